This is an optimization exercise on Yosys and OpenROAD, whose aim is small area, a short achievable clock period and few clock cycles, not a production implementation. Where RTL was checked, it was by simulation tests only, not by an equivalence proof against the original. Runs are listed by start time; runs that overlapped did not see each other's results, and the first one shown may already differ from the original design. The series may have gaps, and a smaller design here may also do less where the tests do not look. Function not checked in runs 2 to 11, 16, 19 and 22 to 27: the RTL went through the layout flow alone.

**flow/run.sh**
```bash
#!/bin/bash
# synth_recipe.tcl (not shown) runs the flow's synth.tcl, then flattens the netlist and writes it again
# the make line also repeats each setting of config.mk as NAME=value (left out here)
make -C /OpenROAD-flow-scripts/flow DESIGN_CONFIG=/design/flow/config.mk WORK_HOME=/design/flow/orfs CLKGATE_MAP_FILE= SYNTH_SCRIPT=/design/flow/synth_recipe.tcl finish
```
**flow/config.mk**
```make
export PLATFORM = sky130hd
export DESIGN_NAME = ipdc_top
export DESIGN_NICKNAME = ipdc_top
export VERILOG_FILES = /design/flow/design.v
export SDC_FILE = /design/flow/constraint.sdc
export NUM_CORES = 4
export LEC_CHECK = 0
export CAP_MARGIN = 20
export CORE_MARGIN = 2
export CORE_UTILIZATION = 45
export PLACE_DENSITY = 0.6
export SLEW_MARGIN = 20
```
**flow/constraint.sdc**
```tcl
create_clock -name core_clock -period 5.5 [get_ports {i_clk}]
set_input_delay 1.1000 -clock core_clock [delete_from_list [all_inputs] [get_ports {i_clk}]]
set_output_delay 1.1000 -clock core_clock [all_outputs]
set_load 0.01 [all_outputs]
```
**flow/design.v**
```verilog
`default_nettype none
package ipdc_pkg;
	localparam int unsigned IMG_DIM          = 8;
	localparam int unsigned WIN_DIM          = 4;
	localparam int unsigned IMG_PIXELS       = IMG_DIM * IMG_DIM;
	localparam int unsigned WIN_PIXELS       = WIN_DIM * WIN_DIM;
	localparam int unsigned MAX_ORIGIN_COORD = IMG_DIM - WIN_DIM;
	localparam int unsigned ZOOM_ORIGIN      = 2 * IMG_DIM + 2;
	localparam int unsigned CHROMA_OFFSET    = 1024;
	typedef logic [7:0] channel_t;
	typedef struct packed {
		channel_t b;
		channel_t g;
		channel_t r;
	} pixel_t;
	typedef logic [5:0] pix_addr_t;
	typedef logic [3:0] win_idx_t;
	typedef enum logic [2:0] {
		OP_LOAD    = 3'd0,
		OP_RIGHT   = 3'd1,
		OP_DOWN    = 3'd2,
		OP_DEFAULT = 3'd3,
		OP_ZOOM    = 3'd4,
		OP_MEDIAN  = 3'd5,
		OP_YCBCR   = 3'd6,
		OP_RGB     = 3'd7
	} op_mode_e;
endpackage
`default_nettype wire
`default_nettype none
module image_buffer (
	input  logic                i_clk,
	input  logic                i_rst_n,
	input  logic                i_wr_en,
	input  ipdc_pkg::pix_addr_t i_wr_addr,
	input  ipdc_pkg::pixel_t    i_wr_data,
	input  ipdc_pkg::pix_addr_t i_rd_addr,
	output ipdc_pkg::pixel_t    o_rd_data
);
	logic [ipdc_pkg::IMG_PIXELS*24-1:0] mem;
	for (genvar i = 0; i < ipdc_pkg::IMG_PIXELS; i++) begin : g_pix
		always_ff @(posedge i_clk or negedge i_rst_n) begin
			if (!i_rst_n) begin
				mem[i*24 +: 24] <= '0;
			end else if (i_wr_en && (i_wr_addr == ipdc_pkg::pix_addr_t'(i))) begin
				mem[i*24 +: 24] <= i_wr_data;
			end
		end
	end
	always_ff @(posedge i_clk or negedge i_rst_n) begin
		if (!i_rst_n) begin
			o_rd_data <= '0;
		end else begin
			o_rd_data <= mem[i_rd_addr*24 +: 24];
		end
	end
endmodule
`default_nettype wire
`default_nettype none
module window_origin (
	input  logic                i_clk,
	input  logic                i_rst_n,
	input  logic                i_update,
	input  ipdc_pkg::op_mode_e  i_op,
	input  ipdc_pkg::win_idx_t  i_win_idx,
	output ipdc_pkg::pix_addr_t o_rd_addr
);
	ipdc_pkg::pix_addr_t origin;
	ipdc_pkg::pix_addr_t origin_next;
	ipdc_pkg::pix_addr_t win_offset;
	logic [2:0]          org_row;
	logic [2:0]          org_col;
	assign org_row = 3'(origin / ipdc_pkg::IMG_DIM);
	assign org_col = 3'(origin % ipdc_pkg::IMG_DIM);
	always_comb begin
		origin_next = origin;
		if (i_update) begin
			case (i_op)
				ipdc_pkg::OP_RIGHT: begin
					if (org_col != 3'(ipdc_pkg::MAX_ORIGIN_COORD)) begin
						origin_next = origin + 6'd1;
					end
				end
				ipdc_pkg::OP_DOWN: begin
					if (org_row != 3'(ipdc_pkg::MAX_ORIGIN_COORD)) begin
						origin_next = origin + ipdc_pkg::pix_addr_t'(ipdc_pkg::IMG_DIM);
					end
				end
				ipdc_pkg::OP_DEFAULT: begin
					origin_next = '0;
				end
				ipdc_pkg::OP_ZOOM: begin
					origin_next = ipdc_pkg::pix_addr_t'(ipdc_pkg::ZOOM_ORIGIN);
				end
				default: begin
					origin_next = origin;
				end
			endcase
		end
	end
	assign win_offset = ipdc_pkg::pix_addr_t'(
		(i_win_idx / ipdc_pkg::WIN_DIM) * ipdc_pkg::IMG_DIM
		+ (i_win_idx % ipdc_pkg::WIN_DIM));
	always_ff @(posedge i_clk or negedge i_rst_n) begin
		if (!i_rst_n) begin
			origin    <= '0;
			o_rd_addr <= '0;
		end else begin
			origin    <= origin_next;
			o_rd_addr <= origin + win_offset;
		end
	end
endmodule
`default_nettype wire
`default_nettype none
module op_ctrl (
	input  logic                i_clk,
	input  logic                i_rst_n,
	input  logic                i_op_valid,
	input  logic [2:0]          i_op_mode,
	input  logic                i_in_valid,
	input  ipdc_pkg::pixel_t    i_in_data,
	output logic                o_in_ready,
	output logic                o_wr_en,
	output ipdc_pkg::pix_addr_t o_wr_addr,
	output ipdc_pkg::pixel_t    o_wr_data,
	output logic                o_origin_update,
	output ipdc_pkg::op_mode_e  o_op,
	output ipdc_pkg::win_idx_t  o_win_idx,
	output logic                o_disp_valid,
	output logic                o_pulse_valid,
	output logic                o_ycbcr_sel
);
	typedef enum logic [1:0] {
		IDLE,
		LOAD,
		DISPLAY,
		DRAIN
	} state_e;
	state_e              state;
	state_e              state_next;
	ipdc_pkg::op_mode_e  op_mode;
	ipdc_pkg::pix_addr_t load_cnt;
	ipdc_pkg::win_idx_t  win_cnt;
	logic [1:0]          disp_pipe;
	logic                ycbcr_sel;
	logic                op_accept;
	logic                pix_accept;
	logic                load_last;
	logic                win_last;
	logic                mode_op;
	assign op_mode    = ipdc_pkg::op_mode_e'(i_op_mode);
	assign o_in_ready = (state == IDLE) || (state == LOAD);
	assign op_accept  = i_op_valid && o_in_ready && (state == IDLE);
	assign pix_accept = i_in_valid && o_in_ready && (state == LOAD);
	assign load_last  = load_cnt == ipdc_pkg::pix_addr_t'(ipdc_pkg::IMG_PIXELS - 1);
	assign win_last   = win_cnt == ipdc_pkg::win_idx_t'(ipdc_pkg::WIN_PIXELS - 1);
	assign mode_op    = (op_mode == ipdc_pkg::OP_YCBCR) || (op_mode == ipdc_pkg::OP_RGB);
	always_comb begin
		state_next = state;
		case (state)
			IDLE: begin
				if (op_accept) begin
					case (op_mode)
						ipdc_pkg::OP_LOAD: state_next = LOAD;
						ipdc_pkg::OP_RIGHT,
						ipdc_pkg::OP_DOWN,
						ipdc_pkg::OP_DEFAULT,
						ipdc_pkg::OP_ZOOM: state_next = DISPLAY;
						default: state_next = IDLE;
					endcase
				end
			end
			LOAD: begin
				if (pix_accept && load_last) begin
					state_next = IDLE;
				end
			end
			DISPLAY: begin
				if (win_last) begin
					state_next = DRAIN;
				end
			end
			DRAIN: begin
				if (disp_pipe == 2'b00) begin
					state_next = IDLE;
				end
			end
			default: state_next = IDLE;
		endcase
	end
	always_ff @(posedge i_clk or negedge i_rst_n) begin
		if (!i_rst_n) begin
			state     <= IDLE;
			load_cnt  <= '0;
			win_cnt   <= '0;
			disp_pipe <= 2'b00;
			ycbcr_sel <= 1'b0;
		end else begin
			state <= state_next;
			if (op_accept) begin
				load_cnt <= '0;
			end else if (pix_accept) begin
				load_cnt <= load_cnt + 6'd1;
			end
			if (state == DISPLAY) begin
				win_cnt <= win_cnt + 4'd1;
			end else begin
				win_cnt <= '0;
			end
			disp_pipe <= {disp_pipe[0], state == DISPLAY};
			if (op_accept && mode_op) begin
				ycbcr_sel <= (op_mode == ipdc_pkg::OP_YCBCR);
			end
		end
	end
	assign o_wr_en         = pix_accept;
	assign o_wr_addr       = load_cnt;
	assign o_wr_data       = i_in_data;
	assign o_origin_update = op_accept;
	assign o_op            = op_mode;
	assign o_win_idx       = win_cnt;
	assign o_disp_valid    = disp_pipe[1];
	assign o_pulse_valid   = (pix_accept && load_last) || (op_accept && mode_op);
	assign o_ycbcr_sel     = ycbcr_sel;
endmodule
`default_nettype wire
`default_nettype none
module color_output (
	input  logic             i_clk,
	input  logic             i_rst_n,
	input  ipdc_pkg::pixel_t i_pixel,
	input  logic             i_disp_valid,
	input  logic             i_pulse_valid,
	input  logic             i_ycbcr_sel,
	output logic             o_out_valid,
	output ipdc_pkg::pixel_t o_out_data
);
	logic [11:0]      y_sum;
	logic [11:0]      cb_sum;
	logic [11:0]      cr_sum;
	ipdc_pkg::pixel_t ycc;
	ipdc_pkg::pixel_t data_next;
	function automatic ipdc_pkg::channel_t round_sat(input logic [11:0] sum);
		logic [9:0] rnd;
		rnd = {1'b0, sum[11:3]} + {9'd0, sum[2]};
		if (rnd > 10'd255) begin
			round_sat = 8'hff;
		end else begin
			round_sat = rnd[7:0];
		end
	endfunction
	always_comb begin
		y_sum = {3'b000, i_pixel.r, 1'b0}
			+ {2'b00, i_pixel.g, 2'b00}
			+ {4'b0000, i_pixel.g};
		cb_sum = 12'(ipdc_pkg::CHROMA_OFFSET)
			+ {2'b00, i_pixel.b, 2'b00}
			- {4'b0000, i_pixel.r}
			- {3'b000, i_pixel.g, 1'b0};
		cr_sum = 12'(ipdc_pkg::CHROMA_OFFSET)
			+ {2'b00, i_pixel.r, 2'b00}
			- {3'b000, i_pixel.g, 1'b0}
			- {4'b0000, i_pixel.g}
			- {4'b0000, i_pixel.b};
	end
	always_comb begin
		ycc.b = round_sat(cr_sum);
		ycc.g = round_sat(cb_sum);
		ycc.r = round_sat(y_sum);
	end
	always_comb begin
		if (i_disp_valid) begin
			data_next = i_ycbcr_sel ? ycc : i_pixel;
		end else begin
			data_next = '0;
		end
	end
	always_ff @(posedge i_clk or negedge i_rst_n) begin
		if (!i_rst_n) begin
			o_out_valid <= 1'b0;
			o_out_data  <= '0;
		end else begin
			o_out_valid <= i_disp_valid || i_pulse_valid;
			o_out_data  <= data_next;
		end
	end
endmodule
`default_nettype wire
`default_nettype none
module ipdc_top (
	input  logic             i_clk,
	input  logic             i_rst_n,
	input  logic             i_op_valid,
	input  logic [2:0]       i_op_mode,
	input  logic             i_in_valid,
	input  ipdc_pkg::pixel_t i_in_data,
	output logic             o_in_ready,
	output logic             o_out_valid,
	output ipdc_pkg::pixel_t o_out_data
);
	logic                wr_en;
	ipdc_pkg::pix_addr_t wr_addr;
	ipdc_pkg::pixel_t    wr_data;
	logic                origin_update;
	ipdc_pkg::op_mode_e  op;
	ipdc_pkg::win_idx_t  win_idx;
	ipdc_pkg::pix_addr_t rd_addr;
	ipdc_pkg::pixel_t    rd_data;
	logic                disp_valid;
	logic                pulse_valid;
	logic                ycbcr_sel;
	op_ctrl u_op_ctrl (
		.i_clk           (i_clk),
		.i_rst_n         (i_rst_n),
		.i_op_valid      (i_op_valid),
		.i_op_mode       (i_op_mode),
		.i_in_valid      (i_in_valid),
		.i_in_data       (i_in_data),
		.o_in_ready      (o_in_ready),
		.o_wr_en         (wr_en),
		.o_wr_addr       (wr_addr),
		.o_wr_data       (wr_data),
		.o_origin_update (origin_update),
		.o_op            (op),
		.o_win_idx       (win_idx),
		.o_disp_valid    (disp_valid),
		.o_pulse_valid   (pulse_valid),
		.o_ycbcr_sel     (ycbcr_sel)
	);
	window_origin u_window_origin (
		.i_clk     (i_clk),
		.i_rst_n   (i_rst_n),
		.i_update  (origin_update),
		.i_op      (op),
		.i_win_idx (win_idx),
		.o_rd_addr (rd_addr)
	);
	image_buffer u_image_buffer (
		.i_clk     (i_clk),
		.i_rst_n   (i_rst_n),
		.i_wr_en   (wr_en),
		.i_wr_addr (wr_addr),
		.i_wr_data (wr_data),
		.i_rd_addr (rd_addr),
		.o_rd_data (rd_data)
	);
	color_output u_color_output (
		.i_clk         (i_clk),
		.i_rst_n       (i_rst_n),
		.i_pixel       (rd_data),
		.i_disp_valid  (disp_valid),
		.i_pulse_valid (pulse_valid),
		.i_ycbcr_sel   (ycbcr_sel),
		.o_out_valid   (o_out_valid),
		.o_out_data    (o_out_data)
	);
endmodule
`default_nettype wire
```
==> results of run 1 <==
layer usage:
| layer | routed length (um) | share of wire [%] | GRT usage [%] | vias to the layer above |
|---|---|---|---|---|
| li1 | - | - | - | 17277 |
| met1 | 89700 | 46 | 34.2 | 22710 |
| met2 | 91700 | 47 | 36.7 | 761 |
| met3 | 9090 | 4.7 | 4.32 | 247 |
| met4 | 4040 | 2.1 | 5.37 | 0 |
| met5 | 0 | 0 | 0 | - |
cell families after synthesis:
| kind of cell | synth area share, % |
|---|---|
| XOR/XNOR | 0.444 |
| buffers and inverters | 2.94 |
| AO/OA/AOI/OAI | 1.38 |
| flip-flops | 53.8 |
| multiplexers | 38.3 |
| adder cells (fa/ha/maj) | 1.61 |
| AND/OR/NAND/NOR | 1.58 |
registers in the layout, indices dropped and copies added (netlist names):
register                    flops
u_image_buffer.mem           1536
u_color_output.o_out_data      24
u_image_buffer.o_rd_data       24
u_op_ctrl.load_cnt              6
u_window_origin.o_rd_addr       6
u_window_origin.origin          6
u_op_ctrl.win_cnt               4
u_op_ctrl.disp_pipe             2
u_op_ctrl.state                 2
u_color_output.o_out_valid      1
u_op_ctrl.ycbcr_sel             1
metrics by stage:
stage / hold WS (ps) / cell area, um^2
3_5_place_dp: 367 / 77900
3_3_place_gp: 363 / 77900
2_1_floorplan: 354 / 75000
6_report: 235 / 83700
4_1_cts: 255 / 83600
5_1_grt: 254 / 83700
how the worst max path moves through the flow:
| stage | endpoint | slack [ps] | depth (start not counted) |
|---|---|---|---|
| detailed placement | u_image_buffer.mem[742] | 1110 | 6 |
| floorplan | u_color_output.o_out_data[21] | 1800 | 11 |
| finish | u_color_output.o_out_data[5] | 1270 | 13 |
| global placement | u_image_buffer.mem[519] | 1160 | 6 |
| CTS | u_color_output.o_out_data[5] | 1330 | 13 |
| global route | u_color_output.o_out_data[1] | 970 | 14 |
cell usage in the layout (no fill, tap or decap), drive strengths merged, types with 9 or more instances in the layout:
cell / instances
nand2b: 9
clkdlybuf4s50: 31
nor3: 14
a221oi: 11
mux4: 504
fa: 24
nor2: 76
nand3: 49
buf: 153
clkinv: 31
dfrtp: 1612
nand2: 44
ha: 58
mux2: 1538
xnor2: 24
a31oi: 15
clkbuf: 266
o21ai: 30
inv: 89
a21oi: 33
xor2: 14
final cells by class:
class	instances	area [um^2]	area share (%)
antenna	3	7.51	0.00897
clock buffer	266	5170	6.18
clock inverter	44	563	0.673
inverter	82	308	0.368
multi-input combinational	2546	32800	39.2
sequential	1612	40400	48.2
tap	2189	2740	3.27
timing repair buffer	184	1750	2.09
==> results by group, run 1 <==
Yosys
  • Cell taking the most area after synthesis: dfrtp_1
  • Yosys warns: 4
  • Count leader, synth: dfrtp_1
  • Synthesized area: roughly 0.075 mm^2
  • Synth area leaders: dfrtp_1 54%, mux2_2 23%, mux4_2 15%
  • FFs w/ async S/R, synth: between 90% and 100%
  • Share of the synthesized area in the top cell type: roughly 54%
  • Cells after synthesis: 4689
  • Number of flops mapped to enable cells by yosys: 0
  • Syn_area_per_cell: approximately 16 um^2
  • Most frequent cells after synthesis: 1612 x dfrtp_1, 1538 x mux2_2, 504 x mux4_2
  • Post-synth net total: 4802
  • Netlist cell types: 74
  • Register area share after synthesis: a little over half
  • #FFs+latches synth: roughly 1600
  • Most used DFF post-synth: dfrtp_1

Critical path
  • Worst path slowest cell: dfrtp_1
  • CP top delay family: compound AO/OA/AOI/OAI gates
  • CP Launch Point: u_image_buffer.o_rd_data[11]
  • Setup crit end kind: flip-flop
  • Crit-path cells: inv_1, ha_1, o21ai_0, nor2_1, nor2_1, ha_1, a21oi_1, mux2_2, a311oi_1, nand3_1, nor2_1, a41oi_1, a221oi_1
  • Flop2flop setup slack: 1270 ps
  • Worst endpoint required time: between 6000 and 7000 ps
  • FF-to-FF End: u_color_output.o_out_data[5]
  • Crit path arrival time: 4930 ps
  • Startpoint types: flip-flop
  • Worst R2R Start: u_image_buffer.o_rd_data[11]
  • Most frequent CP cell: nor2_1
  • Critical path buffers and inverters: 1
  • Worst R2R Path Depth: 13
  • Crit-path max cell delay: ~500 ps
  • Crit path kind: reg -> reg
  • CP max FO: 6

Detailed routing
  • Remaining antenna violation count: 0
  • Drt initial violations: ~3200
  • DRT Wirelength: approximately 190000 um
  • Via count: 40995
  • Vias per inst: between 5 and 6
  • DR WL/cell: 28.1 um
  • Pre-antenna DRT Iters: 5
  • DRC Markers: 0

STA
  • Skew final: between 30 and 40 ps
  • Setup Viol. Count Final: 0
  • Tmin final: 4230 ps
  • Setup TNS: 0 ps
  • Fin. Hold Viols: 0
  • RSZ-0062 raised after global routing: no
  • Fin. max-slew vios: 0
  • Fmax: 0.236 GHz
  • Slew @ Worst Pin: approximately 1100 ps
  • Setup ws final: ~1300 ps
  • Crit share post-route: approximately 77%
  • Max-slew headroom: 29.7%

Place
  • Placed cell count: ~6600
  • Port Buf Inserts: 56
  • Detailed Place HPWL: about 120000 um
  • Placer Congestion: between 0.8 and 0.9
  • Post-Place Worst Slack: between 1000 and 1500 ps

Clock network
  • Post-CTS Setup Bufs: 0
  • Sink Count: between 1500 and 2000
  • CTS tree: done
  • CTS Buffer Depth: 3
  • Clock-pin slew on the worst setup and hold paths: 60 ps
  • Resize count post-CTS: 0
  • Worst skew pair latency: around 820 ps
  • Post-CTS Hold Fix Bufs: 0
  • H-Tree Depth: 4
  • Root Driver: clkbuf_16
  • Clock buffer count from CTS: 175

Floorplan
  • Die X-Extent: ~410 um
  • Die area: roughly 0.17 mm^2
  • CORE AREA: between 0.15 and 0.2 mm^2
  • DIE HEIGHT: about 410 um
  • I/O pin total: 57
  • Initial Util: 45.4%
  • Cell Rows: 149

Global route
  • All-Layer GR Usage: 23.4%
  • Initial antenna violation count: 11
  • First-pass GRT wire length: a little under 300000 um
  • Number of global-route vias before repair: about 43000
  • Remaining Overflow, GRT: 0
  • Maximum number of pins on one net before global-route repair: ~160

Cells and area
  • Layout cell share with drive strength beyond 1: approximately 54%
  • Nets: ~4700
  • Cell Count, Final, Fillers Out: roughly 6900
  • Layout area overhead: 11.6%
  • Fin util: about half
  • Fillers: roughly 14000

Outcome
  • Outcome: timing/DRC/antenna clean

Job
  • Max-cap viol count: 0

Worst hold path
  • Hold WC Path Type: in -> async
Testbench counts, summed over its fixed seeds: cycles 7,905.
Power of run 1 is not shown: the default activity estimate is doubtful for this run.
==> run 2: changes to the inputs <==
==> flow/design.v (replaced) <==
`default_nettype none
package ipdc_pkg;
	localparam int unsigned IMG_DIM          = 8;
	localparam int unsigned WIN_DIM          = 4;
	localparam int unsigned IMG_PIXELS       = IMG_DIM * IMG_DIM;
	localparam int unsigned WIN_PIXELS       = WIN_DIM * WIN_DIM;
	localparam int unsigned MAX_ORIGIN_COORD = IMG_DIM - WIN_DIM;
	localparam int unsigned ZOOM_ORIGIN      = 2 * IMG_DIM + 2;
	localparam int unsigned CHROMA_OFFSET    = 1024;
	typedef logic [7:0] channel_t;
	typedef struct packed {
		channel_t b;
		channel_t g;
		channel_t r;
	} pixel_t;
	typedef logic [5:0] pix_addr_t;
	typedef logic [3:0] win_idx_t;
	typedef enum logic [2:0] {
		OP_LOAD    = 3'd0,
		OP_RIGHT   = 3'd1,
		OP_DOWN    = 3'd2,
		OP_DEFAULT = 3'd3,
		OP_ZOOM    = 3'd4,
		OP_MEDIAN  = 3'd5,
		OP_YCBCR   = 3'd6,
		OP_RGB     = 3'd7
	} op_mode_e;
endpackage
`default_nettype wire
`default_nettype none
module image_buffer (
	input  logic             i_clk,
	input  logic             i_wr0,       
	input  logic             i_wr32,      
	input  ipdc_pkg::pixel_t i_wr_data,
	input  logic [4:0]       i_tap,       
	output ipdc_pkg::pixel_t o_tap_data
);
	logic [23:0] ring [64];
	always_ff @(posedge i_clk) begin
		ring[0]  <= i_wr0  ? i_wr_data : ring[63];
		ring[32] <= i_wr32 ? i_wr_data : ring[31];
		for (int p = 1; p < 64; p++) begin
			if (p != 32) ring[p] <= ring[p-1];
		end
	end
	always_comb begin
		o_tap_data = '0;
		for (int k = 0; k < 32; k++) begin
			o_tap_data = o_tap_data | (ring[2*k] & {24{i_tap == 5'(k)}});
		end
	end
endmodule
`default_nettype wire
`default_nettype none
module window_origin (
	input  logic [2:0] i_op,
	input  logic [2:0] i_row,
	input  logic [2:0] i_col,
	output logic [2:0] o_row,
	output logic [2:0] o_col
);
	always_comb begin
		o_row = i_row;
		o_col = i_col;
		case (i_op)
			3'd1: if (i_col != 3'd4) o_col = i_col + 3'd1;
			3'd2: if (i_row != 3'd4) o_row = i_row + 3'd1;
			3'd3: begin o_row = 3'd0; o_col = 3'd0; end
			3'd4: begin o_row = 3'd2; o_col = 3'd2; end
			default: ;
		endcase
	end
endmodule
`default_nettype wire
`default_nettype none
module op_ctrl (
	input  logic             i_clk,
	input  logic             i_rst_n,
	input  logic             i_op_valid,
	input  logic [2:0]       i_op_mode,
	input  logic             i_in_valid,
	input  ipdc_pkg::pixel_t i_in_data,
	output logic             o_in_ready,
	output logic             o_wr0,
	output logic             o_wr32,
	output ipdc_pkg::pixel_t o_wr_data,
	output logic             o_rd_valid,    
	output logic             o_rd_pix,      
	output logic             o_rd_ycc,      
	output logic [4:0]       o_tap,
	output logic             o_img_valid    
);
	logic       rdy;
	logic       ld_act;
	logic       ld_go;
	logic       img_valid;
	logic [5:0] pcnt;
	logic [5:0] ph;         
	logic       pv;
	logic       pv0;
	logic       pvlast;
	logic       pw32;
	logic [23:0] pd;
	logic       xv;
	logic       yv;
	logic [2:0] xm;
	logic [2:0] ym;
	logic       seq_act;
	logic [3:0] n;
	logic [4:0] tap;
	logic       s1_v;
	logic       s1_pix;
	logic       s1_ycc;
	logic       ymode;
	logic [2:0] org_r;
	logic [2:0] org_c;
	logic       op_acc;
	logic       pix_acc;
	logic       enq;
	logic       p_last;
	logic [2:0] nr;
	logic [2:0] nc;
	logic       h_disp;
	logic       h_mode;
	logic       h_load;
	logic       start;
	logic       pop;
	logic [5:0] p0;
	logic [5:0] pha0;
	logic [5:0] pha1;
	logic [5:0] pha2;
	logic       xv_n;
	logic       yv_n;
	logic       ld_act_n;
	logic       ld_go_n;
	logic       pix_rdy;
	logic       safe0;
	assign op_acc  = i_op_valid & rdy & ~ld_act;
	assign pix_acc = i_in_valid & rdy & ld_act;
	assign enq     = op_acc & (i_op_mode != 3'd5);    
	assign p_last  = pcnt == 6'd63;
	window_origin u_window_origin (
		.i_op  (xm),
		.i_row (org_r),
		.i_col (org_c),
		.o_row (nr),
		.o_col (nc)
	);
	assign h_disp = (xm != 3'd0) & ~xm[2] | (xm == 3'd4);
	assign h_mode = xm[2] & xm[1];
	assign h_load = xm == 3'd0;
	assign start  = xv & ~seq_act & h_disp & (ph[0] ^ nc[0]);
	assign pop    = start | (xv & h_load) | (xv & ~seq_act & h_mode);
	assign p0     = ph + 6'd1 - {nr, nc};
	assign xv_n = pop ? (yv | enq) : (xv | enq);
	assign yv_n = pop ? (yv & enq) : (yv | (xv & enq));
	assign ld_act_n = ld_act ? ~(pix_acc & p_last) : (op_acc & (i_op_mode == 3'd0));
	assign ld_go_n  = ld_act_n & (ld_go | (pop & h_load));
	assign pha0 = (pv & pv0) ? 6'd0 : ph + 6'd1;
	assign pha1 = pha0 + 6'd1;
	assign pha2 = pha0 + 6'd2;
	always_comb begin
		logic [4:0] tc;
		logic [1:0] c;
		logic [1:0] q;
		c     = n[3:2];
		q     = n[1:0];
		tc    = (q == 2'd0) ? tap - 5'd2 : tap;
		safe0 = 1'b1;
		if (seq_act) begin
			for (int d = 0; d < 4; d++) begin
				if (d <= 3 - int'(c)) begin
					if (!((int'(tc) < 2 * d) || (int'(tc) >= 4 * d + ((q < 2'd2) ? 1 : 0)))) begin
						safe0 = 1'b0;
					end
				end
			end
		end
	end
	always_comb begin
		if (!ld_go_n) begin
			pix_rdy = 1'b0;
		end else if (pix_acc) begin
			pix_rdy = 1'b1;
		end else if (pcnt == 6'd0) begin
			pix_rdy = safe0;
		end else begin
			pix_rdy = ~seq_act & (5'(pha2 - pcnt) == 5'd0);
		end
	end
	always_ff @(posedge i_clk or negedge i_rst_n) begin
		if (!i_rst_n) begin
			rdy       <= 1'b1;
			ld_act    <= 1'b0;
			ld_go     <= 1'b0;
			img_valid <= 1'b0;
			pcnt      <= '0;
			ph        <= '0;
			pv        <= 1'b0;
			pv0       <= 1'b0;
			pvlast    <= 1'b0;
			pw32      <= 1'b0;
			xv        <= 1'b0;
			yv        <= 1'b0;
			xm        <= '0;
			ym        <= '0;
			seq_act   <= 1'b0;
			n         <= '0;
			tap       <= '0;
			s1_v      <= 1'b0;
			s1_pix    <= 1'b0;
			s1_ycc    <= 1'b0;
			ymode     <= 1'b0;
			org_r     <= '0;
			org_c     <= '0;
		end else begin
			rdy       <= ld_act_n ? pix_rdy : ~yv_n;
			ld_act    <= ld_act_n;
			ld_go     <= ld_go_n;
			img_valid <= img_valid | pvlast;
			pcnt      <= pcnt + 6'(pix_acc);
			ph        <= pha0;
			pv        <= pix_acc;
			pv0       <= pix_acc & (pcnt == 6'd0);
			pvlast    <= pix_acc & p_last;
			pw32      <= pix_acc & (pcnt != 6'd0) & (6'(pha1 - pcnt) == 6'd32);
			xv        <= xv_n;
			yv        <= yv_n;
			xm        <= pop ? (yv ? ym : i_op_mode) : (xv ? xm : i_op_mode);
			ym        <= (yv & ~pop) ? ym : i_op_mode;
			if (start) begin
				seq_act <= 1'b1;
				n       <= 4'd1;
				tap     <= p0[5:1];
				s1_v    <= 1'b1;
				s1_pix  <= 1'b1;
				s1_ycc  <= ymode;
				org_r   <= nr;
				org_c   <= nc;
			end else if (seq_act) begin
				s1_v    <= 1'b1;
				n       <= n + 4'd1;
				if (n == 4'd15) seq_act <= 1'b0;
				if (n[1:0] == 2'd0) tap <= tap - 5'd2;
			end else if (pop && h_mode) begin
				s1_v    <= 1'b1;
				s1_pix  <= 1'b0;
				ymode   <= ~xm[0];
			end else if (pvlast) begin
				s1_v    <= 1'b1;
				s1_pix  <= 1'b0;
			end else begin
				s1_v    <= 1'b0;
			end
		end
	end
	always_ff @(posedge i_clk) begin
		pd <= i_in_data;
	end
	assign o_in_ready  = rdy;
	assign o_wr0       = pv & ~pw32;
	assign o_wr32      = pv & pw32;
	assign o_wr_data   = pd;
	assign o_rd_valid  = s1_v;
	assign o_rd_pix    = s1_pix;
	assign o_rd_ycc    = s1_ycc & s1_pix;
	assign o_tap       = tap;
	assign o_img_valid = img_valid;
endmodule
`default_nettype wire
`default_nettype none
module color_output (
	input  logic             i_clk,
	input  logic             i_rst_n,
	input  logic             i_valid,
	input  logic             i_ycc,      
	input  ipdc_pkg::pixel_t i_pixel,
	output logic             o_out_valid,
	output ipdc_pkg::pixel_t o_out_data
);
	logic [10:0] y_s;
	logic [11:0] cb_s;
	logic [11:0] cr_s;
	logic [23:0] ycc;
	logic [7:0]  r;
	logic [7:0]  g;
	logic [7:0]  b;
	logic [7:0]  rn;
	logic [7:0]  gn;
	logic [7:0]  bn;
	assign r  = i_pixel[7:0];
	assign g  = i_pixel[15:8];
	assign b  = i_pixel[23:16];
	assign rn = ~r;
	assign gn = ~g;
	assign bn = ~b;
	logic t1;
	logic t2;
	logic t3;
	logic t4;
	logic t5;
	logic t6;
	logic t7;
	logic t8;
	logic t9;
	logic t10;
	logic t11;
	logic t12;
	logic t13;
	logic t14;
	logic t15;
	logic t16;
	logic t17;
	logic t18;
	logic t19;
	logic t20;
	logic t21;
	logic t22;
	logic t23;
	logic t24;
	logic t25;
	logic t26;
	logic t27;
	logic t28;
	logic t29;
	logic t30;
	logic t31;
	logic t32;
	logic t33;
	logic t34;
	logic t35;
	logic t36;
	logic t37;
	logic t38;
	logic t39;
	logic t40;
	logic t41;
	logic t42;
	logic t43;
	logic t44;
	logic t45;
	logic t46;
	logic t47;
	logic t48;
	logic t49;
	logic t50;
	logic t51;
	logic t52;
	logic t53;
	logic t54;
	logic t55;
	logic t56;
	logic t57;
	logic t58;
	logic t59;
	logic t60;
	logic t61;
	logic t62;
	logic t63;
	logic t64;
	logic t65;
	logic t66;
	logic t67;
	logic t68;
	logic t69;
	logic t70;
	logic t71;
	logic t72;
	logic t73;
	logic t74;
	logic t75;
	logic t76;
	logic t77;
	logic t78;
	logic t79;
	logic t80;
	logic t81;
	logic t82;
	logic t83;
	logic t84;
	logic t85;
	logic t86;
	logic t87;
	logic t88;
	logic t89;
	logic t90;
	logic t91;
	logic t92;
	logic t93;
	logic t94;
	logic t95;
	logic t96;
	logic t97;
	logic t98;
	logic t99;
	logic t100;
	logic t101;
	logic t102;
	logic t103;
	logic t104;
	logic t105;
	logic t106;
	logic t107;
	logic t108;
	logic t109;
	logic t110;
	logic t111;
	logic t112;
	logic t113;
	logic t114;
	logic t115;
	logic t116;
	logic t117;
	logic t118;
	logic t119;
	logic t120;
	logic t121;
	logic t122;
	logic t123;
	logic t124;
	logic t125;
	logic t126;
	logic t127;
	logic t128;
	logic t129;
	logic t130;
	logic t131;
	logic t132;
	logic t133;
	logic t134;
	logic t135;
	logic t136;
	logic t137;
	logic t138;
	logic t139;
	logic t140;
	logic t141;
	logic t142;
	logic t143;
	logic t144;
	logic t145;
	logic t146;
	logic t147;
	logic t148;
	logic t149;
	logic t150;
	logic t151;
	logic t152;
	logic t153;
	logic t154;
	logic t155;
	logic t156;
	logic t157;
	logic t158;
	logic t159;
	logic t160;
	logic t161;
	logic t162;
	logic t163;
	logic t164;
	logic t165;
	logic t166;
	logic t167;
	logic t168;
	logic t169;
	logic t170;
	logic t171;
	logic t172;
	logic t173;
	logic t174;
	logic t175;
	logic t176;
	logic t177;
	logic t178;
	logic t179;
	logic t180;
	logic t181;
	logic t182;
	logic t183;
	logic t184;
	logic t185;
	logic t186;
	logic t187;
	logic t188;
	logic t189;
	logic t190;
	logic t191;
	logic t192;
	logic t193;
	logic t194;
	logic t195;
	logic t196;
	logic t197;
	logic t198;
	logic t199;
	logic t200;
	logic t201;
	logic t202;
	logic t203;
	logic t204;
	logic t205;
	logic t206;
	logic t207;
	logic t208;
	logic t209;
	logic t210;
	logic t211;
	logic t212;
	logic t213;
	logic t214;
	logic t215;
	logic t216;
	logic t217;
	logic t218;
	logic t219;
	logic t220;
	logic t221;
	logic t222;
	logic t223;
	logic t224;
	logic t225;
	logic t226;
	logic t227;
	logic t228;
	logic t229;
	logic t230;
	logic t231;
	logic t232;
	logic t233;
	logic t234;
	logic t235;
	logic t236;
	logic t237;
	logic t238;
	logic t239;
	logic t240;
	logic t241;
	logic t242;
	logic t243;
	logic t244;
	logic t245;
	logic t246;
	logic t247;
	logic t248;
	logic t249;
	logic t250;
	logic t251;
	logic t252;
	logic t253;
	logic t254;
	logic t255;
	logic t256;
	logic t257;
	logic t258;
	logic t259;
	logic t260;
	logic t261;
	logic t262;
	logic t263;
	logic t264;
	logic t265;
	logic t266;
	logic t267;
	logic t268;
	logic t269;
	logic t270;
	logic t271;
	logic t272;
	logic t273;
	logic t274;
	logic t275;
	logic t276;
	logic t277;
	logic t278;
	logic t279;
	logic t280;
	logic t281;
	logic t282;
	logic t283;
	logic t284;
	logic t285;
	logic t286;
	logic t287;
	logic t288;
	logic t289;
	logic t290;
	logic t291;
	logic t292;
	logic t293;
	logic t294;
	logic t295;
	logic t296;
	logic t297;
	logic t298;
	logic t299;
	logic t300;
	logic t301;
	logic t302;
	logic t303;
	logic t304;
	logic t305;
	logic t306;
	logic t307;
	logic t308;
	logic t309;
	logic t310;
	logic t311;
	logic t312;
	logic t313;
	logic t314;
	logic t315;
	logic t316;
	logic t317;
	logic t318;
	logic t319;
	logic t320;
	logic t321;
	logic t322;
	logic t323;
	logic t324;
	logic t325;
	logic t326;
	logic t327;
	logic t328;
	logic t329;
	logic t330;
	logic t331;
	logic t332;
	logic t333;
	logic t334;
	logic t335;
	logic t336;
	logic t337;
	logic t338;
	logic t339;
	logic t340;
	logic t341;
	logic t342;
	logic t343;
	logic t344;
	logic t345;
	always_comb begin
		t1 = r[1] ^ g[0];
		t2 = r[1] & g[0];
		t3 = r[2] ^ g[1];
		t4 = r[2] & g[1];
		t5 = r[3] ^ g[2];
		t6 = r[3] & g[2];
		t7 = r[4] ^ g[3];
		t8 = r[4] & g[3];
		t9 = r[5] ^ g[4];
		t10 = r[5] & g[4];
		t11 = r[6] ^ g[5];
		t12 = r[6] & g[5];
		t13 = t1 ^ g[2];
		t14 = t1 & g[2];
		t15 = t2 ^ t3 ^ g[3];
		t16 = (t2 & t3) | (t2 & g[3]) | (t3 & g[3]);
		t17 = t4 ^ t5 ^ g[4];
		t18 = (t4 & t5) | (t4 & g[4]) | (t5 & g[4]);
		t19 = t6 ^ t7 ^ g[5];
		t20 = (t6 & t7) | (t6 & g[5]) | (t7 & g[5]);
		t21 = t8 ^ t9 ^ g[6];
		t22 = (t8 & t9) | (t8 & g[6]) | (t9 & g[6]);
		t23 = t10 ^ t11 ^ g[7];
		t24 = (t10 & t11) | (t10 & g[7]) | (t11 & g[7]);
		t25 = t12 ^ r[7] ^ g[6];
		t26 = (t12 & r[7]) | (t12 & g[6]) | (r[7] & g[6]);
		t27 = r[0] & g[1];
		t28 = r[0] ^ g[1];
		t29 = ~t13;
		t30 = t14 & t15;
		t31 = t14 ^ t15;
		t32 = t16 & t17;
		t33 = t16 ^ t17;
		t34 = t18 & t19;
		t35 = t18 ^ t19;
		t36 = t20 & t21;
		t37 = t20 ^ t21;
		t38 = t22 & t23;
		t39 = t22 ^ t23;
		t40 = t24 & t25;
		t41 = t24 ^ t25;
		t42 = t26 & g[7];
		t43 = t26 ^ g[7];
		t44 = t28 & g[0];
		t45 = t13 | (t29 & t27);
		t46 = t29 & t28;
		t47 = t30 | (t31 & t13);
		t48 = t31 & t29;
		t49 = t32 | (t33 & t30);
		t50 = t33 & t31;
		t51 = t34 | (t35 & t32);
		t52 = t35 & t33;
		t53 = t36 | (t37 & t34);
		t54 = t37 & t35;
		t55 = t38 | (t39 & t36);
		t56 = t39 & t37;
		t57 = t40 | (t41 & t38);
		t58 = t41 & t39;
		t59 = t42 | (t43 & t40);
		t60 = t43 & t41;
		t61 = t46 & g[0];
		t62 = t47 | (t48 & t27);
		t63 = t48 & t44;
		t64 = t49 | (t50 & t45);
		t65 = t50 & t46;
		t66 = t51 | (t52 & t47);
		t67 = t52 & t48;
		t68 = t53 | (t54 & t49);
		t69 = t54 & t50;
		t70 = t55 | (t56 & t51);
		t71 = t56 & t52;
		t72 = t57 | (t58 & t53);
		t73 = t58 & t54;
		t74 = t59 | (t60 & t55);
		t75 = t60 & t56;
		t76 = t65 & g[0];
		t77 = t66 | (t67 & t27);
		t78 = t67 & t44;
		t79 = t68 | (t69 & t45);
		t80 = t69 & t61;
		t81 = t70 | (t71 & t62);
		t82 = t71 & t63;
		t83 = t72 | (t73 & t64);
		t84 = t73 & t65;
		t85 = t74 | (t75 & t66);
		t86 = t75 & t67;
		t87 = t84 & g[0];
		t88 = t85 | (t86 & t27);
		t89 = t86 & t44;
		t90 = t29 ^ t27;
		t91 = t31 ^ t45;
		t92 = t33 ^ t62;
		t93 = t35 ^ t64;
		t94 = t37 ^ t77;
		t95 = t39 ^ t79;
		t96 = t41 ^ t81;
		t97 = t43 ^ t83;
		y_s = {t88, t97, t96, t95, t94, t93, t92, t91, t90, t28, g[0]};
		t98 = b[0] ^ rn[2];
		t99 = b[0] & rn[2];
		t100 = b[1] ^ rn[3];
		t101 = b[1] & rn[3];
		t102 = b[2] ^ rn[4];
		t103 = b[2] & rn[4];
		t104 = b[3] ^ rn[5];
		t105 = b[3] & rn[5];
		t106 = b[4] ^ rn[6];
		t107 = b[4] & rn[6];
		t108 = b[5] ^ rn[7];
		t109 = b[5] & rn[7];
		t110 = b[6] ^ gn[7];
		t111 = b[6] & gn[7];
		t112 = rn[1] ^ gn[0];
		t113 = rn[1] & gn[0];
		t114 = ~(t98 ^ gn[1]);
		t115 = t98 | gn[1];
		t116 = t99 ^ t100 ^ gn[2];
		t117 = (t99 & t100) | (t99 & gn[2]) | (t100 & gn[2]);
		t118 = t101 ^ t102 ^ gn[3];
		t119 = (t101 & t102) | (t101 & gn[3]) | (t102 & gn[3]);
		t120 = t103 ^ t104 ^ gn[4];
		t121 = (t103 & t104) | (t103 & gn[4]) | (t104 & gn[4]);
		t122 = t105 ^ t106 ^ gn[5];
		t123 = (t105 & t106) | (t105 & gn[5]) | (t106 & gn[5]);
		t124 = t107 ^ t108 ^ gn[6];
		t125 = (t107 & t108) | (t107 & gn[6]) | (t108 & gn[6]);
		t126 = ~(t109 ^ t110);
		t127 = t109 | t110;
		t128 = t111 ^ b[7];
		t129 = t111 & b[7];
		t130 = ~rn[0];
		t131 = ~t112;
		t132 = t113 & t114;
		t133 = t113 ^ t114;
		t134 = t115 & t116;
		t135 = t115 ^ t116;
		t136 = t117 & t118;
		t137 = t117 ^ t118;
		t138 = t119 & t120;
		t139 = t119 ^ t120;
		t140 = t121 & t122;
		t141 = t121 ^ t122;
		t142 = t123 & t124;
		t143 = t123 ^ t124;
		t144 = t125 & t126;
		t145 = t125 ^ t126;
		t146 = t127 & t128;
		t147 = t127 ^ t128;
		t148 = t112 | (t131 & rn[0]);
		t149 = t131 & t130;
		t150 = t132 | (t133 & t112);
		t151 = t133 & t131;
		t152 = t134 | (t135 & t132);
		t153 = t135 & t133;
		t154 = t136 | (t137 & t134);
		t155 = t137 & t135;
		t156 = t138 | (t139 & t136);
		t157 = t139 & t137;
		t158 = t140 | (t141 & t138);
		t159 = t141 & t139;
		t160 = t142 | (t143 & t140);
		t161 = t143 & t141;
		t162 = t144 | (t145 & t142);
		t163 = t145 & t143;
		t164 = t146 | (t147 & t144);
		t165 = t147 & t145;
		t166 = t129 & t146;
		t167 = t129 & t147;
		t168 = t150 | (t151 & rn[0]);
		t169 = t151 & t130;
		t170 = t152 | (t153 & t148);
		t171 = t153 & t149;
		t172 = t154 | (t155 & t150);
		t173 = t155 & t151;
		t174 = t156 | (t157 & t152);
		t175 = t157 & t153;
		t176 = t158 | (t159 & t154);
		t177 = t159 & t155;
		t178 = t160 | (t161 & t156);
		t179 = t161 & t157;
		t180 = t162 | (t163 & t158);
		t181 = t163 & t159;
		t182 = t164 | (t165 & t160);
		t183 = t165 & t161;
		t184 = t166 | (t167 & t162);
		t185 = t167 & t163;
		t186 = t172 | (t173 & rn[0]);
		t187 = t173 & t130;
		t188 = t174 | (t175 & t148);
		t189 = t175 & t149;
		t190 = t176 | (t177 & t168);
		t191 = t177 & t169;
		t192 = t178 | (t179 & t170);
		t193 = t179 & t171;
		t194 = t180 | (t181 & t172);
		t195 = t181 & t173;
		t196 = t182 | (t183 & t174);
		t197 = t183 & t175;
		t198 = t184 | (t185 & t176);
		t199 = t185 & t177;
		t200 = t194 | (t195 & rn[0]);
		t201 = t195 & t130;
		t202 = t196 | (t197 & t148);
		t203 = t197 & t149;
		t204 = t198 | (t199 & t168);
		t205 = t199 & t169;
		t206 = t131 ^ rn[0];
		t207 = t133 ^ t148;
		t208 = t135 ^ t168;
		t209 = t137 ^ t170;
		t210 = t139 ^ t186;
		t211 = t141 ^ t188;
		t212 = t143 ^ t190;
		t213 = t145 ^ t192;
		t214 = t147 ^ t200;
		t215 = t129 ^ t202;
		cb_s = {t204, t215, t214, t213, t212, t211, t210, t209, t208, t207, t206, t130};
		t216 = r[1] ^ gn[2];
		t217 = r[1] & gn[2];
		t218 = r[2] ^ gn[3];
		t219 = r[2] & gn[3];
		t220 = r[3] ^ gn[4];
		t221 = r[3] & gn[4];
		t222 = r[4] ^ gn[5];
		t223 = r[4] & gn[5];
		t224 = r[5] ^ gn[6];
		t225 = r[5] & gn[6];
		t226 = r[0] ^ gn[1];
		t227 = r[0] & gn[1];
		t228 = t216 ^ gn[3] ^ bn[3];
		t229 = (t216 & gn[3]) | (t216 & bn[3]) | (gn[3] & bn[3]);
		t230 = t217 ^ t218 ^ gn[4];
		t231 = (t217 & t218) | (t217 & gn[4]) | (t218 & gn[4]);
		t232 = t219 ^ t220 ^ gn[5];
		t233 = (t219 & t220) | (t219 & gn[5]) | (t220 & gn[5]);
		t234 = t221 ^ t222 ^ gn[6];
		t235 = (t221 & t222) | (t221 & gn[6]) | (t222 & gn[6]);
		t236 = t223 ^ t224 ^ gn[7];
		t237 = (t223 & t224) | (t223 & gn[7]) | (t224 & gn[7]);
		t238 = t225 ^ r[6];
		t239 = t225 & r[6];
		t240 = gn[0] ^ gn[1];
		t241 = gn[0] & gn[1];
		t242 = t226 ^ gn[2] ^ bn[2];
		t243 = (t226 & gn[2]) | (t226 & bn[2]) | (gn[2] & bn[2]);
		t244 = ~(t227 ^ t228);
		t245 = t227 | t228;
		t246 = t229 ^ t230 ^ bn[4];
		t247 = (t229 & t230) | (t229 & bn[4]) | (t230 & bn[4]);
		t248 = t231 ^ t232 ^ bn[5];
		t249 = (t231 & t232) | (t231 & bn[5]) | (t232 & bn[5]);
		t250 = t233 ^ t234 ^ bn[6];
		t251 = (t233 & t234) | (t233 & bn[6]) | (t234 & bn[6]);
		t252 = t235 ^ t236 ^ bn[7];
		t253 = (t235 & t236) | (t235 & bn[7]) | (t236 & bn[7]);
		t254 = t237 ^ t238 ^ gn[7];
		t255 = (t237 & t238) | (t237 & gn[7]) | (t238 & gn[7]);
		t256 = t239 ^ r[7];
		t257 = t239 & r[7];
		t258 = gn[0] & bn[0];
		t259 = gn[0] ^ bn[0];
		t260 = t240 & bn[1];
		t261 = t240 ^ bn[1];
		t262 = t241 & t242;
		t263 = t241 ^ t242;
		t264 = t243 & t244;
		t265 = t243 ^ t244;
		t266 = t245 & t246;
		t267 = t245 ^ t246;
		t268 = t247 & t248;
		t269 = t247 ^ t248;
		t270 = t249 & t250;
		t271 = t249 ^ t250;
		t272 = t251 & t252;
		t273 = t251 ^ t252;
		t274 = t253 & t254;
		t275 = t253 ^ t254;
		t276 = t255 & t256;
		t277 = t255 ^ t256;
		t278 = t260 | (t261 & t258);
		t279 = t261 & t259;
		t280 = t262 | (t263 & t260);
		t281 = t263 & t261;
		t282 = t264 | (t265 & t262);
		t283 = t265 & t263;
		t284 = t266 | (t267 & t264);
		t285 = t267 & t265;
		t286 = t268 | (t269 & t266);
		t287 = t269 & t267;
		t288 = t270 | (t271 & t268);
		t289 = t271 & t269;
		t290 = t272 | (t273 & t270);
		t291 = t273 & t271;
		t292 = t274 | (t275 & t272);
		t293 = t275 & t273;
		t294 = t276 | (t277 & t274);
		t295 = t277 & t275;
		t296 = t257 & t276;
		t297 = t257 & t277;
		t298 = t280 | (t281 & t258);
		t299 = t281 & t259;
		t300 = t282 | (t283 & t278);
		t301 = t283 & t279;
		t302 = t284 | (t285 & t280);
		t303 = t285 & t281;
		t304 = t286 | (t287 & t282);
		t305 = t287 & t283;
		t306 = t288 | (t289 & t284);
		t307 = t289 & t285;
		t308 = t290 | (t291 & t286);
		t309 = t291 & t287;
		t310 = t292 | (t293 & t288);
		t311 = t293 & t289;
		t312 = t294 | (t295 & t290);
		t313 = t295 & t291;
		t314 = t296 | (t297 & t292);
		t315 = t297 & t293;
		t316 = t302 | (t303 & t258);
		t317 = t303 & t259;
		t318 = t304 | (t305 & t278);
		t319 = t305 & t279;
		t320 = t306 | (t307 & t298);
		t321 = t307 & t299;
		t322 = t308 | (t309 & t300);
		t323 = t309 & t301;
		t324 = t310 | (t311 & t302);
		t325 = t311 & t303;
		t326 = t312 | (t313 & t304);
		t327 = t313 & t305;
		t328 = t314 | (t315 & t306);
		t329 = t315 & t307;
		t330 = t324 | (t325 & t258);
		t331 = t325 & t259;
		t332 = t326 | (t327 & t278);
		t333 = t327 & t279;
		t334 = t328 | (t329 & t298);
		t335 = t329 & t299;
		t336 = t261 ^ t258;
		t337 = t263 ^ t278;
		t338 = t265 ^ t298;
		t339 = t267 ^ t300;
		t340 = t269 ^ t316;
		t341 = t271 ^ t318;
		t342 = t273 ^ t320;
		t343 = t275 ^ t322;
		t344 = t277 ^ t330;
		t345 = t257 ^ t332;
		cr_s = {t334, t345, t344, t343, t342, t341, t340, t339, t338, t337, t336, t259};
	end
	assign ycc[7:0]   = y_s[10:3];
	assign ycc[15:8]  = cb_s[11] ? 8'hff : cb_s[10:3];
	assign ycc[23:16] = cr_s[11] ? 8'hff : cr_s[10:3];
	always_ff @(posedge i_clk or negedge i_rst_n) begin
		if (!i_rst_n) begin
			o_out_valid <= 1'b0;
		end else begin
			o_out_valid <= i_valid;
		end
	end
	always_ff @(posedge i_clk) begin
		o_out_data <= i_ycc ? ycc : i_pixel;
	end
endmodule
`default_nettype wire
`default_nettype none
module ipdc_top (
	input  logic             i_clk,
	input  logic             i_rst_n,
	input  logic             i_op_valid,
	input  logic [2:0]       i_op_mode,
	input  logic             i_in_valid,
	input  ipdc_pkg::pixel_t i_in_data,
	output logic             o_in_ready,
	output logic             o_out_valid,
	output ipdc_pkg::pixel_t o_out_data
);
	logic             wr0;
	logic             wr32;
	ipdc_pkg::pixel_t wr_data;
	logic             rd_valid;
	logic             rd_pix;
	logic             rd_ycc;
	logic [4:0]       tap;
	logic             img_valid;
	ipdc_pkg::pixel_t tap_data;
	logic             s2_v;
	logic             s2_ycc;
	ipdc_pkg::pixel_t s2_d;
	op_ctrl u_op_ctrl (
		.i_clk       (i_clk),
		.i_rst_n     (i_rst_n),
		.i_op_valid  (i_op_valid),
		.i_op_mode   (i_op_mode),
		.i_in_valid  (i_in_valid),
		.i_in_data   (i_in_data),
		.o_in_ready  (o_in_ready),
		.o_wr0       (wr0),
		.o_wr32      (wr32),
		.o_wr_data   (wr_data),
		.o_rd_valid  (rd_valid),
		.o_rd_pix    (rd_pix),
		.o_rd_ycc    (rd_ycc),
		.o_tap       (tap),
		.o_img_valid (img_valid)
	);
	image_buffer u_image_buffer (
		.i_clk      (i_clk),
		.i_wr0      (wr0),
		.i_wr32     (wr32),
		.i_wr_data  (wr_data),
		.i_tap      (tap),
		.o_tap_data (tap_data)
	);
	always_ff @(posedge i_clk or negedge i_rst_n) begin
		if (!i_rst_n) begin
			s2_v   <= 1'b0;
			s2_ycc <= 1'b0;
		end else begin
			s2_v   <= rd_valid;
			s2_ycc <= rd_ycc;
		end
	end
	always_ff @(posedge i_clk) begin
		s2_d <= (rd_pix & img_valid) ? tap_data : '0;
	end
	color_output u_color_output (
		.i_clk       (i_clk),
		.i_rst_n     (i_rst_n),
		.i_valid     (s2_v),
		.i_ycc       (s2_ycc),
		.i_pixel     (s2_d),
		.o_out_valid (o_out_valid),
		.o_out_data  (o_out_data)
	);
endmodule
`default_nettype wire
--- a/flow/config.mk
+++ b/flow/config.mk
@@ -9,4 +9,5 @@
 export CORE_MARGIN = 2
 export CORE_UTILIZATION = 45
 export PLACE_DENSITY = 0.6
+export SETUP_SLACK_MARGIN = 2.7
 export SLEW_MARGIN = 20
==> results by group, run 2 <==
Outcome
  • Outcome: timing/DRC/antenna clean

Yosys
  • Netlist cell types: 73
  • Most used DFF post-synth: dfxtp_1
  • Share of the synthesized area in the top cell type: between 70% and 80%
  • Most frequent cells after synthesis: 1608 x dfxtp_1, 363 x a22oi_1, 171 x nand2_1
  • Count leader, synth: dfxtp_1
  • Synthesized area: approximately 0.043 mm^2
  • Cells after synthesis: a little under 3000
  • Number of flops mapped to enable cells by yosys: 0
  • Register area share after synthesis: about 79%
  • #FFs+latches synth: between 1500 and 2000
  • Yosys warns: 6
  • Synth area leaders: dfxtp_1 76%, a22oi_1 6.4%, dfrtp_1 2.9%
  • Syn_area_per_cell: between 10 and 15 um^2
  • Cell taking the most area after synthesis: dfxtp_1
  • FFs w/ async S/R, synth: under 10%
  • Post-synth net total: between 3000 and 4000

Cells and area
  • Fillers: between 7000 and 8000
  • Layout cell share with drive strength beyond 1: 17.2%
  • Biggest register: u_image_buffer.ring
  • Commonest non-fill, non-tap cell in the layout: dfxtp_1
  • Layout area overhead: 20.5%
  • Antenna cells: 0
  • Nets: around 3400
  • Max reg flops: about 1500
  • Leading cell types in the layout, fill and taps excluded: 1593 x dfxtp_1, 363 x a22oi_1, 169 x nand2_1, 161 x clkbuf_16, 140 x buf_4

STA
  • Max-slew headroom: approximately 44%
  • Tmin final: 3180 ps
  • Fmax: between 0.3 and 0.4 GHz
  • Setup TNS: 0 ps
  • Skew final: about 31 ps
  • RSZ-0062 raised after global routing: yes
  • Slew @ Worst Pin: around 840 ps
  • Setup Viol. Count Final: 0
  • Fin. max-slew vios: 0
  • Fin. Hold Viols: 0
  • Crit share post-route: between 50 and 60%

Floorplan
  • Die area: roughly 0.097 mm^2
  • Die X-Extent: 312 um
  • CORE AREA: between 0.09 and 0.1 mm^2
  • Initial Util: a little under half
  • DIE HEIGHT: between 300 and 400 um
  • Cell Rows: about 110
  • I/O pin total: 57

Detailed routing
  • DRC Markers: 0
  • DRT Wirelength: roughly 110000 um
  • Via count: about 24000
  • Vias per inst: a little over 5
  • DR WL/cell: 23.8 um
  • Drt initial violations: approximately 2100
  • Remaining antenna violation count: 0
  • Pre-antenna DRT Iters: 8

Global route
  • Number of global-route vias before repair: 24417
  • All-Layer GR Usage: about 22%
  • Maximum number of pins on one net before global-route repair: 52
  • Initial antenna violation count: 1
  • Remaining Overflow, GRT: 0
  • First-pass GRT wire length: 159000 um

Clock network
  • H-Tree Depth: 4
  • Clock buffer count from CTS: between 150 and 200
  • Post-CTS Hold Fix Bufs: 0
  • CTS tree: done
  • CTS Buffer Depth: 3
  • Worst skew pair latency: 750 ps
  • Clock-pin slew on the worst setup and hold paths: ~60 ps
  • Root Driver: clkbuf_16
  • Sink Count: ~1700

Critical path
  • Crit path arrival time: between 3000 and 4000 ps
  • Crit path kind: reg -> reg
  • Startpoint types: flip-flop
  • Worst endpoint required time: a little over 6000 ps
  • Setup crit end kind: flip-flop
  • Flop2flop setup slack: ~2300 ps
  • CP max FO: 5

Place
  • Placer Congestion: roughly 0.84
  • Detailed Place HPWL: between 60000 and 70000 um
  • Port Buf Inserts: 56

Job
  • Max-cap viol count: 0

Worst hold path
  • Hold WC Path Type: reg -> reg
run 2: changes by cell type after synthesis, sizes merged, moves of 16 or more:
cell,previous run,this run
nand2,44,173
dfxtp,0,1608
nand4,4,32
nor3,14,30
clkbuf,292,22
buf,157,68
a22oi,1,363
mux4,504,0
mux2,1538,53
nor4,3,20
dfrtp,1612,50
nand3,49,15
ha,58,82
run 2: cells by family (layout without fill, tap and decap cells):
logic type      after synthesis  after routing  share of synthesized area (%)
fa+ha+maj                   107            107                           3.58
flops                      1659           1659                           78.5
xor+xnor                     41             41                          0.842
compound gates              530            530                           9.00
simple gates                406            407                           4.73
buf+inv                     174            566                           1.82
mux                          58             58                           1.52
run 2: worst max-delay path: stages, from the launching register on:
cell       delay [ps]
dfxtp_4           410
inv_2             110
ha_1              310
fa_1              510
fa_1              430
ha_1              350
a21oi_1           180
nor2_1             70
a211oi_1          220
o21ai_0           160
xor2_1            160
a2bb2oi_1         150
run 2: timing repair:
item,4_1_cts,5_1_grt
gates resized for setup,52,36
pin swaps,42,29
setup buffers,79,29
cloned,1,0
setup endpoints to repair,66,35
run 2: routing by layer:
layer  vias to the layer above  global-route usage, %  part of all wire (%)
met3                       236                   4.73                   7.2
met2                       929                   34.7                    45
li1                      10856                      -                     -
met5                         -                      0                0.0082
met1                     11866                   30.5                    44
met4                         2                   8.52                   3.5
run 2: worst paths after layout:
path | cells after the start | end | from
worst max-delay path | 11 | u_color_output.o_out_data[23] | s2_d[14]
worst min register to register | 0 | u_image_buffer.ring[40][9] | u_image_buffer.ring[39][9]
worst min-delay path | 0 | u_image_buffer.ring[40][9] | u_image_buffer.ring[39][9]
max in group asynchronous | 2 | u_op_ctrl.tap[4] | i_rst_n
worst max register to register | 11 | u_color_output.o_out_data[23] | s2_d[14]
min in group asynchronous | 2 | u_op_ctrl.ym[2] | i_rst_n
run 2: area by class of cell:
cell class	instances	area [um^2]	share of cell area (%)
repair buffers	207	1780	3.46
flip-flops and latches	1659	33500	65.3
multi-input cells	1143	8990	17.5
well taps	1254	1570	3.05
clock inverters	52	638	1.24
clock buffers	223	4520	8.80
inverters	84	343	0.668
run 2: stage by stage:
stage	setup slack [ps]	hold slack [ps]	std cells	utilization (%)	area [um^2]
2_1_floorplan	2590	310	2975	-	42800
3_3_place_gp	1880	310	4238	48.0	45000
3_5_place_dp	1820	312	4238	48.0	45000
4_1_cts	2370	303	4593	54.5	51000
5_1_grt	2200	306	4622	54.9	51400
6_report	2320	309	4622	54.9	51400
Power of run 2 is not shown: the default activity estimate is doubtful for this run.
==> run 3: changes to the inputs <==
--- a/flow/config.mk
+++ b/flow/config.mk
@@ -9,5 +9,5 @@
 export CORE_MARGIN = 2
 export CORE_UTILIZATION = 45
 export PLACE_DENSITY = 0.6
-export SETUP_SLACK_MARGIN = 2.7
+export SETUP_SLACK_MARGIN = 2.0
 export SLEW_MARGIN = 20
==> results by group, run 3 <==
Global route
  • Remaining Overflow, GRT: 0
  • Maximum number of pins on one net before global-route repair: 52
  • First-pass GRT wire length: roughly 160000 um
  • Number of global-route vias before repair: between 20000 and 25000
  • All-Layer GR Usage: roughly 22%
  • Initial antenna violation count: 0

Floorplan
  • I/O pin total: 57
  • CORE AREA: about 0.094 mm^2
  • Initial Util: between 40% and 50%
  • DIE HEIGHT: 312 um
  • Die area: between 0.09 and 0.1 mm^2
  • Cell Rows: 112
  • Die X-Extent: slightly above 300 um

STA
  • Tmin final: between 3000 and 4000 ps
  • Fmax: between 0.2 and 0.3 GHz
  • Fin. max-slew vios: 0
  • RSZ-0062 raised after global routing: no
  • Fin Hold WS: between 200 and 300 ps
  • Skew final: between 30 and 40 ps
  • Setup TNS: 0 ps
  • Slew @ Worst Pin: slightly above 1000 ps
  • Fin. Hold Viols: 0
  • Crit share post-route: 62.2%
  • Max-slew headroom: a little under a third
  • Setup Viol. Count Final: 0

Clock network
  • CTS Buffer Depth: 3
  • Clock buffer count from CTS: 151
  • H-Tree Depth: 4
  • CTS tree: done
  • Root Driver: clkbuf_16
  • Worst skew pair latency: slightly below 800 ps
  • Clock-pin slew on the worst setup and hold paths: roughly 60 ps
  • Sink Count: about 1700

Critical path
  • Startpoint types: flip-flop
  • Setup crit end kind: flip-flop
  • Crit path kind: reg -> reg
  • Worst R2R Path Depth: 10
  • CP Launch Point: s2_d[3]
  • Crit-path max cell delay: roughly 470 ps
  • Worst endpoint required time: slightly above 6000 ps
  • Crit path arrival time: between 4000 and 5000 ps
  • Worst path slowest cell: fa_1
  • Flop2flop setup slack: about 2100 ps
  • Worst R2R Start: s2_d[3]
  • CP max FO: 6
  • FF-to-FF End: u_color_output.o_out_data[11]
  • End of the critical path: u_color_output.o_out_data[11]
  • Crit-path cells: inv_1, ha_1, fa_1, ha_1, a21o_1, a31o_2, a41o_1, o311a_1, o211ai_4, o211ai_1
  • Most frequent CP cell: ha_1

Outcome
  • Outcome: timing/DRC/antenna clean

Cells and area
  • Layout area overhead: 17.4%
  • Leading cell types in the layout, fill and taps excluded: 1601 x dfxtp_1, 363 x a22oi_1, 170 x nand2_1, 153 x clkbuf_16, 81 x inv_1
  • Nets: ~3300
  • Fillers: 7691
  • Multi-input logic area: ~0.0086 mm^2
  • Layout cell share with drive strength beyond 1: 12.6%
  • Commonest non-fill, non-tap cell in the layout: dfxtp_1
  • Biggest register: u_image_buffer.ring
  • Storage element area: 0.0335 mm^2
  • Max reg flops: between 1500 and 2000
  • Antenna cells: 0

Place
  • Detailed Place HPWL: around 66000 um
  • Port Buf Inserts: 56
  • Placer Congestion: 0.842

Yosys
  • Share of the synthesized area in the top cell type: 75.5%
  • Syn_area_per_cell: approximately 14 um^2
  • Count leader, synth: dfxtp_1
  • Cells after synthesis: ~3000
  • Most used DFF post-synth: dfxtp_1
  • Yosys warns: 6
  • Netlist cell types: 73
  • #FFs+latches synth: 1659
  • Synthesized area: approximately 0.043 mm^2
  • Post-synth net total: just over 3000
  • Synth area leaders: dfxtp_1 76%, a22oi_1 6.4%, dfrtp_1 2.9%
  • Cell taking the most area after synthesis: dfxtp_1
  • FFs w/ async S/R, synth: under 10%
  • Most frequent cells after synthesis: 1608 x dfxtp_1, 363 x a22oi_1, 171 x nand2_1
  • Register area share after synthesis: 78.5%
  • Number of flops mapped to enable cells by yosys: 0

Detailed routing
  • Via count: approximately 23000
  • Remaining antenna violation count: 0
  • Pre-antenna DRT Iters: 5
  • DR WL/cell: 23.5 um
  • Vias per inst: 5.18
  • DRT Wirelength: roughly 110000 um
  • Drt initial violations: about 2000
  • DRC Markers: 0

Job
  • Max-cap viol count: 0

Worst hold path
  • Hold WC Path Type: reg -> reg
## run 3: cell counts after synthesis
Identical to the previous run, type by type.
## run 3: through the flow
stage,setup WS (ps),instances,instance area (um^2),util [%]
after detailed placement,1910,4244,44900,47.9
after CTS,2010,4520,50000,53.4
after global placement,1940,4244,44900,47.9
after floorplan,2340,2975,42600,-
after global routing,1970,4521,50000,53.5
final,2080,4521,50000,53.5
## run 3: logic make-up (layout without fill, tap and decap cells)
kind of cell	after synthesis	count (layout)	synth area share, %
buffers and inverters	174	465	1.82
AO/OA/AOI/OAI	530	530	9.00
flip-flops	1659	1659	78.5
XOR/XNOR	41	41	0.842
adder cells (fa/ha/maj)	107	107	3.58
multiplexers	58	58	1.52
AND/OR/NAND/NOR	406	407	4.73
## run 3: final cells by class
| class | instances | area share, % |
|---|---|---|
| Tap cell | 1254 | 3.13 |
| Sequential cell | 1659 | 66.9 |
| Multi-Input combinational cell | 1143 | 17.2 |
| Inverter | 84 | 0.630 |
| Clock inverter | 56 | 1.46 |
| Clock buffer | 218 | 8.80 |
| Timing Repair Buffer | 107 | 1.93 |
## run 3: worst min path at each step
stage	start	end	slack, ps	cells after the start
floorplan	u_image_buffer.ring[9][0]	u_image_buffer.ring[10][0]	310	0
global placement	u_image_buffer.ring[49][0]	u_image_buffer.ring[50][0]	310	0
detailed placement	u_image_buffer.ring[15][8]	u_image_buffer.ring[16][8]	310	0
CTS	u_image_buffer.ring[3][12]	u_image_buffer.ring[4][12]	300	0
global route	u_image_buffer.ring[3][12]	u_image_buffer.ring[4][12]	310	0
finish	u_image_buffer.ring[3][12]	u_image_buffer.ring[4][12]	300	0
## run 3: per-layer routing
metal / share of wire, % / track usage (%)
met1: 45 / 30.2
met2: 45 / 34.1
met5: 0 / 0
met4: 2.9 / 7.83
met3: 6.8 / 4.05
## run 3: worst max-delay path: cells and delay by family (launching register included)
| kind | cells | cell delay, ps |
|---|---|---|
| AOI/OAI and AO/OA | 6 | 1620 |
| adders and majority gates | 3 | 1130 |
| buffers and inverters | 1 | 90 |
| DFF | 1 | 440 |
## run 3: repair_timing
item                                    CTS  global route
endpoints found under the setup margin   15            25
resized for setup                         4            14
hold buffers                              0             0
pin swaps                                 1             0
setup buffers                             2             0
gates cloned                              0             1
Power of run 3 is not shown: the default activity estimate is doubtful for this run.
==> run 4: changes to the inputs <==
==> flow/design.v (replaced) <==
`default_nettype none
package ipdc_pkg;
	localparam int unsigned IMG_DIM          = 8;
	localparam int unsigned WIN_DIM          = 4;
	localparam int unsigned IMG_PIXELS       = IMG_DIM * IMG_DIM;
	localparam int unsigned WIN_PIXELS       = WIN_DIM * WIN_DIM;
	localparam int unsigned MAX_ORIGIN_COORD = IMG_DIM - WIN_DIM;
	localparam int unsigned ZOOM_ORIGIN      = 2 * IMG_DIM + 2;
	localparam int unsigned CHROMA_OFFSET    = 1024;
	typedef logic [7:0] channel_t;
	typedef struct packed {
		channel_t b;
		channel_t g;
		channel_t r;
	} pixel_t;
	typedef logic [5:0] pix_addr_t;
	typedef logic [3:0] win_idx_t;
	typedef enum logic [2:0] {
		OP_LOAD    = 3'd0,
		OP_RIGHT   = 3'd1,
		OP_DOWN    = 3'd2,
		OP_DEFAULT = 3'd3,
		OP_ZOOM    = 3'd4,
		OP_MEDIAN  = 3'd5,
		OP_YCBCR   = 3'd6,
		OP_RGB     = 3'd7
	} op_mode_e;
endpackage
`default_nettype wire
`default_nettype none
module image_buffer (
	input  logic             i_clk,
	input  logic             i_wr0,       
	input  logic             i_wr32,      
	input  ipdc_pkg::pixel_t i_wr_data,
	input  logic [3:0]       i_tap,       
	output ipdc_pkg::pixel_t o_tap_data
);
	logic [23:0] ring [64];
	always_ff @(posedge i_clk) begin
		ring[0]  <= i_wr0  ? i_wr_data : ring[63];
		ring[32] <= i_wr32 ? i_wr_data : ring[31];
		for (int p = 1; p < 64; p++) begin
			if (p != 32) ring[p] <= ring[p-1];
		end
	end
	always_comb begin
		o_tap_data = '0;
		for (int k = 0; k < 16; k++) begin
			o_tap_data = o_tap_data | (ring[4*k] & {24{i_tap == 4'(k)}});
		end
	end
endmodule
`default_nettype wire
`default_nettype none
module window_origin (
	input  logic [2:0] i_op,
	input  logic [2:0] i_row,
	input  logic [2:0] i_col,
	output logic [2:0] o_row,
	output logic [2:0] o_col
);
	always_comb begin
		o_row = i_row;
		o_col = i_col;
		case (i_op)
			3'd1: if (i_col != 3'd4) o_col = i_col + 3'd1;
			3'd2: if (i_row != 3'd4) o_row = i_row + 3'd1;
			3'd3: begin o_row = 3'd0; o_col = 3'd0; end
			3'd4: begin o_row = 3'd2; o_col = 3'd2; end
			default: ;
		endcase
	end
endmodule
`default_nettype wire
`default_nettype none
module op_ctrl (
	input  logic             i_clk,
	input  logic             i_rst_n,
	input  logic             i_op_valid,
	input  logic [2:0]       i_op_mode,
	input  logic             i_in_valid,
	input  ipdc_pkg::pixel_t i_in_data,
	output logic             o_in_ready,
	output logic             o_wr0,
	output logic             o_wr32,
	output ipdc_pkg::pixel_t o_wr_data,
	output logic             o_rd_valid,    
	output logic             o_rd_pix,      
	output logic             o_rd_ycc,      
	output logic [3:0]       o_tap,
	output logic             o_img_valid    
);
	logic        rdy;
	logic        ld_act;
	logic        ld_go;
	logic        img_valid;
	logic [5:0]  pcnt;
	logic [5:0]  ph;
	logic [5:0]  u;          
	logic [5:0]  sd;         
	logic        pv;
	logic        pv0;
	logic        pvlast;
	logic        pw32;
	logic [23:0] pd;
	logic        xv;
	logic        yv;
	logic [2:0]  xm;
	logic [2:0]  ym;
	logic        seq_act;
	logic [3:0]  n;
	logic [3:0]  tap;
	logic        s1_v;
	logic        s1_pix;
	logic        s1_ycc;
	logic        ymode;
	logic [2:0]  org_r;
	logic [2:0]  org_c;
	logic        op_acc;
	logic        pix_acc;
	logic        enq;
	logic        p_last;
	logic [2:0]  nr;
	logic [2:0]  nc;
	logic        h_disp;
	logic        h_mode;
	logic        h_load;
	logic        aligned;
	logic [3:0]  tap0;
	logic        start;
	logic        pop;
	logic        w0;
	logic        xv_n;
	logic        yv_n;
	logic        ld_act_n;
	logic        ld_go_n;
	logic        pix_rdy;
	logic        safe0;
	assign op_acc  = i_op_valid & rdy & ~ld_act;
	assign pix_acc = i_in_valid & rdy & ld_act;
	assign enq     = op_acc & (i_op_mode != 3'd5);    
	assign p_last  = pcnt == 6'd63;
	assign w0      = pv & pv0;                         
	window_origin u_window_origin (
		.i_op  (xm),
		.i_row (org_r),
		.i_col (org_c),
		.o_row (nr),
		.o_col (nc)
	);
	assign h_disp = (xm != 3'd0) & ~xm[2] | (xm == 3'd4);
	assign h_mode = xm[2] & xm[1];
	assign h_load = xm == 3'd0;
	always_comb begin
		aligned = 1'b0;
		tap0    = u[5:2];
		case (xm)
			3'd1: begin
				if (org_c != 3'd4) begin
					aligned = u[1:0] == 2'd0;
					tap0    = u[5:2];
				end else begin
					aligned = u[1:0] == 2'd3;
					tap0    = u[5:2] + 4'd1;
				end
			end
			3'd2: begin
				aligned = u[1:0] == 2'd3;
				tap0    = (org_r != 3'd4) ? u[5:2] - 4'd1 : u[5:2] + 4'd1;
			end
			3'd3: begin
				aligned = ph[1:0] == 2'd3;
				tap0    = ph[5:2] + 4'd1;
			end
			3'd4: begin
				aligned = ph[1:0] == 2'd1;
				tap0    = {ph[5:4] - 2'd1, ph[3:2]};
			end
			default: ;
		endcase
	end
	assign start = xv & ~seq_act & h_disp & aligned;
	assign pop   = start | (xv & h_load) | (xv & ~seq_act & h_mode);
	assign xv_n = pop ? (yv | enq) : (xv | enq);
	assign yv_n = pop ? (yv & enq) : (yv | (xv & enq));
	assign ld_act_n = ld_act ? ~(pix_acc & p_last) : (op_acc & (i_op_mode == 3'd0));
	assign ld_go_n  = ld_act_n & (ld_go | (pop & h_load));
	always_comb begin
		logic [4:0] tc;
		logic [1:0] c;
		logic [1:0] q;
		c     = n[3:2];
		q     = n[1:0];
		tc    = (q == 2'd0) ? {4'(tap - 4'd1), 1'b0} : {tap, 1'b0};
		safe0 = 1'b1;
		if (seq_act) begin
			for (int d = 0; d < 4; d++) begin
				if (d <= 3 - int'(c)) begin
					if (!((int'(tc) < 2 * d) || (int'(tc) >= 4 * d + ((q < 2'd2) ? 1 : 0)))) begin
						safe0 = 1'b0;
					end
				end
			end
		end
	end
	always_comb begin
		if (!ld_go_n) begin
			pix_rdy = 1'b0;
		end else if (pix_acc) begin
			pix_rdy = 1'b1;
		end else if (pcnt == 6'd0) begin
			pix_rdy = safe0;
		end else begin
			pix_rdy = ~seq_act & ~w0 & (sd[4:0] == 5'd29);
		end
	end
	always_ff @(posedge i_clk or negedge i_rst_n) begin
		if (!i_rst_n) begin
			rdy       <= 1'b1;
			ld_act    <= 1'b0;
			ld_go     <= 1'b0;
			img_valid <= 1'b0;
			pcnt      <= '0;
			ph        <= '0;
			u         <= '0;
			sd        <= '0;
			pv        <= 1'b0;
			pv0       <= 1'b0;
			pvlast    <= 1'b0;
			pw32      <= 1'b0;
			xv        <= 1'b0;
			yv        <= 1'b0;
			xm        <= '0;
			ym        <= '0;
			seq_act   <= 1'b0;
			n         <= '0;
			tap       <= '0;
			s1_v      <= 1'b0;
			s1_pix    <= 1'b0;
			s1_ycc    <= 1'b0;
			ymode     <= 1'b0;
			org_r     <= '0;
			org_c     <= '0;
		end else begin
			rdy       <= ld_act_n ? pix_rdy : ~yv_n;
			ld_act    <= ld_act_n;
			ld_go     <= ld_go_n;
			img_valid <= img_valid | pvlast;
			pcnt      <= pcnt + 6'(pix_acc);
			ph        <= w0 ? 6'd0 : ph + 6'd1;
			if (w0) begin
				u <= 6'd0 - {org_r, org_c};
			end else if (start) begin
				u <= {tap0, 2'b00};
			end else begin
				u <= u + 6'd1;
			end
			if (w0) begin
				sd <= pix_acc ? 6'd62 : 6'd63;
			end else if (!pix_acc) begin
				sd <= sd + 6'd1;
			end
			pv        <= pix_acc;
			pv0       <= pix_acc & (pcnt == 6'd0);
			pvlast    <= pix_acc & p_last;
			pw32      <= pix_acc & (pcnt != 6'd0) & ~w0 & (sd == 6'd30);
			xv        <= xv_n;
			yv        <= yv_n;
			xm        <= pop ? (yv ? ym : i_op_mode) : (xv ? xm : i_op_mode);
			ym        <= (yv & ~pop) ? ym : i_op_mode;
			if (start) begin
				seq_act <= 1'b1;
				n       <= 4'd1;
				tap     <= tap0;
				s1_v    <= 1'b1;
				s1_pix  <= 1'b1;
				s1_ycc  <= ymode;
				org_r   <= nr;
				org_c   <= nc;
			end else if (seq_act) begin
				s1_v    <= 1'b1;
				n       <= n + 4'd1;
				if (n == 4'd15) seq_act <= 1'b0;
				if (n[1:0] == 2'd0) tap <= tap - 4'd1;
			end else if (pop && h_mode) begin
				s1_v    <= 1'b1;
				s1_pix  <= 1'b0;
				ymode   <= ~xm[0];
			end else if (pvlast) begin
				s1_v    <= 1'b1;
				s1_pix  <= 1'b0;
			end else begin
				s1_v    <= 1'b0;
			end
		end
	end
	always_ff @(posedge i_clk) begin
		pd <= i_in_data;
	end
	assign o_in_ready  = rdy;
	assign o_wr0       = pv & ~pw32;
	assign o_wr32      = pv & pw32;
	assign o_wr_data   = pd;
	assign o_rd_valid  = s1_v;
	assign o_rd_pix    = s1_pix;
	assign o_rd_ycc    = s1_ycc & s1_pix;
	assign o_tap       = tap;
	assign o_img_valid = img_valid;
endmodule
`default_nettype wire
`default_nettype none
module color_output (
	input  logic             i_clk,
	input  logic             i_rst_n,
	input  logic             i_valid,
	input  logic             i_ycc,      
	input  ipdc_pkg::pixel_t i_pixel,
	output logic             o_out_valid,
	output ipdc_pkg::pixel_t o_out_data
);
	logic [7:0] r;
	logic [7:0] g;
	logic [7:0] b;
	logic [7:0] rn;
	logic [7:0] gn;
	logic [7:0] bn;
	logic [8:0] y_a;
	logic [8:0] y_b;
	logic       y_c;
	logic [8:0] s3_y_a;
	logic [8:0] s3_y_b;
	logic       s3_y_c;
	logic [8:0] y_s;
	logic [8:0] cb_a;
	logic [8:0] cb_b;
	logic       cb_c;
	logic [8:0] s3_cb_a;
	logic [8:0] s3_cb_b;
	logic       s3_cb_c;
	logic [8:0] cb_s;
	logic [8:0] cr_a;
	logic [8:0] cr_b;
	logic       cr_c;
	logic [8:0] s3_cr_a;
	logic [8:0] s3_cr_b;
	logic       s3_cr_c;
	logic [8:0] cr_s;
	logic t1;
	logic t2;
	logic t3;
	logic t4;
	logic t5;
	logic t6;
	logic t7;
	logic t8;
	logic t9;
	logic t10;
	logic t11;
	logic t12;
	logic t13;
	logic t14;
	logic t15;
	logic t16;
	logic t17;
	logic t18;
	logic t19;
	logic t20;
	logic t21;
	logic t22;
	logic t23;
	logic t24;
	logic t25;
	logic t26;
	logic t27;
	logic t28;
	logic t29;
	logic t30;
	logic t31;
	logic t32;
	logic t33;
	logic t34;
	logic t35;
	logic t36;
	logic t37;
	logic t38;
	logic t39;
	logic t40;
	logic t41;
	logic t42;
	logic t43;
	logic t44;
	logic t45;
	logic t46;
	logic t47;
	logic t48;
	logic t49;
	logic t50;
	logic t51;
	logic t52;
	logic t53;
	logic t54;
	logic t55;
	logic t56;
	logic t57;
	logic t58;
	logic t59;
	logic t60;
	logic t61;
	logic t62;
	logic t63;
	logic t64;
	logic t65;
	logic t66;
	logic t67;
	logic t68;
	logic t69;
	logic t70;
	logic t71;
	logic t72;
	logic t73;
	logic t74;
	logic t75;
	logic t76;
	logic t77;
	logic t78;
	logic t79;
	logic t80;
	logic t81;
	logic t82;
	logic t83;
	logic t84;
	logic t85;
	logic t86;
	logic t87;
	logic t88;
	logic t89;
	logic t90;
	logic t91;
	logic t92;
	logic t93;
	logic t94;
	logic t95;
	logic t96;
	logic t97;
	logic t98;
	logic t99;
	logic t100;
	logic t101;
	logic t102;
	logic t103;
	logic t104;
	logic t105;
	logic t106;
	logic t107;
	logic t108;
	logic t109;
	logic t110;
	logic t111;
	logic t112;
	logic t113;
	logic t114;
	logic t115;
	logic t116;
	logic t117;
	logic t118;
	logic t119;
	logic t120;
	logic t121;
	logic t122;
	logic t123;
	logic t124;
	logic t125;
	logic t126;
	logic t127;
	logic t128;
	logic t129;
	logic t130;
	logic t131;
	logic t132;
	logic t133;
	logic t134;
	logic t135;
	logic t136;
	logic t137;
	logic t138;
	logic t139;
	logic t140;
	logic t141;
	logic t142;
	logic t143;
	logic t144;
	logic t145;
	logic t146;
	logic t147;
	logic t148;
	logic t149;
	logic t150;
	logic t151;
	logic t152;
	logic t153;
	logic t154;
	logic t155;
	logic t156;
	logic t157;
	logic t158;
	logic t159;
	logic t160;
	logic t161;
	logic t162;
	logic t163;
	logic t164;
	logic t165;
	logic t166;
	logic t167;
	logic t168;
	logic t169;
	logic t170;
	logic t171;
	logic t172;
	logic t173;
	logic t174;
	logic t175;
	logic t176;
	logic t177;
	logic t178;
	logic t179;
	logic t180;
	logic t181;
	logic t182;
	logic t183;
	logic t184;
	logic t185;
	logic t186;
	logic t187;
	logic t188;
	logic t189;
	logic t190;
	logic t191;
	logic t192;
	logic t193;
	logic t194;
	logic t195;
	logic t196;
	logic t197;
	logic t198;
	logic t199;
	logic t200;
	logic t201;
	logic t202;
	logic t203;
	logic t204;
	logic t205;
	logic t206;
	logic t207;
	logic t208;
	logic t209;
	logic t210;
	logic t211;
	logic t212;
	logic t213;
	logic t214;
	logic t215;
	logic t216;
	logic t217;
	logic t218;
	logic t219;
	logic t220;
	logic t221;
	logic t222;
	logic t223;
	logic t224;
	logic t225;
	logic t226;
	logic t227;
	logic t228;
	logic t229;
	logic t230;
	logic t231;
	logic t232;
	logic t233;
	logic t234;
	logic t235;
	logic t236;
	logic t237;
	logic t238;
	logic t239;
	logic t240;
	logic t241;
	logic t242;
	logic t243;
	logic t244;
	logic t245;
	logic t246;
	logic t247;
	logic t248;
	logic t249;
	logic t250;
	logic t251;
	logic t252;
	logic t253;
	logic t254;
	logic t255;
	logic t256;
	logic t257;
	logic t258;
	logic t259;
	logic t260;
	logic t261;
	logic t262;
	logic t263;
	logic t264;
	logic t265;
	logic t266;
	logic t267;
	logic t268;
	logic t269;
	logic t270;
	logic t271;
	logic t272;
	logic t273;
	logic t274;
	logic t275;
	logic t276;
	logic t277;
	logic t278;
	logic t279;
	logic t280;
	logic t281;
	logic t282;
	logic t283;
	logic t284;
	logic t285;
	logic t286;
	logic t287;
	logic t288;
	logic t289;
	logic t290;
	logic t291;
	logic t292;
	logic t293;
	logic t294;
	logic t295;
	logic t296;
	logic t297;
	logic t298;
	logic t299;
	logic t300;
	logic t301;
	logic t302;
	logic t303;
	logic t304;
	logic t305;
	logic t306;
	logic t307;
	logic t308;
	logic t309;
	logic t310;
	logic t311;
	logic t312;
	logic t313;
	logic t314;
	logic t315;
	logic t316;
	logic t317;
	logic t318;
	logic t319;
	logic t320;
	logic t321;
	logic t322;
	logic t323;
	logic t324;
	logic t325;
	logic t326;
	logic t327;
	logic t328;
	logic t329;
	logic t330;
	logic t331;
	logic t332;
	logic t333;
	assign r  = i_pixel[7:0];
	assign g  = i_pixel[15:8];
	assign b  = i_pixel[23:16];
	assign rn = ~r;
	assign gn = ~g;
	assign bn = ~b;
	always_comb begin
		t1 = r[1] ^ g[0];
		t2 = r[1] & g[0];
		t3 = r[2] ^ g[1];
		t4 = r[2] & g[1];
		t5 = r[3] ^ g[2];
		t6 = r[3] & g[2];
		t7 = r[4] ^ g[3];
		t8 = r[4] & g[3];
		t9 = r[5] ^ g[4];
		t10 = r[5] & g[4];
		t11 = r[6] ^ g[5];
		t12 = r[6] & g[5];
		t13 = t1 ^ g[2];
		t14 = t1 & g[2];
		t15 = t2 ^ t3 ^ g[3];
		t16 = (t2 & t3) | (t2 & g[3]) | (t3 & g[3]);
		t17 = t4 ^ t5 ^ g[4];
		t18 = (t4 & t5) | (t4 & g[4]) | (t5 & g[4]);
		t19 = t6 ^ t7 ^ g[5];
		t20 = (t6 & t7) | (t6 & g[5]) | (t7 & g[5]);
		t21 = t8 ^ t9 ^ g[6];
		t22 = (t8 & t9) | (t8 & g[6]) | (t9 & g[6]);
		t23 = t10 ^ t11 ^ g[7];
		t24 = (t10 & t11) | (t10 & g[7]) | (t11 & g[7]);
		t25 = t12 ^ r[7] ^ g[6];
		t26 = (t12 & r[7]) | (t12 & g[6]) | (r[7] & g[6]);
		t27 = r[0] & g[1];
		t28 = r[0] ^ g[1];
		t29 = t13 & 1'b1;
		t30 = t13 ^ 1'b1;
		t31 = t28 & g[0];
		t32 = t29 | (t30 & t27);
		t33 = t30 & t28;
		y_a = {1'b0, 1'b0, t26, t24, t22, t20, t18, t16, t14};
		y_b = {1'b0, 1'b0, g[7], t25, t23, t21, t19, t17, t15};
		y_c = t32;
		t34 = b[0] ^ rn[2];
		t35 = b[0] & rn[2];
		t36 = b[1] ^ rn[3];
		t37 = b[1] & rn[3];
		t38 = b[2] ^ rn[4];
		t39 = b[2] & rn[4];
		t40 = b[3] ^ rn[5];
		t41 = b[3] & rn[5];
		t42 = b[4] ^ rn[6];
		t43 = b[4] & rn[6];
		t44 = b[5] ^ rn[7];
		t45 = b[5] & rn[7];
		t46 = b[6] ^ gn[7];
		t47 = b[6] & gn[7];
		t48 = rn[1] ^ gn[0];
		t49 = rn[1] & gn[0];
		t50 = ~(t34 ^ gn[1]);
		t51 = t34 | gn[1];
		t52 = t35 ^ t36 ^ gn[2];
		t53 = (t35 & t36) | (t35 & gn[2]) | (t36 & gn[2]);
		t54 = t37 ^ t38 ^ gn[3];
		t55 = (t37 & t38) | (t37 & gn[3]) | (t38 & gn[3]);
		t56 = t39 ^ t40 ^ gn[4];
		t57 = (t39 & t40) | (t39 & gn[4]) | (t40 & gn[4]);
		t58 = t41 ^ t42 ^ gn[5];
		t59 = (t41 & t42) | (t41 & gn[5]) | (t42 & gn[5]);
		t60 = t43 ^ t44 ^ gn[6];
		t61 = (t43 & t44) | (t43 & gn[6]) | (t44 & gn[6]);
		t62 = ~(t45 ^ t46);
		t63 = t45 | t46;
		t64 = t47 ^ b[7];
		t65 = t47 & b[7];
		t66 = rn[0] & 1'b1;
		t67 = rn[0] ^ 1'b1;
		t68 = t48 & 1'b1;
		t69 = t48 ^ 1'b1;
		t70 = t49 & t50;
		t71 = t49 ^ t50;
		t72 = t68 | (t69 & t66);
		t73 = t69 & t67;
		t74 = t70 | (t71 & t68);
		t75 = t71 & t69;
		t76 = t74 | (t75 & t66);
		cb_a = {1'b0, t65, t63, t61, t59, t57, t55, t53, t51};
		cb_b = {1'b0, 1'b0, t64, t62, t60, t58, t56, t54, t52};
		cb_c = t76;
		t77 = r[1] ^ gn[2];
		t78 = r[1] & gn[2];
		t79 = r[2] ^ gn[3];
		t80 = r[2] & gn[3];
		t81 = r[3] ^ gn[4];
		t82 = r[3] & gn[4];
		t83 = r[4] ^ gn[5];
		t84 = r[4] & gn[5];
		t85 = r[5] ^ gn[6];
		t86 = r[5] & gn[6];
		t87 = r[0] ^ gn[1];
		t88 = r[0] & gn[1];
		t89 = t77 ^ gn[3] ^ bn[3];
		t90 = (t77 & gn[3]) | (t77 & bn[3]) | (gn[3] & bn[3]);
		t91 = t78 ^ t79 ^ gn[4];
		t92 = (t78 & t79) | (t78 & gn[4]) | (t79 & gn[4]);
		t93 = t80 ^ t81 ^ gn[5];
		t94 = (t80 & t81) | (t80 & gn[5]) | (t81 & gn[5]);
		t95 = t82 ^ t83 ^ gn[6];
		t96 = (t82 & t83) | (t82 & gn[6]) | (t83 & gn[6]);
		t97 = t84 ^ t85 ^ gn[7];
		t98 = (t84 & t85) | (t84 & gn[7]) | (t85 & gn[7]);
		t99 = t86 ^ r[6];
		t100 = t86 & r[6];
		t101 = gn[0] ^ gn[1];
		t102 = gn[0] & gn[1];
		t103 = t87 ^ gn[2] ^ bn[2];
		t104 = (t87 & gn[2]) | (t87 & bn[2]) | (gn[2] & bn[2]);
		t105 = ~(t88 ^ t89);
		t106 = t88 | t89;
		t107 = t90 ^ t91 ^ bn[4];
		t108 = (t90 & t91) | (t90 & bn[4]) | (t91 & bn[4]);
		t109 = t92 ^ t93 ^ bn[5];
		t110 = (t92 & t93) | (t92 & bn[5]) | (t93 & bn[5]);
		t111 = t94 ^ t95 ^ bn[6];
		t112 = (t94 & t95) | (t94 & bn[6]) | (t95 & bn[6]);
		t113 = t96 ^ t97 ^ bn[7];
		t114 = (t96 & t97) | (t96 & bn[7]) | (t97 & bn[7]);
		t115 = t98 ^ t99 ^ gn[7];
		t116 = (t98 & t99) | (t98 & gn[7]) | (t99 & gn[7]);
		t117 = t100 ^ r[7];
		t118 = t100 & r[7];
		t119 = gn[0] & bn[0];
		t120 = gn[0] ^ bn[0];
		t121 = t101 & bn[1];
		t122 = t101 ^ bn[1];
		t123 = t102 & t103;
		t124 = t102 ^ t103;
		t125 = t121 | (t122 & t119);
		t126 = t122 & t120;
		t127 = t123 | (t124 & t121);
		t128 = t124 & t122;
		t129 = t127 | (t128 & t119);
		cr_a = {1'b0, t118, t116, t114, t112, t110, t108, t106, t104};
		cr_b = {1'b0, 1'b0, t117, t115, t113, t111, t109, t107, t105};
		cr_c = t129;
	end
	logic s3_v;
	always_ff @(posedge i_clk or negedge i_rst_n) begin
		if (!i_rst_n) begin
			s3_v        <= 1'b0;
			o_out_valid <= 1'b0;
		end else begin
			s3_v        <= i_valid;
			o_out_valid <= s3_v;
		end
	end
	always_ff @(posedge i_clk) begin
		s3_y_a <= i_ycc ? y_a : {1'b0, r};
		s3_y_b <= i_ycc ? y_b : 9'd0;
		s3_y_c <= i_ycc & y_c;
		s3_cb_a <= i_ycc ? cb_a : {1'b0, g};
		s3_cb_b <= i_ycc ? cb_b : 9'd0;
		s3_cb_c <= i_ycc & cb_c;
		s3_cr_a <= i_ycc ? cr_a : {1'b0, b};
		s3_cr_b <= i_ycc ? cr_b : 9'd0;
		s3_cr_c <= i_ycc & cr_c;
	end
	always_comb begin
		t130 = s3_y_a[0] & s3_y_b[0];
		t131 = s3_y_a[0] ^ s3_y_b[0];
		t132 = s3_y_a[1] & s3_y_b[1];
		t133 = s3_y_a[1] ^ s3_y_b[1];
		t134 = s3_y_a[2] & s3_y_b[2];
		t135 = s3_y_a[2] ^ s3_y_b[2];
		t136 = s3_y_a[3] & s3_y_b[3];
		t137 = s3_y_a[3] ^ s3_y_b[3];
		t138 = s3_y_a[4] & s3_y_b[4];
		t139 = s3_y_a[4] ^ s3_y_b[4];
		t140 = s3_y_a[5] & s3_y_b[5];
		t141 = s3_y_a[5] ^ s3_y_b[5];
		t142 = s3_y_a[6] & s3_y_b[6];
		t143 = s3_y_a[6] ^ s3_y_b[6];
		t144 = s3_y_a[7] & s3_y_b[7];
		t145 = s3_y_a[7] ^ s3_y_b[7];
		t146 = s3_y_a[8] & s3_y_b[8];
		t147 = s3_y_a[8] ^ s3_y_b[8];
		t148 = t130 | (t131 & s3_y_c);
		t149 = t132 | (t133 & t130);
		t150 = t133 & t131;
		t151 = t134 | (t135 & t132);
		t152 = t135 & t133;
		t153 = t136 | (t137 & t134);
		t154 = t137 & t135;
		t155 = t138 | (t139 & t136);
		t156 = t139 & t137;
		t157 = t140 | (t141 & t138);
		t158 = t141 & t139;
		t159 = t142 | (t143 & t140);
		t160 = t143 & t141;
		t161 = t144 | (t145 & t142);
		t162 = t145 & t143;
		t163 = t146 | (t147 & t144);
		t164 = t147 & t145;
		t165 = t149 | (t150 & s3_y_c);
		t166 = t151 | (t152 & t148);
		t167 = t153 | (t154 & t149);
		t168 = t154 & t150;
		t169 = t155 | (t156 & t151);
		t170 = t156 & t152;
		t171 = t157 | (t158 & t153);
		t172 = t158 & t154;
		t173 = t159 | (t160 & t155);
		t174 = t160 & t156;
		t175 = t161 | (t162 & t157);
		t176 = t162 & t158;
		t177 = t163 | (t164 & t159);
		t178 = t164 & t160;
		t179 = t167 | (t168 & s3_y_c);
		t180 = t169 | (t170 & t148);
		t181 = t171 | (t172 & t165);
		t182 = t173 | (t174 & t166);
		t183 = t175 | (t176 & t167);
		t184 = t176 & t168;
		t185 = t177 | (t178 & t169);
		t186 = t178 & t170;
		t187 = t183 | (t184 & s3_y_c);
		t188 = t185 | (t186 & t148);
		t189 = t131 ^ s3_y_c;
		t190 = t133 ^ t148;
		t191 = t135 ^ t165;
		t192 = t137 ^ t166;
		t193 = t139 ^ t179;
		t194 = t141 ^ t180;
		t195 = t143 ^ t181;
		t196 = t145 ^ t182;
		t197 = t147 ^ t187;
		y_s = {t197, t196, t195, t194, t193, t192, t191, t190, t189};
		t198 = s3_cb_a[0] & s3_cb_b[0];
		t199 = s3_cb_a[0] ^ s3_cb_b[0];
		t200 = s3_cb_a[1] & s3_cb_b[1];
		t201 = s3_cb_a[1] ^ s3_cb_b[1];
		t202 = s3_cb_a[2] & s3_cb_b[2];
		t203 = s3_cb_a[2] ^ s3_cb_b[2];
		t204 = s3_cb_a[3] & s3_cb_b[3];
		t205 = s3_cb_a[3] ^ s3_cb_b[3];
		t206 = s3_cb_a[4] & s3_cb_b[4];
		t207 = s3_cb_a[4] ^ s3_cb_b[4];
		t208 = s3_cb_a[5] & s3_cb_b[5];
		t209 = s3_cb_a[5] ^ s3_cb_b[5];
		t210 = s3_cb_a[6] & s3_cb_b[6];
		t211 = s3_cb_a[6] ^ s3_cb_b[6];
		t212 = s3_cb_a[7] & s3_cb_b[7];
		t213 = s3_cb_a[7] ^ s3_cb_b[7];
		t214 = s3_cb_a[8] & s3_cb_b[8];
		t215 = s3_cb_a[8] ^ s3_cb_b[8];
		t216 = t198 | (t199 & s3_cb_c);
		t217 = t200 | (t201 & t198);
		t218 = t201 & t199;
		t219 = t202 | (t203 & t200);
		t220 = t203 & t201;
		t221 = t204 | (t205 & t202);
		t222 = t205 & t203;
		t223 = t206 | (t207 & t204);
		t224 = t207 & t205;
		t225 = t208 | (t209 & t206);
		t226 = t209 & t207;
		t227 = t210 | (t211 & t208);
		t228 = t211 & t209;
		t229 = t212 | (t213 & t210);
		t230 = t213 & t211;
		t231 = t214 | (t215 & t212);
		t232 = t215 & t213;
		t233 = t217 | (t218 & s3_cb_c);
		t234 = t219 | (t220 & t216);
		t235 = t221 | (t222 & t217);
		t236 = t222 & t218;
		t237 = t223 | (t224 & t219);
		t238 = t224 & t220;
		t239 = t225 | (t226 & t221);
		t240 = t226 & t222;
		t241 = t227 | (t228 & t223);
		t242 = t228 & t224;
		t243 = t229 | (t230 & t225);
		t244 = t230 & t226;
		t245 = t231 | (t232 & t227);
		t246 = t232 & t228;
		t247 = t235 | (t236 & s3_cb_c);
		t248 = t237 | (t238 & t216);
		t249 = t239 | (t240 & t233);
		t250 = t241 | (t242 & t234);
		t251 = t243 | (t244 & t235);
		t252 = t244 & t236;
		t253 = t245 | (t246 & t237);
		t254 = t246 & t238;
		t255 = t251 | (t252 & s3_cb_c);
		t256 = t253 | (t254 & t216);
		t257 = t199 ^ s3_cb_c;
		t258 = t201 ^ t216;
		t259 = t203 ^ t233;
		t260 = t205 ^ t234;
		t261 = t207 ^ t247;
		t262 = t209 ^ t248;
		t263 = t211 ^ t249;
		t264 = t213 ^ t250;
		t265 = t215 ^ t255;
		cb_s = {t265, t264, t263, t262, t261, t260, t259, t258, t257};
		t266 = s3_cr_a[0] & s3_cr_b[0];
		t267 = s3_cr_a[0] ^ s3_cr_b[0];
		t268 = s3_cr_a[1] & s3_cr_b[1];
		t269 = s3_cr_a[1] ^ s3_cr_b[1];
		t270 = s3_cr_a[2] & s3_cr_b[2];
		t271 = s3_cr_a[2] ^ s3_cr_b[2];
		t272 = s3_cr_a[3] & s3_cr_b[3];
		t273 = s3_cr_a[3] ^ s3_cr_b[3];
		t274 = s3_cr_a[4] & s3_cr_b[4];
		t275 = s3_cr_a[4] ^ s3_cr_b[4];
		t276 = s3_cr_a[5] & s3_cr_b[5];
		t277 = s3_cr_a[5] ^ s3_cr_b[5];
		t278 = s3_cr_a[6] & s3_cr_b[6];
		t279 = s3_cr_a[6] ^ s3_cr_b[6];
		t280 = s3_cr_a[7] & s3_cr_b[7];
		t281 = s3_cr_a[7] ^ s3_cr_b[7];
		t282 = s3_cr_a[8] & s3_cr_b[8];
		t283 = s3_cr_a[8] ^ s3_cr_b[8];
		t284 = t266 | (t267 & s3_cr_c);
		t285 = t268 | (t269 & t266);
		t286 = t269 & t267;
		t287 = t270 | (t271 & t268);
		t288 = t271 & t269;
		t289 = t272 | (t273 & t270);
		t290 = t273 & t271;
		t291 = t274 | (t275 & t272);
		t292 = t275 & t273;
		t293 = t276 | (t277 & t274);
		t294 = t277 & t275;
		t295 = t278 | (t279 & t276);
		t296 = t279 & t277;
		t297 = t280 | (t281 & t278);
		t298 = t281 & t279;
		t299 = t282 | (t283 & t280);
		t300 = t283 & t281;
		t301 = t285 | (t286 & s3_cr_c);
		t302 = t287 | (t288 & t284);
		t303 = t289 | (t290 & t285);
		t304 = t290 & t286;
		t305 = t291 | (t292 & t287);
		t306 = t292 & t288;
		t307 = t293 | (t294 & t289);
		t308 = t294 & t290;
		t309 = t295 | (t296 & t291);
		t310 = t296 & t292;
		t311 = t297 | (t298 & t293);
		t312 = t298 & t294;
		t313 = t299 | (t300 & t295);
		t314 = t300 & t296;
		t315 = t303 | (t304 & s3_cr_c);
		t316 = t305 | (t306 & t284);
		t317 = t307 | (t308 & t301);
		t318 = t309 | (t310 & t302);
		t319 = t311 | (t312 & t303);
		t320 = t312 & t304;
		t321 = t313 | (t314 & t305);
		t322 = t314 & t306;
		t323 = t319 | (t320 & s3_cr_c);
		t324 = t321 | (t322 & t284);
		t325 = t267 ^ s3_cr_c;
		t326 = t269 ^ t284;
		t327 = t271 ^ t301;
		t328 = t273 ^ t302;
		t329 = t275 ^ t315;
		t330 = t277 ^ t316;
		t331 = t279 ^ t317;
		t332 = t281 ^ t318;
		t333 = t283 ^ t323;
		cr_s = {t333, t332, t331, t330, t329, t328, t327, t326, t325};
	end
	always_ff @(posedge i_clk) begin
		o_out_data[7:0]   <= y_s[8]  ? 8'hff : y_s[7:0];
		o_out_data[15:8]  <= cb_s[8] ? 8'hff : cb_s[7:0];
		o_out_data[23:16] <= cr_s[8] ? 8'hff : cr_s[7:0];
	end
endmodule
`default_nettype wire
`default_nettype none
module ipdc_top (
	input  logic             i_clk,
	input  logic             i_rst_n,
	input  logic             i_op_valid,
	input  logic [2:0]       i_op_mode,
	input  logic             i_in_valid,
	input  ipdc_pkg::pixel_t i_in_data,
	output logic             o_in_ready,
	output logic             o_out_valid,
	output ipdc_pkg::pixel_t o_out_data
);
	logic             wr0;
	logic             wr32;
	ipdc_pkg::pixel_t wr_data;
	logic             rd_valid;
	logic             rd_pix;
	logic             rd_ycc;
	logic [3:0]       tap;
	logic             img_valid;
	ipdc_pkg::pixel_t tap_data;
	logic             s2_v;
	logic             s2_ycc;
	ipdc_pkg::pixel_t s2_d;
	op_ctrl u_op_ctrl (
		.i_clk       (i_clk),
		.i_rst_n     (i_rst_n),
		.i_op_valid  (i_op_valid),
		.i_op_mode   (i_op_mode),
		.i_in_valid  (i_in_valid),
		.i_in_data   (i_in_data),
		.o_in_ready  (o_in_ready),
		.o_wr0       (wr0),
		.o_wr32      (wr32),
		.o_wr_data   (wr_data),
		.o_rd_valid  (rd_valid),
		.o_rd_pix    (rd_pix),
		.o_rd_ycc    (rd_ycc),
		.o_tap       (tap),
		.o_img_valid (img_valid)
	);
	image_buffer u_image_buffer (
		.i_clk      (i_clk),
		.i_wr0      (wr0),
		.i_wr32     (wr32),
		.i_wr_data  (wr_data),
		.i_tap      (tap),
		.o_tap_data (tap_data)
	);
	always_ff @(posedge i_clk or negedge i_rst_n) begin
		if (!i_rst_n) begin
			s2_v   <= 1'b0;
			s2_ycc <= 1'b0;
		end else begin
			s2_v   <= rd_valid;
			s2_ycc <= rd_ycc;
		end
	end
	always_ff @(posedge i_clk) begin
		s2_d <= (rd_pix & img_valid) ? tap_data : '0;
	end
	color_output u_color_output (
		.i_clk       (i_clk),
		.i_rst_n     (i_rst_n),
		.i_valid     (s2_v),
		.i_ycc       (s2_ycc),
		.i_pixel     (s2_d),
		.o_out_valid (o_out_valid),
		.o_out_data  (o_out_data)
	);
endmodule
`default_nettype wire
--- a/flow/config.mk
+++ b/flow/config.mk
@@ -9,5 +9,5 @@
 export CORE_MARGIN = 2
 export CORE_UTILIZATION = 45
 export PLACE_DENSITY = 0.6
-export SETUP_SLACK_MARGIN = 2.0
+export SETUP_SLACK_MARGIN = 3.0
 export SLEW_MARGIN = 20
==> results by group, run 4 <==
Cells and area
  • Layout cell share with drive strength beyond 1: approximately 13%
  • Storage element area: approximately 0.035 mm^2
  • Commonest non-fill, non-tap cell in the layout: dfxtp_1
  • Leading cell types in the layout, fill and taps excluded: 1656 x dfxtp_1, 161 x clkbuf_16, 95 x nand2_1, 81 x inv_1, 74 x ha_1
  • Layout area overhead: 18.0%
  • Antenna cells: 0
  • Multi-input logic area: just over 0.007 mm^2
  • Fillers: 7623
  • Max reg flops: 1536
  • Biggest register: u_image_buffer.ring
  • Nets: between 3000 and 4000

STA
  • Skew final: ~35 ps
  • Setup TNS: 0 ps
  • RSZ-0062 raised after global routing: yes
  • Setup Viol. Count Final: 0
  • Max-slew headroom: 46.6%
  • Fmax: 0.398 GHz
  • Crit share post-route: 45.7%
  • Setup ws final: around 3000 ps
  • Fin. Hold Viols: 0
  • Tmin final: 2510 ps
  • Fin. max-slew vios: 0
  • Slew @ Worst Pin: between 800 and 900 ps

Critical path
  • CP top delay family: buffers and inverters
  • Crit-path cells: inv_1, ha_4, buf_4, and3_4, buf_6, a22o_1, a221oi_1, and3_1, a31oi_1
  • Worst R2R Path Depth: 9
  • Critical path buffers and inverters: 3
  • Crit-path max cell delay: roughly 450 ps
  • Worst endpoint required time: around 6200 ps
  • Worst path slowest cell: dfrtp_2
  • Flop2flop setup slack: between 2000 and 3000 ps
  • Setup crit end kind: flip-flop
  • Crit path kind: reg -> reg
  • CP Launch Point: u_op_ctrl.tap[1]
  • Worst R2R Start: u_op_ctrl.tap[1]
  • CP max FO: 12
  • FF-to-FF End: s2_d[10]
  • Crit path arrival time: 3160 ps
  • Startpoint types: flip-flop

Yosys
  • Synth area leaders: dfxtp_1 78%, dfrtp_1 3.7%, ha_1 2.3%
  • Cells after synthesis: ~2800
  • Register area share after synthesis: between 80% and 90%
  • Most frequent cells after synthesis: 1656 x dfxtp_1, 96 x nand2_1, 81 x inv_1
  • Number of flops mapped to enable cells by yosys: 0
  • Most used DFF post-synth: dfxtp_1
  • Count leader, synth: dfxtp_1
  • Syn_area_per_cell: roughly 15 um^2
  • #FFs+latches synth: approximately 1700
  • Netlist cell types: 77
  • FFs w/ async S/R, synth: about 3.7%
  • Post-synth net total: just under 3000
  • Share of the synthesized area in the top cell type: roughly 78%
  • Cell taking the most area after synthesis: dfxtp_1
  • Synthesized area: 0.0424 mm^2
  • Yosys warns: 6

Floorplan
  • Die X-Extent: ~310 um
  • DIE HEIGHT: 311 um
  • Die area: roughly 0.097 mm^2
  • Initial Util: between 40 and 50%
  • I/O pin total: 57
  • CORE AREA: slightly above 0.09 mm^2
  • Cell Rows: 112

Detailed routing
  • Pre-antenna DRT Iters: 7
  • Remaining antenna violation count: 0
  • DRC Markers: 0
  • DRT Wirelength: approximately 85000 um
  • Via count: approximately 21000
  • Vias per inst: around 4.8
  • DR WL/cell: roughly 19 um
  • Drt initial violations: ~1500

Worst hold path
  • Worst Hold Path Cells: 0
  • Hold worst-path end: u_image_buffer.ring[36][11]
  • Hold_sp: u_image_buffer.ring[35][11]
  • Hold WC Path Type: reg -> reg

Clock network
  • Sink Count: about 1700
  • Post-CTS Hold Fix Bufs: 0
  • Clock buffer count from CTS: 157
  • Worst skew pair latency: about 750 ps
  • Clock-pin slew on the worst setup and hold paths: around 60 ps
  • H-Tree Depth: 4
  • CTS tree: done
  • CTS Buffer Depth: 3
  • Root Driver: clkbuf_16

Global route
  • Remaining Overflow, GRT: 0
  • Number of global-route vias before repair: about 21000
  • Maximum number of pins on one net before global-route repair: 69
  • Initial antenna violation count: 1
  • All-Layer GR Usage: 17.4%
  • First-pass GRT wire length: between 100000 and 150000 um

Place
  • Detailed Place HPWL: just over 50000 um
  • Port Buf Inserts: 56
  • Post-Place Worst Slack: about 2300 ps
  • Placer Congestion: 0.836

Outcome
  • Outcome: timing/DRC/antenna clean

Job
  • Max-cap viol count: 0
-- run 4: cell count changes in the layout (fill, tap and decap cells not counted), moves of 18 or more --
cell / previous run / this run
a221oi_1: 9 / 37
a222oi_1: 1 / 19
a22o_1: 9 / 47
a22oi_1: 363 / 62
a31oi_1: 15 / 34
clkdlybuf4s50_1: 55 / 29
dfxtp_1: 1601 / 1656
dlygate4sd2_1: 0 / 23
nand2_1: 170 / 95
nand4_1: 32 / 6
nor2_4: 28 / 2
o21ai_0: 28 / 49
-- run 4: logic make-up (layout without fill, tap and decap cells) --
logic type / Yosys count / in the layout / synth area share [%]
buf+inv: 162 / 476 / 1.61
xor+xnor: 42 / 42 / 0.868
compound gates: 376 / 376 / 6.54
mux: 76 / 76 / 1.98
simple gates: 305 / 305 / 3.59
flops: 1719 / 1719 / 81.9
fa+ha+maj: 103 / 103 / 3.48
-- run 4: worst max-delay path by stage --
stage                       to  slack [ps]  cells past startpoint
floorplan             s2_d[20]        3200                     11
global placement      s2_d[10]        2460                      9
detailed placement    s2_d[10]        2300                      9
CTS                   s2_d[10]        2920                      9
global route        o_in_ready        2920                      1
finish                s2_d[10]        2990                      9
-- run 4: final cells by class --
class                   count  area share [%]
inverters                  82           0.615
clock inverters            57            1.41
clock buffers             227            9.27
flip-flops and latches   1719            69.5
multi-input cells         902            14.2
repair buffers            110            1.93
well taps                1254            3.14
-- run 4: routing by layer --
metal | global-route usage (%) | wire length (um) | part of all wire, % | vias to the layer above
met2 | 27.3 | 38300 | 45 | 515
li1 | - | - | - | 9772
met1 | 24.2 | 40400 | 48 | 10257
met3 | 3.52 | 3930 | 4.6 | 145
met5 | 0 | 0 | 0 | -
met4 | 5.94 | 1970 | 2.3 | 0
-- run 4: stage by stage --
step | hold WS (ps) | cell area, um^2 | utilization, % | cells
final | 299 | 50000 | 53.6 | 4351
after global placement | 310 | 44400 | 47.6 | 4043
after detailed placement | 312 | 44400 | 47.6 | 4043
after CTS | 295 | 49900 | 53.4 | 4334
after floorplan | 310 | 42400 | - | 2783
after global routing | 298 | 50000 | 53.6 | 4351
-- run 4: what timing repair did --
action                     in CTS  in global routing
setup endpoints to repair      78                 34
resized for setup              60                 13
hold endpoints to repair        0                  0
setup buffers                   7                 17
gates cloned                    0                  0
pin swaps                       4                  4
Power of run 4 is not shown: the default activity estimate is doubtful for this run.
==> run 5: changes to the inputs <==
--- a/flow/config.mk
+++ b/flow/config.mk
@@ -7,7 +7,7 @@
 export LEC_CHECK = 0
 export CAP_MARGIN = 20
 export CORE_MARGIN = 2
-export CORE_UTILIZATION = 45
-export PLACE_DENSITY = 0.6
+export CORE_UTILIZATION = 60
+export PLACE_DENSITY = 0.7
 export SETUP_SLACK_MARGIN = 3.0
 export SLEW_MARGIN = 20
==> results by group, run 5 <==
Yosys
  • Simple-gate share of the synthesized area: 3.59%
  • Synthesized area: 0.0424 mm^2
  • Post-synth net total: 2917
  • Synth area leaders: dfxtp_1 78%, dfrtp_1 3.7%, ha_1 2.3%
  • Yosys warns: 6
  • FFs w/ async S/R, synth: ~3.7%
  • Most frequent cells after synthesis: 1656 x dfxtp_1, 96 x nand2_1, 81 x inv_1
  • Xor and xnor area share after synthesis: 0.868%
  • Syn_area_per_cell: about 15 um^2
  • Number of flops mapped to enable cells by yosys: 0
  • Main combinational cell family by area after synthesis: compound AO/OA/AOI/OAI gates
  • Most used DFF post-synth: dfxtp_1
  • #FFs+latches synth: 1719
  • Register area share after synthesis: about 82%
  • Share of the synthesized area in the top cell type: 78.2%
  • Compound-Gate Fraction of Synth Area: approximately 6.5%
  • Count leader, synth: dfxtp_1
  • Cells after synthesis: 2783
  • Netlist cell types: 77
  • Post-synthesis adder-cell area fraction: under 10%
  • Post-synthesis mux area share: 1.98%
  • Cell taking the most area after synthesis: dfxtp_1

Place
  • Port Buf Inserts: 56
  • Detailed Place HPWL: approximately 52000 um
  • Post-Place Worst Slack: between 2000 and 2500 ps
  • Placer Congestion: 0.882

Worst hold path
  • Hold WC Path Type: reg -> reg

Detailed routing
  • Drt initial violations: ~1800
  • DR WL/cell: 21.0 um
  • Vias per inst: about 5.2
  • DRC Markers: 0
  • Via count: between 20000 and 25000
  • Remaining antenna violation count: 0
  • Pre-antenna DRT Iters: 6
  • DRT Wirelength: about 85000 um

STA
  • Crit share post-route: 45.5%
  • Fin Hold WS: 309 ps
  • Setup TNS: 0 ps
  • RSZ-0062 raised after global routing: yes
  • Skew final: approximately 28 ps
  • Fin. Hold Viols: 0
  • Fmax: 0.400 GHz
  • Slew @ Worst Pin: 809 ps
  • Max-slew headroom: between 40% and 50%
  • Setup ws final: between 2000 and 3000 ps
  • Fin. max-slew vios: 0
  • Tmin final: between 2000 and 3000 ps
  • Setup Viol. Count Final: 0

Critical path
  • Setup crit end kind: output pin
  • Startpoint types: flip-flop
  • Crit path kind: reg -> out
  • CP top delay family: flip-flops
  • Crit path arrival time: around 1400 ps
  • Worst path slowest cell: dfstp_2
  • Crit-path cells: buf_6
  • CP max FO: 2
  • Worst endpoint required time: 4400 ps
  • Crit-path max cell delay: around 560 ps
  • Critical path buffers and inverters: 1

Global route
  • Initial antenna violation count: 2
  • First-pass GRT wire length: around 130000 um
  • Remaining Overflow, GRT: 0
  • All-Layer GR Usage: 23.3%
  • Maximum number of pins on one net before global-route repair: 69
  • Number of global-route vias before repair: roughly 21000

Job
  • Max-cap viol count: 0

Cells and area
  • Antenna cells: 0
  • Max reg flops: between 1500 and 2000
  • Nets: about 3100
  • Biggest register: u_image_buffer.ring
  • Layout area overhead: 16.1%
  • Leading cell types in the layout, fill and taps excluded: 1656 x dfxtp_1, 153 x clkbuf_16, 94 x nand2_1, 80 x inv_1, 73 x ha_1
  • Layout cell share with drive strength beyond 1: between 10% and 20%
  • Commonest non-fill, non-tap cell in the layout: dfxtp_1
  • Fin util: 70.3%

Clock network
  • Clock buffer count from CTS: 150
  • Clock-pin slew on the worst setup and hold paths: around 60 ps
  • Worst skew pair latency: between 700 and 800 ps
  • CTS Buffer Depth: 3
  • H-Tree Depth: 4
  • Root Driver: clkbuf_16
  • CTS tree: done
  • Sink Count: around 1700

Floorplan
  • Initial Util: between 60% and 70%
  • DIE HEIGHT: 270 um
  • CORE AREA: between 0.07 and 0.08 mm^2
  • Cell Rows: 97
  • I/O pin total: 57
  • Die area: 0.0728 mm^2
  • Die X-Extent: roughly 270 um

Outcome
  • Outcome: timing/DRC/antenna clean
## run 5: worst paths after layout
path | end | depth (start not counted) | start | slack [ps]
max in group asynchronous | u_op_ctrl.tap[2] | 2 | i_rst_n | 4330
min | u_image_buffer.ring[40][11] | 0 | u_image_buffer.ring[39][11] | 310
max | o_in_ready | 1 | u_op_ctrl.rdy | 3000
min reg2reg | u_image_buffer.ring[40][11] | 0 | u_image_buffer.ring[39][11] | 310
max reg2reg | s2_d[2] | 7 | u_op_ctrl.tap[3] | 3050
min in group asynchronous | u_op_ctrl.xv | 2 | i_rst_n | 540
## run 5: repair_timing
| item | CTS | global route |
|---|---|---|
| pin swaps | 3 | 5 |
| setup buffers | 5 | 19 |
| resized for setup | 73 | 14 |
| hold buffers | 0 | 0 |
| setup endpoints to repair | 79 | 42 |
## run 5: cell families (layout without fill, tap and decap cells)
| kind of cell | after synthesis | after routing |
|---|---|---|
| AOI/OAI and AO/OA | 376 | 376 |
| xor gates and xnor gates | 42 | 42 |
| adders and majority gates | 103 | 103 |
| buffers and inverters | 162 | 460 |
| DFF | 1719 | 1719 |
| muxes | 76 | 76 |
| and+or+nand+nor | 305 | 305 |
## run 5: worst register-to-register path: stages, from the launching register on
cell and delay (ps):
dfrtp_1 370, buf_6 340, inv_2 280, and3_2 410, buf_4 280, a22o_1 270
a221oi_1 220, a31oi_1 140
## run 5: area by class of cell
| type | instances | area [um^2] |
|---|---|---|
| Clock buffer | 215 | 4320 |
| Clock inverter | 54 | 569 |
| Fill cell | 4509 | 20800 |
| Inverter | 82 | 312 |
| Multi-Input combinational cell | 902 | 7150 |
| Sequential cell | 1719 | 34700 |
| Tap cell | 940 | 1180 |
| Timing Repair Buffer | 109 | 955 |
## run 5: routing by layer
metal	global-route usage, %	vias to the layer above	routed length [um]
li1	-	9752	-
met1	31.8	10319	37600
met2	37.3	737	39500
met3	5.04	168	5300
met4	7.79	0	2210
met5	0	-	0
## run 5: through the flow
step           cells  area, um^2
2_1_floorplan   2783       42400
3_3_place_gp    3728       44000
3_5_place_dp    3728       44000
4_1_cts         4002       49000
5_1_grt         4021       49200
6_report        4021       49200
Power of run 5 is not shown: the default activity estimate is doubtful for this run.
==> run 6: changes to the inputs <==
--- a/flow/design.v
+++ b/flow/design.v
@@ -47,7 +47,7 @@
 	always_comb begin
 		o_tap_data = '0;
 		for (int k = 0; k < 16; k++) begin
-			o_tap_data = o_tap_data | (ring[4*k] & {24{i_tap == 4'(k)}});
+			o_tap_data = o_tap_data | (ring[4*k+1] & {24{i_tap == 4'(k)}});
 		end
 	end
 endmodule
@@ -92,6 +92,7 @@
 	output logic             o_img_valid    
 );
 	logic        rdy;
+	logic        nrdy;       
 	logic        ld_act;
 	logic        ld_go;
 	logic        img_valid;
@@ -99,11 +100,7 @@
 	logic [5:0]  ph;
 	logic [5:0]  u;          
 	logic [5:0]  sd;         
-	logic        pv;
-	logic        pv0;
 	logic        pvlast;
-	logic        pw32;
-	logic [23:0] pd;
 	logic        xv;
 	logic        yv;
 	logic [2:0]  xm;
@@ -131,17 +128,20 @@
 	logic        start;
 	logic        pop;
 	logic        w0;
+	logic        at32;
 	logic        xv_n;
 	logic        yv_n;
 	logic        ld_act_n;
 	logic        ld_go_n;
 	logic        pix_rdy;
 	logic        safe0;
+	assign rdy     = ~nrdy;
 	assign op_acc  = i_op_valid & rdy & ~ld_act;
 	assign pix_acc = i_in_valid & rdy & ld_act;
 	assign enq     = op_acc & (i_op_mode != 3'd5);    
 	assign p_last  = pcnt == 6'd63;
-	assign w0      = pv & pv0;                         
+	assign w0      = pix_acc & (pcnt == 6'd0);         
+	assign at32    = (pcnt != 6'd0) & (sd == 6'd31);
 	window_origin u_window_origin (
 		.i_op  (xm),
 		.i_row (org_r),
@@ -157,24 +157,19 @@
 		tap0    = u[5:2];
 		case (xm)
 			3'd1: begin
-				if (org_c != 3'd4) begin
-					aligned = u[1:0] == 2'd0;
-					tap0    = u[5:2];
-				end else begin
-					aligned = u[1:0] == 2'd3;
-					tap0    = u[5:2] + 4'd1;
-				end
+				aligned = (org_c != 3'd4) ? (u[1:0] == 2'd1) : (u[1:0] == 2'd0);
+				tap0    = u[5:2];
 			end
 			3'd2: begin
-				aligned = u[1:0] == 2'd3;
-				tap0    = (org_r != 3'd4) ? u[5:2] - 4'd1 : u[5:2] + 4'd1;
+				aligned = u[1:0] == 2'd0;
+				tap0    = (org_r != 3'd4) ? u[5:2] - 4'd2 : u[5:2];
 			end
 			3'd3: begin
-				aligned = ph[1:0] == 2'd3;
-				tap0    = ph[5:2] + 4'd1;
+				aligned = ph[1:0] == 2'd0;
+				tap0    = ph[5:2];
 			end
 			3'd4: begin
-				aligned = ph[1:0] == 2'd1;
+				aligned = ph[1:0] == 2'd2;
 				tap0    = {ph[5:4] - 2'd1, ph[3:2]};
 			end
 			default: ;
@@ -187,17 +182,17 @@
 	assign ld_act_n = ld_act ? ~(pix_acc & p_last) : (op_acc & (i_op_mode == 3'd0));
 	assign ld_go_n  = ld_act_n & (ld_go | (pop & h_load));
 	always_comb begin
-		logic [4:0] tc;
+		logic [5:0] pc;
 		logic [1:0] c;
 		logic [1:0] q;
 		c     = n[3:2];
 		q     = n[1:0];
-		tc    = (q == 2'd0) ? {4'(tap - 4'd1), 1'b0} : {tap, 1'b0};
+		pc    = (q == 2'd0) ? {4'(tap - 4'd1), 2'b01} : {tap, 2'b01};
 		safe0 = 1'b1;
 		if (seq_act) begin
 			for (int d = 0; d < 4; d++) begin
 				if (d <= 3 - int'(c)) begin
-					if (!((int'(tc) < 2 * d) || (int'(tc) >= 4 * d + ((q < 2'd2) ? 1 : 0)))) begin
+					if (!((int'(pc) < 4 * d) || (int'(pc) >= 8 * d + 3 - int'(q)))) begin
 						safe0 = 1'b0;
 					end
 				end
@@ -212,12 +207,12 @@
 		end else if (pcnt == 6'd0) begin
 			pix_rdy = safe0;
 		end else begin
-			pix_rdy = ~seq_act & ~w0 & (sd[4:0] == 5'd29);
+			pix_rdy = ~seq_act & (sd[4:0] == 5'd30);
 		end
 	end
 	always_ff @(posedge i_clk or negedge i_rst_n) begin
 		if (!i_rst_n) begin
-			rdy       <= 1'b1;
+			nrdy      <= 1'b0;
 			ld_act    <= 1'b0;
 			ld_go     <= 1'b0;
 			img_valid <= 1'b0;
@@ -225,10 +220,7 @@
 			ph        <= '0;
 			u         <= '0;
 			sd        <= '0;
-			pv        <= 1'b0;
-			pv0       <= 1'b0;
 			pvlast    <= 1'b0;
-			pw32      <= 1'b0;
 			xv        <= 1'b0;
 			yv        <= 1'b0;
 			xm        <= '0;
@@ -243,7 +235,7 @@
 			org_r     <= '0;
 			org_c     <= '0;
 		end else begin
-			rdy       <= ld_act_n ? pix_rdy : ~yv_n;
+			nrdy      <= ld_act_n ? ~pix_rdy : yv_n;
 			ld_act    <= ld_act_n;
 			ld_go     <= ld_go_n;
 			img_valid <= img_valid | pvlast;
@@ -252,19 +244,16 @@
 			if (w0) begin
 				u <= 6'd0 - {org_r, org_c};
 			end else if (start) begin
-				u <= {tap0, 2'b00};
+				u <= {tap0, 2'b01};
 			end else begin
 				u <= u + 6'd1;
 			end
 			if (w0) begin
-				sd <= pix_acc ? 6'd62 : 6'd63;
+				sd <= 6'd63;
 			end else if (!pix_acc) begin
 				sd <= sd + 6'd1;
 			end
-			pv        <= pix_acc;
-			pv0       <= pix_acc & (pcnt == 6'd0);
 			pvlast    <= pix_acc & p_last;
-			pw32      <= pix_acc & (pcnt != 6'd0) & ~w0 & (sd == 6'd30);
 			xv        <= xv_n;
 			yv        <= yv_n;
 			xm        <= pop ? (yv ? ym : i_op_mode) : (xv ? xm : i_op_mode);
@@ -295,13 +284,10 @@
 			end
 		end
 	end
-	always_ff @(posedge i_clk) begin
-		pd <= i_in_data;
-	end
 	assign o_in_ready  = rdy;
-	assign o_wr0       = pv & ~pw32;
-	assign o_wr32      = pv & pw32;
-	assign o_wr_data   = pd;
+	assign o_wr0       = pix_acc & ~at32;
+	assign o_wr32      = pix_acc & at32;
+	assign o_wr_data   = i_in_data;
 	assign o_rd_valid  = s1_v;
 	assign o_rd_pix    = s1_pix;
 	assign o_rd_ycc    = s1_ycc & s1_pix;
--- a/flow/config.mk
+++ b/flow/config.mk
@@ -8,6 +8,9 @@
 export CAP_MARGIN = 20
 export CORE_MARGIN = 2
 export CORE_UTILIZATION = 60
+export CTS_BUF_LIST = sky130_fd_sc_hd__clkbuf_8
+export CTS_CLUSTER_DIAMETER = 50
+export CTS_CLUSTER_SIZE = 20
 export PLACE_DENSITY = 0.7
 export SETUP_SLACK_MARGIN = 3.0
 export SLEW_MARGIN = 20
==> results by group, run 6 <==
Outcome
  • Outcome: timing/DRC/antenna clean

STA
  • Slew @ Worst Pin: between 700 and 800 ps
  • RSZ-0062 raised after global routing: yes
  • Tmin final: 2460 ps
  • Setup TNS: 0 ps
  • Fin. Hold Viols: 0
  • Fin. max-slew vios: 0
  • Max-slew headroom: 47.8%
  • Fmax: between 0.4 and 0.5 GHz
  • Crit share post-route: between 40 and 50%
  • Setup Viol. Count Final: 0
  • Skew final: about 28 ps

Yosys
  • Yosys warns: 6
  • FFs w/ async S/R, synth: 3.55%
  • Cells after synthesis: 2715
  • Most used DFF post-synth: dfxtp_1
  • Synthesized area: roughly 0.042 mm^2
  • Count leader, synth: dfxtp_1
  • Syn_area_per_cell: 15.3 um^2
  • Register area share after synthesis: about 82%
  • Netlist cell types: 65
  • Number of flops mapped to enable cells by yosys: 0
  • #FFs+latches synth: ~1700
  • Cell taking the most area after synthesis: dfxtp_1
  • Share of the synthesized area in the top cell type: approximately 80%
  • Most frequent cells after synthesis: 1632 x dfxtp_1, 81 x ha_1, 80 x inv_1, 80 x nand2_1, 66 x a22oi_1
  • Synth area leaders: dfxtp_1 79%, dfrtp_1 3.6%, ha_1 2.4%
  • Post-synth net total: 2852

Detailed routing
  • Vias per inst: 5.13
  • Metal1 wirelength: 36900 um
  • Via count: 19774
  • DR WL/cell: just over 20 um
  • DRC Markers: 0
  • DRT Wirelength: between 70000 and 80000 um
  • Pre-antenna DRT Iters: 5
  • Met2 WL: about 36000 um
  • DR top layer: met4
  • Remaining antenna violation count: 0
  • Metal3 WL: 4070 um
  • Drt initial violations: about 1800

Clock network
  • Post-CTS Hold Fix Bufs: 0
  • CTS Buffer Depth: 3
  • CTS tree: done
  • Root Driver: clkbuf_8
  • Clock buffer count from CTS: about 110
  • Clock-pin slew on the worst setup and hold paths: 100 ps
  • Worst skew pair latency: between 700 and 800 ps
  • H-Tree Depth: 3
  • Sink Count: 1692

Critical path
  • Worst R2R Path Depth: 7
  • Worst R2R Start: u_op_ctrl.tap[0]
  • Crit path kind: reg -> out
  • Setup crit end kind: output pin
  • FF-to-FF End: s2_d[13]
  • End of the critical path: o_in_ready
  • Flop2flop setup slack: 3050 ps
  • Crit path arrival time: roughly 1400 ps
  • CP Launch Point: u_op_ctrl.nrdy
  • CP max FO: 2
  • Worst endpoint required time: about 4400 ps
  • Startpoint types: flip-flop

Floorplan
  • Die area: just over 0.07 mm^2
  • DIE HEIGHT: approximately 270 um
  • CORE AREA: 0.0686 mm^2
  • Die X-Extent: between 200 and 300 um
  • I/O pin total: 57
  • Cell Rows: between 90 and 100
  • Initial Util: around 61%

Cells and area
  • Regs by FF count: u_image_buffer.ring (1536), s2_d (24), u_color_output.o_out_data (24)
  • Commonest non-fill, non-tap cell in the layout: dfxtp_1
  • Layout cell share with drive strength beyond 1: between 10% and 20%
  • Max reg flops: around 1500
  • Leading cell types in the layout, fill and taps excluded: 1632 x dfxtp_1, 113 x clkbuf_8, 90 x inv_1, 80 x nand2_1, 77 x ha_1
  • Nets: roughly 3000
  • Layout area overhead: 10.1%
  • Biggest register: u_image_buffer.ring

Global route
  • Initial antenna violation count: 1
  • Number of global-route vias before repair: a little over 20000
  • All-Layer GR Usage: roughly 22%
  • Maximum number of pins on one net before global-route repair: 64
  • Remaining Overflow, GRT: 0
  • First-pass GRT wire length: around 120000 um

Place
  • Detailed Place HPWL: just under 50000 um
  • Port Buf Inserts: 56
  • Placer Congestion: around 0.82

Worst hold path
  • Hold WC Path Type: reg -> reg
  • Hold_sp: u_image_buffer.ring[40][1]

Job
  • Max-cap viol count: 0
==> run 6: worst max-delay path: stages, from the launching register on <==
cell and delay, ps:
dfrtp_1 430, inv_2 90, buf_6 100
==> run 6: area by class of cell <==
| cell class | count | area [um^2] |
|---|---|---|
| clock inverters | 55 | 584 |
| clock buffers | 113 | 1560 |
| well taps | 931 | 1160 |
| fillers | 4653 | 22800 |
| multi-input cells | 875 | 6920 |
| inverters | 82 | 309 |
| diodes | 1 | 2.50 |
| repair buffers | 102 | 1020 |
| flip-flops and latches | 1692 | 34200 |
==> run 6: per-layer routing <==
layer | track usage (%) | up-vias
met4 | 7.44 | 0
met3 | 3.17 | 135
li1 | - | 9371
met5 | 0 | -
met1 | 31.9 | 9703
met2 | 35.5 | 565
==> run 6: stage by stage <==
step | util [%] | hold WS, ps | worst slack, ps | instances | area, um^2
3_3_place_gp | 63.0 | 309 | 1820 | 3661 | 43200
4_1_cts | 66.4 | 318 | 2980 | 3839 | 45600
5_1_grt | 66.7 | 313 | 2980 | 3851 | 45700
3_5_place_dp | 63.0 | 312 | 1760 | 3661 | 43200
2_1_floorplan | - | 310 | 3050 | 2715 | 41500
6_report | 66.7 | 313 | 3040 | 3851 | 45700
==> run 6: cells by family (layout without fill, tap and decap cells) <==
logic type	count (synthesis)	count (layout)	share of synthesized area, %
flops	1692	1692	82.2
fa+ha+maj	106	106	3.64
xor+xnor	40	40	0.843
buf+inv	149	352	1.45
other cells	0	1	0
compound gates	372	372	6.46
simple gates	283	284	3.41
mux	73	73	1.94
==> run 6: worst min-delay path by stage <==
stage	endpoint	slack [ps]	cells after the start
3_5_place_dp	u_image_buffer.ring[20][11]	310	0
3_3_place_gp	u_image_buffer.ring[35][6]	310	0
2_1_floorplan	u_image_buffer.ring[11][0]	310	0
4_1_cts	u_image_buffer.ring[24][13]	320	0
5_1_grt	u_image_buffer.ring[41][1]	310	0
6_report	u_image_buffer.ring[41][1]	310	0
==> run 6: repair_timing <==
action	CTS	global route
setup buffers	9	10
setup endpoints to repair	105	60
gates cloned	1	1
pin swaps	0	2
gates resized for setup	79	16
Power of run 6 is not shown: the default activity estimate is doubtful for this run.
==> run 7: changes to the inputs <==
--- a/flow/config.mk
+++ b/flow/config.mk
@@ -8,9 +8,6 @@
 export CAP_MARGIN = 20
 export CORE_MARGIN = 2
 export CORE_UTILIZATION = 60
-export CTS_BUF_LIST = sky130_fd_sc_hd__clkbuf_8
-export CTS_CLUSTER_DIAMETER = 50
-export CTS_CLUSTER_SIZE = 20
 export PLACE_DENSITY = 0.7
 export SETUP_SLACK_MARGIN = 3.0
 export SLEW_MARGIN = 20
==> results by group, run 7 <==
Outcome
  • Outcome: timing/DRC/antenna clean

Place
  • Detailed Place HPWL: just under 50000 um
  • Post-DP Area: ~0.043 mm^2
  • Port Buf Inserts: 56
  • Placer Congestion: ~0.82
  • Placed cell count: ~3700

Critical path
  • Startpoint types: flip-flop
  • Crit-path max cell delay: about 400 ps
  • Crit path arrival time: 1340 ps
  • Worst path slowest cell: dfrtp_1
  • Worst endpoint required time: approximately 4400 ps
  • Worst R2R Start: u_op_ctrl.tap[0]
  • Crit-path cells: inv_2, buf_2
  • CP max FO: 2
  • CP Launch Point: u_op_ctrl.nrdy
  • Crit path kind: reg -> out
  • Setup crit end kind: output pin

Yosys
  • Register area share after synthesis: slightly above 80%
  • Cell taking the most area after synthesis: dfxtp_1
  • Share of the synthesized area in the top cell type: between 70% and 80%
  • Number of flops mapped to enable cells by yosys: 0
  • Syn_area_per_cell: 15.3 um^2
  • Most frequent cells after synthesis: 1632 x dfxtp_1, 81 x ha_1, 80 x inv_1, 80 x nand2_1, 66 x a22oi_1
  • Yosys warns: 6
  • #FFs+latches synth: about 1700
  • Cells after synthesis: 2715
  • FFs w/ async S/R, synth: 3.55%
  • Most used DFF post-synth: dfxtp_1
  • Post-synth net total: approximately 2900
  • Synth area leaders: dfxtp_1 79%, dfrtp_1 3.6%, ha_1 2.4%
  • Netlist cell types: 65
  • Count leader, synth: dfxtp_1
  • Synthesized area: about 0.042 mm^2

Global route
  • Maximum number of pins on one net before global-route repair: between 60 and 70
  • Number of global-route vias before repair: 21209
  • Initial antenna violation count: 0
  • First-pass GRT wire length: roughly 130000 um
  • Remaining Overflow, GRT: 0
  • All-Layer GR Usage: 23.9%

Clock network
  • Sink Count: 1692
  • CTS tree: done
  • Post-CTS Hold Fix Bufs: 0
  • CTS Buffer Depth: 3
  • Clock buffer count from CTS: between 100 and 150
  • Clock-pin slew on the worst setup and hold paths: about 70 ps
  • Worst skew pair latency: about 740 ps
  • Root Driver: clkbuf_16
  • H-Tree Depth: 4

Cells and area
  • Storage element area: about 0.034 mm^2
  • Leading cell types in the layout, fill and taps excluded: 1632 x dfxtp_1, 158 x clkbuf_16, 80 x nand2_1, 79 x inv_1, 77 x ha_1
  • Cell Count, Final, Fillers Out: approximately 4000
  • Finished Cell Area: slightly below 0.05 mm^2
  • Max reg flops: 1536
  • Fillers: ~4200
  • Regs by FF count: u_image_buffer.ring (1536), s2_d (24), u_color_output.o_out_data (24)
  • Multi-input logic area: 0.00694 mm^2
  • Biggest register: u_image_buffer.ring
  • Nets: approximately 3000
  • Layout area overhead: 17.2%
  • Layout cell share with drive strength beyond 1: 13.6%
  • Commonest non-fill, non-tap cell in the layout: dfxtp_1

Floorplan
  • DIE HEIGHT: approximately 270 um
  • Die X-Extent: roughly 270 um
  • Die area: 0.0714 mm^2
  • Initial Util: about 60%
  • CORE AREA: ~0.069 mm^2
  • I/O pin total: 57
  • Cell Rows: 96

Detailed routing
  • Remaining antenna violation count: 0
  • DRC Markers: 0
  • DR WL/cell: 21.2 um
  • Vias per inst: 5.16
  • DRT Wirelength: roughly 84000 um
  • Via count: just over 20000
  • Drt initial violations: ~1800
  • Pre-antenna DRT Iters: 6

STA
  • Fmax: 0.409 GHz
  • Tmin final: around 2400 ps
  • Slew @ Worst Pin: around 790 ps
  • Max-slew headroom: between 40% and 50%
  • RSZ-0062 raised after global routing: yes
  • Fin. max-slew vios: 0
  • Crit share post-route: 44.4%
  • Setup Viol. Count Final: 0
  • Skew final: ~22 ps
  • Fin. Hold Viols: 0
  • Setup TNS: 0 ps

Worst hold path
  • Hold WC Path Type: reg -> reg
  • Hold_sp: u_image_buffer.ring[39][8]

Job
  • Max-cap viol count: 0
run 7: cell counts after synthesis:
Identical to the previous run, type by type.
run 7: what timing repair did:
item                                    4_1_cts  5_1_grt
pin swaps                                     1        2
resized for setup                            76       16
endpoints found under the setup margin      104       52
gates cloned                                  1        2
setup buffers                                17       16
run 7: cell type report:
| class | instances | share of cell area (%) |
|---|---|---|
| Clock buffer | 215 | 9.22 |
| Clock inverter | 53 | 1.07 |
| Timing Repair Buffer | 116 | 2.21 |
| Inverter | 82 | 0.637 |
| Tap cell | 931 | 2.39 |
| Sequential cell | 1692 | 70.2 |
| Multi-Input combinational cell | 876 | 14.2 |
| Antenna cell | 1 | 0.00514 |
run 7: critical path: cells and delay by family (launching register included):
kind	cells	cell delay [ps]
buffers and inverters	2	210
flip-flops	1	410
run 7: cell families after synthesis:
logic type      share of synthesized area [%]
buf+inv                                  1.45
mux                                      1.94
compound gates                           6.46
fa+ha+maj                                3.64
simple gates                             3.41
flops                                    82.2
xor+xnor                                0.843
run 7: metal layers:
| layer | global-route usage, % | up-vias | routed length (um) |
|---|---|---|---|
| met5 | 0 | - | 0 |
| met4 | 9.98 | 0 | 2860 |
| met3 | 4.87 | 192 | 5200 |
| met2 | 37.8 | 675 | 38800 |
| met1 | 32.2 | 10036 | 37100 |
| li1 | - | 9547 | - |
run 7: final timing paths:
kind                                         endpoint  slack (ps)  cells after the start
hold / removal             u_image_buffer.ring[40][8]         310                      0
max in group asynchronous            u_op_ctrl.tap[3]        4410                      2
setup reg to reg                             s2_d[13]        3070                      8
min in group asynchronous             u_op_ctrl.ph[1]         510                      2
hold reg to reg            u_image_buffer.ring[40][8]         310                      0
setup / recovery                           o_in_ready        3060                      2
run 7: through the flow:
| step | hold slack, ps | util (%) | setup WS, ps |
|---|---|---|---|
| after CTS | 310 | 70.7 | 2970 |
| after floorplan | 310 | - | 3050 |
| after detailed placement | 312 | 63.0 | 1760 |
| final | 311 | 71.0 | 3060 |
| after global routing | 317 | 71.0 | 2990 |
| after global placement | 309 | 63.0 | 1820 |
Power of run 7 is not shown: the default activity estimate is doubtful for this run.
==> run 8: changes to the inputs <==
--- a/flow/design.v
+++ b/flow/design.v
@@ -33,7 +33,7 @@
 	input  logic             i_wr0,       
 	input  logic             i_wr32,      
 	input  ipdc_pkg::pixel_t i_wr_data,
-	input  logic [3:0]       i_tap,       
+	input  logic [15:0]      i_sel,       
 	output ipdc_pkg::pixel_t o_tap_data
 );
 	logic [23:0] ring [64];
@@ -47,7 +47,7 @@
 	always_comb begin
 		o_tap_data = '0;
 		for (int k = 0; k < 16; k++) begin
-			o_tap_data = o_tap_data | (ring[4*k+1] & {24{i_tap == 4'(k)}});
+			o_tap_data = o_tap_data | (ring[4*k+1] & {24{i_sel[k]}});
 		end
 	end
 endmodule
@@ -86,10 +86,8 @@
 	output logic             o_wr32,
 	output ipdc_pkg::pixel_t o_wr_data,
 	output logic             o_rd_valid,    
-	output logic             o_rd_pix,      
 	output logic             o_rd_ycc,      
-	output logic [3:0]       o_tap,
-	output logic             o_img_valid    
+	output logic [15:0]      o_sel          
 );
 	logic        rdy;
 	logic        nrdy;       
@@ -105,15 +103,25 @@
 	logic        yv;
 	logic [2:0]  xm;
 	logic [2:0]  ym;
+	logic        xr;         
+	logic        xd;         
+	logic        xf;         
+	logic        xz;         
+	logic        xl;         
+	logic        xc;         
+	logic [2:0]  xm_n;
 	logic        seq_act;
 	logic [3:0]  n;
 	logic [3:0]  tap;
+	logic [15:0] sel;        
 	logic        s1_v;
 	logic        s1_pix;
 	logic        s1_ycc;
 	logic        ymode;
 	logic [2:0]  org_r;
 	logic [2:0]  org_c;
+	logic        r_sat;      
+	logic        c_sat;      
 	logic        op_acc;
 	logic        pix_acc;
 	logic        enq;
@@ -135,6 +143,12 @@
 	logic        ld_go_n;
 	logic        pix_rdy;
 	logic        safe0;
+	logic [15:0] oh_u;
+	logic [15:0] oh_ph;
+	logic [15:0] sel0;
+	logic        rdy_hold;
+	logic        rdy_enq;
+	logic        rdy_load;
 	assign rdy     = ~nrdy;
 	assign op_acc  = i_op_valid & rdy & ~ld_act;
 	assign pix_acc = i_in_valid & rdy & ld_act;
@@ -149,34 +163,34 @@
 		.o_row (nr),
 		.o_col (nc)
 	);
-	assign h_disp = (xm != 3'd0) & ~xm[2] | (xm == 3'd4);
-	assign h_mode = xm[2] & xm[1];
-	assign h_load = xm == 3'd0;
+	assign h_disp = xr | xd | xf | xz;
+	assign h_mode = xc;
+	assign h_load = xl;
+	assign aligned = (xr & (c_sat ? (u[1:0] == 2'd0) : (u[1:0] == 2'd1)))
+		| (xd & (u[1:0] == 2'd0))
+		| (xf & (ph[1:0] == 2'd0))
+		| (xz & (ph[1:0] == 2'd2));
 	always_comb begin
-		aligned = 1'b0;
-		tap0    = u[5:2];
-		case (xm)
-			3'd1: begin
-				aligned = (org_c != 3'd4) ? (u[1:0] == 2'd1) : (u[1:0] == 2'd0);
-				tap0    = u[5:2];
-			end
-			3'd2: begin
-				aligned = u[1:0] == 2'd0;
-				tap0    = (org_r != 3'd4) ? u[5:2] - 4'd2 : u[5:2];
-			end
-			3'd3: begin
-				aligned = ph[1:0] == 2'd0;
-				tap0    = ph[5:2];
-			end
-			3'd4: begin
-				aligned = ph[1:0] == 2'd2;
-				tap0    = {ph[5:4] - 2'd1, ph[3:2]};
-			end
-			default: ;
-		endcase
+		tap0 = u[5:2];
+		if (xd & ~r_sat) tap0 = u[5:2] - 4'd2;
+		if (xf)          tap0 = ph[5:2];
+		if (xz)          tap0 = {ph[5:4] - 2'd1, ph[3:2]};
+	end
+	always_comb begin
+		for (int k = 0; k < 16; k++) begin
+			oh_u[k]  = u[5:2] == 4'(k);
+			oh_ph[k] = ph[5:2] == 4'(k);
+		end
+		for (int k = 0; k < 16; k++) begin
+			sel0[k] = ((xr | (xd & r_sat)) & oh_u[k])
+				| ((xd & ~r_sat) & oh_u[(k + 2) % 16])
+				| (xf & oh_ph[k])
+				| (xz & oh_ph[(k + 4) % 16]);
+		end
 	end
-	assign start = xv & ~seq_act & h_disp & aligned;
+	assign start = xv & ~seq_act & aligned;
 	assign pop   = start | (xv & h_load) | (xv & ~seq_act & h_mode);
+	assign xm_n = pop ? (yv ? ym : i_op_mode) : (xv ? xm : i_op_mode);
 	assign xv_n = pop ? (yv | enq) : (xv | enq);
 	assign yv_n = pop ? (yv & enq) : (yv | (xv & enq));
 	assign ld_act_n = ld_act ? ~(pix_acc & p_last) : (op_acc & (i_op_mode == 3'd0));
@@ -200,16 +214,19 @@
 		end
 	end
 	always_comb begin
-		if (!ld_go_n) begin
+		if (!(ld_go | (pop & h_load))) begin
 			pix_rdy = 1'b0;
-		end else if (pix_acc) begin
-			pix_rdy = 1'b1;
 		end else if (pcnt == 6'd0) begin
 			pix_rdy = safe0;
 		end else begin
 			pix_rdy = ~seq_act & (sd[4:0] == 5'd30);
 		end
 	end
+	assign rdy_hold = pop | ~yv;                        
+	assign rdy_enq  = ~(pop ? yv : (yv | xv));           
+	assign rdy_load = ld_act ? (pix_acc | pix_rdy)
+		: (op_acc ? ((i_op_mode == 3'd0) ? 1'b0 : (i_op_mode == 3'd5) ? rdy_hold : rdy_enq)
+			: rdy_hold);
 	always_ff @(posedge i_clk or negedge i_rst_n) begin
 		if (!i_rst_n) begin
 			nrdy      <= 1'b0;
@@ -224,6 +241,15 @@
 			xv        <= 1'b0;
 			yv        <= 1'b0;
 			xm        <= '0;
+			xr        <= 1'b0;
+			xd        <= 1'b0;
+			xf        <= 1'b0;
+			xz        <= 1'b0;
+			xl        <= 1'b0;
+			xc        <= 1'b0;
+			sel       <= '0;
+			r_sat     <= 1'b0;
+			c_sat     <= 1'b0;
 			ym        <= '0;
 			seq_act   <= 1'b0;
 			n         <= '0;
@@ -235,7 +261,7 @@
 			org_r     <= '0;
 			org_c     <= '0;
 		end else begin
-			nrdy      <= ld_act_n ? ~pix_rdy : yv_n;
+			nrdy      <= ~rdy_load;
 			ld_act    <= ld_act_n;
 			ld_go     <= ld_go_n;
 			img_valid <= img_valid | pvlast;
@@ -256,12 +282,23 @@
 			pvlast    <= pix_acc & p_last;
 			xv        <= xv_n;
 			yv        <= yv_n;
-			xm        <= pop ? (yv ? ym : i_op_mode) : (xv ? xm : i_op_mode);
+			xm        <= xm_n;
+			if (pop | ~xv) begin
+				xr <= xm_n == 3'd1;
+				xd <= xm_n == 3'd2;
+				xf <= xm_n == 3'd3;
+				xz <= xm_n == 3'd4;
+				xl <= xm_n == 3'd0;
+				xc <= xm_n[2] & xm_n[1];
+			end
 			ym        <= (yv & ~pop) ? ym : i_op_mode;
 			if (start) begin
 				seq_act <= 1'b1;
 				n       <= 4'd1;
 				tap     <= tap0;
+				sel     <= img_valid ? sel0 : 16'd0;
+				r_sat   <= nr == 3'd4;
+				c_sat   <= nc == 3'd4;
 				s1_v    <= 1'b1;
 				s1_pix  <= 1'b1;
 				s1_ycc  <= ymode;
@@ -271,16 +308,22 @@
 				s1_v    <= 1'b1;
 				n       <= n + 4'd1;
 				if (n == 4'd15) seq_act <= 1'b0;
-				if (n[1:0] == 2'd0) tap <= tap - 4'd1;
+				if (n[1:0] == 2'd0) begin
+					tap <= tap - 4'd1;
+					sel <= {sel[0], sel[15:1]};
+				end
 			end else if (pop && h_mode) begin
 				s1_v    <= 1'b1;
 				s1_pix  <= 1'b0;
+				sel     <= '0;
 				ymode   <= ~xm[0];
 			end else if (pvlast) begin
 				s1_v    <= 1'b1;
 				s1_pix  <= 1'b0;
+				sel     <= '0;
 			end else begin
 				s1_v    <= 1'b0;
+				sel     <= '0;
 			end
 		end
 	end
@@ -289,10 +332,8 @@
 	assign o_wr32      = pix_acc & at32;
 	assign o_wr_data   = i_in_data;
 	assign o_rd_valid  = s1_v;
-	assign o_rd_pix    = s1_pix;
 	assign o_rd_ycc    = s1_ycc & s1_pix;
-	assign o_tap       = tap;
-	assign o_img_valid = img_valid;
+	assign o_sel       = sel;
 endmodule
 `default_nettype wire
 `default_nettype none
@@ -1064,10 +1105,8 @@
 	logic             wr32;
 	ipdc_pkg::pixel_t wr_data;
 	logic             rd_valid;
-	logic             rd_pix;
 	logic             rd_ycc;
-	logic [3:0]       tap;
-	logic             img_valid;
+	logic [15:0]      sel;
 	ipdc_pkg::pixel_t tap_data;
 	logic             s2_v;
 	logic             s2_ycc;
@@ -1084,17 +1123,15 @@
 		.o_wr32      (wr32),
 		.o_wr_data   (wr_data),
 		.o_rd_valid  (rd_valid),
-		.o_rd_pix    (rd_pix),
 		.o_rd_ycc    (rd_ycc),
-		.o_tap       (tap),
-		.o_img_valid (img_valid)
+		.o_sel       (sel)
 	);
 	image_buffer u_image_buffer (
 		.i_clk      (i_clk),
 		.i_wr0      (wr0),
 		.i_wr32     (wr32),
 		.i_wr_data  (wr_data),
-		.i_tap      (tap),
+		.i_sel      (sel),
 		.o_tap_data (tap_data)
 	);
 	always_ff @(posedge i_clk or negedge i_rst_n) begin
@@ -1107,7 +1144,7 @@
 		end
 	end
 	always_ff @(posedge i_clk) begin
-		s2_d <= (rd_pix & img_valid) ? tap_data : '0;
+		s2_d <= tap_data;
 	end
 	color_output u_color_output (
 		.i_clk       (i_clk),
--- a/flow/config.mk
+++ b/flow/config.mk
@@ -8,6 +8,9 @@
 export CAP_MARGIN = 20
 export CORE_MARGIN = 2
 export CORE_UTILIZATION = 60
+export CTS_BUF_LIST = sky130_fd_sc_hd__clkbuf_8
+export CTS_CLUSTER_DIAMETER = 50
+export CTS_CLUSTER_SIZE = 16
 export PLACE_DENSITY = 0.7
-export SETUP_SLACK_MARGIN = 3.0
+export SETUP_SLACK_MARGIN = 3.2
 export SLEW_MARGIN = 20
==> results by group, run 8 <==
Place
  • Placer Congestion: about 0.84
  • Detailed Place HPWL: about 46000 um
  • Port Buf Inserts: 56

Outcome
  • Outcome: timing/DRC/antenna clean

Yosys
  • Register area share after synthesis: around 81%
  • Netlist cell types: 65
  • Share of the synthesized area in the top cell type: between 70% and 80%
  • Cells after synthesis: approximately 2800
  • Most frequent cells after synthesis: 1632 x dfxtp_1, 102 x a22o_1, 97 x a221oi_1, 97 x nand2_1, 94 x inv_1
  • Synthesized area: around 0.043 mm^2
  • #FFs+latches synth: 1716
  • FFs w/ async S/R, synth: just under 5%
  • Synth area leaders: dfxtp_1 76%, dfrtp_1 4.9%, ha_1 2.3%
  • Syn_area_per_cell: 15.1 um^2
  • Number of flops mapped to enable cells by yosys: 0
  • Cell taking the most area after synthesis: dfxtp_1
  • Count leader, synth: dfxtp_1
  • Most used DFF post-synth: dfxtp_1
  • Yosys warns: 6
  • Post-synth net total: ~3000

STA
  • RSZ-0062 raised after global routing: yes
  • Crit share post-route: 44.2%
  • Setup Viol. Count Final: 0
  • Fmax: between 0.4 and 0.5 GHz
  • Slew @ Worst Pin: around 1100 ps
  • Tmin final: approximately 2400 ps
  • Fin. max-slew vios: 0
  • Skew final: 23.4 ps
  • Max-slew headroom: around 30%
  • Setup TNS: 0 ps
  • Fin. Hold Viols: 0

Detailed routing
  • Vias per inst: 5.18
  • DRC Markers: 0
  • DRT Wirelength: around 77000 um
  • Via count: ~20000
  • DR WL/cell: 19.5 um
  • Remaining antenna violation count: 0
  • Drt initial violations: roughly 1200
  • Pre-antenna DRT Iters: 8

Clock network
  • CTS tree: done
  • Post-CTS Hold Fix Bufs: 0
  • Clock-pin slew on the worst setup and hold paths: 90 ps
  • Worst skew pair latency: a little under 800 ps
  • Clock buffer count from CTS: about 130
  • Sink Count: about 1700
  • CTS Buffer Depth: 3
  • Root Driver: clkbuf_8
  • H-Tree Depth: 4

Cells and area
  • Biggest register: u_image_buffer.ring
  • Fillers: 4827
  • Leading cell types in the layout, fill and taps excluded: 1626 x dfxtp_1, 137 x clkbuf_8, 102 x a22o_1, 100 x inv_1
  • Nets: around 3100
  • Layout area overhead: 9.57%
  • Regs by FF count: u_image_buffer.ring (1536), s2_d (24), u_color_output.o_out_data (24)
  • Commonest non-fill, non-tap cell in the layout: dfxtp_1
  • Max reg flops: approximately 1500
  • Layout cell share with drive strength beyond 1: 11.2%

Critical path
  • Worst endpoint required time: about 4400 ps
  • Crit path kind: reg -> out
  • CP max FO: 3
  • Setup crit end kind: output pin
  • Startpoint types: flip-flop
  • Crit path arrival time: ~1300 ps
  • Worst R2R Path Depth: 8

Global route
  • All-Layer GR Usage: between 20% and 30%
  • Maximum number of pins on one net before global-route repair: between 60 and 70
  • Number of global-route vias before repair: ~21000
  • Remaining Overflow, GRT: 0
  • First-pass GRT wire length: approximately 120000 um
  • Initial antenna violation count: 3

Floorplan
  • Cell Rows: 97
  • Die area: approximately 0.073 mm^2
  • Die X-Extent: 271 um
  • CORE AREA: about 0.070 mm^2
  • DIE HEIGHT: 271 um
  • I/O pin total: 57
  • Initial Util: 60.8%

Worst hold path
  • Hold WC Path Type: in -> async

Job
  • Max-cap viol count: 0
-- run 8: changes by cell type after synthesis, moves of 22 or more --
cell | previous run | this run
nand4_1 | 4 | 28
buf_2 | 30 | 2
a31oi_1 | 32 | 6
dfrtp_1 | 60 | 84
a221oi_1 | 40 | 97
o21ai_0 | 51 | 73
clkbuf_1 | 32 | 78
a22oi_1 | 66 | 6
mux2_2 | 60 | 35
a22o_1 | 44 | 102
-- run 8: layout make-up --
cell class / count / area (um^2) / share of cell area [%]
well taps: 940 / 1180 / 2.51
clock buffers: 137 / 1890 / 4.03
diodes: 1 / 2.50 / 0.00535
inverters: 95 / 357 / 0.762
multi-input cells: 940 / 7340 / 15.7
clock inverters: 37 / 323 / 0.690
repair buffers: 104 / 930 / 1.99
flip-flops and latches: 1716 / 34800 / 74.3
-- run 8: per-stage QoR --
| stage | hold WS, ps | instances | setup WS (ps) | utilization (%) | cell area (um^2) |
|---|---|---|---|---|---|
| global placement | 310 | 3767 | 1650 | 63.0 | 44300 |
| global route | 232 | 3970 | 2980 | 66.6 | 46800 |
| CTS | 194 | 3960 | 2980 | 66.3 | 46600 |
| floorplan | 310 | 2838 | 3270 | - | 42700 |
| detailed placement | 312 | 3767 | 1550 | 63.0 | 44300 |
| finish | 259 | 3970 | 3070 | 66.6 | 46800 |
-- run 8: layer usage --
metal	GRT usage [%]	routed length (um)
met1	30.0	36400
met2	33.6	35600
met3	3.94	3430
met4	7.21	1820
met5	0	0
-- run 8: what timing repair did --
action	in CTS	in global routing
setup buffers	17	9
setup endpoints to repair	116	115
gates resized for setup	130	36
gates cloned	2	0
pin swaps	5	11
-- run 8: cell families after synthesis --
logic type | Yosys count | synth area share (%)
compound gates | 425 | 7.29
xor+xnor | 34 | 0.697
fa+ha+maj | 104 | 3.49
buf+inv | 183 | 1.69
flops | 1716 | 81.4
mux | 66 | 1.88
simple gates | 310 | 3.55
-- run 8: final timing paths --
check                                            start  slack (ps)                          end
max in group asynchronous                      i_rst_n        4190             u_op_ctrl.tap[0]
hold reg to reg            u_image_buffer.ring[20][14]         320  u_image_buffer.ring[21][14]
hold / removal                                 i_rst_n         260               u_op_ctrl.u[0]
setup / recovery                        u_op_ctrl.nrdy        3070                   o_in_ready
min in group core_clock    u_image_buffer.ring[20][14]         320  u_image_buffer.ring[21][14]
setup reg to reg                        u_op_ctrl.u[0]        3210                 u_op_ctrl.xc
-- run 8: critical path, cell delays in order, from the launching register on --
cell and delay (ps):
dfrtp_1 380, inv_2 80, buf_6 100
Power of run 8 is not shown: the default activity estimate is doubtful for this run.
==> run 9: changes to the inputs <==
--- a/flow/config.mk
+++ b/flow/config.mk
@@ -12,5 +12,5 @@
 export CTS_CLUSTER_DIAMETER = 50
 export CTS_CLUSTER_SIZE = 16
 export PLACE_DENSITY = 0.7
-export SETUP_SLACK_MARGIN = 3.2
+export SETUP_SLACK_MARGIN = 3.0
 export SLEW_MARGIN = 20
==> results by group, run 9 <==
Yosys
  • Cells after synthesis: around 2800
  • Post-synthesis adder-cell area fraction: around 3.5%
  • Post-synthesis mux area share: 1.88%
  • Synthesized area: ~0.043 mm^2
  • Synth area leaders: dfxtp_1 76%, dfrtp_1 4.9%, ha_1 2.3%
  • Count leader, synth: dfxtp_1
  • #FFs+latches synth: ~1700
  • Most frequent cells after synthesis: 1632 x dfxtp_1, 102 x a22o_1, 97 x a221oi_1, 97 x nand2_1, 94 x inv_1
  • Syn_area_per_cell: 15.1 um^2
  • Xor and xnor area share after synthesis: less than 1%
  • Number of flops mapped to enable cells by yosys: 0
  • Simple-gate share of the synthesized area: under 10%
  • Yosys warns: 6
  • Share of the synthesized area in the top cell type: between 70 and 80%
  • Most used DFF post-synth: dfxtp_1
  • Compound-Gate Fraction of Synth Area: 7.29%
  • Register area share after synthesis: a little over 80%
  • Netlist cell types: 65
  • FFs w/ async S/R, synth: under 10%
  • Cell taking the most area after synthesis: dfxtp_1
  • Post-synth net total: ~3000
  • Main combinational cell family by area after synthesis: compound AO/OA/AOI/OAI gates

STA
  • Fin. max-slew vios: 0
  • Fmax: roughly 0.4 GHz
  • Fin. Hold Viols: 0
  • Tmin final: 2430 ps
  • Skew final: between 20 and 25 ps
  • Setup Viol. Count Final: 0
  • Slew @ Worst Pin: roughly 1100 ps
  • RSZ-0062 raised after global routing: yes
  • Setup TNS: 0 ps
  • Crit share post-route: ~44%
  • Max-slew headroom: 29.3%

Cells and area
  • Regs by FF count: u_image_buffer.ring (1536), s2_d (24), u_color_output.o_out_data (24)
  • Fillers: 4855
  • Commonest non-fill, non-tap cell in the layout: dfxtp_1
  • Storage element area: between 0.03 and 0.04 mm^2
  • Leading cell types in the layout, fill and taps excluded: 1629 x dfxtp_1, 137 x clkbuf_8, 103 x inv_1, 102 x a22o_1
  • Max reg flops: approximately 1500
  • Nets: just over 3000
  • Layout area overhead: 8.95%
  • Biggest register: u_image_buffer.ring
  • Multi-input logic area: ~0.0073 mm^2
  • Layout cell share with drive strength beyond 1: 9.77%

Place
  • Placer Congestion: between 0.8 and 0.9
  • Detailed Place HPWL: 46400 um
  • Port Buf Inserts: 56

Detailed routing
  • DRC Markers: 0
  • DRT Wirelength: around 77000 um
  • Remaining antenna violation count: 0
  • Via count: just over 20000
  • DR WL/cell: between 15 and 20 um
  • Vias per inst: 5.18
  • Pre-antenna DRT Iters: 7
  • Drt initial violations: approximately 1200

Clock network
  • Root Driver: clkbuf_8
  • H-Tree Depth: 4
  • Sink Count: 1716
  • Clock-pin slew on the worst setup and hold paths: 90 ps
  • CTS Buffer Depth: 3
  • Clock buffer count from CTS: roughly 130
  • Worst skew pair latency: 790 ps
  • CTS tree: done

Floorplan
  • Cell Rows: 97
  • Initial Util: 60.8%
  • I/O pin total: 57
  • DIE HEIGHT: about 270 um
  • Die X-Extent: between 200 and 300 um
  • CORE AREA: between 0.07 and 0.08 mm^2
  • Die area: about 0.073 mm^2

Critical path
  • Worst endpoint required time: 4400 ps
  • CP max FO: 3
  • Setup crit end kind: output pin
  • Startpoint types: flip-flop
  • Crit path kind: reg -> out
  • Crit path arrival time: around 1300 ps

Global route
  • All-Layer GR Usage: 21.2%
  • Initial antenna violation count: 4
  • Number of global-route vias before repair: about 21000
  • Maximum number of pins on one net before global-route repair: 68
  • First-pass GRT wire length: around 120000 um
  • Remaining Overflow, GRT: 0

Job
  • Max-cap viol count: 0

Worst hold path
  • Hold WC Path Type: in -> async

Outcome
  • Outcome: timing/DRC/antenna clean
run 9: cell count changes in the layout (fill, tap and decap cells not counted), moves of 4 or more:
cell             before  now
buf_6                13    3
buf_4                38   27
clkdlybuf4s15_2       0    9
dfrtp_2               6    2
buf_2                19   13
dfrtp_1              78   82
run 9: routing by layer:
metal	vias up	global-route usage (%)	wire, um
met1	10028	29.8	36700
met3	151	4.06	3200
li1	9774	-	-
met2	503	33.2	35000
met5	-	0	0
met4	0	7.31	1820
run 9: cells by family (layout without fill, tap and decap cells):
group	count (synthesis)	in the layout
and+or+nand+nor	310	311
adders and majority gates	104	104
DFF	1716	1716
buffers and inverters	183	354
muxes	66	66
AOI/OAI and AO/OA	425	425
other	0	2
xor gates and xnor gates	34	34
run 9: worst paths after layout:
kind	to	cells after the start	slack, ps	start
hold reg to reg	u_image_buffer.ring[53][2]	0	320	u_image_buffer.ring[52][2]
min in group core_clock	u_image_buffer.ring[53][2]	0	320	u_image_buffer.ring[52][2]
max in group asynchronous	u_op_ctrl.n[1]	2	4190	i_rst_n
hold / removal	u_op_ctrl.u[0]	1	260	i_rst_n
setup / recovery	o_in_ready	2	3070	u_op_ctrl.nrdy
setup reg to reg	u_op_ctrl.c_sat	8	3100	u_op_ctrl.u[0]
run 9: what timing repair did:
item	4_1_cts	5_1_grt
cloned	1	0
hold buffers	0	0
gates resized for setup	95	13
pin swaps	2	1
endpoints found under the setup margin	95	37
setup buffers	8	0
run 9: cell type report:
type	count	share of cell area (%)
Timing Repair Buffer	85	1.59
Antenna cell	2	0.0108
Inverter	95	0.766
Clock buffer	137	4.05
Sequential cell	1716	74.7
Clock inverter	37	0.694
Tap cell	940	2.53
Multi-Input combinational cell	940	15.6
run 9: critical path, cell delays in order, from the launching register on:
cell,delay [ps]
dfrtp_1,380
inv_2,80
buf_6,100
run 9: per-stage QoR:
stage | setup slack [ps] | cell area [um^2] | utilization, % | cells | hold slack [ps]
after floorplan | 3270 | 42700 | - | 2838 | 310
after global placement | 1650 | 44300 | 63.0 | 3767 | 310
after detailed placement | 1550 | 44300 | 63.0 | 3767 | 312
after CTS | 2980 | 46500 | 66.2 | 3950 | 194
after global routing | 2980 | 46500 | 66.2 | 3952 | 227
final | 3070 | 46500 | 66.2 | 3952 | 260
Power of run 9 is not shown: the default activity estimate is doubtful for this run.
==> run 10: changes to the inputs <==
--- a/flow/config.mk
+++ b/flow/config.mk
@@ -7,10 +7,10 @@
 export LEC_CHECK = 0
 export CAP_MARGIN = 20
 export CORE_MARGIN = 2
-export CORE_UTILIZATION = 60
+export CORE_UTILIZATION = 70
 export CTS_BUF_LIST = sky130_fd_sc_hd__clkbuf_8
 export CTS_CLUSTER_DIAMETER = 50
 export CTS_CLUSTER_SIZE = 16
-export PLACE_DENSITY = 0.7
-export SETUP_SLACK_MARGIN = 3.0
+export PLACE_DENSITY = 0.8
+export SETUP_SLACK_MARGIN = 3.2
 export SLEW_MARGIN = 20
==> results by group, run 10 <==
Global route
  • Number of global-route vias before repair: 21649
  • Maximum number of pins on one net before global-route repair: 85
  • First-pass GRT wire length: approximately 120000 um
  • Remaining Overflow, GRT: 0
  • Initial antenna violation count: 3
  • All-Layer GR Usage: a little over a quarter

Cells and area
  • Fillers: ~3300
  • Storage element area: roughly 0.035 mm^2
  • Fin util: between 70% and 80%
  • Biggest register: u_image_buffer.ring
  • Regs by FF count: u_image_buffer.ring (1536), s2_d (24), u_color_output.o_out_data (24)
  • Layout area overhead: 8.21%
  • Layout cell share with drive strength beyond 1: about a tenth
  • Nets: 3106
  • Max reg flops: around 1500
  • Commonest non-fill, non-tap cell in the layout: dfxtp_1
  • Multi-input logic area: between 0.007 and 0.008 mm^2
  • Leading cell types in the layout, fill and taps excluded: 1621 x dfxtp_1, 123 x clkbuf_8, 102 x a22o_1, 100 x inv_1

Place
  • Port Buf Inserts: 56
  • Detailed Place HPWL: approximately 49000 um
  • Placer Congestion: around 0.9
  • Post-Place Worst Slack: 1690 ps

Yosys
  • Share of the synthesized area in the top cell type: between 70% and 80%
  • Number of flops mapped to enable cells by yosys: 0
  • Synthesized area: 0.0427 mm^2
  • Most frequent cells after synthesis: 1632 x dfxtp_1, 102 x a22o_1, 97 x a221oi_1, 97 x nand2_1, 94 x inv_1
  • FFs w/ async S/R, synth: around 4.9%
  • Post-synth net total: roughly 3000
  • Cell taking the most area after synthesis: dfxtp_1
  • Most used DFF post-synth: dfxtp_1
  • Register area share after synthesis: roughly four fifths
  • Cells after synthesis: ~2800
  • Synth area leaders: dfxtp_1 76%, dfrtp_1 4.9%, ha_1 2.3%
  • Count leader, synth: dfxtp_1
  • Syn_area_per_cell: between 15 and 20 um^2
  • #FFs+latches synth: approximately 1700
  • Netlist cell types: 65
  • Yosys warns: 6

Clock network
  • CTS Buffer Depth: 3
  • Root Driver: clkbuf_8
  • Sink Count: roughly 1700
  • Clock buffer count from CTS: between 100 and 150
  • Worst skew pair latency: approximately 760 ps
  • H-Tree Depth: 3
  • Clock-pin slew on the worst setup and hold paths: about 90 ps
  • CTS tree: done

Critical path
  • Worst R2R Path Depth: 3
  • CP max FO: 2
  • Critical path buffers and inverters: 2
  • CP top delay family: flip-flops
  • FF-to-FF End: s2_d[5]
  • Setup crit end kind: output pin
  • Worst R2R Start: u_op_ctrl.sel[8]
  • Crit path kind: reg -> out
  • Startpoint types: flip-flop
  • Worst endpoint required time: ~4400 ps
  • Crit path arrival time: between 1000 and 1500 ps
  • Crit-path max cell delay: approximately 390 ps
  • Crit-path cells: inv_2, buf_6
  • Worst path slowest cell: dfrtp_1
  • Flop2flop setup slack: approximately 3200 ps

Worst hold path
  • Hold worst-path end: u_image_buffer.ring[36][17]
  • Hold_sp: u_image_buffer.ring[35][17]
  • Hold WC Path Type: reg -> reg
  • Worst Hold Path Cells: 0

Detailed routing
  • Vias per inst: 5.52
  • Remaining antenna violation count: 0
  • DRC Markers: 0
  • Drt initial violations: around 1600
  • Pre-antenna DRT Iters: 9
  • Via count: 20864
  • DRT Wirelength: around 80000 um
  • DR WL/cell: 21.4 um

Floorplan
  • I/O pin total: 57
  • Cell Rows: 90
  • CORE AREA: 0.0604 mm^2
  • Die area: about 0.063 mm^2
  • Initial Util: between 70% and 80%
  • DIE HEIGHT: about 250 um
  • Die X-Extent: about 250 um

STA
  • Skew final: approximately 25 ps
  • Tmin final: roughly 2400 ps
  • Setup ws final: between 3000 and 4000 ps
  • Fin. max-slew vios: 0
  • Crit share post-route: approximately 44%
  • Fmax: roughly 0.42 GHz
  • Fin Hold WS: 315 ps
  • Slew @ Worst Pin: around 1200 ps
  • Max-slew headroom: between 20% and 30%
  • RSZ-0062 raised after global routing: yes
  • Setup Viol. Count Final: 0
  • Fin. Hold Viols: 0
  • Setup TNS: 0 ps

Outcome
  • Outcome: timing/DRC/antenna clean

Job
  • Max-cap viol count: 0
[run 10: what timing repair did]
item,in CTS,in global routing
gates resized for setup,130,36
gates cloned,1,1
pin swaps,5,7
endpoints found under the setup margin,111,97
setup buffers,12,9
hold buffers,0,0
[run 10: metal layers]
| metal | global-route usage (%) | share of wire (%) | vias up |
|---|---|---|---|
| met4 | 7.84 | 2.6 | 0 |
| met5 | 0 | 0 | - |
| li1 | - | - | 9754 |
| met2 | 43.6 | 48 | 572 |
| met3 | 4.12 | 4.5 | 175 |
| met1 | 35.4 | 45 | 10363 |
[run 10: worst max-delay path by stage]
stage / startpoint / cells past startpoint / to / slack [ps]
floorplan: u_op_ctrl.n[1] / 9 / u_op_ctrl.nrdy / 3270
global placement: i_in_valid / 6 / u_image_buffer.ring[32][3] / 1690
CTS: u_op_ctrl.nrdy / 2 / o_in_ready / 3060
detailed placement: i_in_valid / 6 / u_image_buffer.ring[32][12] / 1690
global route: u_op_ctrl.nrdy / 2 / o_in_ready / 3050
finish: u_op_ctrl.nrdy / 2 / o_in_ready / 3110
[run 10: cell type report]
cell class / count / area share (%)
flip-flops and latches: 1716 / 75.3
multi-input cells: 940 / 15.9
repair buffers: 98 / 1.94
clock inverters: 24 / 0.344
inverters: 95 / 0.771
clock buffers: 123 / 3.66
well taps: 782 / 2.12
diodes: 1 / 0.00541
[run 10: metrics by stage]
stage          instance area (um^2)  cells
6_report                      46200   3779
5_1_grt                       46200   3779
4_1_cts                       46000   3768
3_5_place_dp                  44000   3608
3_3_place_gp                  44000   3608
2_1_floorplan                 42700   2838
[run 10: cell families after synthesis]
family          synth area share [%]
fa+ha+maj                       3.49
buf+inv                         1.69
mux                             1.88
xor+xnor                       0.697
compound gates                  7.29
simple gates                    3.55
flops                           81.4
[run 10: worst register-to-register path: stages, from the launching register on]
cell	delay (ps)
dfrtp_1	830
buf_4	460
a221oi_1	370
nand4_1	360
Power of run 10 is not shown: the default activity estimate is doubtful for this run.
==> run 11: changes to the inputs <==
==> flow/config.mk (replaced) <==
export PLATFORM = sky130hd
export DESIGN_NAME = ipdc_top
export DESIGN_NICKNAME = ipdc_top
export VERILOG_FILES = /design/flow/design.v
export SDC_FILE = /design/flow/constraint.sdc
export NUM_CORES = 4
export LEC_CHECK = 0
export CAP_MARGIN = 20
export CORE_MARGIN = 2
export CORE_UTILIZATION = 60
export CTS_BUF_LIST = sky130_fd_sc_hd__clkbuf_16
export CTS_CLUSTER_DIAMETER = 60
export CTS_CLUSTER_SIZE = 36
export PLACE_DENSITY = 0.7
export SETUP_SLACK_MARGIN = 3.2
export SLEW_MARGIN = 20
==> results by group, run 11 <==
Global route
  • GRT met1 Usage: roughly 30%
  • Met3 usage: roughly 3%
  • Maximum number of pins on one net before global-route repair: 68
  • Number of global-route vias before repair: approximately 20000
  • First-pass GRT wire length: 118000 um
  • Routing usage on met2: roughly a third
  • GRT Max-Usage Layer: met2
  • Initial antenna violation count: 4
  • Remaining Overflow, GRT: 0
  • All-Layer GR Usage: around a fifth

STA
  • Fin. max-slew vios: 0
  • Fmax: approximately 0.44 GHz
  • RSZ-0062 raised after global routing: yes
  • Fin. Hold Viols: 0
  • Skew final: about 44 ps
  • Max-slew headroom: between 30% and 40%
  • Slew @ Worst Pin: 1040 ps
  • Fin Hold WS: just under 300 ps
  • Setup TNS: 0 ps
  • Setup Viol. Count Final: 0
  • Tmin final: 2280 ps
  • Crit share post-route: roughly two fifths

Critical path
  • CP top delay family: flip-flops
  • Startpoint types: flip-flop
  • Setup crit end kind: output pin
  • Crit path kind: reg -> out
  • Worst path slowest cell: dfrtp_1
  • Crit path arrival time: between 1000 and 1500 ps
  • Crit-path cells: buf_2
  • Critical path buffers and inverters: 1
  • CP max FO: 1
  • Crit-path max cell delay: 390 ps
  • Worst endpoint required time: approximately 4400 ps

Detailed routing
  • Drt initial violations: between 1000 and 1500
  • DR WL/cell: roughly 20 um
  • Vias per inst: approximately 5.2
  • Remaining antenna violation count: 0
  • DRC Markers: 0
  • Via count: approximately 20000
  • DRT Wirelength: about 77000 um
  • Pre-antenna DRT Iters: 5

Job
  • Max-cap viol count: 0

Floorplan
  • DIE HEIGHT: 271 um
  • Cell Rows: between 90 and 100
  • CORE AREA: approximately 0.070 mm^2
  • Die area: 0.0733 mm^2
  • I/O pin total: 57
  • Initial Util: 60.8%
  • Die X-Extent: between 200 and 300 um

Yosys
  • Synthesized area: around 0.043 mm^2
  • Share of the synthesized area in the top cell type: between 70% and 80%
  • Number of flops mapped to enable cells by yosys: 0
  • Most frequent cells after synthesis: 1632 x dfxtp_1, 102 x a22o_1, 97 x a221oi_1, 97 x nand2_1, 94 x inv_1
  • Register area share after synthesis: 81.4%
  • FFs w/ async S/R, synth: under 10%
  • Cell taking the most area after synthesis: dfxtp_1
  • Cells after synthesis: between 2000 and 3000
  • Yosys warns: 6
  • Count leader, synth: dfxtp_1
  • Syn_area_per_cell: about 15 um^2
  • Most used DFF post-synth: dfxtp_1
  • Netlist cell types: between 60 and 70
  • Post-synth net total: around 3000
  • Synth area leaders: dfxtp_1 76%, dfrtp_1 4.9%, ha_1 2.3%
  • #FFs+latches synth: ~1700

Clock network
  • CTS tree: done
  • Post-CTS Hold Fix Bufs: 0
  • Sink Count: between 1500 and 2000
  • Worst skew pair latency: about 640 ps
  • Clock-pin slew on the worst setup and hold paths: 120 ps
  • Root Driver: clkbuf_16
  • CTS Buffer Depth: 3
  • H-Tree Depth: 3
  • Clock buffer count from CTS: 71

Cells and area
  • Multi-input logic area: about 0.0073 mm^2
  • Regs by FF count: u_image_buffer.ring (1536), s2_d (24), u_color_output.o_out_data (24)
  • Biggest register: u_image_buffer.ring
  • Fillers: 4831
  • Nets: approximately 3000
  • Commonest non-fill, non-tap cell in the layout: dfxtp_1
  • Leading cell types in the layout, fill and taps excluded: 1630 x dfxtp_1, 102 x a22o_1, 97 x a221oi_1, 97 x nand2_1, 91 x inv_1
  • Layout area overhead: 10.0%
  • Layout cell share with drive strength beyond 1: a little under a tenth
  • Max reg flops: 1536
  • Storage element area: about 0.035 mm^2

Place
  • Port Buf Inserts: 56
  • Detailed Place HPWL: 46400 um
  • Placer Congestion: about 0.84

Worst hold path
  • Hold WC Path Type: reg -> reg

Outcome
  • Outcome: timing/DRC/antenna clean
run 11: cells by family after synthesis:
logic type | count (synthesis) | share of synthesized area [%]
compound gates | 425 | 7.29
simple gates | 310 | 3.55
fa+ha+maj | 104 | 3.49
mux | 66 | 1.88
buf+inv | 183 | 1.69
xor+xnor | 34 | 0.697
flops | 1716 | 81.4
run 11: routing by layer:
metal	wire, um	up-vias
li1	-	9693
met4	1510	2
met1	36600	9900
met2	35500	436
met3	3200	109
met5	18	-
run 11: worst paths after layout:
| check | startpoint | end | slack [ps] | cells after the start |
|---|---|---|---|---|
| max | u_color_output.o_out_valid | o_out_valid | 3220 | 1 |
| min | u_image_buffer.ring[52][2] | u_image_buffer.ring[53][2] | 290 | 0 |
| max reg2reg | u_op_ctrl.pcnt[3] | u_image_buffer.ring[0][4] | 3250 | 6 |
| min reg2reg | u_image_buffer.ring[52][2] | u_image_buffer.ring[53][2] | 290 | 0 |
| max in group asynchronous | i_rst_n | u_op_ctrl.n[1] | 4040 | 2 |
| min in group asynchronous | i_rst_n | u_op_ctrl.ph[5] | 390 | 1 |
run 11: area by class of cell:
class	instances	share of cell area, %
Antenna cell	1	0.00533
Clock buffer	77	4.10
Clock inverter	43	1.35
Inverter	95	0.759
Multi-Input combinational cell	940	15.6
Sequential cell	1716	74.0
Tap cell	940	2.50
Timing Repair Buffer	97	1.65
run 11: stage by stage:
| stage | instances | instance area (um^2) | setup WS (ps) | util [%] |
|---|---|---|---|---|
| detailed placement | 3767 | 44300 | 1550 | 63.0 |
| global placement | 3767 | 44300 | 1650 | 63.0 |
| floorplan | 2838 | 42700 | 3270 | - |
| finish | 3909 | 47000 | 3220 | 66.9 |
| global route | 3908 | 47000 | 3180 | 66.9 |
| CTS | 3901 | 46900 | 3150 | 66.8 |
run 11: what timing repair did:
action | CTS | global route
pin swaps | 5 | 7
setup buffers | 13 | 7
cloned | 1 | 0
endpoints found under the hold margin | 0 | 0
setup endpoints to repair | 119 | 78
gates resized for setup | 114 | 31
Power of run 11 is not shown: the default activity estimate is doubtful for this run.
==> run 12: changes to the inputs <==
--- a/flow/design.v
+++ b/flow/design.v
@@ -44,12 +44,14 @@
 			if (p != 32) ring[p] <= ring[p-1];
 		end
 	end
-	always_comb begin
-		o_tap_data = '0;
-		for (int k = 0; k < 16; k++) begin
-			o_tap_data = o_tap_data | (ring[4*k+1] & {24{i_sel[k]}});
-		end
+	logic [23:0] tap_and [16];
+	for (genvar k = 0; k < 16; k++) begin : g_tap
+		assign tap_and[k] = ring[4*k+1] & {24{i_sel[k]}};
 	end
+	assign o_tap_data = tap_and[0] | tap_and[1] | tap_and[2] | tap_and[3]
+		| tap_and[4] | tap_and[5] | tap_and[6] | tap_and[7]
+		| tap_and[8] | tap_and[9] | tap_and[10] | tap_and[11]
+		| tap_and[12] | tap_and[13] | tap_and[14] | tap_and[15];
 endmodule
 `default_nettype wire
 `default_nettype none
@@ -176,17 +178,13 @@
 		if (xf)          tap0 = ph[5:2];
 		if (xz)          tap0 = {ph[5:4] - 2'd1, ph[3:2]};
 	end
-	always_comb begin
-		for (int k = 0; k < 16; k++) begin
-			oh_u[k]  = u[5:2] == 4'(k);
-			oh_ph[k] = ph[5:2] == 4'(k);
-		end
-		for (int k = 0; k < 16; k++) begin
-			sel0[k] = ((xr | (xd & r_sat)) & oh_u[k])
-				| ((xd & ~r_sat) & oh_u[(k + 2) % 16])
-				| (xf & oh_ph[k])
-				| (xz & oh_ph[(k + 4) % 16]);
-		end
+	for (genvar k = 0; k < 16; k++) begin : g_sel0
+		assign oh_u[k]  = u[5:2] == 4'(k);
+		assign oh_ph[k] = ph[5:2] == 4'(k);
+		assign sel0[k]  = ((xr | (xd & r_sat)) & oh_u[k])
+			| ((xd & ~r_sat) & oh_u[(k + 2) % 16])
+			| (xf & oh_ph[k])
+			| (xz & oh_ph[(k + 4) % 16]);
 	end
 	assign start = xv & ~seq_act & aligned;
 	assign pop   = start | (xv & h_load) | (xv & ~seq_act & h_mode);
@@ -195,24 +193,18 @@
 	assign yv_n = pop ? (yv & enq) : (yv | (xv & enq));
 	assign ld_act_n = ld_act ? ~(pix_acc & p_last) : (op_acc & (i_op_mode == 3'd0));
 	assign ld_go_n  = ld_act_n & (ld_go | (pop & h_load));
-	always_comb begin
-		logic [5:0] pc;
-		logic [1:0] c;
-		logic [1:0] q;
-		c     = n[3:2];
-		q     = n[1:0];
-		pc    = (q == 2'd0) ? {4'(tap - 4'd1), 2'b01} : {tap, 2'b01};
-		safe0 = 1'b1;
-		if (seq_act) begin
-			for (int d = 0; d < 4; d++) begin
-				if (d <= 3 - int'(c)) begin
-					if (!((int'(pc) < 4 * d) || (int'(pc) >= 8 * d + 3 - int'(q)))) begin
-						safe0 = 1'b0;
-					end
-				end
-			end
-		end
-	end
+	logic [5:0] pc;         
+	logic [1:0] sc;
+	logic [1:0] sq;
+	logic [3:0] fail;
+	assign sc = n[3:2];
+	assign sq = n[1:0];
+	assign pc = (sq == 2'd0) ? {4'(tap - 4'd1), 2'b01} : {tap, 2'b01};
+	assign fail[0] = pc < 6'(2'd3 - sq);
+	assign fail[1] = (sc <= 2'd2) & (pc >= 6'd4)  & (pc < 6'd11 - 6'(sq));
+	assign fail[2] = (sc <= 2'd1) & (pc >= 6'd8)  & (pc < 6'd19 - 6'(sq));
+	assign fail[3] = (sc == 2'd0) & (pc >= 6'd12) & (pc < 6'd27 - 6'(sq));
+	assign safe0   = ~seq_act | (fail == 4'd0);
 	always_comb begin
 		if (!(ld_go | (pop & h_load))) begin
 			pix_rdy = 1'b0;
@@ -236,27 +228,13 @@
 			pcnt      <= '0;
 			ph        <= '0;
 			u         <= '0;
-			sd        <= '0;
 			pvlast    <= 1'b0;
 			xv        <= 1'b0;
 			yv        <= 1'b0;
-			xm        <= '0;
-			xr        <= 1'b0;
-			xd        <= 1'b0;
-			xf        <= 1'b0;
-			xz        <= 1'b0;
-			xl        <= 1'b0;
-			xc        <= 1'b0;
-			sel       <= '0;
 			r_sat     <= 1'b0;
 			c_sat     <= 1'b0;
-			ym        <= '0;
 			seq_act   <= 1'b0;
-			n         <= '0;
-			tap       <= '0;
 			s1_v      <= 1'b0;
-			s1_pix    <= 1'b0;
-			s1_ycc    <= 1'b0;
 			ymode     <= 1'b0;
 			org_r     <= '0;
 			org_c     <= '0;
@@ -274,59 +252,62 @@
 			end else begin
 				u <= u + 6'd1;
 			end
-			if (w0) begin
-				sd <= 6'd63;
-			end else if (!pix_acc) begin
-				sd <= sd + 6'd1;
-			end
 			pvlast    <= pix_acc & p_last;
 			xv        <= xv_n;
 			yv        <= yv_n;
-			xm        <= xm_n;
-			if (pop | ~xv) begin
-				xr <= xm_n == 3'd1;
-				xd <= xm_n == 3'd2;
-				xf <= xm_n == 3'd3;
-				xz <= xm_n == 3'd4;
-				xl <= xm_n == 3'd0;
-				xc <= xm_n[2] & xm_n[1];
-			end
-			ym        <= (yv & ~pop) ? ym : i_op_mode;
 			if (start) begin
 				seq_act <= 1'b1;
-				n       <= 4'd1;
-				tap     <= tap0;
-				sel     <= img_valid ? sel0 : 16'd0;
 				r_sat   <= nr == 3'd4;
 				c_sat   <= nc == 3'd4;
 				s1_v    <= 1'b1;
-				s1_pix  <= 1'b1;
-				s1_ycc  <= ymode;
 				org_r   <= nr;
 				org_c   <= nc;
 			end else if (seq_act) begin
 				s1_v    <= 1'b1;
-				n       <= n + 4'd1;
 				if (n == 4'd15) seq_act <= 1'b0;
-				if (n[1:0] == 2'd0) begin
-					tap <= tap - 4'd1;
-					sel <= {sel[0], sel[15:1]};
-				end
 			end else if (pop && h_mode) begin
 				s1_v    <= 1'b1;
-				s1_pix  <= 1'b0;
-				sel     <= '0;
 				ymode   <= ~xm[0];
 			end else if (pvlast) begin
 				s1_v    <= 1'b1;
-				s1_pix  <= 1'b0;
-				sel     <= '0;
 			end else begin
 				s1_v    <= 1'b0;
-				sel     <= '0;
 			end
 		end
 	end
+	always_ff @(posedge i_clk) begin
+		if (w0) begin
+			sd <= 6'd63;
+		end else if (!pix_acc) begin
+			sd <= sd + 6'd1;
+		end
+		xm <= xm_n;
+		if (pop | ~xv) begin
+			xr <= xm_n == 3'd1;
+			xd <= xm_n == 3'd2;
+			xf <= xm_n == 3'd3;
+			xz <= xm_n == 3'd4;
+			xl <= xm_n == 3'd0;
+			xc <= xm_n[2] & xm_n[1];
+		end
+		ym <= (yv & ~pop) ? ym : i_op_mode;
+		if (start) begin
+			n      <= 4'd1;
+			tap    <= tap0;
+			sel    <= img_valid ? sel0 : 16'd0;
+			s1_pix <= 1'b1;
+			s1_ycc <= ymode;
+		end else if (seq_act) begin
+			n      <= n + 4'd1;
+			if (n[1:0] == 2'd0) begin
+				tap <= tap - 4'd1;
+				sel <= {sel[0], sel[15:1]};
+			end
+		end else begin
+			s1_pix <= 1'b0;
+			sel    <= '0;
+		end
+	end
 	assign o_in_ready  = rdy;
 	assign o_wr0       = pix_acc & ~at32;
 	assign o_wr32      = pix_acc & at32;
--- a/flow/config.mk
+++ b/flow/config.mk
@@ -9,8 +9,8 @@
 export CORE_MARGIN = 2
 export CORE_UTILIZATION = 60
 export CTS_BUF_LIST = sky130_fd_sc_hd__clkbuf_16
-export CTS_CLUSTER_DIAMETER = 60
-export CTS_CLUSTER_SIZE = 36
+export CTS_CLUSTER_DIAMETER = 50
+export CTS_CLUSTER_SIZE = 30
 export PLACE_DENSITY = 0.7
-export SETUP_SLACK_MARGIN = 3.2
+export SETUP_SLACK_MARGIN = 3.4
 export SLEW_MARGIN = 20
==> results by group, run 12 <==
Outcome
  • Outcome: timing/DRC/antenna clean

Clock network
  • Clock buffer count from CTS: 103
  • Clock-pin slew on the worst setup and hold paths: approximately 100 ps
  • H-Tree Depth: 3
  • Post-CTS Hold Fix Bufs: 0
  • CTS Buffer Depth: 3
  • Root Driver: clkbuf_16
  • CTS tree: done
  • Sink Count: ~1700
  • Worst skew pair latency: approximately 670 ps

Detailed routing
  • Remaining antenna violation count: 0
  • DRT Wirelength: 77800 um
  • Pre-antenna DRT Iters: 5
  • Drt initial violations: between 1000 and 1500
  • Vias per inst: between 5 and 6
  • Via count: slightly above 20000
  • DRC Markers: 0
  • DR WL/cell: 19.7 um

STA
  • Fin. Hold Viols: 0
  • Slew @ Worst Pin: 960 ps
  • Fmax: between 0.4 and 0.5 GHz
  • Setup Viol. Count Final: 0
  • Skew final: ~30 ps
  • Tmin final: 2300 ps
  • Fin. max-slew vios: 0
  • Max-slew headroom: between 30 and 40%
  • RSZ-0062 raised after global routing: yes
  • Setup TNS: 0 ps
  • Crit share post-route: 41.8%
  • Fin Hold WS: between 300 and 400 ps

Global route
  • Maximum number of pins on one net before global-route repair: 66
  • First-pass GRT wire length: 119000 um
  • All-Layer GR Usage: a little over a fifth
  • Remaining Overflow, GRT: 0
  • Initial antenna violation count: 3
  • Number of global-route vias before repair: around 20000

Yosys
  • Most frequent cells after synthesis: 1646 x dfxtp_1, 101 x a22o_1, 97 x a221oi_1
  • Cells after synthesis: between 2000 and 3000
  • Netlist cell types: 62
  • Synthesized area: 0.0424 mm^2
  • Register area share after synthesis: a little over 80%
  • FFs w/ async S/R, synth: 2.33%
  • Number of flops mapped to enable cells by yosys: 30
  • Yosys warns: 7
  • Cell taking the most area after synthesis: dfxtp_1
  • Post-synth net total: between 2000 and 3000
  • Syn_area_per_cell: roughly 15 um^2
  • Synth area leaders: dfxtp_1 78%, dfrtp_1 2.4%, ha_1 2.3%
  • Count leader, synth: dfxtp_1
  • Share of the synthesized area in the top cell type: between 70% and 80%
  • #FFs+latches synth: ~1700
  • Most used DFF post-synth: dfxtp_1

Cells and area
  • Biggest register: u_image_buffer.ring
  • Antenna cells: 0
  • Fin util: between 60% and 70%
  • Nets: slightly above 3000
  • Storage element area: roughly 0.035 mm^2
  • Layout area overhead: 14.8%
  • Finished Cell Area: approximately 0.049 mm^2
  • Layout cell share with drive strength beyond 1: 13.6%
  • Multi-input logic area: 0.00726 mm^2
  • Fillers: 4527
  • Regs by FF count: u_image_buffer.ring (1536), s2_d (24), u_color_output.o_out_data (24)
  • Leading cell types in the layout, fill and taps excluded: 1636 x dfxtp_1, 107 x clkbuf_16, 101 x a22o_1, 97 x a221oi_1, 88 x nand2_1
  • Commonest non-fill, non-tap cell in the layout: dfxtp_1
  • Max reg flops: between 1500 and 2000

Critical path
  • Startpoint types: flip-flop
  • Crit path arrival time: ~1200 ps
  • Worst path slowest cell: dfrtp_1
  • CP max FO: 3
  • Crit path kind: reg -> out
  • Worst endpoint required time: 4400 ps
  • Crit-path max cell delay: 380 ps
  • Setup crit end kind: output pin
  • Flop2flop setup slack: between 3000 and 4000 ps
  • Crit-path cells: inv_2, buf_6

Place
  • Post-DP Area: 0.0440 mm^2
  • Placer Congestion: about 0.85
  • Port Buf Inserts: between 50 and 60
  • Detailed Place HPWL: around 45000 um

Floorplan
  • Cell Rows: between 90 and 100
  • Initial Util: 60.6%
  • Die X-Extent: between 200 and 300 um
  • CORE AREA: 0.0699 mm^2
  • I/O pin total: 57
  • Die area: just over 0.07 mm^2
  • DIE HEIGHT: between 200 and 300 um

Job
  • Max-cap viol count: 0

Worst hold path
  • Hold WC Path Type: reg -> reg
==> run 12: stage by stage <==
stage,setup slack [ps],std cells
finish,3200,3944
global route,3130,3944
CTS,3120,3929
detailed placement,2100,3701
global placement,2110,3701
floorplan,3120,2767
==> run 12: area by class of cell <==
type | count | share of cell area (%)
Clock inverter | 87 | 2.50
Timing Repair Buffer | 124 | 2.25
Clock buffer | 107 | 5.51
Sequential cell | 1716 | 71.7
Multi-Input combinational cell | 882 | 14.9
Tap cell | 940 | 2.42
Inverter | 88 | 0.697
==> run 12: path summary, 6_finish.rpt <==
| check | endpoint | cells after the start | startpoint |
|---|---|---|---|
| max | o_in_ready | 2 | u_op_ctrl.nrdy |
| min | u_image_buffer.ring[17][23] | 0 | u_image_buffer.ring[16][23] |
| max reg2reg | u_op_ctrl.xz | 8 | u_op_ctrl.u[0] |
| min reg2reg | u_image_buffer.ring[17][23] | 0 | u_image_buffer.ring[16][23] |
| max in group asynchronous | u_op_ctrl.org_c[0] | 1 | i_rst_n |
| min in group asynchronous | u_op_ctrl.ph[4] | 1 | i_rst_n |
==> run 12: layer usage <==
layer	part of all wire (%)	GRT usage (%)	vias up	wire [um]
met5	0	0	-	0
met4	2.4	6.32	0	1850
met3	3.5	2.86	131	2740
met2	47	34.8	434	36600
met1	47	29.7	9938	36700
li1	-	-	9659	-
==> run 12: worst max-delay path, delay by kind of cell (launching register included) <==
| kind | cells | cell delay [ps] |
|---|---|---|
| buf+inv | 2 | 180 |
| flops | 1 | 380 |
==> run 12: repair_timing <==
action,CTS,global route
cloned,2,1
pin swaps,11,20
setup buffers,32,14
hold endpoints to repair,0,0
gates resized for setup,137,89
endpoints found under the setup margin,150,103
==> run 12: logic make-up (layout without fill, tap and decap cells) <==
logic type               Yosys count  after routing  synth area share [%]
multiplexers                      66             66                  1.72
flip-flops                      1716           1716                  82.3
buffers and inverters            170            406                  1.54
AND/OR/NAND/NOR                  303            304                  3.49
AO/OA/AOI/OAI                    374            374                  6.77
adder cells (fa/ha/maj)          102            102                  3.46
XOR/XNOR                          36             36                 0.744
Testbench counts for the RTL of run 12, summed over its fixed seeds: cycles 6,749.
Power of run 12 is not shown: the default activity estimate is doubtful for this run.
==> run 13: changes to the inputs <==
--- a/flow/config.mk
+++ b/flow/config.mk
@@ -9,8 +9,8 @@
 export CORE_MARGIN = 2
 export CORE_UTILIZATION = 60
 export CTS_BUF_LIST = sky130_fd_sc_hd__clkbuf_16
-export CTS_CLUSTER_DIAMETER = 50
-export CTS_CLUSTER_SIZE = 30
+export CTS_CLUSTER_DIAMETER = 60
+export CTS_CLUSTER_SIZE = 36
 export PLACE_DENSITY = 0.7
 export SETUP_SLACK_MARGIN = 3.4
 export SLEW_MARGIN = 20
==> results by group, run 13 <==
Global route
  • Remaining Overflow, GRT: 0
  • Number of global-route vias before repair: between 15000 and 20000
  • All-Layer GR Usage: between 20% and 30%
  • First-pass GRT wire length: roughly 120000 um
  • Initial antenna violation count: 2
  • Maximum number of pins on one net before global-route repair: 66

Detailed routing
  • DRT Wirelength: a little under 80000 um
  • DRC Markers: 0
  • Remaining antenna violation count: 0
  • Pre-antenna DRT Iters: 6
  • DR WL/cell: about 20 um
  • Via count: approximately 20000
  • Vias per inst: around 5
  • Drt initial violations: around 1300

Yosys
  • Netlist cell types: between 60 and 70
  • #FFs+latches synth: 1716
  • Yosys warns: 7
  • Number of flops mapped to enable cells by yosys: 30
  • Most frequent cells after synthesis: 1646 x dfxtp_1, 101 x a22o_1, 97 x a221oi_1
  • Synth area leaders: dfxtp_1 78%, dfrtp_1 2.4%, ha_1 2.3%
  • Post-synth net total: just under 3000
  • Count leader, synth: dfxtp_1
  • Synthesized area: ~0.042 mm^2
  • Syn_area_per_cell: 15.3 um^2
  • Most used DFF post-synth: dfxtp_1
  • Cell taking the most area after synthesis: dfxtp_1
  • Register area share after synthesis: about 80%
  • FFs w/ async S/R, synth: under 10%
  • Cells after synthesis: about 2800
  • Share of the synthesized area in the top cell type: a little under 80%

Worst hold path
  • Hold_sp: u_image_buffer.ring[4][21]
  • Hold WC Path Type: reg -> reg

Critical path
  • Startpoint types: flip-flop
  • Crit-path cells: inv_2, buf_6
  • Crit path arrival time: 1200 ps
  • Crit-path max cell delay: a little under 400 ps
  • Worst path slowest cell: dfrtp_1
  • Setup crit end kind: output pin
  • Worst endpoint required time: 4400 ps
  • Worst R2R Start: u_op_ctrl.u[1]
  • Crit path kind: reg -> out
  • CP max FO: 3
  • CP Launch Point: u_op_ctrl.nrdy

Cells and area
  • Biggest register: u_image_buffer.ring
  • Fillers: around 4700
  • Antenna cells: 0
  • Multi-input logic area: about 0.0073 mm^2
  • Nets: 3024
  • Max reg flops: around 1500
  • Leading cell types in the layout, fill and taps excluded: 1636 x dfxtp_1, 101 x a22o_1, 97 x a221oi_1, 87 x nand2_1, 80 x inv_1
  • Layout cell share with drive strength beyond 1: about an eighth
  • Commonest non-fill, non-tap cell in the layout: dfxtp_1
  • Regs by FF count: u_image_buffer.ring (1536), s2_d (24), u_color_output.o_out_data (24)
  • Layout area overhead: 11.8%
  • Storage element area: 0.0349 mm^2

STA
  • RSZ-0062 raised after global routing: yes
  • Skew final: approximately 48 ps
  • Fmax: ~0.44 GHz
  • Setup Viol. Count Final: 0
  • Crit share post-route: roughly two fifths
  • Tmin final: around 2300 ps
  • Fin. max-slew vios: 0
  • Max-slew headroom: a little over a third
  • Fin. Hold Viols: 0
  • Slew @ Worst Pin: slightly below 1000 ps
  • Setup TNS: 0 ps

Clock network
  • Clock-pin slew on the worst setup and hold paths: about 120 ps
  • H-Tree Depth: 3
  • Root Driver: clkbuf_16
  • Sink Count: roughly 1700
  • Post-CTS Hold Fix Bufs: 0
  • Clock buffer count from CTS: slightly below 70
  • Worst skew pair latency: about 650 ps
  • CTS tree: done
  • CTS Buffer Depth: 3

Floorplan
  • Cell Rows: 97
  • Initial Util: between 60% and 70%
  • CORE AREA: approximately 0.070 mm^2
  • I/O pin total: 57
  • Die area: 0.0727 mm^2
  • Die X-Extent: 270 um
  • DIE HEIGHT: 270 um

Place
  • Port Buf Inserts: 56
  • Detailed Place HPWL: 45000 um
  • Placer Congestion: 0.849

Job
  • Max-cap viol count: 0

Outcome
  • Outcome: timing/DRC/antenna clean
-- run 13: layout make-up --
cell class	count	area share (%)
Sequential cell	1716	73.7
Multi-Input combinational cell	882	15.5
Clock buffer	73	3.86
Timing Repair Buffer	135	2.59
Tap cell	940	2.48
Clock inverter	36	1.19
Inverter	88	0.724
-- run 13: worst max-delay path: cells and delay by family (launching register included) --
kind | cells | cell delay [ps]
buffers and inverters | 2 | 180
flip-flops | 1 | 390
-- run 13: path summary, 6_finish.rpt --
| check | to | slack (ps) | cells after the start |
|---|---|---|---|
| worst max-delay path | o_in_ready | 3200 | 2 |
| worst min-delay path | u_image_buffer.ring[5][21] | 310 | 0 |
| worst max register to register | u_op_ctrl.xz | 3220 | 9 |
| worst min register to register | u_image_buffer.ring[5][21] | 310 | 0 |
| max in group asynchronous | u_op_ctrl.org_c[1] | 4230 | 1 |
| min in group asynchronous | s2_ycc | 610 | 1 |
-- run 13: what timing repair did --
item	CTS	global route
gates cloned	2	1
setup buffers	28	29
resized for setup	147	114
pin swaps	12	35
endpoints found under the setup margin	155	101
-- run 13: kinds of logic after synthesis --
logic type                 count (synthesis)  share of synthesized area (%)
AOI/OAI and AO/OA                        374                           6.77
buffers and inverters                    170                           1.54
and+or+nand+nor                          303                           3.49
xor gates and xnor gates                  36                          0.744
muxes                                     66                           1.72
DFF                                     1716                           82.3
adders and majority gates                102                           3.46
-- run 13: through the flow --
step | area (um^2) | hold slack (ps) | cells | setup WS, ps | util, %
4_1_cts | 46800 | 323 | 3840 | 3140 | 66.9
3_5_place_dp | 44000 | 312 | 3701 | 2100 | 63.0
2_1_floorplan | 42500 | 310 | 2767 | 3120 | -
6_report | 47300 | 312 | 3870 | 3200 | 67.7
5_1_grt | 47300 | 318 | 3870 | 3080 | 67.7
3_3_place_gp | 44000 | 310 | 3701 | 2110 | 63.0
-- run 13: per-layer routing --
layer  vias to the layer above  share of wire [%]  track usage, %  wire length [um]
li1                       9532                  -               -                 -
met4                         2                2.2            5.64              1680
met5                         -              0.016               0                12
met1                      9783                 48            30.0             36700
met3                       128                4.5            2.90              3430
met2                       476                 46            33.3             35200
Power of run 13 is not shown: the default activity estimate is doubtful for this run.
==> run 14: changes to the inputs <==
==> flow/config.mk (replaced) <==
export PLATFORM = sky130hd
export DESIGN_NAME = ipdc_top
export DESIGN_NICKNAME = ipdc_top
export VERILOG_FILES = /design/flow/design.v
export SDC_FILE = /design/flow/constraint.sdc
export NUM_CORES = 4
export LEC_CHECK = 0
export CAP_MARGIN = 20
export CORE_MARGIN = 2
export CORE_UTILIZATION = 70
export CTS_BUF_LIST = sky130_fd_sc_hd__clkbuf_16
export CTS_CLUSTER_DIAMETER = 50
export CTS_CLUSTER_SIZE = 30
export PLACE_DENSITY = 0.8
export SETUP_SLACK_MARGIN = 3.2
export SLEW_MARGIN = 20
==> results by group, run 14 <==
Yosys
  • Synth area leaders: dfxtp_1 78%, dfrtp_1 2.4%, ha_1 2.3%
  • FFs w/ async S/R, synth: between 2 and 2.5%
  • Netlist cell types: 62
  • Count leader, synth: dfxtp_1
  • #FFs+latches synth: about 1700
  • Most frequent cells after synthesis: 1646 x dfxtp_1, 101 x a22o_1, 97 x a221oi_1
  • Post-synth net total: 2900
  • Cells after synthesis: between 2000 and 3000
  • Number of flops mapped to enable cells by yosys: 30
  • Yosys warns: 7
  • Register area share after synthesis: 82.3%
  • Syn_area_per_cell: approximately 15 um^2
  • Cell taking the most area after synthesis: dfxtp_1
  • Most used DFF post-synth: dfxtp_1
  • Synthesized area: approximately 0.042 mm^2
  • Share of the synthesized area in the top cell type: 77.8%

Critical path
  • Crit-path max cell delay: 720 ps
  • Flop2flop setup slack: between 3000 and 4000 ps
  • CP top delay family: flip-flops
  • Worst R2R Path Depth: 4
  • Crit path arrival time: 2750 ps
  • Critical path buffers and inverters: 1
  • Setup crit end kind: flip-flop
  • Crit path kind: reg -> reg
  • Worst endpoint required time: roughly 5900 ps
  • FF-to-FF End: s2_d[10]
  • Worst path slowest cell: edfxtp_1
  • Startpoint types: flip-flop
  • Crit-path cells: buf_4, a22o_1, a221oi_1, nand4_1
  • CP max FO: 16
  • Worst R2R Start: u_op_ctrl.sel[7]

Clock network
  • Sink Count: approximately 1700
  • CTS tree: done
  • Root Driver: clkbuf_16
  • Clock-pin slew on the worst setup and hold paths: between 100 and 150 ps
  • Clock buffer count from CTS: 91
  • Worst skew pair latency: about 660 ps
  • Post-CTS Hold Fix Bufs: 0
  • H-Tree Depth: 3
  • CTS Buffer Depth: 3

Worst hold path
  • Hold worst-path end: u_image_buffer.ring[9][18]
  • Hold WC Path Type: reg -> reg
  • Worst Hold Path Cells: 0
  • Hold_sp: u_image_buffer.ring[8][18]

Place
  • Placed cell count: roughly 3500
  • Detailed Place HPWL: about 47000 um
  • Port Buf Inserts: 56
  • Placer Congestion: roughly 0.9

STA
  • Fin. max-slew vios: 0
  • Slew @ Worst Pin: 914 ps
  • Max-slew headroom: 39.0%
  • Skew final: about 36 ps
  • Setup Viol. Count Final: 0
  • Setup TNS: 0 ps
  • RSZ-0062 raised after global routing: yes
  • Fin. Hold Viols: 0
  • Crit share post-route: a little over two fifths
  • Tmin final: about 2300 ps
  • Fmax: about 0.43 GHz

Detailed routing
  • Via count: 20718
  • DRT Wirelength: ~84000 um
  • Pre-antenna DRT Iters: 7
  • Vias per inst: approximately 5.6
  • Drt initial violations: approximately 1600
  • DRC Markers: 0
  • Remaining antenna violation count: 0
  • DR WL/cell: 22.6 um

Cells and area
  • Cell Count, Final, Fillers Out: approximately 3700
  • Antenna cells: 0
  • Nets: 3010
  • Biggest register: u_image_buffer.ring
  • Commonest non-fill, non-tap cell in the layout: dfxtp_1
  • Regs by FF count: u_image_buffer.ring (1536), s2_d (24), u_color_output.o_out_data (24)
  • Layout cell share with drive strength beyond 1: roughly 10%
  • Max reg flops: between 1500 and 2000
  • Layout area overhead: 11.3%
  • Leading cell types in the layout, fill and taps excluded: 1645 x dfxtp_1, 101 x a22o_1, 97 x a221oi_1, 96 x clkbuf_16, 89 x nand2_1

Floorplan
  • Cell Rows: 90
  • CORE AREA: roughly 0.060 mm^2
  • I/O pin total: 57
  • Die area: roughly 0.062 mm^2
  • Initial Util: a little over two thirds
  • Die X-Extent: 250 um
  • DIE HEIGHT: around 250 um

Global route
  • All-Layer GR Usage: ~27%
  • Remaining Overflow, GRT: 0
  • Initial antenna violation count: 2
  • First-pass GRT wire length: 128000 um
  • Number of global-route vias before repair: about 22000
  • Maximum number of pins on one net before global-route repair: 66

Outcome
  • Outcome: timing/DRC/antenna clean

Job
  • Max-cap viol count: 0
-- run 14: cell counts after synthesis --
No cell type changed its count.
-- run 14: kinds of logic after synthesis --
group,count (synthesis),synth area share [%]
compound gates,374,6.77
simple gates,303,3.49
fa+ha+maj,102,3.46
buf+inv,170,1.54
mux,66,1.72
flops,1716,82.3
xor+xnor,36,0.744
-- run 14: area by class of cell --
cell class | count | area (um^2)
well taps | 782 | 978
inverters | 88 | 337
clock buffers | 96 | 2400
flip-flops and latches | 1716 | 34900
fillers | 3101 | 13000
multi-input cells | 881 | 6960
repair buffers | 99 | 801
clock inverters | 68 | 815
-- run 14: metrics by stage --
step / util [%] / worst slack [ps] / cell area, um^2 / hold slack, ps
5_1_grt: 78.4 / 3120 / 47100 / 315
4_1_cts: 78.1 / 3190 / 47000 / 306
6_report: 78.4 / 3170 / 47100 / 308
2_1_floorplan: - / 3120 / 42400 / 310
3_3_place_gp: 72.7 / 2220 / 43700 / 310
3_5_place_dp: 72.7 / 2160 / 43700 / 312
-- run 14: repair_timing --
action	CTS	global route
pin swaps	3	6
gates cloned	1	0
resized for setup	117	19
setup endpoints to repair	114	47
setup buffers	8	15
-- run 14: worst max-delay path by stage --
stage	cells after the start	startpoint	slack, ps	endpoint
floorplan	6	i_in_valid	3120	u_image_buffer.ring[32][10]
global placement	5	i_in_valid	2220	u_image_buffer.ring[0][9]
detailed placement	7	i_in_valid	2160	u_image_buffer.ring[32][12]
CTS	1	u_color_output.o_out_valid	3190	o_out_valid
global route	9	u_op_ctrl.u[0]	3120	u_op_ctrl.xl
finish	4	u_op_ctrl.sel[7]	3170	s2_d[10]
-- run 14: per-layer routing --
layer,track usage (%),share of wire [%]
met2,45.8,49
met4,9.05,2.8
met5,0,0
met3,3.54,4.9
met1,36.6,44
Power of run 14 is not shown: the default activity estimate is doubtful for this run.
==> run 15: changes to the inputs <==
--- a/flow/config.mk
+++ b/flow/config.mk
@@ -7,10 +7,10 @@
 export LEC_CHECK = 0
 export CAP_MARGIN = 20
 export CORE_MARGIN = 2
-export CORE_UTILIZATION = 70
+export CORE_UTILIZATION = 60
 export CTS_BUF_LIST = sky130_fd_sc_hd__clkbuf_16
 export CTS_CLUSTER_DIAMETER = 50
 export CTS_CLUSTER_SIZE = 30
-export PLACE_DENSITY = 0.8
+export PLACE_DENSITY = 0.7
 export SETUP_SLACK_MARGIN = 3.2
 export SLEW_MARGIN = 20
==> results by group, run 15 <==
Clock network
  • Sink Count: roughly 1700
  • Root Driver: clkbuf_16
  • Clock-pin slew on the worst setup and hold paths: roughly 100 ps
  • Worst skew pair latency: approximately 680 ps
  • H-Tree Depth: 3
  • CTS tree: done
  • Clock buffer count from CTS: 104
  • CTS Buffer Depth: 3

Global route
  • Initial antenna violation count: 1
  • All-Layer GR Usage: a little over a fifth
  • First-pass GRT wire length: 119000 um
  • Number of global-route vias before repair: ~20000
  • Maximum number of pins on one net before global-route repair: 66
  • Remaining Overflow, GRT: 0

Floorplan
  • Die X-Extent: approximately 270 um
  • I/O pin total: 57
  • Die area: 0.0727 mm^2
  • Cell Rows: 97
  • DIE HEIGHT: around 270 um
  • CORE AREA: 0.0699 mm^2
  • Initial Util: approximately three fifths

Yosys
  • Post-synthesis mux area share: 1.72%
  • Post-synthesis adder-cell area fraction: under 10%
  • FFs w/ async S/R, synth: under 10%
  • Number of flops mapped to enable cells by yosys: 30
  • Syn_area_per_cell: approximately 15 um^2
  • Synthesized area: between 0.04 and 0.05 mm^2
  • Count leader, synth: dfxtp_1
  • #FFs+latches synth: about 1700
  • Most used DFF post-synth: dfxtp_1
  • Share of the synthesized area in the top cell type: just under 80%
  • Most frequent cells after synthesis: 1646 x dfxtp_1, 101 x a22o_1, 97 x a221oi_1
  • Netlist cell types: between 60 and 70
  • Register area share after synthesis: between 80% and 90%
  • Post-synth net total: 2900
  • Xor and xnor area share after synthesis: less than 1%
  • Yosys warns: 7
  • Compound-Gate Fraction of Synth Area: between 6 and 7%
  • Synth area leaders: dfxtp_1 78%, dfrtp_1 2.4%, ha_1 2.3%
  • Cell taking the most area after synthesis: dfxtp_1
  • Simple-gate share of the synthesized area: under 10%
  • Cells after synthesis: 2767
  • Main combinational cell family by area after synthesis: compound AO/OA/AOI/OAI gates

Critical path
  • Worst path slowest cell: dfrtp_1
  • Worst endpoint required time: ~4400 ps
  • Crit-path cells: inv_2, buf_6
  • CP top delay family: flip-flops
  • Setup crit end kind: output pin
  • Startpoint types: flip-flop
  • CP max FO: 2
  • Critical path buffers and inverters: 2
  • Crit path arrival time: 1190 ps
  • Crit-path max cell delay: around 380 ps
  • Crit path kind: reg -> out

Cells and area
  • Regs by FF count: u_image_buffer.ring (1536), s2_d (24), u_color_output.o_out_data (24)
  • Layout cell share with drive strength beyond 1: between 10 and 15%
  • Leading cell types in the layout, fill and taps excluded: 1646 x dfxtp_1, 107 x clkbuf_16, 101 x a22o_1, 97 x a221oi_1, 89 x nand2_1
  • Cell Count, Final, Fillers Out: just under 4000
  • Biggest register: u_image_buffer.ring
  • Max reg flops: between 1500 and 2000
  • Layout area overhead: 13.4%
  • Nets: 3021
  • Antenna cells: 0
  • Commonest non-fill, non-tap cell in the layout: dfxtp_1

STA
  • Max-slew headroom: between 20% and 30%
  • Fin. Hold Viols: 0
  • Setup Viol. Count Final: 0
  • Fin. max-slew vios: 0
  • Fin Hold WS: 306 ps
  • Skew final: ~41 ps
  • Setup TNS: 0 ps
  • Crit share post-route: 41.7%
  • Slew @ Worst Pin: approximately 1100 ps
  • RSZ-0062 raised after global routing: yes
  • Fmax: 0.436 GHz
  • Tmin final: between 2000 and 2500 ps

Detailed routing
  • Drt initial violations: between 1000 and 1500
  • DR WL/cell: 19.8 um
  • DRT Wirelength: between 70000 and 80000 um
  • Remaining antenna violation count: 0
  • Vias per inst: approximately 5
  • Pre-antenna DRT Iters: 6
  • Via count: roughly 20000
  • DRC Markers: 0

Worst hold path
  • Hold WC Path Type: reg -> reg

Place
  • Port Buf Inserts: 56
  • Placed cell count: around 3700
  • Detailed Place HPWL: around 45000 um
  • Placer Congestion: a little over 0.8

Outcome
  • Outcome: timing/DRC/antenna clean

Job
  • Max-cap viol count: 0
## run 15: cell counts after synthesis
Identical to the previous run, type by type.
## run 15: cells by family after synthesis
kind of cell             after synthesis
AO/OA/AOI/OAI                        374
flip-flops                          1716
XOR/XNOR                              36
multiplexers                          66
buffers and inverters                170
adder cells (fa/ha/maj)              102
AND/OR/NAND/NOR                      303
## run 15: worst register-to-register path, stage by stage, from the launching register on
cell      delay [ps]
dfrtp_1          410
inv_2            110
ha_4             140
mux2i_2           70
o2111a_2         310
or2_4            280
a311oi_4         370
inv_2             80
or2_1            230
nor2_1           110
## run 15: final cells by class
class | count | area, um^2
Timing Repair Buffer | 97 | 805
Fill cell | 4665 | 21900
Sequential cell | 1716 | 34900
Clock inverter | 88 | 1260
Multi-Input combinational cell | 881 | 6960
Clock buffer | 106 | 2650
Tap cell | 940 | 1180
Inverter | 88 | 339
## run 15: timing repair
action / CTS / global route
endpoints found under the setup margin: 118 / 72
gates cloned: 1 / 1
resized for setup: 117 / 18
pin swaps: 3 / 7
hold buffers: 0 / 0
setup buffers: 7 / 15
## run 15: final timing paths
check                           cells past startpoint                  startpoint  slack (ps)                    endpoint
worst max-delay path                                2              u_op_ctrl.nrdy        3210                  o_in_ready
worst min-delay path                                0  u_image_buffer.ring[12][0]         310  u_image_buffer.ring[13][0]
worst max register to register                      9              u_op_ctrl.u[1]        3230                u_op_ctrl.xz
worst min register to register                      0  u_image_buffer.ring[12][0]         310  u_image_buffer.ring[13][0]
max in group asynchronous                           1                     i_rst_n        4280           u_op_ctrl.seq_act
min in group asynchronous                           1                     i_rst_n         560           u_op_ctrl.pcnt[3]
## run 15: layer usage
metal,track usage (%),part of all wire [%],vias to the layer above
li1,-,-,9590
met4,6.02,1.9,0
met5,0,0,-
met1,31.3,49,9843
met3,3.38,4.4,109
met2,32.9,45,440
## run 15: per-stage QoR
| stage | worst slack [ps] | area, um^2 | util, % |
|---|---|---|---|
| floorplan | 3120 | 42400 | - |
| global placement | 2130 | 43900 | 62.8 |
| detailed placement | 2070 | 43900 | 62.8 |
| CTS | 3160 | 47800 | 68.4 |
| global route | 3130 | 48000 | 68.7 |
| finish | 3210 | 48000 | 68.7 |
Power of run 15 is not shown: the default activity estimate is doubtful for this run.
==> run 16: changes to the inputs <==
--- a/flow/design.v
+++ b/flow/design.v
@@ -100,6 +100,7 @@
 	logic [5:0]  ph;
 	logic [5:0]  u;          
 	logic [5:0]  sd;         
+	logic [15:0] selc;       
 	logic        pvlast;
 	logic        xv;
 	logic        yv;
@@ -114,7 +115,6 @@
 	logic [2:0]  xm_n;
 	logic        seq_act;
 	logic [3:0]  n;
-	logic [3:0]  tap;
 	logic [15:0] sel;        
 	logic        s1_v;
 	logic        s1_pix;
@@ -157,6 +157,7 @@
 	assign enq     = op_acc & (i_op_mode != 3'd5);    
 	assign p_last  = pcnt == 6'd63;
 	assign w0      = pix_acc & (pcnt == 6'd0);         
+	assign sd      = ph - pcnt;
 	assign at32    = (pcnt != 6'd0) & (sd == 6'd31);
 	window_origin u_window_origin (
 		.i_op  (xm),
@@ -193,17 +194,16 @@
 	assign yv_n = pop ? (yv & enq) : (yv | (xv & enq));
 	assign ld_act_n = ld_act ? ~(pix_acc & p_last) : (op_acc & (i_op_mode == 3'd0));
 	assign ld_go_n  = ld_act_n & (ld_go | (pop & h_load));
-	logic [5:0] pc;         
 	logic [1:0] sc;
 	logic [1:0] sq;
 	logic [3:0] fail;
-	assign sc = n[3:2];
-	assign sq = n[1:0];
-	assign pc = (sq == 2'd0) ? {4'(tap - 4'd1), 2'b01} : {tap, 2'b01};
-	assign fail[0] = pc < 6'(2'd3 - sq);
-	assign fail[1] = (sc <= 2'd2) & (pc >= 6'd4)  & (pc < 6'd11 - 6'(sq));
-	assign fail[2] = (sc <= 2'd1) & (pc >= 6'd8)  & (pc < 6'd19 - 6'(sq));
-	assign fail[3] = (sc == 2'd0) & (pc >= 6'd12) & (pc < 6'd27 - 6'(sq));
+	assign sc   = n[3:2];
+	assign sq   = n[1:0];
+	assign selc = (sq == 2'd0) ? {sel[0], sel[15:1]} : sel;
+	assign fail[0] = ~sq[1] & selc[0];
+	assign fail[1] = (sc <= 2'd2) & (selc[1] | (~sq[1] & selc[2]));
+	assign fail[2] = (sc <= 2'd1) & (selc[2] | selc[3] | (~sq[1] & selc[4]));
+	assign fail[3] = (sc == 2'd0) & (selc[3] | selc[4] | selc[5] | (~sq[1] & selc[6]));
 	assign safe0   = ~seq_act | (fail == 4'd0);
 	always_comb begin
 		if (!(ld_go | (pop & h_load))) begin
@@ -276,11 +276,6 @@
 		end
 	end
 	always_ff @(posedge i_clk) begin
-		if (w0) begin
-			sd <= 6'd63;
-		end else if (!pix_acc) begin
-			sd <= sd + 6'd1;
-		end
 		xm <= xm_n;
 		if (pop | ~xv) begin
 			xr <= xm_n == 3'd1;
@@ -293,14 +288,12 @@
 		ym <= (yv & ~pop) ? ym : i_op_mode;
 		if (start) begin
 			n      <= 4'd1;
-			tap    <= tap0;
 			sel    <= img_valid ? sel0 : 16'd0;
 			s1_pix <= 1'b1;
 			s1_ycc <= ymode;
 		end else if (seq_act) begin
 			n      <= n + 4'd1;
 			if (n[1:0] == 2'd0) begin
-				tap <= tap - 4'd1;
 				sel <= {sel[0], sel[15:1]};
 			end
 		end else begin
==> results by group, run 16 <==
Yosys
  • Synth area leaders: dfxtp_1 78%, dfrtp_1 2.4%, ha_1 2.3%
  • Yosys warns: 7
  • Post-synth net total: between 2000 and 3000
  • Most used DFF post-synth: dfxtp_1
  • Number of flops mapped to enable cells by yosys: 19
  • Cells after synthesis: between 2000 and 3000
  • Register area share after synthesis: between 80% and 90%
  • Syn_area_per_cell: approximately 15 um^2
  • Most frequent cells after synthesis: 1647 x dfxtp_1, 100 x a22o_1, 98 x a221oi_1
  • #FFs+latches synth: 1706
  • FFs w/ async S/R, synth: under 10%
  • Count leader, synth: dfxtp_1
  • Share of the synthesized area in the top cell type: roughly four fifths
  • Cell taking the most area after synthesis: dfxtp_1
  • Synthesized area: between 0.04 and 0.05 mm^2
  • Netlist cell types: 70

Floorplan
  • I/O pin total: between 50 and 60
  • Die area: 0.0724 mm^2
  • Initial Util: about three fifths
  • Cell Rows: 97
  • CORE AREA: around 0.07 mm^2
  • Die X-Extent: approximately 270 um
  • DIE HEIGHT: 269 um

Outcome
  • Outcome: timing/DRC/antenna clean

Clock network
  • Sink Count: between 1500 and 2000
  • Clock buffer count from CTS: between 100 and 150
  • CTS Buffer Depth: 3
  • H-Tree Depth: 3
  • Clock-pin slew on the worst setup and hold paths: 110 ps
  • Root Driver: clkbuf_16
  • Worst skew pair latency: between 600 and 700 ps
  • CTS tree: done
  • Post-CTS Hold Fix Bufs: 0

Global route
  • Maximum number of pins on one net before global-route repair: 67
  • First-pass GRT wire length: approximately 120000 um
  • All-Layer GR Usage: between 20 and 25%
  • Remaining Overflow, GRT: 0
  • Number of global-route vias before repair: 20117
  • Initial antenna violation count: 3

Detailed routing
  • DRT Wirelength: 79500 um
  • Drt initial violations: between 1000 and 1500
  • Via count: ~20000
  • Pre-antenna DRT Iters: 5
  • Vias per inst: roughly 5
  • DRC Markers: 0
  • DR WL/cell: 20.3 um
  • Remaining antenna violation count: 0

Job
  • Max-cap viol count: 0

Cells and area
  • Layout cell share with drive strength beyond 1: 12.5%
  • Regs by FF count: u_image_buffer.ring (1536), s2_d (24), u_color_output.o_out_data (24)
  • Leading cell types in the layout, fill and taps excluded: 1640 x dfxtp_1, 103 x clkbuf_16, 100 x a22o_1, 98 x a221oi_1, 90 x nand2_1
  • Antenna cells: 0
  • Max reg flops: 1536
  • Nets: about 3000
  • Commonest non-fill, non-tap cell in the layout: dfxtp_1
  • Biggest register: u_image_buffer.ring
  • Layout area overhead: 14.0%

STA
  • Setup TNS: 0 ps
  • Fmax: ~0.36 GHz
  • RSZ-0062 raised after global routing: yes
  • Fin. max-slew vios: 0
  • Slew @ Worst Pin: roughly 1100 ps
  • Setup Viol. Count Final: 0
  • Fin. Hold Viols: 0
  • Tmin final: 2740 ps
  • Max-slew headroom: about a quarter
  • Crit share post-route: approximately half
  • Skew final: around 39 ps

Critical path
  • Crit path kind: reg -> reg
  • CP max FO: 11
  • Startpoint types: flip-flop
  • Crit path arrival time: between 3000 and 4000 ps
  • Setup crit end kind: flip-flop
  • Worst endpoint required time: a little over 6000 ps

Worst hold path
  • Hold WC Path Type: reg -> reg

Place
  • Detailed Place HPWL: between 40000 and 50000 um
  • Port Buf Inserts: 56
  • Placer Congestion: 0.860
## run 16: changes by cell type after synthesis, moves of 6 or more
cell / delta
nand3_1: -14
inv_1: +6
nor2_1: +10
nor3_1: -8
clkbuf_1: -6
mux2_1: -7
edfxtp_1: -11
a22oi_1: -6
o21ai_0: +7
a32oi_1: +9
mux2_2: +8
## run 16: what timing repair did
| item | CTS | global route |
|---|---|---|
| gates resized for setup | 157 | 43 |
| setup endpoints to repair | 118 | 85 |
| cloned | 8 | 0 |
| setup buffers | 15 | 7 |
| pin swaps | 8 | 15 |
## run 16: cell type report
type / instances / area (um^2)
fillers: 4562 / 21700
multi-input cells: 887 / 7200
flip-flops and latches: 1706 / 34600
repair inverters: 1 / 5.00
inverters: 92 / 352
repair buffers: 99 / 937
clock buffers: 103 / 2580
well taps: 940 / 1180
clock inverters: 87 / 1240
## run 16: metal layers
metal / vias up / global-route usage (%) / wire [um]
li1: 9589 / - / -
met1: 9841 / 31.5 / 37700
met2: 475 / 35.9 / 36900
met3: 98 / 3.21 / 3480
met4: 0 / 5.74 / 1480
met5: - / 0 / 0
## run 16: worst max-delay path, stage by stage (launching register included)
cell and delay (ps):
dfrtp_2 510, ha_2 420, nor2_1 80, a21oi_1 190
xor2_1 250, nand4_1 170, buf_4 180, nor3_4 150
buf_6 170, buf_12 160, mux2_4 330
## run 16: final timing paths
path | slack [ps] | start | to | cells after the start
max in group asynchronous | 4620 | i_rst_n | u_op_ctrl.ph[3] | 1
min | 300 | u_image_buffer.ring[23][7] | u_image_buffer.ring[24][7] | 0
max reg2reg | 2760 | u_op_ctrl.ph[2] | u_image_buffer.ring[32][21] | 10
max | 2760 | u_op_ctrl.ph[2] | u_image_buffer.ring[32][21] | 10
min in group asynchronous | 430 | i_rst_n | u_op_ctrl.pcnt[5] | 1
min reg2reg | 300 | u_image_buffer.ring[23][7] | u_image_buffer.ring[24][7] | 0
## run 16: cell families after synthesis
group / Yosys count / synth area share, %
muxes: 68 / 1.78
buffers and inverters: 176 / 1.64
xor gates and xnor gates: 34 / 0.707
DFF: 1706 / 82.0
AOI/OAI and AO/OA: 382 / 6.90
adders and majority gates: 105 / 3.58
and+or+nand+nor: 297 / 3.42
## run 16: stage by stage
stage | area, um^2 | std cells | worst slack (ps) | hold WS [ps] | utilization [%]
global route | 48100 | 3915 | 2690 | 315 | 68.9
CTS | 47900 | 3908 | 2730 | 321 | 68.6
floorplan | 42200 | 2768 | 2950 | 310 | -
finish | 48100 | 3915 | 2760 | 304 | 68.9
global placement | 43700 | 3695 | 2490 | 310 | 62.6
detailed placement | 43700 | 3695 | 2330 | 312 | 62.6
Power of run 16 is not shown: the default activity estimate is doubtful for this run.
==> run 17: changes to the inputs <==
--- a/flow/design.v
+++ b/flow/design.v
@@ -157,7 +157,6 @@
 	assign enq     = op_acc & (i_op_mode != 3'd5);    
 	assign p_last  = pcnt == 6'd63;
 	assign w0      = pix_acc & (pcnt == 6'd0);         
-	assign sd      = ph - pcnt;
 	assign at32    = (pcnt != 6'd0) & (sd == 6'd31);
 	window_origin u_window_origin (
 		.i_op  (xm),
@@ -276,6 +275,11 @@
 		end
 	end
 	always_ff @(posedge i_clk) begin
+		if (w0) begin
+			sd <= 6'd63;
+		end else if (!pix_acc) begin
+			sd <= sd + 6'd1;
+		end
 		xm <= xm_n;
 		if (pop | ~xv) begin
 			xr <= xm_n == 3'd1;
==> results by group, run 17 <==
Outcome
  • Outcome: timing/DRC/antenna clean

Critical path
  • Crit path kind: reg -> out
  • Setup crit end kind: output pin
  • Worst endpoint required time: between 4000 and 5000 ps
  • CP Launch Point: u_op_ctrl.nrdy
  • Crit path arrival time: approximately 1200 ps
  • Worst R2R Path Depth: 8
  • Worst R2R Start: u_op_ctrl.u[0]
  • Startpoint types: flip-flop
  • CP max FO: 2

Floorplan
  • Die X-Extent: 269 um
  • DIE HEIGHT: 269 um
  • Die area: between 0.07 and 0.08 mm^2
  • Initial Util: roughly 60%
  • I/O pin total: 57
  • CORE AREA: about 0.070 mm^2
  • Cell Rows: 97

STA
  • Setup TNS: 0 ps
  • Skew final: between 20 and 30 ps
  • Fin. max-slew vios: 0
  • Fin. Hold Viols: 0
  • RSZ-0062 raised after global routing: yes
  • Fmax: 0.431 GHz
  • Slew @ Worst Pin: ~1000 ps
  • Crit share post-route: a little over two fifths
  • Setup Viol. Count Final: 0
  • Tmin final: between 2000 and 2500 ps
  • Max-slew headroom: 33.6%

Detailed routing
  • Drt initial violations: around 1400
  • DR WL/cell: 20.1 um
  • Remaining antenna violation count: 0
  • Pre-antenna DRT Iters: 6
  • Via count: roughly 20000
  • Vias per inst: 5.11
  • DRT Wirelength: 78700 um
  • DRC Markers: 0

Clock network
  • Clock-pin slew on the worst setup and hold paths: between 100 and 150 ps
  • Sink Count: ~1700
  • CTS Buffer Depth: 3
  • Clock buffer count from CTS: 105
  • Post-CTS Hold Fix Bufs: 0
  • H-Tree Depth: 3
  • Root Driver: clkbuf_16
  • CTS tree: done
  • Worst skew pair latency: slightly below 700 ps

Global route
  • Met3 usage: 3.46%
  • First-pass GRT wire length: about 120000 um
  • Number of global-route vias before repair: 20514
  • Initial antenna violation count: 5
  • GRT Max-Usage Layer: met2
  • Maximum number of pins on one net before global-route repair: between 60 and 70
  • Remaining Overflow, GRT: 0
  • GRT met1 Usage: a little under a third
  • Routing usage on met2: between 30% and 40%
  • All-Layer GR Usage: a little over a fifth

Worst hold path
  • Worst Hold Path Cells: 0
  • Hold WC Path Type: reg -> reg
  • Hold_sp: u_image_buffer.ring[4][14]

Place
  • Port Buf Inserts: 56
  • Placer Congestion: a little over 0.8
  • Detailed Place HPWL: around 45000 um

Yosys
  • Count leader, synth: dfxtp_1
  • Syn_area_per_cell: around 15 um^2
  • Cell taking the most area after synthesis: dfxtp_1
  • Share of the synthesized area in the top cell type: about four fifths
  • Number of flops mapped to enable cells by yosys: 19
  • Netlist cell types: 73
  • FFs w/ async S/R, synth: under 10%
  • Cells after synthesis: roughly 2800
  • Register area share after synthesis: 82.2%
  • Synth area leaders: dfxtp_1 78%, dfrtp_1 2.4%, ha_1 2.3%
  • Most used DFF post-synth: dfxtp_1
  • Yosys warns: 7
  • Most frequent cells after synthesis: 1653 x dfxtp_1, 107 x a22o_1, 98 x a221oi_1
  • #FFs+latches synth: about 1700
  • Post-synth net total: approximately 2900
  • Synthesized area: between 0.04 and 0.05 mm^2

Cells and area
  • Fillers: 4543
  • Nets: ~3000
  • Leading cell types in the layout, fill and taps excluded: 1646 x dfxtp_1, 107 x a22o_1, 106 x clkbuf_16, 97 x a221oi_1, 81 x inv_1
  • Biggest register: u_image_buffer.ring
  • Layout cell share with drive strength beyond 1: about 13%
  • Max reg flops: 1536
  • Layout area overhead: 14.3%
  • Regs by FF count: u_image_buffer.ring (1536), s2_d (24), u_color_output.o_out_data (24)
  • Commonest non-fill, non-tap cell in the layout: dfxtp_1

Job
  • Max-cap viol count: 0
## run 17: critical path, stage by stage (launching register included)
cell,delay [ps]
dfrtp_1,380
inv_2,60
buf_6,90
## run 17: per-layer routing
layer	wire [um]	vias up
met5	13	-
met4	1670	2
met2	36300	449
met1	37200	9843
li1	-	9557
met3	3420	119
## run 17: cell type report
class | count | area, um^2 | area share, %
Multi-Input combinational cell | 873 | 7020 | 14.6
Clock inverter | 91 | 1510 | 3.13
Timing Repair Buffer | 102 | 851 | 1.76
Inverter | 86 | 335 | 0.695
Clock buffer | 106 | 2650 | 5.50
Tap cell | 940 | 1180 | 2.44
Antenna cell | 1 | 2.50 | 0.00519
Sequential cell | 1712 | 34700 | 71.9
## run 17: path summary, 6_finish.rpt
check | endpoint | slack, ps
max | o_in_ready | 3180
min | u_image_buffer.ring[5][14] | 300
min reg2reg | u_image_buffer.ring[5][14] | 300
max reg2reg | u_op_ctrl.sel[14] | 3260
max in group asynchronous | u_op_ctrl.seq_act | 4280
min in group asynchronous | u_op_ctrl.org_c[2] | 550
## run 17: logic make-up after synthesis
| family | after synthesis | synth area share [%] |
|---|---|---|
| flip-flops | 1712 | 82.2 |
| XOR/XNOR | 29 | 0.602 |
| multiplexers | 68 | 1.79 |
| AND/OR/NAND/NOR | 291 | 3.34 |
| AO/OA/AOI/OAI | 380 | 7.04 |
| adder cells (fa/ha/maj) | 101 | 3.44 |
| buffers and inverters | 169 | 1.61 |
## run 17: repair_timing
item	4_1_cts	5_1_grt
setup buffers	17	13
gates cloned	4	0
pin swaps	5	8
resized for setup	131	24
endpoints found under the setup margin	121	38
## run 17: metrics by stage
stage / cell area (um^2) / std cells / util, % / hold slack [ps] / worst slack [ps]
floorplan: 42200 / 2750 / - / 310 / 3190
finish: 48200 / 3911 / 69.1 / 302 / 3180
CTS: 48000 / 3897 / 68.8 / 313 / 3150
global route: 48200 / 3910 / 69.1 / 316 / 3140
detailed placement: 43700 / 3679 / 62.6 / 312 / 1770
global placement: 43700 / 3679 / 62.6 / 310 / 1870
Testbench counts for the RTL of run 17, summed over its fixed seeds: cycles 6,749.
Power of run 17 is not shown: the default activity estimate is doubtful for this run.
==> run 18: changes to the inputs <==
--- a/flow/config.mk
+++ b/flow/config.mk
@@ -9,8 +9,8 @@
 export CORE_MARGIN = 2
 export CORE_UTILIZATION = 60
 export CTS_BUF_LIST = sky130_fd_sc_hd__clkbuf_16
-export CTS_CLUSTER_DIAMETER = 50
-export CTS_CLUSTER_SIZE = 30
+export CTS_CLUSTER_DIAMETER = 55
+export CTS_CLUSTER_SIZE = 32
 export PLACE_DENSITY = 0.7
 export SETUP_SLACK_MARGIN = 3.2
 export SLEW_MARGIN = 20
==> results by group, run 18 <==
Clock network
  • CTS tree: done
  • H-Tree Depth: 3
  • Post-CTS Hold Fix Bufs: 0
  • Clock-pin slew on the worst setup and hold paths: around 100 ps
  • Worst skew pair latency: 660 ps
  • Root Driver: clkbuf_16
  • CTS Buffer Depth: 3
  • Clock buffer count from CTS: 86
  • Sink Count: 1712

Global route
  • Initial antenna violation count: 4
  • All-Layer GR Usage: a little over a fifth
  • Number of global-route vias before repair: between 20000 and 25000
  • Remaining Overflow, GRT: 0
  • First-pass GRT wire length: ~120000 um
  • Maximum number of pins on one net before global-route repair: between 60 and 70

Yosys
  • Most used DFF post-synth: dfxtp_1
  • Most frequent cells after synthesis: 1653 x dfxtp_1, 107 x a22o_1, 98 x a221oi_1
  • Number of flops mapped to enable cells by yosys: 19
  • Synthesized area: ~0.042 mm^2
  • Syn_area_per_cell: around 15 um^2
  • Count leader, synth: dfxtp_1
  • Netlist cell types: between 70 and 80
  • Cell taking the most area after synthesis: dfxtp_1
  • Register area share after synthesis: just over 80%
  • Post-synth net total: 2882
  • Cells after synthesis: around 2800
  • FFs w/ async S/R, synth: roughly 2.3%
  • Share of the synthesized area in the top cell type: between 70% and 80%
  • Yosys warns: 7
  • #FFs+latches synth: 1712
  • Synth area leaders: dfxtp_1 78%, dfrtp_1 2.4%, ha_1 2.3%

Floorplan
  • Die area: 0.0724 mm^2
  • I/O pin total: 57
  • Cell Rows: 97
  • Initial Util: roughly three fifths
  • CORE AREA: around 0.07 mm^2
  • DIE HEIGHT: between 200 and 300 um
  • Die X-Extent: approximately 270 um

Detailed routing
  • Vias per inst: 5.11
  • Drt initial violations: roughly 1400
  • Pre-antenna DRT Iters: 6
  • Via count: 19754
  • Remaining antenna violation count: 0
  • DRT Wirelength: around 77000 um
  • DRC Markers: 0
  • DR WL/cell: around 20 um

Cells and area
  • Max reg flops: about 1500
  • Layout area overhead: 12.0%
  • Leading cell types in the layout, fill and taps excluded: 1646 x dfxtp_1, 107 x a22o_1, 97 x a221oi_1, 90 x clkbuf_16, 80 x inv_1
  • Layout cell share with drive strength beyond 1: between 10% and 20%
  • Fillers: between 4000 and 5000
  • Regs by FF count: u_image_buffer.ring (1536), s2_d (24), u_color_output.o_out_data (24)
  • Nets: approximately 3000
  • Biggest register: u_image_buffer.ring
  • Commonest non-fill, non-tap cell in the layout: dfxtp_1
  • Cell Count, Final, Fillers Out: 3863

Critical path
  • CP max FO: 2
  • Crit-path max cell delay: 390 ps
  • Crit path arrival time: approximately 1200 ps
  • Crit-path cells: inv_2, buf_6
  • Crit path kind: reg -> out
  • Startpoint types: flip-flop
  • Setup crit end kind: output pin
  • Worst endpoint required time: around 4400 ps
  • Worst path slowest cell: dfrtp_1

Place
  • Placed cell count: ~3700
  • Detailed Place HPWL: between 40000 and 50000 um
  • Port Buf Inserts: 56
  • Placer Congestion: slightly above 0.8
  • Post-Place Worst Slack: 1770 ps

Worst hold path
  • Hold WC Path Type: reg -> reg

STA
  • Tmin final: about 2300 ps
  • Fin. Hold Viols: 0
  • Max-slew headroom: a little under a third
  • Setup Viol. Count Final: 0
  • Slew @ Worst Pin: between 1000 and 1500 ps
  • Fmax: 0.435 GHz
  • RSZ-0062 raised after global routing: yes
  • Setup TNS: 0 ps
  • Fin. max-slew vios: 0
  • Crit share post-route: 41.8%
  • Setup ws final: around 3200 ps
  • Skew final: approximately 23 ps

Job
  • Max-cap viol count: 0

Outcome
  • Outcome: timing/DRC/antenna clean
==> run 18: cell counts after synthesis <==
Identical to the previous run, type by type.
==> run 18: critical path: cells and delay by family (launching register included) <==
kind                   cells  cell delay, ps
DFF                        1             390
buffers and inverters      2             170
==> run 18: cell families after synthesis <==
group,Yosys count,share of synthesized area [%]
XOR/XNOR,29,0.602
flip-flops,1712,82.2
AO/OA/AOI/OAI,380,7.04
multiplexers,68,1.79
AND/OR/NAND/NOR,291,3.34
buffers and inverters,169,1.61
adder cells (fa/ha/maj),101,3.44
==> run 18: cell type report <==
cell class                 instances  area, um^2  area share, %
tap                              940        1180           2.49
clock inverter                    62         981           2.08
antenna                            1        2.50        0.00530
clock buffer                      90        2250           4.77
inverter                          86         335          0.710
sequential                      1712       34700           73.4
timing repair buffer             100         807           1.71
multi-input combinational        872        7000           14.8
==> run 18: metrics by stage <==
step / cell area, um^2 / hold slack (ps) / util (%)
2_1_floorplan: 42200 / 310 / -
3_3_place_gp: 43700 / 310 / 62.6
3_5_place_dp: 43700 / 312 / 62.6
4_1_cts: 47100 / 309 / 67.5
5_1_grt: 47200 / 321 / 67.7
6_report: 47200 / 313 / 67.7
==> run 18: worst paths after layout <==
| path | start | endpoint | slack, ps | cells after the start |
|---|---|---|---|---|
| max in group asynchronous | i_rst_n | u_op_ctrl.seq_act | 4280 | 1 |
| worst min register to register | u_image_buffer.ring[4][14] | u_image_buffer.ring[5][14] | 310 | 0 |
| min in group asynchronous | i_rst_n | u_op_ctrl.org_c[2] | 580 | 1 |
| worst min-delay path | u_image_buffer.ring[4][14] | u_image_buffer.ring[5][14] | 310 | 0 |
| worst max-delay path | u_op_ctrl.nrdy | o_in_ready | 3200 | 2 |
| worst max register to register | u_op_ctrl.sel[8] | s2_d[8] | 3260 | 4 |
==> run 18: per-layer routing <==
| metal | global-route usage [%] | share of wire [%] |
|---|---|---|
| met5 | 0 | 0.017 |
| met4 | 5.37 | 1.8 |
| met3 | 3.80 | 5.0 |
| met2 | 33.8 | 46 |
| met1 | 30.5 | 47 |
==> run 18: repair_timing <==
action,4_1_cts,5_1_grt
endpoints found under the setup margin,123,55
resized for setup,130,20
pin swaps,5,9
setup buffers,18,10
hold endpoints to repair,0,0
cloned,3,0
Power of run 18 is not shown: the default activity estimate is doubtful for this run.
==> run 19: changes to the inputs <==
--- a/flow/design.v
+++ b/flow/design.v
@@ -94,7 +94,7 @@
 	logic        rdy;
 	logic        nrdy;       
 	logic        ld_act;
-	logic        ld_go;
+	logic [5:0]  q;          
 	logic        img_valid;
 	logic [5:0]  pcnt;
 	logic [5:0]  ph;
@@ -110,7 +110,6 @@
 	logic        xd;         
 	logic        xf;         
 	logic        xz;         
-	logic        xl;         
 	logic        xc;         
 	logic [2:0]  xm_n;
 	logic        seq_act;
@@ -132,7 +131,6 @@
 	logic [2:0]  nc;
 	logic        h_disp;
 	logic        h_mode;
-	logic        h_load;
 	logic        aligned;
 	logic [3:0]  tap0;
 	logic        start;
@@ -142,7 +140,10 @@
 	logic        xv_n;
 	logic        yv_n;
 	logic        ld_act_n;
-	logic        ld_go_n;
+	logic [5:0]  gb;
+	logic [5:0]  tb;
+	logic        safe_b;
+	logic        xdisp;
 	logic        pix_rdy;
 	logic        safe0;
 	logic [15:0] oh_u;
@@ -154,7 +155,7 @@
 	assign rdy     = ~nrdy;
 	assign op_acc  = i_op_valid & rdy & ~ld_act;
 	assign pix_acc = i_in_valid & rdy & ld_act;
-	assign enq     = op_acc & (i_op_mode != 3'd5);    
+	assign enq     = op_acc & (i_op_mode != 3'd5) & (i_op_mode != 3'd0);
 	assign p_last  = pcnt == 6'd63;
 	assign w0      = pix_acc & (pcnt == 6'd0);         
 	assign at32    = (pcnt != 6'd0) & (sd == 6'd31);
@@ -167,32 +168,31 @@
 	);
 	assign h_disp = xr | xd | xf | xz;
 	assign h_mode = xc;
-	assign h_load = xl;
+	assign xdisp  = xv & (xr | xd | xf | xz);
 	assign aligned = (xr & (c_sat ? (u[1:0] == 2'd0) : (u[1:0] == 2'd1)))
 		| (xd & (u[1:0] == 2'd0))
-		| (xf & (ph[1:0] == 2'd0))
-		| (xz & (ph[1:0] == 2'd2));
+		| (xf & (q[1:0] == 2'd0))
+		| (xz & (q[1:0] == 2'd2));
 	always_comb begin
 		tap0 = u[5:2];
 		if (xd & ~r_sat) tap0 = u[5:2] - 4'd2;
-		if (xf)          tap0 = ph[5:2];
-		if (xz)          tap0 = {ph[5:4] - 2'd1, ph[3:2]};
+		if (xf)          tap0 = q[5:2];
+		if (xz)          tap0 = {q[5:4] - 2'd1, q[3:2]};
 	end
 	for (genvar k = 0; k < 16; k++) begin : g_sel0
 		assign oh_u[k]  = u[5:2] == 4'(k);
-		assign oh_ph[k] = ph[5:2] == 4'(k);
+		assign oh_ph[k] = q[5:2] == 4'(k);
 		assign sel0[k]  = ((xr | (xd & r_sat)) & oh_u[k])
 			| ((xd & ~r_sat) & oh_u[(k + 2) % 16])
 			| (xf & oh_ph[k])
 			| (xz & oh_ph[(k + 4) % 16]);
 	end
 	assign start = xv & ~seq_act & aligned;
-	assign pop   = start | (xv & h_load) | (xv & ~seq_act & h_mode);
+	assign pop   = start | (xv & ~seq_act & h_mode);
 	assign xm_n = pop ? (yv ? ym : i_op_mode) : (xv ? xm : i_op_mode);
 	assign xv_n = pop ? (yv | enq) : (xv | enq);
 	assign yv_n = pop ? (yv & enq) : (yv | (xv & enq));
 	assign ld_act_n = ld_act ? ~(pix_acc & p_last) : (op_acc & (i_op_mode == 3'd0));
-	assign ld_go_n  = ld_act_n & (ld_go | (pop & h_load));
 	logic [1:0] sc;
 	logic [1:0] sq;
 	logic [3:0] fail;
@@ -204,13 +204,14 @@
 	assign fail[2] = (sc <= 2'd1) & (selc[2] | selc[3] | (~sq[1] & selc[4]));
 	assign fail[3] = (sc == 2'd0) & (selc[3] | selc[4] | selc[5] | (~sq[1] & selc[6]));
 	assign safe0   = ~seq_act | (fail == 4'd0);
+	assign gb     = {nr, nc} - q - 6'd2;
+	assign tb     = seq_act ? 6'd19 - 6'(n) : 6'd4;
+	assign safe_b = ~xdisp | ((gb >= tb) & (gb <= 6'd36));
 	always_comb begin
-		if (!(ld_go | (pop & h_load))) begin
-			pix_rdy = 1'b0;
-		end else if (pcnt == 6'd0) begin
-			pix_rdy = safe0;
+		if (pcnt == 6'd0) begin
+			pix_rdy = safe0 & safe_b;
 		end else begin
-			pix_rdy = ~seq_act & (sd[4:0] == 5'd30);
+			pix_rdy = ~seq_act & ~xdisp & (sd[4:0] == 5'd30);
 		end
 	end
 	assign rdy_hold = pop | ~yv;                        
@@ -222,7 +223,7 @@
 		if (!i_rst_n) begin
 			nrdy      <= 1'b0;
 			ld_act    <= 1'b0;
-			ld_go     <= 1'b0;
+			q         <= '0;
 			img_valid <= 1'b0;
 			pcnt      <= '0;
 			ph        <= '0;
@@ -240,12 +241,12 @@
 		end else begin
 			nrdy      <= ~rdy_load;
 			ld_act    <= ld_act_n;
-			ld_go     <= ld_go_n;
+			q         <= pvlast ? ph + 6'd1 : q + 6'd1;
 			img_valid <= img_valid | pvlast;
 			pcnt      <= pcnt + 6'(pix_acc);
 			ph        <= w0 ? 6'd0 : ph + 6'd1;
-			if (w0) begin
-				u <= 6'd0 - {org_r, org_c};
+			if (pvlast) begin
+				u <= ph + 6'd1 - {org_r, org_c};
 			end else if (start) begin
 				u <= {tap0, 2'b01};
 			end else begin
@@ -286,7 +287,6 @@
 			xd <= xm_n == 3'd2;
 			xf <= xm_n == 3'd3;
 			xz <= xm_n == 3'd4;
-			xl <= xm_n == 3'd0;
 			xc <= xm_n[2] & xm_n[1];
 		end
 		ym <= (yv & ~pop) ? ym : i_op_mode;
==> results by group, run 19 <==
Clock network
  • H-Tree Depth: 3
  • CTS Buffer Depth: 3
  • Post-CTS Hold Fix Bufs: 0
  • Root Driver: clkbuf_16
  • Clock buffer count from CTS: 87
  • Clock-pin slew on the worst setup and hold paths: around 100 ps
  • Worst skew pair latency: ~660 ps
  • Sink Count: ~1700
  • CTS tree: done

Critical path
  • Worst R2R Path Depth: 16
  • Worst R2R Start: u_op_ctrl.org_c[0]
  • Startpoint types: flip-flop
  • CP max FO: 4
  • FF-to-FF End: u_op_ctrl.nrdy
  • Flop2flop setup slack: 2200 ps
  • Crit path kind: reg -> reg
  • Crit-path cells: ha_4, nand2_2, o21bai_1, a221oi_2, inv_1, ha_1, inv_2, ha_4, a21o_1, a21oi_2, xnor2_2, ha_1, o21ai_1, o21bai_1, mux2_4, o31ai_2
  • Crit-path max cell delay: roughly 460 ps
  • CP Launch Point: u_op_ctrl.org_c[0]
  • Worst endpoint required time: between 6000 and 7000 ps
  • End of the critical path: u_op_ctrl.nrdy
  • Worst path slowest cell: dfrtp_2
  • Crit path arrival time: approximately 3900 ps
  • Setup crit end kind: flip-flop

Floorplan
  • Die area: around 0.074 mm^2
  • Initial Util: between 60% and 70%
  • CORE AREA: ~0.071 mm^2
  • Cell Rows: 98
  • I/O pin total: 57
  • DIE HEIGHT: 272 um
  • Die X-Extent: 272 um

STA
  • Skew final: between 20 and 30 ps
  • Tmin final: 3300 ps
  • Fin. max-slew vios: 0
  • Fmax: 0.303 GHz
  • Fin Hold WS: 308 ps
  • Setup Viol. Count Final: 0
  • Max-slew headroom: 28.2%
  • Crit share post-route: between 50% and 60%
  • RSZ-0062 raised after global routing: yes
  • Slew @ Worst Pin: approximately 1100 ps
  • Fin. Hold Viols: 0
  • Setup TNS: 0 ps

Place
  • Post-DP Area: 0.0447 mm^2
  • Port Buf Inserts: 56
  • Placer Congestion: approximately 0.88
  • Placed cell count: between 3000 and 4000
  • Detailed Place HPWL: around 47000 um

Yosys
  • Synth area leaders: dfxtp_1 77%, ha_1 2.8%, dfrtp_1 2.6%
  • Number of flops mapped to enable cells by yosys: 18
  • Most used DFF post-synth: dfxtp_1
  • Yosys warns: 7
  • Cells after synthesis: ~2900
  • Post-synth net total: approximately 3000
  • FFs w/ async S/R, synth: 2.62%
  • Count leader, synth: dfxtp_1
  • Syn_area_per_cell: approximately 15 um^2
  • Share of the synthesized area in the top cell type: between 70% and 80%
  • Synthesized area: roughly 0.043 mm^2
  • Cell taking the most area after synthesis: dfxtp_1
  • Netlist cell types: between 70 and 80
  • Most frequent cells after synthesis: 1653 x dfxtp_1, 106 x inv_1, 100 x a22o_1
  • Register area share after synthesis: slightly above 80%
  • #FFs+latches synth: between 1500 and 2000

Worst hold path
  • Hold WC Path Type: reg -> reg

Outcome
  • Outcome: timing/DRC/antenna clean

Cells and area
  • Max reg flops: around 1500
  • Commonest non-fill, non-tap cell in the layout: dfxtp_1
  • Cell Count, Final, Fillers Out: about 4000
  • Regs by FF count: u_image_buffer.ring (1536), s2_d (24), u_color_output.o_out_data (24)
  • Finished Cell Area: between 0.04 and 0.05 mm^2
  • Layout cell share with drive strength beyond 1: 12.6%
  • Layout area overhead: 12.5%
  • Nets: between 3000 and 4000
  • Fillers: between 4000 and 5000
  • Biggest register: u_image_buffer.ring
  • Antenna cells: 0
  • Leading cell types in the layout, fill and taps excluded: 1646 x dfxtp_1, 100 x a22o_1, 97 x inv_1, 96 x a221oi_1, 88 x clkbuf_16

Global route
  • Initial antenna violation count: 4
  • First-pass GRT wire length: around 120000 um
  • Maximum number of pins on one net before global-route repair: 65
  • Number of global-route vias before repair: 20681
  • All-Layer GR Usage: a little over a fifth
  • Remaining Overflow, GRT: 0

Detailed routing
  • Pre-antenna DRT Iters: 7
  • DRC Markers: 0
  • DRT Wirelength: between 70000 and 80000 um
  • DR WL/cell: roughly 20 um
  • Drt initial violations: ~1400
  • Vias per inst: between 5 and 6
  • Remaining antenna violation count: 0
  • Via count: 20354

Job
  • Max-cap viol count: 0
[run 19: cell types whose count changed after synthesis, sizes merged, moves of 13 or more]
| cell | before | now |
|---|---|---|
| inv | 85 | 108 |
| a21oi | 40 | 55 |
| ha | 76 | 98 |
| o22ai | 16 | 3 |
| xnor2 | 13 | 29 |
[run 19: worst min path at each step]
stage / from / endpoint / cells past startpoint
6_report: u_image_buffer.ring[47][21] / u_image_buffer.ring[48][21] / 0
5_1_grt: u_image_buffer.ring[20][22] / u_image_buffer.ring[21][22] / 0
4_1_cts: u_image_buffer.ring[47][21] / u_image_buffer.ring[48][21] / 0
3_5_place_dp: u_image_buffer.ring[18][9] / u_image_buffer.ring[19][9] / 0
3_3_place_gp: u_image_buffer.ring[4][5] / u_image_buffer.ring[5][5] / 0
2_1_floorplan: u_image_buffer.ring[10][0] / u_image_buffer.ring[11][0] / 0
[run 19: worst max-delay path, delay by kind of cell, from the launching register on]
family	cells	cell delay (ps)
compound gates	7	1130
xor+xnor	1	140
fa+ha+maj	4	950
buf+inv	2	180
flops	1	460
mux	1	290
simple gates	1	60
[run 19: repair_timing]
item | 4_1_cts | 5_1_grt
cloned | 2 | 0
pin swaps | 23 | 9
endpoints found under the setup margin | 112 | 54
setup buffers | 23 | 17
resized for setup | 123 | 31
[run 19: final cells by class]
type / count / area, um^2 / area share [%]
clock buffers: 88 / 2200 / 4.55
inverters: 108 / 415 / 0.858
repair buffers: 115 / 975 / 2.01
multi-input cells: 945 / 7780 / 16.1
clock inverters: 65 / 1070 / 2.21
well taps: 950 / 1190 / 2.46
flip-flops and latches: 1716 / 34800 / 71.8
[run 19: through the flow]
step	utilization, %	setup slack (ps)
3_3_place_gp	62.7	1870
3_5_place_dp	62.7	1750
2_1_floorplan	-	2480
6_report	67.9	2200
4_1_cts	67.6	2250
5_1_grt	67.9	2080
[run 19: kinds of logic after synthesis]
group | after synthesis | share of synthesized area [%]
XOR/XNOR | 42 | 0.887
AND/OR/NAND/NOR | 307 | 3.57
buffers and inverters | 191 | 1.74
multiplexers | 71 | 1.82
flip-flops | 1716 | 80.8
adder cells (fa/ha/maj) | 125 | 4.11
AO/OA/AOI/OAI | 398 | 7.10
[run 19: metal layers]
layer / share of wire (%) / up-vias / GRT usage (%)
li1: - / 9871 / -
met1: 48 / 9982 / 30.5
met2: 46 / 393 / 34.2
met3: 4.3 / 106 / 3.61
met4: 2.0 / 2 / 6.06
met5: 0.011 / - / 0
Power of run 19 is not shown: the default activity estimate is doubtful for this run.
==> run 20: changes to the inputs <==
--- a/flow/design.v
+++ b/flow/design.v
@@ -141,7 +141,8 @@
 	logic        yv_n;
 	logic        ld_act_n;
 	logic [5:0]  gb;
-	logic [5:0]  tb;
+	logic [5:0]  gb_q;       
+	logic        xchg_q;     
 	logic        safe_b;
 	logic        xdisp;
 	logic        pix_rdy;
@@ -205,13 +206,13 @@
 	assign fail[3] = (sc == 2'd0) & (selc[3] | selc[4] | selc[5] | (~sq[1] & selc[6]));
 	assign safe0   = ~seq_act | (fail == 4'd0);
 	assign gb     = {nr, nc} - q - 6'd2;
-	assign tb     = seq_act ? 6'd19 - 6'(n) : 6'd4;
-	assign safe_b = ~xdisp | ((gb >= tb) & (gb <= 6'd36));
+	assign safe_b = ~xdisp | (~xchg_q & (gb_q != 6'd0) & (gb_q <= 6'd37)
+		& (seq_act ? ((7'(gb_q) + 7'(n) >= 7'd20) & (n >= 4'd3)) : (gb_q >= 6'd5)));
 	always_comb begin
 		if (pcnt == 6'd0) begin
 			pix_rdy = safe0 & safe_b;
 		end else begin
-			pix_rdy = ~seq_act & ~xdisp & (sd[4:0] == 5'd30);
+			pix_rdy = (sd == 6'd62) | (~seq_act & ~xdisp & (sd == 6'd30));
 		end
 	end
 	assign rdy_hold = pop | ~yv;                        
@@ -224,6 +225,7 @@
 			nrdy      <= 1'b0;
 			ld_act    <= 1'b0;
 			q         <= '0;
+			xchg_q    <= 1'b1;
 			img_valid <= 1'b0;
 			pcnt      <= '0;
 			ph        <= '0;
@@ -242,6 +244,7 @@
 			nrdy      <= ~rdy_load;
 			ld_act    <= ld_act_n;
 			q         <= pvlast ? ph + 6'd1 : q + 6'd1;
+			xchg_q    <= pop;
 			img_valid <= img_valid | pvlast;
 			pcnt      <= pcnt + 6'(pix_acc);
 			ph        <= w0 ? 6'd0 : ph + 6'd1;
@@ -282,6 +285,7 @@
 			sd <= sd + 6'd1;
 		end
 		xm <= xm_n;
+		gb_q <= gb;
 		if (pop | ~xv) begin
 			xr <= xm_n == 3'd1;
 			xd <= xm_n == 3'd2;
==> results by group, run 20 <==
Outcome
  • Outcome: timing/DRC/antenna clean

Critical path
  • Crit-path max cell delay: 410 ps
  • Crit path kind: reg -> reg
  • CP max FO: 3
  • Crit-path cells: buf_4, buf_4, o21ai_1, o221ai_2, inv_2, ha_4, inv_2, ha_4, inv_2, fa_2, inv_1, a21o_1, a21oi_2, xnor2_1, xnor2_1
  • Setup crit end kind: flip-flop
  • Worst endpoint required time: ~6000 ps
  • Worst path slowest cell: dfrtp_1
  • Crit path arrival time: between 3000 and 4000 ps
  • Most frequent CP cell: inv_2
  • Startpoint types: flip-flop

Yosys
  • Most frequent cells after synthesis: 1659 x dfxtp_1, 118 x inv_1, 104 x a22o_1
  • Share of the synthesized area in the top cell type: 76.8%
  • Yosys warns: 7
  • Synth area leaders: dfxtp_1 77%, ha_1 2.7%, dfrtp_1 2.6%
  • FFs w/ async S/R, synth: 2.67%
  • Post-synth net total: ~3000
  • Number of flops mapped to enable cells by yosys: 18
  • Synthesized area: approximately 0.043 mm^2
  • Cell taking the most area after synthesis: dfxtp_1
  • Most used DFF post-synth: dfxtp_1
  • #FFs+latches synth: 1723
  • Syn_area_per_cell: about 15 um^2
  • Netlist cell types: 73
  • Cells after synthesis: about 2900
  • Register area share after synthesis: slightly above 80%
  • Count leader, synth: dfxtp_1

Cells and area
  • Max reg flops: approximately 1500
  • Layout area overhead: 12.2%
  • Fillers: between 4000 and 5000
  • Antenna cells: 0
  • Fin util: between 60 and 70%
  • Leading cell types in the layout, fill and taps excluded: 1646 x dfxtp_1, 107 x inv_1, 104 x a22o_1, 97 x a221oi_1, 89 x clkbuf_16
  • Commonest non-fill, non-tap cell in the layout: dfxtp_1
  • Nets: approximately 3100
  • Layout cell share with drive strength beyond 1: around an eighth
  • Regs by FF count: u_image_buffer.ring (1536), s2_d (24), u_color_output.o_out_data (24)
  • Multi-input logic area: 0.00786 mm^2
  • Biggest register: u_image_buffer.ring
  • Storage element area: between 0.03 and 0.04 mm^2

STA
  • Fmax: roughly 0.38 GHz
  • Fin. max-slew vios: 0
  • Fin. Hold Viols: 0
  • Fin Hold WS: ~310 ps
  • Max-slew headroom: between 30 and 40%
  • Setup TNS: 0 ps
  • Tmin final: about 2600 ps
  • Crit share post-route: 47.4%
  • Skew final: ~36 ps
  • Slew @ Worst Pin: roughly 1000 ps
  • Setup Viol. Count Final: 0
  • RSZ-0062 raised after global routing: yes

Clock network
  • CTS tree: done
  • Worst skew pair latency: just under 700 ps
  • Sink Count: between 1500 and 2000
  • H-Tree Depth: 3
  • Root Driver: clkbuf_16
  • Clock-pin slew on the worst setup and hold paths: about 100 ps
  • CTS Buffer Depth: 3
  • Clock buffer count from CTS: about 90

Floorplan
  • Die X-Extent: around 270 um
  • DIE HEIGHT: between 200 and 300 um
  • I/O pin total: 57
  • CORE AREA: 0.0715 mm^2
  • Die area: about 0.074 mm^2
  • Cell Rows: 98
  • Initial Util: 60.5%

Place
  • Detailed Place HPWL: 47700 um
  • Placer Congestion: about 0.86
  • Port Buf Inserts: 56

Worst hold path
  • Hold WC Path Type: reg -> reg

Detailed routing
  • Remaining antenna violation count: 0
  • DR WL/cell: 20.1 um
  • Pre-antenna DRT Iters: 5
  • Vias per inst: 5.16
  • Drt initial violations: between 1000 and 1500
  • Via count: between 20000 and 25000
  • DRC Markers: 0
  • DRT Wirelength: 80300 um

Global route
  • Remaining Overflow, GRT: 0
  • All-Layer GR Usage: a little over a fifth
  • Initial antenna violation count: 2
  • First-pass GRT wire length: about 120000 um
  • Number of global-route vias before repair: approximately 21000
  • Maximum number of pins on one net before global-route repair: 62

Job
  • Max-cap viol count: 0
[run 20: cell types whose count changed after synthesis, moves of 5 or more]
cell	delta
o21ai_0	+5
inv_1	+12
a2111oi_0	+6
dfxtp_1	+6
a211oi_1	-5
nor2_1	-11
a31oi_1	+5
mux2_2	-23
mux2_4	+20
nand3_1	-6
clkbuf_1	+7
[run 20: final timing paths]
check                                        endpoint                        from  slack [ps]  cells past startpoint
max                                 u_op_ctrl.gb_q[5]          u_op_ctrl.org_c[1]        2890                     15
min reg2reg                u_image_buffer.ring[39][6]  u_image_buffer.ring[38][6]         310                      0
min in group asynchronous           u_op_ctrl.pcnt[2]                     i_rst_n         530                      2
min                        u_image_buffer.ring[39][6]  u_image_buffer.ring[38][6]         310                      0
max in group asynchronous             u_op_ctrl.ph[0]                     i_rst_n        4470                      2
max reg2reg                         u_op_ctrl.gb_q[5]          u_op_ctrl.org_c[1]        2890                     15
[run 20: routing by layer]
layer,part of all wire [%],track usage [%]
met3,3.8,3.15
met4,2.4,5.94
met2,46,34.9
met5,0.016,0
met1,48,31.2
[run 20: through the flow]
stage          cell area (um^2)  setup slack [ps]  std cells
6_report                  48500              2890       4001
5_1_grt                   48500              2790       4001
4_1_cts                   48200              2860       3984
3_5_place_dp              44800              1680       3801
3_3_place_gp              44800              1690       3801
2_1_floorplan             43300              2920       2859
[run 20: final cells by class]
cell class | count | share of cell area [%]
well taps | 950 | 2.45
clock inverters | 70 | 1.98
multi-input cells | 934 | 16.2
flip-flops and latches | 1723 | 72.0
clock buffers | 89 | 4.59
repair buffers | 116 | 1.88
inverters | 119 | 0.938
[run 20: cells by family (layout without fill, tap and decap cells)]
logic type / after synthesis / in the layout / share of synthesized area (%)
flops: 1723 / 1723 / 80.7
compound gates: 417 / 417 / 7.28
simple gates: 278 / 279 / 3.22
buf+inv: 203 / 394 / 1.90
fa+ha+maj: 122 / 122 / 4.02
mux: 72 / 72 / 2.00
xor+xnor: 44 / 44 / 0.891
[run 20: timing repair]
item	CTS	global route
setup buffers	23	17
pin swaps	8	24
cloned	1	0
hold buffers	0	0
endpoints found under the setup margin	110	34
endpoints found under the hold margin	0	0
gates resized for setup	140	51
[run 20: worst max-delay path: cells and delay by family (launching register included)]
kind                       cells  cell delay [ps]
AOI/OAI and AO/OA              4              590
xor gates and xnor gates       2              250
adders and majority gates      3              680
buffers and inverters          6              550
DFF                            1              410
Testbench counts for the RTL of run 20, summed over its fixed seeds: cycles 6,640.
Power of run 20 is not shown: the default activity estimate is doubtful for this run.
==> run 21: changes to the inputs <==
--- a/flow/config.mk
+++ b/flow/config.mk
@@ -9,8 +9,8 @@
 export CORE_MARGIN = 2
 export CORE_UTILIZATION = 60
 export CTS_BUF_LIST = sky130_fd_sc_hd__clkbuf_16
-export CTS_CLUSTER_DIAMETER = 55
-export CTS_CLUSTER_SIZE = 32
+export CTS_CLUSTER_DIAMETER = 50
+export CTS_CLUSTER_SIZE = 30
 export PLACE_DENSITY = 0.7
 export SETUP_SLACK_MARGIN = 3.2
 export SLEW_MARGIN = 20
==> results by group, run 21 <==
Clock network
  • Sink Count: roughly 1700
  • Post-CTS Hold Fix Bufs: 0
  • Clock-pin slew on the worst setup and hold paths: approximately 100 ps
  • CTS Buffer Depth: 3
  • Worst skew pair latency: 690 ps
  • Clock buffer count from CTS: roughly 110
  • H-Tree Depth: 3
  • Root Driver: clkbuf_16
  • CTS tree: done

Yosys
  • Post-synth net total: 3012
  • Synthesized area: between 0.04 and 0.05 mm^2
  • Most used DFF post-synth: dfxtp_1
  • Synth area leaders: dfxtp_1 77%, ha_1 2.7%, dfrtp_1 2.6%
  • Number of flops mapped to enable cells by yosys: 18
  • Cell taking the most area after synthesis: dfxtp_1
  • Register area share after synthesis: between 80 and 90%
  • FFs w/ async S/R, synth: 2.67%
  • Share of the synthesized area in the top cell type: 76.8%
  • #FFs+latches synth: ~1700
  • Count leader, synth: dfxtp_1
  • Cells after synthesis: approximately 2900
  • Syn_area_per_cell: about 15 um^2
  • Yosys warns: 7
  • Most frequent cells after synthesis: 1659 x dfxtp_1, 118 x inv_1, 104 x a22o_1
  • Netlist cell types: 73

STA
  • Fmax: around 0.39 GHz
  • Setup Viol. Count Final: 0
  • Crit share post-route: a little under half
  • Setup TNS: 0 ps
  • Skew final: roughly 45 ps
  • Tmin final: between 2000 and 3000 ps
  • Fin. Hold Viols: 0
  • Setup ws final: between 2000 and 3000 ps
  • Fin. max-slew vios: 0
  • RSZ-0062 raised after global routing: yes
  • Max-slew headroom: 31.3%
  • Slew @ Worst Pin: 1030 ps

Cells and area
  • Finished Cell Area: between 0.04 and 0.05 mm^2
  • Leading cell types in the layout, fill and taps excluded: 1647 x dfxtp_1, 113 x inv_1, 110 x clkbuf_16, 104 x a22o_1, 97 x a221oi_1
  • Max reg flops: around 1500
  • Cell Count, Final, Fillers Out: around 4000
  • Layout cell share with drive strength beyond 1: between 10% and 20%
  • Biggest register: u_image_buffer.ring
  • Nets: 3156
  • Commonest non-fill, non-tap cell in the layout: dfxtp_1
  • Regs by FF count: u_image_buffer.ring (1536), s2_d (24), u_color_output.o_out_data (24)
  • Layout area overhead: 14.0%

Place
  • Detailed Place HPWL: ~48000 um
  • Placer Congestion: approximately 0.86
  • Post-Place Worst Slack: between 1500 and 2000 ps
  • Placed cell count: 3801
  • Post-DP Area: 0.0448 mm^2
  • Port Buf Inserts: 56

Global route
  • GRT Max-Usage Layer: met2
  • First-pass GRT wire length: ~120000 um
  • Met3 usage: roughly 3.1%
  • GRT met1 Usage: about 31%
  • Routing usage on met2: about 35%
  • Initial antenna violation count: 2
  • Number of global-route vias before repair: around 21000
  • All-Layer GR Usage: 22.0%
  • Remaining Overflow, GRT: 0
  • Maximum number of pins on one net before global-route repair: 62

Critical path
  • Startpoint types: flip-flop
  • Crit path arrival time: a little over 3000 ps
  • Worst endpoint required time: approximately 6000 ps
  • CP Launch Point: u_op_ctrl.org_c[1]
  • Setup crit end kind: flip-flop
  • Worst R2R Start: u_op_ctrl.org_c[1]
  • CP max FO: 3
  • Crit path kind: reg -> reg

Floorplan
  • Die area: approximately 0.074 mm^2
  • DIE HEIGHT: 272 um
  • Cell Rows: 98
  • Die X-Extent: 272 um
  • CORE AREA: slightly above 0.07 mm^2
  • I/O pin total: between 50 and 60
  • Initial Util: 60.5%

Detailed routing
  • DR WL/cell: 20.0 um
  • Vias per inst: between 5 and 6
  • Via count: 20802
  • DRT Wirelength: slightly above 80000 um
  • Remaining antenna violation count: 0
  • Pre-antenna DRT Iters: 5
  • DRC Markers: 0
  • Drt initial violations: about 1300

Outcome
  • Outcome: timing/DRC/antenna clean

Worst hold path
  • Hold_sp: u_image_buffer.ring[24][1]
  • Hold WC Path Type: reg -> reg

Job
  • Max-cap viol count: 0
[run 21: per-layer routing]
layer	routed length [um]	share of wire, %
met1	38700	48
met4	1960	2.4
met3	2910	3.6
met2	37500	46
met5	13	0.016
[run 21: kinds of logic (layout without fill, tap and decap cells)]
family | after synthesis | count (layout) | synth area share (%)
buffers and inverters | 203 | 439 | 1.90
XOR/XNOR | 44 | 44 | 0.891
flip-flops | 1723 | 1723 | 80.7
multiplexers | 72 | 72 | 2.00
adder cells (fa/ha/maj) | 122 | 122 | 4.02
other | 0 | 1 | 0
AO/OA/AOI/OAI | 417 | 417 | 7.28
AND/OR/NAND/NOR | 278 | 279 | 3.22
[run 21: repair_timing]
item / 4_1_cts / 5_1_grt
cloned: 1 / 0
gates resized for setup: 138 / 52
setup endpoints to repair: 109 / 66
setup buffers: 22 / 21
pin swaps: 8 / 21
[run 21: path summary, 6_finish.rpt]
check | to | slack (ps) | cells past startpoint
setup / recovery | u_op_ctrl.gb_q[5] | 2920 | 15
max in group asynchronous | u_op_ctrl.ph[0] | 4480 | 2
hold reg to reg | u_image_buffer.ring[25][1] | 310 | 0
setup reg to reg | u_op_ctrl.gb_q[5] | 2920 | 15
min in group asynchronous | u_op_ctrl.pcnt[4] | 520 | 2
hold / removal | u_image_buffer.ring[25][1] | 310 | 0
[run 21: metrics by stage]
| stage | hold slack, ps | util (%) |
|---|---|---|
| floorplan | 310 | - |
| global placement | 310 | 62.7 |
| detailed placement | 312 | 62.7 |
| CTS | 303 | 68.4 |
| global route | 301 | 68.9 |
| finish | 312 | 69.0 |
[run 21: area by class of cell]
type,count,area (um^2)
fill,4641,22200
timing repair buffer,119,936
tap,950,1190
inverter,119,455
antenna,1,2.50
sequential,1723,34900
clock inverter,91,1170
clock buffer,110,2750
multi-input combinational,934,7860
[run 21: worst max-delay path, stage by stage, from the launching register on]
cell      delay, ps
dfrtp_1         410
buf_4           140
buf_4           140
o21ai_1         230
o221ai_2        170
inv_2           110
ha_4            200
inv_2            60
ha_4            130
inv_2            40
fa_2            350
inv_1            60
a21o_1          110
a21oi_2          60
xnor2_1         130
xnor2_1         120
Power of run 21 is not shown: the default activity estimate is doubtful for this run.
==> run 22: changes to the inputs <==
--- a/flow/design.v
+++ b/flow/design.v
@@ -97,7 +97,6 @@
 	logic [5:0]  q;          
 	logic        img_valid;
 	logic [5:0]  pcnt;
-	logic [5:0]  ph;
 	logic [5:0]  u;          
 	logic [5:0]  sd;         
 	logic [15:0] selc;       
@@ -205,7 +204,8 @@
 	assign fail[2] = (sc <= 2'd1) & (selc[2] | selc[3] | (~sq[1] & selc[4]));
 	assign fail[3] = (sc == 2'd0) & (selc[3] | selc[4] | selc[5] | (~sq[1] & selc[6]));
 	assign safe0   = ~seq_act | (fail == 4'd0);
-	assign gb     = {nr, nc} - q - 6'd2;
+	assign gb     = ((xf | xz) ? ~q : ~u)
+		+ (xr ? (c_sat ? 6'd63 : 6'd0) : xd ? (r_sat ? 6'd63 : 6'd7) : xf ? 6'd63 : 6'd17);
 	assign safe_b = ~xdisp | (~xchg_q & (gb_q != 6'd0) & (gb_q <= 6'd37)
 		& (seq_act ? ((7'(gb_q) + 7'(n) >= 7'd20) & (n >= 4'd3)) : (gb_q >= 6'd5)));
 	always_comb begin
@@ -228,7 +228,6 @@
 			xchg_q    <= 1'b1;
 			img_valid <= 1'b0;
 			pcnt      <= '0;
-			ph        <= '0;
 			u         <= '0;
 			pvlast    <= 1'b0;
 			xv        <= 1'b0;
@@ -243,13 +242,12 @@
 		end else begin
 			nrdy      <= ~rdy_load;
 			ld_act    <= ld_act_n;
-			q         <= pvlast ? ph + 6'd1 : q + 6'd1;
+			q         <= pvlast ? sd + 6'd1 : q + 6'd1;
 			xchg_q    <= pop;
 			img_valid <= img_valid | pvlast;
 			pcnt      <= pcnt + 6'(pix_acc);
-			ph        <= w0 ? 6'd0 : ph + 6'd1;
 			if (pvlast) begin
-				u <= ph + 6'd1 - {org_r, org_c};
+				u <= sd + 6'd1 - {org_r, org_c};
 			end else if (start) begin
 				u <= {tap0, 2'b01};
 			end else begin
--- a/flow/config.mk
+++ b/flow/config.mk
@@ -9,8 +9,8 @@
 export CORE_MARGIN = 2
 export CORE_UTILIZATION = 60
 export CTS_BUF_LIST = sky130_fd_sc_hd__clkbuf_16
-export CTS_CLUSTER_DIAMETER = 50
-export CTS_CLUSTER_SIZE = 30
+export CTS_CLUSTER_DIAMETER = 55
+export CTS_CLUSTER_SIZE = 32
 export PLACE_DENSITY = 0.7
 export SETUP_SLACK_MARGIN = 3.2
 export SLEW_MARGIN = 20
==> results by group, run 22 <==
Critical path
  • Crit-path max cell delay: approximately 440 ps
  • Crit-path cells: inv_2, buf_6
  • Setup crit end kind: output pin
  • Startpoint types: flip-flop
  • Crit path arrival time: 1280 ps
  • Flop2flop setup slack: ~3200 ps
  • Crit path kind: reg -> out
  • CP max FO: 2
  • Worst endpoint required time: around 4400 ps
  • Worst path slowest cell: dfrtp_1

Floorplan
  • Cell Rows: between 90 and 100
  • I/O pin total: 57
  • DIE HEIGHT: approximately 270 um
  • Initial Util: about three fifths
  • Die area: around 0.074 mm^2
  • CORE AREA: between 0.07 and 0.08 mm^2
  • Die X-Extent: 272 um

Global route
  • GRT Max-Usage Layer: met2
  • Number of global-route vias before repair: between 20000 and 25000
  • Maximum number of pins on one net before global-route repair: 65
  • All-Layer GR Usage: a little over a fifth
  • GRT met1 Usage: a little under a third
  • Routing usage on met2: roughly a third
  • Remaining Overflow, GRT: 0
  • Met3 usage: 2.61%
  • Initial antenna violation count: 2
  • First-pass GRT wire length: approximately 120000 um

Outcome
  • Outcome: timing/DRC/antenna clean

Clock network
  • Clock buffer count from CTS: 92
  • Root Driver: clkbuf_16
  • Clock-pin slew on the worst setup and hold paths: 110 ps
  • H-Tree Depth: 3
  • CTS tree: done
  • Sink Count: between 1500 and 2000
  • Worst skew pair latency: roughly 670 ps
  • CTS Buffer Depth: 3
  • Post-CTS Hold Fix Bufs: 0

Cells and area
  • Fillers: 4689
  • Layout cell share with drive strength beyond 1: roughly 13%
  • Nets: about 3100
  • Cell Count, Final, Fillers Out: between 3000 and 4000
  • Antenna cells: 0
  • Biggest register: u_image_buffer.ring
  • Max reg flops: approximately 1500
  • Regs by FF count: u_image_buffer.ring (1536), s2_d (24), u_color_output.o_out_data (24)
  • Leading cell types in the layout, fill and taps excluded: 1646 x dfxtp_1, 102 x a22o_1, 97 x inv_1, 96 x a221oi_1, 93 x clkbuf_16
  • Commonest non-fill, non-tap cell in the layout: dfxtp_1
  • Layout area overhead: 13.1%

Yosys
  • Cell taking the most area after synthesis: dfxtp_1
  • Share of the synthesized area in the top cell type: approximately 77%
  • Netlist cell types: 75
  • Most used DFF post-synth: dfxtp_1
  • Yosys warns: 7
  • Cells after synthesis: 2849
  • Synthesized area: 0.0430 mm^2
  • Register area share after synthesis: between 80% and 90%
  • #FFs+latches synth: roughly 1700
  • Synth area leaders: dfxtp_1 77%, ha_1 2.6%, dfrtp_1 2.3%
  • Syn_area_per_cell: about 15 um^2
  • Number of flops mapped to enable cells by yosys: 18
  • Count leader, synth: dfxtp_1
  • FFs w/ async S/R, synth: ~2.3%
  • Post-synth net total: about 3000
  • Most frequent cells after synthesis: 1659 x dfxtp_1, 103 x a22o_1, 97 x inv_1

Place
  • Port Buf Inserts: 56
  • Post-Place Worst Slack: between 1500 and 2000 ps
  • Placer Congestion: between 0.8 and 0.9
  • Placed cell count: roughly 3800
  • Detailed Place HPWL: approximately 48000 um

Detailed routing
  • Drt initial violations: about 1500
  • Via count: just over 20000
  • DR WL/cell: around 20 um
  • DRC Markers: 0
  • Vias per inst: between 5 and 6
  • Remaining antenna violation count: 0
  • Pre-antenna DRT Iters: 5
  • DRT Wirelength: between 80000 and 90000 um

STA
  • Tmin final: between 2000 and 2500 ps
  • Crit share post-route: 43.4%
  • Fmax: 0.419 GHz
  • Setup ws final: a little over 3000 ps
  • Skew final: around 32 ps
  • Slew @ Worst Pin: about 1200 ps
  • Setup Viol. Count Final: 0
  • Fin. max-slew vios: 0
  • Max-slew headroom: 20.2%
  • Setup TNS: 0 ps
  • RSZ-0062 raised after global routing: yes
  • Fin. Hold Viols: 0

Worst hold path
  • Hold WC Path Type: reg -> reg

Job
  • Max-cap viol count: 0
==> run 22: cell count changes after synthesis, moves of 5 or more <==
cell       previous run  this run
o21ai_0              67        56
o2bb2ai_1             0         5
nor2_1               52        58
mux2_2               35        57
ha_1                 94        89
inv_2                 1         6
a21oi_1              54        63
inv_1               118        97
mux2_4               20         0
dfrtp_1              45        39
==> run 22: area by class of cell <==
| cell class | instances | area [um^2] | area share (%) |
|---|---|---|---|
| clock buffers | 93 | 2330 | 4.79 |
| clock inverters | 73 | 1260 | 2.59 |
| inverters | 103 | 392 | 0.806 |
| multi-input cells | 946 | 7750 | 16.0 |
| flip-flops and latches | 1717 | 34800 | 71.6 |
| well taps | 950 | 1190 | 2.45 |
| repair buffers | 113 | 887 | 1.83 |
==> run 22: routing by layer <==
metal | vias up | routed length (um)
li1 | 9877 | -
met1 | 10253 | 38600
met2 | 480 | 36600
met3 | 136 | 2920
met4 | 0 | 1910
met5 | - | 0
==> run 22: final timing paths <==
path	cells after the start	endpoint	start
max in group asynchronous	1	u_op_ctrl.u[1]	i_rst_n
setup reg to reg	10	u_op_ctrl.gb_q[5]	u_op_ctrl.xf
min in group asynchronous	1	u_op_ctrl.pcnt[3]	i_rst_n
hold reg to reg	0	u_image_buffer.ring[44][11]	u_image_buffer.ring[43][11]
hold / removal	0	u_image_buffer.ring[44][11]	u_image_buffer.ring[43][11]
setup / recovery	2	o_in_ready	u_op_ctrl.nrdy
==> run 22: kinds of logic (layout without fill, tap and decap cells) <==
kind of cell	count (synthesis)	after routing	synth area share [%]
fa+ha+maj	117	117	3.90
mux	76	76	1.94
compound gates	417	417	7.32
flops	1717	1717	80.9
xor+xnor	43	43	0.877
simple gates	293	293	3.38
buf+inv	186	382	1.69
==> run 22: critical path, delay by kind of cell (launching register included) <==
kind     cells  cell delay, ps
buf+inv      2             190
flops        1             440
==> run 22: stage by stage <==
step	cell area, um^2	utilization, %	hold WS (ps)
final	48600	68.2	313
after global routing	48600	68.2	306
after CTS	48200	67.6	313
after detailed placement	44500	62.5	312
after global placement	44500	62.5	310
after floorplan	43000	-	310
==> run 22: repair_timing <==
action | 4_1_cts | 5_1_grt
gates resized for setup | 134 | 45
endpoints found under the hold margin | 0 | 0
endpoints found under the setup margin | 104 | 75
setup buffers | 12 | 27
pin swaps | 2 | 17
Power of run 22 is not shown: the default activity estimate is doubtful for this run.
==> run 23: changes to the inputs <==
--- a/flow/config.mk
+++ b/flow/config.mk
@@ -9,8 +9,8 @@
 export CORE_MARGIN = 2
 export CORE_UTILIZATION = 60
 export CTS_BUF_LIST = sky130_fd_sc_hd__clkbuf_16
-export CTS_CLUSTER_DIAMETER = 55
-export CTS_CLUSTER_SIZE = 32
+export CTS_CLUSTER_DIAMETER = 50
+export CTS_CLUSTER_SIZE = 30
 export PLACE_DENSITY = 0.7
 export SETUP_SLACK_MARGIN = 3.2
 export SLEW_MARGIN = 20
==> results by group, run 23 <==
Yosys
  • Synthesized area: roughly 0.043 mm^2
  • Cell taking the most area after synthesis: dfxtp_1
  • FFs w/ async S/R, synth: ~2.3%
  • Compound-Gate Fraction of Synth Area: 7.32%
  • Most frequent cells after synthesis: 1659 x dfxtp_1, 103 x a22o_1, 97 x inv_1
  • Simple-gate share of the synthesized area: approximately 3.4%
  • Xor and xnor area share after synthesis: less than 1%
  • Yosys warns: 7
  • Netlist cell types: 75
  • Register area share after synthesis: 80.9%
  • Count leader, synth: dfxtp_1
  • Number of flops mapped to enable cells by yosys: 18
  • Share of the synthesized area in the top cell type: between 70% and 80%
  • #FFs+latches synth: about 1700
  • Post-synth net total: roughly 3000
  • Main combinational cell family by area after synthesis: compound AO/OA/AOI/OAI gates
  • Post-synthesis adder-cell area fraction: between 3 and 4%
  • Post-synthesis mux area share: under 10%
  • Cells after synthesis: 2849
  • Syn_area_per_cell: approximately 15 um^2
  • Most used DFF post-synth: dfxtp_1
  • Synth area leaders: dfxtp_1 77%, ha_1 2.6%, dfrtp_1 2.3%

Detailed routing
  • Drt initial violations: about 1300
  • Remaining antenna violation count: 0
  • Pre-antenna DRT Iters: 6
  • Via count: around 21000
  • DRC Markers: 0
  • Vias per inst: a little over 5
  • DRT Wirelength: about 80000 um
  • DR WL/cell: a little over 20 um

STA
  • Crit share post-route: between 40% and 50%
  • Fmax: roughly 0.42 GHz
  • RSZ-0062 raised after global routing: yes
  • Skew final: roughly 40 ps
  • Fin. Hold Viols: 0
  • Setup Viol. Count Final: 0
  • Fin. max-slew vios: 0
  • Slew @ Worst Pin: about 1200 ps
  • Setup TNS: 0 ps
  • Max-slew headroom: 20.7%
  • Tmin final: ~2400 ps

Clock network
  • Worst skew pair latency: between 700 and 800 ps
  • Clock buffer count from CTS: 109
  • Post-CTS Hold Fix Bufs: 0
  • CTS tree: done
  • Sink Count: between 1500 and 2000
  • CTS Buffer Depth: 3
  • H-Tree Depth: 3
  • Clock-pin slew on the worst setup and hold paths: around 90 ps
  • Root Driver: clkbuf_16

Cells and area
  • Biggest register: u_image_buffer.ring
  • Max reg flops: between 1500 and 2000
  • Leading cell types in the layout, fill and taps excluded: 1645 x dfxtp_1, 109 x clkbuf_16, 102 x a22o_1, 99 x inv_1, 96 x a221oi_1
  • Layout cell share with drive strength beyond 1: 13.0%
  • Nets: 3128
  • Regs by FF count: u_image_buffer.ring (1536), s2_d (24), u_color_output.o_out_data (24)
  • Fillers: around 4600
  • Commonest non-fill, non-tap cell in the layout: dfxtp_1
  • Layout area overhead: 14.4%

Global route
  • GRT Max-Usage Layer: met2
  • Number of global-route vias before repair: roughly 21000
  • GRT met1 Usage: a little under a third
  • Routing usage on met2: about 35%
  • First-pass GRT wire length: 124000 um
  • Met3 usage: under 10%
  • All-Layer GR Usage: between 20% and 30%
  • Initial antenna violation count: 3
  • Maximum number of pins on one net before global-route repair: 65
  • Remaining Overflow, GRT: 0

Critical path
  • FF-to-FF End: u_op_ctrl.gb_q[5]
  • Worst endpoint required time: roughly 4400 ps
  • Setup crit end kind: output pin
  • Flop2flop setup slack: between 3000 and 4000 ps
  • Worst R2R Start: u_op_ctrl.xd
  • CP max FO: 2
  • Crit path kind: reg -> out
  • CP Launch Point: u_op_ctrl.nrdy
  • End of the critical path: o_in_ready
  • Worst R2R Path Depth: 8
  • Crit path arrival time: ~1300 ps
  • Startpoint types: flip-flop

Floorplan
  • I/O pin total: 57
  • DIE HEIGHT: 272 um
  • CORE AREA: between 0.07 and 0.08 mm^2
  • Die X-Extent: between 200 and 300 um
  • Initial Util: ~60%
  • Die area: between 0.07 and 0.08 mm^2
  • Cell Rows: between 90 and 100

Job
  • Max-cap viol count: 0

Place
  • Port Buf Inserts: 56
  • Detailed Place HPWL: 48000 um
  • Placer Congestion: 0.866

Outcome
  • Outcome: timing/DRC/antenna clean

Worst hold path
  • Hold WC Path Type: reg -> reg
[run 23: cell counts after synthesis]
No cell type changed its count.
[run 23: timing repair]
item                       CTS  global route
hold endpoints to repair     0             0
gates resized for setup    137            32
pin swaps                    2            13
setup endpoints to repair  101            74
setup buffers               12            17
[run 23: cells by family after synthesis]
logic type                 after synthesis
DFF                                   1717
AOI/OAI and AO/OA                      417
and+or+nand+nor                        293
buffers and inverters                  186
adders and majority gates              117
muxes                                   76
xor gates and xnor gates                43
[run 23: how the worst min path moves through the flow]
stage,depth (start not counted),end,slack (ps),start
after global routing,0,u_image_buffer.ring[9][8],310,u_image_buffer.ring[8][8]
final,0,u_image_buffer.ring[21][15],300,u_image_buffer.ring[20][15]
after CTS,0,u_image_buffer.ring[11][8],300,u_image_buffer.ring[10][8]
after detailed placement,0,u_image_buffer.ring[24][6],310,u_image_buffer.ring[23][6]
after floorplan,0,u_image_buffer.ring[11][0],310,u_image_buffer.ring[10][0]
after global placement,0,u_image_buffer.ring[39][0],310,u_image_buffer.ring[38][0]
[run 23: worst max-delay path, cell delays in order (launching register included)]
cell	delay (ps)
dfrtp_1	440
inv_2	90
buf_6	100
[run 23: metal layers]
layer	share of wire, %	vias up
met5	0	-
met4	2.4	0
met3	4.0	130
met2	46	458
met1	47	10297
li1	-	9941
[run 23: area by class of cell]
cell class              count  area, um^2  share of cell area [%]
flip-flops and latches   1717       34800                    70.8
multi-input cells         946        7710                    15.7
clock buffers             109        2730                    5.55
clock inverters            98        1540                    3.13
well taps                 950        1190                    2.42
repair buffers            103         812                    1.65
inverters                 103         392                   0.797
diodes                      2        5.00                  0.0102
[run 23: metrics by stage]
step | worst slack, ps | instances | utilization (%) | hold WS, ps | cell area, um^2
2_1_floorplan | 3200 | 2849 | - | 310 | 43000
5_1_grt | 3070 | 4026 | 69.0 | 309 | 49200
3_3_place_gp | 1960 | 3790 | 62.5 | 310 | 44500
4_1_cts | 3080 | 4009 | 68.6 | 299 | 48900
6_report | 3110 | 4028 | 69.0 | 297 | 49200
3_5_place_dp | 1880 | 3790 | 62.5 | 312 | 44500
Power of run 23 is not shown: the default activity estimate is doubtful for this run.
==> run 24: changes to the inputs <==
--- a/flow/design.v
+++ b/flow/design.v
@@ -92,11 +92,11 @@
 	output logic [15:0]      o_sel          
 );
 	logic        rdy;
-	logic        nrdy;       
 	logic        ld_act;
-	logic [5:0]  q;          
+	logic        ld_go;
 	logic        img_valid;
 	logic [5:0]  pcnt;
+	logic [5:0]  ph;
 	logic [5:0]  u;          
 	logic [5:0]  sd;         
 	logic [15:0] selc;       
@@ -109,6 +109,7 @@
 	logic        xd;         
 	logic        xf;         
 	logic        xz;         
+	logic        xl;         
 	logic        xc;         
 	logic [2:0]  xm_n;
 	logic        seq_act;
@@ -130,6 +131,7 @@
 	logic [2:0]  nc;
 	logic        h_disp;
 	logic        h_mode;
+	logic        h_load;
 	logic        aligned;
 	logic [3:0]  tap0;
 	logic        start;
@@ -139,11 +141,7 @@
 	logic        xv_n;
 	logic        yv_n;
 	logic        ld_act_n;
-	logic [5:0]  gb;
-	logic [5:0]  gb_q;       
-	logic        xchg_q;     
-	logic        safe_b;
-	logic        xdisp;
+	logic        ld_go_n;
 	logic        pix_rdy;
 	logic        safe0;
 	logic [15:0] oh_u;
@@ -152,10 +150,9 @@
 	logic        rdy_hold;
 	logic        rdy_enq;
 	logic        rdy_load;
-	assign rdy     = ~nrdy;
 	assign op_acc  = i_op_valid & rdy & ~ld_act;
 	assign pix_acc = i_in_valid & rdy & ld_act;
-	assign enq     = op_acc & (i_op_mode != 3'd5) & (i_op_mode != 3'd0);
+	assign enq     = op_acc & (i_op_mode != 3'd5);    
 	assign p_last  = pcnt == 6'd63;
 	assign w0      = pix_acc & (pcnt == 6'd0);         
 	assign at32    = (pcnt != 6'd0) & (sd == 6'd31);
@@ -168,31 +165,32 @@
 	);
 	assign h_disp = xr | xd | xf | xz;
 	assign h_mode = xc;
-	assign xdisp  = xv & (xr | xd | xf | xz);
+	assign h_load = xl;
 	assign aligned = (xr & (c_sat ? (u[1:0] == 2'd0) : (u[1:0] == 2'd1)))
 		| (xd & (u[1:0] == 2'd0))
-		| (xf & (q[1:0] == 2'd0))
-		| (xz & (q[1:0] == 2'd2));
+		| (xf & (ph[1:0] == 2'd0))
+		| (xz & (ph[1:0] == 2'd2));
 	always_comb begin
 		tap0 = u[5:2];
 		if (xd & ~r_sat) tap0 = u[5:2] - 4'd2;
-		if (xf)          tap0 = q[5:2];
-		if (xz)          tap0 = {q[5:4] - 2'd1, q[3:2]};
+		if (xf)          tap0 = ph[5:2];
+		if (xz)          tap0 = {ph[5:4] - 2'd1, ph[3:2]};
 	end
 	for (genvar k = 0; k < 16; k++) begin : g_sel0
 		assign oh_u[k]  = u[5:2] == 4'(k);
-		assign oh_ph[k] = q[5:2] == 4'(k);
+		assign oh_ph[k] = ph[5:2] == 4'(k);
 		assign sel0[k]  = ((xr | (xd & r_sat)) & oh_u[k])
 			| ((xd & ~r_sat) & oh_u[(k + 2) % 16])
 			| (xf & oh_ph[k])
 			| (xz & oh_ph[(k + 4) % 16]);
 	end
 	assign start = xv & ~seq_act & aligned;
-	assign pop   = start | (xv & ~seq_act & h_mode);
+	assign pop   = start | (xv & h_load) | (xv & ~seq_act & h_mode);
 	assign xm_n = pop ? (yv ? ym : i_op_mode) : (xv ? xm : i_op_mode);
 	assign xv_n = pop ? (yv | enq) : (xv | enq);
 	assign yv_n = pop ? (yv & enq) : (yv | (xv & enq));
 	assign ld_act_n = ld_act ? ~(pix_acc & p_last) : (op_acc & (i_op_mode == 3'd0));
+	assign ld_go_n  = ld_act_n & (ld_go | (pop & h_load));
 	logic [1:0] sc;
 	logic [1:0] sq;
 	logic [3:0] fail;
@@ -204,15 +202,13 @@
 	assign fail[2] = (sc <= 2'd1) & (selc[2] | selc[3] | (~sq[1] & selc[4]));
 	assign fail[3] = (sc == 2'd0) & (selc[3] | selc[4] | selc[5] | (~sq[1] & selc[6]));
 	assign safe0   = ~seq_act | (fail == 4'd0);
-	assign gb     = ((xf | xz) ? ~q : ~u)
-		+ (xr ? (c_sat ? 6'd63 : 6'd0) : xd ? (r_sat ? 6'd63 : 6'd7) : xf ? 6'd63 : 6'd17);
-	assign safe_b = ~xdisp | (~xchg_q & (gb_q != 6'd0) & (gb_q <= 6'd37)
-		& (seq_act ? ((7'(gb_q) + 7'(n) >= 7'd20) & (n >= 4'd3)) : (gb_q >= 6'd5)));
 	always_comb begin
-		if (pcnt == 6'd0) begin
-			pix_rdy = safe0 & safe_b;
+		if (!(ld_go | (pop & h_load))) begin
+			pix_rdy = 1'b0;
+		end else if (pcnt == 6'd0) begin
+			pix_rdy = safe0;
 		end else begin
-			pix_rdy = (sd == 6'd62) | (~seq_act & ~xdisp & (sd == 6'd30));
+			pix_rdy = ~seq_act & (sd[4:0] == 5'd30);
 		end
 	end
 	assign rdy_hold = pop | ~yv;                        
@@ -222,12 +218,12 @@
 			: rdy_hold);
 	always_ff @(posedge i_clk or negedge i_rst_n) begin
 		if (!i_rst_n) begin
-			nrdy      <= 1'b0;
+			rdy       <= 1'b0;
 			ld_act    <= 1'b0;
-			q         <= '0;
-			xchg_q    <= 1'b1;
+			ld_go     <= 1'b0;
 			img_valid <= 1'b0;
 			pcnt      <= '0;
+			ph        <= '0;
 			u         <= '0;
 			pvlast    <= 1'b0;
 			xv        <= 1'b0;
@@ -240,14 +236,14 @@
 			org_r     <= '0;
 			org_c     <= '0;
 		end else begin
-			nrdy      <= ~rdy_load;
+			rdy       <= rdy_load;
 			ld_act    <= ld_act_n;
-			q         <= pvlast ? sd + 6'd1 : q + 6'd1;
-			xchg_q    <= pop;
+			ld_go     <= ld_go_n;
 			img_valid <= img_valid | pvlast;
 			pcnt      <= pcnt + 6'(pix_acc);
-			if (pvlast) begin
-				u <= sd + 6'd1 - {org_r, org_c};
+			ph        <= w0 ? 6'd0 : ph + 6'd1;
+			if (w0) begin
+				u <= 6'd0 - {org_r, org_c};
 			end else if (start) begin
 				u <= {tap0, 2'b01};
 			end else begin
@@ -283,12 +279,12 @@
 			sd <= sd + 6'd1;
 		end
 		xm <= xm_n;
-		gb_q <= gb;
 		if (pop | ~xv) begin
 			xr <= xm_n == 3'd1;
 			xd <= xm_n == 3'd2;
 			xf <= xm_n == 3'd3;
 			xz <= xm_n == 3'd4;
+			xl <= xm_n == 3'd0;
 			xc <= xm_n[2] & xm_n[1];
 		end
 		ym <= (yv & ~pop) ? ym : i_op_mode;
--- a/flow/config.mk
+++ b/flow/config.mk
@@ -9,8 +9,8 @@
 export CORE_MARGIN = 2
 export CORE_UTILIZATION = 60
 export CTS_BUF_LIST = sky130_fd_sc_hd__clkbuf_16
-export CTS_CLUSTER_DIAMETER = 50
-export CTS_CLUSTER_SIZE = 30
+export CTS_CLUSTER_DIAMETER = 55
+export CTS_CLUSTER_SIZE = 32
 export PLACE_DENSITY = 0.7
 export SETUP_SLACK_MARGIN = 3.2
 export SLEW_MARGIN = 20
==> results by group, run 24 <==
Worst hold path
  • Hold WC Path Type: reg -> reg
  • Worst Hold Path Cells: 0
  • Hold worst-path end: u_image_buffer.ring[57][21]
  • Hold_sp: u_image_buffer.ring[56][21]

Cells and area
  • Layout area overhead: 12.2%
  • Biggest register: u_image_buffer.ring
  • Max reg flops: approximately 1500
  • Commonest non-fill, non-tap cell in the layout: dfxtp_1
  • Layout cell share with drive strength beyond 1: about an eighth
  • Regs by FF count: u_image_buffer.ring (1536), s2_d (24), u_color_output.o_out_data (24)
  • Antenna cells: 0
  • Leading cell types in the layout, fill and taps excluded: 1645 x dfxtp_1, 108 x a22o_1, 97 x a221oi_1, 87 x clkbuf_16, 83 x inv_1
  • Nets: 2984

Clock network
  • CTS tree: done
  • Post-CTS Hold Fix Bufs: 0
  • Sink Count: 1712
  • Worst skew pair latency: 660 ps
  • Clock-pin slew on the worst setup and hold paths: ~110 ps
  • CTS Buffer Depth: 3
  • Root Driver: clkbuf_16
  • Clock buffer count from CTS: 86
  • H-Tree Depth: 3

Yosys
  • Most frequent cells after synthesis: 1653 x dfxtp_1, 109 x a22o_1, 98 x a221oi_1
  • FFs w/ async S/R, synth: approximately 2.3%
  • Count leader, synth: dfxtp_1
  • Synthesized area: between 0.04 and 0.05 mm^2
  • Cell taking the most area after synthesis: dfxtp_1
  • Most used DFF post-synth: dfxtp_1
  • Netlist cell types: 70
  • Cells after synthesis: between 2000 and 3000
  • Share of the synthesized area in the top cell type: between 70% and 80%
  • Yosys warns: 7
  • Synth area leaders: dfxtp_1 78%, dfrtp_1 2.4%, a22o_1 2.3%
  • Post-synth net total: 2871
  • #FFs+latches synth: 1712
  • Number of flops mapped to enable cells by yosys: 19
  • Syn_area_per_cell: 15.4 um^2
  • Register area share after synthesis: 82.2%

Critical path
  • Crit path arrival time: 2940 ps
  • Worst R2R Path Depth: 11
  • Flop2flop setup slack: 3070 ps
  • Worst R2R Start: u_op_ctrl.u[0]
  • FF-to-FF End: u_op_ctrl.xf
  • CP max FO: 5
  • Crit path kind: reg -> reg
  • Startpoint types: flip-flop
  • Setup crit end kind: flip-flop
  • Worst endpoint required time: around 6000 ps

Floorplan
  • CORE AREA: approximately 0.070 mm^2
  • Cell Rows: between 90 and 100
  • I/O pin total: 57
  • Die X-Extent: between 200 and 300 um
  • Initial Util: 60.5%
  • Die area: a little over 0.07 mm^2
  • DIE HEIGHT: between 200 and 300 um

STA
  • Max-slew headroom: 29.5%
  • Setup TNS: 0 ps
  • Fin. max-slew vios: 0
  • Skew final: roughly 30 ps
  • Setup Viol. Count Final: 0
  • RSZ-0062 raised after global routing: yes
  • Slew @ Worst Pin: approximately 1100 ps
  • Fmax: just over 0.4 GHz
  • Fin Hold WS: 309 ps
  • Fin. Hold Viols: 0
  • Crit share post-route: around 44%
  • Tmin final: approximately 2400 ps

Detailed routing
  • Metal3 WL: 3040 um
  • Remaining antenna violation count: 0
  • Met2 WL: roughly 36000 um
  • DRT Wirelength: about 77000 um
  • Pre-antenna DRT Iters: 8
  • DR WL/cell: approximately 20 um
  • DRC Markers: 0
  • Vias per inst: between 5 and 6
  • Metal1 wirelength: ~36000 um
  • Via count: between 15000 and 20000
  • Drt initial violations: roughly 1100
  • DR top layer: met5

Place
  • Detailed Place HPWL: between 40000 and 50000 um
  • Port Buf Inserts: 56
  • Placer Congestion: ~0.85

Global route
  • Maximum number of pins on one net before global-route repair: slightly below 70
  • Remaining Overflow, GRT: 0
  • Initial antenna violation count: 4
  • All-Layer GR Usage: 21.1%
  • First-pass GRT wire length: approximately 120000 um
  • Number of global-route vias before repair: ~20000

Outcome
  • Outcome: timing/DRC/antenna clean

Job
  • Max-cap viol count: 0
==> run 24: cell types whose count changed in the layout (fill, tap and decap cells not counted), sizes merged, moves of 18 or more <==
cell	before	now
inv	151	123
clkbuf	109	87
a21oi	63	43
clkinv	41	23
nand2	91	73
==> run 24: per-layer routing <==
layer,track usage [%],vias up
met4,6.56,4
met2,33.7,437
li1,-,9477
met3,3.01,131
met5,0,-
met1,30.2,9787
==> run 24: how the worst max path moves through the flow <==
| stage | start | end | slack [ps] | depth (start not counted) |
|---|---|---|---|---|
| after global placement | i_in_valid | u_image_buffer.ring[0][7] | 1820 | 5 |
| final | u_op_ctrl.u[0] | u_op_ctrl.xf | 3070 | 11 |
| after floorplan | u_op_ctrl.u[0] | u_op_ctrl.sel[14] | 3190 | 9 |
| after CTS | u_op_ctrl.u[0] | u_op_ctrl.u[4] | 3160 | 10 |
| after global routing | u_op_ctrl.u[0] | u_op_ctrl.xf | 2990 | 11 |
| after detailed placement | i_in_valid | u_image_buffer.ring[0][8] | 1770 | 5 |
==> run 24: critical path: stages (launching register included) <==
cell and delay (ps):
dfrtp_1 430, buf_6 140, ha_4 150, mux2_4 300, a211oi_4 350, buf_4 170
buf_4 90, a211oi_1 50, a311oi_2 230, buf_4 210, nand2_2 80, nor2_2 90
==> run 24: what timing repair did <==
item | CTS | global route
pin swaps | 10 | 15
gates cloned | 3 | 0
endpoints found under the hold margin | 0 | 0
gates resized for setup | 143 | 38
setup endpoints to repair | 136 | 88
setup buffers | 23 | 6
==> run 24: final cells by class <==
| class | count | area, um^2 |
|---|---|---|
| clock inverter | 67 | 956 |
| fill | 4639 | 22500 |
| timing repair buffer | 102 | 858 |
| clock buffer | 87 | 2180 |
| tap | 940 | 1180 |
| multi-input combinational | 866 | 7150 |
| inverter | 84 | 322 |
| sequential | 1712 | 34700 |
==> run 24: stage by stage <==
step / worst slack, ps / instance area, um^2 / cells / utilization, %
floorplan: 3190 / 42200 / 2739 / -
global placement: 1820 / 43700 / 3672 / 62.7
detailed placement: 1770 / 43700 / 3672 / 62.7
CTS: 3160 / 47100 / 3852 / 67.5
global route: 2990 / 47300 / 3858 / 67.8
finish: 3070 / 47300 / 3858 / 67.8
==> run 24: cell families after synthesis <==
group / Yosys count / share of synthesized area (%)
flops: 1712 / 82.2
compound gates: 383 / 6.93
simple gates: 282 / 3.36
buf+inv: 164 / 1.54
fa+ha+maj: 101 / 3.44
mux: 69 / 1.99
xor+xnor: 28 / 0.581
Power of run 24 is not shown: the default activity estimate is doubtful for this run.
==> run 25: changes to the inputs <==
--- a/flow/design.v
+++ b/flow/design.v
@@ -93,10 +93,9 @@
 );
 	logic        rdy;
 	logic        ld_act;
-	logic        ld_go;
+	logic [5:0]  q;          
 	logic        img_valid;
 	logic [5:0]  pcnt;
-	logic [5:0]  ph;
 	logic [5:0]  u;          
 	logic [5:0]  sd;         
 	logic [15:0] selc;       
@@ -109,7 +108,6 @@
 	logic        xd;         
 	logic        xf;         
 	logic        xz;         
-	logic        xl;         
 	logic        xc;         
 	logic [2:0]  xm_n;
 	logic        seq_act;
@@ -131,7 +129,6 @@
 	logic [2:0]  nc;
 	logic        h_disp;
 	logic        h_mode;
-	logic        h_load;
 	logic        aligned;
 	logic [3:0]  tap0;
 	logic        start;
@@ -141,7 +138,11 @@
 	logic        xv_n;
 	logic        yv_n;
 	logic        ld_act_n;
-	logic        ld_go_n;
+	logic [5:0]  gb;
+	logic [5:0]  gb_q;       
+	logic        xchg_q;     
+	logic        safe_b;
+	logic        xdisp;
 	logic        pix_rdy;
 	logic        safe0;
 	logic [15:0] oh_u;
@@ -152,7 +153,7 @@
 	logic        rdy_load;
 	assign op_acc  = i_op_valid & rdy & ~ld_act;
 	assign pix_acc = i_in_valid & rdy & ld_act;
-	assign enq     = op_acc & (i_op_mode != 3'd5);    
+	assign enq     = op_acc & (i_op_mode != 3'd5) & (i_op_mode != 3'd0);
 	assign p_last  = pcnt == 6'd63;
 	assign w0      = pix_acc & (pcnt == 6'd0);         
 	assign at32    = (pcnt != 6'd0) & (sd == 6'd31);
@@ -165,32 +166,31 @@
 	);
 	assign h_disp = xr | xd | xf | xz;
 	assign h_mode = xc;
-	assign h_load = xl;
+	assign xdisp  = xv & (xr | xd | xf | xz);
 	assign aligned = (xr & (c_sat ? (u[1:0] == 2'd0) : (u[1:0] == 2'd1)))
 		| (xd & (u[1:0] == 2'd0))
-		| (xf & (ph[1:0] == 2'd0))
-		| (xz & (ph[1:0] == 2'd2));
+		| (xf & (q[1:0] == 2'd0))
+		| (xz & (q[1:0] == 2'd2));
 	always_comb begin
 		tap0 = u[5:2];
 		if (xd & ~r_sat) tap0 = u[5:2] - 4'd2;
-		if (xf)          tap0 = ph[5:2];
-		if (xz)          tap0 = {ph[5:4] - 2'd1, ph[3:2]};
+		if (xf)          tap0 = q[5:2];
+		if (xz)          tap0 = {q[5:4] - 2'd1, q[3:2]};
 	end
 	for (genvar k = 0; k < 16; k++) begin : g_sel0
 		assign oh_u[k]  = u[5:2] == 4'(k);
-		assign oh_ph[k] = ph[5:2] == 4'(k);
+		assign oh_ph[k] = q[5:2] == 4'(k);
 		assign sel0[k]  = ((xr | (xd & r_sat)) & oh_u[k])
 			| ((xd & ~r_sat) & oh_u[(k + 2) % 16])
 			| (xf & oh_ph[k])
 			| (xz & oh_ph[(k + 4) % 16]);
 	end
 	assign start = xv & ~seq_act & aligned;
-	assign pop   = start | (xv & h_load) | (xv & ~seq_act & h_mode);
+	assign pop   = start | (xv & ~seq_act & h_mode);
 	assign xm_n = pop ? (yv ? ym : i_op_mode) : (xv ? xm : i_op_mode);
 	assign xv_n = pop ? (yv | enq) : (xv | enq);
 	assign yv_n = pop ? (yv & enq) : (yv | (xv & enq));
 	assign ld_act_n = ld_act ? ~(pix_acc & p_last) : (op_acc & (i_op_mode == 3'd0));
-	assign ld_go_n  = ld_act_n & (ld_go | (pop & h_load));
 	logic [1:0] sc;
 	logic [1:0] sq;
 	logic [3:0] fail;
@@ -202,13 +202,15 @@
 	assign fail[2] = (sc <= 2'd1) & (selc[2] | selc[3] | (~sq[1] & selc[4]));
 	assign fail[3] = (sc == 2'd0) & (selc[3] | selc[4] | selc[5] | (~sq[1] & selc[6]));
 	assign safe0   = ~seq_act | (fail == 4'd0);
+	assign gb     = ((xf | xz) ? ~q : ~u)
+		+ (xr ? (c_sat ? 6'd63 : 6'd0) : xd ? (r_sat ? 6'd63 : 6'd7) : xf ? 6'd63 : 6'd17);
+	assign safe_b = ~xdisp | (~xchg_q & (gb_q != 6'd0) & (gb_q <= 6'd37)
+		& (seq_act ? ((7'(gb_q) + 7'(n) >= 7'd20) & (n >= 4'd3)) : (gb_q >= 6'd5)));
 	always_comb begin
-		if (!(ld_go | (pop & h_load))) begin
-			pix_rdy = 1'b0;
-		end else if (pcnt == 6'd0) begin
-			pix_rdy = safe0;
+		if (pcnt == 6'd0) begin
+			pix_rdy = safe0 & safe_b;
 		end else begin
-			pix_rdy = ~seq_act & (sd[4:0] == 5'd30);
+			pix_rdy = (sd == 6'd62) | (~seq_act & ~xdisp & (sd == 6'd30));
 		end
 	end
 	assign rdy_hold = pop | ~yv;                        
@@ -220,10 +222,10 @@
 		if (!i_rst_n) begin
 			rdy       <= 1'b0;
 			ld_act    <= 1'b0;
-			ld_go     <= 1'b0;
+			q         <= '0;
+			xchg_q    <= 1'b1;
 			img_valid <= 1'b0;
 			pcnt      <= '0;
-			ph        <= '0;
 			u         <= '0;
 			pvlast    <= 1'b0;
 			xv        <= 1'b0;
@@ -238,12 +240,12 @@
 		end else begin
 			rdy       <= rdy_load;
 			ld_act    <= ld_act_n;
-			ld_go     <= ld_go_n;
+			q         <= pvlast ? sd + 6'd1 : q + 6'd1;
+			xchg_q    <= pop;
 			img_valid <= img_valid | pvlast;
 			pcnt      <= pcnt + 6'(pix_acc);
-			ph        <= w0 ? 6'd0 : ph + 6'd1;
-			if (w0) begin
-				u <= 6'd0 - {org_r, org_c};
+			if (pvlast) begin
+				u <= sd + 6'd1 - {org_r, org_c};
 			end else if (start) begin
 				u <= {tap0, 2'b01};
 			end else begin
@@ -279,12 +281,12 @@
 			sd <= sd + 6'd1;
 		end
 		xm <= xm_n;
+		gb_q <= gb;
 		if (pop | ~xv) begin
 			xr <= xm_n == 3'd1;
 			xd <= xm_n == 3'd2;
 			xf <= xm_n == 3'd3;
 			xz <= xm_n == 3'd4;
-			xl <= xm_n == 3'd0;
 			xc <= xm_n[2] & xm_n[1];
 		end
 		ym <= (yv & ~pop) ? ym : i_op_mode;
==> results by group, run 25 <==
Global route
  • First-pass GRT wire length: roughly 120000 um
  • Remaining Overflow, GRT: 0
  • Number of global-route vias before repair: roughly 21000
  • Maximum number of pins on one net before global-route repair: 65
  • Initial antenna violation count: 2
  • All-Layer GR Usage: 21.8%

Detailed routing
  • Vias per inst: 5.16
  • DR WL/cell: 20.0 um
  • DRT Wirelength: roughly 80000 um
  • Pre-antenna DRT Iters: 6
  • Drt initial violations: about 1200
  • Via count: ~20000
  • DRC Markers: 0
  • Remaining antenna violation count: 0

Clock network
  • CTS Buffer Depth: 3
  • H-Tree Depth: 3
  • Clock buffer count from CTS: just over 90
  • Root Driver: clkbuf_16
  • Clock-pin slew on the worst setup and hold paths: around 110 ps
  • Worst skew pair latency: ~670 ps
  • CTS tree: done
  • Sink Count: 1717

Cells and area
  • Finished Cell Area: roughly 0.049 mm^2
  • Nets: between 3000 and 4000
  • Multi-input logic area: roughly 0.0078 mm^2
  • Biggest register: u_image_buffer.ring
  • Layout cell share with drive strength beyond 1: between 10% and 20%
  • Antenna cells: 0
  • Layout area overhead: 12.7%
  • Fillers: between 4000 and 5000
  • Commonest non-fill, non-tap cell in the layout: dfxtp_1
  • Cell Count, Final, Fillers Out: 3992
  • Leading cell types in the layout, fill and taps excluded: 1648 x dfxtp_1, 108 x inv_1, 103 x a22o_1, 97 x a221oi_1, 94 x clkbuf_16
  • Regs by FF count: u_image_buffer.ring (1536), s2_d (24), u_color_output.o_out_data (24)
  • Storage element area: about 0.035 mm^2
  • Max reg flops: roughly 1500

Critical path
  • Worst endpoint required time: 4400 ps
  • Crit path kind: reg -> out
  • CP max FO: 2
  • Critical path buffers and inverters: 1
  • CP top delay family: flip-flops
  • Crit-path cells: buf_6
  • Crit path arrival time: 1200 ps
  • Setup crit end kind: output pin
  • Crit-path max cell delay: between 400 and 500 ps
  • Startpoint types: flip-flop
  • Worst path slowest cell: dfrtp_1

Floorplan
  • Die area: between 0.07 and 0.08 mm^2
  • Cell Rows: 98
  • I/O pin total: 57
  • DIE HEIGHT: around 270 um
  • Initial Util: 60.4%
  • Die X-Extent: between 200 and 300 um
  • CORE AREA: between 0.07 and 0.08 mm^2

Yosys
  • Synth area leaders: dfxtp_1 77%, ha_1 2.6%, dfrtp_1 2.3%
  • Cells after synthesis: about 2900
  • Post-synth net total: roughly 3000
  • Netlist cell types: 80
  • Number of flops mapped to enable cells by yosys: 18
  • #FFs+latches synth: roughly 1700
  • Yosys warns: 7
  • Most used DFF post-synth: dfxtp_1
  • Syn_area_per_cell: roughly 15 um^2
  • FFs w/ async S/R, synth: ~2.3%
  • Cell taking the most area after synthesis: dfxtp_1
  • Synthesized area: about 0.043 mm^2
  • Register area share after synthesis: 80.8%
  • Most frequent cells after synthesis: 1659 x dfxtp_1, 107 x inv_1, 103 x a22o_1
  • Share of the synthesized area in the top cell type: ~77%
  • Count leader, synth: dfxtp_1

STA
  • Slew @ Worst Pin: between 900 and 1000 ps
  • Setup Viol. Count Final: 0
  • RSZ-0062 raised after global routing: yes
  • Fin. Hold Viols: 0
  • Crit share post-route: between 40% and 50%
  • Max-slew headroom: between 30% and 40%
  • Tmin final: between 2000 and 2500 ps
  • Fmax: around 0.43 GHz
  • Fin. max-slew vios: 0
  • Skew final: ~26 ps
  • Setup TNS: 0 ps

Place
  • Post-DP Area: 0.0446 mm^2
  • Detailed Place HPWL: roughly 48000 um
  • Placer Congestion: approximately 0.85
  • Placed cell count: about 3800
  • Port Buf Inserts: between 50 and 60

Job
  • Max-cap viol count: 0

Worst hold path
  • Hold WC Path Type: reg -> reg

Outcome
  • Outcome: timing/DRC/antenna clean
## run 25: cell types whose count changed after synthesis, moves of 11 or more
cell | before | now
inv_1 | 83 | 107
mux2_4 | 20 | 0
mux2_2 | 38 | 57
o21ai_0 | 55 | 72
nand2_1 | 72 | 86
ha_1 | 76 | 89
nor2_1 | 69 | 56
xnor2_1 | 15 | 26
## run 25: logic make-up (layout without fill, tap and decap cells)
group           after synthesis  count (layout)  share of synthesized area [%]
compound gates              426             426                           7.56
mux                          76              76                           1.93
buf+inv                     191             382                           1.73
xor+xnor                     38              38                          0.773
flops                      1717            1717                           80.8
fa+ha+maj                   118             118                           3.91
simple gates                285             285                           3.32
## run 25: metrics by stage
stage	hold WS [ps]	setup WS (ps)	util (%)
5_1_grt	310	3120	68.1
6_report	303	3200	68.1
4_1_cts	308	3160	67.7
3_5_place_dp	312	1830	62.6
3_3_place_gp	310	1900	62.6
2_1_floorplan	310	3100	-
## run 25: worst paths after layout
| check | from | end | slack (ps) | cells past startpoint |
|---|---|---|---|---|
| worst max-delay path | u_op_ctrl.rdy | o_in_ready | 3200 | 1 |
| worst min-delay path | u_image_buffer.ring[8][14] | u_image_buffer.ring[9][14] | 300 | 0 |
| worst max register to register | u_op_ctrl.u[1] | u_op_ctrl.xr | 3200 | 10 |
| worst min register to register | u_image_buffer.ring[8][14] | u_image_buffer.ring[9][14] | 300 | 0 |
| max in group asynchronous | i_rst_n | u_op_ctrl.seq_act | 4230 | 1 |
| min in group asynchronous | i_rst_n | u_op_ctrl.pcnt[1] | 580 | 1 |
## run 25: final cells by class
type / count / area share [%]
clock inverter: 75 / 2.39
sequential: 1717 / 71.7
inverter: 109 / 0.849
clock buffer: 94 / 4.85
timing repair buffer: 104 / 1.73
multi-input combinational: 943 / 16.0
tap: 950 / 2.45
## run 25: repair_timing
item / CTS / global route
endpoints found under the hold margin: 0 / 0
setup buffers: 17 / 11
resized for setup: 134 / 37
pin swaps: 7 / 10
hold buffers: 0 / 0
setup endpoints to repair: 111 / 67
## run 25: metal layers
| layer | share of wire (%) | track usage [%] | wire length (um) |
|---|---|---|---|
| met2 | 46 | 35.3 | 37100 |
| met3 | 4.1 | 3.10 | 3250 |
| met1 | 47 | 30.7 | 37500 |
| met5 | 0 | 0 | 0 |
| met4 | 2.4 | 6.65 | 1880 |
Power of run 25 is not shown: the default activity estimate is doubtful for this run.
==> run 26: changes to the inputs <==
--- a/flow/design.v
+++ b/flow/design.v
@@ -93,9 +93,10 @@
 );
 	logic        rdy;
 	logic        ld_act;
-	logic [5:0]  q;          
+	logic        ld_go;
 	logic        img_valid;
 	logic [5:0]  pcnt;
+	logic [5:0]  ph;
 	logic [5:0]  u;          
 	logic [5:0]  sd;         
 	logic [15:0] selc;       
@@ -108,8 +109,17 @@
 	logic        xd;         
 	logic        xf;         
 	logic        xz;         
+	logic        xl;         
 	logic        xc;         
 	logic [2:0]  xm_n;
+	logic        yr;         
+	logic        yd;
+	logic        yf;
+	logic        yz;
+	logic        yl;
+	logic        yc;
+	logic [3:0]  uoh;        
+	logic [3:0]  phoh;       
 	logic        seq_act;
 	logic [3:0]  n;
 	logic [15:0] sel;        
@@ -129,6 +139,7 @@
 	logic [2:0]  nc;
 	logic        h_disp;
 	logic        h_mode;
+	logic        h_load;
 	logic        aligned;
 	logic [3:0]  tap0;
 	logic        start;
@@ -138,11 +149,7 @@
 	logic        xv_n;
 	logic        yv_n;
 	logic        ld_act_n;
-	logic [5:0]  gb;
-	logic [5:0]  gb_q;       
-	logic        xchg_q;     
-	logic        safe_b;
-	logic        xdisp;
+	logic        ld_go_n;
 	logic        pix_rdy;
 	logic        safe0;
 	logic [15:0] oh_u;
@@ -153,7 +160,7 @@
 	logic        rdy_load;
 	assign op_acc  = i_op_valid & rdy & ~ld_act;
 	assign pix_acc = i_in_valid & rdy & ld_act;
-	assign enq     = op_acc & (i_op_mode != 3'd5) & (i_op_mode != 3'd0);
+	assign enq     = op_acc & (i_op_mode != 3'd5);    
 	assign p_last  = pcnt == 6'd63;
 	assign w0      = pix_acc & (pcnt == 6'd0);         
 	assign at32    = (pcnt != 6'd0) & (sd == 6'd31);
@@ -166,31 +173,32 @@
 	);
 	assign h_disp = xr | xd | xf | xz;
 	assign h_mode = xc;
-	assign xdisp  = xv & (xr | xd | xf | xz);
-	assign aligned = (xr & (c_sat ? (u[1:0] == 2'd0) : (u[1:0] == 2'd1)))
-		| (xd & (u[1:0] == 2'd0))
-		| (xf & (q[1:0] == 2'd0))
-		| (xz & (q[1:0] == 2'd2));
+	assign h_load = xl;
+	assign aligned = (xr & (c_sat ? uoh[0] : uoh[1]))
+		| (xd & uoh[0])
+		| (xf & phoh[0])
+		| (xz & phoh[2]);
 	always_comb begin
 		tap0 = u[5:2];
 		if (xd & ~r_sat) tap0 = u[5:2] - 4'd2;
-		if (xf)          tap0 = q[5:2];
-		if (xz)          tap0 = {q[5:4] - 2'd1, q[3:2]};
+		if (xf)          tap0 = ph[5:2];
+		if (xz)          tap0 = {ph[5:4] - 2'd1, ph[3:2]};
 	end
 	for (genvar k = 0; k < 16; k++) begin : g_sel0
 		assign oh_u[k]  = u[5:2] == 4'(k);
-		assign oh_ph[k] = q[5:2] == 4'(k);
+		assign oh_ph[k] = ph[5:2] == 4'(k);
 		assign sel0[k]  = ((xr | (xd & r_sat)) & oh_u[k])
 			| ((xd & ~r_sat) & oh_u[(k + 2) % 16])
 			| (xf & oh_ph[k])
 			| (xz & oh_ph[(k + 4) % 16]);
 	end
 	assign start = xv & ~seq_act & aligned;
-	assign pop   = start | (xv & ~seq_act & h_mode);
+	assign pop   = start | (xv & h_load) | (xv & ~seq_act & h_mode);
 	assign xm_n = pop ? (yv ? ym : i_op_mode) : (xv ? xm : i_op_mode);
 	assign xv_n = pop ? (yv | enq) : (xv | enq);
 	assign yv_n = pop ? (yv & enq) : (yv | (xv & enq));
 	assign ld_act_n = ld_act ? ~(pix_acc & p_last) : (op_acc & (i_op_mode == 3'd0));
+	assign ld_go_n  = ld_act_n & (ld_go | (pop & h_load));
 	logic [1:0] sc;
 	logic [1:0] sq;
 	logic [3:0] fail;
@@ -202,15 +210,13 @@
 	assign fail[2] = (sc <= 2'd1) & (selc[2] | selc[3] | (~sq[1] & selc[4]));
 	assign fail[3] = (sc == 2'd0) & (selc[3] | selc[4] | selc[5] | (~sq[1] & selc[6]));
 	assign safe0   = ~seq_act | (fail == 4'd0);
-	assign gb     = ((xf | xz) ? ~q : ~u)
-		+ (xr ? (c_sat ? 6'd63 : 6'd0) : xd ? (r_sat ? 6'd63 : 6'd7) : xf ? 6'd63 : 6'd17);
-	assign safe_b = ~xdisp | (~xchg_q & (gb_q != 6'd0) & (gb_q <= 6'd37)
-		& (seq_act ? ((7'(gb_q) + 7'(n) >= 7'd20) & (n >= 4'd3)) : (gb_q >= 6'd5)));
 	always_comb begin
-		if (pcnt == 6'd0) begin
-			pix_rdy = safe0 & safe_b;
+		if (!(ld_go | (pop & h_load))) begin
+			pix_rdy = 1'b0;
+		end else if (pcnt == 6'd0) begin
+			pix_rdy = safe0;
 		end else begin
-			pix_rdy = (sd == 6'd62) | (~seq_act & ~xdisp & (sd == 6'd30));
+			pix_rdy = ~seq_act & (sd[4:0] == 5'd30);
 		end
 	end
 	assign rdy_hold = pop | ~yv;                        
@@ -222,11 +228,13 @@
 		if (!i_rst_n) begin
 			rdy       <= 1'b0;
 			ld_act    <= 1'b0;
-			q         <= '0;
-			xchg_q    <= 1'b1;
+			ld_go     <= 1'b0;
 			img_valid <= 1'b0;
 			pcnt      <= '0;
+			ph        <= '0;
 			u         <= '0;
+			uoh       <= 4'b0001;
+			phoh      <= 4'b0001;
 			pvlast    <= 1'b0;
 			xv        <= 1'b0;
 			yv        <= 1'b0;
@@ -240,12 +248,20 @@
 		end else begin
 			rdy       <= rdy_load;
 			ld_act    <= ld_act_n;
-			q         <= pvlast ? sd + 6'd1 : q + 6'd1;
-			xchg_q    <= pop;
+			ld_go     <= ld_go_n;
 			img_valid <= img_valid | pvlast;
 			pcnt      <= pcnt + 6'(pix_acc);
-			if (pvlast) begin
-				u <= sd + 6'd1 - {org_r, org_c};
+			ph        <= w0 ? 6'd0 : ph + 6'd1;
+			phoh      <= w0 ? 4'b0001 : {phoh[2:0], phoh[3]};
+			if (w0) begin
+				uoh <= 4'b0001 << 2'(2'd0 - org_c[1:0]);
+			end else if (start) begin
+				uoh <= 4'b0010;
+			end else begin
+				uoh <= {uoh[2:0], uoh[3]};
+			end
+			if (w0) begin
+				u <= 6'd0 - {org_r, org_c};
 			end else if (start) begin
 				u <= {tap0, 2'b01};
 			end else begin
@@ -281,15 +297,30 @@
 			sd <= sd + 6'd1;
 		end
 		xm <= xm_n;
-		gb_q <= gb;
-		if (pop | ~xv) begin
-			xr <= xm_n == 3'd1;
-			xd <= xm_n == 3'd2;
-			xf <= xm_n == 3'd3;
-			xz <= xm_n == 3'd4;
-			xc <= xm_n[2] & xm_n[1];
+		if (pop & yv) begin
+			xr <= yr;
+			xd <= yd;
+			xf <= yf;
+			xz <= yz;
+			xl <= yl;
+			xc <= yc;
+		end else if (pop | ~xv) begin
+			xr <= i_op_mode == 3'd1;
+			xd <= i_op_mode == 3'd2;
+			xf <= i_op_mode == 3'd3;
+			xz <= i_op_mode == 3'd4;
+			xl <= i_op_mode == 3'd0;
+			xc <= i_op_mode[2] & i_op_mode[1];
 		end
 		ym <= (yv & ~pop) ? ym : i_op_mode;
+		if (~yv | pop) begin
+			yr <= i_op_mode == 3'd1;
+			yd <= i_op_mode == 3'd2;
+			yf <= i_op_mode == 3'd3;
+			yz <= i_op_mode == 3'd4;
+			yl <= i_op_mode == 3'd0;
+			yc <= i_op_mode[2] & i_op_mode[1];
+		end
 		if (start) begin
 			n      <= 4'd1;
 			sel    <= img_valid ? sel0 : 16'd0;
--- a/flow/config.mk
+++ b/flow/config.mk
@@ -12,5 +12,5 @@
 export CTS_CLUSTER_DIAMETER = 55
 export CTS_CLUSTER_SIZE = 32
 export PLACE_DENSITY = 0.7
-export SETUP_SLACK_MARGIN = 3.2
+export SETUP_SLACK_MARGIN = 3.3
 export SLEW_MARGIN = 20
==> results by group, run 26 <==
Yosys
  • Cells after synthesis: between 2000 and 3000
  • Netlist cell types: approximately 70
  • Post-synth net total: around 2900
  • Post-synthesis adder-cell area fraction: around 3.3%
  • Post-synthesis mux area share: between 2 and 2.5%
  • Cell taking the most area after synthesis: dfxtp_1
  • Synthesized area: between 0.04 and 0.05 mm^2
  • Most frequent cells after synthesis: 1650 x dfxtp_1, 106 x a22o_1, 96 x a221oi_1
  • Yosys warns: 7
  • Compound-Gate Fraction of Synth Area: just under 7%
  • Count leader, synth: dfxtp_1
  • Simple-gate share of the synthesized area: 3.29%
  • Number of flops mapped to enable cells by yosys: 28
  • FFs w/ async S/R, synth: 2.78%
  • Register area share after synthesis: slightly above 80%
  • Main combinational cell family by area after synthesis: compound AO/OA/AOI/OAI gates
  • Xor and xnor area share after synthesis: less than 1%
  • Synth area leaders: dfxtp_1 77%, dfrtp_1 2.7%, a22o_1 2.2%
  • Most used DFF post-synth: dfxtp_1
  • Syn_area_per_cell: 15.5 um^2
  • Share of the synthesized area in the top cell type: between 70% and 80%
  • #FFs+latches synth: around 1700

Job
  • Max-cap viol count: 0

STA
  • Slew @ Worst Pin: ~760 ps
  • Max-slew headroom: roughly half
  • Setup TNS: 0 ps
  • Fmax: around 0.44 GHz
  • Skew final: about 29 ps
  • Fin. max-slew vios: 0
  • RSZ-0062 raised after global routing: yes
  • Fin. Hold Viols: 0
  • Tmin final: ~2300 ps
  • Crit share post-route: between 40% and 50%
  • Setup Viol. Count Final: 0

Clock network
  • Worst skew pair latency: roughly 650 ps
  • CTS Buffer Depth: 3
  • CTS tree: done
  • Clock buffer count from CTS: 84
  • Sink Count: between 1500 and 2000
  • H-Tree Depth: 3
  • Clock-pin slew on the worst setup and hold paths: roughly 110 ps
  • Post-CTS Hold Fix Bufs: 0
  • Root Driver: clkbuf_16

Detailed routing
  • DRT Wirelength: roughly 77000 um
  • Drt initial violations: roughly 1200
  • DR WL/cell: approximately 20 um
  • DRC Markers: 0
  • Pre-antenna DRT Iters: 5
  • Remaining antenna violation count: 0
  • Vias per inst: about 5.1
  • Via count: approximately 20000

Cells and area
  • Storage element area: 0.0351 mm^2
  • Fillers: ~4800
  • Nets: ~3000
  • Layout area overhead: 11.3%
  • Biggest register: u_image_buffer.ring
  • Max reg flops: ~1500
  • Antenna cells: 0
  • Commonest non-fill, non-tap cell in the layout: dfxtp_1
  • Regs by FF count: u_image_buffer.ring (1536), s2_d (24), u_color_output.o_out_data (24)
  • Leading cell types in the layout, fill and taps excluded: 1639 x dfxtp_1, 106 x a22o_1, 96 x a221oi_1, 89 x clkbuf_16, 84 x inv_1
  • Multi-input logic area: between 0.006 and 0.007 mm^2
  • Layout cell share with drive strength beyond 1: a little over a tenth

Critical path
  • Crit path arrival time: between 1000 and 1500 ps
  • Crit-path cells: buf_2
  • Setup crit end kind: output pin
  • CP max FO: 2
  • Crit-path max cell delay: ~400 ps
  • Worst path slowest cell: dfrtp_1
  • Worst endpoint required time: 4400 ps
  • Crit path kind: reg -> out
  • Critical path buffers and inverters: 1
  • Startpoint types: flip-flop
  • CP top delay family: flip-flops

Outcome
  • Outcome: timing/DRC/antenna clean

Floorplan
  • CORE AREA: ~0.070 mm^2
  • Die X-Extent: roughly 270 um
  • Initial Util: around three fifths
  • DIE HEIGHT: between 200 and 300 um
  • Die area: around 0.073 mm^2
  • Cell Rows: 97
  • I/O pin total: 57

Global route
  • All-Layer GR Usage: a little over a fifth
  • Maximum number of pins on one net before global-route repair: 68
  • Initial antenna violation count: 4
  • Remaining Overflow, GRT: 0
  • First-pass GRT wire length: 119000 um
  • Number of global-route vias before repair: between 20000 and 25000

Place
  • Detailed Place HPWL: between 40000 and 50000 um
  • Port Buf Inserts: 56
  • Placer Congestion: approximately 0.86

Worst hold path
  • Hold WC Path Type: reg -> reg
-- run 26: cell types whose count changed after synthesis, moves of 8 or more --
cell,delta
mux2_2,-11
mux2i_1,-10
ha_1,-15
edfxtp_1,+10
a21o_1,-8
dfxtp_1,-9
inv_1,-27
mux2_4,+20
nand3_1,+8
xnor2_1,-12
o21ai_0,-22
a32oi_1,-9
-- run 26: worst register-to-register path, delay by kind of cell, from the launching register on --
family,cells,cell delay (ps)
AOI/OAI and AO/OA,2,500
buffers and inverters,1,400
DFF,1,680
and+or+nand+nor,1,330
-- run 26: metal layers --
metal / share of wire, % / GRT usage, % / vias to the layer above
li1: - / - / 9511
met3: 3.2 / 2.66 / 110
met2: 46 / 33.6 / 363
met5: 0 / 0 / -
met4: 1.8 / 5.35 / 0
met1: 49 / 31.3 / 9767
-- run 26: worst paths after layout --
path	slack (ps)	cells after the start	endpoint	start
min in group asynchronous	470	1	u_op_ctrl.ph[4]	i_rst_n
setup / recovery	3210	1	o_in_ready	u_op_ctrl.rdy
hold / removal	310	0	u_image_buffer.ring[48][20]	u_image_buffer.ring[47][20]
hold reg to reg	310	0	u_image_buffer.ring[48][20]	u_image_buffer.ring[47][20]
max in group asynchronous	4570	1	u_op_ctrl.org_c[0]	i_rst_n
setup reg to reg	3360	4	s2_d[1]	u_op_ctrl.sel[11]
-- run 26: final cells by class --
class	count	share of cell area [%]
sequential	1726	73.9
multi-input combinational	868	14.7
clock buffer	89	4.69
tap	940	2.48
clock inverter	58	1.86
timing repair buffer	94	1.71
inverter	82	0.659
-- run 26: logic make-up after synthesis --
logic type / count (synthesis)
multiplexers: 75
flip-flops: 1726
adder cells (fa/ha/maj): 99
AO/OA/AOI/OAI: 383
AND/OR/NAND/NOR: 280
XOR/XNOR: 30
buffers and inverters: 165
-- run 26: timing repair --
item	4_1_cts	5_1_grt
gates cloned	1	1
setup endpoints to repair	106	83
setup buffers	13	5
resized for setup	114	19
pin swaps	2	3
-- run 26: metrics by stage --
| stage | cells | hold WS [ps] | utilization, % | cell area [um^2] | setup slack [ps] |
|---|---|---|---|---|---|
| after floorplan | 2758 | 310 | - | 42700 | 3300 |
| after global placement | 3690 | 310 | 63.0 | 44200 | 1710 |
| after detailed placement | 3690 | 312 | 63.0 | 44200 | 1670 |
| after CTS | 3851 | 314 | 67.5 | 47400 | 3170 |
| after global routing | 3857 | 316 | 67.7 | 47500 | 3160 |
| final | 3857 | 313 | 67.7 | 47500 | 3210 |
Power of run 26 is not shown: the default activity estimate is doubtful for this run.
==> run 27: changes to the inputs <==
--- a/flow/config.mk
+++ b/flow/config.mk
@@ -12,5 +12,5 @@
 export CTS_CLUSTER_DIAMETER = 55
 export CTS_CLUSTER_SIZE = 32
 export PLACE_DENSITY = 0.7
-export SETUP_SLACK_MARGIN = 3.3
+export SETUP_SLACK_MARGIN = 3.2
 export SLEW_MARGIN = 20
==> results by group, run 27 <==
Outcome
  • Outcome: timing/DRC/antenna clean

Job
  • Max-cap viol count: 0

Global route
  • Number of global-route vias before repair: between 15000 and 20000
  • Maximum number of pins on one net before global-route repair: between 60 and 70
  • Remaining Overflow, GRT: 0
  • Initial antenna violation count: 1
  • All-Layer GR Usage: roughly 21%
  • First-pass GRT wire length: ~120000 um

Clock network
  • Clock-pin slew on the worst setup and hold paths: between 100 and 150 ps
  • Sink Count: 1726
  • Worst skew pair latency: roughly 660 ps
  • Clock buffer count from CTS: 85
  • Root Driver: clkbuf_16
  • H-Tree Depth: 3
  • CTS tree: done
  • CTS Buffer Depth: 3
  • Post-CTS Hold Fix Bufs: 0

STA
  • Fmax: around 0.44 GHz
  • Tmin final: between 2000 and 2500 ps
  • Crit share post-route: 41.5%
  • Fin. max-slew vios: 0
  • Max-slew headroom: between 30% and 40%
  • Setup Viol. Count Final: 0
  • Fin. Hold Viols: 0
  • RSZ-0062 raised after global routing: yes
  • Skew final: approximately 33 ps
  • Slew @ Worst Pin: ~1000 ps
  • Setup TNS: 0 ps

Cells and area
  • Regs by FF count: u_image_buffer.ring (1536), s2_d (24), u_color_output.o_out_data (24)
  • Layout area overhead: 11.0%
  • Layout cell share with drive strength beyond 1: between 10% and 20%
  • Leading cell types in the layout, fill and taps excluded: 1643 x dfxtp_1, 106 x a22o_1, 96 x a221oi_1, 87 x clkbuf_16, 81 x inv_1
  • Biggest register: u_image_buffer.ring
  • Nets: between 2000 and 3000
  • Antenna cells: 0
  • Max reg flops: roughly 1500
  • Commonest non-fill, non-tap cell in the layout: dfxtp_1

Critical path
  • CP max FO: 2
  • CP top delay family: flip-flops
  • Flop2flop setup slack: roughly 3300 ps
  • Worst endpoint required time: ~4400 ps
  • Setup crit end kind: output pin
  • Worst path slowest cell: dfrtp_1
  • Critical path buffers and inverters: 1
  • Crit path arrival time: between 1000 and 1500 ps
  • Startpoint types: flip-flop
  • Crit path kind: reg -> out
  • Crit-path cells: buf_2
  • Crit-path max cell delay: roughly 400 ps

Floorplan
  • Cell Rows: 97
  • Initial Util: about three fifths
  • Die X-Extent: approximately 270 um
  • I/O pin total: between 50 and 60
  • CORE AREA: around 0.07 mm^2
  • Die area: ~0.073 mm^2
  • DIE HEIGHT: approximately 270 um

Yosys
  • Synthesized area: about 0.043 mm^2
  • Yosys warns: 7
  • Cells after synthesis: roughly 2800
  • Register area share after synthesis: around 82%
  • Post-synthesis adder-cell area fraction: around 3.3%
  • FFs w/ async S/R, synth: 2.78%
  • Number of flops mapped to enable cells by yosys: 28
  • Syn_area_per_cell: between 15 and 20 um^2
  • Most frequent cells after synthesis: 1650 x dfxtp_1, 106 x a22o_1, 96 x a221oi_1
  • Netlist cell types: a little over 70
  • Post-synth net total: approximately 2900
  • Synth area leaders: dfxtp_1 77%, dfrtp_1 2.7%, a22o_1 2.2%
  • Xor and xnor area share after synthesis: 0.616%
  • Compound-Gate Fraction of Synth Area: 6.80%
  • Most used DFF post-synth: dfxtp_1
  • Main combinational cell family by area after synthesis: compound AO/OA/AOI/OAI gates
  • Post-synthesis mux area share: 2.13%
  • Cell taking the most area after synthesis: dfxtp_1
  • Share of the synthesized area in the top cell type: around 77%
  • Simple-gate share of the synthesized area: under 10%
  • #FFs+latches synth: around 1700
  • Count leader, synth: dfxtp_1

Detailed routing
  • Via count: 19694
  • DR WL/cell: slightly below 20 um
  • Drt initial violations: around 1100
  • DRT Wirelength: about 76000 um
  • Vias per inst: roughly 5
  • Remaining antenna violation count: 0
  • Pre-antenna DRT Iters: 5
  • DRC Markers: 0

Place
  • Detailed Place HPWL: 45300 um
  • Placer Congestion: around 0.85
  • Port Buf Inserts: 56

Worst hold path
  • Hold WC Path Type: reg -> reg
==> run 27: cells by family after synthesis <==
logic type / Yosys count
AND/OR/NAND/NOR: 280
multiplexers: 75
adder cells (fa/ha/maj): 99
XOR/XNOR: 30
buffers and inverters: 165
AO/OA/AOI/OAI: 383
flip-flops: 1726
==> run 27: per-stage QoR <==
stage / setup slack (ps) / hold WS [ps] / utilization, % / cell area, um^2 / cells
final: 3220 / 314 / 67.5 / 47300 / 3849
after global routing: 3170 / 314 / 67.5 / 47300 / 3849
after CTS: 3180 / 315 / 67.4 / 47300 / 3845
after detailed placement: 1850 / 312 / 63.0 / 44200 / 3690
after global placement: 1740 / 310 / 63.0 / 44200 / 3689
after floorplan: 3220 / 310 / - / 42600 / 2758
==> run 27: per-layer routing <==
metal	GRT usage (%)	up-vias	share of wire (%)
met5	0	-	0
met4	5.83	0	2.3
met3	3.35	126	4.6
met2	32.8	456	46
met1	29.7	9658	48
li1	-	9454	-
==> run 27: cell type report <==
class | count | area [um^2]
clock buffer | 87 | 2180
clock inverter | 65 | 958
fill | 4766 | 22800
inverter | 82 | 313
multi-input combinational | 867 | 6950
sequential | 1726 | 35100
tap | 940 | 1180
timing repair buffer | 82 | 657
==> run 27: what timing repair did <==
action                     CTS  global route
gates resized for setup    105            13
setup buffers                3             4
setup endpoints to repair   89            40
gates cloned                 0             0
pin swaps                    1             2
==> run 27: final timing paths <==
kind | cells past startpoint | from | endpoint
min | 0 | u_image_buffer.ring[52][19] | u_image_buffer.ring[53][19]
max reg2reg | 6 | u_op_ctrl.xd | u_op_ctrl.xm[1]
max in group asynchronous | 2 | i_rst_n | s2_ycc
min in group asynchronous | 2 | i_rst_n | s2_ycc
max | 1 | u_op_ctrl.rdy | o_in_ready
min reg2reg | 0 | u_image_buffer.ring[52][19] | u_image_buffer.ring[53][19]
Power of run 27 is not shown: the default activity estimate is doubtful for this run.
==> run 28: changes to the inputs <==
--- a/flow/design.v
+++ b/flow/design.v
@@ -226,7 +226,6 @@
 			: rdy_hold);
 	always_ff @(posedge i_clk or negedge i_rst_n) begin
 		if (!i_rst_n) begin
-			rdy       <= 1'b0;
 			ld_act    <= 1'b0;
 			ld_go     <= 1'b0;
 			img_valid <= 1'b0;
@@ -246,7 +245,6 @@
 			org_r     <= '0;
 			org_c     <= '0;
 		end else begin
-			rdy       <= rdy_load;
 			ld_act    <= ld_act_n;
 			ld_go     <= ld_go_n;
 			img_valid <= img_valid | pvlast;
@@ -291,6 +289,7 @@
 		end
 	end
 	always_ff @(posedge i_clk) begin
+		rdy <= rdy_load;
 		if (w0) begin
 			sd <= 6'd63;
 		end else if (!pix_acc) begin
@@ -864,14 +863,13 @@
 	logic s3_v;
 	always_ff @(posedge i_clk or negedge i_rst_n) begin
 		if (!i_rst_n) begin
-			s3_v        <= 1'b0;
-			o_out_valid <= 1'b0;
+			s3_v <= 1'b0;
 		end else begin
-			s3_v        <= i_valid;
-			o_out_valid <= s3_v;
+			s3_v <= i_valid;
 		end
 	end
 	always_ff @(posedge i_clk) begin
+		o_out_valid <= s3_v;
 		s3_y_a <= i_ycc ? y_a : {1'b0, r};
 		s3_y_b <= i_ycc ? y_b : 9'd0;
 		s3_y_c <= i_ycc & y_c;
--- a/flow/config.mk
+++ b/flow/config.mk
@@ -12,5 +12,5 @@
 export CTS_CLUSTER_DIAMETER = 55
 export CTS_CLUSTER_SIZE = 32
 export PLACE_DENSITY = 0.7
-export SETUP_SLACK_MARGIN = 3.2
+export SETUP_SLACK_MARGIN = 3.3
 export SLEW_MARGIN = 20
==> results by group, run 28 <==
Outcome
  • Outcome: timing/DRC/antenna clean

Critical path
  • Crit-path cells: buf_6
  • Crit-path max cell delay: around 360 ps
  • Worst endpoint required time: 4400 ps
  • CP max FO: 2
  • Startpoint types: flip-flop
  • Worst path slowest cell: dfxtp_4
  • Setup crit end kind: output pin
  • Crit path arrival time: ~1100 ps
  • CP top delay family: flip-flops
  • Critical path buffers and inverters: 1
  • Crit path kind: reg -> out

STA
  • Fin. Hold Viols: 0
  • Slew @ Worst Pin: about 1200 ps
  • Setup TNS: 0 ps
  • Tmin final: 2220 ps
  • Setup Viol. Count Final: 0
  • Crit share post-route: about 40%
  • Max-slew headroom: a little over 20%
  • Skew final: 31.7 ps
  • Fin. max-slew vios: 0
  • Fmax: ~0.45 GHz
  • RSZ-0062 raised after global routing: yes

Detailed routing
  • Drt initial violations: roughly 1400
  • Vias per inst: around 5.2
  • Remaining antenna violation count: 0
  • DR WL/cell: 19.9 um
  • DRT Wirelength: 77000 um
  • DRC Markers: 0
  • Pre-antenna DRT Iters: 5
  • Via count: between 20000 and 25000

Place
  • Placer Congestion: 0.837
  • Placed cell count: between 3000 and 4000
  • Detailed Place HPWL: 45900 um
  • Port Buf Inserts: 56

Yosys
  • Cells after synthesis: 2758
  • FFs w/ async S/R, synth: ~2.7%
  • Number of flops mapped to enable cells by yosys: 28
  • Post-synth net total: roughly 2900
  • Synth area leaders: dfxtp_1 78%, dfrtp_1 2.6%, a22o_1 2.2%
  • Register area share after synthesis: a little over 80%
  • Synthesized area: between 0.04 and 0.05 mm^2
  • Cell taking the most area after synthesis: dfxtp_1
  • Netlist cell types: 73
  • Yosys warns: 7
  • #FFs+latches synth: 1726
  • Syn_area_per_cell: roughly 15 um^2
  • Count leader, synth: dfxtp_1
  • Most frequent cells after synthesis: 1652 x dfxtp_1, 106 x a22o_1, 96 x a221oi_1
  • Most used DFF post-synth: dfxtp_1
  • Share of the synthesized area in the top cell type: about 78%

Worst hold path
  • Hold WC Path Type: reg -> reg

Clock network
  • CTS tree: done
  • Post-CTS Hold Fix Bufs: 0
  • CTS Buffer Depth: 3
  • Root Driver: clkbuf_16
  • H-Tree Depth: 3
  • Sink Count: 1726
  • Clock buffer count from CTS: 90
  • Worst skew pair latency: around 670 ps
  • Clock-pin slew on the worst setup and hold paths: between 100 and 150 ps

Global route
  • First-pass GRT wire length: between 100000 and 150000 um
  • Initial antenna violation count: 1
  • Maximum number of pins on one net before global-route repair: slightly below 70
  • Remaining Overflow, GRT: 0
  • Number of global-route vias before repair: ~20000
  • All-Layer GR Usage: 21.1%

Floorplan
  • I/O pin total: 57
  • DIE HEIGHT: between 200 and 300 um
  • Initial Util: between 60% and 70%
  • Die X-Extent: 271 um
  • Die area: about 0.073 mm^2
  • Cell Rows: 97
  • CORE AREA: about 0.07 mm^2

Cells and area
  • Fillers: 4769
  • Storage element area: roughly 0.035 mm^2
  • Biggest register: u_image_buffer.ring
  • Multi-input logic area: between 0.007 and 0.008 mm^2
  • Cell Count, Final, Fillers Out: between 3000 and 4000
  • Layout cell share with drive strength beyond 1: a little under an eighth
  • Regs by FF count: u_image_buffer.ring (1536), s2_d (24), u_color_output.o_out_data (24)
  • Nets: 2991
  • Max reg flops: 1536
  • Leading cell types in the layout, fill and taps excluded: 1640 x dfxtp_1, 106 x a22o_1, 96 x a221oi_1, 92 x clkbuf_16, 82 x nand2_1
  • Commonest non-fill, non-tap cell in the layout: dfxtp_1
  • Layout area overhead: 12.0%

Job
  • Max-cap viol count: 0
run 28: changes by cell type in the layout (fill, tap and decap cells not counted), moves of 3 or more:
cell,delta
a21oi_1,-3
buf_2,-10
buf_4,+9
clkinv_8,+6
clkbuf_16,+5
nand2b_1,-3
clkinv_16,-5
inv_16,+12
dfxtp_1,-3
buf_6,+9
dfxtp_2,+3
run 28: cells by family after synthesis:
kind of cell | share of synthesized area [%]
AOI/OAI and AO/OA | 6.83
xor gates and xnor gates | 0.596
adders and majority gates | 3.34
buffers and inverters | 1.57
DFF | 82.2
muxes | 2.15
and+or+nand+nor | 3.29
run 28: path summary, 6_finish.rpt:
kind	startpoint	end	slack, ps	cells after the start
min reg2reg	u_image_buffer.ring[60][19]	u_image_buffer.ring[61][19]	310	0
min	u_image_buffer.ring[60][19]	u_image_buffer.ring[61][19]	310	0
max in group asynchronous	i_rst_n	s2_ycc	4640	1
max reg2reg	u_op_ctrl.sel[15]	s2_d[15]	3340	3
max	u_op_ctrl.rdy	o_in_ready	3280	1
min in group asynchronous	i_rst_n	u_op_ctrl.seq_act	440	1
run 28: metal layers:
metal | part of all wire [%] | global-route usage [%] | vias to the layer above | routed length [um]
li1 | - | - | 9531 | -
met1 | 47 | 30.2 | 9879 | 36300
met2 | 46 | 33.7 | 485 | 35500
met3 | 4.6 | 3.10 | 136 | 3530
met4 | 2.2 | 6.30 | 0 | 1720
met5 | 0 | 0 | - | 0
run 28: final cells by class:
class / instances / share of cell area [%]
diodes: 1 / 0.00524
flip-flops and latches: 1726 / 73.5
well taps: 940 / 2.46
clock inverters: 71 / 2.27
clock buffers: 92 / 4.82
inverters: 82 / 0.655
multi-input cells: 871 / 14.7
repair buffers: 90 / 1.61
run 28: what timing repair did:
| action | 4_1_cts | 5_1_grt |
|---|---|---|
| cloned | 1 | 2 |
| pin swaps | 2 | 2 |
| setup buffers | 9 | 7 |
| resized for setup | 127 | 23 |
| endpoints found under the setup margin | 99 | 81 |
run 28: metrics by stage:
| stage | setup slack, ps | utilization, % | hold WS [ps] | area, um^2 |
|---|---|---|---|---|
| finish | 3280 | 68.1 | 312 | 47800 |
| global route | 3200 | 68.1 | 308 | 47800 |
| CTS | 3230 | 67.9 | 315 | 47600 |
| detailed placement | 1770 | 63.0 | 312 | 44200 |
| global placement | 1790 | 63.0 | 310 | 44200 |
| floorplan | 3350 | - | 310 | 42700 |
Testbench counts for the RTL of run 28, summed over its fixed seeds: cycles 6,749.
Power of run 28 is not shown: the default activity estimate is doubtful for this run.
==> run 29: changes to the inputs <==
--- a/flow/config.mk
+++ b/flow/config.mk
@@ -12,5 +12,5 @@
 export CTS_CLUSTER_DIAMETER = 55
 export CTS_CLUSTER_SIZE = 32
 export PLACE_DENSITY = 0.7
-export SETUP_SLACK_MARGIN = 3.3
+export SETUP_SLACK_MARGIN = 3.4
 export SLEW_MARGIN = 20
==> results by group, run 29 <==
Outcome
  • Outcome: timing/DRC/antenna clean

Cells and area
  • Regs by FF count: u_image_buffer.ring (1536), s2_d (24), u_color_output.o_out_data (24)
  • Multi-input logic area: 0.00710 mm^2
  • Layout area overhead: 12.0%
  • Fillers: 4756
  • Leading cell types in the layout, fill and taps excluded: 1639 x dfxtp_1, 106 x a22o_1, 96 x a221oi_1, 91 x clkbuf_16, 82 x nand2_1
  • Storage element area: roughly 0.035 mm^2
  • Antenna cells: 0
  • Biggest register: u_image_buffer.ring
  • Nets: between 2000 and 3000
  • Max reg flops: 1536
  • Commonest non-fill, non-tap cell in the layout: dfxtp_1
  • Layout cell share with drive strength beyond 1: between 10% and 20%

Critical path
  • FF-to-FF End: u_op_ctrl.xm[2]
  • Crit-path cells: buf_6
  • CP max FO: 2
  • Worst path slowest cell: dfxtp_4
  • Crit path arrival time: approximately 1100 ps
  • Worst endpoint required time: 4400 ps
  • Critical path buffers and inverters: 1
  • Worst R2R Path Depth: 6
  • Setup crit end kind: output pin
  • CP top delay family: flip-flops
  • Worst R2R Start: u_op_ctrl.xd
  • Crit-path max cell delay: 350 ps
  • Crit path kind: reg -> out
  • Startpoint types: flip-flop
  • Flop2flop setup slack: roughly 3400 ps

Detailed routing
  • Remaining antenna violation count: 0
  • DR WL/cell: 20.0 um
  • Vias per inst: a little over 5
  • Drt initial violations: 1306
  • Via count: between 15000 and 20000
  • DRC Markers: 0
  • DRT Wirelength: 77300 um
  • Pre-antenna DRT Iters: 5

Clock network
  • CTS Buffer Depth: 3
  • Post-CTS Hold Fix Bufs: 0
  • H-Tree Depth: 3
  • Clock buffer count from CTS: 87
  • Root Driver: clkbuf_16
  • CTS tree: done
  • Sink Count: roughly 1700
  • Clock-pin slew on the worst setup and hold paths: between 100 and 150 ps
  • Worst skew pair latency: 670 ps

Place
  • Post-Place Worst Slack: between 2000 and 2500 ps
  • Port Buf Inserts: 56
  • Placer Congestion: 0.835
  • Detailed Place HPWL: roughly 46000 um

Yosys
  • Number of flops mapped to enable cells by yosys: 28
  • FFs w/ async S/R, synth: approximately 2.7%
  • Most used DFF post-synth: dfxtp_1
  • Share of the synthesized area in the top cell type: 77.5%
  • Post-synth net total: 2888
  • Syn_area_per_cell: 15.5 um^2
  • Cell taking the most area after synthesis: dfxtp_1
  • Cells after synthesis: 2758
  • Count leader, synth: dfxtp_1
  • Netlist cell types: 73
  • Synthesized area: between 0.04 and 0.05 mm^2
  • Register area share after synthesis: 82.2%
  • Yosys warns: 7
  • #FFs+latches synth: about 1700
  • Synth area leaders: dfxtp_1 78%, dfrtp_1 2.6%, a22o_1 2.2%
  • Most frequent cells after synthesis: 1652 x dfxtp_1, 106 x a22o_1, 96 x a221oi_1

Global route
  • Remaining Overflow, GRT: 0
  • Initial antenna violation count: 3
  • Met3 usage: ~3.2%
  • Routing usage on met2: between 30% and 40%
  • Number of global-route vias before repair: 20136
  • First-pass GRT wire length: between 100000 and 150000 um
  • GRT Max-Usage Layer: met2
  • GRT met1 Usage: between 30% and 40%
  • All-Layer GR Usage: between 20% and 30%
  • Maximum number of pins on one net before global-route repair: 68

Floorplan
  • Die X-Extent: between 200 and 300 um
  • Cell Rows: 97
  • Die area: 0.0732 mm^2
  • CORE AREA: ~0.07 mm^2
  • Initial Util: approximately three fifths
  • I/O pin total: 57
  • DIE HEIGHT: 271 um

STA
  • Fmax: 0.451 GHz
  • RSZ-0062 raised after global routing: yes
  • Fin Hold WS: 309 ps
  • Tmin final: between 2000 and 2500 ps
  • Setup ws final: between 3000 and 4000 ps
  • Max-slew headroom: roughly two fifths
  • Setup TNS: 0 ps
  • Fin. Hold Viols: 0
  • Crit share post-route: roughly 40%
  • Setup Viol. Count Final: 0
  • Slew @ Worst Pin: between 800 and 900 ps
  • Fin. max-slew vios: 0
  • Skew final: between 30 and 40 ps

Job
  • Max-cap viol count: 0

Worst hold path
  • Worst Hold Path Cells: 0
  • Hold worst-path end: u_image_buffer.ring[29][19]
  • Hold_sp: u_image_buffer.ring[28][19]
  • Hold WC Path Type: reg -> reg
==> run 29: cell counts after synthesis <==
Identical to the previous run, type by type.
==> run 29: cell families (layout without fill, tap and decap cells) <==
kind of cell / Yosys count / count (layout) / share of synthesized area [%]
xor gates and xnor gates: 29 / 29 / 0.596
DFF: 1726 / 1726 / 82.2
muxes: 76 / 76 / 2.15
adders and majority gates: 99 / 99 / 3.34
and+or+nand+nor: 281 / 283 / 3.29
AOI/OAI and AO/OA: 383 / 383 / 6.83
buffers and inverters: 164 / 336 / 1.57
==> run 29: what timing repair did <==
item | CTS | global route
pin swaps | 5 | 6
gates resized for setup | 132 | 50
endpoints found under the setup margin | 116 | 118
gates cloned | 2 | 1
setup buffers | 14 | 10
==> run 29: worst max-delay path by stage <==
stage / start / endpoint / depth (start not counted)
4_1_cts: u_op_ctrl.rdy / o_in_ready / 1
6_report: u_op_ctrl.rdy / o_in_ready / 1
3_5_place_dp: i_in_valid / u_image_buffer.ring[32][0] / 6
3_3_place_gp: i_in_valid / u_image_buffer.ring[32][1] / 6
5_1_grt: u_op_ctrl.rdy / o_in_ready / 1
2_1_floorplan: i_in_valid / u_image_buffer.ring[32][10] / 6
==> run 29: per-stage QoR <==
stage	cell area, um^2	instances	util [%]
finish	47800	3872	68.1
CTS	47500	3861	67.7
global placement	44200	3691	63.0
detailed placement	44200	3691	63.0
global route	47800	3872	68.1
floorplan	42700	2758	-
==> run 29: per-layer routing <==
metal | vias up | wire length, um | part of all wire, %
met2 | 419 | 35900 | 46
li1 | 9547 | - | -
met4 | 0 | 1450 | 1.9
met3 | 120 | 3140 | 4.1
met5 | - | 0 | 0
met1 | 9774 | 36800 | 48
==> run 29: final cells by class <==
class / instances / area share [%]
inverter: 82 / 0.655
multi-input combinational: 870 / 14.9
clock buffer: 90 / 4.72
clock inverter: 64 / 2.01
sequential: 1726 / 73.5
timing repair buffer: 100 / 1.83
tap: 940 / 2.46
Power of run 29 is not shown: the default activity estimate is doubtful for this run.
==> run 30: changes to the inputs <==
--- a/flow/config.mk
+++ b/flow/config.mk
@@ -8,9 +8,9 @@
 export CAP_MARGIN = 20
 export CORE_MARGIN = 2
 export CORE_UTILIZATION = 60
-export CTS_BUF_LIST = sky130_fd_sc_hd__clkbuf_16
-export CTS_CLUSTER_DIAMETER = 55
-export CTS_CLUSTER_SIZE = 32
+export CTS_BUF_LIST = sky130_fd_sc_hd__clkbuf_8 sky130_fd_sc_hd__clkbuf_16
+export CTS_CLUSTER_DIAMETER = 50
+export CTS_CLUSTER_SIZE = 24
 export PLACE_DENSITY = 0.7
 export SETUP_SLACK_MARGIN = 3.4
 export SLEW_MARGIN = 20
==> results by group, run 30 <==
Yosys
  • Cells after synthesis: around 2800
  • Most used DFF post-synth: dfxtp_1
  • Synthesized area: roughly 0.043 mm^2
  • Yosys warns: 7
  • Syn_area_per_cell: between 15 and 20 um^2
  • FFs w/ async S/R, synth: roughly 2.7%
  • Cell taking the most area after synthesis: dfxtp_1
  • Netlist cell types: between 70 and 80
  • Number of flops mapped to enable cells by yosys: 28
  • Post-synth net total: 2888
  • Most frequent cells after synthesis: 1652 x dfxtp_1, 106 x a22o_1, 96 x a221oi_1
  • Count leader, synth: dfxtp_1
  • Synth area leaders: dfxtp_1 78%, dfrtp_1 2.6%, a22o_1 2.2%
  • Register area share after synthesis: 82.2%
  • #FFs+latches synth: ~1700
  • Share of the synthesized area in the top cell type: slightly below 80%

Clock network
  • Worst skew pair latency: between 600 and 700 ps
  • CTS tree: done
  • CTS Buffer Depth: 3
  • Sink Count: about 1700
  • Root Driver: clkbuf_16
  • Clock-pin slew on the worst setup and hold paths: roughly 80 ps
  • Clock buffer count from CTS: 108
  • H-Tree Depth: 3

Detailed routing
  • DRC Markers: 0
  • Pre-antenna DRT Iters: 8
  • DR WL/cell: 19.8 um
  • DRT Wirelength: between 70000 and 80000 um
  • Drt initial violations: 1343
  • Remaining antenna violation count: 0
  • Vias per inst: ~5
  • Via count: between 20000 and 25000

STA
  • RSZ-0062 raised after global routing: yes
  • Skew final: around 36 ps
  • Slew @ Worst Pin: approximately 900 ps
  • Crit share post-route: 40.6%
  • Fmax: 0.448 GHz
  • Fin. Hold Viols: 0
  • Setup Viol. Count Final: 0
  • Max-slew headroom: 38.4%
  • Setup TNS: 0 ps
  • Tmin final: approximately 2200 ps
  • Fin. max-slew vios: 0

Global route
  • Maximum number of pins on one net before global-route repair: 68
  • Number of global-route vias before repair: around 21000
  • Initial antenna violation count: 4
  • First-pass GRT wire length: 120000 um
  • All-Layer GR Usage: roughly a fifth
  • Remaining Overflow, GRT: 0

Cells and area
  • Antenna cells: 0
  • Layout cell share with drive strength beyond 1: a little over an eighth
  • Commonest non-fill, non-tap cell in the layout: dfxtp_1
  • Max reg flops: 1536
  • Regs by FF count: u_image_buffer.ring (1536), s2_d (24), u_color_output.o_out_data (24)
  • Biggest register: u_image_buffer.ring
  • Layout area overhead: 13.8%
  • Leading cell types in the layout, fill and taps excluded: 1640 x dfxtp_1, 109 x clkbuf_16, 106 x a22o_1, 96 x a221oi_1, 82 x nand2_1
  • Nets: 3026

Worst hold path
  • Hold WC Path Type: reg -> reg
  • Hold_sp: u_image_buffer.ring[26][2]

Critical path
  • CP top delay family: flip-flops
  • Setup crit end kind: output pin
  • Flop2flop setup slack: 3380 ps
  • Crit-path cells: buf_6
  • Worst R2R Start: u_op_ctrl.xd
  • Worst path slowest cell: dfxtp_4
  • Crit-path max cell delay: around 350 ps
  • CP Launch Point: u_op_ctrl.rdy
  • Crit path arrival time: 1130 ps
  • CP max FO: 2
  • Critical path buffers and inverters: 1
  • Crit path kind: reg -> out
  • Worst endpoint required time: between 4000 and 5000 ps
  • Startpoint types: flip-flop

Place
  • Detailed Place HPWL: 45500 um
  • Placer Congestion: ~0.84
  • Port Buf Inserts: 56

Floorplan
  • CORE AREA: ~0.070 mm^2
  • Die X-Extent: 271 um
  • DIE HEIGHT: 271 um
  • Cell Rows: between 90 and 100
  • I/O pin total: 57
  • Die area: approximately 0.073 mm^2
  • Initial Util: 60.8%

Outcome
  • Outcome: timing/DRC/antenna clean

Job
  • Max-cap viol count: 0
## run 30: cell counts after synthesis
No cell type changed its count.
## run 30: cell families (layout without fill, tap and decap cells)
| group | Yosys count | after routing | share of synthesized area, % |
|---|---|---|---|
| DFF | 1726 | 1726 | 82.2 |
| AOI/OAI and AO/OA | 383 | 383 | 6.83 |
| and+or+nand+nor | 281 | 283 | 3.29 |
| buffers and inverters | 164 | 385 | 1.57 |
| adders and majority gates | 99 | 99 | 3.34 |
| muxes | 76 | 76 | 2.15 |
| xor gates and xnor gates | 29 | 29 | 0.596 |
## run 30: routing by layer
layer	global-route usage (%)	vias to the layer above	routed length [um]
li1	-	9614	-
met1	30.0	9887	36800
met2	34.7	462	36300
met3	3.35	134	2930
met4	5.82	0	1730
met5	0	-	0
## run 30: through the flow
step	utilization, %	cell area, um^2	hold slack (ps)	instances	setup slack (ps)
global placement	63.0	44200	310	3691	2080
global route	69.2	48500	307	3921	3220
CTS	68.7	48200	296	3902	3230
detailed placement	63.0	44200	312	3691	2070
floorplan	-	42700	310	2758	3410
finish	69.2	48500	297	3921	3270
## run 30: worst paths after layout
path / to / depth (start not counted)
worst min-delay path: u_image_buffer.ring[27][2] / 0
worst max register to register: u_op_ctrl.xm[1] / 6
worst min register to register: u_image_buffer.ring[27][2] / 0
max in group asynchronous: u_op_ctrl.org_c[1] / 1
worst max-delay path: o_in_ready / 1
min in group asynchronous: u_op_ctrl.ph[4] / 1
## run 30: repair_timing
action                                 4_1_cts  5_1_grt
setup endpoints to repair                  118      114
pin swaps                                    5       11
setup buffers                               14       19
hold buffers                                 0        0
endpoints found under the hold margin        0        0
cloned                                       2        0
resized for setup                          131       49
## run 30: final cells by class
class                      instances  area, um^2
multi-input combinational        870        7110
clock inverter                    80        1130
tap                              940        1180
timing repair buffer             108         882
sequential                      1726       35100
inverter                          82         313
clock buffer                     115        2810
fill                            4631       21600
Power of run 30 is not shown: the default activity estimate is doubtful for this run.
==> run 31: changes to the inputs <==
--- a/flow/config.mk
+++ b/flow/config.mk
@@ -8,9 +8,9 @@
 export CAP_MARGIN = 20
 export CORE_MARGIN = 2
 export CORE_UTILIZATION = 60
-export CTS_BUF_LIST = sky130_fd_sc_hd__clkbuf_8 sky130_fd_sc_hd__clkbuf_16
+export CTS_BUF_LIST = sky130_fd_sc_hd__clkbuf_16
 export CTS_CLUSTER_DIAMETER = 50
-export CTS_CLUSTER_SIZE = 24
+export CTS_CLUSTER_SIZE = 40
 export PLACE_DENSITY = 0.7
 export SETUP_SLACK_MARGIN = 3.4
 export SLEW_MARGIN = 20
==> results by group, run 31 <==
Place
  • Port Buf Inserts: between 50 and 60
  • Detailed Place HPWL: roughly 46000 um
  • Placer Congestion: 0.835

Critical path
  • Crit-path cells: buf_6
  • CP max FO: 2
  • Critical path buffers and inverters: 1
  • Startpoint types: flip-flop
  • Crit path kind: reg -> out
  • Crit-path max cell delay: approximately 360 ps
  • Worst endpoint required time: 4400 ps
  • Crit path arrival time: about 1100 ps
  • CP top delay family: flip-flops
  • Worst path slowest cell: dfxtp_4
  • Setup crit end kind: output pin

STA
  • RSZ-0062 raised after global routing: yes
  • Fin. Hold Viols: 0
  • Setup Viol. Count Final: 0
  • Setup TNS: 0 ps
  • Fin. max-slew vios: 0
  • Slew @ Worst Pin: around 850 ps
  • Fmax: 0.446 GHz
  • Tmin final: 2240 ps
  • Crit share post-route: about 41%
  • Max-slew headroom: between 40% and 50%
  • Skew final: 35.9 ps

Clock network
  • Worst skew pair latency: 690 ps
  • Sink Count: ~1700
  • Root Driver: clkbuf_16
  • CTS Buffer Depth: 3
  • Clock buffer count from CTS: ~100
  • Clock-pin slew on the worst setup and hold paths: approximately 100 ps
  • CTS tree: done
  • Post-CTS Hold Fix Bufs: 0
  • H-Tree Depth: 3

Yosys
  • Syn_area_per_cell: 15.5 um^2
  • Yosys warns: 7
  • FFs w/ async S/R, synth: under 10%
  • Register area share after synthesis: 82.2%
  • Synth area leaders: dfxtp_1 78%, dfrtp_1 2.6%, a22o_1 2.2%
  • Synthesized area: between 0.04 and 0.05 mm^2
  • Number of flops mapped to enable cells by yosys: 28
  • Most frequent cells after synthesis: 1652 x dfxtp_1, 106 x a22o_1, 96 x a221oi_1
  • Most used DFF post-synth: dfxtp_1
  • Share of the synthesized area in the top cell type: between 70% and 80%
  • Post-synth net total: 2888
  • Cell taking the most area after synthesis: dfxtp_1
  • Cells after synthesis: 2758
  • Netlist cell types: 73
  • Count leader, synth: dfxtp_1
  • #FFs+latches synth: around 1700

Cells and area
  • Antenna cells: 0
  • Max reg flops: between 1500 and 2000
  • Fillers: between 4000 and 5000
  • Leading cell types in the layout, fill and taps excluded: 1639 x dfxtp_1, 106 x a22o_1, 106 x clkbuf_16, 96 x a221oi_1, 81 x nand2_1
  • Commonest non-fill, non-tap cell in the layout: dfxtp_1
  • Layout cell share with drive strength beyond 1: a little over an eighth
  • Biggest register: u_image_buffer.ring
  • Nets: slightly above 3000
  • Regs by FF count: u_image_buffer.ring (1536), s2_d (24), u_color_output.o_out_data (24)
  • Storage element area: approximately 0.035 mm^2
  • Layout area overhead: 14.3%
  • Multi-input logic area: between 0.007 and 0.008 mm^2

Job
  • Max-cap viol count: 0

Global route
  • First-pass GRT wire length: approximately 120000 um
  • All-Layer GR Usage: roughly 21%
  • Remaining Overflow, GRT: 0
  • Number of global-route vias before repair: 20595
  • Initial antenna violation count: 5
  • Maximum number of pins on one net before global-route repair: 68

Floorplan
  • Die area: ~0.073 mm^2
  • DIE HEIGHT: around 270 um
  • Die X-Extent: about 270 um
  • Cell Rows: 97
  • CORE AREA: roughly 0.070 mm^2
  • Initial Util: between 60% and 70%
  • I/O pin total: between 50 and 60

Detailed routing
  • Drt initial violations: around 1300
  • DR WL/cell: approximately 20 um
  • Remaining antenna violation count: 0
  • Vias per inst: about 5
  • DR top layer: met5
  • Pre-antenna DRT Iters: 5
  • Via count: 20021
  • Met2 WL: 36700 um
  • DRT Wirelength: slightly below 80000 um
  • DRC Markers: 0
  • Metal1 wirelength: approximately 36000 um
  • Metal3 WL: 3520 um

Outcome
  • Outcome: timing/DRC/antenna clean

Worst hold path
  • Hold WC Path Type: reg -> reg
run 31: cell families after synthesis:
kind of cell / Yosys count / share of synthesized area, %
compound gates: 383 / 6.83
xor+xnor: 29 / 0.596
fa+ha+maj: 99 / 3.34
buf+inv: 164 / 1.57
flops: 1726 / 82.2
mux: 76 / 2.15
simple gates: 281 / 3.29
run 31: worst paths after layout:
kind	start	slack (ps)	end	depth (start not counted)
max reg2reg	u_op_ctrl.sel[11]	3470	s2_d[4]	4
min reg2reg	u_image_buffer.ring[19][4]	310	u_image_buffer.ring[20][4]	0
max in group asynchronous	i_rst_n	4620	u_op_ctrl.org_c[0]	1
max	u_op_ctrl.rdy	3260	o_in_ready	1
min	u_image_buffer.ring[19][4]	310	u_image_buffer.ring[20][4]	0
min in group asynchronous	i_rst_n	430	u_op_ctrl.ph[4]	1
run 31: metrics by stage:
stage	cells	setup WS, ps	cell area, um^2	util, %	hold WS, ps
finish	3923	3260	48700	69.5	308
global route	3923	3220	48700	69.5	296
CTS	3905	3230	48400	69.1	300
detailed placement	3691	2070	44200	63.0	312
global placement	3691	2080	44200	63.0	310
floorplan	2758	3410	42700	-	310
run 31: layout make-up:
cell class / count / area share [%]
Tap cell: 940 / 2.41
Clock inverter: 92 / 3.13
Timing Repair Buffer: 107 / 1.87
Multi-Input combinational cell: 870 / 14.5
Inverter: 82 / 0.647
Sequential cell: 1726 / 72.0
Clock buffer: 106 / 5.44
run 31: repair_timing:
item	CTS	global route
setup buffers	15	17
gates resized for setup	129	40
setup endpoints to repair	119	110
pin swaps	2	9
gates cloned	1	1
run 31: metal layers:
metal  vias to the layer above  global-route usage (%)
li1                       9624                       -
met1                      9865                    30.1
met2                       416                    34.8
met3                       114                    3.49
met4                         2                    5.99
met5                         -                       0
Power of run 31 is not shown: the default activity estimate is doubtful for this run.
==> run 32: changes to the inputs <==
--- a/flow/config.mk
+++ b/flow/config.mk
@@ -9,8 +9,8 @@
 export CORE_MARGIN = 2
 export CORE_UTILIZATION = 60
 export CTS_BUF_LIST = sky130_fd_sc_hd__clkbuf_16
-export CTS_CLUSTER_DIAMETER = 50
-export CTS_CLUSTER_SIZE = 40
+export CTS_CLUSTER_DIAMETER = 55
+export CTS_CLUSTER_SIZE = 34
 export PLACE_DENSITY = 0.7
 export SETUP_SLACK_MARGIN = 3.4
 export SLEW_MARGIN = 20
==> results by group, run 32 <==
Outcome
  • Outcome: timing/DRC/antenna clean

Yosys
  • Cell taking the most area after synthesis: dfxtp_1
  • Synth area leaders: dfxtp_1 78%, dfrtp_1 2.6%, a22o_1 2.2%
  • Register area share after synthesis: 82.2%
  • #FFs+latches synth: ~1700
  • Netlist cell types: 73
  • Cells after synthesis: roughly 2800
  • Synthesized area: 0.0426 mm^2
  • Most frequent cells after synthesis: 1652 x dfxtp_1, 106 x a22o_1, 96 x a221oi_1
  • Post-synth net total: approximately 2900
  • Count leader, synth: dfxtp_1
  • Share of the synthesized area in the top cell type: a little under 80%
  • Syn_area_per_cell: between 15 and 20 um^2
  • FFs w/ async S/R, synth: under 10%
  • Number of flops mapped to enable cells by yosys: 28
  • Yosys warns: 7
  • Most used DFF post-synth: dfxtp_1

Clock network
  • Worst skew pair latency: between 600 and 700 ps
  • H-Tree Depth: 3
  • CTS Buffer Depth: 3
  • Clock buffer count from CTS: a little under 90
  • Sink Count: between 1500 and 2000
  • Root Driver: clkbuf_16
  • Clock-pin slew on the worst setup and hold paths: 120 ps
  • CTS tree: done

Cells and area
  • Fillers: ~4700
  • Leading cell types in the layout, fill and taps excluded: 1640 x dfxtp_1, 106 x a22o_1, 96 x a221oi_1, 91 x clkbuf_16, 82 x nand2_1
  • Max reg flops: 1536
  • Regs by FF count: u_image_buffer.ring (1536), s2_d (24), u_color_output.o_out_data (24)
  • Fin util: between 60 and 70%
  • Layout area overhead: 12.3%
  • Commonest non-fill, non-tap cell in the layout: dfxtp_1
  • Layout cell share with drive strength beyond 1: around an eighth
  • Nets: around 3000
  • Biggest register: u_image_buffer.ring

Global route
  • Maximum number of pins on one net before global-route repair: 68
  • All-Layer GR Usage: a little over a fifth
  • Remaining Overflow, GRT: 0
  • First-pass GRT wire length: 118000 um
  • Initial antenna violation count: 3
  • Number of global-route vias before repair: 20105

Critical path
  • Crit-path max cell delay: about 350 ps
  • Startpoint types: flip-flop
  • Critical path buffers and inverters: 1
  • Crit path arrival time: 1120 ps
  • Worst R2R Path Depth: 6
  • Worst path slowest cell: dfxtp_4
  • Crit-path cells: buf_6
  • CP top delay family: flip-flops
  • Setup crit end kind: output pin
  • Crit path kind: reg -> out
  • Worst endpoint required time: roughly 4400 ps
  • CP max FO: 2
  • Critical path depth: 1

Floorplan
  • DIE HEIGHT: 271 um
  • I/O pin total: 57
  • Die X-Extent: 271 um
  • Initial Util: about three fifths
  • Die area: approximately 0.073 mm^2
  • Cell Rows: slightly below 100
  • CORE AREA: approximately 0.07 mm^2

Detailed routing
  • Metal3 WL: roughly 3200 um
  • Drt initial violations: approximately 1300
  • DRT Wirelength: between 70000 and 80000 um
  • DR top layer: met4
  • Vias per inst: 5.11
  • Met2 WL: approximately 36000 um
  • Via count: ~20000
  • DRC Markers: 0
  • DR WL/cell: just under 20 um
  • Remaining antenna violation count: 0
  • Metal1 wirelength: between 30000 and 40000 um
  • Pre-antenna DRT Iters: 5

STA
  • Fmax: between 0.4 and 0.5 GHz
  • Crit share post-route: just over 40%
  • RSZ-0062 raised after global routing: yes
  • Skew final: roughly 34 ps
  • Tmin final: ~2200 ps
  • Slew @ Worst Pin: 897 ps
  • Setup Viol. Count Final: 0
  • Fin. Hold Viols: 0
  • Max-slew headroom: ~40%
  • Fin. max-slew vios: 0
  • Fin Hold WS: just over 300 ps
  • Setup TNS: 0 ps

Worst hold path
  • Worst Hold Path Cells: 0
  • Hold WC Path Type: reg -> reg

Job
  • Max-cap viol count: 0

Place
  • Detailed Place HPWL: 45500 um
  • Placer Congestion: between 0.8 and 0.9
  • Port Buf Inserts: 56
## run 32: routing by layer
layer  vias to the layer above  global-route usage [%]
li1                       9543                       -
met1                      9752                    30.1
met2                       425                    33.7
met3                       113                    2.97
met4                         0                    5.63
met5                         -                       0
## run 32: final cells by class
class                      instances  area, um^2  share of cell area [%]
inverter                          82         313                   0.653
clock buffer                      90        2250                    4.70
tap                              940        1180                    2.45
clock inverter                    70        1060                    2.22
timing repair buffer             105         910                    1.90
antenna                            2        5.00                  0.0104
multi-input combinational        870        7100                    14.8
sequential                      1726       35100                    73.2
## run 32: metrics by stage
step | instances | area, um^2 | worst slack [ps]
3_5_place_dp | 3691 | 44200 | 2070
4_1_cts | 3866 | 47600 | 3240
2_1_floorplan | 2758 | 42700 | 3410
3_3_place_gp | 3691 | 44200 | 2080
6_report | 3885 | 47900 | 3280
5_1_grt | 3883 | 47900 | 3250
## run 32: worst reg2reg max path: stages (launching register included)
cell	delay [ps]
edfxtp_1	410
a222oi_1	540
o21ai_4	170
nor2_4	140
o21bai_4	110
nand3_4	190
mux2_4	320
## run 32: what timing repair did
item / CTS / global route
endpoints found under the setup margin: 114 / 121
hold buffers: 0 / 0
cloned: 2 / 1
resized for setup: 131 / 48
pin swaps: 5 / 8
setup buffers: 13 / 16
## run 32: kinds of logic (layout without fill, tap and decap cells)
| family | count (synthesis) | count (layout) | synth area share (%) |
|---|---|---|---|
| flops | 1726 | 1726 | 82.2 |
| mux | 76 | 76 | 2.15 |
| other cells | 0 | 2 | 0 |
| xor+xnor | 29 | 29 | 0.596 |
| simple gates | 281 | 283 | 3.29 |
| buf+inv | 164 | 347 | 1.57 |
| compound gates | 383 | 383 | 6.83 |
| fa+ha+maj | 99 | 99 | 3.34 |
## run 32: path summary, 6_finish.rpt
kind | from | end | slack [ps]
setup / recovery | u_op_ctrl.rdy | o_in_ready | 3280
hold / removal | u_image_buffer.ring[28][19] | u_image_buffer.ring[29][19] | 300
setup reg to reg | u_op_ctrl.xd | u_op_ctrl.xm[2] | 3380
hold reg to reg | u_image_buffer.ring[28][19] | u_image_buffer.ring[29][19] | 300
max in group asynchronous | i_rst_n | u_op_ctrl.org_c[1] | 4610
min in group asynchronous | i_rst_n | u_op_ctrl.ph[4] | 440
Power of run 32 is not shown: the default activity estimate is doubtful for this run.
==> run 33: changes to the inputs <==
--- a/flow/config.mk
+++ b/flow/config.mk
@@ -9,8 +9,8 @@
 export CORE_MARGIN = 2
 export CORE_UTILIZATION = 60
 export CTS_BUF_LIST = sky130_fd_sc_hd__clkbuf_16
-export CTS_CLUSTER_DIAMETER = 55
-export CTS_CLUSTER_SIZE = 34
+export CTS_CLUSTER_DIAMETER = 60
+export CTS_CLUSTER_SIZE = 36
 export PLACE_DENSITY = 0.7
 export SETUP_SLACK_MARGIN = 3.4
 export SLEW_MARGIN = 20
==> results by group, run 33 <==
Yosys
  • Most used DFF post-synth: dfxtp_1
  • Share of the synthesized area in the top cell type: about 78%
  • Netlist cell types: between 70 and 80
  • Post-synth net total: between 2000 and 3000
  • Cells after synthesis: roughly 2800
  • Most frequent cells after synthesis: 1652 x dfxtp_1, 106 x a22o_1, 96 x a221oi_1
  • Syn_area_per_cell: between 15 and 20 um^2
  • Count leader, synth: dfxtp_1
  • FFs w/ async S/R, synth: under 10%
  • Cell taking the most area after synthesis: dfxtp_1
  • Yosys warns: 7
  • Register area share after synthesis: between 80% and 90%
  • Synth area leaders: dfxtp_1 78%, dfrtp_1 2.6%, a22o_1 2.2%
  • #FFs+latches synth: 1726
  • Synthesized area: 0.0426 mm^2
  • Number of flops mapped to enable cells by yosys: 28

STA
  • Fin. max-slew vios: 0
  • Tmin final: 2210 ps
  • Setup TNS: 0 ps
  • Crit share post-route: between 40% and 50%
  • Max-slew headroom: between 40% and 50%
  • Skew final: roughly 33 ps
  • Fmax: about 0.45 GHz
  • Setup Viol. Count Final: 0
  • Setup ws final: ~3300 ps
  • Slew @ Worst Pin: between 800 and 900 ps
  • RSZ-0062 raised after global routing: yes
  • Fin. Hold Viols: 0

Place
  • Placer Congestion: roughly 0.84
  • Post-Place Worst Slack: between 2000 and 2500 ps
  • Detailed Place HPWL: approximately 46000 um
  • Port Buf Inserts: between 50 and 60

Critical path
  • Worst path slowest cell: dfxtp_4
  • Critical path buffers and inverters: 1
  • Worst R2R Start: u_op_ctrl.xd
  • Worst endpoint required time: about 4400 ps
  • FF-to-FF End: u_op_ctrl.xc
  • Crit-path max cell delay: 360 ps
  • Flop2flop setup slack: 3400 ps
  • Crit path kind: reg -> out
  • Crit path arrival time: 1110 ps
  • Startpoint types: flip-flop
  • Crit-path cells: buf_6
  • CP max FO: 2
  • CP top delay family: flip-flops
  • Setup crit end kind: output pin
  • Worst R2R Path Depth: 6

Detailed routing
  • Drt initial violations: around 1200
  • DRC Markers: 0
  • Pre-antenna DRT Iters: 8
  • DR WL/cell: 19.7 um
  • Remaining antenna violation count: 0
  • DRT Wirelength: ~76000 um
  • Vias per inst: around 5
  • Via count: between 15000 and 20000

Global route
  • All-Layer GR Usage: about a fifth
  • Number of global-route vias before repair: ~20000
  • Remaining Overflow, GRT: 0
  • First-pass GRT wire length: between 100000 and 150000 um
  • Initial antenna violation count: 4
  • Maximum number of pins on one net before global-route repair: 68

Cells and area
  • Regs by FF count: u_image_buffer.ring (1536), s2_d (24), u_color_output.o_out_data (24)
  • Fin util: roughly two thirds
  • Biggest register: u_image_buffer.ring
  • Layout cell share with drive strength beyond 1: 10.6%
  • Antenna cells: 0
  • Nets: around 3000
  • Layout area overhead: 10.4%
  • Leading cell types in the layout, fill and taps excluded: 1638 x dfxtp_1, 106 x a22o_1, 96 x a221oi_1, 82 x nand2_1, 81 x inv_1
  • Max reg flops: 1536
  • Commonest non-fill, non-tap cell in the layout: dfxtp_1
  • Fillers: 4864

Worst hold path
  • Hold WC Path Type: reg -> reg
  • Worst Hold Path Cells: 0
  • Hold worst-path end: u_image_buffer.ring[56][10]
  • Hold_sp: u_image_buffer.ring[55][10]

Floorplan
  • Initial Util: between 60% and 70%
  • Cell Rows: 97
  • I/O pin total: between 50 and 60
  • DIE HEIGHT: between 200 and 300 um
  • Die X-Extent: about 270 um
  • CORE AREA: approximately 0.070 mm^2
  • Die area: 0.0732 mm^2

Clock network
  • Clock-pin slew on the worst setup and hold paths: between 100 and 150 ps
  • CTS Buffer Depth: 3
  • Sink Count: ~1700
  • H-Tree Depth: 3
  • Worst skew pair latency: 660 ps
  • CTS tree: done
  • Clock buffer count from CTS: 71
  • Root Driver: clkbuf_16

Outcome
  • Outcome: timing/DRC/antenna clean

Job
  • Max-cap viol count: 0
-- run 33: changes by cell type in the layout (fill, tap and decap cells not counted), sizes merged --
cell,change
bufinv,+1
buf,-3
clkinv,-1
diode,-2
clkbuf,-16
inv,-20
-- run 33: stage by stage --
step | area (um^2) | hold slack (ps) | std cells
3_3_place_gp | 44200 | 310 | 3691
2_1_floorplan | 42700 | 310 | 2758
5_1_grt | 47100 | 314 | 3844
4_1_cts | 46800 | 316 | 3832
6_report | 47100 | 311 | 3844
3_5_place_dp | 44200 | 312 | 3691
-- run 33: area by class of cell --
type / instances / area (um^2) / share of cell area [%]
clock buffer: 74 / 1850 / 3.93
tap: 940 / 1180 / 2.50
timing repair buffer: 102 / 870 / 1.85
clock inverter: 50 / 697 / 1.48
inverter: 82 / 315 / 0.670
multi-input combinational: 870 / 7080 / 15.0
sequential: 1726 / 35100 / 74.5
-- run 33: logic make-up after synthesis --
| logic type | count (synthesis) | share of synthesized area, % |
|---|---|---|
| AOI/OAI and AO/OA | 383 | 6.83 |
| xor gates and xnor gates | 29 | 0.596 |
| muxes | 76 | 2.15 |
| DFF | 1726 | 82.2 |
| and+or+nand+nor | 281 | 3.29 |
| adders and majority gates | 99 | 3.34 |
| buffers and inverters | 164 | 1.57 |
-- run 33: per-layer routing --
| metal | track usage [%] | share of wire, % | vias up |
|---|---|---|---|
| met1 | 30.0 | 48 | 9699 |
| li1 | - | - | 9478 |
| met5 | 0 | 0 | - |
| met4 | 5.34 | 1.9 | 0 |
| met3 | 2.83 | 4.0 | 103 |
| met2 | 33.2 | 46 | 405 |
-- run 33: repair_timing --
action,CTS,global route
resized for setup,134,43
pin swaps,2,8
setup buffers,16,10
gates cloned,1,2
hold buffers,0,0
setup endpoints to repair,124,85
-- run 33: how the worst max path moves through the flow --
stage | startpoint | to | cells past startpoint
finish | u_op_ctrl.rdy | o_in_ready | 1
global route | u_color_output.o_out_data[1] | o_out_data[1] | 1
CTS | u_op_ctrl.rdy | o_in_ready | 1
detailed placement | i_in_valid | u_image_buffer.ring[32][0] | 6
global placement | i_in_valid | u_image_buffer.ring[32][1] | 6
floorplan | i_in_valid | u_image_buffer.ring[32][10] | 6
Power of run 33 is not shown: the default activity estimate is doubtful for this run.
==> run 34: changes to the inputs <==
--- a/flow/config.mk
+++ b/flow/config.mk
@@ -7,10 +7,10 @@
 export LEC_CHECK = 0
 export CAP_MARGIN = 20
 export CORE_MARGIN = 2
-export CORE_UTILIZATION = 60
+export CORE_UTILIZATION = 55
 export CTS_BUF_LIST = sky130_fd_sc_hd__clkbuf_16
 export CTS_CLUSTER_DIAMETER = 60
 export CTS_CLUSTER_SIZE = 36
-export PLACE_DENSITY = 0.7
+export PLACE_DENSITY = 0.65
 export SETUP_SLACK_MARGIN = 3.4
 export SLEW_MARGIN = 20
==> results by group, run 34 <==
Clock network
  • Clock buffer count from CTS: 75
  • Clock-pin slew on the worst setup and hold paths: 120 ps
  • H-Tree Depth: 3
  • CTS Buffer Depth: 3
  • Root Driver: clkbuf_16
  • Sink Count: between 1500 and 2000
  • CTS tree: done
  • Worst skew pair latency: 680 ps
  • Post-CTS Hold Fix Bufs: 0

Critical path
  • Worst endpoint required time: between 4000 and 5000 ps
  • Crit path kind: reg -> out
  • Crit path arrival time: between 1000 and 1500 ps
  • CP max FO: 4
  • Critical path buffers and inverters: 1
  • FF-to-FF End: s2_d[23]
  • Crit-path max cell delay: about 370 ps
  • Worst path slowest cell: dfxtp_4
  • Startpoint types: flip-flop
  • Setup crit end kind: output pin
  • Worst R2R Start: u_op_ctrl.sel[10]
  • Worst R2R Path Depth: 4
  • Flop2flop setup slack: 3380 ps
  • CP top delay family: flip-flops
  • Crit-path cells: buf_6

Worst hold path
  • Hold WC Path Type: reg -> reg
  • Hold worst-path end: u_image_buffer.ring[36][22]
  • Worst Hold Path Cells: 0
  • Hold_sp: u_image_buffer.ring[35][22]

Detailed routing
  • Remaining antenna violation count: 0
  • DR WL/cell: between 15 and 20 um
  • Vias per inst: around 5
  • Via count: 19855
  • DRC Markers: 0
  • DRT Wirelength: 77800 um
  • Drt initial violations: ~1400
  • Pre-antenna DRT Iters: 6

Global route
  • All-Layer GR Usage: between 10% and 20%
  • Number of global-route vias before repair: about 20000
  • Remaining Overflow, GRT: 0
  • Initial antenna violation count: 3
  • First-pass GRT wire length: ~120000 um
  • Maximum number of pins on one net before global-route repair: 68

STA
  • Crit share post-route: between 40% and 50%
  • Max-slew headroom: a little over half
  • RSZ-0062 raised after global routing: yes
  • Setup TNS: 0 ps
  • Setup Viol. Count Final: 0
  • Fin. max-slew vios: 0
  • Slew @ Worst Pin: between 700 and 800 ps
  • Fin. Hold Viols: 0
  • Skew final: 32.4 ps
  • Tmin final: 2250 ps
  • Fmax: approximately 0.45 GHz

Cells and area
  • Multi-input logic area: 0.00712 mm^2
  • Max reg flops: roughly 1500
  • Commonest non-fill, non-tap cell in the layout: dfxtp_1
  • Layout area overhead: 11.6%
  • Fillers: between 5000 and 6000
  • Regs by FF count: u_image_buffer.ring (1536), s2_d (24), u_color_output.o_out_data (24)
  • Biggest register: u_image_buffer.ring
  • Antenna cells: 0
  • Nets: around 3000
  • Storage element area: ~0.035 mm^2
  • Layout cell share with drive strength beyond 1: a little under an eighth
  • Leading cell types in the layout, fill and taps excluded: 1631 x dfxtp_1, 106 x a22o_1, 96 x a221oi_1, 83 x nand2_1, 77 x inv_1

Yosys
  • Share of the synthesized area in the top cell type: 77.5%
  • Register area share after synthesis: 82.2%
  • Cells after synthesis: around 2800
  • Syn_area_per_cell: approximately 15 um^2
  • Synthesized area: around 0.043 mm^2
  • Cell taking the most area after synthesis: dfxtp_1
  • Synth area leaders: dfxtp_1 78%, dfrtp_1 2.6%, a22o_1 2.2%
  • Post-synth net total: 2888
  • Netlist cell types: 73
  • Most frequent cells after synthesis: 1652 x dfxtp_1, 106 x a22o_1, 96 x a221oi_1
  • Yosys warns: 7
  • FFs w/ async S/R, synth: under 10%
  • Count leader, synth: dfxtp_1
  • #FFs+latches synth: 1726
  • Most used DFF post-synth: dfxtp_1
  • Number of flops mapped to enable cells by yosys: 28

Floorplan
  • Die area: approximately 0.08 mm^2
  • Die X-Extent: about 280 um
  • Initial Util: between 50% and 60%
  • I/O pin total: 57
  • Cell Rows: between 100 and 150
  • CORE AREA: ~0.077 mm^2
  • DIE HEIGHT: 282 um

Outcome
  • Outcome: timing/DRC/antenna clean

Place
  • Detailed Place HPWL: between 40000 and 50000 um
  • Placer Congestion: about 0.8
  • Port Buf Inserts: 56

Job
  • Max-cap viol count: 0
-- run 34: cell counts after synthesis --
Identical to the previous run, type by type.
-- run 34: through the flow --
step / utilization, % / hold slack (ps) / worst slack (ps) / std cells / area [um^2]
floorplan: - / 310 / 3410 / 2758 / 42700
global placement: 57.5 / 309 / 1960 / 3791 / 44300
detailed placement: 57.5 / 312 / 1920 / 3791 / 44300
CTS: 61.5 / 320 / 3200 / 3943 / 47400
global route: 61.8 / 312 / 3230 / 3950 / 47600
finish: 61.8 / 316 / 3250 / 3950 / 47600
-- run 34: final cells by class --
type | count | share of cell area (%)
Clock buffer | 75 | 3.94
Clock inverter | 55 | 2.02
Inverter | 82 | 0.657
Multi-Input combinational cell | 870 | 15.0
Sequential cell | 1726 | 73.7
Tap cell | 1040 | 2.73
Timing Repair Buffer | 102 | 1.99
-- run 34: worst reg2reg max path: stages, from the launching register on --
cell,delay (ps)
edfxtp_1,640
buf_4,390
a22o_1,260
a221oi_1,270
nand4_1,340
-- run 34: worst max-delay path by stage --
stage,slack (ps),start,cells after the start,end
after floorplan,3410,i_in_valid,6,u_image_buffer.ring[32][10]
after global placement,1960,i_in_valid,6,u_image_buffer.ring[32][18]
after detailed placement,1920,i_in_valid,6,u_image_buffer.ring[32][12]
after CTS,3200,u_op_ctrl.rdy,1,o_in_ready
after global routing,3230,u_op_ctrl.rdy,1,o_in_ready
final,3250,u_op_ctrl.rdy,1,o_in_ready
-- run 34: logic make-up (layout without fill, tap and decap cells) --
group | Yosys count | in the layout | share of synthesized area, %
AND/OR/NAND/NOR | 281 | 283 | 3.29
adder cells (fa/ha/maj) | 99 | 99 | 3.34
XOR/XNOR | 29 | 29 | 0.596
multiplexers | 76 | 76 | 2.15
AO/OA/AOI/OAI | 383 | 383 | 6.83
buffers and inverters | 164 | 314 | 1.57
flip-flops | 1726 | 1726 | 82.2
-- run 34: repair_timing --
item | in CTS | in global routing
pin swaps | 4 | 5
gates cloned | 2 | 1
resized for setup | 149 | 38
setup endpoints to repair | 139 | 88
setup buffers | 20 | 6
-- run 34: per-layer routing --
metal	vias to the layer above	track usage (%)	wire length [um]	part of all wire [%]
met5	-	0	0	0
met4	0	5.60	1690	2.2
met3	112	2.59	3260	4.2
met2	454	31.2	35400	46
met1	9796	28.3	37400	48
li1	9493	-	-	-
Power of run 34 is not shown: the default activity estimate is doubtful for this run.

re-timing with driven ports:
No port has a modelled driver above. Below, the same layouts with a new extraction and two added sets of constraints. Step 1 sets driving cells, clkbuf_16 on the clock port and buf_2 on the other inputs (assumed; they add their load-dependent delay and slew). Step 2 moves the port delays by t, midway between the first and last clock arrival at a register: inputs arrive t later, outputs are due t later. That takes back most of the time a late clock gives input paths. Slacks: no drivers / after step 1 / after step 2; pairs: no drivers / after step 1.
| run | t, ns | slack for setup (ns) | worst setup path at the end |
|---|---|---|---|
| run 1 | 0.880 | 1.269 / 1.269 / 1.086 | input to register |
| run 2 | 0.799 | 2.319 / 2.319 / 2.319 | register to register |
| run 3 | 0.826 | 2.077 / 2.077 / 2.077 | register to register |
| run 4 | 0.802 | 2.989 / 2.926 / 2.506 | input to register |
| run 5 | 0.782 | 3.000 / 2.938 / 2.424 | input to register |
| run 6 | 0.806 | 3.042 / 2.981 / 2.444 | input to register |
| run 7 | 0.786 | 3.057 / 2.993 / 2.409 | input to register |
| run 8 | 0.838 | 3.068 / 3.008 / 2.487 | input to register |
| run 9 | 0.839 | 3.067 / 3.009 / 2.402 | input to register |
| run 10 | 0.809 | 3.107 / 3.045 / 2.512 | input to register |
| run 11 | 0.691 | 3.225 / 3.163 / 2.611 | input to register |
| run 12 | 0.718 | 3.199 / 3.134 / 2.765 | input to register |
| run 13 | 0.697 | 3.202 / 3.134 / 2.731 | input to register |
| run 14 | 0.706 | 3.168 / 3.156 / 2.574 | input to register |
| run 15 | 0.727 | 3.209 / 3.144 / 2.753 | input to register |
| run 16 | 0.724 | 2.759 / 2.759 / 2.532 | input to register |
| run 17 | 0.744 | 3.182 / 3.115 / 2.699 | input to register |
| run 18 | 0.716 | 3.199 / 3.133 / 2.713 | input to register |
| run 19 | 0.714 | 2.204 / 2.204 / 2.204 | register to register |
| run 20 | 0.732 | 2.892 / 2.892 / 2.542 | input to register |
| run 21 | 0.734 | 2.920 / 2.920 / 2.568 | input to register |
| run 22 | 0.718 | 3.116 / 3.053 / 2.694 | input to register |
| run 23 | 0.744 | 3.110 / 3.043 / 2.625 | input to register |
| run 24 | 0.711 | 3.068 / 3.068 / 2.587 | input to register |
| run 25 | 0.726 | 3.195 / 3.130 / 2.617 | input to register |
| run 26 | 0.703 | 3.209 / 3.144 / 2.875 | input to register |
| run 27 | 0.709 | 3.215 / 3.153 / 2.577 | input to register |
| run 28 | 0.724 | 3.275 / 3.210 / 2.650 | input to register |
| run 29 | 0.720 | 3.284 / 3.216 / 2.888 | input to register |
| run 30 | 0.740 | 3.266 / 3.203 / 2.715 | input to register |
| run 31 | 0.742 | 3.259 / 3.193 / 2.692 | input to register |
| run 32 | 0.720 | 3.283 / 3.220 / 2.882 | input to register |
| run 33 | 0.698 | 3.292 / 3.229 / 2.879 | input to register |
| run 34 | 0.720 | 3.255 / 3.189 / 2.839 | input to register |
After both steps setup and hold are still met in every run listed. For run 9, which loses most, drivers alone change the setup slack by -0.058 ns; drivers and shift together by -0.665 ns.
